This is an optimization exercise on Yosys and OpenROAD, whose aim is small area, a short achievable clock period and few clock cycles, not a production implementation. Where RTL was checked, it was by simulation tests only, not by an equivalence proof against the original. The runs stand in the order in which they began. Some may have run side by side, so a run need not build on the results above it, and the first need not be the original design. Some runs may be left out. An edit can pass the tests and still lose a function that they never use. Only the layout flow was run in runs 13, 16, 17 and 29; the RTL was not checked for function there.

===== flow/run.sh =====
#!/bin/bash
# synth_recipe.tcl (not shown) runs the flow's synth.tcl, then flattens the netlist and writes it again
# the make line also repeats each setting of config.mk as NAME=value (left out here)
make -C /OpenROAD-flow-scripts/flow DESIGN_CONFIG=/design/flow/config.mk WORK_HOME=/design/flow/orfs CLKGATE_MAP_FILE= SYNTH_SCRIPT=/design/flow/synth_recipe.tcl finish

===== flow/config.mk =====
export PLATFORM = sky130hd
export DESIGN_NAME = raster_core_multirow
export DESIGN_NICKNAME = raster_core_multirow
export VERILOG_FILES = /design/flow/design.v
export SDC_FILE = /design/flow/constraint.sdc
export NUM_CORES = 4
export LEC_CHECK = 0
export CAP_MARGIN = 20
export CORE_MARGIN = 2
export CORE_UTILIZATION = 40
export SLEW_MARGIN = 20

===== flow/constraint.sdc =====
create_clock -name core_clock -period 8.0 [get_ports {clk}]
set_input_delay 1.6000 -clock core_clock [delete_from_list [all_inputs] [get_ports {clk}]]
set_output_delay 1.6000 -clock core_clock [all_outputs]
set_load 0.01 [all_outputs]

===== flow/design.v =====
module raster_core_multirow #(
   parameter int unsigned CORE_ID      = 3,
   parameter int unsigned NUM_ROWS     = 2,
   parameter int unsigned X_MAX        = 400,
   parameter int unsigned BRAM_LATENCY = 2,
   parameter logic [31:0] LAMBDA_ONE   = 32'h0001_0000,
   parameter int unsigned ADDR_W       = 10
) (
   input  logic              clk,
   input  logic              reset,
   input  logic              s_valid,
   input  logic [31:0]       s_data,
   output logic              s_ready,
   output logic              m_valid,
   input  logic              m_ready,
   output logic [15:0]       m_data,
   output logic              m_last,
   output logic              rch_en,
   output logic [ADDR_W-1:0] rch_addr,
   input  logic [31:0]       rch_data,
   output logic              wch_en,
   output logic [ADDR_W-1:0] wch_addr,
   output logic [31:0]       wch_data
);
   localparam int unsigned NPIX     = NUM_ROWS * X_MAX;
   localparam int unsigned ROW_BASE = CORE_ID * NUM_ROWS;
   localparam int unsigned XW       = $clog2(X_MAX + BRAM_LATENCY + 2);
   localparam int unsigned RW       = $clog2(NUM_ROWS + 1);
   localparam int unsigned CW       = $clog2(BRAM_LATENCY + 1);
   typedef enum logic [2:0] {
      S_CLEAR,
      S_IDLE,
      S_PREP,
      S_RASTER,
      S_WB_WAIT,
      S_WB_OUT
   } state_t;
   state_t            state_q;
   logic [3:0]        wcnt_q;
   logic [5:0]        y_start_q, y_end_q;
   logic              end_q;
   logic [11:0]       id_q;
   logic [31:0]       l0_q, l1_q, l0dx_q, l0dy_q, l1dx_q, l1dy_q;
   logic [15:0]       z0_q, zdx_q, zdy_q;
   logic [RW-1:0]     r_q;
   logic [XW-1:0]     x_q;
   logic [ADDR_W-1:0] a_q;
   logic [CW-1:0]     cnt_q;
   logic [31:0]       lam0_q, lam1_q;
   logic [15:0]       zacc_q;
   logic [ADDR_W-1:0] rbase_q;
   logic              s_ready_q, m_valid_q, m_last_q;
   logic [15:0]       m_data_q;
   logic              rch_en_q, wch_en_q;
   logic [ADDR_W-1:0] rch_addr_q, wch_addr_q;
   logic [31:0]       wch_data_q;
   logic [31:0]       gy_d, first_r_d;
   logic              first_ok_d, next_ok_d;
   logic [32:0]       lam_sum_d;
   logic              inside_d, eval_d, wr_hit_d;
   logic [ADDR_W-1:0] pix_addr_d;
   logic              unused_d;
   assign s_ready  = s_ready_q;
   assign m_valid  = m_valid_q;
   assign m_data   = m_data_q;
   assign m_last   = m_last_q;
   assign rch_en   = rch_en_q;
   assign rch_addr = rch_addr_q;
   assign wch_en   = wch_en_q;
   assign wch_addr = wch_addr_q;
   assign wch_data = wch_data_q;
   assign unused_d = ^{rch_data[31:28], s_data[19:13]};
   always_comb begin
      gy_d      = 32'(ROW_BASE) + 32'(r_q);
      first_r_d = '0;
      if (32'(y_start_q) > 32'(ROW_BASE))
         first_r_d = 32'(y_start_q) - 32'(ROW_BASE);
      first_ok_d = (first_r_d < NUM_ROWS) &&
                   ((32'(ROW_BASE) + first_r_d) <= 32'(y_end_q));
      next_ok_d  = ((32'(r_q) + 32'd1) < NUM_ROWS) &&
                   ((gy_d + 32'd1) <= 32'(y_end_q));
      lam_sum_d  = {lam0_q[31], lam0_q} + {lam1_q[31], lam1_q};
      inside_d   = !lam0_q[31] && !lam1_q[31] &&
                   ($signed(lam_sum_d) <= $signed({1'b0, LAMBDA_ONE}));
      eval_d     = x_q >= XW'(BRAM_LATENCY + 1);
      wr_hit_d   = eval_d && inside_d && (zacc_q > rch_data[15:0]);
      pix_addr_d = rbase_q + ADDR_W'(x_q) - ADDR_W'(BRAM_LATENCY + 1);
   end
   always_ff @(posedge clk) begin
      if (reset) begin
         state_q    <= S_CLEAR;
         wcnt_q     <= '0;
         y_start_q  <= '0;
         y_end_q    <= '0;
         end_q      <= 1'b0;
         id_q       <= '0;
         l0_q       <= '0;
         l1_q       <= '0;
         l0dx_q     <= '0;
         l0dy_q     <= '0;
         l1dx_q     <= '0;
         l1dy_q     <= '0;
         z0_q       <= '0;
         zdx_q      <= '0;
         zdy_q      <= '0;
         r_q        <= '0;
         x_q        <= '0;
         a_q        <= '0;
         cnt_q      <= '0;
         lam0_q     <= '0;
         lam1_q     <= '0;
         zacc_q     <= '0;
         rbase_q    <= '0;
         s_ready_q  <= 1'b0;
         m_valid_q  <= 1'b0;
         m_last_q   <= 1'b0;
         m_data_q   <= '0;
         rch_en_q   <= 1'b0;
         rch_addr_q <= '0;
         wch_en_q   <= 1'b0;
         wch_addr_q <= '0;
         wch_data_q <= '0;
      end else begin
         rch_en_q <= 1'b0;
         wch_en_q <= 1'b0;
         case (state_q)
            S_CLEAR: begin
               wch_en_q   <= 1'b1;
               wch_addr_q <= a_q;
               wch_data_q <= '0;
               if (a_q == ADDR_W'(NPIX - 1)) begin
                  a_q     <= '0;
                  state_q <= S_IDLE;
               end else begin
                  a_q <= a_q + ADDR_W'(1);
               end
            end
            S_IDLE: begin
               s_ready_q <= 1'b1;
               if (s_valid && s_ready_q) begin
                  case (wcnt_q)
                     4'd0: begin
                        y_start_q <= s_data[5:0];
                        y_end_q   <= s_data[11:6];
                        end_q     <= s_data[12];
                        id_q      <= s_data[31:20];
                     end
                     4'd1:    l0_q   <= s_data;
                     4'd2:    l1_q   <= s_data;
                     4'd3:    l0dx_q <= s_data;
                     4'd4:    l0dy_q <= s_data;
                     4'd5:    l1dx_q <= s_data;
                     4'd6:    l1dy_q <= s_data;
                     4'd7:    z0_q   <= s_data[15:0];
                     4'd8:    zdx_q  <= s_data[15:0];
                     default: zdy_q  <= s_data[15:0];
                  endcase
                  if (wcnt_q == 4'd9) begin
                     wcnt_q    <= '0;
                     s_ready_q <= 1'b0;
                     if (end_q) begin
                        a_q        <= '0;
                        x_q        <= '0;
                        r_q        <= '0;
                        cnt_q      <= '0;
                        rch_en_q   <= 1'b1;
                        rch_addr_q <= '0;
                        state_q    <= S_WB_WAIT;
                     end else if (first_ok_d) begin
                        r_q     <= RW'(first_r_d);
                        state_q <= S_PREP;
                     end
                  end else begin
                     wcnt_q <= wcnt_q + 4'd1;
                  end
               end
            end
            S_PREP: begin
               lam0_q  <= l0_q + l0dy_q * gy_d;
               lam1_q  <= l1_q + l1dy_q * gy_d;
               zacc_q  <= z0_q + zdy_q * gy_d[15:0];
               rbase_q <= ADDR_W'(32'(r_q) * X_MAX);
               x_q     <= '0;
               state_q <= S_RASTER;
            end
            S_RASTER: begin
               rch_en_q   <= x_q < XW'(X_MAX);
               rch_addr_q <= rbase_q + ADDR_W'(x_q);
               if (eval_d) begin
                  wch_en_q   <= wr_hit_d;
                  wch_addr_q <= pix_addr_d;
                  wch_data_q <= {4'b0, id_q, zacc_q};
                  lam0_q     <= lam0_q + l0dx_q;
                  lam1_q     <= lam1_q + l1dx_q;
                  zacc_q     <= zacc_q + zdx_q;
               end
               if (x_q == XW'(X_MAX + BRAM_LATENCY)) begin
                  if (next_ok_d) begin
                     r_q     <= r_q + RW'(1);
                     state_q <= S_PREP;
                  end else begin
                     state_q <= S_IDLE;
                  end
               end else begin
                  x_q <= x_q + XW'(1);
               end
            end
            S_WB_WAIT: begin
               if (cnt_q == CW'(BRAM_LATENCY)) begin
                  m_valid_q <= 1'b1;
                  m_data_q  <= {gy_d[3:0], rch_data[27:16]};
                  m_last_q  <= a_q == ADDR_W'(NPIX - 1);
                  state_q   <= S_WB_OUT;
               end else begin
                  cnt_q <= cnt_q + CW'(1);
               end
            end
            S_WB_OUT: begin
               if (m_ready) begin
                  m_valid_q  <= 1'b0;
                  m_last_q   <= 1'b0;
                  wch_en_q   <= 1'b1;
                  wch_addr_q <= a_q;
                  wch_data_q <= '0;
                  if (a_q == ADDR_W'(NPIX - 1)) begin
                     a_q     <= '0;
                     x_q     <= '0;
                     r_q     <= '0;
                     state_q <= S_IDLE;
                  end else begin
                     a_q        <= a_q + ADDR_W'(1);
                     rch_en_q   <= 1'b1;
                     rch_addr_q <= a_q + ADDR_W'(1);
                     cnt_q      <= '0;
                     if (x_q == XW'(X_MAX - 1)) begin
                        x_q <= '0;
                        r_q <= r_q + RW'(1);
                     end else begin
                        x_q <= x_q + XW'(1);
                     end
                     state_q <= S_WB_WAIT;
                  end
               end
            end
            default: state_q <= S_CLEAR;
         endcase
      end
   end
endmodule

==> results.yml, run 1 <==
timing:
  setup_viol: 0
  hold_viol: 0
  maxSlewHeadroom: 0.181
  finalMaxSlewViolations: 0
  rsz0062_at_grt: "false"
  fin_crit_sh: 0.758
  min_period_ns: 6.07
  skew_ns: 0.0681
  tightest_slew_ns: 1.23
  max_freq_mhz: 165
  tns_ns: 0
synthesis:
  ys_async_sr_fraction: 0
  synth_top_area_share: 0.270
  synth-main-ff-cell: "dfxtp_1"
  avgSynthCellArea_um2: 7.87
  yosysWarnings: 1
  synth.yosys.seq_area_share: 0.270
  synth.cell_area_um2: 33100
  syn_inst: 4211
  yosys.area.top_type: "dfxtp_1"
  yosysUniqueCellTypes: 86
  ys_seq_elements: 447
  synth_edf_count: 0
  synthTopCellsByArea: "dfxtp_1 27%, ha_1 12%, nand2_1 8.9%"
clock_tree:
  ctsResizeCount: 0
  clkLatencyLatePin_ns: 0.67
  cts_sinks: 447
  cts_hold_buffers: 0
  ctsRootBufferMaster: "clkbuf_16"
  cts.path.max_buffers: 3
  h-tree-depth: 2
  cts_setup_buffers: 0
  cts_made_buffers: 53
  clk_pin_slew_ns: 0.06
  cts_tree: "done"
critical_path:
  cp-end-kind: "flop"
  critPathMaxFanout: 94
  cp-start-kind: "flop"
  critPathArrivalTime_ns: 6.57
  r2r_setup_slack_ns: 1.93
  critPathKind: "reg2reg"
  cp.required_ns: 8.50
floorplan:
  fp.dieH_um: 292
  core_um2: 82000
  rows: 105
  pin_count: 141
  initial_utilization: 0.404
  die-area_um2: 85100
  die_w_um: 292
grt:
  grt_pass1_vias: 27300
  antenna_found_initial: 0
  grt_max_degree: 199
  grtUsageTotal: 0.234
  grt_pass1_wl_mm: 158
  grt-ovfl-total: 0
detailed_routing:
  drtIter0Drc: 1998
  num_vias: 29200
  vias_per_cell: 5.56
  first_pass_iters: 6
  wire_per_inst_um: 19.4
  wl_mm: 102
  drc: 0
  ant_nets: 0
cells_and_area:
  final_common_cell: "nand2_1"
  drive_above_1_share: 0.0387
  final_cell_mix: "784 x nand2_1, 531 x a21oi_1, 445 x dfxtp_1"
  area_growth_pct: 11.4
  diodes: 0
  fin_nets: 4669
place:
  gp_congestion: 0.847
  io_buffers: 132
  dp_hpwl_mm: 72.5
run:
  max-cap-violations: 0
min_path:
  hp-class: "reg2reg"
outcome:
  outcome: "no timing/DRC/antenna violations"
## critical path, stage by stage, from the launching register on
cell and delay (ns):
dfxtp_4 1.03, buf_4 0.51, nor2b_1 0.12, a21o_1 0.18, ha_1 0.29, fa_1 0.57, fa_1 0.43, ha_1 0.29
a2111oi_0 0.42, o21ai_0 0.18, a211o_1 0.32, a21oi_1 0.21, o31a_1 0.38, o2111ai_1 0.18, a31oi_1 0.34, a21oi_1 0.12
a211o_1 0.25
## cell type report
class                           instances  area [µm²]
Tap cell                             1070        1340
Multi-Input combinational cell       3351       22700
Inverter                              125         469
Fill cell                            8272       45100
Clock buffer                           79        1580
Clock inverter                         17         304
Sequential cell                       447        8950
Timing Repair Buffer                  164        1580
## cell families after synthesis
logic type,Yosys count,share of synthesized area
adders and majority gates,459,0.207
xor gates and xnor gates,165,0.0436
AOI/OAI and AO/OA,1178,0.218
buffers and inverters,420,0.0485
DFF,447,0.270
other,2,0.000227
and+or+nand+nor,1523,0.208
muxes,17,0.00517
## worst paths after layout
check / to / cells past startpoint / start
max reg2reg: lam0_q[31]$_SDFFE_PP0P_ / 16 / r_q[1]$_SDFFE_PP0P_
max: lam0_q[31]$_SDFFE_PP0P_ / 16 / r_q[1]$_SDFFE_PP0P_
min reg2reg: wch_addr_q[4]$_SDFFE_PP0P_ / 2 / wch_addr_q[4]$_SDFFE_PP0P_
min: wch_addr_q[4]$_SDFFE_PP0P_ / 2 / wch_addr_q[4]$_SDFFE_PP0P_
## flip-flops by register name, indices dropped and copies added (netlist names), 32 cells and up
register / flops
l0_q: 32
lam1_q: 32
l0dx_q: 32
l1dy_q: 32
l1dx_q: 32
lam0_q: 32
l1_q: 32
l0dy_q: 32
## synth_stat cells (89+ instances only)
master	count
nor2_1	218
inv_1	125
fa_1	147
a21oi_1	532
and2_1	89
ha_1	312
a21o_1	126
nand2_1	785
nand3_1	100
nor2b_1	105
dfxtp_1	447
xnor2_1	110
o21ai_0	185
clkbuf_1	269
## per-stage QoR
stage / hold slack (ns) / worst slack, ns / area, µm² / util / cells
after CTS: 0.453 / 2.12 / 36900 / 0.450 / 5253
after global routing: 0.465 / 1.73 / 36900 / 0.450 / 5253
after floorplan: 0.436 / 2.86 / 33200 / - / 4218
final: 0.448 / 1.93 / 36900 / 0.450 / 5253
after detailed placement: 0.446 / 2.21 / 35000 / 0.427 / 5157
after global placement: 0.441 / 2.25 / 35000 / 0.427 / 5157
## per-layer routing
layer  track usage  vias up  wire (µm)
met1         0.358    14000      50800
met4        0.0438        0       1580
met5             0        -          0
met2         0.348      734      42300
li1              -    14400          -
met3        0.0335       79       7110
Testbench counts, summed over its fixed seeds: cycles 349,976.
Power of run 1 is not shown: the default activity estimate is doubtful for this run.
==> inputs of run 2 (changes only) <==
==> flow/design.v (replaced) <==
module raster_core_multirow #(
   parameter int unsigned CORE_ID      = 3,
   parameter int unsigned NUM_ROWS     = 2,
   parameter int unsigned X_MAX        = 400,
   parameter int unsigned BRAM_LATENCY = 2,
   parameter logic [31:0] LAMBDA_ONE   = 32'h0001_0000,
   parameter int unsigned ADDR_W       = 10
) (
   input  logic              clk,
   input  logic              reset,
   input  logic              s_valid,
   input  logic [31:0]       s_data,
   output logic              s_ready,
   output logic              m_valid,
   input  logic              m_ready,
   output logic [15:0]       m_data,
   output logic              m_last,
   output logic              rch_en,
   output logic [ADDR_W-1:0] rch_addr,
   input  logic [31:0]       rch_data,
   output logic              wch_en,
   output logic [ADDR_W-1:0] wch_addr,
   output logic [31:0]       wch_data
);
   localparam int unsigned NPIX     = NUM_ROWS * X_MAX;
   localparam int unsigned ROW_BASE = CORE_ID * NUM_ROWS;
   localparam int unsigned JSH      = 5;             
   localparam int unsigned NW       = 32 + JSH + 1;  
   typedef enum logic [1:0] {
      M_RX,
      M_PREP,
      M_RAST,
      M_DRAIN
   } mstate_t;
   typedef enum logic [1:0] {
      E_IDLE,
      E_CLEAR,
      E_WB
   } estate_t;
   mstate_t           ms_q;
   estate_t           es_q;
   logic [3:0]        wcnt_q;
   logic [1:0]        pc_q;
   logic              f6_q, f7_q, row_q, wbq_q;
   logic [11:0]       id_q;
   logic [31:0]       l0_q, l1_q, dx0_q, dx1_q, r0_q, r1_q;
   logic [15:0]       z_q, dz_q, rz_q;
   logic [8:0]        x_q;
   logic [ADDR_W-1:0] ra_q, need_q;
   logic              v2_q, v3_q;
   logic [15:0]       zp1_q, zp2_q, zp3_q;
   logic [ADDR_W-1:0] a2_q, a3_q;
   logic              s_ready_d;
   logic              m_valid_q, m_last_q;
   logic [15:0]       m_data_q;
   logic              rch_en_q, wch_en_q;
   logic [ADDR_W-1:0] rch_addr_q, wch_addr_q;
   logic [27:0]       wch_data_q;
   assign m_valid  = m_valid_q;
   assign m_data   = m_data_q;
   assign m_last   = m_last_q;
   assign rch_en   = rch_en_q;
   assign rch_addr = rch_addr_q;
   assign wch_en   = wch_en_q;
   assign wch_addr = wch_addr_q;
   assign wch_data = {4'b0, wch_data_q};
   logic              in_prep, p_first, p_second, p_third;
   logic [31:0]       op0, op1, sum0, sum1;
   logic [15:0]       opz, sumz;
   logic [31:0]       jop0, jop1;
   logic [15:0]       jopz, jsumz;
   logic [NW-1:0]     n0, n1;
   logic              fit0, fit1;
   logic [32:0]       lsum;
   logic [NW+1:0]     nsum;
   logic              cov, skip, x_end;
   logic [ADDR_W-1:0] pix_addr;
   logic              eng_free;
   always_comb begin
      in_prep  = ms_q == M_PREP;
      p_first  = in_prep && pc_q == 2'd0;
      p_second = in_prep && pc_q == 2'd1;
      p_third  = in_prep && pc_q == 2'd2;
      op0 = p_second ? {r0_q[30:0], 1'b0} : (p_third ? r0_q : dx0_q);
      op1 = p_second ? {r1_q[30:0], 1'b0} : (p_third ? r1_q : dx1_q);
      opz = p_second ? {rz_q[14:0], 1'b0} : (p_third ? rz_q : dz_q);
      sum0 = l0_q + op0;
      sum1 = l1_q + op1;
      sumz = z_q + opz;
      jop0  = p_first ? {r0_q[29:0], 2'b0} : {dx0_q[31-JSH:0], JSH'(0)};
      jop1  = p_first ? {r1_q[29:0], 2'b0} : {dx1_q[31-JSH:0], JSH'(0)};
      jopz  = p_first ? {rz_q[13:0], 2'b0} : {dz_q[15-JSH:0], JSH'(0)};
      jsumz = z_q + jopz;
      n0 = {{(JSH+1){l0_q[31]}}, l0_q} +
           (p_first ? {{(NW-32){1'b0}}, jop0} : {dx0_q[31], dx0_q, JSH'(0)});
      n1 = {{(JSH+1){l1_q[31]}}, l1_q} +
           (p_first ? {{(NW-32){1'b0}}, jop1} : {dx1_q[31], dx1_q, JSH'(0)});
      fit0 = n0[NW-1:31] == '0 || n0[NW-1:31] == '1;
      fit1 = n1[NW-1:31] == '0 || n1[NW-1:31] == '1;
      lsum = {1'b0, l0_q} + {1'b0, l1_q};
      cov  = !l0_q[31] && !l1_q[31] && (lsum <= {1'b0, LAMBDA_ONE});
      nsum = {{2{l0_q[31]}}, {(JSH+1){l0_q[31]}}, l0_q} +
             {{2{l1_q[31]}}, {(JSH+1){l1_q[31]}}, l1_q} +
             {{2{dx0_q[31]}}, dx0_q[31], dx0_q, JSH'(0)} +
             {{2{dx1_q[31]}}, dx1_q[31], dx1_q, JSH'(0)};
      skip = (l0_q[31] && fit0 && n0[NW-1]) ||
             (l1_q[31] && fit1 && n1[NW-1]) ||
             (!l0_q[31] && !l1_q[31] && fit0 && fit1 && !n0[NW-1] && !n1[NW-1] &&
              (lsum > {1'b0, LAMBDA_ONE}) &&
              ($signed(nsum) > $signed({{(NW+2-32){1'b0}}, LAMBDA_ONE})));
      x_end    = x_q >= 9'(X_MAX);
      pix_addr = row_q ? ADDR_W'(x_q) + ADDR_W'(X_MAX) : ADDR_W'(x_q);
      eng_free = es_q == E_IDLE && !wbq_q;
      s_ready_d = ms_q == M_RX && !(wcnt_q == 4'd0 && wbq_q);
   end
   assign s_ready = s_ready_d;
   logic unused_d;
   assign unused_d = ^{rch_data[31:28], s_data[19:13], n0[30:0], n1[30:0]};
   always_ff @(posedge clk) begin
      if (reset) begin
         ms_q       <= M_RX;
         es_q       <= E_CLEAR;
         wcnt_q     <= '0;
         pc_q       <= '0;
         f6_q       <= 1'b0;
         f7_q       <= 1'b0;
         row_q      <= 1'b0;
         wbq_q      <= 1'b0;
         id_q       <= '0;
         l0_q       <= '0;
         l1_q       <= '0;
         dx0_q      <= '0;
         dx1_q      <= '0;
         r0_q       <= '0;
         r1_q       <= '0;
         z_q        <= '0;
         dz_q       <= '0;
         rz_q       <= '0;
         x_q        <= '0;
         ra_q       <= '0;
         need_q     <= '0;
         v2_q       <= 1'b0;
         v3_q       <= 1'b0;
         zp1_q      <= '0;
         zp2_q      <= '0;
         zp3_q      <= '0;
         a2_q       <= '0;
         a3_q       <= '0;
         m_valid_q  <= 1'b0;
         m_last_q   <= 1'b0;
         m_data_q   <= '0;
         rch_en_q   <= 1'b0;
         rch_addr_q <= '0;
         wch_en_q   <= 1'b0;
         wch_addr_q <= '0;
         wch_data_q <= '0;
      end else begin
         rch_en_q <= 1'b0;
         wch_en_q <= 1'b0;
         v2_q     <= rch_en_q;
         v3_q     <= v2_q;
         zp2_q    <= zp1_q;
         zp3_q    <= zp2_q;
         a2_q     <= rch_addr_q;
         a3_q     <= a2_q;
         case (ms_q)
            M_RX: begin
               if (s_valid && s_ready_d) begin
                  case (wcnt_q)
                     4'd0: begin
                        id_q <= s_data[31:20];
                        f6_q <= s_data[5:0] <= 6'(ROW_BASE) &&
                                s_data[11:6] >= 6'(ROW_BASE);
                        f7_q <= s_data[5:0] <= 6'(ROW_BASE + 1) &&
                                s_data[11:6] >= 6'(ROW_BASE + 1);
                        if (s_data[12]) begin
                           if (es_q == E_IDLE) begin
                              es_q   <= E_WB;
                              ra_q   <= '0;
                              need_q <= '0;
                           end else begin
                              wbq_q <= 1'b1;
                           end
                           f6_q <= 1'b0;
                           f7_q <= 1'b0;
                        end
                     end
                     4'd1:    l0_q  <= s_data;
                     4'd2:    l1_q  <= s_data;
                     4'd3:    dx0_q <= s_data;
                     4'd4:    r0_q  <= s_data;
                     4'd5:    dx1_q <= s_data;
                     4'd6:    r1_q  <= s_data;
                     4'd7:    z_q   <= s_data[15:0];
                     4'd8:    dz_q  <= s_data[15:0];
                     default: rz_q  <= s_data[15:0];
                  endcase
                  if (wcnt_q == 4'd9) begin
                     wcnt_q <= '0;
                     if (f6_q || f7_q) begin
                        pc_q <= '0;
                        ms_q <= M_PREP;
                     end
                  end else begin
                     wcnt_q <= wcnt_q + 4'd1;
                  end
               end
            end
            M_PREP: begin
               if (p_first) begin
                  l0_q <= n0[31:0];
                  l1_q <= n1[31:0];
                  z_q  <= jsumz;
                  pc_q <= 2'd1;
               end else if (p_second) begin
                  l0_q <= sum0;
                  l1_q <= sum1;
                  z_q  <= sumz;
                  pc_q <= 2'd2;
               end else if (p_third) begin
                  r0_q <= sum0;
                  r1_q <= sum1;
                  rz_q <= sumz;
                  pc_q <= 2'd3;
               end else if (eng_free) begin
                  row_q <= 1'b0;
                  x_q   <= f6_q ? 9'd0 : 9'(X_MAX);
                  ms_q  <= M_RAST;
               end
            end
            M_RAST: begin
               if (x_end) begin
                  if (!row_q && f7_q) begin
                     row_q <= 1'b1;
                     x_q   <= '0;
                     l0_q  <= r0_q;
                     l1_q  <= r1_q;
                     z_q   <= rz_q;
                  end else begin
                     ms_q <= M_DRAIN;
                  end
               end else if (skip) begin
                  x_q  <= x_q + 9'(1 << JSH);
                  l0_q <= n0[31:0];
                  l1_q <= n1[31:0];
                  z_q  <= jsumz;
               end else begin
                  x_q  <= x_q + 9'd1;
                  l0_q <= sum0;
                  l1_q <= sum1;
                  z_q  <= sumz;
                  if (cov) begin
                     rch_en_q   <= 1'b1;
                     rch_addr_q <= pix_addr;
                     zp1_q      <= z_q;
                  end
               end
            end
            default: begin    
               if (!rch_en_q && !v2_q)
                  ms_q <= M_RX;
            end
         endcase
         if (v3_q && es_q != E_WB) begin
            wch_en_q   <= zp3_q > rch_data[15:0];
            wch_addr_q <= a3_q;
            wch_data_q <= {id_q, zp3_q};
         end
         if (m_valid_q && m_ready)
            m_valid_q <= 1'b0;
         case (es_q)
            E_CLEAR: begin
               wch_en_q   <= 1'b1;
               wch_addr_q <= ra_q;
               wch_data_q <= '0;
               if (ra_q == ADDR_W'(NPIX - 1)) begin
                  ra_q <= '0;
                  if (wbq_q) begin
                     wbq_q  <= 1'b0;
                     need_q <= '0;
                     es_q   <= E_WB;
                  end else begin
                     es_q <= E_IDLE;
                  end
               end else begin
                  ra_q <= ra_q + ADDR_W'(1);
               end
            end
            E_WB: begin
               if (v3_q && m_valid_q && !m_ready) begin
                  v2_q       <= 1'b0;
                  v3_q       <= 1'b0;
                  rch_en_q   <= 1'b1;
                  rch_addr_q <= need_q;
                  ra_q       <= need_q + ADDR_W'(1);
               end else begin
                  if (v3_q) begin
                     m_valid_q  <= 1'b1;
                     m_data_q   <= {4'(ROW_BASE + ((need_q >= ADDR_W'(X_MAX)) ? 1 : 0)),
                                    rch_data[27:16]};
                     m_last_q   <= need_q == ADDR_W'(NPIX - 1);
                     wch_en_q   <= 1'b1;
                     wch_addr_q <= need_q;
                     wch_data_q <= '0;
                     need_q     <= need_q + ADDR_W'(1);
                     if (need_q == ADDR_W'(NPIX - 1)) begin
                        ra_q <= '0;
                        if (wbq_q) begin
                           wbq_q  <= 1'b0;
                           need_q <= '0;
                        end else begin
                           es_q <= E_IDLE;
                        end
                     end
                  end
                  if (ra_q < ADDR_W'(NPIX)) begin
                     rch_en_q   <= 1'b1;
                     rch_addr_q <= ra_q;
                     ra_q       <= ra_q + ADDR_W'(1);
                  end
               end
            end
            default: ;
         endcase
      end
   end
endmodule
==> results.yml, run 2 <==
floorplan:
  initial_utilization: 0.403
  rows: 112
  die-area_um2: 96300
  pin_count: 141
  fp.dieH_um: 310
  core_um2: 93200
  die_w_um: 310
clock_tree:
  clk_pin_slew_ns: 0.06
  h-tree-depth: 2
  cts_made_buffers: 48
  cts_hold_buffers: 0
  ctsResizeCount: 0
  cts_tree: "done"
  cts_setup_buffers: 0
  cts_sinks: 431
  clkLatencyLatePin_ns: 0.64
  ctsRootBufferMaster: "clkbuf_16"
  cts.path.max_buffers: 3
grt:
  grtUsageTotal: 0.283
  grt_pass1_vias: 35000
  grt_max_degree: 150
  grt_pass1_wl_mm: 211
  grt-ovfl-total: 0
  antenna_found_initial: 1
critical_path:
  cp.required_ns: 8.49
  cp-start-kind: "flop"
  slowest_stage: "nor3_2"
  cp-end-kind: "flop"
  critPathMaxFanout: 7
  crit_path_max_incr_delay_ns: 0.83
  crit_family: "compound AO/OA/AOI/OAI gates"
  crit_chain: "inv_1 > fa_1 > fa_1 > inv_1 > ha_1 > nand3_1 > o211ai_1 > o211ai_1 > a21boi_0 > o31a_1 > a31o_2 > a211oi_1 > or4_1 > or2_0 > o2111a_2 > buf_4 > nor3_2 > nand2b_1 > a221oi_1 > o41ai_1"
  r2r_setup_slack_ns: 0.65
  critPathKind: "reg2reg"
  cp_num_buf_inv: 3
  critPathArrivalTime_ns: 7.85
synthesis:
  yosysUniqueCellTypes: 93
  synthTopCellsByArea: "dfxtp_1 23%, ha_1 8.8%, nand2_1 7.9%"
  synth_most_common_cell: "nand2_1"
  synth_top_area_share: 0.230
  synth_commonest_cells: "791 x nand2_1, 458 x a21oi_1, 431 x dfxtp_1"
  synth.yosys.seq_area_share: 0.230
  synth.cell_area_um2: 37500
  synth-main-ff-cell: "dfxtp_1"
  ys_seq_elements: 431
  avgSynthCellArea_um2: 7.32
  syn_inst: 5129
  synth_edf_count: 0
  yosysWarnings: 1
  ys_async_sr_fraction: 0
  yosys.area.top_type: "dfxtp_1"
place:
  dp_hpwl_mm: 104
  io_buffers: 131
  gp_congestion: 1.00
timing:
  hold_viol: 0
  fin_crit_sh: 0.919
  finalMaxSlewViolations: 0
  skew_ns: 0.0222
  setup_viol: 0
  rsz0062_at_grt: "false"
  max_freq_mhz: 136
  maxSlewHeadroom: 0.241
  tightest_slew_ns: 1.14
  tns_ns: 0
  min_period_ns: 7.35
cells_and_area:
  fin_util: 0.449
  drive_above_1_share: 0.0484
  seqCellArea_um2: 8630
  area_growth_pct: 11.3
  final_common_cell: "nand2_1"
  final_cell_mix: "791 x nand2_1, 454 x a21oi_1, 431 x dfxtp_1"
  fin_nets: 5494
  multiInputGateArea_um2: 26600
  nFillCells: 9387
detailed_routing:
  wl_mm: 141
  wire_per_inst_um: 22.1
  ant_nets: 0
  drtIter0Drc: 3974
  vias_per_cell: 5.98
  num_vias: 38100
  drc: 0
  first_pass_iters: 9
min_path:
  hp-class: "reg2reg"
outcome:
  outcome: "no timing/DRC/antenna violations"
run:
  max-cap-violations: 0
## run 2: cells by family after synthesis
kind of cell,Yosys count,synth area share
xor+xnor,195,0.0455
other cells,1,0.0000999
mux,205,0.0555
flops,431,0.230
compound gates,1579,0.269
fa+ha+maj,341,0.129
buf+inv,633,0.0651
simple gates,1744,0.207
## run 2: through the flow
step	instance area, µm²	setup WS (ns)	std cells	hold slack (ns)
global placement	40100	0.756	6289	0.417
detailed placement	40100	0.729	6289	0.422
CTS	41800	0.746	6374	0.433
global route	41800	0.372	6374	0.453
floorplan	37600	1.88	5133	0.414
finish	41800	0.647	6375	0.428
## run 2: worst reg2reg max path: cells and delay by family, from the launching register on
family / cells / cell delay (ns)
AOI/OAI and AO/OA: 9 / 2.58
and+or+nand+nor: 5 / 2.32
adders and majority gates: 3 / 1.42
DFF: 1 / 0.49
buffers and inverters: 3 / 0.41
## run 2: layout make-up
type	count	area share
Sequential cell	431	0.206
Clock inverter	24	0.00937
Antenna cell	1	0.0000599
Tap cell	1254	0.0375
Multi-Input combinational cell	4069	0.636
Clock buffer	61	0.0319
Inverter	307	0.0276
Timing Repair Buffer	228	0.0507
## run 2: path summary, 6_finish.rpt
| kind | from | end | depth (start not counted) |
|---|---|---|---|
| max | l0_q[6]$_SDFFE_PP0P_ | l1_q[1]$_SDFFE_PP0P_ | 20 |
| min | zp2_q[5]$_SDFF_PP0_ | zp3_q[5]$_SDFF_PP0_ | 1 |
| max reg2reg | l0_q[6]$_SDFFE_PP0P_ | l1_q[1]$_SDFFE_PP0P_ | 20 |
| min reg2reg | zp2_q[5]$_SDFF_PP0_ | zp3_q[5]$_SDFF_PP0_ | 1 |
## run 2: per-layer routing
metal / track usage / routed length [µm]
met1: 0.391 / 60900
met2: 0.444 / 61500
met3: 0.0407 / 12800
met4: 0.105 / 5390
met5: 0 / 0
Testbench counts for the RTL of run 2, summed over its fixed seeds: cycles 86,172.
Power of run 2 is not shown: the default activity estimate is doubtful for this run.
==> inputs of run 3 (changes only) <==
--- a/flow/design.v
+++ b/flow/design.v
@@ -26,9 +26,12 @@
    localparam int unsigned ROW_BASE = CORE_ID * NUM_ROWS;
    localparam int unsigned JSH      = 5;             
    localparam int unsigned NW       = 32 + JSH + 1;  
-   typedef enum logic [1:0] {
+   localparam int unsigned SW       = 8;             
+   localparam int unsigned NSW      = 32 - SW;
+   typedef enum logic [2:0] {
       M_RX,
       M_PREP,
+      M_INIT,
       M_RAST,
       M_DRAIN
    } mstate_t;
@@ -47,67 +50,77 @@
    logic [15:0]       z_q, dz_q, rz_q;
    logic [8:0]        x_q;
    logic [ADDR_W-1:0] ra_q, need_q;
+   logic [31:0]       c0_q, c1_q;
+   logic [15:0]       cz_q;
+   logic              skb_q;    
+   logic              pls_q;    
+   logic              fb0_q, fb1_q;  
    logic              v2_q, v3_q;
    logic [15:0]       zp1_q, zp2_q, zp3_q;
    logic [ADDR_W-1:0] a2_q, a3_q;
    logic              s_ready_d;
    logic              m_valid_q, m_last_q;
-   logic [15:0]       m_data_q;
+   logic [12:0]       m_data_q;
    logic              rch_en_q, wch_en_q;
    logic [ADDR_W-1:0] rch_addr_q, wch_addr_q;
    logic [27:0]       wch_data_q;
    assign m_valid  = m_valid_q;
-   assign m_data   = m_data_q;
+   assign m_data   = {3'(ROW_BASE >> 1), m_data_q[12:0]};
    assign m_last   = m_last_q;
    assign rch_en   = rch_en_q;
    assign rch_addr = rch_addr_q;
    assign wch_en   = wch_en_q;
    assign wch_addr = wch_addr_q;
    assign wch_data = {4'b0, wch_data_q};
-   logic              in_prep, p_first, p_second, p_third;
+   logic              p_first, p_second, p_third;
    logic [31:0]       op0, op1, sum0, sum1;
    logic [15:0]       opz, sumz;
-   logic [31:0]       jop0, jop1;
-   logic [15:0]       jopz, jsumz;
    logic [NW-1:0]     n0, n1;
-   logic              fit0, fit1;
+   logic [15:0]       nz;
+   logic [NSW-1:0]    ns;
+   logic              fit0, fit1, ns_big, skb_d, pls_d, pls_l;
    logic [32:0]       lsum;
-   logic [NW+1:0]     nsum;
-   logic              cov, skip, x_end;
+   logic              cov, lbig, at_bnd, jump, seg_skip, to_bnd, x_end;
    logic [ADDR_W-1:0] pix_addr;
    logic              eng_free;
    always_comb begin
-      in_prep  = ms_q == M_PREP;
-      p_first  = in_prep && pc_q == 2'd0;
-      p_second = in_prep && pc_q == 2'd1;
-      p_third  = in_prep && pc_q == 2'd2;
-      op0 = p_second ? {r0_q[30:0], 1'b0} : (p_third ? r0_q : dx0_q);
-      op1 = p_second ? {r1_q[30:0], 1'b0} : (p_third ? r1_q : dx1_q);
-      opz = p_second ? {rz_q[14:0], 1'b0} : (p_third ? rz_q : dz_q);
+      p_first  = ms_q == M_PREP && pc_q == 2'd0;
+      p_second = ms_q == M_PREP && pc_q == 2'd1;
+      p_third  = ms_q == M_PREP && pc_q == 2'd2;
+      op0 = p_first  ? {r0_q[29:0], 2'b0} :
+            p_second ? {r0_q[30:0], 1'b0} :
+            p_third  ? r0_q : dx0_q;
+      op1 = p_first  ? {r1_q[29:0], 2'b0} :
+            p_second ? {r1_q[30:0], 1'b0} :
+            p_third  ? r1_q : dx1_q;
+      opz = p_first  ? {rz_q[13:0], 2'b0} :
+            p_second ? {rz_q[14:0], 1'b0} :
+            p_third  ? rz_q : dz_q;
       sum0 = l0_q + op0;
       sum1 = l1_q + op1;
       sumz = z_q + opz;
-      jop0  = p_first ? {r0_q[29:0], 2'b0} : {dx0_q[31-JSH:0], JSH'(0)};
-      jop1  = p_first ? {r1_q[29:0], 2'b0} : {dx1_q[31-JSH:0], JSH'(0)};
-      jopz  = p_first ? {rz_q[13:0], 2'b0} : {dz_q[15-JSH:0], JSH'(0)};
-      jsumz = z_q + jopz;
-      n0 = {{(JSH+1){l0_q[31]}}, l0_q} +
-           (p_first ? {{(NW-32){1'b0}}, jop0} : {dx0_q[31], dx0_q, JSH'(0)});
-      n1 = {{(JSH+1){l1_q[31]}}, l1_q} +
-           (p_first ? {{(NW-32){1'b0}}, jop1} : {dx1_q[31], dx1_q, JSH'(0)});
-      fit0 = n0[NW-1:31] == '0 || n0[NW-1:31] == '1;
-      fit1 = n1[NW-1:31] == '0 || n1[NW-1:31] == '1;
       lsum = {1'b0, l0_q} + {1'b0, l1_q};
-      cov  = !l0_q[31] && !l1_q[31] && (lsum <= {1'b0, LAMBDA_ONE});
-      nsum = {{2{l0_q[31]}}, {(JSH+1){l0_q[31]}}, l0_q} +
-             {{2{l1_q[31]}}, {(JSH+1){l1_q[31]}}, l1_q} +
-             {{2{dx0_q[31]}}, dx0_q[31], dx0_q, JSH'(0)} +
-             {{2{dx1_q[31]}}, dx1_q[31], dx1_q, JSH'(0)};
-      skip = (l0_q[31] && fit0 && n0[NW-1]) ||
-             (l1_q[31] && fit1 && n1[NW-1]) ||
-             (!l0_q[31] && !l1_q[31] && fit0 && fit1 && !n0[NW-1] && !n1[NW-1] &&
-              (lsum > {1'b0, LAMBDA_ONE}) &&
-              ($signed(nsum) > $signed({{(NW+2-32){1'b0}}, LAMBDA_ONE})));
+      lbig = lsum > {1'b0, LAMBDA_ONE};
+      cov  = !l0_q[31] && !l1_q[31] && !lbig;
+      n0 = {{{(JSH+1){c0_q[31]}}, c0_q[31:JSH]} + {dx0_q[31], dx0_q}, c0_q[JSH-1:0]};
+      n1 = {{{(JSH+1){c1_q[31]}}, c1_q[31:JSH]} + {dx1_q[31], dx1_q}, c1_q[JSH-1:0]};
+      nz = {cz_q[15:JSH] + dz_q[15-JSH:0], cz_q[JSH-1:0]};
+      ns = NSW'($signed(c0_q[31:SW])) + NSW'($signed(c1_q[31:SW])) +
+           NSW'($signed(dx0_q[31:SW-JSH])) + NSW'($signed(dx1_q[31:SW-JSH]));
+      fit0   = n0[NW-1:31] == '0 || n0[NW-1:31] == '1;
+      fit1   = n1[NW-1:31] == '0 || n1[NW-1:31] == '1;
+      ns_big = ns > NSW'(LAMBDA_ONE >> SW) && ns < NSW'(-4);
+      pls_l  = ms_q == M_INIT ? !l0_q[31] && !l1_q[31] && lbig : pls_q;
+      skb_d = (c0_q[31] && fit0 && n0[NW-1]) ||
+              (c1_q[31] && fit1 && n1[NW-1]) ||
+              (pls_l && fit0 && fit1 && !n0[31] && !n1[31] && ns_big);
+      pls_d = !n0[31] && !n1[31] && ns_big;
+      seg_skip = (fb0_q && l0_q[31] && c0_q[31]) ||
+                 (fb1_q && l1_q[31] && c1_q[31]) ||
+                 (fb0_q && fb1_q && !l0_q[31] && !l1_q[31] && lbig && pls_q);
+      at_bnd   = x_q[JSH-1:0] == '0;
+      jump     = at_bnd ? skb_q : seg_skip;
+      to_bnd   = jump || x_q[JSH-1:0] == '1;
       x_end    = x_q >= 9'(X_MAX);
       pix_addr = row_q ? ADDR_W'(x_q) + ADDR_W'(X_MAX) : ADDR_W'(x_q);
       eng_free = es_q == E_IDLE && !wbq_q;
@@ -115,45 +128,19 @@
    end
    assign s_ready = s_ready_d;
    logic unused_d;
-   assign unused_d = ^{rch_data[31:28], s_data[19:13], n0[30:0], n1[30:0]};
+   assign unused_d = ^{rch_data[31:28], s_data[19:13], lsum[32]};
    always_ff @(posedge clk) begin
       if (reset) begin
          ms_q       <= M_RX;
          es_q       <= E_CLEAR;
          wcnt_q     <= '0;
-         pc_q       <= '0;
-         f6_q       <= 1'b0;
-         f7_q       <= 1'b0;
-         row_q      <= 1'b0;
          wbq_q      <= 1'b0;
-         id_q       <= '0;
-         l0_q       <= '0;
-         l1_q       <= '0;
-         dx0_q      <= '0;
-         dx1_q      <= '0;
-         r0_q       <= '0;
-         r1_q       <= '0;
-         z_q        <= '0;
-         dz_q       <= '0;
-         rz_q       <= '0;
-         x_q        <= '0;
          ra_q       <= '0;
-         need_q     <= '0;
          v2_q       <= 1'b0;
          v3_q       <= 1'b0;
-         zp1_q      <= '0;
-         zp2_q      <= '0;
-         zp3_q      <= '0;
-         a2_q       <= '0;
-         a3_q       <= '0;
          m_valid_q  <= 1'b0;
-         m_last_q   <= 1'b0;
-         m_data_q   <= '0;
          rch_en_q   <= 1'b0;
-         rch_addr_q <= '0;
          wch_en_q   <= 1'b0;
-         wch_addr_q <= '0;
-         wch_data_q <= '0;
       end else begin
          rch_en_q <= 1'b0;
          wch_en_q <= 1'b0;
@@ -169,9 +156,11 @@
                   case (wcnt_q)
                      4'd0: begin
                         id_q <= s_data[31:20];
-                        f6_q <= s_data[5:0] <= 6'(ROW_BASE) &&
+                        f6_q <= !s_data[12] &&
+                                s_data[5:0] <= 6'(ROW_BASE) &&
                                 s_data[11:6] >= 6'(ROW_BASE);
-                        f7_q <= s_data[5:0] <= 6'(ROW_BASE + 1) &&
+                        f7_q <= !s_data[12] &&
+                                s_data[5:0] <= 6'(ROW_BASE + 1) &&
                                 s_data[11:6] >= 6'(ROW_BASE + 1);
                         if (s_data[12]) begin
                            if (es_q == E_IDLE) begin
@@ -181,8 +170,6 @@
                            end else begin
                               wbq_q <= 1'b1;
                            end
-                           f6_q <= 1'b0;
-                           f7_q <= 1'b0;
                         end
                      end
                      4'd1:    l0_q  <= s_data;
@@ -207,27 +194,40 @@
                end
             end
             M_PREP: begin
-               if (p_first) begin
-                  l0_q <= n0[31:0];
-                  l1_q <= n1[31:0];
-                  z_q  <= jsumz;
-                  pc_q <= 2'd1;
-               end else if (p_second) begin
+               if (p_first || p_second) begin
                   l0_q <= sum0;
                   l1_q <= sum1;
                   z_q  <= sumz;
-                  pc_q <= 2'd2;
+                  pc_q <= pc_q + 2'd1;
                end else if (p_third) begin
                   r0_q <= sum0;
                   r1_q <= sum1;
                   rz_q <= sumz;
+                  c0_q <= l0_q;
+                  c1_q <= l1_q;
+                  cz_q <= z_q;
                   pc_q <= 2'd3;
                end else if (eng_free) begin
                   row_q <= 1'b0;
-                  x_q   <= f6_q ? 9'd0 : 9'(X_MAX);
-                  ms_q  <= M_RAST;
+                  if (f6_q) begin
+                     x_q  <= '0;
+                     ms_q <= M_INIT;
+                  end else begin
+                     x_q  <= 9'(X_MAX);
+                     ms_q <= M_RAST;
+                  end
                end
             end
+            M_INIT: begin
+               skb_q <= skb_d;
+               pls_q <= pls_d;
+               fb0_q <= fit0;
+               fb1_q <= fit1;
+               c0_q  <= n0[31:0];
+               c1_q  <= n1[31:0];
+               cz_q  <= nz;
+               ms_q  <= M_RAST;
+            end
             M_RAST: begin
                if (x_end) begin
                   if (!row_q && f7_q) begin
@@ -236,23 +236,38 @@
                      l0_q  <= r0_q;
                      l1_q  <= r1_q;
                      z_q   <= rz_q;
+                     c0_q  <= r0_q;
+                     c1_q  <= r1_q;
+                     cz_q  <= rz_q;
+                     ms_q  <= M_INIT;
                   end else begin
                      ms_q <= M_DRAIN;
                   end
-               end else if (skip) begin
-                  x_q  <= x_q + 9'(1 << JSH);
-                  l0_q <= n0[31:0];
-                  l1_q <= n1[31:0];
-                  z_q  <= jsumz;
                end else begin
-                  x_q  <= x_q + 9'd1;
-                  l0_q <= sum0;
-                  l1_q <= sum1;
-                  z_q  <= sumz;
-                  if (cov) begin
-                     rch_en_q   <= 1'b1;
-                     rch_addr_q <= pix_addr;
-                     zp1_q      <= z_q;
+                  skb_q <= skb_d;
+                  if (to_bnd) begin
+                     pls_q <= pls_d;
+                     fb0_q <= fit0;
+                     fb1_q <= fit1;
+                     c0_q  <= n0[31:0];
+                     c1_q  <= n1[31:0];
+                     cz_q  <= nz;
+                  end
+                  if (jump) begin
+                     x_q  <= {x_q[8:JSH] + 4'd1, JSH'(0)};
+                     l0_q <= c0_q;
+                     l1_q <= c1_q;
+                     z_q  <= cz_q;
+                  end else begin
+                     x_q  <= x_q + 9'd1;
+                     l0_q <= sum0;
+                     l1_q <= sum1;
+                     z_q  <= sumz;
+                     if (cov) begin
+                        rch_en_q   <= 1'b1;
+                        rch_addr_q <= pix_addr;
+                        zp1_q      <= z_q;
+                     end
                   end
                end
             end
@@ -296,8 +311,7 @@
                end else begin
                   if (v3_q) begin
                      m_valid_q  <= 1'b1;
-                     m_data_q   <= {4'(ROW_BASE + ((need_q >= ADDR_W'(X_MAX)) ? 1 : 0)),
-                                    rch_data[27:16]};
+                     m_data_q   <= {need_q >= ADDR_W'(X_MAX), rch_data[27:16]};
                      m_last_q   <= need_q == ADDR_W'(NPIX - 1);
                      wch_en_q   <= 1'b1;
                      wch_addr_q <= need_q;
==> results.yml, run 3 <==
timing:
  tns_ns: 0
  max_freq_mhz: 149
  rsz0062_at_grt: "false"
  maxSlewHeadroom: 0.225
  hold_viol: 0
  finalMaxSlewViolations: 0
  tightest_slew_ns: 1.15
  fin_crit_sh: 0.836
  min_period_ns: 6.69
  setup_viol: 0
  skew_ns: 0.0379
cells_and_area:
  fin_nets: 4410
  drive_above_1_share: 0.0518
  final_cell_mix: "599 x nand2_1, 490 x edfxtp_1, 313 x a21oi_1"
  final_common_cell: "nand2_1"
  area_growth_pct: 12.3
  fin_util: 0.452
  fin_area_um2: 42200
grt:
  grt-ovfl-total: 0
  grt_max_degree: 98
  grt_pass1_wl_mm: 198
  grtUsageTotal: 0.270
  grt_pass1_vias: 30700
  antenna_found_initial: 1
clock_tree:
  cts_sinks: 515
  cts_tree: "done"
  ctsRootBufferMaster: "clkbuf_16"
  cts_hold_buffers: 0
  clkLatencyLatePin_ns: 0.67
  clk_pin_slew_ns: 0.06
  h-tree-depth: 2
  cts_made_buffers: 60
  ctsResizeCount: 0
  cts_setup_buffers: 0
  cts.path.max_buffers: 3
run:
  max-cap-violations: 0
critical_path:
  r2r_setup_slack_ns: 1.31
  slowest_stage: "a2111oi_0"
  reg2regPathDepth: 19
  critPathKind: "reg2reg"
  cp-end-kind: "flop"
  crit_chain: "inv_1 > ha_1 > buf_4 > nand2_4 > nand2_1 > o32ai_1 > ha_1 > a211o_1 > a211o_1 > nand3_1 > o211a_1 > nor4_1 > a2111oi_0 > nor3_1 > a2111o_1 > a21oi_1 > xnor2_1 > a21o_1 > o211ai_1"
  timing.rr.end: "l1_q[31]$_DFFE_PP_"
  critPathArrivalTime_ns: 7.07
  crit_path_max_incr_delay_ns: 0.79
  cp-start-kind: "flop"
  cp.required_ns: 8.38
  r2r-start: "pc_q[1]$_SDFFCE_PN0P_"
  critPathMaxFanout: 57
synthesis:
  synthTopCellsByArea: "edfxtp_1 39%, ha_1 8.0%, nand2_1 6.0%"
  synth.yosys.seq_area_share: 0.405
  synth_most_common_cell: "nand2_1"
  synth_edf_count: 490
  yosysUniqueCellTypes: 88
  synth_top_area_share: 0.392
  synth.cell_area_um2: 37500
  ys_seq_elements: 515
  ys_async_sr_fraction: 0
  synth-main-ff-cell: "edfxtp_1"
  syn_inst: 4027
  synth_commonest_cells: "604 x nand2_1, 490 x edfxtp_1, 315 x a21oi_1"
  yosys.area.top_type: "edfxtp_1"
  yosysWarnings: 1
  avgSynthCellArea_um2: 9.32
detailed_routing:
  drtIter0Drc: 4134
  first_pass_iters: 9
  wire_per_inst_um: 24.8
  num_vias: 32900
  vias_per_cell: 6.16
  ant_nets: 0
  wl_mm: 133
  drc: 0
min_path:
  hp-class: "reg2reg"
  worst_hold_path.endpoint: "zp3_q[0]$_DFFE_PN_"
  holdCritStartpoint: "zp2_q[0]$_DFFE_PN_"
  hold_depth: 0
floorplan:
  initial_utilization: 0.403
  die-area_um2: 96300
  core_um2: 93200
  rows: 112
  pin_count: 141
  die_w_um: 310
  fp.dieH_um: 310
place:
  gp_congestion: 0.909
  dp_hpwl_mm: 92.8
  io_buffers: 129
  place_area_um2: 40000
outcome:
  outcome: "no timing/DRC/antenna violations"
==> run 3: routing by layer <==
metal / part of all wire / up-vias / global-route usage
met5: 0 / - / 0
met4: 0.041 / 0 / 0.102
met3: 0.098 / 276 / 0.0527
met2: 0.44 / 1713 / 0.418
met1: 0.42 / 15800 / 0.374
li1: - / 15100 / -
==> run 3: how the worst max path moves through the flow <==
stage                               start                  to  slack [ns]  cells after the start
global route        pc_q[1]$_SDFFCE_PN0P_  l1_q[31]$_DFFE_PP_        1.08                     19
floorplan                           reset  dx0_q[0]$_DFFE_PP_        1.29                      3
global placement     ms_q[2]$_SDFFE_PP0P_  l1_q[31]$_DFFE_PP_        1.51                     19
finish              pc_q[1]$_SDFFCE_PN0P_  l1_q[31]$_DFFE_PP_        1.31                     19
detailed placement   ms_q[2]$_SDFFE_PP0P_  l1_q[31]$_DFFE_PP_        1.52                     19
CTS                  ms_q[2]$_SDFFE_PP0P_  l1_q[31]$_DFFE_PP_        1.44                     19
==> run 3: critical path, delay by kind of cell (launching register included) <==
kind	cells	cell delay (ns)
AOI/OAI and AO/OA	9	3.00
buffers and inverters	2	0.53
DFF	1	0.40
and+or+nand+nor	5	1.78
xor gates and xnor gates	1	0.18
adders and majority gates	2	0.48
==> run 3: area by class of cell <==
cell class              instances  area, µm²
diodes                          1       2.50
clock buffers                  67       1530
clock inverters                42        578
fillers                      8884      51000
inverters                     149        562
multi-input cells            3142      21000
flip-flops and latches        515      15200
well taps                    1254       1570
repair buffers                181       1690
==> run 3: stage by stage <==
step | hold WS [ns] | setup WS (ns) | instances
floorplan | 0.400 | 1.29 | 4032
global placement | 0.402 | 1.51 | 5241
detailed placement | 0.405 | 1.52 | 5241
CTS | 0.413 | 1.44 | 5350
global route | 0.416 | 1.08 | 5350
finish | 0.414 | 1.31 | 5351
==> run 3: logic make-up after synthesis <==
group,Yosys count,share of synthesized area
flops,515,0.405
compound gates,1279,0.224
other cells,2,0.000200
simple gates,1272,0.150
mux,101,0.0272
fa+ha+maj,293,0.108
buf+inv,375,0.0402
xor+xnor,190,0.0443
Testbench counts for the RTL of run 3, summed over its fixed seeds: cycles 87,287.
Power of run 3 is not shown: the default activity estimate is doubtful for this run.
==> inputs of run 4 (changes only) <==
--- a/flow/design.v
+++ b/flow/design.v
@@ -43,7 +43,7 @@
    mstate_t           ms_q;
    estate_t           es_q;
    logic [3:0]        wcnt_q;
-   logic [1:0]        pc_q;
+   logic              ph1_q, ph2_q, ph3_q;   
    logic              f6_q, f7_q, row_q, wbq_q;
    logic [11:0]       id_q;
    logic [31:0]       l0_q, l1_q, dx0_q, dx1_q, r0_q, r1_q;
@@ -55,6 +55,7 @@
    logic              skb_q;    
    logic              pls_q;    
    logic              fb0_q, fb1_q;  
+   logic              lb_q;     
    logic              v2_q, v3_q;
    logic [15:0]       zp1_q, zp2_q, zp3_q;
    logic [ADDR_W-1:0] a2_q, a3_q;
@@ -84,9 +85,9 @@
    logic [ADDR_W-1:0] pix_addr;
    logic              eng_free;
    always_comb begin
-      p_first  = ms_q == M_PREP && pc_q == 2'd0;
-      p_second = ms_q == M_PREP && pc_q == 2'd1;
-      p_third  = ms_q == M_PREP && pc_q == 2'd2;
+      p_first  = ph1_q;
+      p_second = ph2_q;
+      p_third  = ph3_q;
       op0 = p_first  ? {r0_q[29:0], 2'b0} :
             p_second ? {r0_q[30:0], 1'b0} :
             p_third  ? r0_q : dx0_q;
@@ -117,7 +118,7 @@
       pls_d = !n0[31] && !n1[31] && ns_big;
       seg_skip = (fb0_q && l0_q[31] && c0_q[31]) ||
                  (fb1_q && l1_q[31] && c1_q[31]) ||
-                 (fb0_q && fb1_q && !l0_q[31] && !l1_q[31] && lbig && pls_q);
+                 (fb0_q && fb1_q && lb_q && pls_q);
       at_bnd   = x_q[JSH-1:0] == '0;
       jump     = at_bnd ? skb_q : seg_skip;
       to_bnd   = jump || x_q[JSH-1:0] == '1;
@@ -134,6 +135,9 @@
          ms_q       <= M_RX;
          es_q       <= E_CLEAR;
          wcnt_q     <= '0;
+         ph1_q      <= 1'b0;
+         ph2_q      <= 1'b0;
+         ph3_q      <= 1'b0;
          wbq_q      <= 1'b0;
          ra_q       <= '0;
          v2_q       <= 1'b0;
@@ -185,8 +189,8 @@
                   if (wcnt_q == 4'd9) begin
                      wcnt_q <= '0;
                      if (f6_q || f7_q) begin
-                        pc_q <= '0;
-                        ms_q <= M_PREP;
+                        ph1_q <= 1'b1;
+                        ms_q  <= M_PREP;
                      end
                   end else begin
                      wcnt_q <= wcnt_q + 4'd1;
@@ -194,11 +198,13 @@
                end
             end
             M_PREP: begin
+               ph1_q <= 1'b0;
+               ph2_q <= ph1_q;
+               ph3_q <= ph2_q;
                if (p_first || p_second) begin
                   l0_q <= sum0;
                   l1_q <= sum1;
                   z_q  <= sumz;
-                  pc_q <= pc_q + 2'd1;
                end else if (p_third) begin
                   r0_q <= sum0;
                   r1_q <= sum1;
@@ -206,7 +212,6 @@
                   c0_q <= l0_q;
                   c1_q <= l1_q;
                   cz_q <= z_q;
-                  pc_q <= 2'd3;
                end else if (eng_free) begin
                   row_q <= 1'b0;
                   if (f6_q) begin
@@ -221,6 +226,7 @@
             M_INIT: begin
                skb_q <= skb_d;
                pls_q <= pls_d;
+               lb_q  <= 1'b0;
                fb0_q <= fit0;
                fb1_q <= fit1;
                c0_q  <= n0[31:0];
@@ -253,6 +259,7 @@
                      c1_q  <= n1[31:0];
                      cz_q  <= nz;
                   end
+                  lb_q <= !jump && !l0_q[31] && !l1_q[31] && lbig;
                   if (jump) begin
                      x_q  <= {x_q[8:JSH] + 4'd1, JSH'(0)};
                      l0_q <= c0_q;
@@ -334,7 +341,14 @@
                   end
                end
             end
-            default: ;
+            default: begin    
+               if (wbq_q) begin
+                  wbq_q  <= 1'b0;
+                  ra_q   <= '0;
+                  need_q <= '0;
+                  es_q   <= E_WB;
+               end
+            end
          endcase
       end
    end
==> results.yml, run 4 <==
place:
  gp_congestion: 0.932
  io_buffers: 129
  dp_hpwl_mm: 91.1
synthesis:
  synthTopCellsByArea: "edfxtp_1 39%, ha_1 7.9%, nand2_1 5.5%"
  synth.cell_area_um2: 37500
  yosys.area.top_type: "edfxtp_1"
  avgSynthCellArea_um2: 9.28
  synth_edf_count: 489
  ys_seq_elements: 517
  synth.yosys.seq_area_share: 0.407
  synth_commonest_cells: "551 x nand2_1, 489 x edfxtp_1, 371 x a21oi_1"
  yosysUniqueCellTypes: 93
  synth-main-ff-cell: "edfxtp_1"
  yosysWarnings: 1
  synth_top_area_share: 0.392
  ys_async_sr_fraction: 0
  syn_inst: 4036
  synth_most_common_cell: "nand2_1"
cells_and_area:
  fin_nets: 4421
  nFillCells: 9023
  final_cell_mix: "550 x nand2_1, 489 x edfxtp_1, 367 x a21oi_1"
  drive_above_1_share: 0.0528
  area_growth_pct: 12.4
  final_common_cell: "nand2_1"
clock_tree:
  h-tree-depth: 2
  cts_setup_buffers: 0
  ctsResizeCount: 0
  clkLatencyLatePin_ns: 0.66
  cts_made_buffers: 59
  clk_pin_slew_ns: 0.06
  cts_hold_buffers: 0
  cts_tree: "done"
  cts_sinks: 517
  ctsRootBufferMaster: "clkbuf_16"
  cts.path.max_buffers: 3
floorplan:
  die-area_um2: 96100
  pin_count: 141
  fp.dieH_um: 310
  die_w_um: 310
  core_um2: 93000
  initial_utilization: 0.402
  rows: 112
detailed_routing:
  num_vias: 32800
  ant_nets: 0
  vias_per_cell: 6.11
  drtIter0Drc: 4051
  wire_per_inst_um: 24.6
  wl_mm: 132
  drc: 0
  first_pass_iters: 6
min_path:
  hp-class: "reg2reg"
timing:
  rsz0062_at_grt: "false"
  tightest_slew_ns: 1.19
  maxSlewHeadroom: 0.208
  skew_ns: 0.0277
  fin_crit_sh: 0.741
  setup_viol: 0
  max_freq_mhz: 169
  hold_viol: 0
  finalMaxSlewViolations: 0
  tns_ns: 0
  min_period_ns: 5.93
outcome:
  outcome: "no timing/DRC/antenna violations"
grt:
  grt_max_degree: 108
  grtUsageTotal: 0.271
  grt-ovfl-total: 0
  antenna_found_initial: 9
  grt_pass1_vias: 30900
  grt_pass1_wl_mm: 198
critical_path:
  cp.required_ns: 8.37
  critPathArrivalTime_ns: 6.30
  critPathKind: "reg2reg"
  cp-start-kind: "flop"
  cp-end-kind: "flop"
  critPathMaxFanout: 54
run:
  max-cap-violations: 0
## run 4: cell types whose count changed in the layout (fill, tap and decap cells not counted), sizes merged, moves of 32 or more
cell / before / now
a21oi: 316 / 373
mux2i: 96 / 128
nand3: 114 / 71
nor2: 281 / 321
o22ai: 81 / 42
nand2: 605 / 551
inv: 151 / 201
## run 4: final cells by class
type	instances	area, µm²	area share
multi-input cells	3105	20800	0.494
repair buffers	181	1690	0.0402
well taps	1254	1570	0.0373
clock buffers	71	1560	0.0372
flip-flops and latches	517	15300	0.362
clock inverters	38	475	0.0113
inverters	199	749	0.0178
diodes	1	2.50	0.0000594
## run 4: worst paths after layout
path,slack [ns],start,to,cells past startpoint
worst max-delay path,2.07,ph3_q$_SDFFE_PP0P_,l1_q[30]$_DFFE_PP_,16
worst min-delay path,0.42,zp2_q[9]$_DFFE_PN_,zp3_q[9]$_DFFE_PN_,0
worst max register to register,2.07,ph3_q$_SDFFE_PP0P_,l1_q[30]$_DFFE_PP_,16
worst min register to register,0.42,zp2_q[9]$_DFFE_PN_,zp3_q[9]$_DFFE_PN_,0
## run 4: critical path, cell delays in order, from the launching register on
cell	delay, ns
dfxtp_4	1.12
mux2i_1	0.28
nor3_1	0.07
ha_1	0.26
fa_1	0.43
a21o_1	0.19
a21oi_1	0.31
o21ai_0	0.25
a41oi_1	0.48
o21ai_1	0.23
a31o_2	0.38
a311oi_1	0.68
nor3_1	0.19
o31a_1	0.32
nor2_1	0.12
xor2_1	0.20
o21ai_0	0.09
## run 4: cells by family after synthesis
kind of cell / Yosys count / synth area share
AO/OA/AOI/OAI: 1265 / 0.218
AND/OR/NAND/NOR: 1218 / 0.143
flip-flops: 517 / 0.407
buffers and inverters: 419 / 0.0431
adder cells (fa/ha/maj): 290 / 0.108
XOR/XNOR: 190 / 0.0444
multiplexers: 135 / 0.0364
other: 2 / 0.000201
## run 4: metal layers
| metal | track usage | vias up | wire [µm] | share of wire |
|---|---|---|---|---|
| met5 | 0 | - | 27 | 0.00020 |
| met1 | 0.380 | 15800 | 55600 | 0.42 |
| met2 | 0.425 | 1719 | 58700 | 0.44 |
| li1 | - | 15000 | - | - |
| met4 | 0.0922 | 4 | 4760 | 0.036 |
| met3 | 0.0434 | 268 | 12800 | 0.097 |
## run 4: through the flow
stage | utilization | hold WS (ns) | cell area (µm²) | std cells | worst slack (ns)
2_1_floorplan | - | 0.400 | 37500 | 4041 | 0.0534
3_3_place_gp | 0.430 | 0.400 | 40000 | 5255 | 2.28
3_5_place_dp | 0.430 | 0.405 | 40000 | 5255 | 2.31
4_1_cts | 0.452 | 0.419 | 42100 | 5364 | 2.27
5_1_grt | 0.452 | 0.426 | 42100 | 5365 | 1.82
6_report | 0.452 | 0.418 | 42100 | 5366 | 2.07
Testbench counts for the RTL of run 4, summed over its fixed seeds: cycles 87,492.
Power of run 4 is not shown: the default activity estimate is doubtful for this run.
==> inputs of run 5 (changes only) <==
==> flow/design.v (replaced) <==
module raster_core_multirow #(
   parameter int unsigned CORE_ID      = 3,
   parameter int unsigned NUM_ROWS     = 2,
   parameter int unsigned X_MAX        = 400,
   parameter int unsigned BRAM_LATENCY = 2,
   parameter logic [31:0] LAMBDA_ONE   = 32'h0001_0000,
   parameter int unsigned ADDR_W       = 10
) (
   input  logic              clk,
   input  logic              reset,
   input  logic              s_valid,
   input  logic [31:0]       s_data,
   output logic              s_ready,
   output logic              m_valid,
   input  logic              m_ready,
   output logic [15:0]       m_data,
   output logic              m_last,
   output logic              rch_en,
   output logic [ADDR_W-1:0] rch_addr,
   input  logic [31:0]       rch_data,
   output logic              wch_en,
   output logic [ADDR_W-1:0] wch_addr,
   output logic [31:0]       wch_data
);
   localparam int unsigned NPIX     = NUM_ROWS * X_MAX;
   localparam int unsigned ROW_BASE = CORE_ID * NUM_ROWS;
   localparam int unsigned JSH      = 5;             
   localparam int unsigned NW       = 32 + JSH + 1;  
   localparam int unsigned SW       = 8;             
   localparam int unsigned NSW      = 32 - SW;
   typedef enum logic [2:0] {
      M_RX,
      M_PREP,
      M_LOAD,
      M_INIT,
      M_RAST,
      M_DRAIN
   } mstate_t;
   typedef enum logic [1:0] {
      E_IDLE,
      E_CLEAR,
      E_WB
   } estate_t;
   mstate_t           ms_q;
   estate_t           es_q;
   logic [3:0]        wcnt_q;
   logic [2:0]        pc_q;
   logic              f6_q, f7_q, row_q, wbq_q;
   logic [11:0]       id_q;
   logic [31:0]       l0_q, l1_q, dx0_q, dx1_q, r0_q, r1_q;
   logic [15:0]       z_q, dz_q, rz_q;
   logic [8:0]        x_q;
   logic [ADDR_W-1:0] ra_q, need_q;
   logic [31:0]       c0_q, c1_q;
   logic [15:0]       cz_q;
   logic              skb_q;    
   logic              pls_q;    
   logic              fb0_q, fb1_q;  
   logic              lb_q;     
   logic              v2_q, v3_q;
   logic [15:0]       zp1_q, zp2_q, zp3_q;
   logic [ADDR_W-1:0] a2_q, a3_q;
   logic              m_valid_q, m_last_q;
   logic [12:0]       m_data_q;
   logic              rch_en_q, wch_en_q;
   logic [ADDR_W-1:0] rch_addr_q, wch_addr_q;
   logic [27:0]       wch_data_q;
   assign m_valid  = m_valid_q;
   assign m_data   = {3'(ROW_BASE >> 1), m_data_q};
   assign m_last   = m_last_q;
   assign rch_en   = rch_en_q;
   assign rch_addr = rch_addr_q;
   assign wch_en   = wch_en_q;
   assign wch_addr = wch_addr_q;
   assign wch_data = {4'b0, wch_data_q};
   logic              acc, prep_add, prep_swap, in_rast, in_init, in_load;
   logic [31:0]       sum0, sum1;
   logic [15:0]       sumz;
   logic [NW-1:0]     n0, n1;
   logic [15:0]       nz;
   logic [NSW-1:0]    ns;
   logic              fit0, fit1, ns_big, skb_d, pls_d;
   logic [32:0]       lsum;
   logic              cov, lbig, seg_skip, at_bnd, jump, to_bnd, x_end;
   logic              step, issue, trans, wb_drop, wb_take;
   logic [ADDR_W-1:0] pix_addr;
   logic              eng_free, s_ready_d;
   always_comb begin
      acc       = s_valid && s_ready_d;
      prep_add  = ms_q == M_PREP && pc_q != 3'd6 && pc_q != 3'd7;
      prep_swap = ms_q == M_PREP && pc_q == 3'd6;
      in_rast   = ms_q == M_RAST;
      in_init   = ms_q == M_INIT;
      in_load   = ms_q == M_LOAD;
      sum0 = l0_q + dx0_q;
      sum1 = l1_q + dx1_q;
      sumz = z_q + dz_q;
      lsum = {1'b0, l0_q} + {1'b0, l1_q};
      lbig = lsum > {1'b0, LAMBDA_ONE};
      cov  = !l0_q[31] && !l1_q[31] && !lbig;
      n0 = {{{(JSH+1){c0_q[31]}}, c0_q[31:JSH]} + {dx0_q[31], dx0_q}, c0_q[JSH-1:0]};
      n1 = {{{(JSH+1){c1_q[31]}}, c1_q[31:JSH]} + {dx1_q[31], dx1_q}, c1_q[JSH-1:0]};
      nz = {cz_q[15:JSH] + dz_q[15-JSH:0], cz_q[JSH-1:0]};
      ns = NSW'($signed(c0_q[31:SW])) + NSW'($signed(c1_q[31:SW])) +
           NSW'($signed(dx0_q[31:SW-JSH])) + NSW'($signed(dx1_q[31:SW-JSH]));
      fit0   = n0[NW-1:31] == '0 || n0[NW-1:31] == '1;
      fit1   = n1[NW-1:31] == '0 || n1[NW-1:31] == '1;
      ns_big = ns > NSW'(LAMBDA_ONE >> SW) && ns < NSW'(-4);
      skb_d = (c0_q[31] && fit0 && n0[NW-1]) ||
              (c1_q[31] && fit1 && n1[NW-1]) ||
              ((in_init ? !l0_q[31] && !l1_q[31] && lbig : pls_q) &&
               fit0 && fit1 && !n0[31] && !n1[31] && ns_big);
      pls_d = !n0[31] && !n1[31] && ns_big;
      seg_skip = (fb0_q && l0_q[31] && c0_q[31]) ||
                 (fb1_q && l1_q[31] && c1_q[31]) ||
                 (fb0_q && fb1_q && lb_q && pls_q);
      at_bnd   = x_q[JSH-1:0] == '0;
      x_end    = x_q >= 9'(X_MAX);
      jump     = in_rast && !x_end && (at_bnd ? skb_q : seg_skip);
      step     = in_rast && !x_end && !jump;
      issue    = step && cov;
      to_bnd   = jump || (step && x_q[JSH-1:0] == '1);
      trans    = in_rast && x_end && !row_q && f7_q;
      pix_addr = row_q ? ADDR_W'(x_q) + ADDR_W'(X_MAX) : ADDR_W'(x_q);
      eng_free = es_q == E_IDLE && !wbq_q;
      wb_drop  = es_q == E_WB && v3_q && m_valid_q && !m_ready;
      wb_take  = es_q == E_WB && v3_q && !wb_drop;
      s_ready_d = ms_q == M_RX && !(wcnt_q == 4'd0 && wbq_q);
   end
   assign s_ready = s_ready_d;
   logic unused_d;
   assign unused_d = ^{rch_data[31:28], s_data[19:13], lsum[32]};
   always_ff @(posedge clk) begin
      if (acc && wcnt_q == 4'd0) begin
         id_q <= s_data[31:20];
         f6_q <= !s_data[12] && s_data[5:0] <= 6'(ROW_BASE) &&
                 s_data[11:6] >= 6'(ROW_BASE);
         f7_q <= !s_data[12] && s_data[5:0] <= 6'(ROW_BASE + 1) &&
                 s_data[11:6] >= 6'(ROW_BASE + 1);
      end
      if (acc && wcnt_q == 4'd1)                 l0_q <= s_data;
      else if (prep_add || step)                  l0_q <= sum0;
      else if (in_load || in_init || jump)                   l0_q <= c0_q;
      if (acc && wcnt_q == 4'd2)                 l1_q <= s_data;
      else if (prep_add || step)                  l1_q <= sum1;
      else if (in_load || in_init || jump)                   l1_q <= c1_q;
      if (acc && wcnt_q == 4'd7)                 z_q  <= s_data[15:0];
      else if (prep_add || step)                  z_q  <= sumz;
      else if (in_load || in_init || jump)                   z_q  <= cz_q;
      if (acc && wcnt_q == 4'd3)                 r0_q <= s_data;
      else if (prep_swap)                         r0_q <= sum0;
      if (acc && wcnt_q == 4'd5)                 r1_q <= s_data;
      else if (prep_swap)                         r1_q <= sum1;
      if (acc && wcnt_q == 4'd8)                 rz_q <= s_data[15:0];
      else if (prep_swap)                         rz_q <= sumz;
      if (acc && wcnt_q == 4'd4)                 dx0_q <= s_data;
      else if (prep_swap)                         dx0_q <= r0_q;
      if (acc && wcnt_q == 4'd6)                 dx1_q <= s_data;
      else if (prep_swap)                         dx1_q <= r1_q;
      if (acc && wcnt_q == 4'd9)                 dz_q  <= s_data[15:0];
      else if (prep_swap)                         dz_q  <= rz_q;
      if (prep_swap) begin
         c0_q <= l0_q;
         c1_q <= l1_q;
         cz_q <= z_q;
      end else if (trans) begin
         c0_q <= r0_q;
         c1_q <= r1_q;
         cz_q <= rz_q;
      end else if (in_init || to_bnd) begin
         c0_q <= n0[31:0];
         c1_q <= n1[31:0];
         cz_q <= nz;
      end
      if (in_init || to_bnd) begin
         pls_q <= pls_d;
         fb0_q <= fit0;
         fb1_q <= fit1;
      end
      if (in_init || in_rast)
         skb_q <= skb_d;
      lb_q <= step && !l0_q[31] && !l1_q[31] && lbig;
      if (ms_q == M_PREP && pc_q == 3'd7 && eng_free) begin
         row_q <= 1'b0;
         x_q   <= f6_q ? 9'd0 : 9'(X_MAX);
      end else if (trans) begin
         row_q <= 1'b1;
         x_q   <= '0;
      end else if (jump) begin
         x_q   <= {x_q[8:JSH] + 4'd1, JSH'(0)};
      end else if (step) begin
         x_q   <= x_q + 9'd1;
      end
      zp1_q <= z_q;
      zp2_q <= zp1_q;
      zp3_q <= zp2_q;
      a2_q  <= rch_addr_q;
      a3_q  <= a2_q;
      rch_addr_q <= es_q != E_WB ? pix_addr : (wb_drop ? need_q : ra_q);
      wch_addr_q <= es_q == E_CLEAR ? ra_q : (es_q == E_WB ? need_q : a3_q);
      wch_data_q <= es_q == E_IDLE ? {id_q, zp3_q} : '0;
      if (wb_take) begin
         m_data_q <= {need_q >= ADDR_W'(X_MAX), rch_data[27:16]};
         m_last_q <= need_q == ADDR_W'(NPIX - 1);
      end
   end
   always_ff @(posedge clk) begin
      if (reset) begin
         ms_q      <= M_RX;
         es_q      <= E_CLEAR;
         wcnt_q    <= '0;
         pc_q      <= '0;
         wbq_q     <= 1'b0;
         ra_q      <= '0;
         need_q    <= '0;
         v2_q      <= 1'b0;
         v3_q      <= 1'b0;
         m_valid_q <= 1'b0;
         rch_en_q  <= 1'b0;
         wch_en_q  <= 1'b0;
      end else begin
         v2_q     <= rch_en_q && !wb_drop;
         v3_q     <= v2_q && !wb_drop;
         rch_en_q <= issue;
         wch_en_q <= v3_q && es_q == E_IDLE && zp3_q > rch_data[15:0];
         case (ms_q)
            M_RX: begin
               if (acc) begin
                  if (wcnt_q == 4'd9) begin
                     wcnt_q <= '0;
                     if (f6_q || f7_q) begin
                        pc_q <= '0;
                        ms_q <= M_PREP;
                     end
                  end else begin
                     wcnt_q <= wcnt_q + 4'd1;
                  end
               end
            end
            M_PREP: begin
               if (pc_q != 3'd7)
                  pc_q <= pc_q + 3'd1;
               else if (eng_free)
                  ms_q <= f6_q ? M_INIT : M_RAST;
            end
            M_LOAD: ms_q <= M_INIT;    
            M_INIT: ms_q <= M_RAST;    
            M_RAST: begin
               if (x_end)
                  ms_q <= (!row_q && f7_q) ? M_LOAD : M_DRAIN;
            end
            default: begin    
               if (!rch_en_q && !v2_q)
                  ms_q <= M_RX;
            end
         endcase
         if (m_valid_q && m_ready)
            m_valid_q <= 1'b0;
         case (es_q)
            E_CLEAR: begin
               wch_en_q <= 1'b1;
               if (ra_q == ADDR_W'(NPIX - 1)) begin
                  ra_q <= '0;
                  es_q <= E_IDLE;
               end else begin
                  ra_q <= ra_q + ADDR_W'(1);
               end
            end
            E_WB: begin
               if (wb_drop) begin
                  rch_en_q <= 1'b1;
                  ra_q     <= need_q + ADDR_W'(1);
               end else begin
                  if (v3_q) begin
                     m_valid_q <= 1'b1;
                     wch_en_q  <= 1'b1;
                     need_q    <= need_q + ADDR_W'(1);
                     if (need_q == ADDR_W'(NPIX - 1)) begin
                        ra_q   <= '0;
                        need_q <= '0;
                        es_q   <= E_IDLE;
                     end
                  end
                  if (ra_q < ADDR_W'(NPIX)) begin
                     rch_en_q <= 1'b1;
                     ra_q     <= ra_q + ADDR_W'(1);
                  end
               end
            end
            default: begin    
               if (wbq_q) begin
                  wbq_q <= 1'b0;
                  es_q  <= E_WB;
               end
            end
         endcase
         if (acc && wcnt_q == 4'd0 && s_data[12]) begin
            if (es_q == E_IDLE && !wbq_q)
               es_q <= E_WB;
            else
               wbq_q <= 1'b1;
         end
      end
   end
endmodule
==> results.yml, run 5 <==
synthesis:
  ys_async_sr_fraction: 0
  yosysWarnings: 1
  syn_inst: 3754
  synth_top_area_share: 0.313
  synth_most_common_cell: "nand2_1"
  synth_edf_count: 361
  synthTopCellsByArea: "edfxtp_1 31%, dfxtp_1 9.0%, ha_1 8.6%"
  yosysUniqueCellTypes: 97
  yosys.area.top_type: "edfxtp_1"
  avgSynthCellArea_um2: 9.23
  ys_seq_elements: 517
  synth_commonest_cells: "423 x nand2_1, 361 x edfxtp_1, 346 x nor2_1"
  synth-main-ff-cell: "edfxtp_1"
  synth.yosys.seq_area_share: 0.403
  synth.cell_area_um2: 34600
clock_tree:
  cts_sinks: 517
  ctsResizeCount: 0
  cts_setup_buffers: 0
  ctsRootBufferMaster: "clkbuf_16"
  h-tree-depth: 2
  cts_made_buffers: 58
  clk_pin_slew_ns: 0.06
  cts_hold_buffers: 0
  cts_tree: "done"
  clkLatencyLatePin_ns: 0.64
  cts.path.max_buffers: 3
critical_path:
  cp-start-kind: "flop"
  cp-end-kind: "flop"
  critPathKind: "reg2reg"
  cp.required_ns: 8.38
  critPathMaxFanout: 5
  critPathArrivalTime_ns: 5.46
detailed_routing:
  wire_per_inst_um: 21.6
  first_pass_iters: 6
  routed-wl-met2_mm: 50.1
  met1_length_mm: 47.6
  vias_per_cell: 5.72
  drtIter0Drc: 2757
  ant_nets: 0
  routed.top_layer: "met4"
  route.met3.wl_mm: 7.55
  drc: 0
  wl_mm: 108
  num_vias: 28600
cells_and_area:
  diodes: 0
  area_growth_pct: 12.5
  fin_nets: 4174
  final_common_cell: "nand2_1"
  nFillCells: 8081
  fin_area_um2: 39000
  final_cell_mix: "419 x nand2_1, 361 x edfxtp_1, 344 x nor2_1"
  seqCellArea_um2: 14000
  multiInputGateArea_um2: 19300
  drive_above_1_share: 0.0770
floorplan:
  rows: 107
  die_w_um: 298
  initial_utilization: 0.405
  die-area_um2: 89000
  fp.dieH_um: 298
  pin_count: 141
  core_um2: 85500
timing:
  tns_ns: 0
  hold_viol: 0
  setup_viol: 0
  finalMaxSlewViolations: 0
  maxSlewHeadroom: 0.287
  max_freq_mhz: 197
  skew_ns: 0.0272
  min_period_ns: 5.08
  rsz0062_at_grt: "false"
  fin_crit_sh: 0.635
  timing.hold.ws_ns: 0.321
  tightest_slew_ns: 1.07
grt:
  grt-ovfl-total: 0
  grt_pass1_vias: 27100
  grtUsageTotal: 0.237
  grt_max_degree: 77
  grt_pass1_wl_mm: 164
  antenna_found_initial: 2
place:
  place_area_um2: 37100
  dp_hpwl_mm: 77.2
  gp_congestion: 0.931
  io_buffers: 129
min_path:
  hp-class: "reg2reg"
run:
  max-cap-violations: 0
outcome:
  outcome: "no timing/DRC/antenna violations"
==> run 5: cell types whose count changed after synthesis, moves of 41 or more <==
| cell | before | now |
|---|---|---|
| a221o_1 | 56 | 6 |
| dfxtp_1 | 28 | 156 |
| mux2_2 | 4 | 93 |
| mux2i_1 | 128 | 34 |
| clkbuf_1 | 179 | 138 |
| edfxtp_1 | 489 | 361 |
| a21oi_1 | 371 | 315 |
| nand2_1 | 551 | 423 |
==> run 5: cell type report <==
class / count / area share
Clock buffer: 72 / 0.0408
Clock inverter: 32 / 0.00796
Inverter: 202 / 0.0195
Multi-Input combinational cell: 2864 / 0.495
Sequential cell: 517 / 0.358
Tap cell: 1144 / 0.0367
Timing Repair Buffer: 171 / 0.0412
==> run 5: cells by family after synthesis <==
| family | synth area share |
|---|---|
| flip-flops | 0.403 |
| AO/OA/AOI/OAI | 0.190 |
| adder cells (fa/ha/maj) | 0.117 |
| other | 0.000217 |
| buffers and inverters | 0.0431 |
| XOR/XNOR | 0.0420 |
| multiplexers | 0.0401 |
| AND/OR/NAND/NOR | 0.164 |
==> run 5: per-layer routing <==
| layer | vias up | GRT usage |
|---|---|---|
| met5 | - | 0 |
| met4 | 0 | 0.0633 |
| met3 | 164 | 0.0249 |
| met2 | 1000 | 0.395 |
| met1 | 13700 | 0.329 |
| li1 | 13700 | - |
==> run 5: path summary, 6_finish.rpt <==
| path | depth (start not counted) | startpoint | slack [ns] | endpoint |
|---|---|---|---|---|
| max | 16 | dx0_q[5]$_DFFE_PP_ | 2.92 | skb_q$_DFFE_PP_ |
| min | 0 | zp2_q[1]$_DFF_P_ | 0.32 | zp3_q[1]$_DFF_P_ |
| max reg2reg | 16 | dx0_q[5]$_DFFE_PP_ | 2.92 | skb_q$_DFFE_PP_ |
| min reg2reg | 0 | zp2_q[1]$_DFF_P_ | 0.32 | zp3_q[1]$_DFF_P_ |
==> run 5: critical path, stage by stage, from the launching register on <==
cell,delay [ns]
edfxtp_1,0.48
inv_1,0.10
fa_1,0.52
fa_1,0.59
inv_1,0.06
ha_1,0.30
a211oi_1,0.32
o21ai_0,0.16
nand4_1,0.18
a21boi_1,0.16
o2111a_1,0.27
o31ai_1,0.39
mux2i_1,0.24
o2111ai_1,0.17
or4_4,0.57
nand3_2,0.22
o21ai_2,0.09
==> run 5: metrics by stage <==
step	worst slack [ns]	util	instances
after floorplan	3.37	-	3759
after global placement	2.98	0.433	4898
after detailed placement	2.97	0.433	4898
after CTS	2.92	0.455	5002
after global routing	2.68	0.455	5002
final	2.92	0.455	5002
Testbench counts for the RTL of run 5, summed over its fixed seeds: cycles 89,085.
Power of run 5 is not shown: the default activity estimate is doubtful for this run.
==> inputs of run 6 (changes only) <==
--- a/flow/design.v
+++ b/flow/design.v
@@ -26,12 +26,11 @@
    localparam int unsigned ROW_BASE = CORE_ID * NUM_ROWS;
    localparam int unsigned JSH      = 5;             
    localparam int unsigned NW       = 32 + JSH + 1;  
-   localparam int unsigned SW       = 8;             
-   localparam int unsigned NSW      = 32 - SW;
    typedef enum logic [2:0] {
       M_RX,
       M_PREP,
       M_LOAD,
+      M_LOAD2,
       M_INIT,
       M_RAST,
       M_DRAIN
@@ -57,6 +56,8 @@
    logic              pls_q;    
    logic              fb0_q, fb1_q;  
    logic              lb_q;     
+   logic [31:0]       cs_q;     
+   logic [31-JSH:0]   dxs_q;    
    logic              v2_q, v3_q;
    logic [15:0]       zp1_q, zp2_q, zp3_q;
    logic [ADDR_W-1:0] a2_q, a3_q;
@@ -73,18 +74,40 @@
    assign wch_en   = wch_en_q;
    assign wch_addr = wch_addr_q;
    assign wch_data = {4'b0, wch_data_q};
-   logic              acc, prep_add, prep_swap, in_rast, in_init, in_load;
+   logic              acc, prep_add, prep_swap, in_rast, in_init, in_load, cs_load;
    logic [31:0]       sum0, sum1;
    logic [15:0]       sumz;
    logic [NW-1:0]     n0, n1;
    logic [15:0]       nz;
-   logic [NSW-1:0]    ns;
+   logic [31:0]       ns;
    logic              fit0, fit1, ns_big, skb_d, pls_d;
    logic [32:0]       lsum;
    logic              cov, lbig, seg_skip, at_bnd, jump, to_bnd, x_end;
    logic              step, issue, trans, wb_drop, wb_take;
    logic [ADDR_W-1:0] pix_addr;
-   logic              eng_free, s_ready_d;
+   logic              eng_free, s_ready_d, s_ready_q;
+   function automatic logic [32:0] add33(input logic [32:0] a, input logic [32:0] b,
+                                         input logic ci);
+      logic [32:0] p, g, pp, gg, gn, pn;
+      p = a ^ b;
+      g = a & b;
+      g[0] = g[0] | (p[0] & ci);
+      pp = p;
+      gg = g;
+      for (int d = 1; d < 33; d = d * 2) begin
+         gn = gg;
+         pn = pp;
+         for (int i = 0; i < 33; i++) begin
+            if ((i / d) % 2 == 1) begin
+               gn[i] = gg[i] | (pp[i] & gg[(i / d) * d - 1]);
+               pn[i] = pp[i] & pp[(i / d) * d - 1];
+            end
+         end
+         gg = gn;
+         pp = pn;
+      end
+      add33 = p ^ {gg[31:0], ci};
+   endfunction
    always_comb begin
       acc       = s_valid && s_ready_d;
       prep_add  = ms_q == M_PREP && pc_q != 3'd6 && pc_q != 3'd7;
@@ -92,23 +115,25 @@
       in_rast   = ms_q == M_RAST;
       in_init   = ms_q == M_INIT;
       in_load   = ms_q == M_LOAD;
-      sum0 = l0_q + dx0_q;
-      sum1 = l1_q + dx1_q;
-      sumz = z_q + dz_q;
+      cs_load   = ms_q == M_LOAD2 || (ms_q == M_PREP && pc_q == 3'd7);
+      sum0 = 32'(add33(33'(l0_q), 33'(dx0_q), 1'b0));
+      sum1 = 32'(add33(33'(l1_q), 33'(dx1_q), 1'b0));
+      sumz = 16'(add33(33'(z_q), 33'(dz_q), 1'b0));
       lsum = {1'b0, l0_q} + {1'b0, l1_q};
       lbig = lsum > {1'b0, LAMBDA_ONE};
       cov  = !l0_q[31] && !l1_q[31] && !lbig;
-      n0 = {{{(JSH+1){c0_q[31]}}, c0_q[31:JSH]} + {dx0_q[31], dx0_q}, c0_q[JSH-1:0]};
-      n1 = {{{(JSH+1){c1_q[31]}}, c1_q[31:JSH]} + {dx1_q[31], dx1_q}, c1_q[JSH-1:0]};
-      nz = {cz_q[15:JSH] + dz_q[15-JSH:0], cz_q[JSH-1:0]};
-      ns = NSW'($signed(c0_q[31:SW])) + NSW'($signed(c1_q[31:SW])) +
-           NSW'($signed(dx0_q[31:SW-JSH])) + NSW'($signed(dx1_q[31:SW-JSH]));
+      n0 = {add33({{(JSH+1){c0_q[31]}}, c0_q[31:JSH]}, {dx0_q[31], dx0_q}, 1'b0),
+            c0_q[JSH-1:0]};
+      n1 = {add33({{(JSH+1){c1_q[31]}}, c1_q[31:JSH]}, {dx1_q[31], dx1_q}, 1'b0),
+            c1_q[JSH-1:0]};
+      nz = {11'(add33(33'(cz_q[15:JSH]), 33'(dz_q[15-JSH:0]), 1'b0)), cz_q[JSH-1:0]};
+      ns = {27'(add33(33'(cs_q[31:JSH]), 33'(dxs_q), 1'b0)), cs_q[JSH-1:0]};
       fit0   = n0[NW-1:31] == '0 || n0[NW-1:31] == '1;
       fit1   = n1[NW-1:31] == '0 || n1[NW-1:31] == '1;
-      ns_big = ns > NSW'(LAMBDA_ONE >> SW) && ns < NSW'(-4);
+      ns_big = ns > LAMBDA_ONE;
       skb_d = (c0_q[31] && fit0 && n0[NW-1]) ||
               (c1_q[31] && fit1 && n1[NW-1]) ||
-              ((in_init ? !l0_q[31] && !l1_q[31] && lbig : pls_q) &&
+              (pls_q &&
                fit0 && fit1 && !n0[31] && !n1[31] && ns_big);
       pls_d = !n0[31] && !n1[31] && ns_big;
       seg_skip = (fb0_q && l0_q[31] && c0_q[31]) ||
@@ -125,11 +150,38 @@
       eng_free = es_q == E_IDLE && !wbq_q;
       wb_drop  = es_q == E_WB && v3_q && m_valid_q && !m_ready;
       wb_take  = es_q == E_WB && v3_q && !wb_drop;
-      s_ready_d = ms_q == M_RX && !(wcnt_q == 4'd0 && wbq_q);
+      s_ready_d = s_ready_q;
    end
-   assign s_ready = s_ready_d;
    logic unused_d;
    assign unused_d = ^{rch_data[31:28], s_data[19:13], lsum[32]};
+   mstate_t           ms_n;
+   logic [3:0]        wcnt_n;
+   logic              wbq_n;
+   always_comb begin
+      ms_n   = ms_q;
+      wcnt_n = wcnt_q;
+      case (ms_q)
+         M_RX: begin
+            if (acc) begin
+               wcnt_n = wcnt_q == 4'd9 ? 4'd0 : wcnt_q + 4'd1;
+               if (wcnt_q == 4'd9 && (f6_q || f7_q))
+                  ms_n = M_PREP;
+            end
+         end
+         M_PREP:  if (pc_q == 3'd7 && eng_free) ms_n = f6_q ? M_INIT : M_RAST;
+         M_LOAD:  ms_n = M_LOAD2;    
+         M_LOAD2: ms_n = M_INIT;     
+         M_INIT:  ms_n = M_RAST;     
+         M_RAST:  if (x_end) ms_n = (!row_q && f7_q) ? M_LOAD : M_DRAIN;
+         default: if (!rch_en_q && !v2_q) ms_n = M_RX;    
+      endcase
+      wbq_n = wbq_q;
+      if (es_q == E_IDLE && wbq_q)
+         wbq_n = 1'b0;
+      if (acc && wcnt_q == 4'd0 && s_data[12] && !(es_q == E_IDLE && !wbq_q))
+         wbq_n = 1'b1;
+   end
+   assign s_ready = s_ready_q;
    always_ff @(posedge clk) begin
       if (acc && wcnt_q == 4'd0) begin
          id_q <= s_data[31:20];
@@ -172,8 +224,16 @@
          c1_q <= n1[31:0];
          cz_q <= nz;
       end
-      if (in_init || to_bnd) begin
+      dxs_q <= (32-JSH)'(add33(33'(dx0_q), 33'(dx1_q), 1'b0));
+      if (cs_load)
+         cs_q <= lsum[31:0];
+      else if (in_init || to_bnd)
+         cs_q <= ns;
+      if (cs_load)
+         pls_q <= !l0_q[31] && !l1_q[31] && lbig;
+      else if (in_init || to_bnd)
          pls_q <= pls_d;
+      if (in_init || to_bnd) begin
          fb0_q <= fit0;
          fb1_q <= fit1;
       end
@@ -210,6 +270,7 @@
          es_q      <= E_CLEAR;
          wcnt_q    <= '0;
          pc_q      <= '0;
+         s_ready_q <= 1'b1;
          wbq_q     <= 1'b0;
          ra_q      <= '0;
          need_q    <= '0;
@@ -223,37 +284,14 @@
          v3_q     <= v2_q && !wb_drop;
          rch_en_q <= issue;
          wch_en_q <= v3_q && es_q == E_IDLE && zp3_q > rch_data[15:0];
-         case (ms_q)
-            M_RX: begin
-               if (acc) begin
-                  if (wcnt_q == 4'd9) begin
-                     wcnt_q <= '0;
-                     if (f6_q || f7_q) begin
-                        pc_q <= '0;
-                        ms_q <= M_PREP;
-                     end
-                  end else begin
-                     wcnt_q <= wcnt_q + 4'd1;
-                  end
-               end
-            end
-            M_PREP: begin
-               if (pc_q != 3'd7)
-                  pc_q <= pc_q + 3'd1;
-               else if (eng_free)
-                  ms_q <= f6_q ? M_INIT : M_RAST;
-            end
-            M_LOAD: ms_q <= M_INIT;    
-            M_INIT: ms_q <= M_RAST;    
-            M_RAST: begin
-               if (x_end)
-                  ms_q <= (!row_q && f7_q) ? M_LOAD : M_DRAIN;
-            end
-            default: begin    
-               if (!rch_en_q && !v2_q)
-                  ms_q <= M_RX;
-            end
-         endcase
+         ms_q      <= ms_n;
+         wcnt_q    <= wcnt_n;
+         wbq_q     <= wbq_n;
+         s_ready_q <= ms_n == M_RX && !(wcnt_n == 4'd0 && wbq_n);
+         if (ms_q == M_RX)
+            pc_q <= '0;
+         else if (ms_q == M_PREP && pc_q != 3'd7)
+            pc_q <= pc_q + 3'd1;
          if (m_valid_q && m_ready)
             m_valid_q <= 1'b0;
          case (es_q)
@@ -288,18 +326,12 @@
                end
             end
             default: begin    
-               if (wbq_q) begin
-                  wbq_q <= 1'b0;
-                  es_q  <= E_WB;
-               end
+               if (wbq_q)
+                  es_q <= E_WB;
             end
          endcase
-         if (acc && wcnt_q == 4'd0 && s_data[12]) begin
-            if (es_q == E_IDLE && !wbq_q)
-               es_q <= E_WB;
-            else
-               wbq_q <= 1'b1;
-         end
+         if (acc && wcnt_q == 4'd0 && s_data[12] && es_q == E_IDLE && !wbq_q)
+            es_q <= E_WB;
       end
    end
 endmodule
==> results.yml, run 6 <==
cells_and_area:
  multiInputGateArea_um2: 17200
  final_cell_mix: "417 x nand2_1, 393 x edfxtp_1, 291 x nor2_1"
  fin_nets: 3805
  drive_above_1_share: 0.0833
  seqCellArea_um2: 15500
  final_common_cell: "nand2_1"
  nFillCells: 7854
  area_growth_pct: 14.2
  fin_util: 0.461
synthesis:
  synth.yosys.seq_area_share: 0.460
  synth_xor_area_frac: 0.0490
  yosysUniqueCellTypes: 83
  yosys.area.top_type: "edfxtp_1"
  synthTopCellsByArea: "edfxtp_1 35%, dfxtp_1 11%, ha_1 9.7%"
  synth_comb_area_leader: "compound AO/OA/AOI/OAI gates"
  syn_inst: 3346
  ys_seq_elements: 577
  synth_fa_ha_area_frac: 0.120
  synth.cell_area_um2: 33600
  ys_async_sr_fraction: 0
  synth-main-ff-cell: "edfxtp_1"
  synth_compound_area_frac: 0.154
  synth_mux_area_frac: 0.0417
  synth_top_area_share: 0.351
  synth_edf_count: 393
  synthSimpleGateAreaFrac: 0.144
  synth_most_common_cell: "nand2_1"
  avgSynthCellArea_um2: 10.1
  yosysWarnings: 1
  synth_commonest_cells: "423 x nand2_1, 393 x edfxtp_1, 295 x nor2_1"
place:
  dp_hpwl_mm: 68.4
  gp_congestion: 0.893
  io_buffers: 129
critical_path:
  cp.required_ns: 8.36
  critPathKind: "reg2reg"
  critPathMaxFanout: 4
  crit_chain: "ha_1 > fa_1 > a211oi_1 > o21ai_0 > and2_1 > o21ai_0 > nand2b_1 > fa_1 > nor4_1 > nand4_1 > nor4b_1 > a21boi_0 > nor4_1 > nand4b_1 > o41a_1 > and2_1 > a31o_1"
  worst-path-stages: 17
  reg2regPathDepth: 17
  cp-end-kind: "flop"
  crit_family: "simple AND/OR/NAND/NOR gates"
  crit_path_max_incr_delay_ns: 0.47
  critPathArrivalTime_ns: 5.52
  slowest_stage: "fa_1"
  cp-start-kind: "flop"
  cp_num_buf_inv: 0
floorplan:
  rows: 106
  die-area_um2: 86400
  initial_utilization: 0.403
  core_um2: 83400
  fp.dieH_um: 294
  die_w_um: 294
  pin_count: 141
clock_tree:
  ctsResizeCount: 0
  clk_pin_slew_ns: 0.06
  cts_hold_buffers: 0
  cts_tree: "done"
  cts_sinks: 577
  cts_made_buffers: 68
  ctsRootBufferMaster: "clkbuf_16"
  cts_setup_buffers: 0
  cts.path.max_buffers: 3
  h-tree-depth: 3
  clkLatencyLatePin_ns: 0.62
grt:
  grtUsageTotal: 0.231
  grt_pass1_wl_mm: 152
  grt_max_degree: 63
  grt-ovfl-total: 0
  antenna_found_initial: 2
  grt_pass1_vias: 24900
timing:
  setup_viol: 0
  max_freq_mhz: 194
  hold_viol: 0
  min_period_ns: 5.16
  skew_ns: 0.0250
  tightest_slew_ns: 1.11
  tns_ns: 0
  timing.hold.ws_ns: 0.322
  finalMaxSlewViolations: 0
  rsz0062_at_grt: "false"
  fin_crit_sh: 0.644
  maxSlewHeadroom: 0.260
min_path:
  hold_depth: 0
  hp-class: "reg2reg"
detailed_routing:
  wl_mm: 100
  drc: 0
  wire_per_inst_um: 21.9
  drtIter0Drc: 2209
  first_pass_iters: 6
  ant_nets: 0
  num_vias: 26000
  vias_per_cell: 5.68
outcome:
  outcome: "no timing/DRC/antenna violations"
run:
  max-cap-violations: 0
==> run 6: cell types whose count changed in the layout (fill, tap and decap cells not counted), moves of 14 or more <==
cell	change
a211oi_1	-18
a21oi_1	-68
dfxtp_1	+28
edfxtp_1	+32
fa_1	-14
ha_1	+21
inv_1	-90
nand2b_1	-23
nand4_1	-14
nor2_1	-53
nor2b_1	-15
nor3_1	-14
o21ai_0	-81
==> run 6: cell families after synthesis <==
group	after synthesis
adder cells (fa/ha/maj)	300
flip-flops	577
XOR/XNOR	188
AO/OA/AOI/OAI	815
multiplexers	128
AND/OR/NAND/NOR	1070
buffers and inverters	266
other	2
==> run 6: final cells by class <==
type | instances | area share
clock buffers | 95 | 0.0510
multi-input cells | 2508 | 0.449
clock inverters | 30 | 0.00912
inverters | 112 | 0.0109
flip-flops and latches | 577 | 0.403
repair buffers | 171 | 0.0418
well taps | 1080 | 0.0352
diodes | 1 | 0.0000651
==> run 6: final timing paths <==
path	slack [ns]	startpoint	end
worst max-delay path	2.84	cs_q[5]$_DFFE_PP_	pls_q$_DFFE_PP_
worst min-delay path	0.32	zp2_q[14]$_DFF_P_	zp3_q[14]$_DFF_P_
worst max register to register	2.84	cs_q[5]$_DFFE_PP_	pls_q$_DFFE_PP_
worst min register to register	0.32	zp2_q[14]$_DFF_P_	zp3_q[14]$_DFF_P_
==> run 6: routing by layer <==
metal  GRT usage  vias up  routed length, µm
li1            -    12300                  -
met1       0.324    12600              44600
met2       0.366      893              45600
met3      0.0317      173               6790
met4      0.0772        2               3300
met5           0        -                  8
==> run 6: worst reg2reg max path: cells and delay by family (launching register included) <==
kind / cells / cell delay (ns)
AOI/OAI and AO/OA: 6 / 1.65
DFF: 1 / 0.36
and+or+nand+nor: 8 / 1.78
adders and majority gates: 3 / 1.11
==> run 6: per-stage QoR <==
stage	cells	setup slack, ns	area (µm²)
finish	4574	2.84	38400
global route	4573	2.42	38400
CTS	4573	2.86	38400
detailed placement	4448	2.92	36100
global placement	4448	2.95	36100
floorplan	3351	3.32	33600
Testbench counts for the RTL of run 6, summed over its fixed seeds: cycles 89,220.
Power of run 6 is not shown: the default activity estimate is doubtful for this run.
==> inputs of run 7 (changes only) <==
--- a/flow/config.mk
+++ b/flow/config.mk
@@ -8,4 +8,5 @@
 export CAP_MARGIN = 20
 export CORE_MARGIN = 2
 export CORE_UTILIZATION = 40
+export SETUP_SLACK_MARGIN = 4.0
 export SLEW_MARGIN = 20
==> results.yml, run 7 <==
critical_path:
  r2r_setup_slack_ns: 3.72
  crit_chain: "ha_2 > fa_2 > a211oi_4 > o21ai_2 > and2_4 > o21ai_4 > nand2b_1 > fa_2 > xnor2_1 > nand4_1 > nor4b_4 > a21boi_2 > nor4_2 > nand4b_1 > o41a_1 > and2_1 > a31o_1"
  slowest_stage: "edfxtp_1"
  cp-end-kind: "flop"
  critPathMostFrequentCell: "fa_2"
  critPathArrivalTime_ns: 4.64
  timing.rr.end: "pls_q$_DFFE_PP_"
  crit_path_max_incr_delay_ns: 0.37
  cp.required_ns: 8.36
  critPathMaxFanout: 2
  reg2regPathDepth: 17
  startpoint: "cs_q[5]$_DFFE_PP_"
  cp-start-kind: "flop"
  crit_end: "pls_q$_DFFE_PP_"
  r2r-start: "cs_q[5]$_DFFE_PP_"
  critPathKind: "reg2reg"
timing:
  setup_viol: 0
  max_freq_mhz: 234
  tns_ns: 0
  finalMaxSlewViolations: 0
  fin_crit_sh: 0.535
  tightest_slew_ns: 1.10
  rsz0062_at_grt: "true"
  hold_viol: 0
  min_period_ns: 4.28
  skew_ns: 0.0166
  maxSlewHeadroom: 0.269
floorplan:
  fp.dieH_um: 294
  core_um2: 83400
  die-area_um2: 86400
  die_w_um: 294
  initial_utilization: 0.403
  pin_count: 141
  rows: 106
detailed_routing:
  drc: 0
  drtIter0Drc: 2224
  wire_per_inst_um: 22.4
  ant_nets: 0
  first_pass_iters: 5
  num_vias: 26200
  wl_mm: 103
  vias_per_cell: 5.70
min_path:
  hp-class: "reg2reg"
place:
  io_buffers: 129
  dp_hpwl_mm: 68.5
  gp_congestion: 0.900
grt:
  grt_pass1_wl_mm: 154
  grt_pass1_vias: 25500
  grtUsageTotal: 0.234
  antenna_found_initial: 2
  grt-ovfl-total: 0
  grt_max_degree: 71
synthesis:
  synth-main-ff-cell: "edfxtp_1"
  yosys.area.top_type: "edfxtp_1"
  synth.yosys.seq_area_share: 0.460
  synth_edf_count: 393
  syn_inst: 3346
  synth_top_area_share: 0.351
  avgSynthCellArea_um2: 10.1
  ys_async_sr_fraction: 0
  ys_seq_elements: 577
  yosysUniqueCellTypes: 83
  yosysWarnings: 1
  synth_commonest_cells: "423 x nand2_1, 393 x edfxtp_1, 295 x nor2_1"
  synthTopCellsByArea: "edfxtp_1 35%, dfxtp_1 11%, ha_1 9.7%"
  synth_most_common_cell: "nand2_1"
  synth.cell_area_um2: 33600
clock_tree:
  cts_hold_buffers: 0
  cts.path.max_buffers: 3
  clkLatencyLatePin_ns: 0.62
  h-tree-depth: 3
  cts_sinks: 577
  ctsRootBufferMaster: "clkbuf_16"
  cts_made_buffers: 66
  clk_pin_slew_ns: 0.06
  cts_tree: "done"
cells_and_area:
  fin_nets: 3823
  area_growth_pct: 15.4
  final_cell_mix: "417 x nand2_1, 393 x edfxtp_1, 289 x nor2_1"
  drive_above_1_share: 0.103
  final_common_cell: "nand2_1"
run:
  max-cap-violations: 0
outcome:
  outcome: "no timing/DRC/antenna violations"
==> run 7: how the worst min path moves through the flow <==
stage / startpoint / to / depth (start not counted)
2_1_floorplan: a2_q[0]$_DFF_P_ / a3_q[0]$_DFF_P_ / 0
3_3_place_gp: a2_q[7]$_DFF_P_ / a3_q[7]$_DFF_P_ / 0
3_5_place_dp: zp2_q[5]$_DFF_P_ / zp3_q[5]$_DFF_P_ / 0
4_1_cts: zp2_q[6]$_DFF_P_ / zp3_q[6]$_DFF_P_ / 0
5_1_grt: zp1_q[15]$_DFF_P_ / zp2_q[15]$_DFF_P_ / 0
6_report: zp2_q[6]$_DFF_P_ / zp3_q[6]$_DFF_P_ / 0
==> run 7: area by class of cell <==
| class | instances | area, µm² |
|---|---|---|
| repair buffers | 189 | 1750 |
| diodes | 1 | 2.50 |
| multi-input cells | 2510 | 17500 |
| clock buffers | 88 | 1870 |
| fillers | 7746 | 44600 |
| inverters | 112 | 420 |
| flip-flops and latches | 577 | 15500 |
| well taps | 1080 | 1350 |
| clock inverters | 34 | 373 |
==> run 7: routing by layer <==
metal  GRT usage  routed length, µm  up-vias
met1       0.324              45100    12700
met3      0.0366               7160      181
met4      0.0820               3620        4
met5           0                 18        -
li1            -                  -    12400
met2       0.372              47000      927
==> run 7: cell families (layout without fill, tap and decap cells) <==
logic type | count (synthesis) | count (layout) | synth area share
AOI/OAI and AO/OA | 815 | 816 | 0.154
xor gates and xnor gates | 188 | 188 | 0.0490
adders and majority gates | 300 | 300 | 0.120
buffers and inverters | 266 | 423 | 0.0305
DFF | 577 | 577 | 0.460
muxes | 128 | 128 | 0.0417
other | 2 | 8 | 0.000223
and+or+nand+nor | 1070 | 1071 | 0.144
==> run 7: worst max-delay path: cells and delay by family, from the launching register on <==
kind	cells	cell delay [ns]
adder cells (fa/ha/maj)	3	0.90
flip-flops	1	0.37
AO/OA/AOI/OAI	6	1.13
AND/OR/NAND/NOR	7	1.32
XOR/XNOR	1	0.28
==> run 7: through the flow <==
step	hold WS [ns]	setup slack (ns)	instances	util	area, µm²
6_report	0.318	3.72	4591	0.465	38800
5_1_grt	0.328	3.57	4590	0.465	38800
4_1_cts	0.323	3.60	4576	0.462	38500
3_5_place_dp	0.312	3.26	4447	0.433	36100
3_3_place_gp	0.310	3.31	4447	0.433	36100
2_1_floorplan	0.310	4.04	3351	-	33700
==> run 7: repair_timing <==
item | 4_1_cts | 5_1_grt
resized for setup | 24 | 33
gates cloned | 1 | 1
setup endpoints to repair | 67 | 98
setup buffers | 6 | 12
pin swaps | 10 | 26
Power of run 7 is not shown: the default activity estimate is doubtful for this run.
==> inputs of run 8 (changes only) <==
--- a/flow/config.mk
+++ b/flow/config.mk
@@ -8,5 +8,5 @@
 export CAP_MARGIN = 20
 export CORE_MARGIN = 2
 export CORE_UTILIZATION = 40
-export SETUP_SLACK_MARGIN = 4.0
+export SETUP_SLACK_MARGIN = 4.6
 export SLEW_MARGIN = 20
==> results.yml, run 8 <==
timing:
  min_period_ns: 4.26
  fin_crit_sh: 0.532
  finalMaxSlewViolations: 0
  maxSlewHeadroom: 0.344
  hold_viol: 0
  timing.hold.ws_ns: 0.321
  rsz0062_at_grt: "true"
  max_freq_mhz: 235
  tightest_slew_ns: 0.983
  skew_ns: 0.0217
  setup_viol: 0
  tns_ns: 0
synthesis:
  synth_commonest_cells: "423 x nand2_1, 393 x edfxtp_1, 295 x nor2_1"
  synthSimpleGateAreaFrac: 0.144
  synth_comb_area_leader: "compound AO/OA/AOI/OAI gates"
  ys_seq_elements: 577
  synth_mux_area_frac: 0.0417
  synth.yosys.seq_area_share: 0.460
  synth-main-ff-cell: "edfxtp_1"
  synth.cell_area_um2: 33600
  synthTopCellsByArea: "edfxtp_1 35%, dfxtp_1 11%, ha_1 9.7%"
  yosys.area.top_type: "edfxtp_1"
  synth_top_area_share: 0.351
  syn_inst: 3346
  ys_async_sr_fraction: 0
  synth_most_common_cell: "nand2_1"
  synth_compound_area_frac: 0.154
  avgSynthCellArea_um2: 10.1
  yosysWarnings: 1
  synth_xor_area_frac: 0.0490
  synth_fa_ha_area_frac: 0.120
  synth_edf_count: 393
  yosysUniqueCellTypes: 83
critical_path:
  cp-end-kind: "flop"
  crit_end: "skb_q$_DFFE_PN_"
  critPathMostFrequentCell: "o21ai_2"
  critPathMaxFanout: 2
  critPathArrivalTime_ns: 4.60
  slowest_stage: "fa_1"
  crit_chain: "ha_2 > fa_2 > a211oi_4 > o21ai_2 > and2_4 > o21ai_2 > nand2b_1 > fa_1 > nor4_1 > nand4_1 > nor4b_4 > a21boi_2 > nor4_2 > nand4b_1 > o41a_1 > a32oi_1 > o21ai_0"
  cp-start-kind: "flop"
  reg2regPathDepth: 17
  r2r-start: "cs_q[5]$_DFFE_PP_"
  timing.rr.end: "skb_q$_DFFE_PN_"
  critPathKind: "reg2reg"
  startpoint: "cs_q[5]$_DFFE_PP_"
  r2r_setup_slack_ns: 3.74
  cp.required_ns: 8.34
  crit_path_max_incr_delay_ns: 0.49
cells_and_area:
  final_cell_mix: "409 x nand2_1, 393 x edfxtp_1, 287 x nor2_1"
  diodes: 0
  multiInputGateArea_um2: 18600
  fin_area_um2: 40700
  stdcell_count: 4694
  fin_nets: 3929
  seqCellArea_um2: 15500
  nFillCells: 7533
  area_growth_pct: 21.0
  drive_above_1_share: 0.162
  final_common_cell: "nand2_1"
clock_tree:
  cts_tree: "done"
  h-tree-depth: 3
  ctsRootBufferMaster: "clkbuf_16"
  clkLatencyLatePin_ns: 0.62
  cts_made_buffers: 66
  cts.path.max_buffers: 3
  clk_pin_slew_ns: 0.06
  cts_sinks: 577
grt:
  grt_max_degree: 70
  grt_pass1_wl_mm: 156
  grtUsageTotal: 0.237
  grt_pass1_vias: 25900
  grt-ovfl-total: 0
  antenna_found_initial: 6
min_path:
  hp-class: "reg2reg"
  hold_depth: 0
detailed_routing:
  drtIter0Drc: 2353
  wire_per_inst_um: 22.2
  num_vias: 26800
  first_pass_iters: 5
  drc: 0
  ant_nets: 0
  wl_mm: 104
  vias_per_cell: 5.71
place:
  io_buffers: 129
  place_area_um2: 36100
  place_inst: 4445
  dp_hpwl_mm: 67.4
  gp_congestion: 0.886
floorplan:
  pin_count: 141
  die-area_um2: 86400
  core_um2: 83400
  rows: 106
  die_w_um: 294
  initial_utilization: 0.403
  fp.dieH_um: 294
run:
  max-cap-violations: 0
outcome:
  outcome: "no timing/DRC/antenna violations"
run 8: cell count changes in the layout (fill, tap and decap cells not counted), moves of 8 or more:
cell,change
o21ai_0,-25
nand2_1,-8
fa_2,+9
xnor2_1,-9
a21oi_2,+19
o21ai_1,+16
buf_6,+35
buf_4,+64
fa_1,-9
xnor2_2,+9
ha_1,-12
ha_4,+10
a21oi_1,-23
run 8: layer usage:
metal,routed length [µm],vias to the layer above,GRT usage
met1,45100,13000,0.324
met3,7940,211,0.0374
met2,47200,1061,0.374
met5,37,-,0
li1,-,12600,-
met4,3940,6,0.0938
run 8: layout make-up:
class	instances	area share
Multi-Input combinational cell	2513	0.456
Sequential cell	577	0.381
Timing Repair Buffer	292	0.0662
Tap cell	1080	0.0332
Inverter	112	0.0103
Clock inverter	30	0.00784
Clock buffer	90	0.0452
run 8: per-stage QoR:
step            util  setup WS (ns)
2_1_floorplan      -           4.07
3_3_place_gp   0.433           3.34
3_5_place_dp   0.433           3.37
4_1_cts        0.474           3.74
5_1_grt        0.488           3.53
6_report       0.488           3.74
run 8: worst max-delay path, delay by kind of cell (launching register included):
| family | cells | cell delay (ns) |
|---|---|---|
| flip-flops | 1 | 0.37 |
| AND/OR/NAND/NOR | 7 | 1.30 |
| adder cells (fa/ha/maj) | 3 | 1.04 |
| AO/OA/AOI/OAI | 7 | 1.27 |
run 8: logic make-up (layout without fill, tap and decap cells):
kind of cell	count (synthesis)	in the layout
and+or+nand+nor	1070	1073
AOI/OAI and AO/OA	815	817
DFF	577	577
adders and majority gates	300	300
buffers and inverters	266	524
xor gates and xnor gates	188	188
muxes	128	128
other	2	7
run 8: worst min-delay path by stage:
stage | from | to | slack, ns
final | zp1_q[2]$_DFF_P_ | zp2_q[2]$_DFF_P_ | 0.32
after global routing | zp1_q[4]$_DFF_P_ | zp2_q[4]$_DFF_P_ | 0.33
after CTS | zp2_q[15]$_DFF_P_ | zp3_q[15]$_DFF_P_ | 0.32
after detailed placement | a2_q[9]$_DFF_P_ | a3_q[9]$_DFF_P_ | 0.31
after global placement | zp1_q[12]$_DFF_P_ | zp2_q[12]$_DFF_P_ | 0.31
after floorplan | a2_q[0]$_DFF_P_ | a3_q[0]$_DFF_P_ | 0.31
run 8: what timing repair did:
| item | CTS | global route |
|---|---|---|
| cloned | 4 | 1 |
| resized for setup | 148 | 161 |
| hold buffers | 0 | 0 |
| pin swaps | 73 | 119 |
| setup endpoints to repair | 360 | 373 |
| setup buffers | 72 | 52 |
Power of run 8 is not shown: the default activity estimate is doubtful for this run.
==> inputs of run 9 (changes only) <==
--- a/flow/config.mk
+++ b/flow/config.mk
@@ -8,5 +8,5 @@
 export CAP_MARGIN = 20
 export CORE_MARGIN = 2
 export CORE_UTILIZATION = 40
-export SETUP_SLACK_MARGIN = 4.6
+export SETUP_SLACK_MARGIN = 5.0
 export SLEW_MARGIN = 20
==> results.yml, run 9 <==
outcome:
  outcome: "no timing/DRC/antenna violations"
place:
  io_buffers: 129
  gp_congestion: 0.891
  dp_hpwl_mm: 68.6
cells_and_area:
  multiInputGateArea_um2: 19400
  area_growth_pct: 26.0
  seqCellArea_um2: 15500
  drive_above_1_share: 0.215
  fin_nets: 4005
  final_common_cell: "nand2_1"
  nFillCells: 7414
  final_cell_mix: "402 x nand2_1, 393 x edfxtp_1, 279 x nor2_1"
clock_tree:
  h-tree-depth: 3
  cts_tree: "done"
  ctsRootBufferMaster: "clkbuf_16"
  clk_pin_slew_ns: 0.06
  cts.path.max_buffers: 3
  clkLatencyLatePin_ns: 0.63
  cts_sinks: 577
  cts_made_buffers: 66
detailed_routing:
  vias_per_cell: 5.76
  drc: 0
  wire_per_inst_um: 23.3
  first_pass_iters: 6
  drtIter0Drc: 2665
  ant_nets: 0
  num_vias: 27500
  wl_mm: 111
synthesis:
  synth-main-ff-cell: "edfxtp_1"
  ys_async_sr_fraction: 0
  yosysWarnings: 1
  yosysUniqueCellTypes: 83
  synth_commonest_cells: "423 x nand2_1, 393 x edfxtp_1, 295 x nor2_1"
  yosys.area.top_type: "edfxtp_1"
  synth.yosys.seq_area_share: 0.460
  syn_inst: 3346
  synth_top_area_share: 0.351
  avgSynthCellArea_um2: 10.1
  synthTopCellsByArea: "edfxtp_1 35%, dfxtp_1 11%, ha_1 9.7%"
  ys_seq_elements: 577
  synth.cell_area_um2: 33600
  synth_edf_count: 393
  synth_most_common_cell: "nand2_1"
floorplan:
  pin_count: 141
  fp.dieH_um: 294
  rows: 106
  die_w_um: 294
  core_um2: 83400
  initial_utilization: 0.403
  die-area_um2: 86400
timing:
  finalMaxSlewViolations: 0
  fin_crit_sh: 0.544
  tns_ns: 0
  setup_viol: 0
  maxSlewHeadroom: 0.296
  max_freq_mhz: 230
  rsz0062_at_grt: "true"
  min_period_ns: 4.35
  hold_viol: 0
  tightest_slew_ns: 1.05
  skew_ns: 0.0183
critical_path:
  cp-end-kind: "flop"
  critPathArrivalTime_ns: 4.72
  cp.required_ns: 8.37
  crit_chain: "ha_2 > fa_2 > a211oi_4 > o21ai_2 > and2_4 > o21ai_2 > nand2b_1 > fa_1 > xnor2_1 > nand4_1 > nor4b_4 > a21boi_2 > nor4_2 > nand4b_1 > o41a_1 > and2_1 > a31o_1"
  crit_path_max_incr_delay_ns: 0.39
  crit_family: "simple AND/OR/NAND/NOR gates"
  slowest_stage: "fa_2"
  critPathMaxFanout: 2
  critPathKind: "reg2reg"
  cp-start-kind: "flop"
  cp_num_buf_inv: 0
  critPathMostFrequentCell: "o21ai_2"
grt:
  grt_max_degree: 55
  grtUsageTotal: 0.245
  grt_pass1_vias: 26200
  grt_pass1_wl_mm: 161
  antenna_found_initial: 6
  grt-ovfl-total: 0
min_path:
  hp-class: "reg2reg"
run:
  max-cap-violations: 0
run 9: cell counts after synthesis:
Identical to the previous run, type by type.
run 9: metal layers:
layer / vias to the layer above / global-route usage / wire (µm)
met4: 6 / 0.102 / 5090
met5: - / 0 / 34
met3: 258 / 0.0359 / 9530
met1: 13300 / 0.341 / 46500
met2: 1152 / 0.382 / 50200
li1: 12700 / - / -
run 9: area by class of cell:
cell class,instances,share of cell area
Sequential cell,577,0.366
Clock buffer,96,0.0458
Clock inverter,26,0.00564
Multi-Input combinational cell,2517,0.459
Tap cell,1080,0.0319
Inverter,112,0.0102
Antenna cell,2,0.000118
Timing Repair Buffer,364,0.0820
run 9: stage by stage:
| step | setup WS (ns) | utilization | cells | area (µm²) | hold slack, ns |
|---|---|---|---|---|---|
| finish | 3.65 | 0.508 | 4774 | 42400 | 0.307 |
| global route | 3.45 | 0.508 | 4772 | 42400 | 0.319 |
| CTS | 3.62 | 0.488 | 4690 | 40700 | 0.310 |
| detailed placement | 3.29 | 0.436 | 4439 | 36300 | 0.312 |
| global placement | 3.31 | 0.436 | 4439 | 36300 | 0.310 |
| floorplan | 4.07 | - | 3351 | 34100 | 0.310 |
run 9: logic make-up after synthesis:
group	synth area share
AND/OR/NAND/NOR	0.144
AO/OA/AOI/OAI	0.154
flip-flops	0.460
adder cells (fa/ha/maj)	0.120
buffers and inverters	0.0305
XOR/XNOR	0.0490
multiplexers	0.0417
other	0.000223
run 9: worst paths after layout:
kind / startpoint / end / slack (ns) / depth (start not counted)
max: cs_q[5]$_DFFE_PP_ / pls_q$_DFFE_PP_ / 3.65 / 17
min: a2_q[9]$_DFF_P_ / a3_q[9]$_DFF_P_ / 0.31 / 0
max reg2reg: cs_q[5]$_DFFE_PP_ / pls_q$_DFFE_PP_ / 3.65 / 17
min reg2reg: a2_q[9]$_DFF_P_ / a3_q[9]$_DFF_P_ / 0.31 / 0
run 9: timing repair:
| action | 4_1_cts | 5_1_grt |
|---|---|---|
| gates cloned | 5 | 7 |
| setup endpoints to repair | 718 | 451 |
| resized for setup | 362 | 214 |
| hold buffers | 0 | 0 |
| pin swaps | 189 | 157 |
| setup buffers | 124 | 75 |
run 9: worst reg2reg max path: cells and delay by family, from the launching register on:
family	cells	cell delay (ns)
simple gates	7	1.34
compound gates	6	1.15
fa+ha+maj	3	0.95
flops	1	0.37
xor+xnor	1	0.29
Power of run 9 is not shown: the default activity estimate is doubtful for this run.
==> inputs of run 10 (changes only) <==
--- a/flow/design.v
+++ b/flow/design.v
@@ -108,6 +108,33 @@
       end
       add33 = p ^ {gg[31:0], ci};
    endfunction
+   function automatic logic ns_gt_one(input logic [31:0] cs, input logic [26:0] dx);
+      logic [10:0] al, bl;
+      logic [15:0] ah, bh;
+      logic [10:0] g, p;
+      logic        c, zl, zh, eh;
+      al = cs[15:5];
+      bl = dx[10:0];
+      ah = cs[31:16];
+      bh = dx[26:11];
+      g = al & bl;
+      p = al | bl;
+      c = 1'b0;
+      for (int i = 0; i < 11; i++)
+         c = g[i] | (p[i] & c);
+      zl = !(al[0] ^ bl[0]);
+      for (int i = 1; i < 11; i++)
+         zl = zl && ((al[i] ^ bl[i]) == (al[i-1] | bl[i-1]));
+      zh = 1'b1;
+      eh = (ah[1] ^ bh[1]) == (ah[0] & bh[0]);
+      for (int i = 1; i < 16; i++)
+         zh = zh && ((ah[i] ^ bh[i]) == (ah[i-1] | bh[i-1]));
+      for (int i = 2; i < 16; i++)
+         eh = eh && ((ah[i] ^ bh[i]) == (ah[i-1] | bh[i-1]));
+      zh = zh && ((ah[0] ^ bh[0]) == c);
+      eh = eh && zl && ((ah[0] ^ bh[0]) != (al[10] | bl[10])) && cs[4:0] == '0;
+      ns_gt_one = !(zh || eh);
+   endfunction
    always_comb begin
       acc       = s_valid && s_ready_d;
       prep_add  = ms_q == M_PREP && pc_q != 3'd6 && pc_q != 3'd7;
@@ -130,7 +157,7 @@
       ns = {27'(add33(33'(cs_q[31:JSH]), 33'(dxs_q), 1'b0)), cs_q[JSH-1:0]};
       fit0   = n0[NW-1:31] == '0 || n0[NW-1:31] == '1;
       fit1   = n1[NW-1:31] == '0 || n1[NW-1:31] == '1;
-      ns_big = ns > LAMBDA_ONE;
+      ns_big = ns_gt_one(cs_q, dxs_q);
       skb_d = (c0_q[31] && fit0 && n0[NW-1]) ||
               (c1_q[31] && fit1 && n1[NW-1]) ||
               (pls_q &&
--- a/flow/config.mk
+++ b/flow/config.mk
@@ -8,5 +8,5 @@
 export CAP_MARGIN = 20
 export CORE_MARGIN = 2
 export CORE_UTILIZATION = 40
-export SETUP_SLACK_MARGIN = 5.0
+export SETUP_SLACK_MARGIN = 4.0
 export SLEW_MARGIN = 20
==> results.yml, run 10 <==
critical_path:
  crit_chain: "ha_1 > inv_1 > fa_1 > nor2b_2 > o31ai_4 > a211oi_4 > o21a_2 > a221o_1 > a31o_4 > a41oi_4 > o21ai_1 > nor3_1 > o2111ai_2 > o41ai_2 > a22o_1"
  critPathKind: "reg2reg"
  slowest_stage: "edfxtp_1"
  critPathArrivalTime_ns: 4.54
  cp-end-kind: "flop"
  cp.required_ns: 8.48
  r2r_setup_slack_ns: 3.93
  crit_family: "compound AO/OA/AOI/OAI gates"
  cp_num_buf_inv: 1
  crit_path_max_incr_delay_ns: 0.50
  cp-start-kind: "flop"
  critPathMaxFanout: 5
synthesis:
  ys_async_sr_fraction: 0
  synth_edf_count: 393
  synthTopCellsByArea: "edfxtp_1 34%, dfxtp_1 11%, ha_1 10%"
  synth_most_common_cell: "nand2_1"
  synth.yosys.seq_area_share: 0.452
  yosys.area.top_type: "edfxtp_1"
  synth_commonest_cells: "437 x nand2_1, 393 x edfxtp_1, 338 x nor2_1"
  synth.cell_area_um2: 34200
  ys_seq_elements: 577
  yosysWarnings: 1
  synth_top_area_share: 0.345
  avgSynthCellArea_um2: 9.95
  yosysUniqueCellTypes: 87
  syn_inst: 3442
  synth-main-ff-cell: "edfxtp_1"
outcome:
  outcome: "no timing/DRC/antenna violations"
grt:
  grtUsageTotal: 0.222
  grt_pass1_vias: 25200
  antenna_found_initial: 0
  grt-ovfl-total: 0
  grt_pass1_wl_mm: 149
  grt_max_degree: 66
timing:
  fin_crit_sh: 0.508
  skew_ns: 0.0338
  finalMaxSlewViolations: 0
  tightest_slew_ns: 1.04
  max_freq_mhz: 246
  maxSlewHeadroom: 0.305
  rsz0062_at_grt: "true"
  hold_viol: 0
  tns_ns: 0
  setup_viol: 0
  min_period_ns: 4.07
cells_and_area:
  area_growth_pct: 15.7
  diodes: 0
  drive_above_1_share: 0.103
  final_common_cell: "nand2_1"
  final_cell_mix: "425 x nand2_1, 393 x edfxtp_1, 335 x nor2_1"
  fin_nets: 3951
floorplan:
  core_um2: 85000
  pin_count: 141
  rows: 107
  die_w_um: 297
  die-area_um2: 87900
  initial_utilization: 0.403
  fp.dieH_um: 297
run:
  max-cap-violations: 0
clock_tree:
  cts_made_buffers: 70
  h-tree-depth: 3
  cts.path.max_buffers: 3
  cts_tree: "done"
  cts_sinks: 577
  clkLatencyLatePin_ns: 0.64
  clk_pin_slew_ns: 0.06
  ctsRootBufferMaster: "clkbuf_16"
detailed_routing:
  drc: 0
  ant_nets: 0
  wire_per_inst_um: 20.6
  first_pass_iters: 6
  drtIter0Drc: 2108
  wl_mm: 97.9
  vias_per_cell: 5.48
  num_vias: 26100
place:
  gp_congestion: 0.871
  dp_hpwl_mm: 67.3
  io_buffers: 129
min_path:
  hp-class: "reg2reg"
==> run 10: logic make-up (layout without fill, tap and decap cells) <==
group,Yosys count,in the layout,synth area share
compound gates,776,776,0.142
fa+ha+maj,326,326,0.128
xor+xnor,220,220,0.0563
buf+inv,303,472,0.0344
simple gates,1096,1096,0.142
flops,577,577,0.452
mux,142,142,0.0450
other cells,2,7,0.000219
==> run 10: layer usage <==
metal	share of wire	up-vias	track usage
li1	-	12500	-
met1	0.45	12500	0.306
met2	0.46	906	0.363
met3	0.071	157	0.0327
met4	0.024	0	0.0625
met5	0	-	0
==> run 10: path summary, 6_finish.rpt <==
| kind | depth (start not counted) | from | to |
|---|---|---|---|
| worst min register to register | 0 | zp2_q[5]$_DFF_P_ | zp3_q[5]$_DFF_P_ |
| worst max-delay path | 15 | dx1_q[0]$_DFFE_PP_ | skb_q$_DFFE_PN_ |
| worst min-delay path | 0 | zp2_q[5]$_DFF_P_ | zp3_q[5]$_DFF_P_ |
| worst max register to register | 15 | dx1_q[0]$_DFFE_PP_ | skb_q$_DFFE_PN_ |
==> run 10: timing repair <==
| action | CTS | global route |
|---|---|---|
| setup buffers | 13 | 18 |
| hold buffers | 0 | 0 |
| pin swaps | 7 | 17 |
| gates cloned | 0 | 0 |
| endpoints found under the setup margin | 100 | 132 |
| resized for setup | 36 | 30 |
==> run 10: per-stage QoR <==
step	utilization	std cells	hold slack, ns	cell area, µm²	worst slack (ns)
floorplan	-	3447	0.310	34300	4.16
global placement	0.432	4599	0.311	36700	3.14
detailed placement	0.432	4599	0.312	36700	3.04
CTS	0.463	4742	0.302	39300	3.84
global route	0.466	4760	0.323	39600	3.77
finish	0.466	4760	0.315	39600	3.93
==> run 10: final cells by class <==
class                   instances  area, µm²
fillers                      7936      45400
multi-input cells            2567      18000
flip-flops and latches        577      15500
clock buffers                  96       1940
repair buffers                192       1800
well taps                    1144       1430
inverters                     150        563
clock inverters                34        374
==> run 10: worst register-to-register path, stage by stage, from the launching register on <==
cell and delay, ns:
edfxtp_1 0.50, ha_1 0.25, inv_1 0.06, fa_1 0.24
nor2b_2 0.08, o31ai_4 0.29, a211oi_4 0.14, o21a_2 0.28
a221o_1 0.38, a31o_4 0.31, a41oi_4 0.26, o21ai_1 0.18
nor3_1 0.25, o2111ai_2 0.20, o41ai_2 0.31, a22o_1 0.21
Testbench counts for the RTL of run 10, summed over its fixed seeds: cycles 89,220.
Power of run 10 is not shown: the default activity estimate is doubtful for this run.
==> inputs of run 11 (changes only) <==
--- a/flow/config.mk
+++ b/flow/config.mk
@@ -7,6 +7,6 @@
 export LEC_CHECK = 0
 export CAP_MARGIN = 20
 export CORE_MARGIN = 2
-export CORE_UTILIZATION = 40
+export CORE_UTILIZATION = 60
 export SETUP_SLACK_MARGIN = 4.0
 export SLEW_MARGIN = 20
==> results.yml, run 11 <==
outcome:
  outcome: "no timing/DRC/antenna violations"
synthesis:
  yosysWarnings: 1
  ys_seq_elements: 577
  yosys.area.top_type: "edfxtp_1"
  avgSynthCellArea_um2: 9.95
  yosysUniqueCellTypes: 87
  synth_most_common_cell: "nand2_1"
  synth.cell_area_um2: 34200
  synth.yosys.seq_area_share: 0.452
  syn_inst: 3442
  synthTopCellsByArea: "edfxtp_1 34%, dfxtp_1 11%, ha_1 10%"
  synth_top_area_share: 0.345
  ys_async_sr_fraction: 0
  synth_commonest_cells: "437 x nand2_1, 393 x edfxtp_1, 338 x nor2_1"
  synth-main-ff-cell: "edfxtp_1"
  synth_edf_count: 393
detailed_routing:
  met1_length_mm: 41.3
  wl_mm: 98.2
  routed-wl-met2_mm: 45.4
  wire_per_inst_um: 22.5
  num_vias: 26900
  vias_per_cell: 6.16
  drc: 0
  first_pass_iters: 6
  routed.top_layer: "met4"
  ant_nets: 0
  drtIter0Drc: 2451
  route.met3.wl_mm: 8.32
cells_and_area:
  area_growth_pct: 14.1
  fin_nets: 3951
  final_common_cell: "nand2_1"
  drive_above_1_share: 0.104
  final_cell_mix: "429 x nand2_1, 393 x edfxtp_1, 335 x nor2_1"
clock_tree:
  cts.path.max_buffers: 3
  cts_sinks: 577
  clk_pin_slew_ns: 0.06
  ctsRootBufferMaster: "clkbuf_16"
  clkLatencyLatePin_ns: 0.61
  cts_made_buffers: 66
  cts_tree: "done"
  h-tree-depth: 3
  cts_hold_buffers: 0
timing:
  finalMaxSlewViolations: 0
  skew_ns: 0.0256
  hold_viol: 0
  fin_crit_sh: 0.514
  max_freq_mhz: 243
  setup_viol: 0
  tns_ns: 0
  maxSlewHeadroom: 0.331
  tightest_slew_ns: 1.00
  min_period_ns: 4.11
  rsz0062_at_grt: "true"
grt:
  grt-ovfl-total: 0
  grt_max_degree: 66
  antenna_found_initial: 1
  grt_pass1_vias: 26800
  grtUsageTotal: 0.331
  grt_pass1_wl_mm: 152
place:
  gp_congestion: 0.927
  io_buffers: 129
  dp_hpwl_mm: 67.7
floorplan:
  fp.dieH_um: 243
  die_w_um: 243
  pin_count: 141
  rows: 87
  die-area_um2: 59000
  core_um2: 56400
  initial_utilization: 0.607
critical_path:
  cp_num_buf_inv: 2
  r2r-start: "l0_q[0]$_DFFE_PP_"
  cp-start-kind: "flop"
  critPathArrivalTime_ns: 4.43
  crit_chain: "ha_2 > inv_2 > fa_2 > nor2b_2 > o31a_1 > o211a_1 > o31a_1 > a31oi_4 > o21ai_1 > buf_4 > a221oi_4 > o21ai_1 > o41a_1 > xnor2_1 > mux2i_1 > a21oi_1"
  timing.rr.end: "l0_q[31]$_DFFE_PP_"
  cp.required_ns: 8.32
  crit_path_max_incr_delay_ns: 0.46
  cp-end-kind: "flop"
  slowest_stage: "edfxtp_1"
  critPathMaxFanout: 4
  r2r_setup_slack_ns: 3.89
  critPathKind: "reg2reg"
  reg2regPathDepth: 16
  crit_family: "compound AO/OA/AOI/OAI gates"
run:
  max-cap-violations: 0
min_path:
  worst_hold_path.endpoint: "zp2_q[1]$_DFF_P_"
  hp-class: "reg2reg"
  holdCritStartpoint: "zp1_q[1]$_DFF_P_"
  hold_depth: 0
-- run 11: changes by cell type in the layout (fill, tap and decap cells not counted), moves of 3 or more --
cell | previous run | this run
clkbuf_1 | 18 | 13
inv_16 | 4 | 0
nand2_1 | 425 | 429
buf_4 | 58 | 61
nand2_2 | 9 | 6
-- run 11: final cells by class --
cell class                 count  area (µm²)
antenna                        1        2.50
clock buffer                  92        1950
multi-input combinational   2567       18000
tap                          756         946
inverter                     150         563
timing repair buffer         196        1840
clock inverter                28         229
sequential                   577       15500
fill                        4341       17300
-- run 11: worst max path at each step --
stage / cells past startpoint / slack, ns / end / startpoint
floorplan: 4 / 4.16 / dx1_q[0]$_DFFE_PP_ / s_valid
global placement: 7 / 3.27 / r0_q[14]$_DFFE_PP_ / s_valid
detailed placement: 7 / 3.21 / r0_q[5]$_DFFE_PP_ / s_valid
CTS: 14 / 4.00 / pls_q$_DFFE_PP_ / l0_q[0]$_DFFE_PP_
global route: 14 / 3.86 / pls_q$_DFFE_PP_ / l0_q[0]$_DFFE_PP_
finish: 16 / 3.89 / l0_q[31]$_DFFE_PP_ / l0_q[0]$_DFFE_PP_
-- run 11: cell families after synthesis --
kind of cell               after synthesis  share of synthesized area
adders and majority gates              326                      0.128
AOI/OAI and AO/OA                      776                      0.142
buffers and inverters                  303                     0.0344
DFF                                    577                      0.452
and+or+nand+nor                       1096                      0.142
other                                    2                   0.000219
xor gates and xnor gates               220                     0.0563
muxes                                  142                     0.0450
-- run 11: repair_timing --
item / 4_1_cts / 5_1_grt
setup endpoints to repair: 201 / 107
setup buffers: 20 / 13
cloned: 0 / 0
resized for setup: 39 / 34
pin swaps: 21 / 39
-- run 11: layer usage --
metal,GRT usage,vias to the layer above
li1,-,12500
met1,0.452,13000
met2,0.530,1203
met3,0.0599,222
met4,0.116,0
met5,0,-
-- run 11: metrics by stage --
stage	hold slack (ns)	cell area [µm²]	util	setup slack, ns	instances
after global placement	0.311	36200	0.642	3.27	4211
after CTS	0.323	38800	0.688	4.00	4352
after global routing	0.326	39000	0.692	3.86	4367
after detailed placement	0.312	36200	0.642	3.21	4212
final	0.321	39000	0.692	3.89	4367
after floorplan	0.310	34300	-	4.16	3447
Power of run 11 is not shown: the default activity estimate is doubtful for this run.
==> inputs of run 12 (changes only) <==
--- a/flow/design.v
+++ b/flow/design.v
@@ -81,7 +81,7 @@
    logic [15:0]       nz;
    logic [31:0]       ns;
    logic              fit0, fit1, ns_big, skb_d, pls_d;
-   logic [32:0]       lsum;
+   logic [31:0]       lsum;
    logic              cov, lbig, seg_skip, at_bnd, jump, to_bnd, x_end;
    logic              step, issue, trans, wb_drop, wb_take;
    logic [ADDR_W-1:0] pix_addr;
@@ -135,6 +135,29 @@
       eh = eh && zl && ((ah[0] ^ bh[0]) != (al[10] | bl[10])) && cs[4:0] == '0;
       ns_gt_one = !(zh || eh);
    endfunction
+   function automatic logic sum_le_one(input logic [30:0] a, input logic [30:0] b);
+      logic [15:0] al, bl, g, p;
+      logic [14:0] ah, bh;
+      logic        c, zl, az, bz;
+      al = a[15:0];
+      bl = b[15:0];
+      ah = a[30:16];
+      bh = b[30:16];
+      g = al & bl;
+      p = al | bl;
+      c = 1'b0;
+      for (int i = 0; i < 16; i++)
+         c = g[i] | (p[i] & c);
+      zl = !(al[0] ^ bl[0]);
+      for (int i = 1; i < 16; i++)
+         zl = zl && ((al[i] ^ bl[i]) == (al[i-1] | bl[i-1]));
+      az = ah[14:1] == '0;
+      bz = bh[14:1] == '0;
+      sum_le_one = az && bz && (
+         (!ah[0] && !bh[0] && !c) ||
+         (zl && (al[15] | bl[15]) && !ah[0] && !bh[0]) ||
+         (zl && al == '0 && bl == '0 && (ah[0] ^ bh[0])));
+   endfunction
    always_comb begin
       acc       = s_valid && s_ready_d;
       prep_add  = ms_q == M_PREP && pc_q != 3'd6 && pc_q != 3'd7;
@@ -146,8 +169,8 @@
       sum0 = 32'(add33(33'(l0_q), 33'(dx0_q), 1'b0));
       sum1 = 32'(add33(33'(l1_q), 33'(dx1_q), 1'b0));
       sumz = 16'(add33(33'(z_q), 33'(dz_q), 1'b0));
-      lsum = {1'b0, l0_q} + {1'b0, l1_q};
-      lbig = lsum > {1'b0, LAMBDA_ONE};
+      lsum = l0_q + l1_q;
+      lbig = !sum_le_one(l0_q[30:0], l1_q[30:0]);
       cov  = !l0_q[31] && !l1_q[31] && !lbig;
       n0 = {add33({{(JSH+1){c0_q[31]}}, c0_q[31:JSH]}, {dx0_q[31], dx0_q}, 1'b0),
             c0_q[JSH-1:0]};
@@ -180,7 +203,7 @@
       s_ready_d = s_ready_q;
    end
    logic unused_d;
-   assign unused_d = ^{rch_data[31:28], s_data[19:13], lsum[32]};
+   assign unused_d = ^{rch_data[31:28], s_data[19:13]};
    mstate_t           ms_n;
    logic [3:0]        wcnt_n;
    logic              wbq_n;
@@ -253,7 +276,7 @@
       end
       dxs_q <= (32-JSH)'(add33(33'(dx0_q), 33'(dx1_q), 1'b0));
       if (cs_load)
-         cs_q <= lsum[31:0];
+         cs_q <= lsum;
       else if (in_init || to_bnd)
          cs_q <= ns;
       if (cs_load)
--- a/flow/config.mk
+++ b/flow/config.mk
@@ -7,6 +7,6 @@
 export LEC_CHECK = 0
 export CAP_MARGIN = 20
 export CORE_MARGIN = 2
-export CORE_UTILIZATION = 60
+export CORE_UTILIZATION = 40
 export SETUP_SLACK_MARGIN = 4.0
 export SLEW_MARGIN = 20
==> results.yml, run 12 <==
place:
  gp_congestion: 0.897
  io_buffers: 129
  place_inst: 4726
  pre_cts_slack_ns: 3.37
  dp_hpwl_mm: 72.0
clock_tree:
  ctsRootBufferMaster: "clkbuf_16"
  cts_tree: "done"
  h-tree-depth: 3
  cts_sinks: 577
  cts_made_buffers: 68
  cts_hold_buffers: 0
  cts.path.max_buffers: 3
  clkLatencyLatePin_ns: 0.61
  clk_pin_slew_ns: 0.06
synthesis:
  synth.cell_area_um2: 34800
  synth-main-ff-cell: "edfxtp_1"
  synth_top_area_share: 0.339
  synth_commonest_cells: "441 x nand2_1, 393 x edfxtp_1, 345 x nor2_1"
  synth_most_common_cell: "nand2_1"
  ys_seq_elements: 577
  yosysWarnings: 1
  syn_inst: 3553
  yosys.area.top_type: "edfxtp_1"
  synthTopCellsByArea: "edfxtp_1 34%, ha_1 11%, dfxtp_1 11%"
  synth.yosys.seq_area_share: 0.444
  synth_edf_count: 393
  avgSynthCellArea_um2: 9.81
  yosysUniqueCellTypes: 93
  ys_async_sr_fraction: 0
cells_and_area:
  fin_nets: 4059
  stdcell_count: 4859
  fin_util: 0.461
  drive_above_1_share: 0.0883
  nFillCells: 8187
  final_cell_mix: "431 x nand2_1, 393 x edfxtp_1, 342 x nor2_1"
  area_growth_pct: 14.6
  seqCellArea_um2: 15500
  final_common_cell: "nand2_1"
  multiInputGateArea_um2: 18300
run:
  max-cap-violations: 0
timing:
  maxSlewHeadroom: 0.336
  tightest_slew_ns: 0.996
  finalMaxSlewViolations: 0
  min_period_ns: 3.86
  rsz0062_at_grt: "true"
  setup_viol: 0
  fin_crit_sh: 0.483
  hold_viol: 0
  tns_ns: 0
  skew_ns: 0.0184
  setup_slack_ns: 4.14
  max_freq_mhz: 259
grt:
  grtUsageTotal: 0.227
  grt_pass1_vias: 25800
  grt_pass1_wl_mm: 156
  grt-ovfl-total: 0
  antenna_found_initial: 3
  grt_max_degree: 69
floorplan:
  die-area_um2: 89500
  initial_utilization: 0.402
  pin_count: 141
  core_um2: 86600
  die_w_um: 299
  rows: 108
  fp.dieH_um: 299
min_path:
  holdCritStartpoint: "zp2_q[1]$_DFF_P_"
  hp-class: "reg2reg"
detailed_routing:
  num_vias: 26600
  wire_per_inst_um: 21.2
  wl_mm: 103
  drc: 0
  ant_nets: 0
  first_pass_iters: 6
  vias_per_cell: 5.48
  drtIter0Drc: 2401
outcome:
  outcome: "no timing/DRC/antenna violations"
critical_path:
  r2r-start: "l1_q[0]$_DFFE_PP_"
  slowest_stage: "nor4b_1"
  crit_path_max_incr_delay_ns: 0.69
  critPathMaxFanout: 4
  critPathArrivalTime_ns: 4.22
  critPathMostFrequentCell: "o21bai_1"
  startpoint: "l1_q[0]$_DFFE_PP_"
  critPathKind: "reg2reg"
  crit_chain: "ha_1 > inv_1 > fa_1 > o21bai_1 > a21oi_1 > o21bai_1 > a21oi_1 > o21bai_1 > a21oi_1 > nor2_1 > o21bai_1 > a311oi_1 > nor4b_1 > o21ai_0 > a31o_2"
  cp-start-kind: "flop"
  crit_family: "compound AO/OA/AOI/OAI gates"
  cp_num_buf_inv: 1
  cp.required_ns: 8.36
  cp-end-kind: "flop"
run 12: cell type report:
cell class | count | share of cell area
timing repair buffer | 174 | 0.0413
clock buffer | 92 | 0.0488
tap | 1155 | 0.0362
multi-input combinational | 2624 | 0.458
antenna | 1 | 0.0000627
clock inverter | 31 | 0.00821
sequential | 577 | 0.388
inverter | 205 | 0.0193
run 12: timing repair:
action	4_1_cts	5_1_grt
resized for setup	11	22
pin swaps	1	5
setup buffers	0	7
endpoints found under the setup margin	193	87
cloned	1	0
run 12: logic make-up (layout without fill, tap and decap cells):
logic type | Yosys count | after routing | share of synthesized area
fa+ha+maj | 342 | 342 | 0.131
compound gates | 789 | 790 | 0.143
flops | 577 | 577 | 0.444
buf+inv | 358 | 502 | 0.0396
other cells | 2 | 8 | 0.000216
xor+xnor | 229 | 229 | 0.0576
mux | 127 | 127 | 0.0398
simple gates | 1129 | 1129 | 0.144
run 12: through the flow:
step | hold WS, ns | area [µm²]
floorplan | 0.310 | 34900
global placement | 0.310 | 37400
detailed placement | 0.312 | 37400
CTS | 0.323 | 39700
global route | 0.328 | 39900
finish | 0.323 | 39900
run 12: final timing paths:
check	endpoint	slack (ns)	cells after the start
hold reg to reg	zp3_q[1]$_DFF_P_	0.32	0
setup reg to reg	pls_q$_DFFE_PP_	4.14	15
hold / removal	zp3_q[1]$_DFF_P_	0.32	0
setup / recovery	pls_q$_DFFE_PP_	4.14	15
run 12: metal layers:
layer,vias up,routed length (µm),track usage
met2,897,46200,0.359
met3,174,7600,0.0415
met4,0,3410,0.0764
met1,12800,45700,0.312
li1,12800,-,-
met5,-,0,0
Testbench counts for the RTL of run 12, summed over its fixed seeds: cycles 89,220.
Power of run 12 is not shown: the default activity estimate is doubtful for this run.
==> inputs of run 13 (changes only) <==
--- a/flow/design.v
+++ b/flow/design.v
@@ -80,7 +80,7 @@
    logic [NW-1:0]     n0, n1;
    logic [15:0]       nz;
    logic [31:0]       ns;
-   logic              fit0, fit1, ns_big, skb_d, pls_d;
+   logic              fit0, fit1, neg0, neg1, sg0, sg1, ns_big, skb_d, pls_d;
    logic [31:0]       lsum;
    logic              cov, lbig, seg_skip, at_bnd, jump, to_bnd, x_end;
    logic              step, issue, trans, wb_drop, wb_take;
@@ -158,6 +158,32 @@
          (zl && (al[15] | bl[15]) && !ah[0] && !bh[0]) ||
          (zl && al == '0 && bl == '0 && (ah[0] ^ bh[0])));
    endfunction
+   function automatic logic [2:0] blk_step(input logic [31:0] c, input logic [31:0] dx);
+      logic [25:0] a, b, g, p, gn, pn;
+      logic [6:0]  t0, t1, st;
+      logic        cy;
+      a = c[30:5];
+      b = dx[25:0];
+      g = a & b;
+      p = a ^ b;
+      for (int d = 1; d < 26; d = d * 2) begin
+         gn = g;
+         pn = p;
+         for (int i = 0; i < 26; i++) begin
+            if ((i / d) % 2 == 1) begin
+               gn[i] = g[i] | (p[i] & g[(i / d) * d - 1]);
+               pn[i] = p[i] & p[(i / d) * d - 1];
+            end
+         end
+         g = gn;
+         p = pn;
+      end
+      cy = g[25];
+      t0 = {dx[31], dx[31:26]} - {6'b0, c[31]};
+      t1 = t0 + 7'd1;
+      st = cy ? t1 : t0;
+      blk_step = {st == '0 || st == '1, st[6], st[0]};
+   endfunction
    always_comb begin
       acc       = s_valid && s_ready_d;
       prep_add  = ms_q == M_PREP && pc_q != 3'd6 && pc_q != 3'd7;
@@ -178,14 +204,14 @@
             c1_q[JSH-1:0]};
       nz = {11'(add33(33'(cz_q[15:JSH]), 33'(dz_q[15-JSH:0]), 1'b0)), cz_q[JSH-1:0]};
       ns = {27'(add33(33'(cs_q[31:JSH]), 33'(dxs_q), 1'b0)), cs_q[JSH-1:0]};
-      fit0   = n0[NW-1:31] == '0 || n0[NW-1:31] == '1;
-      fit1   = n1[NW-1:31] == '0 || n1[NW-1:31] == '1;
+      {fit0, neg0, sg0} = blk_step(c0_q, dx0_q);
+      {fit1, neg1, sg1} = blk_step(c1_q, dx1_q);
       ns_big = ns_gt_one(cs_q, dxs_q);
-      skb_d = (c0_q[31] && fit0 && n0[NW-1]) ||
-              (c1_q[31] && fit1 && n1[NW-1]) ||
+      skb_d = (c0_q[31] && fit0 && neg0) ||
+              (c1_q[31] && fit1 && neg1) ||
               (pls_q &&
-               fit0 && fit1 && !n0[31] && !n1[31] && ns_big);
-      pls_d = !n0[31] && !n1[31] && ns_big;
+               fit0 && fit1 && !sg0 && !sg1 && ns_big);
+      pls_d = !sg0 && !sg1 && ns_big;
       seg_skip = (fb0_q && l0_q[31] && c0_q[31]) ||
                  (fb1_q && l1_q[31] && c1_q[31]) ||
                  (fb0_q && fb1_q && lb_q && pls_q);
==> results.yml, run 13 <==
place:
  gp_congestion: 0.902
  dp_hpwl_mm: 70.8
  place_area_um2: 37200
  io_buffers: 129
critical_path:
  cp_num_buf_inv: 2
  cp.required_ns: 8.37
  critPathMostFrequentCell: "o21ai_1"
  cp-start-kind: "flop"
  crit_path_max_incr_delay_ns: 0.50
  critPathKind: "reg2reg"
  critPathArrivalTime_ns: 4.45
  critPathMaxFanout: 5
  cp-end-kind: "flop"
  r2r_setup_slack_ns: 3.92
  slowest_stage: "edfxtp_1"
  crit_family: "compound AO/OA/AOI/OAI gates"
  crit_chain: "ha_1 > inv_1 > fa_1 > nor2b_1 > o31a_1 > o21ai_1 > o21ai_0 > buf_4 > o211a_1 > o21ai_1 > o211ai_1 > a31oi_1 > xnor2_1 > a21oi_1 > a31o_2"
clock_tree:
  clk_pin_slew_ns: 0.06
  cts_hold_buffers: 0
  h-tree-depth: 3
  cts_made_buffers: 67
  clkLatencyLatePin_ns: 0.62
  cts_sinks: 577
  cts_tree: "done"
  ctsRootBufferMaster: "clkbuf_16"
  cts.path.max_buffers: 3
timing:
  tns_ns: 0
  hold_viol: 0
  fin_crit_sh: 0.510
  rsz0062_at_grt: "true"
  finalMaxSlewViolations: 0
  setup_viol: 0
  min_period_ns: 4.08
  tightest_slew_ns: 1.10
  maxSlewHeadroom: 0.262
  skew_ns: 0.0296
  max_freq_mhz: 245
cells_and_area:
  final_cell_mix: "393 x edfxtp_1, 381 x nand2_1, 296 x ha_1"
  multiInputGateArea_um2: 18100
  area_growth_pct: 14.0
  fin_area_um2: 39600
  nFillCells: 8130
  seqCellArea_um2: 15500
  fin_nets: 3957
  final_common_cell: "edfxtp_1"
  drive_above_1_share: 0.0838
synthesis:
  synth_most_common_cell: "edfxtp_1"
  syn_inst: 3467
  synth-main-ff-cell: "edfxtp_1"
  yosysWarnings: 1
  synth_edf_count: 393
  synth_commonest_cells: "393 x edfxtp_1, 388 x nand2_1, 296 x ha_1"
  synth.yosys.seq_area_share: 0.446
  ys_async_sr_fraction: 0
  yosysUniqueCellTypes: 87
  synth.cell_area_um2: 34700
  synthTopCellsByArea: "edfxtp_1 34%, ha_1 11%, dfxtp_1 11%"
  synth_top_area_share: 0.340
  avgSynthCellArea_um2: 10.0
  yosys.area.top_type: "edfxtp_1"
  ys_seq_elements: 577
detailed_routing:
  drc: 0
  wl_mm: 102
  wire_per_inst_um: 21.4
  drtIter0Drc: 2341
  first_pass_iters: 5
  num_vias: 26200
  ant_nets: 0
  vias_per_cell: 5.50
floorplan:
  initial_utilization: 0.402
  fp.dieH_um: 299
  core_um2: 86300
  die_w_um: 299
  die-area_um2: 89200
  rows: 108
  pin_count: 141
grt:
  grt-ovfl-total: 0
  grt_max_degree: 64
  grt_pass1_vias: 25400
  grt_pass1_wl_mm: 154
  grtUsageTotal: 0.226
  antenna_found_initial: 4
run:
  max-cap-violations: 0
outcome:
  outcome: "no timing/DRC/antenna violations"
min_path:
  hp-class: "reg2reg"
run 13: worst paths after layout:
| kind | start | end | depth (start not counted) |
|---|---|---|---|
| hold / removal | zp2_q[4]$_DFF_P_ | zp3_q[4]$_DFF_P_ | 0 |
| setup / recovery | l0_q[0]$_DFFE_PP_ | l0_q[31]$_DFFE_PP_ | 15 |
| setup reg to reg | l0_q[0]$_DFFE_PP_ | l0_q[31]$_DFFE_PP_ | 15 |
| hold reg to reg | zp2_q[4]$_DFF_P_ | zp3_q[4]$_DFF_P_ | 0 |
run 13: through the flow:
| step | setup slack, ns | instances | hold WS (ns) | utilization |
|---|---|---|---|---|
| finish | 3.92 | 4763 | 0.323 | 0.458 |
| CTS | 3.92 | 4755 | 0.323 | 0.457 |
| floorplan | 4.18 | 3472 | 0.310 | - |
| global placement | 3.49 | 4634 | 0.310 | 0.431 |
| detailed placement | 3.48 | 4634 | 0.312 | 0.431 |
| global route | 3.81 | 4760 | 0.326 | 0.458 |
run 13: cell families after synthesis:
family | count (synthesis) | share of synthesized area
buf+inv | 351 | 0.0390
other cells | 2 | 0.000216
compound gates | 777 | 0.141
simple gates | 1027 | 0.135
xor+xnor | 230 | 0.0580
mux | 167 | 0.0516
flops | 577 | 0.446
fa+ha+maj | 336 | 0.129
run 13: what timing repair did:
action | 4_1_cts | 5_1_grt
setup endpoints to repair | 65 | 75
pin swaps | 0 | 2
setup buffers | 1 | 5
gates cloned | 0 | 0
gates resized for setup | 4 | 17
run 13: per-layer routing:
metal,track usage,wire length [µm],vias to the layer above
li1,-,-,12500
met1,0.314,45600,12600
met2,0.355,45400,899
met3,0.0467,7930,154
met4,0.0674,2940,2
met5,0,12,-
run 13: area by class of cell:
class,instances,share of cell area
Tap cell,1155,0.0365
Timing Repair Buffer,170,0.0405
Clock inverter,20,0.00338
Multi-Input combinational cell,2544,0.457
Inverter,194,0.0184
Antenna cell,3,0.000190
Clock buffer,100,0.0526
Sequential cell,577,0.391
Power of run 13 is not shown: the default activity estimate is doubtful for this run.
==> inputs of run 14 (changes only) <==
==> flow/design.v: back to that of run 12 <==
--- a/flow/config.mk
+++ b/flow/config.mk
@@ -8,5 +8,5 @@
 export CAP_MARGIN = 20
 export CORE_MARGIN = 2
 export CORE_UTILIZATION = 40
-export SETUP_SLACK_MARGIN = 4.0
+export SETUP_SLACK_MARGIN = 4.5
 export SLEW_MARGIN = 20
==> results.yml, run 14 <==
critical_path:
  critPathArrivalTime_ns: 4.02
  crit_chain: "inv_2 > ha_4 > a211oi_4 > nand2_2 > or4_4 > o2111ai_4 > o21ai_4 > o31a_1 > a21o_1 > o21a_1 > a221oi_2 > xor2_1 > mux2i_1"
  cp-end-kind: "flop"
  cp.required_ns: 8.32
  slowest_stage: "edfxtp_1"
  critPathMaxFanout: 3
  cp-start-kind: "flop"
  crit_path_max_incr_delay_ns: 0.48
  critPathKind: "reg2reg"
synthesis:
  synth_most_common_cell: "nand2_1"
  synthTopCellsByArea: "edfxtp_1 34%, ha_1 11%, dfxtp_1 11%"
  synth_top_area_share: 0.339
  synth_edf_count: 393
  yosysWarnings: 1
  syn_inst: 3553
  ys_async_sr_fraction: 0
  synth.cell_area_um2: 34800
  synth-main-ff-cell: "edfxtp_1"
  yosys.area.top_type: "edfxtp_1"
  ys_seq_elements: 577
  synth.yosys.seq_area_share: 0.444
  yosysUniqueCellTypes: 93
  synth_commonest_cells: "441 x nand2_1, 393 x edfxtp_1, 345 x nor2_1"
  avgSynthCellArea_um2: 9.81
grt:
  top_usage_layer: "met2"
  grt-ovfl-total: 0
  use_met1: 0.327
  grtUsageTotal: 0.235
  grt_pass1_wl_mm: 161
  grt_pass1_vias: 26300
  grt_max_degree: 71
  met3_usage: 0.0341
  use_met2: 0.381
  antenna_found_initial: 2
clock_tree:
  cts_sinks: 577
  clkLatencyLatePin_ns: 0.61
  clk_pin_slew_ns: 0.06
  cts_made_buffers: 67
  cts.path.max_buffers: 3
  ctsRootBufferMaster: "clkbuf_16"
  h-tree-depth: 3
  cts_tree: "done"
  cts_hold_buffers: 0
timing:
  min_period_ns: 3.70
  rsz0062_at_grt: "true"
  tightest_slew_ns: 1.09
  setup_slack_ns: 4.30
  skew_ns: 0.0229
  fin_crit_sh: 0.462
  max_freq_mhz: 270
  tns_ns: 0
  maxSlewHeadroom: 0.268
  hold_viol: 0
  finalMaxSlewViolations: 0
  setup_viol: 0
cells_and_area:
  fin_nets: 4164
  drive_above_1_share: 0.144
  final_cell_mix: "427 x nand2_1, 393 x edfxtp_1, 333 x nor2_1"
  area_growth_pct: 18.9
  final_common_cell: "nand2_1"
  nFillCells: 8019
place:
  io_buffers: 129
  pre_cts_slack_ns: 3.39
  gp_congestion: 0.896
  dp_hpwl_mm: 72.2
min_path:
  hp-class: "reg2reg"
outcome:
  outcome: "no timing/DRC/antenna violations"
detailed_routing:
  ant_nets: 0
  vias_per_cell: 5.53
  drtIter0Drc: 2436
  drc: 0
  wl_mm: 107
  first_pass_iters: 6
  num_vias: 27400
  wire_per_inst_um: 21.6
floorplan:
  pin_count: 141
  die_w_um: 299
  rows: 108
  core_um2: 86600
  initial_utilization: 0.402
  die-area_um2: 89500
  fp.dieH_um: 299
run:
  max-cap-violations: 0
-- run 14: changes by cell type after synthesis, sizes merged, moves of 16 or more --
cell	before	now
nor2	274	345
nand2	388	441
a31oi	32	71
mux2i	72	35
o21ai	214	198
o31ai	19	3
-- run 14: path summary, 6_finish.rpt --
| check | endpoint | cells past startpoint | slack (ns) | startpoint |
|---|---|---|---|---|
| min reg2reg | zp2_q[1]$_DFF_P_ | 0 | 0.31 | zp1_q[1]$_DFF_P_ |
| max | cs_q[31]$_DFFE_PP_ | 13 | 4.30 | l1_q[14]$_DFFE_PP_ |
| max reg2reg | cs_q[31]$_DFFE_PP_ | 13 | 4.30 | l1_q[14]$_DFFE_PP_ |
| min | zp2_q[1]$_DFF_P_ | 0 | 0.31 | zp1_q[1]$_DFF_P_ |
-- run 14: logic make-up after synthesis --
| kind of cell | count (synthesis) | synth area share |
|---|---|---|
| other | 2 | 0.000216 |
| buffers and inverters | 358 | 0.0396 |
| multiplexers | 127 | 0.0398 |
| flip-flops | 577 | 0.444 |
| adder cells (fa/ha/maj) | 342 | 0.131 |
| AO/OA/AOI/OAI | 789 | 0.143 |
| AND/OR/NAND/NOR | 1129 | 0.144 |
| XOR/XNOR | 229 | 0.0576 |
-- run 14: area by class of cell --
type	count	area [µm²]	share of cell area
diodes	1	2.50	0.0000604
clock buffers	94	1920	0.0464
clock inverters	24	134	0.00323
inverters	205	773	0.0187
multi-input cells	2626	19100	0.461
flip-flops and latches	577	15500	0.374
well taps	1155	1450	0.0349
repair buffers	277	2550	0.0616
repair inverters	1	5.00	0.000121
-- run 14: critical path, delay by kind of cell (launching register included) --
family,cells,cell delay [ns]
compound gates,7,1.65
simple gates,2,0.55
flops,1,0.48
xor+xnor,1,0.29
fa+ha+maj,1,0.21
buf+inv,1,0.12
mux,1,0.11
-- run 14: layer usage --
| metal | share of wire | vias up |
|---|---|---|
| met1 | 0.45 | 13400 |
| met5 | 0.00012 | - |
| li1 | - | 13000 |
| met2 | 0.46 | 859 |
| met4 | 0.031 | 2 |
| met3 | 0.065 | 158 |
-- run 14: what timing repair did --
| action | CTS | global route |
|---|---|---|
| pin swaps | 62 | 100 |
| resized for setup | 115 | 115 |
| endpoints found under the setup margin | 327 | 300 |
| gates cloned | 3 | 1 |
| setup buffers | 59 | 54 |
-- run 14: stage by stage --
stage	hold slack, ns	instance area, µm²	instances	util
final	0.315	41400	4960	0.478
after CTS	0.318	40500	4904	0.467
after floorplan	0.310	34900	3558	-
after detailed placement	0.312	37400	4724	0.432
after global routing	0.323	41400	4959	0.478
after global placement	0.310	37400	4723	0.431
Testbench counts for the RTL of run 14, summed over its fixed seeds: cycles 89,220.
Power of run 14 is not shown: the default activity estimate is doubtful for this run.
==> inputs of run 15 (changes only) <==
--- a/flow/config.mk
+++ b/flow/config.mk
@@ -8,5 +8,7 @@
 export CAP_MARGIN = 20
 export CORE_MARGIN = 2
 export CORE_UTILIZATION = 40
-export SETUP_SLACK_MARGIN = 4.5
+export CTS_BUF_LIST = sky130_fd_sc_hd__clkbuf_8
+export CTS_CLUSTER_SIZE = 40
+export SETUP_SLACK_MARGIN = 4.0
 export SLEW_MARGIN = 20
==> results.yml, run 15 <==
min_path:
  hp-class: "reg2reg"
timing:
  setup_viol: 0
  skew_ns: 0.0409
  hold_viol: 0
  tns_ns: 0
  finalMaxSlewViolations: 0
  tightest_slew_ns: 1.03
  rsz0062_at_grt: "true"
  min_period_ns: 3.94
  maxSlewHeadroom: 0.311
  max_freq_mhz: 254
  fin_crit_sh: 0.493
synthesis:
  synth_edf_count: 393
  yosys.area.top_type: "edfxtp_1"
  synth_top_area_share: 0.339
  synthTopCellsByArea: "edfxtp_1 34%, ha_1 11%, dfxtp_1 11%"
  ys_seq_elements: 577
  yosysUniqueCellTypes: 93
  avgSynthCellArea_um2: 9.81
  syn_inst: 3553
  synth.cell_area_um2: 34800
  yosysWarnings: 1
  ys_async_sr_fraction: 0
  synth-main-ff-cell: "edfxtp_1"
  synth.yosys.seq_area_share: 0.444
  synth_commonest_cells: "441 x nand2_1, 393 x edfxtp_1, 345 x nor2_1"
  synth_most_common_cell: "nand2_1"
floorplan:
  core_um2: 86600
  rows: 108
  die_w_um: 299
  die-area_um2: 89500
  fp.dieH_um: 299
  pin_count: 141
  initial_utilization: 0.402
critical_path:
  critPathArrivalTime_ns: 4.42
  critPathMaxFanout: 4
  cp.required_ns: 8.47
  cp-end-kind: "flop"
  cp-start-kind: "flop"
  critPathKind: "reg2reg"
cells_and_area:
  area_growth_pct: 14.5
  final_common_cell: "nand2_1"
  final_cell_mix: "431 x nand2_1, 393 x edfxtp_1, 342 x nor2_1"
  fin_nets: 4098
  drive_above_1_share: 0.0977
  fin_util: 0.461
  nFillCells: 8249
clock_tree:
  h-tree-depth: 3
  cts_hold_buffers: 0
  ctsRootBufferMaster: "clkbuf_8"
  cts.path.max_buffers: 3
  cts_tree: "done"
  cts_made_buffers: 104
  clk_pin_slew_ns: 0.07
  cts_sinks: 577
  clkLatencyLatePin_ns: 0.73
detailed_routing:
  ant_nets: 0
  vias_per_cell: 5.46
  wire_per_inst_um: 20.9
  wl_mm: 103
  first_pass_iters: 5
  drc: 0
  num_vias: 26900
  drtIter0Drc: 2143
grt:
  grtUsageTotal: 0.227
  grt_max_degree: 69
  grt_pass1_wl_mm: 156
  grt_pass1_vias: 26100
  grt-ovfl-total: 0
  antenna_found_initial: 5
place:
  dp_hpwl_mm: 72.0
  io_buffers: 129
  gp_congestion: 0.897
outcome:
  outcome: "no timing/DRC/antenna violations"
run:
  max-cap-violations: 0
==> run 15: cell types whose count changed in the layout (fill, tap and decap cells not counted), moves of 10 or more <==
cell	previous run	this run
a21oi_1	218	236
o21ai_2	14	3
clkbuf_8	4	116
a21oi_2	16	4
buf_4	127	45
ha_1	288	302
clkbuf_1	18	0
inv_1	193	238
buf_6	13	2
bufinv_16	0	10
clkbuf_16	72	0
==> run 15: worst paths after layout <==
path	endpoint	cells past startpoint	start	slack, ns
worst min register to register	a3_q[5]$_DFF_P_	0	a2_q[5]$_DFF_P_	0.31
worst max register to register	pls_q$_DFFE_PP_	15	l1_q[0]$_DFFE_PP_	4.06
worst min-delay path	a3_q[5]$_DFF_P_	0	a2_q[5]$_DFF_P_	0.31
worst max-delay path	pls_q$_DFFE_PP_	15	l1_q[0]$_DFFE_PP_	4.06
==> run 15: critical path, cell delays in order (launching register included) <==
cell and delay [ns]:
edfxtp_1 0.49, ha_1 0.25, inv_1 0.07, fa_1 0.21, o21bai_1 0.09, a21oi_1 0.16, o21bai_1 0.08, a21oi_1 0.14
o21bai_1 0.07, a21oi_1 0.14, nor2_1 0.06, o21bai_1 0.15, a311oi_1 0.13, nor4b_1 0.75, o21ai_0 0.51, a31o_2 0.37
==> run 15: cell type report <==
cell class                      instances  area [µm²]  share of cell area
Multi-Input combinational cell       2624       18300               0.459
Clock inverter                         78         631              0.0158
Timing Repair Buffer                  177        1670              0.0419
Antenna cell                            2        5.00            0.000125
Clock buffer                          116        1600              0.0400
Inverter                              205         769              0.0193
Sequential cell                       577       15500               0.388
Tap cell                             1155        1450              0.0362
==> run 15: per-stage QoR <==
stage,setup WS [ns],area [µm²],hold slack (ns),cells
global placement,3.37,37400,0.310,4725
global route,3.93,39900,0.320,4933
CTS,4.03,39700,0.306,4921
finish,4.06,39900,0.315,4934
detailed placement,3.37,37400,0.312,4726
floorplan,4.17,34900,0.310,3558
==> run 15: metal layers <==
layer,up-vias,part of all wire,track usage
met1,12900,0.44,0.310
met2,972,0.45,0.357
met5,-,0,0
li1,12900,-,-
met3,187,0.080,0.0493
met4,0,0.033,0.0792
==> run 15: logic make-up (layout without fill, tap and decap cells) <==
kind of cell,Yosys count,in the layout,synth area share
xor+xnor,229,229,0.0576
simple gates,1129,1129,0.144
flops,577,577,0.444
other cells,2,9,0.000216
fa+ha+maj,342,342,0.131
buf+inv,358,576,0.0396
mux,127,127,0.0398
compound gates,789,790,0.143
==> run 15: timing repair <==
action | CTS | global route
resized for setup | 12 | 19
pin swaps | 1 | 7
setup buffers | 0 | 10
gates cloned | 1 | 0
hold endpoints to repair | 0 | 0
endpoints found under the setup margin | 190 | 94
Power of run 15 is not shown: the default activity estimate is doubtful for this run.
==> inputs of run 16 (changes only) <==
--- a/flow/design.v
+++ b/flow/design.v
@@ -43,11 +43,15 @@
    mstate_t           ms_q;
    estate_t           es_q;
    logic [3:0]        wcnt_q;
-   logic [2:0]        pc_q;
+   logic              sw_q;     
+   logic              swp_q;    
+   logic [2:0]        a0_q, a1_q;   
+   logic [1:0]        az_q;     
    logic              f6_q, f7_q, row_q, wbq_q;
    logic [11:0]       id_q;
    logic [31:0]       l0_q, l1_q, dx0_q, dx1_q, r0_q, r1_q;
-   logic [15:0]       z_q, dz_q, rz_q;
+   logic [15:0]       z_q, rz_q;
+   logic [16:0]       dz_q;     
    logic [8:0]        x_q;
    logic [ADDR_W-1:0] ra_q, need_q;
    logic [31:0]       c0_q, c1_q;
@@ -80,7 +84,7 @@
    logic [NW-1:0]     n0, n1;
    logic [15:0]       nz;
    logic [31:0]       ns;
-   logic              fit0, fit1, ns_big, skb_d, pls_d;
+   logic              fit0, fit1, neg0, neg1, sg0, sg1, ns_big, skb_d, pls_d;
    logic [31:0]       lsum;
    logic              cov, lbig, seg_skip, at_bnd, jump, to_bnd, x_end;
    logic              step, issue, trans, wb_drop, wb_take;
@@ -158,17 +162,42 @@
          (zl && (al[15] | bl[15]) && !ah[0] && !bh[0]) ||
          (zl && al == '0 && bl == '0 && (ah[0] ^ bh[0])));
    endfunction
+   function automatic logic [2:0] blk_step(input logic [31:0] c, input logic [31:0] dx);
+      logic [25:0] a, b, g, p, gn, pn;
+      logic [6:0]  t0, t1, st;
+      logic        cy;
+      a = c[30:5];
+      b = dx[25:0];
+      g = a & b;
+      p = a ^ b;
+      for (int d = 1; d < 26; d = d * 2) begin
+         gn = g;
+         pn = p;
+         for (int i = 0; i < 26; i++) begin
+            if ((i / d) % 2 == 1) begin
+               gn[i] = g[i] | (p[i] & g[(i / d) * d - 1]);
+               pn[i] = p[i] & p[(i / d) * d - 1];
+            end
+         end
+         g = gn;
+         p = pn;
+      end
+      cy = g[25];
+      t0 = {dx[31], dx[31:26]} - {6'b0, c[31]};
+      t1 = t0 + 7'd1;
+      st = cy ? t1 : t0;
+      blk_step = {st == '0 || st == '1, st[6], st[0]};
+   endfunction
    always_comb begin
       acc       = s_valid && s_ready_d;
-      prep_add  = ms_q == M_PREP && pc_q != 3'd6 && pc_q != 3'd7;
-      prep_swap = ms_q == M_PREP && pc_q == 3'd6;
+      prep_swap = swp_q;
       in_rast   = ms_q == M_RAST;
       in_init   = ms_q == M_INIT;
       in_load   = ms_q == M_LOAD;
-      cs_load   = ms_q == M_LOAD2 || (ms_q == M_PREP && pc_q == 3'd7);
+      cs_load   = ms_q == M_LOAD2 || prep_swap;
       sum0 = 32'(add33(33'(l0_q), 33'(dx0_q), 1'b0));
       sum1 = 32'(add33(33'(l1_q), 33'(dx1_q), 1'b0));
-      sumz = 16'(add33(33'(z_q), 33'(dz_q), 1'b0));
+      sumz = 16'(add33(33'(z_q), 33'(prep_swap ? dz_q[16:1] : dz_q[15:0]), 1'b0));
       lsum = l0_q + l1_q;
       lbig = !sum_le_one(l0_q[30:0], l1_q[30:0]);
       cov  = !l0_q[31] && !l1_q[31] && !lbig;
@@ -178,14 +207,14 @@
             c1_q[JSH-1:0]};
       nz = {11'(add33(33'(cz_q[15:JSH]), 33'(dz_q[15-JSH:0]), 1'b0)), cz_q[JSH-1:0]};
       ns = {27'(add33(33'(cs_q[31:JSH]), 33'(dxs_q), 1'b0)), cs_q[JSH-1:0]};
-      fit0   = n0[NW-1:31] == '0 || n0[NW-1:31] == '1;
-      fit1   = n1[NW-1:31] == '0 || n1[NW-1:31] == '1;
+      {fit0, neg0, sg0} = blk_step(c0_q, dx0_q);
+      {fit1, neg1, sg1} = blk_step(c1_q, dx1_q);
       ns_big = ns_gt_one(cs_q, dxs_q);
-      skb_d = (c0_q[31] && fit0 && n0[NW-1]) ||
-              (c1_q[31] && fit1 && n1[NW-1]) ||
+      skb_d = (c0_q[31] && fit0 && neg0) ||
+              (c1_q[31] && fit1 && neg1) ||
               (pls_q &&
-               fit0 && fit1 && !n0[31] && !n1[31] && ns_big);
-      pls_d = !n0[31] && !n1[31] && ns_big;
+               fit0 && fit1 && !sg0 && !sg1 && ns_big);
+      pls_d = !sg0 && !sg1 && ns_big;
       seg_skip = (fb0_q && l0_q[31] && c0_q[31]) ||
                  (fb1_q && l1_q[31] && c1_q[31]) ||
                  (fb0_q && fb1_q && lb_q && pls_q);
@@ -218,7 +247,7 @@
                   ms_n = M_PREP;
             end
          end
-         M_PREP:  if (pc_q == 3'd7 && eng_free) ms_n = f6_q ? M_INIT : M_RAST;
+         M_PREP:  if (sw_q && eng_free) ms_n = f6_q ? M_INIT : M_RAST;
          M_LOAD:  ms_n = M_LOAD2;    
          M_LOAD2: ms_n = M_INIT;     
          M_INIT:  ms_n = M_RAST;     
@@ -241,13 +270,13 @@
                  s_data[11:6] >= 6'(ROW_BASE + 1);
       end
       if (acc && wcnt_q == 4'd1)                 l0_q <= s_data;
-      else if (prep_add || step)                  l0_q <= sum0;
+      else if (a0_q != '0 || step)               l0_q <= sum0;
       else if (in_load || in_init || jump)                   l0_q <= c0_q;
       if (acc && wcnt_q == 4'd2)                 l1_q <= s_data;
-      else if (prep_add || step)                  l1_q <= sum1;
+      else if (a1_q != '0 || step)               l1_q <= sum1;
       else if (in_load || in_init || jump)                   l1_q <= c1_q;
       if (acc && wcnt_q == 4'd7)                 z_q  <= s_data[15:0];
-      else if (prep_add || step)                  z_q  <= sumz;
+      else if (az_q != '0 || step)               z_q  <= sumz;
       else if (in_load || in_init || jump)                   z_q  <= cz_q;
       if (acc && wcnt_q == 4'd3)                 r0_q <= s_data;
       else if (prep_swap)                         r0_q <= sum0;
@@ -259,8 +288,8 @@
       else if (prep_swap)                         dx0_q <= r0_q;
       if (acc && wcnt_q == 4'd6)                 dx1_q <= s_data;
       else if (prep_swap)                         dx1_q <= r1_q;
-      if (acc && wcnt_q == 4'd9)                 dz_q  <= s_data[15:0];
-      else if (prep_swap)                         dz_q  <= rz_q;
+      if (acc && wcnt_q == 4'd9)                 dz_q  <= {s_data[15:0], 1'b0};
+      else if (prep_swap)                         dz_q  <= {1'b0, rz_q};
       if (prep_swap) begin
          c0_q <= l0_q;
          c1_q <= l1_q;
@@ -290,7 +319,7 @@
       if (in_init || in_rast)
          skb_q <= skb_d;
       lb_q <= step && !l0_q[31] && !l1_q[31] && lbig;
-      if (ms_q == M_PREP && pc_q == 3'd7 && eng_free) begin
+      if (ms_q == M_PREP && sw_q && eng_free) begin
          row_q <= 1'b0;
          x_q   <= f6_q ? 9'd0 : 9'(X_MAX);
       end else if (trans) begin
@@ -319,7 +348,11 @@
          ms_q      <= M_RX;
          es_q      <= E_CLEAR;
          wcnt_q    <= '0;
-         pc_q      <= '0;
+         sw_q      <= 1'b0;
+         swp_q     <= 1'b0;
+         a0_q      <= '0;
+         a1_q      <= '0;
+         az_q      <= '0;
          s_ready_q <= 1'b1;
          wbq_q     <= 1'b0;
          ra_q      <= '0;
@@ -338,10 +371,22 @@
          wcnt_q    <= wcnt_n;
          wbq_q     <= wbq_n;
          s_ready_q <= ms_n == M_RX && !(wcnt_n == 4'd0 && wbq_n);
-         if (ms_q == M_RX)
-            pc_q <= '0;
-         else if (ms_q == M_PREP && pc_q != 3'd7)
-            pc_q <= pc_q + 3'd1;
+         sw_q <= ms_q == M_PREP && (sw_q || prep_swap);
+         swp_q <= ms_n == M_PREP && !(ms_q == M_PREP && (sw_q || prep_swap)) &&
+                  a0_q <= 3'd1 && a1_q <= 3'd1 && az_q <= 2'd1 &&
+                  !(acc && (wcnt_q == 4'd4 || wcnt_q == 4'd6 || wcnt_q == 4'd9));
+         if (acc && wcnt_q == 4'd4)
+            a0_q <= 3'd6;
+         else if (a0_q != '0)
+            a0_q <= a0_q - 3'd1;
+         if (acc && wcnt_q == 4'd6)
+            a1_q <= 3'd6;
+         else if (a1_q != '0)
+            a1_q <= a1_q - 3'd1;
+         if (acc && wcnt_q == 4'd9)
+            az_q <= 2'd3;
+         else if (az_q != '0)
+            az_q <= az_q - 2'd1;
          if (m_valid_q && m_ready)
             m_valid_q <= 1'b0;
          case (es_q)
--- a/flow/config.mk
+++ b/flow/config.mk
@@ -8,7 +8,5 @@
 export CAP_MARGIN = 20
 export CORE_MARGIN = 2
 export CORE_UTILIZATION = 40
-export CTS_BUF_LIST = sky130_fd_sc_hd__clkbuf_8
-export CTS_CLUSTER_SIZE = 40
 export SETUP_SLACK_MARGIN = 4.0
 export SLEW_MARGIN = 20
==> results.yml, run 16 <==
timing:
  setup_slack_ns: 4.10
  tightest_slew_ns: 1.06
  finalMaxSlewViolations: 0
  skew_ns: 0.0321
  tns_ns: 0
  setup_viol: 0
  fin_crit_sh: 0.488
  maxSlewHeadroom: 0.292
  max_freq_mhz: 256
  rsz0062_at_grt: "true"
  min_period_ns: 3.90
  hold_viol: 0
floorplan:
  pin_count: 141
  initial_utilization: 0.403
  die-area_um2: 91300
  fp.dieH_um: 302
  rows: 109
  core_um2: 88200
  die_w_um: 302
synthesis:
  synth_top_area_share: 0.332
  synth.cell_area_um2: 35600
  synth.yosys.seq_area_share: 0.440
  synth_edf_count: 393
  syn_inst: 3608
  synthTopCellsByArea: "edfxtp_1 33%, dfxtp_1 11%, ha_1 11%"
  ys_async_sr_fraction: 0
  ys_seq_elements: 585
  synth-main-ff-cell: "edfxtp_1"
  synth_most_common_cell: "nand2_1"
  synth_commonest_cells: "456 x nand2_1, 393 x edfxtp_1, 299 x ha_1"
  yosys.area.top_type: "edfxtp_1"
  avgSynthCellArea_um2: 9.86
  yosysUniqueCellTypes: 95
  yosysWarnings: 1
detailed_routing:
  drc: 0
  vias_per_cell: 5.52
  wire_per_inst_um: 21.0
  first_pass_iters: 6
  drtIter0Drc: 2336
  num_vias: 27200
  ant_nets: 0
  wl_mm: 104
clock_tree:
  cts_sinks: 585
  cts.path.max_buffers: 3
  cts_made_buffers: 68
  clkLatencyLatePin_ns: 0.65
  h-tree-depth: 3
  cts_hold_buffers: 0
  ctsRootBufferMaster: "clkbuf_16"
  cts_tree: "done"
  clk_pin_slew_ns: 0.06
cells_and_area:
  area_growth_pct: 14.5
  final_cell_mix: "449 x nand2_1, 393 x edfxtp_1, 299 x ha_1"
  final_common_cell: "nand2_1"
  fin_util: 0.462
  fin_area_um2: 40700
  drive_above_1_share: 0.0938
  diodes: 0
  fin_nets: 4118
critical_path:
  timing.rr.end: "cs_q[31]$_DFFE_PP_"
  reg2regPathDepth: 14
  critPathMaxFanout: 5
  cp-end-kind: "flop"
  crit_family: "simple AND/OR/NAND/NOR gates"
  r2r_setup_slack_ns: 4.10
  r2r-start: "l0_q[3]$_DFFE_PP_"
  cp.required_ns: 8.37
  crit_path_max_incr_delay_ns: 0.57
  slowest_stage: "edfxtp_1"
  cp-start-kind: "flop"
  crit_chain: "inv_1 > ha_1 > o21ai_0 > o2111a_1 > nor4_1 > nor4_2 > buf_4 > nor3b_1 > a221o_1 > and4_4 > a2111oi_4 > a21oi_1 > xnor2_1 > mux2i_1"
  critPathKind: "reg2reg"
  cp_num_buf_inv: 2
  critPathArrivalTime_ns: 4.27
place:
  io_buffers: 129
  pre_cts_slack_ns: 3.22
  gp_congestion: 0.874
  dp_hpwl_mm: 71.5
  place_area_um2: 38100
grt:
  grt_pass1_wl_mm: 155
  antenna_found_initial: 0
  grt_pass1_vias: 26200
  grt-ovfl-total: 0
  grt_max_degree: 76
  grtUsageTotal: 0.222
min_path:
  hold_depth: 0
  worst_hold_path.endpoint: "zp2_q[15]$_DFF_P_"
  holdCritStartpoint: "zp1_q[15]$_DFF_P_"
  hp-class: "reg2reg"
outcome:
  outcome: "no timing/DRC/antenna violations"
run:
  max-cap-violations: 0
-- run 16: cell types whose count changed after synthesis, sizes merged, moves of 11 or more --
cell / change
nor2: -78
a31oi: -23
xnor2: +20
mux2i: +19
o21ai: +19
nand2: +15
clkbuf: +14
nor3: -12
mux2: +11
-- run 16: cell families (layout without fill, tap and decap cells) --
logic type / count (synthesis) / after routing / synth area share
buffers and inverters: 379 / 531 / 0.0409
other: 2 / 7 / 0.000211
multiplexers: 157 / 157 / 0.0478
AO/OA/AOI/OAI: 810 / 810 / 0.144
XOR/XNOR: 248 / 248 / 0.0611
flip-flops: 585 / 585 / 0.440
AND/OR/NAND/NOR: 1088 / 1088 / 0.139
adder cells (fa/ha/maj): 339 / 339 / 0.127
-- run 16: timing repair --
| action | in CTS | in global routing |
|---|---|---|
| hold endpoints to repair | 0 | 0 |
| gates resized for setup | 17 | 21 |
| pin swaps | 0 | 12 |
| setup endpoints to repair | 191 | 116 |
| setup buffers | 2 | 22 |
| cloned | 0 | 2 |
-- run 16: how the worst max path moves through the flow --
stage	from	to	slack, ns	cells past startpoint
global placement	s_valid	dx1_q[30]$_DFFE_PP_	3.23	5
floorplan	x_q[0]$_SDFFCE_PP0P_	c0_q[10]$_DFFE_PP_	4.12	10
detailed placement	s_valid	dx1_q[29]$_DFFE_PP_	3.22	5
global route	swp_q$_SDFF_PP0_	rz_q[15]$_DFFE_PP_	3.97	18
finish	l0_q[3]$_DFFE_PP_	cs_q[31]$_DFFE_PP_	4.10	14
CTS	dx0_q[2]$_DFFE_PP_	skb_q$_DFFE_PN_	3.97	12
-- run 16: through the flow --
stage	instances	hold slack, ns
6_report	4930	0.325
2_1_floorplan	3613	0.310
3_5_place_dp	4781	0.312
4_1_cts	4906	0.326
3_3_place_gp	4780	0.311
5_1_grt	4930	0.330
-- run 16: area by class of cell --
type | count | area [µm²]
Clock inverter | 36 | 360
Clock buffer | 87 | 1910
Inverter | 214 | 806
Multi-Input combinational cell | 2649 | 18700
Timing Repair Buffer | 194 | 1870
Tap cell | 1165 | 1460
Fill cell | 8279 | 47500
Sequential cell | 585 | 15600
-- run 16: metal layers --
metal	up-vias	GRT usage	part of all wire
li1	13000	-	-
met1	13100	0.309	0.45
met2	900	0.349	0.45
met3	131	0.0376	0.076
met4	0	0.0793	0.030
met5	-	0	0
Power of run 16 is not shown: the default activity estimate is doubtful for this run.
==> inputs of run 17 (changes only) <==
--- a/flow/config.mk
+++ b/flow/config.mk
@@ -5,6 +5,7 @@
 export SDC_FILE = /design/flow/constraint.sdc
 export NUM_CORES = 4
 export LEC_CHECK = 0
+export ABC_AREA = 1
 export CAP_MARGIN = 20
 export CORE_MARGIN = 2
 export CORE_UTILIZATION = 40
==> results.yml, run 17 <==
critical_path:
  crit_path_max_incr_delay_ns: 0.61
  slowest_stage: "buf_4"
  r2r-start: "swp_q$_SDFF_PP0_"
  critPathMaxFanout: 67
  critPathArrivalTime_ns: 4.10
  cp-start-kind: "input pin"
  cp.required_ns: 8.34
  crit_chain: "clkdlybuf4s50_1 > nand2_1 > inv_1 > nand3_1 > nor2_1 > nand2_2 > buf_4 > nand2_2 > buf_12"
  critPathKind: "in2reg"
  cp-end-kind: "flop"
  startpoint: "s_valid"
  critPathMostFrequentCell: "nand2_2"
detailed_routing:
  met1_length_mm: 45.2
  routed.top_layer: "met4"
  ant_nets: 0
  first_pass_iters: 6
  wire_per_inst_um: 19.3
  num_vias: 27900
  drtIter0Drc: 2413
  routed-wl-met2_mm: 45.7
  drc: 0
  wl_mm: 101
  vias_per_cell: 5.32
  route.met3.wl_mm: 6.87
clock_tree:
  clkLatencyLatePin_ns: 0.62
  cts_sinks: 585
  h-tree-depth: 3
  cts_hold_buffers: 0
  ctsRootBufferMaster: "clkbuf_16"
  cts.path.max_buffers: 3
  cts_made_buffers: 67
  cts_tree: "done"
  clk_pin_slew_ns: 0.06
synthesis:
  yosys.area.top_type: "edfxtp_1"
  synthTopCellsByArea: "edfxtp_1 34%, dfxtp_1 11%, ha_1 11%"
  synth_most_common_cell: "nand2_1"
  synth.yosys.seq_area_share: 0.449
  yosysWarnings: 1
  ys_async_sr_fraction: 0
  synth-main-ff-cell: "edfxtp_1"
  synth.cell_area_um2: 34900
  ys_seq_elements: 585
  synth_edf_count: 393
  synth_top_area_share: 0.338
  synth_commonest_cells: "810 x nand2_1, 466 x inv_1, 393 x edfxtp_1"
  avgSynthCellArea_um2: 8.92
  yosysUniqueCellTypes: 69
  syn_inst: 3912
timing:
  skew_ns: 0.0253
  finalMaxSlewViolations: 0
  hold_viol: 0
  rsz0062_at_grt: "true"
  maxSlewHeadroom: 0.272
  tightest_slew_ns: 1.09
  setup_viol: 0
  max_freq_mhz: 266
  fin_crit_sh: 0.469
  min_period_ns: 3.75
  tns_ns: 0
cells_and_area:
  final_common_cell: "nand2_1"
  drive_above_1_share: 0.0615
  area_growth_pct: 14.5
  nFillCells: 8264
  fin_nets: 4434
  final_cell_mix: "798 x nand2_1, 463 x inv_1, 393 x edfxtp_1"
floorplan:
  fp.dieH_um: 299
  initial_utilization: 0.403
  die-area_um2: 89600
  pin_count: 141
  rows: 108
  die_w_um: 299
  core_um2: 86600
min_path:
  hp-class: "reg2reg"
  holdCritStartpoint: "a2_q[7]$_DFF_P_"
place:
  gp_congestion: 0.912
  io_buffers: 129
  dp_hpwl_mm: 72.0
grt:
  grtUsageTotal: 0.223
  grt_max_degree: 82
  grt_pass1_vias: 26700
  grt-ovfl-total: 0
  grt_pass1_wl_mm: 155
  antenna_found_initial: 0
outcome:
  outcome: "no timing/DRC/antenna violations"
run:
  max-cap-violations: 0
-- run 17: cell count changes after synthesis, sizes merged, moves of 37 or more --
cell / before / now
o211ai: 17 / 86
and2: 40 / 1
nand3: 56 / 205
xnor2: 155 / 72
nor2: 267 / 199
a21o: 65 / 14
inv: 213 / 472
mux2i: 54 / 6
o21ai: 217 / 404
o21a: 44 / 5
xor2: 93 / 130
clkbuf: 144 / 101
nand2: 456 / 825
mux2: 103 / 0
-- run 17: cells by family (layout without fill, tap and decap cells) --
logic type | Yosys count | count (layout) | synth area share
adder cells (fa/ha/maj) | 338 | 338 | 0.130
flip-flops | 585 | 585 | 0.449
multiplexers | 6 | 6 | 0.00172
other | 2 | 9 | 0.000215
XOR/XNOR | 202 | 202 | 0.0507
AND/OR/NAND/NOR | 1343 | 1343 | 0.162
AO/OA/AOI/OAI | 832 | 832 | 0.141
buffers and inverters | 604 | 769 | 0.0664
-- run 17: area by class of cell --
cell class / instances / area [µm²] / share of cell area
clock buffer: 91 / 2030 / 0.0507
sequential: 585 / 15600 / 0.392
inverter: 476 / 1800 / 0.0451
antenna: 2 / 5.00 / 0.000125
timing repair buffer: 170 / 1660 / 0.0416
clock inverter: 32 / 300 / 0.00752
tap: 1155 / 1450 / 0.0362
multi-input combinational: 2728 / 17000 / 0.427
-- run 17: repair_timing --
action / 4_1_cts / 5_1_grt
resized for setup: 5 / 16
pin swaps: 0 / 1
setup buffers: 1 / 9
setup endpoints to repair: 30 / 168
-- run 17: worst max-delay path, delay by kind of cell --
kind / cells / cell delay, ns
buffers and inverters: 4 / 1.45
and+or+nand+nor: 5 / 0.97
-- run 17: worst paths after layout --
path,slack (ns),cells past startpoint,end
worst max-delay path,4.25,9,dx0_q[26]$_DFFE_PP_
worst min-delay path,0.32,0,a3_q[7]$_DFF_P_
worst max register to register,4.26,26,z_q[15]$_DFFE_PP_
worst min register to register,0.32,0,a3_q[7]$_DFF_P_
-- run 17: per-stage QoR --
| step | cells | setup WS, ns | instance area (µm²) | utilization | hold WS [ns] |
|---|---|---|---|---|---|
| floorplan | 3917 | 4.22 | 34900 | - | 0.310 |
| global placement | 5102 | 3.15 | 37400 | 0.431 | 0.311 |
| detailed placement | 5102 | 3.12 | 37400 | 0.431 | 0.312 |
| CTS | 5226 | 4.03 | 39700 | 0.459 | 0.312 |
| global route | 5237 | 3.91 | 39900 | 0.461 | 0.322 |
| finish | 5239 | 4.25 | 39900 | 0.461 | 0.320 |
-- run 17: routing by layer --
| metal | global-route usage | vias up |
|---|---|---|
| met1 | 0.310 | 13200 |
| met4 | 0.0755 | 0 |
| met2 | 0.357 | 984 |
| li1 | - | 13600 |
| met3 | 0.0316 | 158 |
| met5 | 0 | - |
Power of run 17 is not shown: the default activity estimate is doubtful for this run.
==> inputs of run 18 (changes only) <==
==> flow/design.v: back to that of run 12 <==
==> results.yml, run 18 <==
clock_tree:
  cts.path.max_buffers: 3
  cts_made_buffers: 67
  clk_pin_slew_ns: 0.06
  clkLatencyLatePin_ns: 0.62
  h-tree-depth: 3
  cts_hold_buffers: 0
  cts_sinks: 577
  ctsRootBufferMaster: "clkbuf_16"
  cts_tree: "done"
detailed_routing:
  first_pass_iters: 6
  num_vias: 28900
  wire_per_inst_um: 19.8
  vias_per_cell: 5.37
  ant_nets: 0
  drc: 0
  drtIter0Drc: 2413
  wl_mm: 107
place:
  gp_congestion: 0.890
  io_buffers: 129
  dp_hpwl_mm: 75.9
synthesis:
  synth_most_common_cell: "nand2_1"
  synth.cell_area_um2: 35000
  synth.yosys.seq_area_share: 0.443
  ys_seq_elements: 577
  yosysUniqueCellTypes: 70
  synth_top_area_share: 0.337
  avgSynthCellArea_um2: 8.63
  yosys.area.top_type: "edfxtp_1"
  synth_edf_count: 393
  yosysWarnings: 1
  synth_commonest_cells: "866 x nand2_1, 529 x inv_1, 393 x edfxtp_1"
  synth-main-ff-cell: "edfxtp_1"
  synthTopCellsByArea: "edfxtp_1 34%, ha_1 11%, dfxtp_1 11%"
  syn_inst: 4052
  ys_async_sr_fraction: 0
cells_and_area:
  final_cell_mix: "853 x nand2_1, 521 x inv_1, 393 x edfxtp_1"
  drive_above_1_share: 0.0569
  diodes: 0
  final_common_cell: "nand2_1"
  nFillCells: 8501
  seqCellArea_um2: 15500
  multiInputGateArea_um2: 17100
  fin_nets: 4578
  area_growth_pct: 13.8
grt:
  grt-ovfl-total: 0
  grt_pass1_vias: 27400
  top_usage_layer: "met2"
  antenna_found_initial: 1
  grt_max_degree: 82
  use_met2: 0.381
  use_met1: 0.323
  met3_usage: 0.0285
  grt_pass1_wl_mm: 162
  grtUsageTotal: 0.234
floorplan:
  initial_utilization: 0.403
  rows: 108
  die-area_um2: 89800
  die_w_um: 300
  pin_count: 141
  fp.dieH_um: 300
  core_um2: 86800
timing:
  finalMaxSlewViolations: 0
  fin_crit_sh: 0.479
  tightest_slew_ns: 1.11
  hold_viol: 0
  min_period_ns: 3.83
  max_freq_mhz: 261
  tns_ns: 0
  skew_ns: 0.0198
  rsz0062_at_grt: "true"
  setup_viol: 0
  maxSlewHeadroom: 0.257
critical_path:
  startpoint: "s_valid"
  critPathArrivalTime_ns: 4.13
  crit_end: "dx1_q[31]$_DFFE_PP_"
  cp-end-kind: "flop"
  reg2regPathDepth: 30
  critPathKind: "in2reg"
  r2r_setup_slack_ns: 4.21
  cp-start-kind: "input pin"
  r2r-start: "dx0_q[0]$_DFFE_PP_"
  cp.required_ns: 8.29
  critPathMaxFanout: 65
  timing.rr.end: "skb_q$_DFFE_PN_"
run:
  max-cap-violations: 0
outcome:
  outcome: "no timing/DRC/antenna violations"
min_path:
  hold_depth: 0
  hp-class: "reg2reg"
run 18: metal layers:
| metal | share of wire | vias up |
|---|---|---|
| met2 | 0.45 | 1039 |
| met5 | 0.00012 | - |
| met1 | 0.44 | 13700 |
| met3 | 0.072 | 210 |
| li1 | - | 14000 |
| met4 | 0.036 | 2 |
run 18: worst min path at each step:
stage                                  from                end
after detailed placement  zp2_q[10]$_DFF_P_  zp3_q[10]$_DFF_P_
after CTS                  zp1_q[5]$_DFF_P_   zp2_q[5]$_DFF_P_
after floorplan             a2_q[0]$_DFF_P_    a3_q[0]$_DFF_P_
final                      zp1_q[5]$_DFF_P_   zp2_q[5]$_DFF_P_
after global placement      a2_q[2]$_DFF_P_    a3_q[2]$_DFF_P_
after global routing       zp2_q[8]$_DFF_P_   zp3_q[8]$_DFF_P_
run 18: layout make-up:
type | count | share of cell area
Timing Repair inverter | 1 | 0.000126
Tap cell | 1155 | 0.0363
Timing Repair Buffer | 169 | 0.0414
Inverter | 537 | 0.0512
Clock inverter | 30 | 0.00471
Multi-Input combinational cell | 2816 | 0.431
Clock buffer | 90 | 0.0467
Sequential cell | 577 | 0.389
run 18: what timing repair did:
action                                  in CTS  in global routing
setup buffers                                1                  8
gates cloned                                 0                  1
gates resized for setup                      5                 34
pin swaps                                    0                 11
endpoints found under the setup margin     103                259
run 18: critical path, stage by stage:
cell and delay, ns:
clkdlybuf4s50_1 0.40, nand2_1 0.22, inv_1 0.14, nand3_2 0.09
buf_4 0.64, nand2_1 0.52, buf_4 0.46
run 18: kinds of logic (layout without fill, tap and decap cells):
logic type                 after synthesis  count (layout)  share of synthesized area
buffers and inverters                  664             827                     0.0728
and+or+nand+nor                       1408            1408                      0.168
AOI/OAI and AO/OA                      897             897                      0.145
xor gates and xnor gates               162             162                     0.0406
other                                    2               7                   0.000215
adders and majority gates              341             341                      0.130
DFF                                    577             577                      0.443
muxes                                    1               1                   0.000286
run 18: per-stage QoR:
step / cells / hold WS (ns) / util / setup WS, ns / instance area, µm²
5_1_grt: 5375 / 0.330 / 0.459 / 3.98 / 39800
2_1_floorplan: 4057 / 0.310 / - / 4.44 / 35000
4_1_cts: 5365 / 0.324 / 0.456 / 4.01 / 39600
3_5_place_dp: 5244 / 0.312 / 0.433 / 2.82 / 37500
3_3_place_gp: 5243 / 0.310 / 0.432 / 2.83 / 37500
6_report: 5375 / 0.322 / 0.459 / 4.17 / 39800
Testbench counts for the RTL of run 18, summed over its fixed seeds: cycles 89,220.
Power of run 18 is not shown: the default activity estimate is doubtful for this run.
==> inputs of run 19 (changes only) <==
--- a/flow/design.v
+++ b/flow/design.v
@@ -43,11 +43,15 @@
    mstate_t           ms_q;
    estate_t           es_q;
    logic [3:0]        wcnt_q;
-   logic [2:0]        pc_q;
+   logic              sw_q;     
+   logic              swp_q;    
+   logic [2:0]        a0_q, a1_q;   
+   logic [1:0]        az_q;     
    logic              f6_q, f7_q, row_q, wbq_q;
    logic [11:0]       id_q;
    logic [31:0]       l0_q, l1_q, dx0_q, dx1_q, r0_q, r1_q;
-   logic [15:0]       z_q, dz_q, rz_q;
+   logic [15:0]       z_q, rz_q;
+   logic [16:0]       dz_q;     
    logic [8:0]        x_q;
    logic [ADDR_W-1:0] ra_q, need_q;
    logic [31:0]       c0_q, c1_q;
@@ -56,8 +60,6 @@
    logic              pls_q;    
    logic              fb0_q, fb1_q;  
    logic              lb_q;     
-   logic [31:0]       cs_q;     
-   logic [31-JSH:0]   dxs_q;    
    logic              v2_q, v3_q;
    logic [15:0]       zp1_q, zp2_q, zp3_q;
    logic [ADDR_W-1:0] a2_q, a3_q;
@@ -79,9 +81,8 @@
    logic [15:0]       sumz;
    logic [NW-1:0]     n0, n1;
    logic [15:0]       nz;
-   logic [31:0]       ns;
-   logic              fit0, fit1, ns_big, skb_d, pls_d;
-   logic [31:0]       lsum;
+   logic [31:0]       ns_s, ns_k;
+   logic              fit0, fit1, neg0, neg1, sg0, sg1, ns_big, skb_d, pls_d;
    logic              cov, lbig, seg_skip, at_bnd, jump, to_bnd, x_end;
    logic              step, issue, trans, wb_drop, wb_take;
    logic [ADDR_W-1:0] pix_addr;
@@ -108,32 +109,38 @@
       end
       add33 = p ^ {gg[31:0], ci};
    endfunction
-   function automatic logic ns_gt_one(input logic [31:0] cs, input logic [26:0] dx);
-      logic [10:0] al, bl;
-      logic [15:0] ah, bh;
-      logic [10:0] g, p;
+   function automatic logic gt_one(input logic [31:0] a, input logic [31:0] b);
+      logic [15:0] al, bl, ah, bh, g, p;
       logic        c, zl, zh, eh;
-      al = cs[15:5];
-      bl = dx[10:0];
-      ah = cs[31:16];
-      bh = dx[26:11];
+      al = a[15:0];
+      bl = b[15:0];
+      ah = a[31:16];
+      bh = b[31:16];
       g = al & bl;
       p = al | bl;
       c = 1'b0;
-      for (int i = 0; i < 11; i++)
+      for (int i = 0; i < 16; i++)
          c = g[i] | (p[i] & c);
       zl = !(al[0] ^ bl[0]);
-      for (int i = 1; i < 11; i++)
+      for (int i = 1; i < 16; i++)
          zl = zl && ((al[i] ^ bl[i]) == (al[i-1] | bl[i-1]));
-      zh = 1'b1;
-      eh = (ah[1] ^ bh[1]) == (ah[0] & bh[0]);
+      zh = (ah[0] ^ bh[0]) == c;
+      eh = ((ah[0] ^ bh[0]) != (al[15] | bl[15])) &&
+           ((ah[1] ^ bh[1]) == (ah[0] & bh[0]));
       for (int i = 1; i < 16; i++)
          zh = zh && ((ah[i] ^ bh[i]) == (ah[i-1] | bh[i-1]));
       for (int i = 2; i < 16; i++)
          eh = eh && ((ah[i] ^ bh[i]) == (ah[i-1] | bh[i-1]));
-      zh = zh && ((ah[0] ^ bh[0]) == c);
-      eh = eh && zl && ((ah[0] ^ bh[0]) != (al[10] | bl[10])) && cs[4:0] == '0;
-      ns_gt_one = !(zh || eh);
+      gt_one = !(zh || (zl && eh));
+   endfunction
+   function automatic logic [63:0] csa4(input logic [31:0] a, input logic [31:0] b,
+                                        input logic [31:0] d, input logic [31:0] e);
+      logic [31:0] s1, k1, s2, k2;
+      s1 = a ^ b ^ d;
+      k1 = {(a[30:0] & b[30:0]) | (a[30:0] & d[30:0]) | (b[30:0] & d[30:0]), 1'b0};
+      s2 = s1 ^ k1 ^ e;
+      k2 = {(s1[30:0] & k1[30:0]) | (s1[30:0] & e[30:0]) | (k1[30:0] & e[30:0]), 1'b0};
+      csa4 = {s2, k2};
    endfunction
    function automatic logic sum_le_one(input logic [30:0] a, input logic [30:0] b);
       logic [15:0] al, bl, g, p;
@@ -158,18 +165,42 @@
          (zl && (al[15] | bl[15]) && !ah[0] && !bh[0]) ||
          (zl && al == '0 && bl == '0 && (ah[0] ^ bh[0])));
    endfunction
+   function automatic logic [2:0] blk_step(input logic [31:0] c, input logic [31:0] dx);
+      logic [25:0] a, b, g, p, gn, pn;
+      logic [6:0]  t0, t1, st;
+      logic        cy;
+      a = c[30:5];
+      b = dx[25:0];
+      g = a & b;
+      p = a ^ b;
+      for (int d = 1; d < 26; d = d * 2) begin
+         gn = g;
+         pn = p;
+         for (int i = 0; i < 26; i++) begin
+            if ((i / d) % 2 == 1) begin
+               gn[i] = g[i] | (p[i] & g[(i / d) * d - 1]);
+               pn[i] = p[i] & p[(i / d) * d - 1];
+            end
+         end
+         g = gn;
+         p = pn;
+      end
+      cy = g[25];
+      t0 = {dx[31], dx[31:26]} - {6'b0, c[31]};
+      t1 = t0 + 7'd1;
+      st = cy ? t1 : t0;
+      blk_step = {st == '0 || st == '1, st[6], st[0]};
+   endfunction
    always_comb begin
       acc       = s_valid && s_ready_d;
-      prep_add  = ms_q == M_PREP && pc_q != 3'd6 && pc_q != 3'd7;
-      prep_swap = ms_q == M_PREP && pc_q == 3'd6;
+      prep_swap = swp_q;
       in_rast   = ms_q == M_RAST;
       in_init   = ms_q == M_INIT;
       in_load   = ms_q == M_LOAD;
-      cs_load   = ms_q == M_LOAD2 || (ms_q == M_PREP && pc_q == 3'd7);
+      cs_load   = ms_q == M_LOAD2 || prep_swap;
       sum0 = 32'(add33(33'(l0_q), 33'(dx0_q), 1'b0));
       sum1 = 32'(add33(33'(l1_q), 33'(dx1_q), 1'b0));
-      sumz = 16'(add33(33'(z_q), 33'(dz_q), 1'b0));
-      lsum = l0_q + l1_q;
+      sumz = 16'(add33(33'(z_q), 33'(prep_swap ? dz_q[16:1] : dz_q[15:0]), 1'b0));
       lbig = !sum_le_one(l0_q[30:0], l1_q[30:0]);
       cov  = !l0_q[31] && !l1_q[31] && !lbig;
       n0 = {add33({{(JSH+1){c0_q[31]}}, c0_q[31:JSH]}, {dx0_q[31], dx0_q}, 1'b0),
@@ -177,15 +208,15 @@
       n1 = {add33({{(JSH+1){c1_q[31]}}, c1_q[31:JSH]}, {dx1_q[31], dx1_q}, 1'b0),
             c1_q[JSH-1:0]};
       nz = {11'(add33(33'(cz_q[15:JSH]), 33'(dz_q[15-JSH:0]), 1'b0)), cz_q[JSH-1:0]};
-      ns = {27'(add33(33'(cs_q[31:JSH]), 33'(dxs_q), 1'b0)), cs_q[JSH-1:0]};
-      fit0   = n0[NW-1:31] == '0 || n0[NW-1:31] == '1;
-      fit1   = n1[NW-1:31] == '0 || n1[NW-1:31] == '1;
-      ns_big = ns_gt_one(cs_q, dxs_q);
-      skb_d = (c0_q[31] && fit0 && n0[NW-1]) ||
-              (c1_q[31] && fit1 && n1[NW-1]) ||
+      {ns_s, ns_k} = csa4(c0_q, c1_q, {dx0_q[31-JSH:0], JSH'(0)}, {dx1_q[31-JSH:0], JSH'(0)});
+      {fit0, neg0, sg0} = blk_step(c0_q, dx0_q);
+      {fit1, neg1, sg1} = blk_step(c1_q, dx1_q);
+      ns_big = gt_one(ns_s, ns_k);
+      skb_d = (c0_q[31] && fit0 && neg0) ||
+              (c1_q[31] && fit1 && neg1) ||
               (pls_q &&
-               fit0 && fit1 && !n0[31] && !n1[31] && ns_big);
-      pls_d = !n0[31] && !n1[31] && ns_big;
+               fit0 && fit1 && !sg0 && !sg1 && ns_big);
+      pls_d = !sg0 && !sg1 && ns_big;
       seg_skip = (fb0_q && l0_q[31] && c0_q[31]) ||
                  (fb1_q && l1_q[31] && c1_q[31]) ||
                  (fb0_q && fb1_q && lb_q && pls_q);
@@ -218,7 +249,7 @@
                   ms_n = M_PREP;
             end
          end
-         M_PREP:  if (pc_q == 3'd7 && eng_free) ms_n = f6_q ? M_INIT : M_RAST;
+         M_PREP:  if (sw_q && eng_free) ms_n = f6_q ? M_INIT : M_RAST;
          M_LOAD:  ms_n = M_LOAD2;    
          M_LOAD2: ms_n = M_INIT;     
          M_INIT:  ms_n = M_RAST;     
@@ -241,13 +272,13 @@
                  s_data[11:6] >= 6'(ROW_BASE + 1);
       end
       if (acc && wcnt_q == 4'd1)                 l0_q <= s_data;
-      else if (prep_add || step)                  l0_q <= sum0;
+      else if (a0_q != '0 || step)               l0_q <= sum0;
       else if (in_load || in_init || jump)                   l0_q <= c0_q;
       if (acc && wcnt_q == 4'd2)                 l1_q <= s_data;
-      else if (prep_add || step)                  l1_q <= sum1;
+      else if (a1_q != '0 || step)               l1_q <= sum1;
       else if (in_load || in_init || jump)                   l1_q <= c1_q;
       if (acc && wcnt_q == 4'd7)                 z_q  <= s_data[15:0];
-      else if (prep_add || step)                  z_q  <= sumz;
+      else if (az_q != '0 || step)               z_q  <= sumz;
       else if (in_load || in_init || jump)                   z_q  <= cz_q;
       if (acc && wcnt_q == 4'd3)                 r0_q <= s_data;
       else if (prep_swap)                         r0_q <= sum0;
@@ -259,8 +290,8 @@
       else if (prep_swap)                         dx0_q <= r0_q;
       if (acc && wcnt_q == 4'd6)                 dx1_q <= s_data;
       else if (prep_swap)                         dx1_q <= r1_q;
-      if (acc && wcnt_q == 4'd9)                 dz_q  <= s_data[15:0];
-      else if (prep_swap)                         dz_q  <= rz_q;
+      if (acc && wcnt_q == 4'd9)                 dz_q  <= {s_data[15:0], 1'b0};
+      else if (prep_swap)                         dz_q  <= {1'b0, rz_q};
       if (prep_swap) begin
          c0_q <= l0_q;
          c1_q <= l1_q;
@@ -274,11 +305,6 @@
          c1_q <= n1[31:0];
          cz_q <= nz;
       end
-      dxs_q <= (32-JSH)'(add33(33'(dx0_q), 33'(dx1_q), 1'b0));
-      if (cs_load)
-         cs_q <= lsum;
-      else if (in_init || to_bnd)
-         cs_q <= ns;
       if (cs_load)
          pls_q <= !l0_q[31] && !l1_q[31] && lbig;
       else if (in_init || to_bnd)
@@ -290,7 +316,7 @@
       if (in_init || in_rast)
          skb_q <= skb_d;
       lb_q <= step && !l0_q[31] && !l1_q[31] && lbig;
-      if (ms_q == M_PREP && pc_q == 3'd7 && eng_free) begin
+      if (ms_q == M_PREP && sw_q && eng_free) begin
          row_q <= 1'b0;
          x_q   <= f6_q ? 9'd0 : 9'(X_MAX);
       end else if (trans) begin
@@ -319,7 +345,11 @@
          ms_q      <= M_RX;
          es_q      <= E_CLEAR;
          wcnt_q    <= '0;
-         pc_q      <= '0;
+         sw_q      <= 1'b0;
+         swp_q     <= 1'b0;
+         a0_q      <= '0;
+         a1_q      <= '0;
+         az_q      <= '0;
          s_ready_q <= 1'b1;
          wbq_q     <= 1'b0;
          ra_q      <= '0;
@@ -338,10 +368,22 @@
          wcnt_q    <= wcnt_n;
          wbq_q     <= wbq_n;
          s_ready_q <= ms_n == M_RX && !(wcnt_n == 4'd0 && wbq_n);
-         if (ms_q == M_RX)
-            pc_q <= '0;
-         else if (ms_q == M_PREP && pc_q != 3'd7)
-            pc_q <= pc_q + 3'd1;
+         sw_q <= ms_q == M_PREP && (sw_q || prep_swap);
+         swp_q <= ms_n == M_PREP && !(ms_q == M_PREP && (sw_q || prep_swap)) &&
+                  a0_q <= 3'd1 && a1_q <= 3'd1 && az_q <= 2'd1 &&
+                  !(acc && (wcnt_q == 4'd4 || wcnt_q == 4'd6 || wcnt_q == 4'd9));
+         if (acc && wcnt_q == 4'd4)
+            a0_q <= 3'd6;
+         else if (a0_q != '0)
+            a0_q <= a0_q - 3'd1;
+         if (acc && wcnt_q == 4'd6)
+            a1_q <= 3'd6;
+         else if (a1_q != '0)
+            a1_q <= a1_q - 3'd1;
+         if (acc && wcnt_q == 4'd9)
+            az_q <= 2'd3;
+         else if (az_q != '0)
+            az_q <= az_q - 2'd1;
          if (m_valid_q && m_ready)
             m_valid_q <= 1'b0;
          case (es_q)
--- a/flow/config.mk
+++ b/flow/config.mk
@@ -9,5 +9,5 @@
 export CAP_MARGIN = 20
 export CORE_MARGIN = 2
 export CORE_UTILIZATION = 40
-export SETUP_SLACK_MARGIN = 4.0
+export SETUP_SLACK_MARGIN = 4.5
 export SLEW_MARGIN = 20
==> results.yml, run 19 <==
timing:
  rsz0062_at_grt: "true"
  min_period_ns: 3.82
  finalMaxSlewViolations: 0
  setup_viol: 0
  max_freq_mhz: 261
  hold_viol: 0
  skew_ns: 0.0226
  tns_ns: 0
  tightest_slew_ns: 1.05
  maxSlewHeadroom: 0.300
  fin_crit_sh: 0.478
synthesis:
  synth.yosys.seq_area_share: 0.450
  synth_xor_area_frac: 0.0470
  synthTopCellsByArea: "edfxtp_1 34%, dfxtp_1 11%, ha_1 10%"
  synthSimpleGateAreaFrac: 0.143
  yosysUniqueCellTypes: 61
  ys_seq_elements: 526
  synth_mux_area_frac: 0
  syn_inst: 3426
  synth_compound_area_frac: 0.134
  synth_fa_ha_area_frac: 0.154
  synth_most_common_cell: "nand2_1"
  synth.cell_area_um2: 31500
  ys_async_sr_fraction: 0
  synth-main-ff-cell: "edfxtp_1"
  synth_commonest_cells: "682 x nand2_1, 480 x inv_1, 369 x o21ai_0"
  yosysWarnings: 1
  synth_comb_area_leader: "adder cells"
  yosys.area.top_type: "edfxtp_1"
  synth_top_area_share: 0.345
  synth_edf_count: 361
  avgSynthCellArea_um2: 9.18
detailed_routing:
  drc: 0
  first_pass_iters: 5
  wl_mm: 99.9
  drtIter0Drc: 2520
  num_vias: 25900
  vias_per_cell: 5.42
  wire_per_inst_um: 20.9
  ant_nets: 0
cells_and_area:
  fin_nets: 4097
  nFillCells: 7264
  area_growth_pct: 22.6
  drive_above_1_share: 0.146
  final_cell_mix: "631 x nand2_1, 461 x inv_1, 361 x edfxtp_1"
  final_common_cell: "nand2_1"
grt:
  grtUsageTotal: 0.237
  grt_pass1_wl_mm: 148
  grt-ovfl-total: 0
  antenna_found_initial: 2
  grt_max_degree: 85
  grt_pass1_vias: 24600
critical_path:
  critPathMostFrequentCell: "nand2_2"
  slowest_stage: "edfxtp_1"
  critPathArrivalTime_ns: 4.18
  crit_chain: "buf_4 > buf_6 > ha_4 > fa_2 > nand3_2 > nand2_2 > nand3_2 > nand2_4 > nand2_2 > nand2_2 > nand2_2 > nand2_2 > nand2_2 > nand2_2 > a21o_4 > a21oi_4 > o21ai_4 > buf_6 > buf_6 > fa_2 > xnor2_1 > nand2_1 > o21ai_1 > o21ai_1"
  critPathMaxFanout: 4
  cp-start-kind: "flop"
  r2r_setup_slack_ns: 4.18
  critPathKind: "reg2reg"
  cp-end-kind: "flop"
  cp.required_ns: 8.36
  crit_path_max_incr_delay_ns: 0.47
clock_tree:
  clk_pin_slew_ns: 0.07
  ctsRootBufferMaster: "clkbuf_16"
  cts_made_buffers: 56
  cts_sinks: 526
  clkLatencyLatePin_ns: 0.64
  cts.path.max_buffers: 3
  h-tree-depth: 2
  cts_tree: "done"
run:
  max-cap-violations: 0
outcome:
  outcome: "no timing/DRC/antenna violations"
floorplan:
  initial_utilization: 0.405
  die-area_um2: 80900
  pin_count: 141
  core_um2: 77600
  fp.dieH_um: 284
  die_w_um: 284
  rows: 102
min_path:
  hp-class: "reg2reg"
place:
  dp_hpwl_mm: 65.0
  gp_congestion: 0.928
  io_buffers: 129
[run 19: area by class of cell]
class	instances	area, µm²	share of cell area
well taps	1040	1300	0.0338
repair inverters	3	21.3	0.000552
repair buffers	306	2980	0.0773
clock buffers	72	1590	0.0412
inverters	483	1850	0.0481
clock inverters	33	352	0.00912
diodes	1	2.50	0.0000649
multi-input cells	2313	16300	0.423
flip-flops and latches	526	14100	0.367
[run 19: metal layers]
layer / wire length, µm / part of all wire / track usage
met5: 9 / 0.000090 / 0
met3: 8720 / 0.087 / 0.0311
met2: 44700 / 0.45 / 0.381
met4: 3460 / 0.035 / 0.0795
met1: 43000 / 0.43 / 0.331
[run 19: stage by stage]
step / setup WS (ns) / area [µm²] / std cells / utilization / hold slack, ns
4_1_cts: 4.21 / 37200 / 4717 / 0.480 / 0.326
3_5_place_dp: 2.60 / 33900 / 4510 / 0.437 / 0.312
2_1_floorplan: 4.51 / 31500 / 3431 / - / 0.310
5_1_grt: 3.88 / 38500 / 4776 / 0.497 / 0.326
3_3_place_gp: 2.57 / 33900 / 4509 / 0.436 / 0.310
6_report: 4.18 / 38600 / 4777 / 0.497 / 0.322
[run 19: critical path: cells and delay by family (launching register included)]
| kind | cells | cell delay (ns) |
|---|---|---|
| flops | 1 | 0.47 |
| compound gates | 5 | 0.76 |
| simple gates | 11 | 0.74 |
| xor+xnor | 1 | 0.14 |
| buf+inv | 4 | 0.56 |
| fa+ha+maj | 3 | 0.85 |
[run 19: worst paths after layout]
kind / from / end / cells past startpoint
max: dx0_q[0]$_DFFE_PP_ / c0_q[22]$_DFFE_PP_ / 24
min: a2_q[6]$_DFF_P_ / a3_q[6]$_DFF_P_ / 0
max reg2reg: dx0_q[0]$_DFFE_PP_ / c0_q[22]$_DFFE_PP_ / 24
min reg2reg: a2_q[6]$_DFF_P_ / a3_q[6]$_DFF_P_ / 0
[run 19: cells by family (layout without fill, tap and decap cells)]
| group | after synthesis | in the layout |
|---|---|---|
| other cells | 2 | 8 |
| flops | 526 | 526 |
| compound gates | 721 | 721 |
| fa+ha+maj | 340 | 340 |
| simple gates | 1071 | 1078 |
| buf+inv | 599 | 897 |
| xor+xnor | 167 | 167 |
[run 19: timing repair]
action / CTS / global route
gates resized for setup: 183 / 214
setup buffers: 95 / 52
setup endpoints to repair: 410 / 338
cloned: 7 / 6
pin swaps: 94 / 99
hold buffers: 0 / 0
Testbench counts for the RTL of run 19, summed over its fixed seeds: cycles 88,275.
Power of run 19 is not shown: the default activity estimate is doubtful for this run.
==> inputs of run 20 (changes only) <==
--- a/flow/config.mk
+++ b/flow/config.mk
@@ -9,5 +9,5 @@
 export CAP_MARGIN = 20
 export CORE_MARGIN = 2
 export CORE_UTILIZATION = 40
-export SETUP_SLACK_MARGIN = 4.5
+export SETUP_SLACK_MARGIN = 4.0
 export SLEW_MARGIN = 20
==> results.yml, run 20 <==
synthesis:
  avgSynthCellArea_um2: 9.18
  yosysWarnings: 1
  synth_edf_count: 361
  ys_async_sr_fraction: 0
  yosysUniqueCellTypes: 61
  yosys.area.top_type: "edfxtp_1"
  synth_commonest_cells: "682 x nand2_1, 480 x inv_1, 369 x o21ai_0"
  synth-main-ff-cell: "edfxtp_1"
  synthTopCellsByArea: "edfxtp_1 34%, dfxtp_1 11%, ha_1 10%"
  synth.cell_area_um2: 31500
  syn_inst: 3426
  synth.yosys.seq_area_share: 0.450
  ys_seq_elements: 526
  synth_most_common_cell: "nand2_1"
  synth_top_area_share: 0.345
outcome:
  outcome: "no timing/DRC/antenna violations"
grt:
  grtUsageTotal: 0.230
  grt_pass1_wl_mm: 142
  antenna_found_initial: 0
  grt_pass1_vias: 23400
  grt-ovfl-total: 0
  grt_max_degree: 69
timing:
  rsz0062_at_grt: "true"
  max_freq_mhz: 256
  fin_crit_sh: 0.489
  min_period_ns: 3.91
  tns_ns: 0
  setup_viol: 0
  skew_ns: 0.0461
  hold_viol: 0
  maxSlewHeadroom: 0.314
  finalMaxSlewViolations: 0
  setup_slack_ns: 4.09
  tightest_slew_ns: 1.03
critical_path:
  slowest_stage: "clkdlybuf4s50_1"
  crit_chain: "clkdlybuf4s50_1 > nand2_1 > nor2_1 > nand2_1 > nor2_4 > inv_6 > nand2_1 > inv_1 > buf_4 > nand2_8 > buf_6"
  crit_path_max_incr_delay_ns: 0.46
  cp-start-kind: "input pin"
  timing.rr.end: "skb_q$_DFFE_PN_"
  cp.required_ns: 8.29
  cp-end-kind: "flop"
  reg2regPathDepth: 28
  r2r_setup_slack_ns: 4.11
  crit_end: "l1_q[18]$_DFFE_PP_"
  critPathMaxFanout: 32
  worst-path-stages: 11
  critPathMostFrequentCell: "nand2_1"
  critPathKind: "in2reg"
  startpoint: "s_valid"
  cp_num_buf_inv: 5
  critPathArrivalTime_ns: 4.21
  crit_family: "buffers and inverters"
  r2r-start: "dx0_q[0]$_DFFE_PP_"
cells_and_area:
  final_cell_mix: "665 x nand2_1, 473 x inv_1, 363 x o21ai_0"
  diodes: 0
  area_growth_pct: 15.6
  fin_nets: 3958
  fin_area_um2: 36300
  drive_above_1_share: 0.0711
  final_common_cell: "nand2_1"
detailed_routing:
  num_vias: 24600
  drtIter0Drc: 2160
  routed.top_layer: "met4"
  wire_per_inst_um: 20.3
  met1_length_mm: 40.6
  ant_nets: 0
  wl_mm: 94.3
  vias_per_cell: 5.31
  drc: 0
  route.met3.wl_mm: 8.01
  first_pass_iters: 6
  routed-wl-met2_mm: 42.7
clock_tree:
  h-tree-depth: 2
  cts.path.max_buffers: 3
  clk_pin_slew_ns: 0.06
  cts_made_buffers: 57
  cts_sinks: 526
  ctsRootBufferMaster: "clkbuf_16"
  cts_tree: "done"
  clkLatencyLatePin_ns: 0.65
floorplan:
  die_w_um: 284
  die-area_um2: 80900
  initial_utilization: 0.405
  fp.dieH_um: 284
  rows: 102
  pin_count: 141
  core_um2: 77600
run:
  max-cap-violations: 0
place:
  dp_hpwl_mm: 65.2
  io_buffers: 129
  place_area_um2: 33900
  gp_congestion: 0.924
  pre_cts_slack_ns: 2.68
min_path:
  hp-class: "reg2reg"
  hold_depth: 0
-- run 20: cell counts after synthesis --
No cell type changed its count.
-- run 20: how the worst min path moves through the flow --
stage | startpoint | end | slack (ns)
6_report | zp2_q[4]$_DFF_P_ | zp3_q[4]$_DFF_P_ | 0.32
5_1_grt | zp2_q[4]$_DFF_P_ | zp3_q[4]$_DFF_P_ | 0.33
4_1_cts | zp2_q[4]$_DFF_P_ | zp3_q[4]$_DFF_P_ | 0.32
3_5_place_dp | zp1_q[12]$_DFF_P_ | zp2_q[12]$_DFF_P_ | 0.31
3_3_place_gp | a2_q[9]$_DFF_P_ | a3_q[9]$_DFF_P_ | 0.31
2_1_floorplan | a2_q[0]$_DFF_P_ | a3_q[0]$_DFF_P_ | 0.31
-- run 20: metal layers --
metal | vias up | GRT usage
li1 | 11800 | -
met2 | 946 | 0.368
met4 | 0 | 0.0764
met1 | 11700 | 0.318
met5 | - | 0
met3 | 166 | 0.0389
-- run 20: timing repair --
action / 4_1_cts / 5_1_grt
hold endpoints to repair: 0 / 0
endpoints found under the setup margin: 167 / 144
cloned: 2 / 0
pin swaps: 2 / 22
resized for setup: 19 / 49
hold buffers: 0 / 0
setup buffers: 6 / 12
-- run 20: logic make-up (layout without fill, tap and decap cells) --
group | count (synthesis) | count (layout) | share of synthesized area
and+or+nand+nor | 1071 | 1073 | 0.143
adders and majority gates | 340 | 340 | 0.154
AOI/OAI and AO/OA | 721 | 721 | 0.134
DFF | 526 | 526 | 0.450
xor gates and xnor gates | 167 | 167 | 0.0470
buffers and inverters | 599 | 765 | 0.0723
other | 2 | 7 | 0.000239
-- run 20: per-stage QoR --
step,instances,hold WS [ns],util
2_1_floorplan,3431,0.310,-
3_3_place_gp,4508,0.311,0.436
3_5_place_dp,4509,0.312,0.437
4_1_cts,4625,0.321,0.464
5_1_grt,4639,0.326,0.468
6_report,4639,0.318,0.468
-- run 20: area by class of cell --
| type | instances | area, µm² |
|---|---|---|
| multi-input cells | 2308 | 15400 |
| clock buffers | 91 | 1830 |
| clock inverters | 17 | 135 |
| well taps | 1040 | 1300 |
| repair buffers | 174 | 1720 |
| inverters | 483 | 1830 |
| fillers | 7428 | 41200 |
| flip-flops and latches | 526 | 14100 |
Power of run 20 is not shown: the default activity estimate is doubtful for this run.
==> inputs of run 21 (changes only) <==
--- a/flow/design.v
+++ b/flow/design.v
@@ -29,9 +29,6 @@
    typedef enum logic [2:0] {
       M_RX,
       M_PREP,
-      M_LOAD,
-      M_LOAD2,
-      M_INIT,
       M_RAST,
       M_DRAIN
    } mstate_t;
@@ -52,14 +49,9 @@
    logic [31:0]       l0_q, l1_q, dx0_q, dx1_q, r0_q, r1_q;
    logic [15:0]       z_q, rz_q;
    logic [16:0]       dz_q;     
+   logic [31-JSH:0]   dxs_q;    
    logic [8:0]        x_q;
    logic [ADDR_W-1:0] ra_q, need_q;
-   logic [31:0]       c0_q, c1_q;
-   logic [15:0]       cz_q;
-   logic              skb_q;    
-   logic              pls_q;    
-   logic              fb0_q, fb1_q;  
-   logic              lb_q;     
    logic              v2_q, v3_q;
    logic [15:0]       zp1_q, zp2_q, zp3_q;
    logic [ADDR_W-1:0] a2_q, a3_q;
@@ -67,7 +59,8 @@
    logic [12:0]       m_data_q;
    logic              rch_en_q, wch_en_q;
    logic [ADDR_W-1:0] rch_addr_q, wch_addr_q;
-   logic [27:0]       wch_data_q;
+   logic [15:0]       wch_z_q;
+   logic              wch_id_q;    
    assign m_valid  = m_valid_q;
    assign m_data   = {3'(ROW_BASE >> 1), m_data_q};
    assign m_last   = m_last_q;
@@ -75,15 +68,15 @@
    assign rch_addr = rch_addr_q;
    assign wch_en   = wch_en_q;
    assign wch_addr = wch_addr_q;
-   assign wch_data = {4'b0, wch_data_q};
-   logic              acc, prep_add, prep_swap, in_rast, in_init, in_load, cs_load;
+   assign wch_data = {4'b0, wch_id_q ? id_q : 12'b0, wch_z_q};
+   logic              acc, prep_swap, in_rast;
    logic [31:0]       sum0, sum1;
    logic [15:0]       sumz;
    logic [NW-1:0]     n0, n1;
    logic [15:0]       nz;
    logic [31:0]       ns_s, ns_k;
-   logic              fit0, fit1, neg0, neg1, sg0, sg1, ns_big, skb_d, pls_d;
-   logic              cov, lbig, seg_skip, at_bnd, jump, to_bnd, x_end;
+   logic              fit0, fit1, neg0, neg1, sg0, sg1, ns_big;
+   logic              cov, lbig, skip, jump, x_end;
    logic              step, issue, trans, wb_drop, wb_take;
    logic [ADDR_W-1:0] pix_addr;
    logic              eng_free, s_ready_d, s_ready_q;
@@ -109,6 +102,24 @@
       end
       add33 = p ^ {gg[31:0], ci};
    endfunction
+   function automatic logic cout16(input logic [15:0] g, input logic [15:0] p);
+      logic [15:0] gg, pp, gn, pn;
+      gg = g;
+      pp = p;
+      for (int d = 1; d < 16; d = d * 2) begin
+         gn = gg;
+         pn = pp;
+         for (int i = 0; i < 16; i++) begin
+            if ((i / d) % 2 == 1) begin
+               gn[i] = gg[i] | (pp[i] & gg[(i / d) * d - 1]);
+               pn[i] = pp[i] & pp[(i / d) * d - 1];
+            end
+         end
+         gg = gn;
+         pp = pn;
+      end
+      cout16 = gg[15];
+   endfunction
    function automatic logic gt_one(input logic [31:0] a, input logic [31:0] b);
       logic [15:0] al, bl, ah, bh, g, p;
       logic        c, zl, zh, eh;
@@ -118,9 +129,7 @@
       bh = b[31:16];
       g = al & bl;
       p = al | bl;
-      c = 1'b0;
-      for (int i = 0; i < 16; i++)
-         c = g[i] | (p[i] & c);
+      c = cout16(g, p);
       zl = !(al[0] ^ bl[0]);
       for (int i = 1; i < 16; i++)
          zl = zl && ((al[i] ^ bl[i]) == (al[i-1] | bl[i-1]));
@@ -133,14 +142,9 @@
          eh = eh && ((ah[i] ^ bh[i]) == (ah[i-1] | bh[i-1]));
       gt_one = !(zh || (zl && eh));
    endfunction
-   function automatic logic [63:0] csa4(input logic [31:0] a, input logic [31:0] b,
-                                        input logic [31:0] d, input logic [31:0] e);
-      logic [31:0] s1, k1, s2, k2;
-      s1 = a ^ b ^ d;
-      k1 = {(a[30:0] & b[30:0]) | (a[30:0] & d[30:0]) | (b[30:0] & d[30:0]), 1'b0};
-      s2 = s1 ^ k1 ^ e;
-      k2 = {(s1[30:0] & k1[30:0]) | (s1[30:0] & e[30:0]) | (k1[30:0] & e[30:0]), 1'b0};
-      csa4 = {s2, k2};
+   function automatic logic [63:0] csa3(input logic [31:0] a, input logic [31:0] b,
+                                        input logic [31:0] d);
+      csa3 = {a ^ b ^ d, (a[30:0] & b[30:0]) | (a[30:0] & d[30:0]) | (b[30:0] & d[30:0]), 1'b0};
    endfunction
    function automatic logic sum_le_one(input logic [30:0] a, input logic [30:0] b);
       logic [15:0] al, bl, g, p;
@@ -152,9 +156,7 @@
       bh = b[30:16];
       g = al & bl;
       p = al | bl;
-      c = 1'b0;
-      for (int i = 0; i < 16; i++)
-         c = g[i] | (p[i] & c);
+      c = cout16(g, p);
       zl = !(al[0] ^ bl[0]);
       for (int i = 1; i < 16; i++)
          zl = zl && ((al[i] ^ bl[i]) == (al[i-1] | bl[i-1]));
@@ -195,37 +197,27 @@
       acc       = s_valid && s_ready_d;
       prep_swap = swp_q;
       in_rast   = ms_q == M_RAST;
-      in_init   = ms_q == M_INIT;
-      in_load   = ms_q == M_LOAD;
-      cs_load   = ms_q == M_LOAD2 || prep_swap;
       sum0 = 32'(add33(33'(l0_q), 33'(dx0_q), 1'b0));
       sum1 = 32'(add33(33'(l1_q), 33'(dx1_q), 1'b0));
       sumz = 16'(add33(33'(z_q), 33'(prep_swap ? dz_q[16:1] : dz_q[15:0]), 1'b0));
       lbig = !sum_le_one(l0_q[30:0], l1_q[30:0]);
       cov  = !l0_q[31] && !l1_q[31] && !lbig;
-      n0 = {add33({{(JSH+1){c0_q[31]}}, c0_q[31:JSH]}, {dx0_q[31], dx0_q}, 1'b0),
-            c0_q[JSH-1:0]};
-      n1 = {add33({{(JSH+1){c1_q[31]}}, c1_q[31:JSH]}, {dx1_q[31], dx1_q}, 1'b0),
-            c1_q[JSH-1:0]};
-      nz = {11'(add33(33'(cz_q[15:JSH]), 33'(dz_q[15-JSH:0]), 1'b0)), cz_q[JSH-1:0]};
-      {ns_s, ns_k} = csa4(c0_q, c1_q, {dx0_q[31-JSH:0], JSH'(0)}, {dx1_q[31-JSH:0], JSH'(0)});
-      {fit0, neg0, sg0} = blk_step(c0_q, dx0_q);
-      {fit1, neg1, sg1} = blk_step(c1_q, dx1_q);
+      n0 = {add33({{(JSH+1){l0_q[31]}}, l0_q[31:JSH]}, {dx0_q[31], dx0_q}, 1'b0),
+            l0_q[JSH-1:0]};
+      n1 = {add33({{(JSH+1){l1_q[31]}}, l1_q[31:JSH]}, {dx1_q[31], dx1_q}, 1'b0),
+            l1_q[JSH-1:0]};
+      nz = {11'(add33(33'(z_q[15:JSH]), 33'(dz_q[15-JSH:0]), 1'b0)), z_q[JSH-1:0]};
+      {ns_s, ns_k} = csa3(l0_q, l1_q, {dxs_q, JSH'(0)});
+      {fit0, neg0, sg0} = blk_step(l0_q, dx0_q);
+      {fit1, neg1, sg1} = blk_step(l1_q, dx1_q);
       ns_big = gt_one(ns_s, ns_k);
-      skb_d = (c0_q[31] && fit0 && neg0) ||
-              (c1_q[31] && fit1 && neg1) ||
-              (pls_q &&
-               fit0 && fit1 && !sg0 && !sg1 && ns_big);
-      pls_d = !sg0 && !sg1 && ns_big;
-      seg_skip = (fb0_q && l0_q[31] && c0_q[31]) ||
-                 (fb1_q && l1_q[31] && c1_q[31]) ||
-                 (fb0_q && fb1_q && lb_q && pls_q);
-      at_bnd   = x_q[JSH-1:0] == '0;
+      skip = (l0_q[31] && fit0 && neg0) ||
+             (l1_q[31] && fit1 && neg1) ||
+             (!l0_q[31] && !l1_q[31] && lbig && fit0 && fit1 && !sg0 && !sg1 && ns_big);
       x_end    = x_q >= 9'(X_MAX);
-      jump     = in_rast && !x_end && (at_bnd ? skb_q : seg_skip);
-      step     = in_rast && !x_end && !jump;
+      jump     = in_rast && !x_end && skip;
+      step     = in_rast && !x_end && !skip;
       issue    = step && cov;
-      to_bnd   = jump || (step && x_q[JSH-1:0] == '1);
       trans    = in_rast && x_end && !row_q && f7_q;
       pix_addr = row_q ? ADDR_W'(x_q) + ADDR_W'(X_MAX) : ADDR_W'(x_q);
       eng_free = es_q == E_IDLE && !wbq_q;
@@ -249,11 +241,8 @@
                   ms_n = M_PREP;
             end
          end
-         M_PREP:  if (sw_q && eng_free) ms_n = f6_q ? M_INIT : M_RAST;
-         M_LOAD:  ms_n = M_LOAD2;    
-         M_LOAD2: ms_n = M_INIT;     
-         M_INIT:  ms_n = M_RAST;     
-         M_RAST:  if (x_end) ms_n = (!row_q && f7_q) ? M_LOAD : M_DRAIN;
+         M_PREP:  if (sw_q && eng_free) ms_n = M_RAST;
+         M_RAST:  if (x_end && !(!row_q && f7_q)) ms_n = M_DRAIN;
          default: if (!rch_en_q && !v2_q) ms_n = M_RX;    
       endcase
       wbq_n = wbq_q;
@@ -272,14 +261,17 @@
                  s_data[11:6] >= 6'(ROW_BASE + 1);
       end
       if (acc && wcnt_q == 4'd1)                 l0_q <= s_data;
+      else if (trans)                             l0_q <= r0_q;
+      else if (jump)                              l0_q <= n0[31:0];
       else if (a0_q != '0 || step)               l0_q <= sum0;
-      else if (in_load || in_init || jump)                   l0_q <= c0_q;
       if (acc && wcnt_q == 4'd2)                 l1_q <= s_data;
+      else if (trans)                             l1_q <= r1_q;
+      else if (jump)                              l1_q <= n1[31:0];
       else if (a1_q != '0 || step)               l1_q <= sum1;
-      else if (in_load || in_init || jump)                   l1_q <= c1_q;
       if (acc && wcnt_q == 4'd7)                 z_q  <= s_data[15:0];
+      else if (trans)                             z_q  <= rz_q;
+      else if (jump)                              z_q  <= nz;
       else if (az_q != '0 || step)               z_q  <= sumz;
-      else if (in_load || in_init || jump)                   z_q  <= cz_q;
       if (acc && wcnt_q == 4'd3)                 r0_q <= s_data;
       else if (prep_swap)                         r0_q <= sum0;
       if (acc && wcnt_q == 4'd5)                 r1_q <= s_data;
@@ -292,30 +284,6 @@
       else if (prep_swap)                         dx1_q <= r1_q;
       if (acc && wcnt_q == 4'd9)                 dz_q  <= {s_data[15:0], 1'b0};
       else if (prep_swap)                         dz_q  <= {1'b0, rz_q};
-      if (prep_swap) begin
-         c0_q <= l0_q;
-         c1_q <= l1_q;
-         cz_q <= z_q;
-      end else if (trans) begin
-         c0_q <= r0_q;
-         c1_q <= r1_q;
-         cz_q <= rz_q;
-      end else if (in_init || to_bnd) begin
-         c0_q <= n0[31:0];
-         c1_q <= n1[31:0];
-         cz_q <= nz;
-      end
-      if (cs_load)
-         pls_q <= !l0_q[31] && !l1_q[31] && lbig;
-      else if (in_init || to_bnd)
-         pls_q <= pls_d;
-      if (in_init || to_bnd) begin
-         fb0_q <= fit0;
-         fb1_q <= fit1;
-      end
-      if (in_init || in_rast)
-         skb_q <= skb_d;
-      lb_q <= step && !l0_q[31] && !l1_q[31] && lbig;
       if (ms_q == M_PREP && sw_q && eng_free) begin
          row_q <= 1'b0;
          x_q   <= f6_q ? 9'd0 : 9'(X_MAX);
@@ -323,10 +291,11 @@
          row_q <= 1'b1;
          x_q   <= '0;
       end else if (jump) begin
-         x_q   <= {x_q[8:JSH] + 4'd1, JSH'(0)};
+         x_q   <= x_q + 9'(1 << JSH);
       end else if (step) begin
          x_q   <= x_q + 9'd1;
       end
+      dxs_q <= (32-JSH)'(add33(33'(dx0_q), 33'(dx1_q), 1'b0));
       zp1_q <= z_q;
       zp2_q <= zp1_q;
       zp3_q <= zp2_q;
@@ -334,7 +303,8 @@
       a3_q  <= a2_q;
       rch_addr_q <= es_q != E_WB ? pix_addr : (wb_drop ? need_q : ra_q);
       wch_addr_q <= es_q == E_CLEAR ? ra_q : (es_q == E_WB ? need_q : a3_q);
-      wch_data_q <= es_q == E_IDLE ? {id_q, zp3_q} : '0;
+      wch_z_q  <= es_q == E_IDLE ? zp3_q : '0;
+      wch_id_q <= es_q == E_IDLE;
       if (wb_take) begin
          m_data_q <= {need_q >= ADDR_W'(X_MAX), rch_data[27:16]};
          m_last_q <= need_q == ADDR_W'(NPIX - 1);
==> results.yml, run 21 <==
timing:
  fin_crit_sh: 0.491
  rsz0062_at_grt: "true"
  min_period_ns: 3.93
  setup_viol: 0
  timing.hold.ws_ns: 0.322
  tns_ns: 0
  max_freq_mhz: 254
  tightest_slew_ns: 1.05
  finalMaxSlewViolations: 0
  maxSlewHeadroom: 0.295
  hold_viol: 0
  setup_slack_ns: 4.07
  skew_ns: 0.0359
floorplan:
  fp.dieH_um: 277
  die-area_um2: 76800
  pin_count: 141
  die_w_um: 277
  initial_utilization: 0.402
  rows: 100
  core_um2: 74200
run:
  max-cap-violations: 0
synthesis:
  synth_commonest_cells: "839 x nand2_1, 492 x inv_1, 278 x ha_1"
  yosysUniqueCellTypes: 53
  synth_edf_count: 277
  ys_seq_elements: 457
  synthTopCellsByArea: "edfxtp_1 28%, dfxtp_1 12%, ha_1 12%"
  yosysWarnings: 1
  synth_top_area_share: 0.279
  synth.cell_area_um2: 29900
  syn_inst: 3621
  synth-main-ff-cell: "edfxtp_1"
  ys_async_sr_fraction: 0
  yosys.area.top_type: "edfxtp_1"
  avgSynthCellArea_um2: 8.25
  synth.yosys.seq_area_share: 0.399
  synth_most_common_cell: "nand2_1"
clock_tree:
  cts.path.max_buffers: 3
  cts_tree: "done"
  cts_hold_buffers: 0
  clk_pin_slew_ns: 0.06
  cts_sinks: 457
  cts_made_buffers: 53
  clkLatencyLatePin_ns: 0.63
  h-tree-depth: 2
  ctsRootBufferMaster: "clkbuf_16"
place:
  pre_cts_slack_ns: 2.14
  gp_congestion: 0.904
  io_buffers: 129
  dp_hpwl_mm: 64.5
min_path:
  hp-class: "reg2reg"
  worst_hold_path.endpoint: "zp2_q[9]$_DFF_P_"
  hold_depth: 0
  holdCritStartpoint: "zp1_q[9]$_DFF_P_"
outcome:
  outcome: "no timing/DRC/antenna violations"
critical_path:
  r2r_setup_slack_ns: 4.07
  critPathMaxFanout: 9
  cp-end-kind: "flop"
  crit_path_max_incr_delay_ns: 0.46
  cp.required_ns: 8.36
  critPathKind: "reg2reg"
  reg2regPathDepth: 22
  critPathMostFrequentCell: "nand2_1"
  cp-start-kind: "flop"
  critPathArrivalTime_ns: 4.29
  timing.rr.end: "l0_q[16]$_DFFE_PP_"
  r2r-start: "l0_q[5]$_DFFE_PP_"
  crit_chain: "buf_4 > inv_1 > fa_2 > ha_2 > o21ai_0 > nor4_1 > nand4_1 > nand2_2 > nand2_2 > nand2_1 > nor2_2 > nand3_2 > nand3_4 > buf_12 > nand2_8 > clkinvlp_4 > buf_12 > buf_4 > nand3_1 > nand2_1 > inv_1 > nand2_1"
  slowest_stage: "edfxtp_1"
detailed_routing:
  vias_per_cell: 5.28
  num_vias: 25400
  drtIter0Drc: 2406
  first_pass_iters: 8
  wire_per_inst_um: 19.5
  wl_mm: 93.9
  drc: 0
  ant_nets: 0
grt:
  grt_pass1_vias: 23800
  antenna_found_initial: 1
  grt_pass1_wl_mm: 141
  grt_max_degree: 71
  grtUsageTotal: 0.238
  grt-ovfl-total: 0
cells_and_area:
  diodes: 0
  area_growth_pct: 17.3
  fin_nets: 4204
  drive_above_1_share: 0.0729
  final_common_cell: "nand2_1"
  final_cell_mix: "818 x nand2_1, 482 x inv_1, 277 x edfxtp_1"
-- run 21: what timing repair did --
action	in CTS	in global routing
resized for setup	33	65
cloned	7	4
endpoints found under the setup margin	218	176
pin swaps	4	30
setup buffers	19	43
-- run 21: worst max-delay path: cells and delay by family (launching register included) --
kind	cells	cell delay [ns]
simple gates	12	1.32
flops	1	0.46
buf+inv	7	0.98
compound gates	1	0.07
fa+ha+maj	2	0.81
-- run 21: worst max-delay path by stage --
stage / from / depth (start not counted) / slack [ns] / endpoint
after global routing: l0_q[15]$_DFFE_PP_ / 24 / 3.98 / l0_q[15]$_DFFE_PP_
after floorplan: s_valid / 8 / 4.23 / l1_q[10]$_DFFE_PP_
after global placement: l0_q[6]$_DFFE_PP_ / 25 / 2.17 / l0_q[20]$_DFFE_PP_
final: l0_q[5]$_DFFE_PP_ / 22 / 4.07 / l0_q[16]$_DFFE_PP_
after CTS: x_q[5]$_SDFFCE_PP0P_ / 11 / 3.98 / z_q[7]$_DFFE_PP_
after detailed placement: l0_q[6]$_DFFE_PP_ / 25 / 2.14 / l0_q[20]$_DFFE_PP_
-- run 21: final cells by class --
cell class              count  area [µm²]
clock buffers              78        1580
clock inverters            21         203
fillers                  7182       39200
inverters                 501        1900
multi-input cells        2560       16000
flip-flops and latches    457       11900
well taps                 969        1210
repair buffers            224        2230
-- run 21: stage by stage --
stage | utilization | cell area (µm²) | std cells
global route | 0.472 | 35000 | 4810
detailed placement | 0.433 | 32100 | 4638
global placement | 0.433 | 32100 | 4638
floorplan | - | 29900 | 3626
CTS | 0.464 | 34400 | 4763
finish | 0.472 | 35000 | 4810
-- run 21: logic make-up (layout without fill, tap and decap cells) --
group | after synthesis | in the layout | share of synthesized area
flip-flops | 457 | 457 | 0.399
XOR/XNOR | 179 | 179 | 0.0525
adder cells (fa/ha/maj) | 339 | 339 | 0.157
AO/OA/AOI/OAI | 603 | 603 | 0.112
other | 2 | 7 | 0.000252
AND/OR/NAND/NOR | 1425 | 1432 | 0.198
buffers and inverters | 616 | 824 | 0.0809
-- run 21: per-layer routing --
metal	routed length (µm)	global-route usage	share of wire
met4	2320	0.0641	0.025
met5	0	0	0
met3	7020	0.0280	0.075
met1	41500	0.339	0.44
met2	43000	0.384	0.46
Testbench counts for the RTL of run 21, summed over its fixed seeds: cycles 86,487.
Power of run 21 is not shown: the default activity estimate is doubtful for this run.
==> inputs of run 22 (changes only) <==
--- a/flow/config.mk
+++ b/flow/config.mk
@@ -9,5 +9,5 @@
 export CAP_MARGIN = 20
 export CORE_MARGIN = 2
 export CORE_UTILIZATION = 40
-export SETUP_SLACK_MARGIN = 4.0
+export SETUP_SLACK_MARGIN = 4.4
 export SLEW_MARGIN = 20
==> results.yml, run 22 <==
outcome:
  outcome: "no timing/DRC/antenna violations"
grt:
  grt-ovfl-total: 0
  grt_max_degree: 71
  antenna_found_initial: 1
  grt_pass1_vias: 24300
  grtUsageTotal: 0.245
  grt_pass1_wl_mm: 145
clock_tree:
  cts_tree: "done"
  h-tree-depth: 2
  cts_hold_buffers: 0
  cts_made_buffers: 54
  ctsRootBufferMaster: "clkbuf_16"
  clkLatencyLatePin_ns: 0.65
  clk_pin_slew_ns: 0.06
  cts_sinks: 457
  cts.path.max_buffers: 3
critical_path:
  cp-start-kind: "flop"
  reg2regPathDepth: 23
  crit_path_max_incr_delay_ns: 0.62
  critPathMostFrequentCell: "nand2_1"
  crit_chain: "fa_1 > inv_1 > ha_2 > or2_4 > nor4_4 > nand2_1 > nand2_1 > nand2_1 > nand3_2 > nand2_4 > nand2_4 > nand2_2 > nor2_2 > nand3_2 > nand3_4 > nand2_8 > buf_12 > buf_16 > nor2_4 > nand2_1 > nand2_1 > inv_1 > nand2_1"
  worst-path-stages: 23
  r2r-start: "l0_q[11]$_DFFE_PP_"
  startpoint: "l0_q[11]$_DFFE_PP_"
  cp-end-kind: "flop"
  critPathMaxFanout: 8
  cp_num_buf_inv: 4
  critPathKind: "reg2reg"
  crit_family: "simple AND/OR/NAND/NOR gates"
  slowest_stage: "fa_1"
  cp.required_ns: 8.49
  critPathArrivalTime_ns: 4.20
detailed_routing:
  drc: 0
  wl_mm: 97.4
  num_vias: 26100
  ant_nets: 0
  first_pass_iters: 6
  drtIter0Drc: 2358
  wire_per_inst_um: 20.0
  vias_per_cell: 5.34
synthesis:
  avgSynthCellArea_um2: 8.25
  synth_edf_count: 277
  synth.cell_area_um2: 29900
  yosysUniqueCellTypes: 53
  yosysWarnings: 1
  synth_most_common_cell: "nand2_1"
  synthTopCellsByArea: "edfxtp_1 28%, dfxtp_1 12%, ha_1 12%"
  synth_commonest_cells: "839 x nand2_1, 492 x inv_1, 278 x ha_1"
  synth_top_area_share: 0.279
  synth.yosys.seq_area_share: 0.399
  ys_seq_elements: 457
  yosys.area.top_type: "edfxtp_1"
  ys_async_sr_fraction: 0
  synth-main-ff-cell: "edfxtp_1"
  syn_inst: 3621
cells_and_area:
  diodes: 0
  drive_above_1_share: 0.116
  fin_area_um2: 36600
  stdcell_count: 4881
  final_cell_mix: "788 x nand2_1, 477 x inv_1, 277 x edfxtp_1"
  nFillCells: 6957
  area_growth_pct: 22.7
  final_common_cell: "nand2_1"
  fin_nets: 4273
timing:
  rsz0062_at_grt: "true"
  fin_crit_sh: 0.463
  skew_ns: 0.0422
  max_freq_mhz: 270
  tns_ns: 0
  finalMaxSlewViolations: 0
  min_period_ns: 3.70
  setup_viol: 0
  tightest_slew_ns: 1.06
  hold_viol: 0
  maxSlewHeadroom: 0.292
floorplan:
  rows: 100
  fp.dieH_um: 277
  pin_count: 141
  initial_utilization: 0.402
  die_w_um: 277
  core_um2: 74200
  die-area_um2: 76800
place:
  gp_congestion: 0.888
  place_inst: 4635
  io_buffers: 129
  dp_hpwl_mm: 64.4
  place_area_um2: 32100
min_path:
  hold_depth: 0
  holdCritStartpoint: "zp2_q[1]$_DFF_P_"
  hp-class: "reg2reg"
run:
  max-cap-violations: 0
## run 22: cell types whose count changed in the layout (fill, tap and decap cells not counted), moves of 8 or more
cell,delta
nand2_4,+13
nand3_2,+19
nand2_1,-30
buf_16,+9
o21ai_0,-11
nor2_1,-10
clkbuf_16,+9
nand3_1,-21
ha_1,-8
buf_4,+33
buf_6,+18
nand2_2,+11
## run 22: cell type report
type	instances	area, µm²	area share
multi-input cells	2560	16600	0.454
flip-flops and latches	457	11900	0.325
repair buffers	291	3050	0.0832
inverters	501	1930	0.0526
clock buffers	81	1660	0.0453
well taps	969	1210	0.0331
clock inverters	21	214	0.00584
repair inverters	1	5.00	0.000137
## run 22: stage by stage
| step | utilization | setup slack, ns | hold slack, ns |
|---|---|---|---|
| after floorplan | - | 4.47 | 0.310 |
| after global placement | 0.433 | 2.50 | 0.310 |
| after detailed placement | 0.433 | 2.49 | 0.312 |
| after CTS | 0.480 | 4.29 | 0.319 |
| after global routing | 0.494 | 4.11 | 0.330 |
| final | 0.494 | 4.30 | 0.317 |
## run 22: final timing paths
path	to	slack [ns]
worst max-delay path	l1_q[8]$_DFFE_PP_	4.30
worst min-delay path	zp3_q[1]$_DFF_P_	0.32
worst max register to register	l1_q[8]$_DFFE_PP_	4.30
worst min register to register	zp3_q[1]$_DFF_P_	0.32
## run 22: what timing repair did
item                                    CTS  global route
cloned                                   14             7
pin swaps                                64            70
resized for setup                       161           145
setup buffers                            84            39
endpoints found under the hold margin     0             0
endpoints found under the setup margin  354           296
## run 22: cells by family after synthesis
kind of cell | Yosys count | synth area share
AOI/OAI and AO/OA | 603 | 0.112
xor gates and xnor gates | 179 | 0.0525
adders and majority gates | 339 | 0.157
buffers and inverters | 616 | 0.0809
DFF | 457 | 0.399
other | 2 | 0.000252
and+or+nand+nor | 1425 | 0.198
## run 22: per-layer routing
metal,part of all wire,GRT usage
met5,0,0
met4,0.035,0.0810
met3,0.078,0.0354
met2,0.46,0.395
met1,0.43,0.339
Power of run 22 is not shown: the default activity estimate is doubtful for this run.
==> inputs of run 23 (changes only) <==
--- a/flow/config.mk
+++ b/flow/config.mk
@@ -9,5 +9,5 @@
 export CAP_MARGIN = 20
 export CORE_MARGIN = 2
 export CORE_UTILIZATION = 40
-export SETUP_SLACK_MARGIN = 4.4
+export SETUP_SLACK_MARGIN = 4.2
 export SLEW_MARGIN = 20
==> results.yml, run 23 <==
timing:
  tns_ns: 0
  hold_viol: 0
  fin_crit_sh: 0.475
  finalMaxSlewViolations: 0
  min_period_ns: 3.80
  setup_viol: 0
  skew_ns: 0.0360
  maxSlewHeadroom: 0.298
  rsz0062_at_grt: "true"
  timing.hold.ws_ns: 0.322
  tightest_slew_ns: 1.05
  max_freq_mhz: 263
critical_path:
  cp-end-kind: "flop"
  critPathMaxFanout: 7
  crit_path_max_incr_delay_ns: 0.64
  slowest_stage: "fa_1"
  critPathMostFrequentCell: "nand2_1"
  cp.required_ns: 8.48
  critPathArrivalTime_ns: 4.28
  critPathKind: "reg2reg"
  cp-start-kind: "flop"
  crit_chain: "fa_1 > inv_1 > ha_2 > or2_4 > nor4_4 > nand2_1 > nand2_1 > nand2_1 > nand3_2 > nand2_2 > nand2_2 > nand2_2 > nor2_4 > nand3_2 > nand3_4 > buf_12 > nand2_8 > buf_12 > buf_16 > nor2_4 > nand2_1 > nand2_1 > inv_1 > nand2_1"
clock_tree:
  cts_sinks: 457
  h-tree-depth: 2
  cts.path.max_buffers: 3
  clkLatencyLatePin_ns: 0.64
  clk_pin_slew_ns: 0.06
  cts_tree: "done"
  cts_made_buffers: 53
  ctsRootBufferMaster: "clkbuf_16"
  cts_hold_buffers: 0
floorplan:
  die-area_um2: 76800
  core_um2: 74200
  pin_count: 141
  die_w_um: 277
  initial_utilization: 0.402
  rows: 100
  fp.dieH_um: 277
place:
  dp_hpwl_mm: 64.5
  place_area_um2: 32100
  gp_congestion: 0.904
  io_buffers: 129
synthesis:
  yosysUniqueCellTypes: 53
  yosys.area.top_type: "edfxtp_1"
  synth_most_common_cell: "nand2_1"
  synth.yosys.seq_area_share: 0.399
  synth.cell_area_um2: 29900
  synth-main-ff-cell: "edfxtp_1"
  yosysWarnings: 1
  synth_commonest_cells: "839 x nand2_1, 492 x inv_1, 278 x ha_1"
  ys_seq_elements: 457
  ys_async_sr_fraction: 0
  avgSynthCellArea_um2: 8.25
  synth_top_area_share: 0.279
  synthTopCellsByArea: "edfxtp_1 28%, dfxtp_1 12%, ha_1 12%"
  synth_edf_count: 277
  syn_inst: 3621
grt:
  grt_max_degree: 71
  grt_pass1_vias: 24200
  grt_pass1_wl_mm: 144
  grtUsageTotal: 0.244
  antenna_found_initial: 2
  grt-ovfl-total: 0
cells_and_area:
  area_growth_pct: 18.8
  final_common_cell: "nand2_1"
  drive_above_1_share: 0.0849
  fin_area_um2: 35500
  final_cell_mix: "812 x nand2_1, 479 x inv_1, 277 x edfxtp_1"
  fin_util: 0.478
  fin_nets: 4228
  diodes: 0
detailed_routing:
  wl_mm: 95.1
  drtIter0Drc: 2399
  first_pass_iters: 6
  wire_per_inst_um: 19.7
  drc: 0
  ant_nets: 0
  num_vias: 25500
  vias_per_cell: 5.27
run:
  max-cap-violations: 0
min_path:
  hp-class: "reg2reg"
outcome:
  outcome: "no timing/DRC/antenna violations"
-- run 23: cell counts after synthesis --
Identical to the previous run, type by type.
-- run 23: area by class of cell --
class	count	area (µm²)
clock inverters	21	203
fillers	7112	38700
inverters	501	1900
flip-flops and latches	457	11900
well taps	969	1210
repair buffers	249	2530
clock buffers	78	1580
multi-input cells	2559	16100
-- run 23: kinds of logic (layout without fill, tap and decap cells) --
group / count (synthesis) / count (layout) / share of synthesized area
flops: 457 / 457 / 0.399
buf+inv: 616 / 849 / 0.0809
compound gates: 603 / 603 / 0.112
simple gates: 1425 / 1431 / 0.198
xor+xnor: 179 / 179 / 0.0525
other cells: 2 / 7 / 0.000252
fa+ha+maj: 339 / 339 / 0.157
-- run 23: stage by stage --
stage,std cells,setup slack (ns)
global route,4834,4.03
global placement,4638,2.17
detailed placement,4638,2.14
floorplan,3626,4.23
CTS,4806,4.18
finish,4834,4.20
-- run 23: what timing repair did --
item	CTS	global route
setup buffers	58	25
pin swaps	20	43
endpoints found under the setup margin	259	230
gates resized for setup	69	79
cloned	11	3
endpoints found under the hold margin	0	0
-- run 23: path summary, 6_finish.rpt --
kind                            from           endpoint  slack [ns]  depth (start not counted)
hold reg to reg     zp1_q[9]$_DFF_P_   zp2_q[9]$_DFF_P_        0.32                          0
hold / removal      zp1_q[9]$_DFF_P_   zp2_q[9]$_DFF_P_        0.32                          0
setup reg to reg  l0_q[11]$_DFFE_PP_  l1_q[8]$_DFFE_PP_        4.20                         24
setup / recovery  l0_q[11]$_DFFE_PP_  l1_q[8]$_DFFE_PP_        4.20                         24
-- run 23: worst max-delay path, delay by kind of cell, from the launching register on --
| family | cells | cell delay (ns) |
|---|---|---|
| flip-flops | 1 | 0.48 |
| adder cells (fa/ha/maj) | 2 | 0.83 |
| AND/OR/NAND/NOR | 17 | 1.76 |
| buffers and inverters | 5 | 0.58 |
-- run 23: layer usage --
metal / global-route usage / vias up / share of wire
li1: - / 12400 / -
met3: 0.0291 / 144 / 0.073
met5: 0 / - / 0
met2: 0.394 / 927 / 0.45
met4: 0.0746 / 0 / 0.033
met1: 0.342 / 12000 / 0.44
Power of run 23 is not shown: the default activity estimate is doubtful for this run.
==> inputs of run 24 (changes only) <==
--- a/flow/config.mk
+++ b/flow/config.mk
@@ -9,5 +9,7 @@
 export CAP_MARGIN = 20
 export CORE_MARGIN = 2
 export CORE_UTILIZATION = 40
-export SETUP_SLACK_MARGIN = 4.2
+export CTS_CLUSTER_DIAMETER = 60
+export CTS_CLUSTER_SIZE = 30
+export SETUP_SLACK_MARGIN = 4.0
 export SLEW_MARGIN = 20
==> results.yml, run 24 <==
outcome:
  outcome: "no timing/DRC/antenna violations"
floorplan:
  die-area_um2: 76800
  initial_utilization: 0.402
  pin_count: 141
  rows: 100
  fp.dieH_um: 277
  die_w_um: 277
  core_um2: 74200
critical_path:
  cp-end-kind: "flop"
  cp-start-kind: "flop"
  critPathMaxFanout: 27
  critPathKind: "reg2reg"
  cp.required_ns: 8.25
  critPathArrivalTime_ns: 4.10
  r2r_setup_slack_ns: 4.15
place:
  place_inst: 4638
  dp_hpwl_mm: 64.5
  pre_cts_slack_ns: 2.14
  gp_congestion: 0.904
  io_buffers: 129
grt:
  grt_max_degree: 71
  grt_pass1_vias: 23700
  grtUsageTotal: 0.237
  grt-ovfl-total: 0
  antenna_found_initial: 0
  grt_pass1_wl_mm: 141
cells_and_area:
  stdcell_count: 4797
  drive_above_1_share: 0.0716
  fin_nets: 4197
  final_common_cell: "nand2_1"
  final_cell_mix: "816 x nand2_1, 482 x inv_1, 277 x edfxtp_1"
  area_growth_pct: 16.9
timing:
  maxSlewHeadroom: 0.284
  max_freq_mhz: 260
  hold_viol: 0
  timing.hold.ws_ns: 0.321
  setup_viol: 0
  skew_ns: 0.0467
  fin_crit_sh: 0.481
  rsz0062_at_grt: "true"
  setup_slack_ns: 4.15
  finalMaxSlewViolations: 0
  tns_ns: 0
  tightest_slew_ns: 1.07
  min_period_ns: 3.85
synthesis:
  yosysWarnings: 1
  yosys.area.top_type: "edfxtp_1"
  synthTopCellsByArea: "edfxtp_1 28%, dfxtp_1 12%, ha_1 12%"
  ys_seq_elements: 457
  yosysUniqueCellTypes: 53
  syn_inst: 3621
  synth.yosys.seq_area_share: 0.399
  ys_async_sr_fraction: 0
  synth_edf_count: 277
  synth_top_area_share: 0.279
  synth.cell_area_um2: 29900
  synth_most_common_cell: "nand2_1"
  avgSynthCellArea_um2: 8.25
  synth-main-ff-cell: "edfxtp_1"
  synth_commonest_cells: "839 x nand2_1, 492 x inv_1, 278 x ha_1"
clock_tree:
  cts_hold_buffers: 0
  cts_tree: "done"
  clkLatencyLatePin_ns: 0.63
  cts_sinks: 457
  cts_made_buffers: 45
  ctsRootBufferMaster: "clkbuf_16"
  h-tree-depth: 2
  clk_pin_slew_ns: 0.10
  cts.path.max_buffers: 3
detailed_routing:
  ant_nets: 0
  wire_per_inst_um: 19.5
  wl_mm: 93.4
  num_vias: 25300
  drc: 0
  first_pass_iters: 6
  drtIter0Drc: 2503
  vias_per_cell: 5.27
min_path:
  hp-class: "reg2reg"
run:
  max-cap-violations: 0
-- run 24: cell counts after synthesis --
No cell type changed its count.
-- run 24: what timing repair did --
item                       CTS  global route
setup buffers               17            47
pin swaps                    3            29
setup endpoints to repair  218           218
gates cloned                 7             3
gates resized for setup     35            66
-- run 24: cell families (layout without fill, tap and decap cells) --
group | Yosys count | in the layout | share of synthesized area
XOR/XNOR | 179 | 179 | 0.0525
adder cells (fa/ha/maj) | 339 | 339 | 0.157
AND/OR/NAND/NOR | 1425 | 1431 | 0.198
AO/OA/AOI/OAI | 603 | 603 | 0.112
other | 2 | 8 | 0.000252
flip-flops | 457 | 457 | 0.399
buffers and inverters | 616 | 811 | 0.0809
-- run 24: cell type report --
cell class	count	area [µm²]
clock inverters	32	473
inverters	501	1900
multi-input cells	2559	16000
repair buffers	226	2230
flip-flops and latches	457	11900
fillers	7170	39300
clock buffers	52	1180
well taps	969	1210
diodes	1	2.50
-- run 24: worst paths after layout --
path / cells past startpoint / endpoint / from
min: 0 / zp2_q[9]$_DFF_P_ / zp1_q[9]$_DFF_P_
max: 12 / l0_q[16]$_DFFE_PP_ / x_q[5]$_SDFFCE_PP0P_
max reg2reg: 12 / l0_q[16]$_DFFE_PP_ / x_q[5]$_SDFFCE_PP0P_
min reg2reg: 0 / zp2_q[9]$_DFF_P_ / zp1_q[9]$_DFF_P_
-- run 24: metrics by stage --
step	utilization	instance area (µm²)
finish	0.470	34900
global route	0.470	34900
CTS	0.462	34200
detailed placement	0.433	32100
global placement	0.433	32100
floorplan	-	29900
-- run 24: worst max-delay path, stage by stage, from the launching register on --
cell,delay (ns)
edfxtp_1,0.50
inv_1,0.15
ha_1,0.15
nand3_1,0.07
o311ai_0,0.46
nand3_1,0.28
nor2_4,0.30
nand3_4,0.35
nand2_8,0.27
inv_1,0.19
buf_4,0.25
nand3_2,0.08
clkbuf_8,0.38
-- run 24: layer usage --
metal,global-route usage,up-vias,share of wire
met5,0,-,0
met4,0.0567,0,0.025
met3,0.0239,130,0.069
met2,0.388,911,0.46
met1,0.336,11900,0.45
li1,-,12300,-
Power of run 24 is not shown: the default activity estimate is doubtful for this run.
==> inputs of run 25 (changes only) <==
--- a/flow/design.v
+++ b/flow/design.v
@@ -242,7 +242,8 @@
             end
          end
          M_PREP:  if (sw_q && eng_free) ms_n = M_RAST;
-         M_RAST:  if (x_end && !(!row_q && f7_q)) ms_n = M_DRAIN;
+         M_RAST:  if (x_end && !(!row_q && f7_q))
+                     ms_n = (!rch_en_q && !v2_q) ? M_RX : M_DRAIN;
          default: if (!rch_en_q && !v2_q) ms_n = M_RX;    
       endcase
       wbq_n = wbq_q;
@@ -260,23 +261,20 @@
          f7_q <= !s_data[12] && s_data[5:0] <= 6'(ROW_BASE + 1) &&
                  s_data[11:6] >= 6'(ROW_BASE + 1);
       end
-      if (acc && wcnt_q == 4'd1)                 l0_q <= s_data;
-      else if (trans)                             l0_q <= r0_q;
+      if (trans || (acc && wcnt_q == 4'd3))      l0_q <= r0_q;
       else if (jump)                              l0_q <= n0[31:0];
       else if (a0_q != '0 || step)               l0_q <= sum0;
-      if (acc && wcnt_q == 4'd2)                 l1_q <= s_data;
-      else if (trans)                             l1_q <= r1_q;
+      if (trans || (acc && wcnt_q == 4'd5))      l1_q <= r1_q;
       else if (jump)                              l1_q <= n1[31:0];
       else if (a1_q != '0 || step)               l1_q <= sum1;
-      if (acc && wcnt_q == 4'd7)                 z_q  <= s_data[15:0];
-      else if (trans)                             z_q  <= rz_q;
+      if (trans || (acc && wcnt_q == 4'd8))      z_q  <= rz_q;
       else if (jump)                              z_q  <= nz;
       else if (az_q != '0 || step)               z_q  <= sumz;
-      if (acc && wcnt_q == 4'd3)                 r0_q <= s_data;
+      if (acc && (wcnt_q == 4'd1 || wcnt_q == 4'd3)) r0_q <= s_data;
       else if (prep_swap)                         r0_q <= sum0;
-      if (acc && wcnt_q == 4'd5)                 r1_q <= s_data;
+      if (acc && (wcnt_q == 4'd2 || wcnt_q == 4'd5)) r1_q <= s_data;
       else if (prep_swap)                         r1_q <= sum1;
-      if (acc && wcnt_q == 4'd8)                 rz_q <= s_data[15:0];
+      if (acc && (wcnt_q == 4'd7 || wcnt_q == 4'd8)) rz_q <= s_data[15:0];
       else if (prep_swap)                         rz_q <= sumz;
       if (acc && wcnt_q == 4'd4)                 dx0_q <= s_data;
       else if (prep_swap)                         dx0_q <= r0_q;
--- a/flow/config.mk
+++ b/flow/config.mk
@@ -9,7 +9,5 @@
 export CAP_MARGIN = 20
 export CORE_MARGIN = 2
 export CORE_UTILIZATION = 40
-export CTS_CLUSTER_DIAMETER = 60
-export CTS_CLUSTER_SIZE = 30
 export SETUP_SLACK_MARGIN = 4.0
 export SLEW_MARGIN = 20
==> results.yml, run 25 <==
run:
  max-cap-violations: 0
synthesis:
  synth-main-ff-cell: "edfxtp_1"
  yosys.area.top_type: "edfxtp_1"
  yosysWarnings: 1
  synth_most_common_cell: "nand2_1"
  synth.yosys.seq_area_share: 0.411
  ys_async_sr_fraction: 0
  syn_inst: 3375
  synthTopCellsByArea: "edfxtp_1 29%, dfxtp_1 12%, ha_1 12%"
  synth.cell_area_um2: 29000
  synth_top_area_share: 0.287
  synth_commonest_cells: "681 x nand2_1, 460 x inv_1, 278 x ha_1"
  yosysUniqueCellTypes: 55
  ys_seq_elements: 457
  avgSynthCellArea_um2: 8.58
  synth_edf_count: 277
place:
  dp_hpwl_mm: 57.4
  gp_congestion: 0.895
  io_buffers: 129
detailed_routing:
  num_vias: 23500
  vias_per_cell: 5.19
  ant_nets: 0
  wire_per_inst_um: 17.9
  drc: 0
  first_pass_iters: 7
  drtIter0Drc: 1721
  wl_mm: 81.0
timing:
  skew_ns: 0.0437
  setup_viol: 0
  max_freq_mhz: 257
  rsz0062_at_grt: "true"
  tightest_slew_ns: 1.06
  tns_ns: 0
  min_period_ns: 3.89
  fin_crit_sh: 0.487
  maxSlewHeadroom: 0.289
  finalMaxSlewViolations: 0
  hold_viol: 0
min_path:
  hp-class: "reg2reg"
cells_and_area:
  final_common_cell: "nand2_1"
  area_growth_pct: 16.3
  drive_above_1_share: 0.0620
  fin_nets: 3928
  final_cell_mix: "668 x nand2_1, 452 x inv_1, 277 x edfxtp_1"
clock_tree:
  clk_pin_slew_ns: 0.06
  h-tree-depth: 2
  cts_sinks: 457
  cts_made_buffers: 52
  cts_tree: "done"
  ctsRootBufferMaster: "clkbuf_16"
  clkLatencyLatePin_ns: 0.64
  cts.path.max_buffers: 3
floorplan:
  die-area_um2: 74600
  initial_utilization: 0.405
  core_um2: 71600
  fp.dieH_um: 273
  rows: 98
  pin_count: 141
  die_w_um: 273
critical_path:
  critPathKind: "reg2reg"
  crit_path_max_incr_delay_ns: 0.47
  critPathMostFrequentCell: "nand2_1"
  critPathMaxFanout: 8
  crit_chain: "inv_2 > fa_1 > ha_2 > or2_2 > nor3_1 > o21ai_0 > nand2_1 > nand2_1 > nand2_1 > nand2_1 > nand3_1 > a21oi_4 > nor2_1 > nand3_2 > nand3_4 > nand2_8 > buf_16 > nand4_1 > buf_6 > clkbuf_16"
  critPathArrivalTime_ns: 4.21
  cp-end-kind: "flop"
  slowest_stage: "fa_1"
  cp-start-kind: "flop"
  cp.required_ns: 8.31
grt:
  grt_pass1_vias: 22200
  grt-ovfl-total: 0
  antenna_found_initial: 1
  grt_max_degree: 69
  grt_pass1_wl_mm: 126
  grtUsageTotal: 0.213
outcome:
  outcome: "no timing/DRC/antenna violations"
==> run 25: final cells by class <==
class / instances / area (µm²)
inverters: 466 / 1760
clock buffers: 64 / 1390
repair buffers: 197 / 2000
fillers: 6950 / 37900
well taps: 950 / 1190
diodes: 1 / 2.50
flip-flops and latches: 457 / 11900
clock inverters: 34 / 377
multi-input cells: 2347 / 15100
==> run 25: worst max-delay path: cells and delay by family, from the launching register on <==
| family | cells | cell delay [ns] |
|---|---|---|
| AND/OR/NAND/NOR | 12 | 1.46 |
| flip-flops | 1 | 0.45 |
| adder cells (fa/ha/maj) | 2 | 0.69 |
| buffers and inverters | 4 | 0.72 |
| AO/OA/AOI/OAI | 2 | 0.22 |
==> run 25: per-stage QoR <==
step | util | hold WS, ns | instance area, µm² | worst slack (ns) | instances
global route | 0.470 | 0.329 | 33700 | 3.93 | 4515
finish | 0.470 | 0.322 | 33700 | 4.11 | 4516
global placement | 0.436 | 0.310 | 31200 | 2.98 | 4373
detailed placement | 0.436 | 0.312 | 31200 | 2.92 | 4373
CTS | 0.465 | 0.327 | 33300 | 4.03 | 4484
floorplan | - | 0.310 | 29000 | 4.03 | 3380
==> run 25: cells by family (layout without fill, tap and decap cells) <==
family,after synthesis,in the layout,synth area share
and+or+nand+nor,1279,1280,0.190
buffers and inverters,577,761,0.0774
AOI/OAI and AO/OA,540,540,0.103
DFF,457,457,0.411
adders and majority gates,339,339,0.162
xor gates and xnor gates,181,181,0.0547
other,2,8,0.000259
==> run 25: timing repair <==
action                     in CTS  in global routing
gates resized for setup        26                 42
setup buffers                  10                 28
pin swaps                       1                  7
hold buffers                    0                  0
gates cloned                    3                  3
setup endpoints to repair     174                200
hold endpoints to repair        0                  0
==> run 25: metal layers <==
metal  vias up  global-route usage  routed length, µm
met4         0              0.0539               1860
met2       614               0.342              36500
met5         -                   0                  0
li1      11600                   -                  -
met1     11100               0.305              37800
met3       105              0.0256               4800
==> run 25: path summary, 6_finish.rpt <==
check | cells after the start | slack [ns] | from | end
setup reg to reg | 20 | 4.11 | l1_q[6]$_DFFE_PP_ | l0_q[28]$_DFFE_PP_
hold reg to reg | 0 | 0.32 | zp2_q[14]$_DFF_P_ | zp3_q[14]$_DFF_P_
setup / recovery | 20 | 4.11 | l1_q[6]$_DFFE_PP_ | l0_q[28]$_DFFE_PP_
hold / removal | 0 | 0.32 | zp2_q[14]$_DFF_P_ | zp3_q[14]$_DFF_P_
Testbench counts for the RTL of run 25, summed over its fixed seeds: cycles 86,187.
Power of run 25 is not shown: the default activity estimate is doubtful for this run.
==> inputs of run 26 (changes only) <==
--- a/flow/config.mk
+++ b/flow/config.mk
@@ -9,5 +9,7 @@
 export CAP_MARGIN = 20
 export CORE_MARGIN = 2
 export CORE_UTILIZATION = 40
-export SETUP_SLACK_MARGIN = 4.0
+export CTS_CLUSTER_DIAMETER = 60
+export CTS_CLUSTER_SIZE = 30
+export SETUP_SLACK_MARGIN = 4.2
 export SLEW_MARGIN = 20
==> results.yml, run 26 <==
floorplan:
  core_um2: 71600
  pin_count: 141
  rows: 98
  die_w_um: 273
  initial_utilization: 0.405
  fp.dieH_um: 273
  die-area_um2: 74600
cells_and_area:
  drive_above_1_share: 0.0950
  diodes: 0
  final_common_cell: "nand2_1"
  seqCellArea_um2: 11900
  nFillCells: 6922
  fin_nets: 3984
  area_growth_pct: 18.9
  multiInputGateArea_um2: 15400
  final_cell_mix: "653 x nand2_1, 439 x inv_1, 277 x edfxtp_1"
clock_tree:
  cts_sinks: 457
  clkLatencyLatePin_ns: 0.62
  cts_tree: "done"
  h-tree-depth: 2
  cts.path.max_buffers: 3
  cts_made_buffers: 43
  ctsRootBufferMaster: "clkbuf_16"
  clk_pin_slew_ns: 0.09
synthesis:
  syn_inst: 3375
  synth.cell_area_um2: 29000
  yosysWarnings: 1
  synth_commonest_cells: "681 x nand2_1, 460 x inv_1, 278 x ha_1"
  yosys.area.top_type: "edfxtp_1"
  synthTopCellsByArea: "edfxtp_1 29%, dfxtp_1 12%, ha_1 12%"
  synth_most_common_cell: "nand2_1"
  avgSynthCellArea_um2: 8.58
  synth_edf_count: 277
  synth-main-ff-cell: "edfxtp_1"
  synth.yosys.seq_area_share: 0.411
  yosysUniqueCellTypes: 55
  ys_async_sr_fraction: 0
  synth_top_area_share: 0.287
  ys_seq_elements: 457
critical_path:
  critPathKind: "in2reg"
  timing.rr.end: "l1_q[15]$_DFFE_PP_"
  reg2regPathDepth: 21
  r2r_setup_slack_ns: 4.24
  cp-start-kind: "input pin"
  critPathArrivalTime_ns: 4.08
  critPathMaxFanout: 66
  r2r-start: "l0_q[11]$_DFFE_PP_"
  cp.required_ns: 8.28
  cp-end-kind: "flop"
place:
  gp_congestion: 0.897
  dp_hpwl_mm: 58.1
  io_buffers: 129
timing:
  fin_crit_sh: 0.475
  setup_viol: 0
  maxSlewHeadroom: 0.378
  skew_ns: 0.0548
  max_freq_mhz: 263
  tightest_slew_ns: 0.926
  hold_viol: 0
  finalMaxSlewViolations: 0
  min_period_ns: 3.80
  rsz0062_at_grt: "true"
  tns_ns: 0
detailed_routing:
  drc: 0
  wl_mm: 84.1
  first_pass_iters: 5
  wire_per_inst_um: 18.4
  drtIter0Drc: 2100
  ant_nets: 0
  vias_per_cell: 5.21
  num_vias: 23800
run:
  max-cap-violations: 0
grt:
  use_met2: 0.352
  grt_max_degree: 69
  antenna_found_initial: 0
  grt_pass1_vias: 22300
  grt-ovfl-total: 0
  met3_usage: 0.0301
  grtUsageTotal: 0.218
  grt_pass1_wl_mm: 127
  top_usage_layer: "met2"
  use_met1: 0.305
min_path:
  worst_hold_path.endpoint: "zp3_q[0]$_DFF_P_"
  holdCritStartpoint: "zp2_q[0]$_DFF_P_"
  hold_depth: 0
  hp-class: "reg2reg"
outcome:
  outcome: "no timing/DRC/antenna violations"
run 26: changes by cell type in the layout (fill, tap and decap cells not counted), moves of 6 or more:
cell	before	now
inv_2	9	21
clkbuf_16	55	49
nand2_1	668	653
inv_1	452	439
buf_6	5	13
clkbuf_1	9	0
ha_4	0	7
nor2_2	1	7
nor2_1	170	162
nand2_4	4	12
nand2_2	15	22
clkinv_2	13	6
ha_1	276	265
buf_4	52	96
run 26: worst max-delay path: stages:
cell and delay, ns:
clkdlybuf4s50_1 0.46, nand2_1 0.10, inv_1 0.25, nand3_2 0.12, buf_8 0.27, o21ai_4 0.21
buf_12 0.27, inv_4 0.20, nand4_1 0.16, buf_6 0.19, clkbuf_16 0.21
run 26: logic make-up after synthesis:
kind of cell,count (synthesis),share of synthesized area
DFF,457,0.411
AOI/OAI and AO/OA,540,0.103
and+or+nand+nor,1279,0.190
buffers and inverters,577,0.0774
other,2,0.000259
xor gates and xnor gates,181,0.0547
adders and majority gates,339,0.162
run 26: worst max-delay path by stage:
stage / startpoint / to / depth (start not counted)
finish: s_valid / l0_q[6]$_DFFE_PP_ / 11
global placement: s_valid / l0_q[16]$_DFFE_PP_ / 10
CTS: dx1_q[0]$_DFFE_PP_ / l1_q[14]$_DFFE_PP_ / 26
detailed placement: s_valid / l0_q[17]$_DFFE_PP_ / 10
floorplan: l1_q[7]$_DFFE_PP_ / l0_q[10]$_DFFE_PP_ / 17
global route: l0_q[19]$_DFFE_PP_ / l1_q[15]$_DFFE_PP_ / 23
run 26: timing repair:
| item | 4_1_cts | 5_1_grt |
|---|---|---|
| hold buffers | 0 | 0 |
| pin swaps | 2 | 34 |
| endpoints found under the setup margin | 219 | 224 |
| cloned | 6 | 7 |
| resized for setup | 46 | 120 |
| setup buffers | 34 | 62 |
run 26: routing by layer:
layer,up-vias,part of all wire
li1,11800,-
met1,11200,0.45
met3,121,0.065
met4,0,0.027
met2,685,0.46
met5,-,0
run 26: through the flow:
step | hold WS (ns) | worst slack [ns] | instances | util | cell area (µm²)
after floorplan | 0.310 | 4.16 | 3380 | - | 29000
after global placement | 0.311 | 2.95 | 4373 | 0.436 | 31200
after detailed placement | 0.312 | 2.90 | 4373 | 0.436 | 31200
after CTS | 0.323 | 4.18 | 4493 | 0.466 | 33400
after global routing | 0.329 | 4.06 | 4562 | 0.481 | 34400
final | 0.320 | 4.20 | 4562 | 0.481 | 34400
run 26: layout make-up:
type / count / area share
repair buffers: 259 / 0.0763
inverters: 466 / 0.0513
clock buffers: 44 / 0.0320
flip-flops and latches: 457 / 0.346
well taps: 950 / 0.0345
multi-input cells: 2350 / 0.448
clock inverters: 36 / 0.0120
Power of run 26 is not shown: the default activity estimate is doubtful for this run.
==> inputs of run 27 (changes only) <==
--- a/flow/design.v
+++ b/flow/design.v
@@ -79,7 +79,8 @@
    logic              cov, lbig, skip, jump, x_end;
    logic              step, issue, trans, wb_drop, wb_take;
    logic [ADDR_W-1:0] pix_addr;
-   logic              eng_free, s_ready_d, s_ready_q;
+   logic              eng_free, s_ready_d, s_ready_q, clr, stall, fresh, rw, clr_adv;
+   logic              f1_q, f2_q, f3_q;   
    function automatic logic [32:0] add33(input logic [32:0] a, input logic [32:0] b,
                                          input logic ci);
       logic [32:0] p, g, pp, gg, gn, pn;
@@ -216,12 +217,17 @@
              (!l0_q[31] && !l1_q[31] && lbig && fit0 && fit1 && !sg0 && !sg1 && ns_big);
       x_end    = x_q >= 9'(X_MAX);
       jump     = in_rast && !x_end && skip;
-      step     = in_rast && !x_end && !skip;
+      step     = in_rast && !x_end && !skip && !stall;
       issue    = step && cov;
       trans    = in_rast && x_end && !row_q && f7_q;
       pix_addr = row_q ? ADDR_W'(x_q) + ADDR_W'(X_MAX) : ADDR_W'(x_q);
-      eng_free = es_q == E_IDLE && !wbq_q;
+      clr      = es_q == E_CLEAR;
+      stall    = clr && cov && pix_addr > ra_q;
+      fresh    = clr && pix_addr == ra_q;
+      eng_free = es_q != E_WB && !wbq_q;
       wb_drop  = es_q == E_WB && v3_q && m_valid_q && !m_ready;
+      rw       = v3_q && es_q != E_WB;           
+      clr_adv  = clr && (!v3_q || (issue && fresh));
       wb_take  = es_q == E_WB && v3_q && !wb_drop;
       s_ready_d = s_ready_q;
    end
@@ -300,9 +306,12 @@
       a2_q  <= rch_addr_q;
       a3_q  <= a2_q;
       rch_addr_q <= es_q != E_WB ? pix_addr : (wb_drop ? need_q : ra_q);
-      wch_addr_q <= es_q == E_CLEAR ? ra_q : (es_q == E_WB ? need_q : a3_q);
-      wch_z_q  <= es_q == E_IDLE ? zp3_q : '0;
-      wch_id_q <= es_q == E_IDLE;
+      wch_addr_q <= rw ? a3_q : (es_q == E_WB ? need_q : ra_q);
+      wch_z_q  <= rw ? zp3_q : '0;
+      wch_id_q <= rw && (!f3_q || zp3_q != '0);
+      f1_q     <= issue && fresh;
+      f2_q     <= f1_q;
+      f3_q     <= f2_q;
       if (wb_take) begin
          m_data_q <= {need_q >= ADDR_W'(X_MAX), rch_data[27:16]};
          m_last_q <= need_q == ADDR_W'(NPIX - 1);
@@ -331,7 +340,7 @@
          v2_q     <= rch_en_q && !wb_drop;
          v3_q     <= v2_q && !wb_drop;
          rch_en_q <= issue;
-         wch_en_q <= v3_q && es_q == E_IDLE && zp3_q > rch_data[15:0];
+         wch_en_q <= rw && (f3_q || zp3_q > rch_data[15:0]);
          ms_q      <= ms_n;
          wcnt_q    <= wcnt_n;
          wbq_q     <= wbq_n;
@@ -356,12 +365,15 @@
             m_valid_q <= 1'b0;
          case (es_q)
             E_CLEAR: begin
-               wch_en_q <= 1'b1;
-               if (ra_q == ADDR_W'(NPIX - 1)) begin
-                  ra_q <= '0;
-                  es_q <= E_IDLE;
-               end else begin
-                  ra_q <= ra_q + ADDR_W'(1);
+               if (!v3_q && !(issue && fresh))
+                  wch_en_q <= 1'b1;
+               if (clr_adv) begin
+                  if (ra_q == ADDR_W'(NPIX - 1)) begin
+                     ra_q <= '0;
+                     es_q <= E_IDLE;
+                  end else begin
+                     ra_q <= ra_q + ADDR_W'(1);
+                  end
                end
             end
             E_WB: begin
==> results.yml, run 27 <==
outcome:
  outcome: "no timing/DRC/antenna violations"
clock_tree:
  clk_pin_slew_ns: 0.08
  cts_sinks: 460
  cts_hold_buffers: 0
  cts_made_buffers: 40
  clkLatencyLatePin_ns: 0.59
  h-tree-depth: 2
  ctsRootBufferMaster: "clkbuf_16"
  cts_tree: "done"
  cts.path.max_buffers: 3
detailed_routing:
  ant_nets: 0
  first_pass_iters: 6
  vias_per_cell: 5.23
  drtIter0Drc: 1895
  wl_mm: 85.6
  wire_per_inst_um: 18.9
  num_vias: 23700
  drc: 0
critical_path:
  cp_num_buf_inv: 4
  r2r_setup_slack_ns: 4.09
  critPathMaxFanout: 5
  startpoint: "l1_q[11]$_DFFE_PP_"
  cp-start-kind: "flop"
  critPathArrivalTime_ns: 4.19
  slowest_stage: "fa_1"
  crit_family: "simple AND/OR/NAND/NOR gates"
  reg2regPathDepth: 19
  crit_chain: "fa_1 > inv_1 > ha_2 > or2_4 > o21ai_0 > a21oi_1 > nand3_2 > nand3_2 > nand2_4 > nand2_4 > nand2_4 > nor2_4 > nand3_2 > nand3_4 > nor2_4 > clkinvlp_4 > buf_12 > buf_12 > a21oi_4"
  critPathKind: "reg2reg"
  cp.required_ns: 8.28
  cp-end-kind: "flop"
  r2r-start: "l1_q[11]$_DFFE_PP_"
  timing.rr.end: "x_q[2]$_SDFFCE_PP0P_"
  crit_path_max_incr_delay_ns: 0.55
timing:
  maxSlewHeadroom: 0.334
  rsz0062_at_grt: "true"
  setup_viol: 0
  skew_ns: 0.0169
  max_freq_mhz: 256
  tightest_slew_ns: 0.996
  fin_crit_sh: 0.489
  min_period_ns: 3.91
  hold_viol: 0
  finalMaxSlewViolations: 0
  tns_ns: 0
grt:
  grt-ovfl-total: 0
  grt_pass1_vias: 22300
  grt_pass1_wl_mm: 127
  grt_max_degree: 45
  antenna_found_initial: 1
  grtUsageTotal: 0.221
min_path:
  hold_depth: 0
  holdCritStartpoint: "zp2_q[6]$_DFF_P_"
  hp-class: "reg2reg"
  worst_hold_path.endpoint: "zp3_q[6]$_DFF_P_"
synthesis:
  synth_most_common_cell: "nand2_1"
  synth.cell_area_um2: 28900
  yosysWarnings: 1
  synth_commonest_cells: "684 x nand2_1, 469 x inv_1, 288 x ha_1"
  yosysUniqueCellTypes: 62
  synthTopCellsByArea: "edfxtp_1 29%, dfxtp_1 13%, ha_1 12%"
  ys_async_sr_fraction: 0
  yosys.area.top_type: "edfxtp_1"
  ys_seq_elements: 460
  avgSynthCellArea_um2: 8.78
  synth_edf_count: 277
  synth.yosys.seq_area_share: 0.415
  synth_top_area_share: 0.288
  syn_inst: 3285
  synth-main-ff-cell: "edfxtp_1"
cells_and_area:
  final_common_cell: "nand2_1"
  drive_above_1_share: 0.142
  final_cell_mix: "629 x nand2_1, 451 x inv_1, 277 x edfxtp_1"
  fin_util: 0.497
  fin_nets: 3968
  area_growth_pct: 23.1
  nFillCells: 6577
floorplan:
  die-area_um2: 74300
  rows: 98
  pin_count: 141
  initial_utilization: 0.404
  fp.dieH_um: 273
  die_w_um: 273
  core_um2: 71500
run:
  max-cap-violations: 0
place:
  dp_hpwl_mm: 59.9
  io_buffers: 129
  gp_congestion: 0.897
==> run 27: area by class of cell <==
| class | instances | area (µm²) | area share |
|---|---|---|---|
| Multi-Input combinational cell | 2274 | 16000 | 0.449 |
| Sequential cell | 460 | 12000 | 0.337 |
| Timing Repair Buffer | 282 | 2890 | 0.0814 |
| Inverter | 487 | 1980 | 0.0557 |
| Tap cell | 950 | 1190 | 0.0335 |
| Clock buffer | 47 | 1080 | 0.0304 |
| Clock inverter | 26 | 375 | 0.0106 |
| Timing Repair inverter | 6 | 71.3 | 0.00201 |
| Antenna cell | 1 | 2.50 | 0.0000704 |
==> run 27: cell families after synthesis <==
group	after synthesis	synth area share
AND/OR/NAND/NOR	1148	0.168
AO/OA/AOI/OAI	578	0.117
buffers and inverters	564	0.0764
flip-flops	460	0.415
adder cells (fa/ha/maj)	349	0.167
XOR/XNOR	184	0.0558
other	2	0.000260
==> run 27: timing repair <==
action | in CTS | in global routing
pin swaps | 47 | 47
setup buffers | 84 | 46
resized for setup | 146 | 238
setup endpoints to repair | 236 | 236
gates cloned | 9 | 10
==> run 27: metrics by stage <==
| step | hold slack (ns) | area, µm² | setup slack, ns | std cells |
|---|---|---|---|---|
| after floorplan | 0.310 | 28900 | 4.30 | 3290 |
| after global placement | 0.310 | 31200 | 2.41 | 4310 |
| after detailed placement | 0.312 | 31200 | 2.37 | 4310 |
| after CTS | 0.328 | 34000 | 4.14 | 4476 |
| after global routing | 0.333 | 35500 | 3.97 | 4532 |
| final | 0.326 | 35500 | 4.09 | 4533 |
==> run 27: worst max path at each step <==
stage / to / slack (ns) / depth (start not counted)
finish: x_q[2]$_SDFFCE_PP0P_ / 4.09 / 19
global route: l1_q[11]$_DFFE_PP_ / 3.97 / 23
CTS: l0_q[17]$_DFFE_PP_ / 4.14 / 21
detailed placement: l0_q[26]$_DFFE_PP_ / 2.37 / 20
global placement: l0_q[26]$_DFFE_PP_ / 2.41 / 20
floorplan: l1_q[10]$_DFFE_PP_ / 4.30 / 20
==> run 27: per-layer routing <==
layer | global-route usage | share of wire
met1 | 0.300 | 0.44
met2 | 0.364 | 0.46
met3 | 0.0300 | 0.062
met4 | 0.0742 | 0.033
met5 | 0 | 0
Testbench counts for the RTL of run 27, summed over its fixed seeds: cycles 84,243.
Power of run 27 is not shown: the default activity estimate is doubtful for this run.
==> inputs of run 28 (changes only) <==
--- a/flow/config.mk
+++ b/flow/config.mk
@@ -9,7 +9,5 @@
 export CAP_MARGIN = 20
 export CORE_MARGIN = 2
 export CORE_UTILIZATION = 40
-export CTS_CLUSTER_DIAMETER = 60
-export CTS_CLUSTER_SIZE = 30
-export SETUP_SLACK_MARGIN = 4.2
+export SETUP_SLACK_MARGIN = 4.0
 export SLEW_MARGIN = 20
==> results.yml, run 28 <==
critical_path:
  crit_end: "l0_q[0]$_DFFE_PP_"
  critPathKind: "in2reg"
  r2r-start: "l1_q[0]$_DFFE_PP_"
  timing.rr.end: "es_q[1]$_SDFFE_PP0P_"
  startpoint: "s_valid"
  r2r_setup_slack_ns: 4.12
  crit_path_max_incr_delay_ns: 0.45
  crit_chain: "clkdlybuf4s50_1 > nand2_1 > nor3_4 > inv_4 > o21ai_1 > buf_6 > inv_1 > buf_4 > nand2_8 > o21ai_2 > inv_2"
  critPathArrivalTime_ns: 4.20
  reg2regPathDepth: 21
  cp.required_ns: 8.30
  cp-end-kind: "flop"
  cp-start-kind: "input pin"
  critPathMaxFanout: 36
  slowest_stage: "clkdlybuf4s50_1"
synthesis:
  synth_mux_area_frac: 0
  synth_comb_area_leader: "simple AND/OR/NAND/NOR gates"
  yosys.area.top_type: "edfxtp_1"
  synth-main-ff-cell: "edfxtp_1"
  synth_compound_area_frac: 0.117
  avgSynthCellArea_um2: 8.78
  yosysUniqueCellTypes: 62
  ys_seq_elements: 460
  synth_xor_area_frac: 0.0558
  synth_commonest_cells: "684 x nand2_1, 469 x inv_1, 288 x ha_1"
  synth_fa_ha_area_frac: 0.167
  ys_async_sr_fraction: 0
  synth_top_area_share: 0.288
  synth.cell_area_um2: 28900
  synth.yosys.seq_area_share: 0.415
  synthSimpleGateAreaFrac: 0.168
  synthTopCellsByArea: "edfxtp_1 29%, dfxtp_1 13%, ha_1 12%"
  synth_most_common_cell: "nand2_1"
  synth_edf_count: 277
  yosysWarnings: 1
  syn_inst: 3285
timing:
  setup_viol: 0
  finalMaxSlewViolations: 0
  max_freq_mhz: 256
  hold_viol: 0
  setup_slack_ns: 4.10
  min_period_ns: 3.90
  tns_ns: 0
  skew_ns: 0.0123
  tightest_slew_ns: 0.991
  maxSlewHeadroom: 0.337
  fin_crit_sh: 0.488
  rsz0062_at_grt: "false"
cells_and_area:
  area_growth_pct: 17.6
  drive_above_1_share: 0.0875
  fin_nets: 3901
  fin_util: 0.475
  diodes: 0
  final_cell_mix: "673 x nand2_1, 458 x inv_1, 283 x ha_1"
  final_common_cell: "nand2_1"
floorplan:
  die-area_um2: 74300
  die_w_um: 273
  pin_count: 141
  initial_utilization: 0.404
  rows: 98
  core_um2: 71500
  fp.dieH_um: 273
detailed_routing:
  drc: 0
  wl_mm: 81.2
  ant_nets: 0
  vias_per_cell: 5.16
  first_pass_iters: 6
  drtIter0Drc: 1752
  wire_per_inst_um: 18.2
  num_vias: 23100
clock_tree:
  h-tree-depth: 2
  cts_made_buffers: 49
  cts_tree: "done"
  cts_hold_buffers: 0
  cts.path.max_buffers: 3
  cts_sinks: 460
  ctsRootBufferMaster: "clkbuf_16"
  clk_pin_slew_ns: 0.06
  clkLatencyLatePin_ns: 0.59
grt:
  grt_max_degree: 45
  grt_pass1_wl_mm: 124
  grt-ovfl-total: 0
  antenna_found_initial: 0
  grt_pass1_vias: 21900
  grtUsageTotal: 0.215
place:
  pre_cts_slack_ns: 2.37
  gp_congestion: 0.897
  dp_hpwl_mm: 59.9
  io_buffers: 129
min_path:
  hp-class: "reg2reg"
run:
  max-cap-violations: 0
outcome:
  outcome: "no timing/DRC/antenna violations"
run 28: repair_timing:
action | in CTS | in global routing
cloned | 2 | 3
pin swaps | 11 | 22
resized for setup | 55 | 68
setup buffers | 32 | 36
setup endpoints to repair | 222 | 209
run 28: cell type report:
class | count | area [µm²]
sequential | 460 | 12000
multi-input combinational | 2270 | 15100
timing repair buffer | 216 | 2080
inverter | 487 | 1910
tap | 950 | 1190
clock buffer | 65 | 1380
fill | 6801 | 37600
clock inverter | 24 | 256
run 28: worst max-delay path, delay by kind of cell:
family                 cells  cell delay (ns)
buffers and inverters      6             1.49
and+or+nand+nor            3             0.74
AOI/OAI and AO/OA          2             0.34
run 28: worst min path at each step:
stage          slack [ns]        startpoint  depth (start not counted)                to
2_1_floorplan        0.31   a2_q[0]$_DFF_P_                          0   a3_q[0]$_DFF_P_
4_1_cts              0.32  zp2_q[5]$_DFF_P_                          0  zp3_q[5]$_DFF_P_
3_5_place_dp         0.31   a2_q[6]$_DFF_P_                          0   a3_q[6]$_DFF_P_
6_report             0.32      f2_q$_DFF_P_                          0      f3_q$_DFF_P_
3_3_place_gp         0.31   a2_q[2]$_DFF_P_                          0   a3_q[2]$_DFF_P_
5_1_grt              0.33  zp2_q[7]$_DFF_P_                          0  zp3_q[7]$_DFF_P_
run 28: stage by stage:
step	instance area [µm²]	hold WS, ns	instances
2_1_floorplan	28900	0.310	3290
3_3_place_gp	31200	0.310	4310
3_5_place_dp	31200	0.312	4310
4_1_cts	33300	0.324	4433
5_1_grt	33900	0.328	4472
6_report	33900	0.322	4472
run 28: cells by family after synthesis:
kind of cell | count (synthesis)
AO/OA/AOI/OAI | 578
XOR/XNOR | 184
other | 2
AND/OR/NAND/NOR | 1148
flip-flops | 460
adder cells (fa/ha/maj) | 349
buffers and inverters | 564
run 28: routing by layer:
metal	wire length (µm)	vias up	part of all wire	track usage
li1	-	11400	-	-
met1	36300	11000	0.45	0.294
met3	4480	126	0.055	0.0251
met2	38300	598	0.47	0.356
met5	0	-	0	0
met4	2190	0	0.027	0.0643
Power of run 28 is not shown: the default activity estimate is doubtful for this run.
==> inputs of run 29 (changes only) <==
--- a/flow/design.v
+++ b/flow/design.v
@@ -267,13 +267,13 @@
          f7_q <= !s_data[12] && s_data[5:0] <= 6'(ROW_BASE + 1) &&
                  s_data[11:6] >= 6'(ROW_BASE + 1);
       end
-      if (trans || (acc && wcnt_q == 4'd3))      l0_q <= r0_q;
+      if (trans || wcnt_q == 4'd3)               l0_q <= r0_q;
       else if (jump)                              l0_q <= n0[31:0];
       else if (a0_q != '0 || step)               l0_q <= sum0;
-      if (trans || (acc && wcnt_q == 4'd5))      l1_q <= r1_q;
+      if (trans || wcnt_q == 4'd5)               l1_q <= r1_q;
       else if (jump)                              l1_q <= n1[31:0];
       else if (a1_q != '0 || step)               l1_q <= sum1;
-      if (trans || (acc && wcnt_q == 4'd8))      z_q  <= rz_q;
+      if (trans || wcnt_q == 4'd8)               z_q  <= rz_q;
       else if (jump)                              z_q  <= nz;
       else if (az_q != '0 || step)               z_q  <= sumz;
       if (acc && (wcnt_q == 4'd1 || wcnt_q == 4'd3)) r0_q <= s_data;
==> results.yml, run 29 <==
outcome:
  outcome: "no timing/DRC/antenna violations"
cells_and_area:
  fin_util: 0.482
  area_growth_pct: 19.3
  fin_nets: 3940
  final_common_cell: "nand2_1"
  final_cell_mix: "691 x nand2_1, 449 x inv_1, 277 x edfxtp_1"
  nFillCells: 6780
  drive_above_1_share: 0.0979
detailed_routing:
  wl_mm: 85.3
  drtIter0Drc: 2059
  drc: 0
  wire_per_inst_um: 18.9
  vias_per_cell: 5.18
  ant_nets: 0
  first_pass_iters: 8
  num_vias: 23400
place:
  io_buffers: 129
  gp_congestion: 0.937
  dp_hpwl_mm: 60.9
synthesis:
  synth_edf_count: 277
  synth-main-ff-cell: "edfxtp_1"
  ys_seq_elements: 460
  synth.cell_area_um2: 28900
  synth_commonest_cells: "707 x nand2_1, 467 x inv_1, 288 x ha_1"
  synth_top_area_share: 0.288
  synth_most_common_cell: "nand2_1"
  synthTopCellsByArea: "edfxtp_1 29%, dfxtp_1 13%, ha_1 12%"
  avgSynthCellArea_um2: 8.77
  synth.yosys.seq_area_share: 0.415
  yosysUniqueCellTypes: 59
  ys_async_sr_fraction: 0
  syn_inst: 3293
  yosysWarnings: 1
  yosys.area.top_type: "edfxtp_1"
floorplan:
  rows: 98
  core_um2: 71500
  fp.dieH_um: 273
  pin_count: 141
  die-area_um2: 74400
  initial_utilization: 0.404
  die_w_um: 273
grt:
  grtUsageTotal: 0.226
  grt-ovfl-total: 0
  grt_pass1_vias: 22100
  grt_max_degree: 69
  grt_pass1_wl_mm: 129
  antenna_found_initial: 2
timing:
  min_period_ns: 3.91
  max_freq_mhz: 256
  setup_viol: 0
  tns_ns: 0
  fin_crit_sh: 0.488
  tightest_slew_ns: 1.05
  finalMaxSlewViolations: 0
  rsz0062_at_grt: "true"
  skew_ns: 0.0158
  maxSlewHeadroom: 0.302
  hold_viol: 0
critical_path:
  critPathKind: "reg2reg"
  cp-end-kind: "flop"
  cp-start-kind: "flop"
  cp.required_ns: 8.32
  critPathArrivalTime_ns: 4.23
  critPathMaxFanout: 7
clock_tree:
  ctsRootBufferMaster: "clkbuf_16"
  cts_made_buffers: 51
  cts.path.max_buffers: 3
  cts_tree: "done"
  clk_pin_slew_ns: 0.06
  h-tree-depth: 2
  cts_sinks: 460
  clkLatencyLatePin_ns: 0.62
  cts_hold_buffers: 0
min_path:
  hp-class: "reg2reg"
run:
  max-cap-violations: 0
[run 29: cell count changes after synthesis, sizes merged, moves of 3 or more]
cell   delta
o21ai    -11
or2       -3
nand3    +10
nand2    +12
nor2     -11
nor3      +6
o21a      +7
a31oi     +3
inv       -6
[run 29: routing by layer]
metal / vias up / GRT usage / wire length (µm)
met2: 757 / 0.349 / 37500
met4: 0 / 0.0873 / 3270
li1: 11500 / - / -
met3: 142 / 0.0408 / 6210
met1: 11000 / 0.313 / 38300
met5: - / 0 / 0
[run 29: layout make-up]
| cell class | count | area, µm² | area share |
|---|---|---|---|
| timing repair buffer | 246 | 2360 | 0.0685 |
| sequential | 460 | 12000 | 0.348 |
| multi-input combinational | 2281 | 15300 | 0.445 |
| tap | 950 | 1190 | 0.0345 |
| timing repair inverter | 1 | 7.51 | 0.000218 |
| clock inverter | 21 | 191 | 0.00555 |
| antenna | 2 | 5.00 | 0.000145 |
| clock buffer | 75 | 1530 | 0.0444 |
| inverter | 482 | 1870 | 0.0543 |
[run 29: worst paths after layout]
| kind | slack, ns | endpoint | cells past startpoint | start |
|---|---|---|---|---|
| worst max register to register | 4.09 | l0_q[7]$_DFFE_PP_ | 21 | l0_q[7]$_DFFE_PP_ |
| worst max-delay path | 4.09 | l0_q[7]$_DFFE_PP_ | 21 | l0_q[7]$_DFFE_PP_ |
| worst min register to register | 0.32 | a3_q[8]$_DFF_P_ | 0 | a2_q[8]$_DFF_P_ |
| worst min-delay path | 0.32 | a3_q[8]$_DFF_P_ | 0 | a2_q[8]$_DFF_P_ |
[run 29: kinds of logic after synthesis]
kind of cell	synth area share
AND/OR/NAND/NOR	0.168
adder cells (fa/ha/maj)	0.167
other	0.000260
flip-flops	0.415
XOR/XNOR	0.0567
buffers and inverters	0.0763
AO/OA/AOI/OAI	0.117
[run 29: stage by stage]
step	instances	setup slack [ns]	cell area (µm²)	hold slack (ns)
after detailed placement	4323	2.67	31200	0.312
after floorplan	3298	4.04	28900	0.310
final	4518	4.09	34500	0.319
after global routing	4517	3.94	34500	0.321
after CTS	4477	3.99	33700	0.318
after global placement	4323	2.60	31200	0.310
[run 29: critical path, cell delays in order (launching register included)]
cell	delay (ns)
edfxtp_1	0.47
inv_2	0.14
fa_2	0.48
ha_4	0.24
nand2_2	0.07
o21ai_2	0.05
a211oi_1	0.21
nand3_1	0.13
nor2_1	0.12
nand3_1	0.12
nand2_4	0.13
nand2_4	0.07
nand2_2	0.07
nor2_2	0.03
nand3_2	0.09
nand3_4	0.12
buf_6	0.15
nor2_4	0.19
clkinvlp_4	0.21
nand3_4	0.20
buf_6	0.15
buf_16	0.15
[run 29: what timing repair did]
item / 4_1_cts / 5_1_grt
setup endpoints to repair: 192 / 224
resized for setup: 66 / 99
pin swaps: 18 / 56
endpoints found under the hold margin: 0 / 0
gates cloned: 4 / 2
setup buffers: 54 / 37
Power of run 29 is not shown: the default activity estimate is doubtful for this run.

==> separate check: timing with driven ports <==
How much do the figures lean on ideal ports? The routed layouts below were timed once more, with nothing changed but the port constraints.
Step 1, drivers: a clkbuf_16 drives clk and a buf_2 each remaining input, both assumed.
Step 2 moves the port delays by t, midway between the first and last clock arrival at a register: inputs arrive t later, outputs are due t later. That takes back most of the time a late clock gives input paths.
Slacks: no drivers / after step 1 / after step 2; pairs: no drivers / after step 1.
| run | t, ns | setup slack, ns | hold slack, ns | worst setup path at the end |
|---|---|---|---|---|
| run 1 | 0.694 | 1.932 / 1.933 / 1.933 | 0.448 / 0.448 / 0.448 | register to register |
| run 2 | 0.690 | 0.647 / 0.647 / 0.647 | 0.428 / 0.428 / 0.428 | register to register |
| run 3 | 0.722 | 1.311 / 1.311 / 1.311 | 0.414 / 0.414 / 0.414 | register to register |
| run 4 | 0.715 | 2.075 / 2.075 / 2.075 | 0.418 / 0.418 / 0.418 | register to register |
| run 5 | 0.683 | 2.916 / 2.916 / 2.916 | 0.321 / 0.321 / 0.321 | register to register |
| run 6 | 0.684 | 2.845 / 2.845 / 2.845 | 0.322 / 0.322 / 0.322 | register to register |
| run 7 | 0.679 | 3.722 / 3.722 / 3.638 | 0.318 / 0.318 / 0.318 | input to register |
| run 8 | 0.670 | 3.743 / 3.743 / 3.743 | 0.321 / 0.321 / 0.321 | register to register |
| run 9 | 0.682 | 3.651 / 3.651 / 3.651 | 0.307 / 0.307 / 0.307 | register to register |
| run 10 | 0.684 | 3.933 / 3.933 / 3.508 | 0.315 / 0.315 / 0.315 | input to register |
| run 11 | 0.659 | 3.889 / 3.889 / 3.517 | 0.321 / 0.321 / 0.321 | input to register |
| run 12 | 0.673 | 4.138 / 4.138 / 3.524 | 0.323 / 0.323 / 0.323 | input to register |
| run 13 | 0.674 | 3.918 / 3.918 / 3.460 | 0.323 / 0.323 / 0.323 | input to register |
| run 14 | 0.667 | 4.300 / 4.300 / 3.902 | 0.315 / 0.315 / 0.315 | input to register |
| run 15 | 0.781 | 4.058 / 4.058 / 3.541 | 0.315 / 0.315 / 0.315 | input to register |
| run 16 | 0.694 | 4.096 / 4.096 / 3.667 | 0.325 / 0.325 / 0.325 | input to register |
| run 17 | 0.675 | 4.246 / 4.263 / 3.595 | 0.320 / 0.320 / 0.320 | input to register |
| run 18 | 0.670 | 4.166 / 4.207 / 3.537 | 0.322 / 0.322 / 0.322 | input to register |
| run 19 | 0.698 | 4.175 / 4.175 / 3.762 | 0.322 / 0.322 / 0.322 | input to register |
| run 20 | 0.694 | 4.087 / 4.110 / 3.433 | 0.318 / 0.318 / 0.318 | input to register |
| run 21 | 0.677 | 4.071 / 4.071 / 3.526 | 0.322 / 0.322 / 0.322 | input to register |
| run 22 | 0.694 | 4.298 / 4.298 / 3.808 | 0.317 / 0.317 / 0.317 | input to register |
| run 23 | 0.683 | 4.202 / 4.202 / 3.609 | 0.322 / 0.322 / 0.322 | input to register |
| run 24 | 0.670 | 4.153 / 4.153 / 3.531 | 0.321 / 0.321 / 0.321 | input to register |
| run 25 | 0.680 | 4.107 / 4.107 / 3.492 | 0.322 / 0.322 / 0.322 | input to register |
| run 26 | 0.659 | 4.203 / 4.219 / 3.560 | 0.320 / 0.320 / 0.320 | input to register |
| run 27 | 0.643 | 4.086 / 4.086 / 3.551 | 0.326 / 0.326 / 0.326 | input to register |
| run 28 | 0.649 | 4.099 / 4.097 / 3.478 | 0.322 / 0.322 / 0.322 | input to register |
| run 29 | 0.665 | 4.093 / 4.093 / 3.499 | 0.319 / 0.319 / 0.319 | input to register |
After both steps setup and hold are still met in every run listed. For run 20, which loses most, drivers alone change the setup slack by +0.023 ns; drivers and shift together by -0.654 ns.
